From an optimization exercise on the open Yosys and OpenROAD flow, aimed at small area, a short achievable clock period and few clock cycles per item; shortcuts taken in it are not production practice. At most, simulation tests tie the RTL to the original design; equivalence was not proved. Order is by start time. A run may have started before the one above it ended, and the first run may already hold edits. Some runs may be left out. An edit can pass the tests and still lose a function that they never use. Only the layout flow was run in runs 6 to 13, 21, 22, 25 and 30; the RTL was not checked for function there. No activity file was given, so power comes from the tool's default toggle rates.

### design/flow/constraint.sdc
create_clock -name core_clock -period 7.0 [get_ports {clk}]
set_input_delay 1.4000 -clock core_clock [delete_from_list [all_inputs] [get_ports {clk}]]
set_output_delay 1.4000 -clock core_clock [all_outputs]
set_load 0.01 [all_outputs]
### design/flow/run.sh
#!/bin/bash
# synth_recipe.tcl (not shown) runs the flow's synth.tcl, then flattens the netlist and writes it again
# the make line also repeats each setting of config.mk as NAME=value (left out here)
make -C /OpenROAD-flow-scripts/flow DESIGN_CONFIG=/design/flow/config.mk WORK_HOME=/design/flow/orfs CLKGATE_MAP_FILE= SYNTH_SCRIPT=/design/flow/synth_recipe.tcl finish
### design/flow/config.mk
export PLATFORM = sky130hd
export DESIGN_NAME = text_full_justify_top
export DESIGN_NICKNAME = text_full_justify_top
export VERILOG_FILES = /design/flow/design.v
export SDC_FILE = /design/flow/constraint.sdc
export NUM_CORES = 4
export LEC_CHECK = 0
export CAP_MARGIN = 20
export CORE_MARGIN = 2
export CORE_UTILIZATION = 40
export SLEW_MARGIN = 20
### design/flow/design.v
`default_nettype none
package tfj_pkg;
	localparam int MAX_WIDTH = 32;
	localparam int MAX_WORDS = 16;
	localparam logic [7:0] SPACE_CHAR = 8'd32;
	localparam logic [5:0] WIDTH_RESET = 6'd16;
	typedef struct packed {
		logic take;
		logic copy;
		logic div;
		logic full;
		logic emit;
		logic line_clear;
	} tfj_cmd_t;
	typedef struct packed {
		logic tend;
		logic wl_zero;
		logic words_zero;
		logic need_break;
		logic copy_last;
		logic div_done;
		logic emit_done;
	} tfj_sts_t;
endpackage
`default_nettype wire
`default_nettype none
module tfj_ctrl (
	input  wire logic              clk,
	input  wire logic              arst_n,
	input  wire logic              in_valid,
	input  wire logic              in_closes,
	output logic                   in_ready,
	input  wire tfj_pkg::tfj_sts_t sts,
	output tfj_pkg::tfj_cmd_t      cmd
);
	localparam logic [2:0] S_IDLE = 3'd0;
	localparam logic [2:0] S_FIN  = 3'd1;
	localparam logic [2:0] S_COPY = 3'd2;
	localparam logic [2:0] S_DIV  = 3'd3;
	localparam logic [2:0] S_EMIT = 3'd4;
	logic [2:0] state_q;
	logic [2:0] state_d;
	logic       full_q;
	logic       full_d;
	logic       ret_q;
	logic       ret_d;
	assign in_ready = state_q == S_IDLE;
	always_comb begin
		state_d = state_q;
		full_d  = full_q;
		ret_d   = ret_q;
		cmd     = '0;
		cmd.full = full_q;
		case (state_q)
			S_IDLE: begin
				cmd.take = in_valid;
				if (in_valid && in_closes) begin
					state_d = S_FIN;
				end
			end
			S_FIN: begin
				if (sts.wl_zero) begin
					if (sts.tend && !sts.words_zero) begin
						full_d  = 1'b0;
						ret_d   = 1'b0;
						state_d = S_DIV;
					end else begin
						state_d = S_IDLE;
					end
				end else if (sts.need_break) begin
					full_d  = 1'b1;
					ret_d   = 1'b1;
					state_d = S_DIV;
				end else begin
					state_d = S_COPY;
				end
			end
			S_COPY: begin
				cmd.copy = 1'b1;
				if (sts.copy_last) begin
					if (sts.tend) begin
						full_d  = 1'b0;
						ret_d   = 1'b0;
						state_d = S_DIV;
					end else begin
						state_d = S_IDLE;
					end
				end
			end
			S_DIV: begin
				cmd.div = 1'b1;
				if (sts.div_done) begin
					state_d = S_EMIT;
				end
			end
			S_EMIT: begin
				cmd.emit = 1'b1;
				if (sts.emit_done) begin
					cmd.line_clear = 1'b1;
					state_d = ret_q ? S_COPY : S_IDLE;
				end
			end
			default: state_d = S_IDLE;
		endcase
	end
	always_ff @(posedge clk or negedge arst_n) begin
		if (!arst_n) begin
			state_q <= S_IDLE;
			full_q  <= 1'b0;
			ret_q   <= 1'b0;
		end else begin
			state_q <= state_d;
			full_q  <= full_d;
			ret_q   <= ret_d;
		end
	end
endmodule
`default_nettype wire
`default_nettype none
module tfj_dp (
	input  wire logic            clk,
	input  wire logic            arst_n,
	input  wire tfj_pkg::tfj_cmd_t cmd,
	output tfj_pkg::tfj_sts_t    sts,
	input  wire logic            cfg_we,
	input  wire logic [5:0]      cfg_wdata,
	input  wire logic [7:0]      text_byte,
	input  wire logic            byte_valid,
	input  wire logic            text_end,
	output logic                 out_valid,
	input  wire logic            out_ready,
	output logic [7:0]           out_byte,
	output logic                 line_last,
	output logic                 word_cut
);
	localparam logic [1:0] PH_LET = 2'd0;
	localparam logic [1:0] PH_GAP = 2'd1;
	localparam logic [1:0] PH_PAD = 2'd2;
	logic [7:0] word_mem [tfj_pkg::MAX_WIDTH];
	logic [7:0] line_mem [tfj_pkg::MAX_WIDTH];
	logic [4:0] gap_q    [tfj_pkg::MAX_WORDS];
	logic [5:0] width_q;
	logic [5:0] wl_q;
	logic [5:0] letters_q;
	logic [4:0] words_q;
	logic       cut_q;
	logic       tend_q;
	logic [4:0] j_q;
	logic [2:0] cnt_q;
	logic [5:0] dq_q;
	logic [3:0] dr_q;
	logic       full_q;
	logic [5:0] base_q;
	logic [3:0] rem_q;
	logic [5:0] pos_q;
	logic [3:0] k_q;
	logic [5:0] i_q;
	logic [5:0] sp_q;
	logic [1:0] ph_q;
	logic       ov_q;
	logic [7:0] ob_q;
	logic       ol_q;
	logic       oc_q;
	logic [5:0] w;
	logic [5:0] wlc;
	logic       cut;
	logic [6:0] fit_sum;
	logic [5:0] spare;
	logic [3:0] gaps;
	logic [4:0] tmp;
	logic       qbit;
	logic [4:0] kn;
	logic       has_next;
	logic [5:0] e;
	logic [5:0] g;
	logic       slot_free;
	logic       step;
	logic       load;
	logic [7:0] load_byte;
	logic [4:0] lidx;
	always_comb begin
		if (width_q == 6'd0) begin
			w = 6'd1;
		end else if (width_q > 6'(tfj_pkg::MAX_WIDTH)) begin
			w = 6'(tfj_pkg::MAX_WIDTH);
		end else begin
			w = width_q;
		end
	end
	assign wlc      = (wl_q < w) ? wl_q : w;
	assign cut      = wl_q > w;
	assign fit_sum  = {1'b0, letters_q} + {2'b00, words_q} + {1'b0, wlc};
	assign spare    = (w > letters_q) ? (w - letters_q) : 6'd0;
	assign gaps     = words_q[3:0] - 4'd1;
	assign tmp      = {dr_q, dq_q[5]};
	assign qbit     = tmp >= {1'b0, gaps};
	assign kn       = {1'b0, k_q} + 5'd1;
	assign has_next = kn < words_q;
	assign e        = has_next ? {1'b0, gap_q[kn[3:0]]} : letters_q;
	assign g        = base_q + ((k_q < rem_q) ? 6'd1 : 6'd0);
	assign lidx     = letters_q[4:0] + j_q;
	assign sts.tend       = tend_q;
	assign sts.wl_zero    = wl_q == 6'd0;
	assign sts.words_zero = words_q == 5'd0;
	assign sts.need_break = (words_q != 5'd0)
		&& ((fit_sum > {1'b0, w}) || (words_q >= 5'(tfj_pkg::MAX_WORDS)));
	assign sts.copy_last  = ({1'b0, j_q} + 6'd1) == wlc;
	assign sts.div_done   = cnt_q == 3'd7;
	assign sts.emit_done  = pos_q == w;
	assign slot_free = !ov_q || out_ready;
	assign step      = cmd.emit && (pos_q != w) && slot_free;
	always_comb begin
		load      = 1'b0;
		load_byte = tfj_pkg::SPACE_CHAR;
		case (ph_q)
			PH_LET: begin
				if (i_q < e) begin
					load      = step;
					load_byte = line_mem[i_q[4:0]];
				end
			end
			PH_GAP: load = step && (sp_q != 6'd0);
			PH_PAD: load = step;
			default: load = 1'b0;
		endcase
	end
	always_ff @(posedge clk or negedge arst_n) begin
		if (!arst_n) begin
			width_q   <= tfj_pkg::WIDTH_RESET;
			wl_q      <= 6'd0;
			letters_q <= 6'd0;
			words_q   <= 5'd0;
			cut_q     <= 1'b0;
			tend_q    <= 1'b0;
			j_q       <= 5'd0;
		end else begin
			if (cfg_we) begin
				width_q <= cfg_wdata;
			end
			if (cmd.take) begin
				tend_q <= text_end;
				if (byte_valid && wl_q < 6'(tfj_pkg::MAX_WIDTH + 1)) begin
					wl_q <= wl_q + 6'd1;
				end
			end
			if (cmd.copy) begin
				if (sts.copy_last) begin
					letters_q <= letters_q + wlc;
					words_q   <= words_q + 5'd1;
					cut_q     <= cut_q | cut;
					wl_q      <= 6'd0;
					j_q       <= 5'd0;
				end else begin
					j_q <= j_q + 5'd1;
				end
			end
			if (cmd.line_clear) begin
				letters_q <= 6'd0;
				words_q   <= 5'd0;
				cut_q     <= 1'b0;
			end
		end
	end
	always_ff @(posedge clk) begin
		if (cmd.take && byte_valid && wl_q < 6'(tfj_pkg::MAX_WIDTH)) begin
			word_mem[wl_q[4:0]] <= text_byte;
		end
		if (cmd.copy) begin
			line_mem[lidx] <= word_mem[j_q];
			if (sts.copy_last) begin
				gap_q[words_q[3:0]] <= letters_q[4:0];
			end
		end
	end
	always_ff @(posedge clk or negedge arst_n) begin
		if (!arst_n) begin
			cnt_q  <= 3'd0;
			full_q <= 1'b0;
			ph_q   <= PH_LET;
			pos_q  <= 6'd0;
		end else begin
			if (!cmd.div) begin
				cnt_q <= 3'd0;
			end else if (cnt_q == 3'd0) begin
				dq_q   <= spare;
				dr_q   <= 4'd0;
				full_q <= cmd.full;
				cnt_q  <= 3'd1;
			end else if (cnt_q != 3'd7) begin
				dr_q  <= qbit ? 4'(tmp - {1'b0, gaps}) : tmp[3:0];
				dq_q  <= {dq_q[4:0], qbit};
				cnt_q <= cnt_q + 3'd1;
			end else begin
				if (full_q && gaps != 4'd0) begin
					base_q <= dq_q;
					rem_q  <= dr_q;
				end else begin
					base_q <= 6'd1;
					rem_q  <= 4'd0;
				end
				pos_q <= 6'd0;
				k_q   <= 4'd0;
				i_q   <= 6'd0;
				ph_q  <= PH_LET;
			end
			if (step) begin
				if (load) begin
					pos_q <= pos_q + 6'd1;
				end
				case (ph_q)
					PH_LET: begin
						if (i_q < e) begin
							i_q <= i_q + 6'd1;
						end else if (has_next) begin
							ph_q <= PH_GAP;
							sp_q <= g;
						end else begin
							ph_q <= PH_PAD;
						end
					end
					PH_GAP: begin
						if (sp_q != 6'd0) begin
							sp_q <= sp_q - 6'd1;
						end else begin
							k_q  <= kn[3:0];
							ph_q <= PH_LET;
						end
					end
					default: ph_q <= PH_PAD;
				endcase
			end
		end
	end
	always_ff @(posedge clk or negedge arst_n) begin
		if (!arst_n) begin
			ov_q <= 1'b0;
		end else if (load) begin
			ov_q <= 1'b1;
		end else if (out_ready) begin
			ov_q <= 1'b0;
		end
	end
	always_ff @(posedge clk) begin
		if (load) begin
			ob_q <= load_byte;
			ol_q <= (pos_q + 6'd1) == w;
			oc_q <= cut_q;
		end
	end
	assign out_valid = ov_q;
	assign out_byte  = ob_q;
	assign line_last = ol_q;
	assign word_cut  = oc_q;
endmodule
`default_nettype wire
`default_nettype none
module text_full_justify_top (
	input  wire logic       clk,
	input  wire logic       arst_n,
	input  wire logic       cfg_we,
	input  wire logic [5:0] cfg_wdata,
	input  wire logic       in_valid,
	output logic            in_ready,
	input  wire logic [7:0] in_byte,
	input  wire logic       in_byte_valid,
	input  wire logic       in_word_end,
	input  wire logic       in_text_end,
	output logic            out_valid,
	input  wire logic       out_ready,
	output logic [7:0]      out_byte,
	output logic            out_line_last,
	output logic            out_word_cut
);
	tfj_pkg::tfj_cmd_t cmd;
	tfj_pkg::tfj_sts_t sts;
	tfj_ctrl u_ctrl (
		.clk       (clk),
		.arst_n    (arst_n),
		.in_valid  (in_valid),
		.in_closes (in_word_end | in_text_end),
		.in_ready  (in_ready),
		.sts       (sts),
		.cmd       (cmd)
	);
	tfj_dp u_dp (
		.clk        (clk),
		.arst_n     (arst_n),
		.cmd        (cmd),
		.sts        (sts),
		.cfg_we     (cfg_we),
		.cfg_wdata  (cfg_wdata),
		.text_byte  (in_byte),
		.byte_valid (in_byte_valid),
		.text_end   (in_text_end),
		.out_valid  (out_valid),
		.out_ready  (out_ready),
		.out_byte   (out_byte),
		.line_last  (out_line_last),
		.word_cut   (out_word_cut)
	);
endmodule
`default_nettype wire
==> impl.org, run 1 <==
** STA
- Final-report setup violation count :: 0
- Post-route setup slack :: 1.235 ns
- Slew @ Worst Pin :: 1.174 ns
- Setup Total Neg Slack :: 0 ns
- The final count of pins violating max slew was 0.
- Timing would allow up to 173.5 MHz.
- The count of endpoints failing hold in the final timing report is 0.
- For the final database, setup skew stands at 0.02302 ns.
- In the finished design, the share of the clock period the worst path needs comes to 0.8236.
- Headroom to the max-slew limit came out at 0.2176.
- After layout, the minimum clock period comes to 5.765 ns.
- Setup repair after global routing left no endpoint under its margin.

** Synthesis
- During synthesis, Yosys emitted a total of 2 warnings.
- Most used flip-flop cell after synthesis :: edfxtp_1
- Distinct cell type count of the synthesized netlist :: 76
- The portion of synthesized area spent on multiplexers is 0.1389.
- Counting every instance in the synthesized netlist gives 1801.
- Post-synthesis xor/xnor area fraction :: 0.01553
- Post-synth net total :: 1903
- Dominant combinational cell family by area after synthesis :: multiplexers
- Simple-Gate Fraction of Synth Area :: 0.06274
- By area the synthesized netlist is led by edfxtp_1 (64%), mux4_2 (10%), dfrtp_1 (3.9%).
- The synthesized-area fraction occupied by ao, oa, aoi and oai cells was 0.04654.
- Summing every instance area after synthesis gives 29810 sq um.
- Of all flip-flops after synthesis, the portion carrying an async set or reset was 0.06861.
- For this run, the register share of the synthesized area comes to 0.6821.
- Of the post-synthesis cell area, the dominant cell type holds 0.6426.
- Mean instance size in the synthesized netlist :: 16.55 sq um
- Number of register bits inferred by synthesis :: 685
- Of the total synthesized cell area, the portion taken by full adders, half adders and majority gates is 0.03609.
- The biggest area contributor in the post-synthesis netlist is edfxtp_1.
- Yosys mapped a number of flops with a built-in enable equal to 638.

** Global routing
- Global-route wire length before repair :: 102700 um
- Summed over all layers, the global routing overflow is 0.
- The initial antenna violation count came to 3.
- All-Layer GR Usage :: 0.1764
- The via count of the first global-routing pass was 16405.
- Largest net degree at the start of global routing :: 68

** Final layout
- Layout cell share with drive strength beyond 1 :: 0.1640
- In the final design database the tool counted 1970 nets.
- Final Instance Count excl. Fillers :: 2897
- Synthesis-to-layout area growth :: 13.01%
- Share of the core filled with cells in the final layout :: 0.4548

** Power
- Pwr Density :: 405.5 nW/um^2
- Peak VDD IR :: 0.0002905 V
- Leakage power :: 11.61 nW

** Detailed routing
- The first TritonRoute pass finished after 5 iterations.
- Wires add up to 67030 um.
- Dividing the detail-routed via count by the number of cells gives 5.487.
- The routed layout has 15897 vias.
- Detailed router's first-iteration violation count :: 1465
- In the routed design, unresolved DRC markers number 0.
- Post-detailed-route wirelength per cell :: 23.14 um
- Number of nets with antenna violations after routing :: 0

** CTS
- Counting along the longest clock path gives a buffer depth of 3.
- TritonCTS Buffers :: 75
- Cts-stage hold buffer count :: 0
- Clock tree synthesis found a total of 685 sinks.
- Level count of the clock H-tree :: 3
- The number of gates resized after CTS was 0.
- Clock edge transition at the registers on the reported setup and hold paths :: 0.06 ns
- In this run the post-CTS setup repair buffer count came out at 0.
- TritonCTS built the clock tree.
- At the later pin of the worst-skew pair, clock insertion delay measures 0.61 ns.
- The tree is rooted in a clkbuf_16.

** Critical path
- The worst setup path is captured at a register.
- Crit-path slowest cell :: dfrtp_1
- The largest single stage delay on the critical path is 0.54 ns.
- Setup CP Type :: reg2reg
- Along the worst path, the maximum fanout reaches 10.
- STA classifies the critical path startpoint as a register.
- Reg-to-reg slack, setup :: 1.23 ns
- Data on the critical path is required at its endpoint by 7.50 ns.
- The worst register-to-register path has a depth of 20.
- The endpoint identified for the worst register-to-register timing path is u_ctrl.state_q[0].
- Crit path DAT :: 6.26 ns
- Worst r2r src :: u_dp.width_q[5]
- Walking the worst path, the cells encountered are clkinv_1 -> nand2_1 -> ha_1 -> and3b_1 -> o21ai_1 -> and2_2 -> a21o_1 -> fa_1 -> ha_1 -> fa_1 -> a21o_1 -> a21oi_1 -> xnor2_1 -> ha_1 -> o21a_1 -> o211ai_1 -> a21oi_1 -> o41ai_1 -> a221oi_1 -> a21o_1.

** Placed design
- Worst setup slack after placement :: 1.282 ns
- Number of input and output port buffers inserted :: 33
- Post-DP HPWL :: 43800 um
- The congestion estimate from routability-driven global placement came to 0.8660.
- Instance count after placement with tap cells included :: 2760

** Die
- Io pins :: 34
- For this configuration, the core starts out at a cell density of 0.4025.
- Core Footprint :: 74070 sq um
- From left edge to right edge, the die measures 277.0 um.
- Die Footprint :: 76730 sq um
- Total number of placement rows :: 100
- Measured along the y axis, the die boundary spans 277.0 um.

** Worst hold path
- Start point of the worst hold path :: u_dp.cut_q
- The path with the worst hold slack has its endpoint at u_dp.oc_q.
- Worst min-delay path class :: reg2reg
- Hold Crit Depth :: 0

** Run status
- The run finished with no timing, DRC or antenna violations.

** Flow run
- The tool flagged a number of max-cap violations equal to 0.
-- layout make-up --
cell class	count	area (sq um)
Fill cell	6354	40380
Sequential cell	685	20340
Multi-Input combinational cell	979	8974
Clock buffer	91	1968
Tap cell	969	1212
Timing Repair Buffer	68	578.1
Clock inverter	45	395.4
Inverter	59	221.5
Antenna cell	1	2.502
-- flip-flops by register name, indices dropped and copies added (netlist names), 2 cells and up --
signal / flops
u_dp.word_mem: 256
u_dp.line_mem: 256
u_dp.cnt_q: 3
u_ctrl.state_q: 3
u_dp.letters_q: 6
u_dp.base_q: 6
u_dp.gap_q: 80
u_dp.ob_q: 8
u_dp.rem_q: 4
u_dp.words_q: 5
u_dp.pos_q: 6
u_dp.i_q: 6
u_dp.width_q: 6
u_dp.dq_q: 6
u_dp.ph_q: 2
u_dp.k_q: 4
u_dp.j_q: 5
u_dp.sp_q: 6
u_dp.wl_q: 6
u_dp.dr_q: 4
-- kinds of logic after synthesis --
logic type | after synthesis
buf+inv | 137
fa+ha+maj | 80
simple gates | 404
mux | 240
flops | 685
compound gates | 203
xor+xnor | 52
-- cells in the final DEF (no fill, tap or decap), types with 5 or more instances in the layout --
cell type	Yosys	layout
a21o_1	26	26
a21oi_1	43	43
a22o_1	7	7
a31oi_1	8	8
and2_1	11	11
and3_1	6	6
and4_1	18	18
buf_4	2	35
bufinv_16	0	5
clkbuf_1	51	14
clkbuf_16	0	76
clkdlybuf4s50_1	0	30
clkinv_1	1	18
clkinv_2	0	12
dfrtp_1	46	45
edfxtp_1	638	638
fa_1	10	10
ha_1	70	70
inv_1	57	57
mux2_2	5	5
mux2i_1	96	96
mux4_2	134	134
nand2_1	127	127
nand2b_1	7	7
nand3_1	18	18
nand3b_1	7	7
nand4_1	8	8
nor2_1	157	157
nor2b_1	12	12
nor3_1	13	13
o21ai_0	50	42
o21ai_2	3	11
o221ai_1	24	24
o22ai_1	13	13
or3_1	5	5
xnor2_1	31	31
xor2_1	20	20
-- where the power goes --
part | total (mW) | switching [mW] | internal (mW) | leakage (nW)
Combinational | 4.04 | 2.67 | 1.37 | 4.10
Sequential | 5.82 | 0.278 | 5.54 | 6.36
Clock | 3.80 | 1.60 | 2.20 | 1.15
-- cell usage after synthesis (2+ instances only) --
master      n
a21oi_1    43
nor2b_1    12
nor2_1    157
ha_1       70
and3_1      6
o21ai_0    50
mux4_2    134
buf_1      16
o221ai_1   24
a31oi_1     8
a211o_1     2
clkbuf_1   51
nand2_1   127
o211ai_1    2
o22ai_1    13
and2_1     11
nand4_1     8
nand3b_1    7
dfrtp_1    46
xor2_1     20
and4_1     18
mux2i_1    96
fa_1       10
nor2_2      2
nor4_1      3
o41ai_1     2
xnor2_1    31
nand3_1    18
buf_2       8
nand2b_1    7
or2_2       2
a22o_1      7
mux2_2      5
a21oi_2     2
o21a_1      3
nor3_1     13
o21ai_2     3
edfxtp_1  638
a21o_1     26
mux4_1      3
inv_1      57
buf_4       2
or3_1       5
-- critical path: cells and delay by family (launching register included) --
kind | cells | cell delay, ns
XOR/XNOR | 1 | 0.15
AND/OR/NAND/NOR | 3 | 0.79
buffers and inverters | 1 | 0.31
AO/OA/AOI/OAI | 10 | 2.12
adder cells (fa/ha/maj) | 5 | 1.74
flip-flops | 1 | 0.54
-- per-layer routing --
metal  track usage  vias to the layer above  wire length, um
li1              -                     7178                -
met1        0.2430                     8196            29400
met2        0.2810                      411            32160
met3       0.03501                      108             3782
met4       0.06034                        4             1656
met5             0                        -               27
-- per-stage QoR --
| step | hold slack, ns | area, sq um | total power [mW] |
|---|---|---|---|
| floorplan | 0.4253 | 29810 | 8.471 |
| global placement | 0.4424 | 31330 | 9.853 |
| detailed placement | 0.4545 | 31330 | 9.961 |
| CTS | 0.4712 | 33690 | 13.78 |
| global route | 0.4727 | 33690 | 14.36 |
| finish | 0.4694 | 33690 | 13.66 |
-- worst max-delay path by stage --
stage                    startpoint                 to  slack (ns)  cells after the start
global placement    u_dp.width_q[5]  u_ctrl.state_q[0]        1.44                     20
CTS                 u_dp.width_q[5]  u_ctrl.state_q[0]        1.25                     20
global route        u_dp.width_q[5]  u_ctrl.state_q[0]        0.81                     20
detailed placement  u_dp.width_q[5]  u_ctrl.state_q[0]        1.28                     20
finish              u_dp.width_q[5]  u_ctrl.state_q[0]        1.23                     20
floorplan           u_dp.width_q[1]  u_ctrl.state_q[0]        1.97                     22
Testbench counts, summed over its fixed seeds: cycles 46,772, bytes 14,730.
==> run 2: changes to the inputs <==
==> design/flow/design.v (replaced) <==
`default_nettype none
package tfj_pkg;
	localparam int MAX_WIDTH = 32;
	localparam int MAX_WORDS = 16;
	localparam logic [7:0] SPACE_CHAR = 8'd32;
	localparam logic [5:0] WIDTH_RESET = 6'd16;
	typedef struct packed {
		logic take;
		logic copy;
		logic div;
		logic full;
		logic emit;
		logic line_clear;
	} tfj_cmd_t;
	typedef struct packed {
		logic tend;
		logic wl_zero;
		logic words_zero;
		logic need_break;
		logic copy_last;
		logic div_done;
		logic emit_done;
	} tfj_sts_t;
endpackage
`default_nettype wire
`default_nettype none
module tfj_ctrl (
	input  wire logic       clk,
	input  wire logic       arst_n,
	input  wire logic [4:0] wm1,
	input  wire logic       nl_ready,
	input  wire logic [5:0] nl_len,
	input  wire logic       nl_cut,
	input  wire logic [4:0] nl_bm1,
	input  wire logic [3:0] nl_rem,
	output logic            nl_take,
	input  wire logic       q_v,
	input  wire logic [8:0] q_data,
	output logic            rd_take,
	input  wire logic       out_ready,
	output logic            out_valid,
	output logic [7:0]      out_byte,
	output logic            out_line_last,
	output logic            out_word_cut
);
	logic       cur_q;
	logic [4:0] pos_q;
	logic [5:0] let_q;
	logic [4:0] gap_q;
	logic [4:0] bm1_q;
	logic [3:0] rem_q;
	logic       ng_q;
	logic       cut_q;
	logic       ov_q;
	logic [7:0] ob_q;
	logic       ol_q;
	logic       oc_q;
	logic c_gap;
	logic c_pad;
	logic c_gs;
	logic c_let;
	logic emit;
	logic last;
	assign c_gap = gap_q != 5'd0;
	assign c_pad = !c_gap && let_q == 6'd0;
	assign c_gs  = !c_gap && !c_pad && q_v && q_data[8] && ng_q;
	assign c_let = !c_gap && !c_pad && q_v && !(q_data[8] && ng_q);
	assign emit  = cur_q && (!ov_q || out_ready) && (c_gap || c_pad || q_v);
	assign last  = pos_q == 5'd0;
	assign rd_take = emit && c_let;
	assign nl_take = nl_ready && (!cur_q || (emit && last));
	always_ff @(posedge clk or negedge arst_n) begin
		if (!arst_n) begin
			cur_q <= 1'b0;
			pos_q <= 5'd0;
			let_q <= 6'd0;
			gap_q <= 5'd0;
			ng_q  <= 1'b0;
			ov_q  <= 1'b0;
		end else begin
			if (emit) begin
				pos_q <= pos_q - 5'd1;
				if (c_gap) begin
					gap_q <= gap_q - 5'd1;
				end
				if (c_gs) begin
					gap_q <= bm1_q + {4'd0, rem_q != 4'd0};
					ng_q  <= 1'b0;
				end
				if (c_let) begin
					let_q <= let_q - 6'd1;
					ng_q  <= 1'b1;
				end
				if (last) begin
					cur_q <= 1'b0;
				end
			end
			if (nl_take) begin
				cur_q <= 1'b1;
				pos_q <= wm1;
				let_q <= nl_len;
				gap_q <= 5'd0;
				ng_q  <= 1'b0;
			end
			if (emit) begin
				ov_q <= 1'b1;
			end else if (out_ready) begin
				ov_q <= 1'b0;
			end
		end
	end
	always_ff @(posedge clk) begin
		if (emit && c_gs && rem_q != 4'd0) begin
			rem_q <= rem_q - 4'd1;
		end
		if (nl_take) begin
			bm1_q <= nl_bm1;
			rem_q <= nl_rem;
			cut_q <= nl_cut;
		end
		if (emit) begin
			ob_q <= c_let ? q_data[7:0] : tfj_pkg::SPACE_CHAR;
			ol_q <= last;
			oc_q <= cut_q;
		end
	end
	assign out_valid     = ov_q;
	assign out_byte      = ob_q;
	assign out_line_last = ol_q;
	assign out_word_cut  = oc_q;
endmodule
`default_nettype wire
`default_nettype none
module tfj_dp (
	input  wire logic       clk,
	input  wire logic       arst_n,
	input  wire logic       wr_en,
	input  wire logic [8:0] wr_data,
	input  wire logic       rd_take,
	output logic            q_v,
	output logic [8:0]      q_data,
	output logic [6:0]      occ
);
	logic [8:0] mem [64];
	logic [6:0] wp_q;
	logic [6:0] ra_q;
	logic       load;
	assign occ  = wp_q - ra_q;
	assign load = (rd_take || !q_v) && (ra_q != wp_q);
	always_ff @(posedge clk) begin
		if (wr_en) begin
			mem[wp_q[5:0]] <= wr_data;
		end
		if (load) begin
			q_data <= mem[ra_q[5:0]];
		end
	end
	always_ff @(posedge clk or negedge arst_n) begin
		if (!arst_n) begin
			wp_q <= 7'd0;
			ra_q <= 7'd0;
			q_v  <= 1'b0;
		end else begin
			if (wr_en) begin
				wp_q <= wp_q + 7'd1;
			end
			if (load) begin
				ra_q <= ra_q + 7'd1;
				q_v  <= 1'b1;
			end else if (rd_take) begin
				q_v <= 1'b0;
			end
		end
	end
endmodule
`default_nettype wire
`default_nettype none
module text_full_justify_top (
	input  wire logic       clk,
	input  wire logic       arst_n,
	input  wire logic       cfg_we,
	input  wire logic [5:0] cfg_wdata,
	input  wire logic       in_valid,
	output logic            in_ready,
	input  wire logic [7:0] in_byte,
	input  wire logic       in_byte_valid,
	input  wire logic       in_word_end,
	input  wire logic       in_text_end,
	output logic            out_valid,
	input  wire logic       out_ready,
	output logic [7:0]      out_byte,
	output logic            out_line_last,
	output logic            out_word_cut
);
	logic [5:0] w_q;
	logic [4:0] wm1_q;
	logic       rdy_q;
	logic       it_v;
	logic [7:0] it_b;
	logic       it_bv;
	logic       it_cl;
	logic       it_te;
	logic [5:0] wlc_q;    
	logic       ovf_q;    
	logic [5:0] len_q;    
	logic [4:0] n_q;      
	logic       cut_q;
	logic [5:0] rp1_q;    
	logic       dst_q;
	logic [2:0] dcnt_q;
	logic [4:0] ds_q;
	logic [3:0] dr_q;
	logic       nl_v;
	logic [5:0] nl_len;
	logic       nl_cut;
	logic [4:0] nl_bm1;
	logic [3:0] nl_rem;
	logic       nl_take;
	logic       q_v;
	logic [8:0] q_data;
	logic       rd_take;
	logic [6:0] occ;
	logic       accept;
	logic       wfull;
	logic       store;
	logic [5:0] wlc_new;
	logic       ovf_new;
	logic       closing;
	logic       brk;
	logic       te_push;
	logic       div_done;
	logic       stall;
	logic       proc;
	logic       consume;
	logic [5:0] add_len;
	logic       add_cut;
	logic       fresh;
	logic [4:0] t5;
	logic       qbit;
	logic [3:0] gaps;
	logic       it_v_nx;
	logic       cl_nx;
	logic       te_nx;
	logic       blk_nx;
	logic [6:0] occ_up;
	logic       wfull_safe;
	assign accept = in_valid && rdy_q;
	assign in_ready = rdy_q;
	assign wfull    = wlc_q == w_q;
	assign store    = it_v && it_bv && !wfull;
	assign wlc_new  = wlc_q + {5'd0, it_bv && !wfull};
	assign ovf_new  = ovf_q || (it_bv && wfull);
	assign closing  = it_v && it_cl && (wlc_q != 6'd0 || it_bv);
	assign brk      = closing && n_q != 5'd0 && (wlc_new >= rp1_q || n_q[4]);
	assign fresh    = brk || n_q == 5'd0;
	assign add_len  = (fresh ? 6'd0 : len_q) + wlc_new;
	assign add_cut  = (fresh ? 1'b0 : cut_q) | ovf_new;
	assign te_push  = it_v && it_te && !brk && (closing || n_q != 5'd0);
	assign div_done = !dst_q && dcnt_q == 3'd5;
	assign stall    = (brk && (nl_v || !div_done)) || (te_push && nl_v);
	assign proc     = it_v && !stall;
	assign consume  = proc && !(brk && it_te);
	assign gaps = n_q[3:0] - 4'd1;
	assign t5   = {dr_q, ds_q[4]};
	assign qbit = t5 >= {1'b0, gaps};
	always_ff @(posedge clk or negedge arst_n) begin
		if (!arst_n) begin
			w_q    <= tfj_pkg::WIDTH_RESET;
			wm1_q  <= 5'(tfj_pkg::WIDTH_RESET - 6'd1);
			rdy_q  <= 1'b1;
			it_v   <= 1'b0;
			wlc_q  <= 6'd0;
			ovf_q  <= 1'b0;
			len_q  <= 6'd0;
			n_q    <= 5'd0;
			cut_q  <= 1'b0;
			rp1_q  <= 6'd0;
			dst_q  <= 1'b0;
			dcnt_q <= 3'd0;
			nl_v   <= 1'b0;
		end else begin
			if (cfg_we) begin
				if (cfg_wdata == 6'd0) begin
					w_q   <= 6'd1;
					wm1_q <= 5'd0;
				end else if (cfg_wdata > 6'd32) begin
					w_q   <= 6'd32;
					wm1_q <= 5'd31;
				end else begin
					w_q   <= cfg_wdata;
					wm1_q <= 5'(cfg_wdata - 6'd1);
				end
			end
			if (accept) begin
				it_v <= 1'b1;
			end else if (consume) begin
				it_v <= 1'b0;
			end
			if (proc) begin
				if (closing) begin
					wlc_q  <= 6'd0;
					ovf_q  <= 1'b0;
					len_q  <= add_len;
					n_q    <= (fresh ? 5'd0 : n_q) + 5'd1;
					cut_q  <= add_cut;
					rp1_q  <= fresh ? (w_q - wlc_new) : (rp1_q - wlc_new - 6'd1);
				end else begin
					wlc_q <= wlc_new;
					ovf_q <= ovf_new;
				end
				if (te_push) begin
					len_q <= 6'd0;
					n_q   <= 5'd0;
					cut_q <= 1'b0;
				end
			end
			dst_q <= proc && closing;
			if (dst_q) begin
				dcnt_q <= 3'd0;
			end else if (dcnt_q != 3'd5) begin
				dcnt_q <= dcnt_q + 3'd1;
			end
			if (proc && (brk || te_push)) begin
				nl_v <= 1'b1;
			end else if (nl_take) begin
				nl_v <= 1'b0;
			end
			rdy_q <= !blk_nx && (occ_up <= 7'd62 || wfull_safe);
		end
	end
	always_ff @(posedge clk) begin
		if (accept) begin
			it_b  <= in_byte;
			it_bv <= in_byte_valid;
			it_cl <= in_word_end | in_text_end;
			it_te <= in_text_end;
		end else if (proc && brk && it_te) begin
			it_bv <= 1'b0;
		end
		if (dst_q) begin
			ds_q <= 5'(w_q - len_q);
			dr_q <= 4'd0;
		end else if (dcnt_q != 3'd5) begin
			ds_q <= {ds_q[3:0], qbit};
			dr_q <= qbit ? 4'(t5 - {1'b0, gaps}) : t5[3:0];
		end
		if (proc && brk) begin
			nl_len <= len_q;
			nl_cut <= cut_q;
			nl_bm1 <= ds_q - 5'd1;
			nl_rem <= dr_q;
		end else if (proc && te_push) begin
			nl_len <= add_len;
			nl_cut <= add_cut;
			nl_bm1 <= 5'd0;
			nl_rem <= 4'd0;
		end
	end
	assign it_v_nx = accept || (it_v && !consume);
	assign cl_nx   = accept ? (in_word_end | in_text_end) : it_cl;
	assign te_nx   = accept ? in_text_end : it_te;
	assign blk_nx  = it_v_nx && cl_nx
		&& (te_nx || nl_v || (proc && (brk || te_push)) || dst_q || (proc && closing) || dcnt_q < 3'd4);
	assign occ_up  = occ + {6'd0, it_v && it_bv};
	assign wfull_safe = !(it_v && it_cl) && !(accept && (in_word_end | in_text_end))
		&& (wfull || (it_v && it_bv && wlc_q + 6'd1 == w_q));
	tfj_dp u_dp (
		.clk     (clk),
		.arst_n  (arst_n),
		.wr_en   (proc && store),
		.wr_data ({wlc_q == 6'd0, it_b}),
		.rd_take (rd_take),
		.q_v     (q_v),
		.q_data  (q_data),
		.occ     (occ)
	);
	tfj_ctrl u_ctrl (
		.clk           (clk),
		.arst_n        (arst_n),
		.wm1           (wm1_q),
		.nl_ready      (nl_v),
		.nl_len        (nl_len),
		.nl_cut        (nl_cut),
		.nl_bm1        (nl_bm1),
		.nl_rem        (nl_rem),
		.nl_take       (nl_take),
		.q_v           (q_v),
		.q_data        (q_data),
		.rd_take       (rd_take),
		.out_ready     (out_ready),
		.out_valid     (out_valid),
		.out_byte      (out_byte),
		.out_line_last (out_line_last),
		.out_word_cut  (out_word_cut)
	);
endmodule
`default_nettype wire
==> run 2 against run 1 <==
  * Clock skew rose by 0.019 ns
  * Via count rose by 4.1%
  * Global-route usage rose by 0.84 points
  * Clock power rose by 2%
  * Wire length rose by 7.1%
  * Clock-buffer cell count rose by 6
  * Synthesized cell count rose by 1.1%
  * Register-to-register slack got worse by 0.70 ns
  * Total power rose by 0.18%
  * Sequential power fell by 5.0%
  * Die area rose by 2.1%
==> impl.org, run 2 <==
** Detailed routing
- Vias per std cell :: 5.555 (was 5.487)
- Detailed router's first-iteration violation count :: 1471 (was 1465)
- The wire length per cell after detailed routing is 24.10 um (was 23.14 um).
- Detailed-routing iteration count for the pre-antenna-repair pass :: 7 (was 5)
- The post-route DRC violation count is 0 (unchanged).
- The total wire length is 71770 um (was 67030 um).
- The count of nets left with antenna violations after detail routing was 0 (unchanged).
- Vias :: 16542 (was 15897)

** Global routing
- The all-layer global routing usage came to 0.1848 (was 0.1764).
- The initial antenna violation count is 1 (was 3).
- The via count of the first global-routing pass is 16734 (was 16405).
- The first-pass GRT wire length came to 107300 um (was 102700 um).
- Overflow left after global routing :: 0 (unchanged)
- The largest net degree at the start of global routing came to 75 (was 68).

** Critical path
- Crit-path slowest cell :: or4_1 (was dfrtp_1)
- Type of element capturing the critical path :: register (unchanged)
- Cell breakdown of the critical path :: xor2_1 -> nor4_1 -> and2_1 -> nand2b_1 -> clkinv_1 -> ha_1 -> ha_1 -> nand3_1 -> xor2_1 -> inv_1 -> ha_1 -> a211oi_1 -> o211ai_1 -> and3_1 -> o31a_1 -> or4_1 -> nor2_1 (was clkinv_1 -> nand2_1 -> ha_1 -> and3b_1 -> o21ai_1 -> and2_2 -> a21o_1 -> fa_1 -> ha_1 -> fa_1 -> a21o_1 -> a21oi_1 -> xnor2_1 -> ha_1 -> o21a_1 -> o211ai_1 -> a21oi_1 -> o41ai_1 -> a221oi_1 -> a21o_1)
- The cell type group with the largest total delay on the critical path is simple AND/OR/NAND/NOR gates (was compound AO/OA/AOI/OAI gates).
- The number of buffers and inverters on the critical path is 2 (was 1).
- Setup CP Type :: reg2reg (unchanged)
- Launching element type of the critical path :: register (unchanged)
- The required time reported for the critical path endpoint came to 7.26 ns (was 7.50 ns).
- The maximum fanout along the worst path was 13 (was 10).
- Counting stages on the worst path, the most repeated cell is ha_1.
- The peak per-stage delay on the critical path came to 0.79 ns (was 0.54 ns).
- The arrival time at the worst endpoint was 6.73 ns (was 6.26 ns).

** STA
- The slew at the pin with the worst max-slew slack was 0.9599 ns (was 1.174 ns).
- Unrepaired setup endpoints after global routing: no (unchanged).
- Final-report hold violation count :: 0 (unchanged)
- The worst slew margin relative to its limit came to 0.3601 (was 0.2176).
- Post-route worst hold slack :: 0.4182 ns (was 0.4694 ns)
- The sum of negative setup slack came to 0 ns (unchanged).
- The final period demand of the worst path came to 6.464 ns (was 5.765 ns).
- The maximum achievable frequency is 154.7 MHz (was 173.5 MHz).
- Final worst clock skew :: 0.04179 ns (was 0.02302 ns)
- The final count of pins violating max slew was 0 (unchanged).
- Share of the cycle needed by the critical path after routing :: 0.9235 (was 0.8236)
- Final-report setup violation count :: 0 (unchanged)

** Final layout
- Post-route cell area :: 34780 sq um (was 33690 sq um)
- Final Instance Count excl. Fillers :: 2978 (was 2897)
- The register with the most flip-flops in the layout has 576 of them.
- Most used cells in the layout excluding fill and tap cells :: edfxtp_1 (635), mux4_2 (135), nor2_1 (118) (was edfxtp_1 (638), nor2_1 (157), mux4_2 (134))
- Commonest non-fill, non-tap cell in the layout :: edfxtp_1 (unchanged)
- The final net count came to 2030 (was 1970).
- Synthesis-to-layout area growth :: 14.22% (was 13.01%)
- The ratio of cells with drive above 1 in the final layout came to 0.1836 (was 0.1640).

** Synthesis
- Commonest cells in the synthesized netlist: edfxtp_1 (635), mux4_2 (135), nor2_1 (118) (was edfxtp_1 (638), nor2_1 (157), mux4_2 (134)).
- Most used flip-flop cell after synthesis :: edfxtp_1 (unchanged)
- The synthesized netlist cell count was 1821 (was 1801).
- The number of different library cells in the post-synthesis netlist was 69 (was 76).
- The cell taking the most area after synthesis is edfxtp_1 (unchanged).
- Number of flops mapped to enable cells by yosys :: 635 (was 638)
- The Yosys warning count was 3 (was 2).
- The most frequent cell after synthesis is edfxtp_1 (unchanged).
- Post-synthesis async set-or-reset flop share :: 0.1072 (was 0.06861)
- The post-synthesis average cell area is 16.72 sq um (was 16.55 sq um).
- Number of register bits inferred by synthesis :: 718 (was 685)
- Area of the mapped netlist :: 30450 sq um (was 29810 sq um)
- Area contributors post-synth: edfxtp_1 (63%), mux4_2 (10%), dfrtp_1 (5.8%) (was edfxtp_1 (64%), mux4_2 (10%), dfrtp_1 (3.9%)).
- Post-synth net total :: 1912 (was 1903)
- Post-synthesis sequential area ratio :: 0.6936 (was 0.6821)
- Fraction of synthesized cell area taken by the top area cell type :: 0.6262 (was 0.6426)

** Power
- The power density relative to cell area is 393.5 nW/um^2 (was 405.5 nW/um^2).
- Leakage power :: 12.04 nW (was 11.61 nW)
- The power consumption was 13.69 mW (was 13.66 mW).
- Peak VDD IR :: 0.0002274 V (was 0.0002905 V)

** Die
- The die area is 78350 sq um (was 76730 sq um).
- The die boundary width was 279.9 um (was 277.0 um).
- Chip height :: 279.9 um (was 277.0 um)
- The starting utilization of the core area is 0.4023 (was 0.4025).
- Total number of placement rows :: 101 (was 100)
- The I/O pin count is 34 (unchanged).
- The area of the core is 75700 sq um (was 74070 sq um).

** CTS
- Number of cells upsized or downsized after cts :: 0 (unchanged)
- Post-CTS Setup Inserts :: 0 (unchanged)
- The buffer depth of the longest clock path was 3 (unchanged).
- The clock tree from TritonCTS was built (unchanged).
- Clk Latency, worst-skew pair :: 0.64 ns (was 0.61 ns)
- The clock transition time at the flip-flop clock pins of the worst setup and hold paths is 0.06 ns (about the same).
- Cts-stage hold buffer count :: 0 (unchanged)
- The number of clock sinks seen by CTS came to 718 (was 685).
- CTS Root Cell :: clkbuf_16 (unchanged)
- TritonCTS Buffers :: 76 (was 75)
- Level count of the clock H-tree :: 3 (unchanged)

** Placed design
- Number of input and output port buffers inserted :: 33 (unchanged)
- The area after detailed placement came to 32360 sq um (was 31330 sq um).
- The placer congestion estimate came to 0.8531 (was 0.8660).
- The HPWL after detailed placement is 44810 um (was 43800 um).
- The cell total after placement was 2839 (was 2760).

** Flow run
- The total of max-cap violations is 0 (unchanged).

** Run status
- Run status :: complete, no violations (unchanged)

** Worst hold path
- Worst min-delay path class :: reg2reg (unchanged)
run 2: cell count changes after synthesis, sizes merged, moves of 10 or more:
cell	delta
a21o	-14
dfrtp	+25
and4	-18
mux2i	-17
nor2	-41
nor3	+14
nand2	-45
nand3	+10
inv	+15
o221ai	+13
run 2: logic make-up (layout without fill, tap and decap cells):
kind of cell | count (synthesis) | count (layout) | synth area share
flip-flops | 718 | 718 | 0.6936
other | 0 | 1 | 0
AO/OA/AOI/OAI | 229 | 229 | 0.05054
AND/OR/NAND/NOR | 354 | 354 | 0.05567
multiplexers | 225 | 225 | 0.1299
buffers and inverters | 155 | 333 | 0.01993
XOR/XNOR | 69 | 69 | 0.01985
adder cells (fa/ha/maj) | 71 | 71 | 0.03049
run 2: layer usage:
| metal | GRT usage | share of wire |
|---|---|---|
| met1 | 0.2604 | 0.44 |
| met2 | 0.2910 | 0.47 |
| met3 | 0.03378 | 0.061 |
| met4 | 0.06170 | 0.029 |
| met5 | 0 | 0.00011 |
run 2: layout make-up:
| type | instances | area (sq um) |
|---|---|---|
| Fill cell | 6476 | 40910 |
| Clock buffer | 97 | 2064 |
| Timing Repair Buffer | 119 | 985.9 |
| Sequential cell | 718 | 21130 |
| Tap cell | 978 | 1224 |
| Antenna cell | 1 | 2.502 |
| Inverter | 76 | 285.3 |
| Multi-Input combinational cell | 948 | 8735 |
| Clock inverter | 41 | 356.6 |
run 2: worst reg2reg max path, stage by stage, from the launching register on:
cell,delay (ns)
dfrtp_1,0.53
xor2_1,0.25
nor4_1,0.32
and2_1,0.21
nand2b_1,0.26
clkinv_1,0.30
ha_1,0.28
ha_1,0.23
nand3_1,0.11
xor2_1,0.31
inv_1,0.12
ha_1,0.20
a211oi_1,0.34
o211ai_1,0.29
and3_1,0.37
o31a_1,0.48
or4_1,0.79
nor2_1,0.73
run 2: path summary, 6_finish.rpt:
| path | startpoint | endpoint | slack (ns) | cells past startpoint |
|---|---|---|---|---|
| worst max-delay path | wlc_q[2] | u_dp.mem[24][1] | 0.54 | 17 |
| worst min-delay path | u_ctrl.cut_q | u_ctrl.oc_q | 0.42 | 0 |
| worst max register to register | wlc_q[2] | u_dp.mem[24][1] | 0.54 | 17 |
| worst min register to register | u_ctrl.cut_q | u_ctrl.oc_q | 0.42 | 0 |
| max in group asynchronous | arst_n | u_dp.ra_q[1] | 5.14 | 2 |
| min in group asynchronous | arst_n | dcnt_q[0] | 0.66 | 1 |
run 2: through the flow:
stage / utilization / setup WS [ns]
after floorplan: - / 1.512
after global placement: 0.4275 / 0.8466
after detailed placement: 0.4275 / 0.6207
final: 0.4595 / 0.5357
after CTS: 0.4595 / 0.6043
after global routing: 0.4595 / 0.09998
run 2: power by group:
part / total, mW / switching [mW] / internal, mW
combinational: 4.28 / 2.51 / 1.77
sequential: 5.53 / 0.337 / 5.19
clock: 3.88 / 1.67 / 2.22
Testbench counts for the RTL of run 2, summed over its fixed seeds: cycles 14,965, bytes 14,730.
==> run 3: changes to the inputs <==
--- a/design/flow/design.v
+++ b/design/flow/design.v
@@ -55,18 +55,24 @@
 	logic [7:0] ob_q;
 	logic       ol_q;
 	logic       oc_q;
-	logic c_gap;
-	logic c_pad;
-	logic c_gs;
-	logic c_let;
-	logic emit;
-	logic last;
+	logic       sv_q;
+	logic [7:0] sb_q;
+	logic       sl_q;
+	logic       sc_q;
+	logic       c_gap;
+	logic       c_pad;
+	logic       c_gs;
+	logic       c_let;
+	logic       emit;
+	logic       last;
+	logic [7:0] eb;
 	assign c_gap = gap_q != 5'd0;
 	assign c_pad = !c_gap && let_q == 6'd0;
 	assign c_gs  = !c_gap && !c_pad && q_v && q_data[8] && ng_q;
 	assign c_let = !c_gap && !c_pad && q_v && !(q_data[8] && ng_q);
-	assign emit  = cur_q && (!ov_q || out_ready) && (c_gap || c_pad || q_v);
+	assign emit  = cur_q && !sv_q && (c_gap || c_pad || q_v);
 	assign last  = pos_q == 5'd0;
+	assign eb    = c_let ? q_data[7:0] : tfj_pkg::SPACE_CHAR;
 	assign rd_take = emit && c_let;
 	assign nl_take = nl_ready && (!cur_q || (emit && last));
 	always_ff @(posedge clk or negedge arst_n) begin
@@ -77,6 +83,7 @@
 			gap_q <= 5'd0;
 			ng_q  <= 1'b0;
 			ov_q  <= 1'b0;
+			sv_q  <= 1'b0;
 		end else begin
 			if (emit) begin
 				pos_q <= pos_q - 5'd1;
@@ -102,10 +109,11 @@
 				gap_q <= 5'd0;
 				ng_q  <= 1'b0;
 			end
-			if (emit) begin
-				ov_q <= 1'b1;
-			end else if (out_ready) begin
-				ov_q <= 1'b0;
+			if (!ov_q || out_ready) begin
+				ov_q <= emit || sv_q;
+				sv_q <= 1'b0;
+			end else if (emit) begin
+				sv_q <= 1'b1;
 			end
 		end
 	end
@@ -118,10 +126,21 @@
 			rem_q <= nl_rem;
 			cut_q <= nl_cut;
 		end
+		if (!ov_q || out_ready) begin
+			if (sv_q) begin
+				ob_q <= sb_q;
+				ol_q <= sl_q;
+				oc_q <= sc_q;
+			end else begin
+				ob_q <= eb;
+				ol_q <= last;
+				oc_q <= cut_q;
+			end
+		end
 		if (emit) begin
-			ob_q <= c_let ? q_data[7:0] : tfj_pkg::SPACE_CHAR;
-			ol_q <= last;
-			oc_q <= cut_q;
+			sb_q <= eb;
+			sl_q <= last;
+			sc_q <= cut_q;
 		end
 	end
 	assign out_valid     = ov_q;
@@ -201,7 +220,15 @@
 	logic       it_cl;
 	logic       it_te;
 	logic [5:0] wlc_q;    
+	logic       wfull_q;  
 	logic       ovf_q;    
+	logic [6:0] occ_q;    
+	logic       b_v;
+	logic [5:0] b_wl;
+	logic       b_ovf;
+	logic       b_ne;     
+	logic       b_brk;    
+	logic       b_tep;    
 	logic [5:0] len_q;    
 	logic [4:0] n_q;      
 	logic       cut_q;
@@ -221,63 +248,66 @@
 	logic       rd_take;
 	logic [6:0] occ;
 	logic       accept;
-	logic       wfull;
+	logic       in_cl;
+	logic       a_stall;
+	logic       a_cons;
 	logic       store;
 	logic [5:0] wlc_new;
-	logic       ovf_new;
-	logic       closing;
-	logic       brk;
-	logic       te_push;
-	logic       div_done;
-	logic       stall;
-	logic       proc;
-	logic       consume;
+	logic       xfer;
+	logic       ne_new;
+	logic       b_fresh;
 	logic [5:0] add_len;
 	logic       add_cut;
-	logic       fresh;
+	logic       div_done;
+	logic       b_stall;
+	logic       b_proc;
+	logic       b_cons;
+	logic       b_v_d;
 	logic [4:0] t5;
 	logic       qbit;
 	logic [3:0] gaps;
 	logic       it_v_nx;
 	logic       cl_nx;
-	logic       te_nx;
-	logic       blk_nx;
-	logic [6:0] occ_up;
+	logic       room;
 	logic       wfull_safe;
+	assign in_cl  = in_word_end | in_text_end;
 	assign accept = in_valid && rdy_q;
 	assign in_ready = rdy_q;
-	assign wfull    = wlc_q == w_q;
-	assign store    = it_v && it_bv && !wfull;
-	assign wlc_new  = wlc_q + {5'd0, it_bv && !wfull};
-	assign ovf_new  = ovf_q || (it_bv && wfull);
-	assign closing  = it_v && it_cl && (wlc_q != 6'd0 || it_bv);
-	assign brk      = closing && n_q != 5'd0 && (wlc_new >= rp1_q || n_q[4]);
-	assign fresh    = brk || n_q == 5'd0;
-	assign add_len  = (fresh ? 6'd0 : len_q) + wlc_new;
-	assign add_cut  = (fresh ? 1'b0 : cut_q) | ovf_new;
-	assign te_push  = it_v && it_te && !brk && (closing || n_q != 5'd0);
+	assign a_stall = it_cl && b_v;
+	assign a_cons  = it_v && !a_stall;
+	assign store   = a_cons && it_bv && !wfull_q;
+	assign wlc_new = wlc_q + {5'd0, it_bv && !wfull_q};
+	assign xfer    = a_cons && it_cl;
+	assign ne_new  = wlc_q != 6'd0 || it_bv;
+	assign b_fresh  = b_brk || n_q == 5'd0;
+	assign add_len  = (b_fresh ? 6'd0 : len_q) + b_wl;
+	assign add_cut  = (b_fresh ? 1'b0 : cut_q) | b_ovf;
 	assign div_done = !dst_q && dcnt_q == 3'd5;
-	assign stall    = (brk && (nl_v || !div_done)) || (te_push && nl_v);
-	assign proc     = it_v && !stall;
-	assign consume  = proc && !(brk && it_te);
+	assign b_stall  = b_brk ? (nl_v || !div_done) : (b_tep && nl_v);
+	assign b_proc   = b_v && !b_stall;
+	assign b_cons   = b_proc && !(b_brk && b_tep);
+	assign b_v_d    = xfer || (b_v && !b_cons);
 	assign gaps = n_q[3:0] - 4'd1;
 	assign t5   = {dr_q, ds_q[4]};
 	assign qbit = t5 >= {1'b0, gaps};
 	always_ff @(posedge clk or negedge arst_n) begin
 		if (!arst_n) begin
-			w_q    <= tfj_pkg::WIDTH_RESET;
-			wm1_q  <= 5'(tfj_pkg::WIDTH_RESET - 6'd1);
-			rdy_q  <= 1'b1;
-			it_v   <= 1'b0;
-			wlc_q  <= 6'd0;
-			ovf_q  <= 1'b0;
-			len_q  <= 6'd0;
-			n_q    <= 5'd0;
-			cut_q  <= 1'b0;
-			rp1_q  <= 6'd0;
-			dst_q  <= 1'b0;
-			dcnt_q <= 3'd0;
-			nl_v   <= 1'b0;
+			w_q     <= tfj_pkg::WIDTH_RESET;
+			wm1_q   <= 5'(tfj_pkg::WIDTH_RESET - 6'd1);
+			rdy_q   <= 1'b1;
+			it_v    <= 1'b0;
+			wlc_q   <= 6'd0;
+			wfull_q <= 1'b0;
+			ovf_q   <= 1'b0;
+			occ_q   <= 7'd0;
+			b_v     <= 1'b0;
+			len_q   <= 6'd0;
+			n_q     <= 5'd0;
+			cut_q   <= 1'b0;
+			rp1_q   <= 6'd0;
+			dst_q   <= 1'b0;
+			dcnt_q  <= 3'd0;
+			nl_v    <= 1'b0;
 		end else begin
 			if (cfg_we) begin
 				if (cfg_wdata == 6'd0) begin
@@ -293,49 +323,66 @@
 			end
 			if (accept) begin
 				it_v <= 1'b1;
-			end else if (consume) begin
+			end else if (a_cons) begin
 				it_v <= 1'b0;
 			end
-			if (proc) begin
-				if (closing) begin
-					wlc_q  <= 6'd0;
-					ovf_q  <= 1'b0;
-					len_q  <= add_len;
-					n_q    <= (fresh ? 5'd0 : n_q) + 5'd1;
-					cut_q  <= add_cut;
-					rp1_q  <= fresh ? (w_q - wlc_new) : (rp1_q - wlc_new - 6'd1);
+			if (xfer) begin
+				wlc_q   <= 6'd0;
+				wfull_q <= 1'b0;
+				ovf_q   <= 1'b0;
+			end else if (a_cons && it_bv) begin
+				if (!wfull_q) begin
+					wlc_q   <= wlc_new;
+					wfull_q <= wlc_q[4:0] == wm1_q;
 				end else begin
-					wlc_q <= wlc_new;
-					ovf_q <= ovf_new;
-				end
-				if (te_push) begin
-					len_q <= 6'd0;
-					n_q   <= 5'd0;
-					cut_q <= 1'b0;
+					ovf_q <= 1'b1;
 				end
 			end
-			dst_q <= proc && closing;
+			occ_q <= occ_q + {6'd0, store} - {6'd0, rd_take};
+			b_v <= b_v_d;
+			if (b_proc && b_ne) begin
+				len_q <= add_len;
+				n_q   <= (b_fresh ? 5'd0 : n_q) + 5'd1;
+				cut_q <= add_cut;
+				rp1_q <= b_fresh ? (w_q - b_wl) : (rp1_q + ~b_wl);
+			end
+			if (b_proc && !b_brk && b_tep) begin
+				len_q <= 6'd0;
+				n_q   <= 5'd0;
+				cut_q <= 1'b0;
+			end
+			dst_q <= b_proc && b_ne;
 			if (dst_q) begin
 				dcnt_q <= 3'd0;
 			end else if (dcnt_q != 3'd5) begin
 				dcnt_q <= dcnt_q + 3'd1;
 			end
-			if (proc && (brk || te_push)) begin
+			if (b_proc && (b_brk || b_tep)) begin
 				nl_v <= 1'b1;
 			end else if (nl_take) begin
 				nl_v <= 1'b0;
 			end
-			rdy_q <= !blk_nx && (occ_up <= 7'd62 || wfull_safe);
+			rdy_q <= !(it_v_nx && cl_nx && b_v_d) && (room || wfull_safe);
 		end
 	end
 	always_ff @(posedge clk) begin
 		if (accept) begin
 			it_b  <= in_byte;
 			it_bv <= in_byte_valid;
-			it_cl <= in_word_end | in_text_end;
+			it_cl <= in_cl;
 			it_te <= in_text_end;
-		end else if (proc && brk && it_te) begin
-			it_bv <= 1'b0;
+		end
+		if (xfer) begin
+			b_wl  <= wlc_new;
+			b_ovf <= ovf_q || (it_bv && wfull_q);
+			b_ne  <= ne_new;
+			b_brk <= ne_new && n_q != 5'd0 && (wlc_new >= rp1_q || n_q[4]);
+			b_tep <= it_te && (ne_new || n_q != 5'd0);
+		end else if (b_proc && b_brk) begin
+			b_wl  <= 6'd0;
+			b_ovf <= 1'b0;
+			b_ne  <= 1'b0;
+			b_brk <= 1'b0;
 		end
 		if (dst_q) begin
 			ds_q <= 5'(w_q - len_q);
@@ -344,30 +391,27 @@
 			ds_q <= {ds_q[3:0], qbit};
 			dr_q <= qbit ? 4'(t5 - {1'b0, gaps}) : t5[3:0];
 		end
-		if (proc && brk) begin
+		if (b_proc && b_brk) begin
 			nl_len <= len_q;
 			nl_cut <= cut_q;
 			nl_bm1 <= ds_q - 5'd1;
 			nl_rem <= dr_q;
-		end else if (proc && te_push) begin
+		end else if (b_proc && b_tep) begin
 			nl_len <= add_len;
 			nl_cut <= add_cut;
 			nl_bm1 <= 5'd0;
 			nl_rem <= 4'd0;
 		end
 	end
-	assign it_v_nx = accept || (it_v && !consume);
-	assign cl_nx   = accept ? (in_word_end | in_text_end) : it_cl;
-	assign te_nx   = accept ? in_text_end : it_te;
-	assign blk_nx  = it_v_nx && cl_nx
-		&& (te_nx || nl_v || (proc && (brk || te_push)) || dst_q || (proc && closing) || dcnt_q < 3'd4);
-	assign occ_up  = occ + {6'd0, it_v && it_bv};
-	assign wfull_safe = !(it_v && it_cl) && !(accept && (in_word_end | in_text_end))
-		&& (wfull || (it_v && it_bv && wlc_q + 6'd1 == w_q));
+	assign it_v_nx = accept || (it_v && !a_cons);
+	assign cl_nx   = accept ? in_cl : it_cl;
+	assign room    = store ? (occ_q <= 7'd62) : (occ_q <= 7'd63);
+	assign wfull_safe = !(it_v && it_cl) && !(accept && in_cl)
+		&& (wfull_q || (it_v && it_bv && wlc_q[4:0] == wm1_q));
 	tfj_dp u_dp (
 		.clk     (clk),
 		.arst_n  (arst_n),
-		.wr_en   (proc && store),
+		.wr_en   (store),
 		.wr_data ({wlc_q == 6'd0, it_b}),
 		.rd_take (rd_take),
 		.q_v     (q_v),
==> run 3 against run 2 <==
  * Still clean on timing, DRC and antenna
  * Sequential power grew 6.9%
  * Utilization shrank 0.52 points
  * Combinational power shrank 14%
  * Worst setup slack gained 2.8 ns
  * Register-to-register slack gained 2.8 ns
  * Flip-flop and latch count grew 30
  * Die area grew 2.5%
  * Sequential share of layout area grew 1.8 points
  * Hold slack lost 0.0049 ns
  * Non-clock buffer count shrank 64
==> impl.org, run 3 <==
** CTS
- The buffer depth of the longest clock path was 3 (unchanged).
- Level count of the clock H-tree :: 3 (unchanged)
- The total clock buffers created by CTS is 79 (was 76).
- Post-CTS Setup Inserts :: 0 (unchanged)
- Cts-stage hold buffer count :: 0 (unchanged)
- The clock tree from TritonCTS is built (unchanged).
- The number of clock sinks seen by CTS is 748 (was 718).
- The clock transition time at the flip-flop clock pins of the worst setup and hold paths was 0.06 ns (about the same).
- The count of instances resized after the clock tree is built was 0 (unchanged).
- The root buffer selected by CTS is clkbuf_16 (unchanged).
- Clk Latency, worst-skew pair :: 0.64 ns (about the same)

** Critical path
- The worst setup path category is reg2reg (unchanged).
- Crit path DAT :: 3.88 ns (was 6.73 ns)
- WP data required :: 7.24 ns (was 7.26 ns)
- The maximum fanout along the worst path came to 14 (was 13).
- Type of element capturing the critical path :: register (unchanged)
- Launching element type of the critical path :: register (unchanged)

** Placed design
- The HPWL after detailed placement came to 43210 um (was 44810 um).
- The placer congestion estimate came to 0.8138 (was 0.8531).
- Number of input and output port buffers inserted :: 33 (unchanged)

** Global routing
- The via count of the first global-routing pass came to 16701 (was 16734).
- Overflow left after global routing :: 0 (unchanged)
- All-Layer GR Usage :: 0.1749 (was 0.1848)
- Largest net degree at the start of global routing :: 100 (was 75)
- The initial antenna violation count came to 0 (was 1).
- Global-route wire length before repair :: 106600 um (was 107300 um)

** Synthesis
- Arithmetic-cell share of the synthesized area counting full adders, half adders and majority gates :: 0.02951 (was 0.03049)
- Mean instance size in the synthesized netlist :: 16.81 sq um (was 16.72 sq um)
- Dominant combinational cell family by area after synthesis :: multiplexers (unchanged)
- The number of flip-flops and latches in the synthesized netlist was 748 (was 718).
- The xor and xnor fraction of the mapped netlist area was 0.02105 (was 0.01985).
- The cell taking the most area after synthesis is edfxtp_1 (unchanged).
- Post-synthesis async set-or-reset flop share :: 0.1163 (was 0.1072)
- The portion of the post-synthesis area used by sequential elements came to 0.7044 (was 0.6936).
- Mux share of post-synthesis cell area :: 0.1140 (was 0.1299)
- Synth warn :: 3 (unchanged)
- Commonest cells in the synthesized netlist :: edfxtp_1 (656), mux4_2 (128), nor2_1 (128) (was edfxtp_1 (635), mux4_2 (135), nor2_1 (118))
- Fraction of synthesized cell area taken by the top area cell type :: 0.6312 (was 0.6262)
- Most used flip-flop cell after synthesis :: edfxtp_1 (unchanged)
- Area contributors post-synth: edfxtp_1 (63%), mux4_2 (9.2%), dfrtp_1 (6.5%) (was edfxtp_1 (63%), mux4_2 (10%), dfrtp_1 (5.8%)).
- Post-synthesis compound-gate area fraction :: 0.05472 (was 0.05054)
- The number of nets produced by synthesis was 1945 (was 1912).
- Number of flops mapped to enable cells by yosys :: 656 (was 635)
- The simple-gate share of the synthesized area came to 0.05464 (was 0.05567).
- The post-synthesis instance area was 31210 sq um (was 30450 sq um).
- The number of different library cells in the post-synthesis netlist came to 75 (was 69).
- The synthesized netlist cell count was 1857 (was 1821).
- Most instantiated library cell after synthesis :: edfxtp_1 (unchanged)

** Die
- Total number of placement rows :: 102 (was 101)
- Die Footprint :: 80270 sq um (was 78350 sq um)
- The starting utilization of the core area came to 0.4035 (was 0.4023).
- The die boundary width came to 283.3 um (was 279.9 um).
- The area of the core is 77340 sq um (was 75700 sq um).
- Chip height :: 283.3 um (was 279.9 um)
- The I/O pin count came to 34 (unchanged).

** Detailed routing
- The count of nets left with antenna violations after detail routing came to 0 (unchanged).
- DRC violations left :: 0 (unchanged)
- The total via count in the routed design came to 16419 (was 16542).
- The number of search-and-repair iterations in the first detailed-routing pass was 5 (was 7).
- The detailed-route vias per instance was 5.458 (was 5.555).
- The total wire length came to 70050 um (was 71770 um).
- The wire length per cell after detailed routing came to 23.29 um (was 24.10 um).
- The violation count after the first detailed-routing iteration came to 1479 (was 1471).

** Final layout
- N_diodes :: 0 (was 1)
- Most used cells in the layout excluding fill and tap cells :: edfxtp_1 (656), mux4_2 (128), nor2_1 (125) (was edfxtp_1 (635), mux4_2 (135), nor2_1 (118))
- Total number of nets in the final design :: 1991 (was 2030)
- The area growth from synthesis to final layout was 12.58% (was 14.22%).
- The ratio of cells with drive above 1 in the final layout is 0.1636 (was 0.1836).
- The fill cell total of the finished layout was 6670 (was 6476).
- The most common library cell in the layout ignoring fill and taps was edfxtp_1 (unchanged).
- Largest register FFs :: 576 (unchanged)

** Power
- Switching share of power :: 0.3116 (was 0.3294)
- Peak VDD IR :: 0.0002457 V (was 0.0002274 V)
- Relative contribution of sequential cells to total power :: 0.433 (was 0.404)
- Int Pwr :: 9.389 mW (was 9.178 mW)
- Net load switching power :: 4.249 mW (was 4.509 mW)
- Sum of internal, switching and leakage power :: 13.64 mW (was 13.69 mW)
- Pwr Density :: 388.2 nW/um^2 (was 393.5 nW/um^2)
- The share of total power in combinational logic is 0.271 (was 0.312).
- The leakage power figure is 11.85 nW (was 12.04 nW).
- The clock share of power came to 0.296 (was 0.284).

** STA
- Final max-slew violation count :: 0 (unchanged)
- Final-report hold violation count :: 0 (unchanged)
- Slew @ Worst Pin :: 1.149 ns (was 0.9599 ns)
- The post-route fraction of the period consumed by the critical path came to 0.5193 (was 0.9235).
- Time the final worst path needs with I/O delays and setup :: 3.635 ns (was 6.464 ns)
- The final setup violation count was 0 (unchanged).
- The worst slew margin relative to its limit came to 0.2342 (was 0.3601).
- Setup Total Neg Slack :: 0 ns (unchanged)
- Final worst clock skew :: 0.02848 ns (was 0.04179 ns)
- Top achievable clock speed :: 275.1 MHz (was 154.7 MHz)
- Unrepaired setup endpoints after global routing: no (unchanged).

** Flow run
- The total of max-cap violations came to 0 (unchanged).

** Run status
- Run status :: complete, no violations (unchanged)

** Worst hold path
- The classification of the worst-slack hold path is reg2reg (unchanged).
==> run 3: changes by cell type after synthesis, sizes merged, moves of 10 or more <==
cell,change
and3,-12
nor2,+11
a22o,+21
a21oi,+11
o221ai,-23
dfrtp,+10
mux2i,-34
a221oi,+16
o22ai,-10
a22oi,+15
edfxtp,+21
==> run 3: cell families after synthesis <==
family / Yosys count
muxes: 193
AOI/OAI and AO/OA: 256
buffers and inverters: 157
DFF: 748
and+or+nand+nor: 357
adders and majority gates: 71
xor gates and xnor gates: 75
==> run 3: through the flow <==
stage	utilization	cell area, sq um	hold WS (ns)	cells	worst slack, ns
after floorplan	-	31210	0.4003	1857	2.825
after global placement	0.4220	32630	0.4040	2862	3.457
after detailed placement	0.4220	32630	0.4045	2862	3.433
after CTS	0.4542	35130	0.4149	3008	3.424
after global routing	0.4543	35140	0.4392	3008	3.208
final	0.4543	35140	0.4133	3008	3.365
==> run 3: final timing paths <==
check | startpoint | depth (start not counted) | slack [ns] | end
max in group asynchronous | arst_n | 2 | 5.08 | u_dp.ra_q[0]
worst max-delay path | b_v | 7 | 3.37 | u_dp.mem[1][5]
min in group asynchronous | arst_n | 1 | 0.73 | rp1_q[3]
worst min-delay path | nl_bm1[3] | 0 | 0.41 | u_ctrl.bm1_q[3]
worst max register to register | b_v | 7 | 3.37 | u_dp.mem[1][5]
worst min register to register | nl_bm1[3] | 0 | 0.41 | u_ctrl.bm1_q[3]
==> run 3: worst max-delay path, stage by stage (launching register included) <==
cell	delay [ns]
dfrtp_1	0.52
nand2_1	0.14
nor3b_2	0.17
buf_4	0.21
clkinv_1	0.26
nor2_1	0.28
nand3b_1	0.72
nor2_1	0.94
==> run 3: metal layers <==
layer  track usage  routed length, um
met5             0                  0
met4       0.04616               1565
met3       0.03084               3604
met2        0.2879              34150
met1        0.2410              30730
==> run 3: power groups by stage <==
stage               Clock (mW)  Sequential, mW  Combinational, mW
floorplan                    0            5.82               2.74
global placement             0            5.99               3.66
detailed placement           0            6.00               3.74
CTS                       4.11            5.91               3.75
global route              4.28            5.96               4.05
finish                    4.04            5.91               3.69
==> run 3: cell type report <==
type | count | area, sq um | share of cell area
well taps | 1040 | 1301 | 0.03703
multi-input cells | 952 | 8577 | 0.2441
inverters | 67 | 251.5 | 0.007158
clock inverters | 45 | 377.9 | 0.01075
repair buffers | 55 | 518.0 | 0.01474
clock buffers | 101 | 2120 | 0.06032
flip-flops and latches | 748 | 21990 | 0.6259
Testbench counts for the RTL of run 3, summed over its fixed seeds: cycles 14,959, bytes 14,730.
==> run 4: changes to the inputs <==
--- a/design/flow/config.mk
+++ b/design/flow/config.mk
@@ -5,7 +5,9 @@
 export SDC_FILE = /design/flow/constraint.sdc
 export NUM_CORES = 4
 export LEC_CHECK = 0
+export ABC_CLOCK_PERIOD_IN_PS = 2000
 export CAP_MARGIN = 20
 export CORE_MARGIN = 2
 export CORE_UTILIZATION = 40
+export SETUP_SLACK_MARGIN = 5
 export SLEW_MARGIN = 20
==> run 4 against run 3 <==
  * Still clean on timing, DRC and antenna
  * Total power is 17% higher
  * Utilization grew 7.9 points
  * Sequential power down 0.8%
  * Critical endpoint is now u_ctrl.gap_q[2]
==> impl.org, run 4 <==
** Power
- The total net switching power was 5.167 mW (was 4.249 mW).
- The power density relative to cell area came to 385.5 nW/um^2 (was 388.2 nW/um^2).
- The cell-internal power came to 10.72 mW (was 9.389 mW).
- Leakage power :: 14.27 nW (was 11.85 nW)
- The share of total power consumed by net switching is 0.3251 (was 0.3116).
- Peak VDD IR :: 0.0002151 V (was 0.0002457 V)
- Relative contribution of sequential cells to total power :: 0.369 (was 0.433)
- The clock share of power is 0.256 (was 0.296).
- Combinational share of power :: 0.375 (was 0.271)
- The power consumption is 15.89 mW (was 13.64 mW).

** Final layout
- The number of flip-flops in the largest register is 576 (unchanged).
- The final net count is 2298 (was 1991).
- N_diodes :: 0 (unchanged)
- Most used cells in the layout excluding fill and tap cells :: edfxtp_1 (656), buf_4 (149), mux4_2 (128) (was edfxtp_1 (656), mux4_2 (128), nor2_1 (125))
- Layout cell share with drive strength beyond 1 :: 0.4058 (was 0.1636)
- Synthesis-to-layout area growth :: 32.09% (was 12.58%)
- Commonest non-fill, non-tap cell in the layout :: edfxtp_1 (unchanged)

** Critical path
- Type of element capturing the critical path :: register (unchanged)
- The most numerous cell on the critical path is buf_4 (was nor2_1).
- R2R Path End :: u_ctrl.gap_q[2] (was u_dp.mem[1][5])
- The launch point of the worst reg-to-reg path is u_ctrl.gap_q[0] (was b_v).
- The peak per-stage delay on the critical path was 0.36 ns (was 0.94 ns).
- The highest-delay cell along the critical path is dfrtp_1 (was nor2_1).
- The worst setup path category is reg2reg (unchanged).
- Reg-to-reg slack, setup :: 4.06 ns (was 3.37 ns)
- The worst reg-to-reg path cell count was 20 (was 7).
- The maximum fanout along the worst path came to 4 (was 14).
- Cell breakdown of the critical path :: inv_2 -> buf_4 -> buf_4 -> buf_4 -> buf_4 -> buf_4 -> buf_4 -> buf_4 -> buf_4 -> buf_4 -> buf_4 -> buf_4 -> buf_4 -> buf_4 -> buf_4 -> ha_2 -> nor2_2 -> nor2_1 -> o22ai_1 -> nor2_1 (was nand2_1 -> nor3b_2 -> buf_4 -> clkinv_1 -> nor2_1 -> nand3b_1 -> nor2_1)
- The launching element type of the critical path is a register (unchanged).
- Crit path DAT :: 3.46 ns (was 3.88 ns)
- The required time reported for the critical path endpoint is 7.52 ns (was 7.24 ns).

** Detailed routing
- Vias per std cell :: 5.544 (was 5.458)
- Post-detailed-route wirelength per cell :: 25.07 um (was 23.29 um)
- The count of nets left with antenna violations after detail routing came to 0 (unchanged).
- The post-route DRC violation count came to 0 (unchanged).
- Detailed-routing iteration count for the pre-antenna-repair pass :: 7 (was 5)
- Vias :: 18362 (was 16419)
- The violation count after the first detailed-routing iteration came to 1936 (was 1479).
- The total wire length was 83050 um (was 70050 um).

** Global routing
- The first-pass GRT wire length was 120000 um (was 106600 um).
- Met1 layer usage reported by global route :: 0.2680 (was 0.2410)
- The via count of the first global-routing pass is 18359 (was 16701).
- The largest net degree at the start of global routing came to 65 (was 100).
- Met2 demand-to-capacity share in global routing :: 0.3303 (was 0.2879)
- Overflow left after global routing :: 0 (unchanged)
- The initial antenna violation count was 2 (was 0).
- The busiest metal layer after global routing was met2 (unchanged).
- The all-layer global routing usage is 0.2001 (was 0.1749).
- GR met3 Demand/Resource :: 0.03953 (was 0.03084)

** STA
- The final count of pins violating max slew is 0 (unchanged).
- Setup Total Neg Slack :: 0 ns (unchanged)
- Slew @ Worst Pin :: 0.9924 ns (was 1.149 ns)
- The post-route fraction of the period consumed by the critical path is 0.4196 (was 0.5193).
- The final period demand of the worst path was 2.937 ns (was 3.635 ns).
- Unrepaired setup endpoints after global routing :: yes (was no)
- The worst hold-check slack is 0.4293 ns (was 0.4133 ns).
- The worst slew margin relative to its limit came to 0.3377 (was 0.2342).
- Top achievable clock speed :: 340.5 MHz (was 275.1 MHz)
- The final setup violation count came to 0 (unchanged).
- The worst setup skew after layout came to 0.02158 ns (was 0.02848 ns).
- The count of endpoints failing hold in the final timing report is 0 (unchanged).

** Die
- The vertical extent of the die is 283.3 um (unchanged).
- Total number of placement rows :: 102 (unchanged)
- The die boundary width came to 283.3 um (unchanged).
- Io pins :: 34 (unchanged)
- The die area is 80270 sq um (unchanged).
- The area of the core came to 77340 sq um (unchanged).
- The starting utilization of the core area came to 0.4035 (unchanged).

** Synthesis
- The number of synthesized flops with an enable pin is 656 (unchanged).
- The portion of synthesized cell area occupied by the leading cell type was 0.6312 (unchanged).
- Commonest cells in the synthesized netlist :: edfxtp_1 (656), mux4_2 (128), nor2_1 (128) (unchanged)
- The portion of the post-synthesis area used by sequential elements is 0.7044 (unchanged).
- Mean instance size in the synthesized netlist :: 16.81 sq um (unchanged)
- Post-synthesis async set-or-reset flop share :: 0.1163 (unchanged)
- Arithmetic-cell share of the synthesized area counting full adders, half adders and majority gates :: 0.02951 (unchanged)
- Post-synth net total :: 1945 (unchanged)
- Area contributors post-synth: edfxtp_1 (63%), mux4_2 (9.2%), dfrtp_1 (6.5%) (unchanged).
- The number of different library cells in the post-synthesis netlist is 75 (unchanged).
- Post-synthesis xor/xnor area fraction :: 0.02105 (unchanged)
- The cell taking the most area after synthesis was edfxtp_1 (unchanged).
- The synthesized-area fraction occupied by ao, oa, aoi and oai cells was 0.05472 (unchanged).
- Mux share of post-synthesis cell area :: 0.1140 (unchanged)
- The post-synthesis instance area came to 31210 sq um (unchanged).
- The most frequent cell after synthesis is edfxtp_1 (unchanged).
- Dominant combinational cell family by area after synthesis :: multiplexers (unchanged)
- Most used flip-flop cell after synthesis :: edfxtp_1 (unchanged)
- Synth warn :: 3 (unchanged)
- The synthesized netlist cell count came to 1857 (unchanged).
- The simple-gate share of the synthesized area is 0.05464 (unchanged).
- Number of register bits inferred by synthesis :: 748 (unchanged)

** CTS
- The buffer depth of the longest clock path is 3 (unchanged).
- TritonCTS Buffers :: 78 (was 79)
- CTS Root Cell :: clkbuf_16 (unchanged)
- Level count of the clock H-tree :: 3 (unchanged)
- The clock transition time at the flip-flop clock pins of the worst setup and hold paths came to 0.06 ns (about the same).
- Clk Latency, worst-skew pair :: 0.64 ns (about the same)
- Clock tree from TritonCTS :: built (unchanged)
- Sink count of the clock tree :: 748 (unchanged)

** Placed design
- The placer congestion estimate was 0.8069 (was 0.8138).
- The HPWL after detailed placement came to 44320 um (was 43210 um).
- Number of input and output port buffers inserted :: 33 (unchanged)

** Run status
- Run status :: complete, no violations (unchanged)

** Worst hold path
- Hold Path End :: u_ctrl.bm1_q[1] (was u_ctrl.bm1_q[3])
- Worst min-delay path class :: reg2reg (unchanged)
- The startpoint of the most critical hold path is nl_bm1[1] (was nl_bm1[3]).
- Hold Crit Depth :: 0 (unchanged)

** Flow run
- The total of max-cap violations is 0 (unchanged).
-- run 4: through the flow --
step                      cell area, sq um  setup slack [ns]  instances    util
after floorplan                      32110             4.156       1857       -
after detailed placement             33310             3.396       2863  0.4306
after global placement               33310             3.432       2863  0.4306
final                                41220             4.063       3312  0.5330
after global routing                 41220             3.979       3312  0.5330
after CTS                            39290             4.102       3205  0.5080
-- run 4: repair_timing --
| item | CTS | global route |
|---|---|---|
| cloned | 15 | 11 |
| setup buffers | 185 | 96 |
| pin swaps | 113 | 97 |
| resized for setup | 276 | 200 |
| endpoints found under the setup margin | 819 | 782 |
| hold buffers | 0 | 0 |
-- run 4: per-layer routing --
metal / part of all wire / vias to the layer above
met4: 0.026 / 0
met2: 0.50 / 683
met1: 0.41 / 9569
li1: - / 7985
met3: 0.069 / 125
met5: 0 / -
-- run 4: final cells by class --
type,instances,area (sq um)
sequential,748,22010
timing repair buffer,355,4511
clock inverter,36,404.1
inverter,67,312.8
timing repair inverter,2,20.02
multi-input combinational,958,10560
tap,1040,1301
fill,5967,36110
clock buffer,106,2107
-- run 4: worst max-delay path, delay by kind of cell (launching register included) --
family / cells / cell delay, ns
buffers and inverters: 15 / 1.79
and+or+nand+nor: 3 / 0.24
DFF: 1 / 0.36
AOI/OAI and AO/OA: 1 / 0.23
adders and majority gates: 1 / 0.22
-- run 4: worst max-delay path by stage --
stage,to,startpoint,slack (ns)
final,u_ctrl.gap_q[2],u_ctrl.gap_q[0],4.06
after global routing,occ_q[6],u_ctrl.gap_q[0],3.98
after CTS,occ_q[6],u_ctrl.gap_q[0],4.10
after detailed placement,u_dp.q_data[2],u_dp.ra_q[0],3.40
after global placement,u_dp.q_data[2],u_dp.ra_q[0],3.43
after floorplan,occ_q[6],u_ctrl.gap_q[0],4.16
-- run 4: kinds of logic after synthesis --
group	count (synthesis)
flip-flops	748
AND/OR/NAND/NOR	357
AO/OA/AOI/OAI	256
multiplexers	193
buffers and inverters	157
XOR/XNOR	75
adder cells (fa/ha/maj)	71
-- run 4: power groups by stage --
stage          clock, mW  sequential, mW  combinational [mW]
2_1_floorplan          0            5.82                3.03
3_3_place_gp           0            5.99                3.81
3_5_place_dp           0            6.01                3.89
4_1_cts             4.14            5.83                5.16
5_1_grt             4.31            5.89                6.34
6_report            4.07            5.86                5.96
==> run 5: changes to the inputs <==
--- a/design/flow/config.mk
+++ b/design/flow/config.mk
@@ -5,9 +5,9 @@
 export SDC_FILE = /design/flow/constraint.sdc
 export NUM_CORES = 4
 export LEC_CHECK = 0
-export ABC_CLOCK_PERIOD_IN_PS = 2000
+export ABC_CLOCK_PERIOD_IN_PS = 3000
 export CAP_MARGIN = 20
 export CORE_MARGIN = 2
 export CORE_UTILIZATION = 40
-export SETUP_SLACK_MARGIN = 5
+export SETUP_SLACK_MARGIN = 4
 export SLEW_MARGIN = 20
==> run 5 against run 4 <==
  * Sequential share of layout area grew 7.9 points
  * Critical path depth shrank 15
  * Cell count shrank 8.3%
  * Clock skew grew 0.0056 ns
  * Die area is the same
  * Register-to-register slack lost 0.06 ns
  * Clock power grew 2%
  * Utilization shrank 6.9 points
  * Flip-flop and latch count is the same
  * Wire length shrank 15%
  * Critical endpoint is now u_dp.mem[60][2]
==> impl.org, run 5 <==
** Run status
- Run status :: complete, no violations (unchanged)

** Synthesis
- Post-synth net total :: 1945 (unchanged)
- The number of different library cells in the post-synthesis netlist came to 75 (unchanged).
- Number of register bits inferred by synthesis :: 748 (unchanged)
- The synthesized netlist cell count was 1857 (unchanged).
- Commonest cells in the synthesized netlist: edfxtp_1 (656), mux4_2 (128), nor2_1 (128) (unchanged).
- The Yosys warning count came to 3 (unchanged).
- Most used flip-flop cell after synthesis :: edfxtp_1 (unchanged)
- Area contributors post-synth: edfxtp_1 (63%), mux4_2 (9.2%), dfrtp_1 (6.5%) (unchanged).
- The number of synthesized flops with an enable pin came to 656 (unchanged).
- Most instantiated library cell after synthesis :: edfxtp_1 (unchanged)
- Fraction of synthesized cell area taken by the top area cell type :: 0.6312 (unchanged)
- Post-synthesis sequential area ratio :: 0.7044 (unchanged)
- Area of the mapped netlist :: 31210 sq um (unchanged)
- Post-synthesis async set-or-reset flop share :: 0.1163 (unchanged)
- Yosys top cell by area :: edfxtp_1 (unchanged)
- The post-synthesis average cell area is 16.81 sq um (unchanged).

** Power
- The power consumption was 13.99 mW (was 15.89 mW).
- Peak VDD IR :: 0.0002236 V (was 0.0002151 V)
- The leakage power figure was 12.08 nW (was 14.27 nW).
- Pwr Density :: 389.8 nW/um^2 (was 385.5 nW/um^2)

** Final layout
- Synthesis-to-layout area growth :: 15.02% (was 32.09%)
- Final Instance Count excl. Fillers :: 3037 (was 3312)
- Total number of nets in the final design :: 2024 (was 2298)
- The combined area of the multi-input logic cells was 8916 sq um (was 10560 sq um).
- Largest register FFs :: 576 (unchanged)
- The post-route cell area was 35900 sq um (was 41220 sq um).
- Most used cells in the layout excluding fill and tap cells: edfxtp_1 (656), mux4_2 (128), nand2_1 (88) (was edfxtp_1 (656), buf_4 (149), mux4_2 (128)).
- The fill cell total of the finished layout came to 6540 (was 5967).
- Commonest non-fill, non-tap cell in the layout :: edfxtp_1 (unchanged)
- Reg area :: 21990 sq um (was 22010 sq um)
- The ratio of cells with drive above 1 in the final layout is 0.2073 (was 0.4058).
- The antenna diode count came to 0 (unchanged).

** Die
- Core Footprint :: 77340 sq um (unchanged)
- The die area is 80270 sq um (unchanged).
- The I/O pin count was 34 (unchanged).
- The starting utilization of the core area is 0.4035 (unchanged).
- The site row count was 102 (unchanged).
- The die boundary width was 283.3 um (unchanged).
- Chip height :: 283.3 um (unchanged)

** Global routing
- Global-route wire length before repair :: 106800 um (was 120000 um)
- The via count of the first global-routing pass is 17084 (was 18359).
- The aggregate global routing overflow was 0 (unchanged).
- The largest net degree at the start of global routing is 125 (was 65).
- Number of antenna violations at the first check in global routing :: 3 (was 2)
- The all-layer global routing usage was 0.1756 (was 0.2001).

** STA
- Final worst clock skew :: 0.02715 ns (was 0.02158 ns)
- The worst-case setup margin in the final layout is 4.004 ns (was 4.063 ns).
- The final period demand of the worst path is 2.996 ns (was 2.937 ns).
- The slew at the pin with the worst max-slew slack was 1.038 ns (was 0.9924 ns).
- Setup Total Neg Slack :: 0 ns (unchanged)
- Unrepaired setup endpoints after global routing: yes (unchanged).
- The count of endpoints failing hold in the final timing report came to 0 (unchanged).
- Relative slew slack :: 0.3071 (was 0.3377)
- Final max-slew violation count :: 0 (unchanged)
- The final setup violation count came to 0 (unchanged).
- The post-route fraction of the period consumed by the critical path is 0.4281 (was 0.4196).
- The maximum achievable frequency is 333.7 MHz (was 340.5 MHz).

** Critical path
- Launching element type of the critical path :: register (unchanged)
- Type of element capturing the critical path :: register (unchanged)
- The highest-delay cell along the critical path is nor2_1 (was dfrtp_1).
- Crit path DAT :: 3.25 ns (was 3.46 ns)
- The peak per-stage delay on the critical path was 0.93 ns (was 0.36 ns).
- Cell breakdown of the critical path: nand2_1 -> nor3b_2 -> buf_4 -> nand3_1 -> nor2_1 (was inv_2 -> buf_4 -> buf_4 -> buf_4 -> buf_4 -> buf_4 -> buf_4 -> buf_4 -> buf_4 -> buf_4 -> buf_4 -> buf_4 -> buf_4 -> buf_4 -> buf_4 -> ha_2 -> nor2_2 -> nor2_1 -> o22ai_1 -> nor2_1).
- The maximum fanout along the worst path was 14 (was 4).
- The worst setup path category was reg2reg (unchanged).
- The launch point of the worst reg-to-reg path is b_v (was u_ctrl.gap_q[0]).
- The required time reported for the critical path endpoint came to 7.25 ns (was 7.52 ns).
- The beginning of the critical path is b_v (was u_ctrl.gap_q[0]).

** CTS
- The clock transition time at the flip-flop clock pins of the worst setup and hold paths was 0.06 ns (about the same).
- The clock insertion delay at the later pin of the skew report came to 0.63 ns (was 0.64 ns).
- The number of clock sinks seen by CTS came to 748 (unchanged).
- The total clock buffers created by CTS was 78 (unchanged).
- The maximum level of the CTS H-tree was 3 (unchanged).
- The root buffer selected by CTS is clkbuf_16 (unchanged).
- Cts-stage hold buffer count :: 0 (unchanged)
- The buffer depth of the longest clock path came to 3 (unchanged).
- The clock tree from TritonCTS is built (unchanged).

** Detailed routing
- Post-detailed-route wirelength per cell :: 23.37 um (was 25.07 um)
- Detailed-routing iteration count for the pre-antenna-repair pass :: 5 (was 7)
- Detailed router's first-iteration violation count :: 1312 (was 1936)
- The total via count in the routed design is 16679 (was 18362).
- The count of nets left with antenna violations after detail routing was 0 (unchanged).
- Vias per std cell :: 5.492 (was 5.544)
- The post-route DRC violation count was 0 (unchanged).
- Total wire length :: 70980 um (was 83050 um)

** Placed design
- The worst setup slack after placement came to 3.416 ns (was 3.396 ns).
- The HPWL after detailed placement came to 42820 um (was 44320 um).
- Number of input and output port buffers inserted :: 33 (unchanged)
- Post-detailed-placement cell area :: 32640 sq um (was 33310 sq um)
- The placer congestion estimate is 0.8341 (was 0.8069).
- Instance count after placement with tap cells included :: 2862 (was 2863)

** Flow run
- # Max-Cap Violations :: 0 (unchanged)

** Worst hold path
- Worst min-delay path class :: reg2reg (unchanged)
- The startpoint of the most critical hold path is nl_bm1[0] (was nl_bm1[1]).
## run 5: cell types whose count changed in the layout (fill, tap and decap cells not counted), sizes merged
cell | previous run | this run
clkinv | 28 | 24
inv | 70 | 67
bufinv | 5 | 8
clkdlybuf4s15 | 1 | 0
nand2 | 91 | 89
buf | 332 | 53
clkdlybuf4s50 | 13 | 31
clkinvlp | 2 | 3
nor2 | 132 | 130
clkbuf | 112 | 108
bufbuf | 2 | 0
## run 5: critical path, delay by kind of cell, from the launching register on
kind          cells  cell delay (ns)
simple gates      4             1.89
flops             1             0.49
buf+inv           1             0.22
## run 5: cell type report
type,count,area share
Inverter,67,0.007180
Multi-Input combinational cell,954,0.2484
Sequential cell,748,0.6127
Tap cell,1040,0.03625
Timing Repair Buffer,87,0.02419
Clock buffer,106,0.05988
Clock inverter,35,0.01147
## run 5: repair_timing
item                       CTS  global route
cloned                       1             3
pin swaps                    4             7
setup buffers               26             4
gates resized for setup     68            35
setup endpoints to repair  541           229
## run 5: path summary, 6_finish.rpt
| kind | to | slack, ns | depth (start not counted) |
|---|---|---|---|
| worst min-delay path | u_ctrl.bm1_q[0] | 0.43 | 0 |
| max in group asynchronous | u_dp.ra_q[0] | 5.04 | 2 |
| worst max register to register | u_dp.mem[60][2] | 4.00 | 5 |
| worst min register to register | u_ctrl.bm1_q[0] | 0.43 | 0 |
| worst max-delay path | u_dp.mem[60][2] | 4.00 | 5 |
| min in group asynchronous | n_q[0] | 0.69 | 1 |
## run 5: logic make-up (layout without fill, tap and decap cells)
kind of cell | after synthesis | count (layout) | synth area share
xor+xnor | 75 | 75 | 0.02105
mux | 193 | 193 | 0.1140
fa+ha+maj | 71 | 71 | 0.02951
buf+inv | 157 | 295 | 0.02165
compound gates | 256 | 256 | 0.05472
simple gates | 357 | 359 | 0.05464
flops | 748 | 748 | 0.7044
## run 5: power breakdown
group / internal (mW) / switching, mW
Sequential: 5.48 / 0.392
Combinational: 1.74 / 2.24
Clock: 2.45 / 1.69
## run 5: through the flow
step	hold WS, ns	util
6_report	0.4250	0.4641
5_1_grt	0.4361	0.4641
4_1_cts	0.4260	0.4613
3_5_place_dp	0.4080	0.4221
3_3_place_gp	0.4063	0.4220
2_1_floorplan	0.4003	-
## run 5: per-layer routing
layer,vias up,GRT usage,part of all wire
li1,7387,-,-
met1,8621,0.2356,0.41
met2,553,0.2888,0.49
met3,118,0.03229,0.068
met4,0,0.06019,0.027
met5,-,0,0
==> run 6: changes to the inputs <==
--- a/design/flow/design.v
+++ b/design/flow/design.v
@@ -59,6 +59,9 @@
 	logic [7:0] sb_q;
 	logic       sl_q;
 	logic       sc_q;
+	logic       gz_q;     
+	logic       lz_q;     
+	logic       lst_q;    
 	logic       c_gap;
 	logic       c_pad;
 	logic       c_gs;
@@ -66,12 +69,12 @@
 	logic       emit;
 	logic       last;
 	logic [7:0] eb;
-	assign c_gap = gap_q != 5'd0;
-	assign c_pad = !c_gap && let_q == 6'd0;
+	assign c_gap = !gz_q;
+	assign c_pad = gz_q && lz_q;
 	assign c_gs  = !c_gap && !c_pad && q_v && q_data[8] && ng_q;
 	assign c_let = !c_gap && !c_pad && q_v && !(q_data[8] && ng_q);
 	assign emit  = cur_q && !sv_q && (c_gap || c_pad || q_v);
-	assign last  = pos_q == 5'd0;
+	assign last  = lst_q;
 	assign eb    = c_let ? q_data[7:0] : tfj_pkg::SPACE_CHAR;
 	assign rd_take = emit && c_let;
 	assign nl_take = nl_ready && (!cur_q || (emit && last));
@@ -82,20 +85,27 @@
 			let_q <= 6'd0;
 			gap_q <= 5'd0;
 			ng_q  <= 1'b0;
+			gz_q  <= 1'b1;
+			lz_q  <= 1'b1;
+			lst_q <= 1'b1;
 			ov_q  <= 1'b0;
 			sv_q  <= 1'b0;
 		end else begin
 			if (emit) begin
 				pos_q <= pos_q - 5'd1;
+				lst_q <= pos_q == 5'd1;
 				if (c_gap) begin
 					gap_q <= gap_q - 5'd1;
+					gz_q  <= gap_q == 5'd1;
 				end
 				if (c_gs) begin
 					gap_q <= bm1_q + {4'd0, rem_q != 4'd0};
+					gz_q  <= bm1_q == 5'd0 && rem_q == 4'd0;
 					ng_q  <= 1'b0;
 				end
 				if (c_let) begin
 					let_q <= let_q - 6'd1;
+					lz_q  <= let_q == 6'd1;
 					ng_q  <= 1'b1;
 				end
 				if (last) begin
@@ -105,8 +115,11 @@
 			if (nl_take) begin
 				cur_q <= 1'b1;
 				pos_q <= wm1;
+				lst_q <= wm1 == 5'd0;
 				let_q <= nl_len;
+				lz_q  <= nl_len == 6'd0;
 				gap_q <= 5'd0;
+				gz_q  <= 1'b1;
 				ng_q  <= 1'b0;
 			end
 			if (!ov_q || out_ready) begin
@@ -154,37 +167,42 @@
 	input  wire logic       clk,
 	input  wire logic       arst_n,
 	input  wire logic       wr_en,
+	input  wire logic       wr_adv,
 	input  wire logic [8:0] wr_data,
 	input  wire logic       rd_take,
 	output logic            q_v,
-	output logic [8:0]      q_data,
-	output logic [6:0]      occ
+	output logic [8:0]      q_data
 );
 	logic [8:0] mem [64];
-	logic [6:0] wp_q;
-	logic [6:0] ra_q;
+	logic [5:0] wp_q;
+	logic [5:0] ra_q;
+	logic [6:0] mc_q;     
+	logic       ne_q;     
 	logic       load;
-	assign occ  = wp_q - ra_q;
-	assign load = (rd_take || !q_v) && (ra_q != wp_q);
+	assign load = (rd_take || !q_v) && ne_q;
 	always_ff @(posedge clk) begin
 		if (wr_en) begin
-			mem[wp_q[5:0]] <= wr_data;
+			mem[wp_q] <= wr_data;
 		end
 		if (load) begin
-			q_data <= mem[ra_q[5:0]];
+			q_data <= mem[ra_q];
 		end
 	end
 	always_ff @(posedge clk or negedge arst_n) begin
 		if (!arst_n) begin
-			wp_q <= 7'd0;
-			ra_q <= 7'd0;
+			wp_q <= 6'd0;
+			ra_q <= 6'd0;
+			mc_q <= 7'd0;
+			ne_q <= 1'b0;
 			q_v  <= 1'b0;
 		end else begin
-			if (wr_en) begin
-				wp_q <= wp_q + 7'd1;
+			if (wr_adv) begin
+				wp_q <= wp_q + 6'd1;
 			end
+			mc_q <= mc_q + {6'd0, wr_adv} - {6'd0, load};
+			ne_q <= wr_adv || (ne_q && !(mc_q == 7'd1 && load));
 			if (load) begin
-				ra_q <= ra_q + 7'd1;
+				ra_q <= ra_q + 6'd1;
 				q_v  <= 1'b1;
 			end else if (rd_take) begin
 				q_v <= 1'b0;
@@ -246,7 +264,6 @@
 	logic       q_v;
 	logic [8:0] q_data;
 	logic       rd_take;
-	logic [6:0] occ;
 	logic       accept;
 	logic       in_cl;
 	logic       a_stall;
@@ -411,12 +428,12 @@
 	tfj_dp u_dp (
 		.clk     (clk),
 		.arst_n  (arst_n),
-		.wr_en   (store),
+		.wr_en   (it_v && it_bv && !wfull_q),
+		.wr_adv  (store),
 		.wr_data ({wlc_q == 6'd0, it_b}),
 		.rd_take (rd_take),
 		.q_v     (q_v),
-		.q_data  (q_data),
-		.occ     (occ)
+		.q_data  (q_data)
 	);
 	tfj_ctrl u_ctrl (
 		.clk           (clk),
==> run 6 against run 5 <==
  * Clock-buffer cell count decreased by 8
  * Sequential power grew 2%
  * Sequential share of layout area rose by 0.24 points
  * Combinational power rose by 3%
  * Global-route usage fell by 0.12 points
  * Register-to-register slack about the same
  * Non-clock buffer count decreased by 13
  * Flip-flop and latch count rose by 9
  * Via count is 0.69% higher
  * Critical endpoint is now u_dp.mem[5][3]
  * Largest cell class unchanged
==> impl.org, run 6 <==
** Synthesis
- The fraction of synthesis flops using an asynchronous set or reset pin is 0.1268 (was 0.1163).
- Distinct cell type count of the synthesized netlist :: 69 (was 75)
- The portion of the post-synthesis area used by sequential elements was 0.6989 (was 0.7044).
- Number of flops mapped to enable cells by yosys :: 656 (unchanged)
- The post-synthesis average cell area came to 16.66 sq um (was 16.81 sq um).
- Area contributors post-synth: edfxtp_1 (62%), mux4_2 (10%), dfrtp_1 (6.8%) (was edfxtp_1 (63%), mux4_2 (9.2%), dfrtp_1 (6.5%)).
- Commonest cells in the synthesized netlist: edfxtp_1 (656), mux4_2 (147), nor2_1 (140) (was edfxtp_1 (656), mux4_2 (128), nor2_1 (128)).
- The number of flip-flops and latches in the synthesized netlist is 757 (was 748).
- Fraction of synthesized cell area taken by the top area cell type :: 0.6198 (was 0.6312)
- Most instantiated library cell after synthesis :: edfxtp_1 (unchanged)
- The number of nets produced by synthesis is 2008 (was 1945).
- The cell taking the most area after synthesis was edfxtp_1 (unchanged).
- The post-synthesis instance area was 31780 sq um (was 31210 sq um).
- The synthesized netlist cell count was 1908 (was 1857).
- The Yosys warning count is 3 (unchanged).
- The predominant post-synthesis flop cell is edfxtp_1 (unchanged).

** Critical path
- Launching element type of the critical path :: register (unchanged)
- WP data required :: 7.24 ns (was 7.25 ns)
- Reg-to-reg slack, setup :: 3.99 ns (was 4.00 ns)
- Most used cell along the critical path :: nor2_1
- The worst setup path category was reg2reg (unchanged).
- Worst r2r src :: wfull_q (was b_v)
- Reg2reg path depth :: 5 (unchanged)
- R2R Path End :: u_dp.mem[5][3] (was u_dp.mem[60][2])
- The critical path endpoint category was a register (unchanged).
- The cell type group with the largest total delay on the critical path is simple AND/OR/NAND/NOR gates (unchanged).
- Crit-path max FO :: 9 (was 14)
- Cell breakdown of the critical path: nand3b_1 -> buf_4 -> nor2_1 -> nand3_1 -> nor2_1 (was nand2_1 -> nor3b_2 -> buf_4 -> nand3_1 -> nor2_1).
- Buffers plus inverters on the worst setup path :: 1 (unchanged)
- Crit-path slowest cell :: nor2_1 (unchanged)
- Highest cell delay on the worst timing path :: 1.02 ns (was 0.93 ns)
- Crit path DAT :: 3.25 ns (about the same)

** CTS
- The clock transition time at the flip-flop clock pins of the worst setup and hold paths was 0.06 ns (about the same).
- The total clock buffers created by CTS is 79 (was 78).
- The clock tree from TritonCTS was built (unchanged).
- The number of clock sinks seen by CTS came to 757 (was 748).
- The root buffer selected by CTS is clkbuf_16 (unchanged).
- The clock insertion delay at the later pin of the skew report is 0.64 ns (was 0.63 ns).
- Level count of the clock H-tree :: 3 (unchanged)
- The buffer depth of the longest clock path was 3 (unchanged).
- Cts-stage hold buffer count :: 0 (unchanged)

** Placed design
- Number of input and output port buffers inserted :: 33 (unchanged)
- Routability congestion estimate :: 0.8160 (was 0.8341)
- Post-DP HPWL :: 43120 um (was 42820 um)

** Global routing
- All-Layer GR Usage :: 0.1744 (was 0.1756)
- Overflow left after global routing :: 0 (unchanged)
- Global-route wire length before repair :: 108100 um (was 106800 um)
- The via count of the first global-routing pass came to 17449 (was 17084).
- The initial antenna violation count is 1 (was 3).
- Largest net degree at the start of global routing :: 65 (was 125)

** STA
- Final-report setup violation count :: 0 (unchanged)
- Time the final worst path needs with I/O delays and setup :: 3.011 ns (was 2.996 ns)
- The count of endpoints failing hold in the final timing report was 0 (unchanged).
- Setup Total Neg Slack :: 0 ns (unchanged)
- The post-route fraction of the period consumed by the critical path came to 0.4301 (was 0.4281).
- Final max-slew violation count :: 0 (unchanged)
- Unrepaired setup endpoints after global routing :: yes (unchanged)
- Slew @ Worst Pin :: 1.171 ns (was 1.038 ns)
- Final worst clock skew :: 0.03299 ns (was 0.02715 ns)
- The maximum achievable frequency was 332.2 MHz (was 333.7 MHz).
- Relative slew slack :: 0.2167 (was 0.3071)

** Final layout
- The ratio of cells with drive above 1 in the final layout came to 0.1861 (was 0.2073).
- Commonest non-fill, non-tap cell in the layout :: edfxtp_1 (unchanged)
- Most used cells in the layout excluding fill and tap cells :: edfxtp_1 (656), mux4_2 (147), nor2_1 (130) (was edfxtp_1 (656), mux4_2 (128), nand2_1 (88))
- Synthesis-to-layout area growth :: 13.70% (was 15.02%)
- Share of the core filled with cells in the final layout :: 0.4582 (was 0.4641)
- Total number of nets in the final design :: 2075 (was 2024)
- The antenna diode count was 0 (unchanged).
- The number of flip-flops in the largest register is 576 (unchanged).

** Worst hold path
- The hold-critical path endpoint is u_ctrl.bm1_q[4] (was u_ctrl.bm1_q[0]).
- Start point of the worst hold path :: nl_bm1[4] (was nl_bm1[0])
- The instance count along the most critical hold path was 0 (unchanged).
- The classification of the worst-slack hold path was reg2reg (unchanged).

** Die
- The vertical extent of the die was 285.9 um (was 283.3 um).
- The starting utilization of the core area came to 0.4030 (was 0.4035).
- Total number of placement rows :: 103 (was 102)
- The I/O pin count is 34 (unchanged).
- Die Footprint :: 81730 sq um (was 80270 sq um)
- Die outline width :: 285.9 um (was 283.3 um)
- Core Footprint :: 78870 sq um (was 77340 sq um)

** Detailed routing
- DRC violations left :: 0 (unchanged)
- Number of nets with antenna violations after routing :: 0 (unchanged)
- Total wire length :: 70410 um (was 70980 um)
- Post-detailed-route wirelength per cell :: 22.81 um (was 23.37 um)
- Detailed-routing iteration count for the pre-antenna-repair pass :: 5 (unchanged)
- The violation count after the first detailed-routing iteration is 1595 (was 1312).
- Vias :: 16794 (was 16679)
- The detailed-route vias per instance is 5.442 (was 5.492).

** Flow run
- # Max-Cap Violations :: 0 (unchanged)

** Run status
- Run status :: complete, no violations (unchanged)

** Power
- The leakage power figure was 12.20 nW (was 12.08 nW).
- The power density relative to cell area came to 391.9 nW/um^2 (was 389.8 nW/um^2).
- Peak VDD IR :: 0.0001907 V (was 0.0002236 V)
==> run 6: per-layer routing <==
layer / part of all wire / up-vias / global-route usage
met5: 0 / - / 0
met4: 0.020 / 0 / 0.04791
met3: 0.057 / 90 / 0.02974
met2: 0.48 / 465 / 0.2836
met1: 0.44 / 8738 / 0.2438
li1: - / 7501 / -
==> run 6: kinds of logic (layout without fill, tap and decap cells) <==
family	count (synthesis)	in the layout	synth area share
AND/OR/NAND/NOR	389	389	0.05787
XOR/XNOR	70	70	0.01929
flip-flops	757	757	0.6989
adder cells (fa/ha/maj)	83	83	0.03393
multiplexers	199	199	0.1213
buffers and inverters	170	298	0.02157
AO/OA/AOI/OAI	240	240	0.04712
==> run 6: final cells by class <==
cell class	instances	area (sq um)
Inverter	82	311.5
Sequential cell	757	22230
Clock inverter	44	410.4
Tap cell	1050	1314
Timing Repair Buffer	74	772.0
Multi-Input combinational cell	981	9012
Fill cell	6733	42730
Clock buffer	98	2090
==> run 6: metrics by stage <==
step / total power [mW] / hold slack, ns / setup slack [ns] / instance area, sq um / instances
after CTS: 14.21 / 0.4213 / 3.931 / 35950 / 3072
after detailed placement: 10.02 / 0.4070 / 3.420 / 33270 / 2923
after global routing: 14.87 / 0.4294 / 3.876 / 36140 / 3086
final: 14.16 / 0.4194 / 3.990 / 36140 / 3086
after global placement: 9.919 / 0.4049 / 3.421 / 33270 / 2923
after floorplan: 8.814 / 0.4003 / 4.000 / 31810 / 1908
==> run 6: repair_timing <==
item,in CTS,in global routing
setup buffers,5,11
cloned,2,0
pin swaps,1,3
setup endpoints to repair,125,131
gates resized for setup,12,13
==> run 6: power breakdown <==
group	leakage (nW)	total, mW	switching (mW)	internal, mW
Combinational	3.83	4.11	2.24	1.86
Sequential	7.14	6.00	0.439	5.56
Clock	1.23	4.06	1.74	2.32
Total	12.2	14.2	4.42	9.74
==> run 6: worst max path at each step <==
stage,from,endpoint,slack [ns],cells after the start
2_1_floorplan,u_ctrl.gz_q,u_dp.mc_q[6],4.00,14
3_3_place_gp,u_ctrl.sv_q,u_dp.mc_q[6],3.42,14
3_5_place_dp,u_ctrl.sv_q,u_dp.mc_q[6],3.42,14
4_1_cts,u_ctrl.sv_q,u_ctrl.rem_q[2],3.93,5
5_1_grt,wfull_q,u_dp.mem[53][8],3.88,5
6_report,wfull_q,u_dp.mem[5][3],3.99,5
==> run 6: worst reg2reg max path, cell delays in order (launching register included) <==
cell and delay [ns]:
dfrtp_2 0.44, nand3b_1 0.18, buf_4 0.19, nor2_1 0.19
nand3_1 0.59, nor2_1 1.03
==> run 7: changes to the inputs <==
--- a/design/flow/config.mk
+++ b/design/flow/config.mk
@@ -5,9 +5,9 @@
 export SDC_FILE = /design/flow/constraint.sdc
 export NUM_CORES = 4
 export LEC_CHECK = 0
-export ABC_CLOCK_PERIOD_IN_PS = 3000
+export ABC_CLOCK_PERIOD_IN_PS = 2600
 export CAP_MARGIN = 20
 export CORE_MARGIN = 2
 export CORE_UTILIZATION = 40
-export SETUP_SLACK_MARGIN = 4
+export SETUP_SLACK_MARGIN = 4.4
 export SLEW_MARGIN = 20
==> run 7 against run 6 <==
  * Still clean on timing, DRC and antenna
  * Global-route usage increased by 1.0 points
  * First-iteration DRC count increased by 0.75%
  * Critical path depth decreased by 1
  * Clock skew decreased by 0.011 ns
  * Design area increased by 3.1%
  * Largest cell class unchanged
  * Highest routed layer unchanged
==> impl.org, run 7 <==
** Global routing
- The aggregate global routing overflow was 0 (unchanged).
- The all-layer global routing usage came to 0.1849 (was 0.1744).
- The initial antenna violation count is 2 (was 1).
- Largest net degree at the start of global routing :: 65 (unchanged)
- Vias in the first global route :: 17614 (was 17449)
- The first-pass GRT wire length is 112800 um (was 108100 um).

** Placed design
- The HPWL after detailed placement was 45460 um (was 43120 um).
- Number of input and output port buffers inserted :: 33 (unchanged)
- The placer congestion estimate is 0.8364 (was 0.8160).
- Instance count after placement with tap cells included :: 2924 (was 2923)

** Synthesis
- The number of different library cells in the post-synthesis netlist was 69 (unchanged).
- The most frequent cell after synthesis is edfxtp_1 (unchanged).
- Area contributors post-synth :: edfxtp_1 (62%), mux4_2 (10%), dfrtp_1 (6.8%) (unchanged)
- Synth warn :: 3 (unchanged)
- Mean instance size in the synthesized netlist :: 16.66 sq um (unchanged)
- The portion of synthesized cell area occupied by the leading cell type came to 0.6198 (unchanged).
- Area of the mapped netlist :: 31780 sq um (unchanged)
- Commonest cells in the synthesized netlist :: edfxtp_1 (656), mux4_2 (147), nor2_1 (140) (unchanged)
- Gate count after technology mapping :: 1908 (unchanged)
- Post-synth net total :: 2008 (unchanged)
- Number of flops mapped to enable cells by yosys :: 656 (unchanged)
- The cell taking the most area after synthesis was edfxtp_1 (unchanged).
- The fraction of synthesis flops using an asynchronous set or reset pin is 0.1268 (unchanged).
- Post-synthesis sequential area ratio :: 0.6989 (unchanged)
- The number of flip-flops and latches in the synthesized netlist is 757 (unchanged).
- The predominant post-synthesis flop cell was edfxtp_1 (unchanged).

** Critical path
- The beginning of the critical path was wfull_q (unchanged).
- The required time reported for the critical path endpoint is 7.27 ns (was 7.24 ns).
- Cell breakdown of the critical path: nand3b_1 -> nor2_1 -> nand2_1 -> nor2_2 (was nand3b_1 -> buf_4 -> nor2_1 -> nand3_1 -> nor2_1).
- The highest-delay cell along the critical path was nor2_2 (was nor2_1).
- The worst setup path category is reg2reg (unchanged).
- Reg-to-reg slack, setup :: 4.25 ns (was 3.99 ns)
- Highest cell delay on the worst timing path :: 0.74 ns (was 1.02 ns)
- The destination of the critical timing path is u_dp.mem[44][7] (was u_dp.mem[5][3]).
- The arrival time at the worst endpoint was 3.02 ns (was 3.25 ns).
- The maximum fanout along the worst path was 9 (unchanged).
- Type of element capturing the critical path :: register (unchanged)
- Worst r2r src :: wfull_q (unchanged)
- R2R Path End :: u_dp.mem[44][7] (was u_dp.mem[5][3])
- Reg2reg path depth :: 4 (was 5)
- The launching element type of the critical path is a register (unchanged).

** Flow run
- # Max-Cap Violations :: 0 (unchanged)

** STA
- The maximum achievable frequency came to 363.0 MHz (was 332.2 MHz).
- Unrepaired setup endpoints after global routing :: yes (unchanged)
- Relative slew slack :: 0.2793 (was 0.2167)
- The slew at the pin with the worst max-slew slack is 1.078 ns (was 1.171 ns).
- The count of endpoints failing hold in the final timing report was 0 (unchanged).
- The final setup violation count was 0 (unchanged).
- The worst setup skew after layout was 0.02240 ns (was 0.03299 ns).
- The final count of pins violating max slew came to 0 (unchanged).
- The post-route fraction of the period consumed by the critical path came to 0.3935 (was 0.4301).
- The worst hold-check slack is 0.4181 ns (was 0.4194 ns).
- The sum of negative setup slack was 0 ns (unchanged).
- The final period demand of the worst path is 2.755 ns (was 3.011 ns).

** Die
- The site row count is 103 (unchanged).
- The I/O pin count is 34 (unchanged).
- Core Footprint :: 78870 sq um (unchanged)
- The vertical extent of the die is 285.9 um (unchanged).
- Die outline width :: 285.9 um (unchanged)
- Die Footprint :: 81730 sq um (unchanged)
- The starting utilization of the core area was 0.4030 (unchanged).

** Detailed routing
- The total via count in the routed design is 17388 (was 16794).
- Post-detailed-route wirelength per cell :: 24.02 um (was 22.81 um)
- Number of nets with antenna violations after routing :: 0 (unchanged)
- DRC violations left :: 0 (unchanged)
- The total wire length was 75390 um (was 70410 um).
- Detailed router's first-iteration violation count :: 1607 (was 1595)
- Vias per std cell :: 5.539 (was 5.442)
- Detailed-routing iteration count for the pre-antenna-repair pass :: 6 (was 5)

** Power
- The power density relative to cell area was 395.1 nW/um^2 (was 391.9 nW/um^2).
- Peak VDD IR :: 0.0001790 V (was 0.0001907 V)
- Leakage power :: 12.54 nW (was 12.20 nW)

** Final layout
- Reg area :: 22230 sq um (about the same)
- Commonest non-fill, non-tap cell in the layout :: edfxtp_1 (unchanged)
- Number of fillers in the final layout :: 6610 (was 6733)
- The area growth from synthesis to final layout is 17.16% (was 13.70%).
- The final cell count without fillers is 3139 (was 3086).
- Most used cells in the layout excluding fill and tap cells: edfxtp_1 (656), mux4_2 (147), nand2_1 (94) (was edfxtp_1 (656), mux4_2 (147), nor2_1 (130)).
- The final net count came to 2129 (was 2075).
- The number of flip-flops in the largest register was 576 (unchanged).
- The combined area of the multi-input logic cells came to 9563 sq um (was 9012 sq um).
- Layout cell share with drive strength beyond 1 :: 0.2561 (was 0.1861)
- The antenna diode count came to 0 (unchanged).

** CTS
- Maximum number of buffers from clock root to sink :: 3 (unchanged)
- The root buffer selected by CTS was clkbuf_16 (unchanged).
- The maximum level of the CTS H-tree was 3 (unchanged).
- The number of clock sinks seen by CTS is 757 (unchanged).
- Cts-stage hold buffer count :: 0 (unchanged)
- Clock edge transition at the registers on the reported setup and hold paths :: 0.06 ns (about the same)
- Clk Latency, worst-skew pair :: 0.63 ns (was 0.64 ns)
- Clock tree from TritonCTS :: built (unchanged)
- TritonCTS Buffers :: 79 (unchanged)

** Run status
- Run status: complete, no violations (unchanged).

** Worst hold path
- The classification of the worst-slack hold path is reg2reg (unchanged).
## run 7: cell counts after synthesis
No cell type changed its count.
## run 7: stage by stage
stage	setup slack [ns]	area, sq um	utilization	power [mW]
6_report	4.245	37240	0.4721	14.71
5_1_grt	4.127	37240	0.4721	15.41
4_1_cts	4.058	36610	0.4642	14.60
3_5_place_dp	3.495	33340	0.4227	10.13
3_3_place_gp	3.449	33340	0.4227	10.01
2_1_floorplan	4.138	31880	-	8.847
## run 7: worst max-delay path: cells and delay by family, from the launching register on
kind,cells,cell delay [ns]
simple gates,4,1.98
flops,1,0.41
## run 7: cells by family (layout without fill, tap and decap cells)
group,after synthesis,in the layout,share of synthesized area
flops,757,757,0.6989
simple gates,389,389,0.05787
compound gates,240,240,0.04712
mux,199,199,0.1213
buf+inv,170,351,0.02157
fa+ha+maj,83,83,0.03393
xor+xnor,70,70,0.01929
## run 7: layout make-up
type | count | area share
sequential | 757 | 0.5969
multi-input combinational | 981 | 0.2568
clock buffer | 102 | 0.05709
tap | 1050 | 0.03528
timing repair buffer | 127 | 0.03303
clock inverter | 39 | 0.01216
inverter | 82 | 0.008534
timing repair inverter | 1 | 0.0002016
## run 7: worst min-delay path by stage
stage               from         endpoint  slack [ns]  cells past startpoint
2_1_floorplan  nl_bm1[0]  u_ctrl.bm1_q[0]        0.40                      0
5_1_grt        nl_bm1[4]  u_ctrl.bm1_q[4]        0.42                      0
4_1_cts        nl_bm1[1]  u_ctrl.bm1_q[1]        0.42                      0
6_report       nl_bm1[1]  u_ctrl.bm1_q[1]        0.42                      0
3_3_place_gp   nl_bm1[1]  u_ctrl.bm1_q[1]        0.41                      0
3_5_place_dp   nl_bm1[1]  u_ctrl.bm1_q[1]        0.40                      0
## run 7: power by group
group	internal, mW	total [mW]	switching [mW]
combinational	2.06	4.56	2.50
sequential	5.56	5.96	0.406
clock	2.45	4.19	1.73
## run 7: timing repair
item	4_1_cts	5_1_grt
pin swaps	13	45
gates cloned	3	1
resized for setup	142	78
setup endpoints to repair	542	274
setup buffers	37	33
## run 7: per-layer routing
| layer | global-route usage | up-vias | part of all wire |
|---|---|---|---|
| li1 | - | 7620 | - |
| met1 | 0.2447 | 9060 | 0.41 |
| met2 | 0.3083 | 582 | 0.50 |
| met3 | 0.03094 | 126 | 0.060 |
| met4 | 0.06741 | 0 | 0.029 |
| met5 | 0 | - | 0 |
==> run 8: changes to the inputs <==
--- a/design/flow/design.v
+++ b/design/flow/design.v
@@ -174,15 +174,19 @@
 	output logic [8:0]      q_data
 );
 	logic [8:0] mem [64];
-	logic [5:0] wp_q;
+	logic [3:0] wa_q;
+	logic [3:0] wb_q;
+	logic [3:0] wc_q;
 	logic [5:0] ra_q;
 	logic [6:0] mc_q;     
 	logic       ne_q;     
 	logic       load;
 	assign load = (rd_take || !q_v) && ne_q;
 	always_ff @(posedge clk) begin
-		if (wr_en) begin
-			mem[wp_q] <= wr_data;
+		for (int i = 0; i < 64; i++) begin
+			if (wr_en && wa_q[i % 4] && wb_q[(i / 4) % 4] && wc_q[i / 16]) begin
+				mem[i] <= wr_data;
+			end
 		end
 		if (load) begin
 			q_data <= mem[ra_q];
@@ -190,16 +194,28 @@
 	end
 	always_ff @(posedge clk or negedge arst_n) begin
 		if (!arst_n) begin
-			wp_q <= 6'd0;
+			wa_q <= 4'b0001;
+			wb_q <= 4'b0001;
+			wc_q <= 4'b0001;
 			ra_q <= 6'd0;
 			mc_q <= 7'd0;
 			ne_q <= 1'b0;
 			q_v  <= 1'b0;
 		end else begin
 			if (wr_adv) begin
-				wp_q <= wp_q + 6'd1;
+				wa_q <= {wa_q[2:0], wa_q[3]};
+				if (wa_q[3]) begin
+					wb_q <= {wb_q[2:0], wb_q[3]};
+					if (wb_q[3]) begin
+						wc_q <= {wc_q[2:0], wc_q[3]};
+					end
+				end
+			end
+			if (wr_adv && !load) begin
+				mc_q <= mc_q + 7'd1;
+			end else if (!wr_adv && load) begin
+				mc_q <= mc_q - 7'd1;
 			end
-			mc_q <= mc_q + {6'd0, wr_adv} - {6'd0, load};
 			ne_q <= wr_adv || (ne_q && !(mc_q == 7'd1 && load));
 			if (load) begin
 				ra_q <= ra_q + 6'd1;
@@ -251,6 +267,7 @@
 	logic [4:0] n_q;      
 	logic       cut_q;
 	logic [5:0] rp1_q;    
+	logic       le_q;     
 	logic       dst_q;
 	logic [2:0] dcnt_q;
 	logic [4:0] ds_q;
@@ -296,7 +313,7 @@
 	assign wlc_new = wlc_q + {5'd0, it_bv && !wfull_q};
 	assign xfer    = a_cons && it_cl;
 	assign ne_new  = wlc_q != 6'd0 || it_bv;
-	assign b_fresh  = b_brk || n_q == 5'd0;
+	assign b_fresh  = b_brk || le_q;
 	assign add_len  = (b_fresh ? 6'd0 : len_q) + b_wl;
 	assign add_cut  = (b_fresh ? 1'b0 : cut_q) | b_ovf;
 	assign div_done = !dst_q && dcnt_q == 3'd5;
@@ -322,6 +339,7 @@
 			n_q     <= 5'd0;
 			cut_q   <= 1'b0;
 			rp1_q   <= 6'd0;
+			le_q    <= 1'b1;
 			dst_q   <= 1'b0;
 			dcnt_q  <= 3'd0;
 			nl_v    <= 1'b0;
@@ -355,17 +373,23 @@
 					ovf_q <= 1'b1;
 				end
 			end
-			occ_q <= occ_q + {6'd0, store} - {6'd0, rd_take};
+			if (store && !rd_take) begin
+				occ_q <= occ_q + 7'd1;
+			end else if (!store && rd_take) begin
+				occ_q <= occ_q - 7'd1;
+			end
 			b_v <= b_v_d;
 			if (b_proc && b_ne) begin
 				len_q <= add_len;
 				n_q   <= (b_fresh ? 5'd0 : n_q) + 5'd1;
+				le_q  <= 1'b0;
 				cut_q <= add_cut;
 				rp1_q <= b_fresh ? (w_q - b_wl) : (rp1_q + ~b_wl);
 			end
 			if (b_proc && !b_brk && b_tep) begin
 				len_q <= 6'd0;
 				n_q   <= 5'd0;
+				le_q  <= 1'b1;
 				cut_q <= 1'b0;
 			end
 			dst_q <= b_proc && b_ne;
@@ -393,8 +417,8 @@
 			b_wl  <= wlc_new;
 			b_ovf <= ovf_q || (it_bv && wfull_q);
 			b_ne  <= ne_new;
-			b_brk <= ne_new && n_q != 5'd0 && (wlc_new >= rp1_q || n_q[4]);
-			b_tep <= it_te && (ne_new || n_q != 5'd0);
+			b_brk <= ne_new && !le_q && (wlc_new >= rp1_q || n_q[4]);
+			b_tep <= it_te && (ne_new || !le_q);
 		end else if (b_proc && b_brk) begin
 			b_wl  <= 6'd0;
 			b_ovf <= 1'b0;
==> run 8 against run 7 <==
  * Total power shrank 5.2%
  * Area after synthesis increased by 1.7%
  * Register-to-register slack got worse by 0.34 ns
  * Flip-flop and latch count is 7 higher
  * Clock skew increased by 0.028 ns
  * Sequential power shrank 2%
  * Global-route usage increased by 9.6 points
==> impl.org, run 8 <==
** Power
- Clock Power Share :: 0.321 (was 0.284)
- The cell-internal power was 9.596 mW (was 10.07 mW).
- Combinational share of power :: 0.258 (was 0.310)
- Relative contribution of sequential cells to total power :: 0.421 (was 0.405)
- Peak VDD IR :: 0.0002122 V (was 0.0001790 V)
- Leakage power :: 13.96 nW (was 12.54 nW)
- Net load switching power :: 4.348 mW (was 4.641 mW)
- Pwr Density :: 359.5 nW/um^2 (was 395.1 nW/um^2)
- The share of total power consumed by net switching is 0.3118 (was 0.3154).

** Die
- The die boundary width came to 288.3 um (was 285.9 um).
- Chip height :: 288.3 um (was 285.9 um)
- Io pins :: 34 (unchanged)
- Core Footprint :: 80290 sq um (was 78870 sq um)
- Total number of placement rows :: 104 (was 103)
- The starting utilization of the core area was 0.4027 (was 0.4030).
- Die Footprint :: 83110 sq um (was 81730 sq um)

** Detailed routing
- The post-route DRC violation count was 0 (unchanged).
- Total wire length :: 118000 um (was 75390 um)
- The number of search-and-repair iterations in the first detailed-routing pass is 6 (unchanged).
- The total via count in the routed design was 22523 (was 17388).
- Post-detailed-route wirelength per cell :: 33.07 um (was 24.02 um)
- The violation count after the first detailed-routing iteration came to 3281 (was 1607).
- Vias per std cell :: 6.311 (was 5.539)
- The count of nets left with antenna violations after detail routing is 0 (unchanged).

** Synthesis
- The simple-gate share of the synthesized area came to 0.1210 (was 0.05787).
- The number of flip-flops and latches in the synthesized netlist came to 764 (was 757).
- Synth warn :: 4 (was 3)
- Most used flip-flop cell after synthesis :: edfxtp_1 (unchanged)
- Post-synthesis async set-or-reset flop share :: 0.1348 (was 0.1268)
- The mux contribution to synthesized area is 0.01351 (was 0.1213).
- Arithmetic-cell share of the synthesized area counting full adders, half adders and majority gates :: 0.02825 (was 0.03393)
- Post-synth net total :: 2359 (was 2008)
- Post-synthesis sequential area ratio :: 0.6927 (was 0.6989)
- The synthesized netlist cell count was 2270 (was 1908).
- Distinct cell type count of the synthesized netlist :: 89 (was 69)
- The number of synthesized flops with an enable pin came to 656 (unchanged).
- The cell taking the most area after synthesis is edfxtp_1 (unchanged).
- Most instantiated library cell after synthesis :: edfxtp_1 (unchanged)
- The post-synthesis instance area was 32330 sq um (was 31780 sq um).
- Post-synthesis compound-gate area fraction :: 0.1012 (was 0.04712)
- The portion of synthesized cell area occupied by the leading cell type came to 0.6093 (was 0.6198).
- Commonest cells in the synthesized netlist: edfxtp_1 (656), and3_1 (130), a22oi_1 (116) (was edfxtp_1 (656), mux4_2 (147), nor2_1 (140)).
- Area contributors post-synth: edfxtp_1 (61%), dfrtp_1 (7.0%), a22oi_1 (2.7%) (was edfxtp_1 (62%), mux4_2 (10%), dfrtp_1 (6.8%)).
- The combinational family with the most area after synthesis is simple AND/OR/NAND/NOR gates (was multiplexers).
- Mean instance size in the synthesized netlist :: 14.24 sq um (was 16.66 sq um)
- The xor and xnor fraction of the mapped netlist area came to 0.01761 (was 0.01929).

** CTS
- The clock insertion delay at the later pin of the skew report came to 0.66 ns (was 0.63 ns).
- Clock edge transition at the registers on the reported setup and hold paths :: 0.06 ns (about the same)
- The total clock buffers created by CTS was 81 (was 79).
- Maximum number of buffers from clock root to sink :: 3 (unchanged)
- CTS Root Cell :: clkbuf_16 (unchanged)
- Sink count of the clock tree :: 764 (was 757)
- Level count of the clock H-tree :: 3 (unchanged)
- Clock tree from TritonCTS :: built (unchanged)
- Cts-stage hold buffer count :: 0 (unchanged)

** Final layout
- Number of fillers in the final layout :: 6792 (was 6610)
- Total number of nets in the final design :: 2527 (was 2129)
- Layout cell share with drive strength beyond 1 :: 0.2084 (was 0.2561)
- Largest register FFs :: 576 (unchanged)
- The most common library cell in the layout ignoring fill and taps was edfxtp_1 (unchanged).
- Most used cells in the layout excluding fill and tap cells :: edfxtp_1 (656), and3_1 (120), buf_4 (116) (was edfxtp_1 (656), mux4_2 (147), nand2_1 (94))
- Synthesis-to-layout area growth :: 19.97% (was 17.16%)

** Critical path
- Buffers plus inverters on the worst setup path :: 2 (was 0)
- Most used cell along the critical path :: buf_4
- Type of element capturing the critical path :: register (unchanged)
- Family with the most delay on the worst path :: simple AND/OR/NAND/NOR gates (unchanged)
- Crit path DAT :: 3.48 ns (was 3.02 ns)
- Highest cell delay on the worst timing path :: 0.64 ns (was 0.74 ns)
- The highest-delay cell along the critical path is or4_4 (was nor2_2).
- Cell breakdown of the critical path: buf_4 -> ha_4 -> buf_4 -> a22oi_2 -> nor4_1 -> a2111oi_4 -> nand4_1 -> or4_4 -> a211o_1 (was nand3b_1 -> nor2_1 -> nand2_1 -> nor2_2).
- The required time reported for the critical path endpoint is 7.38 ns (was 7.27 ns).
- Launching element type of the critical path :: register (unchanged)
- Crit-path max FO :: 9 (unchanged)
- The worst setup path category is reg2reg (unchanged).

** STA
- Final-report hold violation count :: 0 (unchanged)
- Unrepaired setup endpoints after global routing :: yes (unchanged)
- Setup Total Neg Slack :: 0 ns (unchanged)
- Final max-slew violation count :: 0 (unchanged)
- Relative slew slack :: 0.1729 (was 0.2793)
- Top achievable clock speed :: 323.1 MHz (was 363.0 MHz)
- Share of the cycle needed by the critical path after routing :: 0.4421 (was 0.3935)
- Final worst clock skew :: 0.05073 ns (was 0.02240 ns)
- The worst hold-check slack is 0.4227 ns (was 0.4181 ns).
- The final setup violation count was 0 (unchanged).
- The final period demand of the worst path came to 3.095 ns (was 2.755 ns).
- Slew @ Worst Pin :: 1.236 ns (was 1.078 ns)

** Global routing
- The aggregate global routing overflow came to 0 (unchanged).
- Number of antenna violations at the first check in global routing :: 6 (was 2)
- The first-pass GRT wire length came to 162700 um (was 112800 um).
- Vias in the first global route :: 21632 (was 17614)
- The largest net degree at the start of global routing is 65 (unchanged).
- The all-layer global routing usage was 0.2806 (was 0.1849).

** Placed design
- Post-DP HPWL :: 73210 um (was 45460 um)
- The number of buffers added on ports came to 33 (unchanged).
- The placer congestion estimate is 1.016 (was 0.8364).

** Run status
- Run status: complete, no violations (unchanged).

** Flow run
- The total of max-cap violations was 0 (unchanged).

** Worst hold path
- Worst min-delay path class :: reg2reg (unchanged)
run 8: changes by cell type after synthesis, moves of 28 or more:
cell,previous run,this run
mux4_2,147,0
and3_1,3,130
a22oi_1,11,116
and2_1,16,88
a32oi_1,0,58
nand3_1,33,87
nand4_1,7,41
nor2_1,140,112
run 8: logic make-up (layout without fill, tap and decap cells):
kind of cell / count (synthesis) / in the layout
flip-flops: 764 / 764
AND/OR/NAND/NOR: 705 / 707
AO/OA/AOI/OAI: 444 / 444
buffers and inverters: 182 / 415
adder cells (fa/ha/maj): 70 / 70
XOR/XNOR: 65 / 65
multiplexers: 40 / 40
other: 0 / 4
run 8: layout make-up:
type                    count  area [sq um]  area share
clock inverters            42         565.5     0.01458
multi-input cells        1326         10230      0.2637
flip-flops and latches    764         22400      0.5776
repair buffers            186          1703     0.04391
inverters                  79         337.8    0.008711
clock buffers             108          2210     0.05697
well taps                1060          1326     0.03420
diodes                      4         10.01   0.0002581
run 8: final timing paths:
| kind | from | end | slack [ns] | cells past startpoint |
|---|---|---|---|---|
| max reg2reg | u_dp.ra_q[0] | u_dp.q_data[8] | 3.91 | 9 |
| min reg2reg | nl_bm1[3] | u_ctrl.bm1_q[3] | 0.42 | 0 |
| min | nl_bm1[3] | u_ctrl.bm1_q[3] | 0.42 | 0 |
| min in group asynchronous | arst_n | u_dp.ra_q[5] | 0.83 | 1 |
| max in group asynchronous | arst_n | u_dp.wb_q[3] | 4.91 | 2 |
| max | u_dp.ra_q[0] | u_dp.q_data[8] | 3.91 | 9 |
run 8: power by group through the flow:
stage | sequential, mW | clock (mW) | combinational (mW)
4_1_cts | 5.87 | 4.50 | 3.38
3_5_place_dp | 5.96 | 0 | 2.96
3_3_place_gp | 5.94 | 0 | 2.88
2_1_floorplan | 5.91 | 0 | 1.93
5_1_grt | 5.90 | 4.67 | 3.83
6_report | 5.87 | 4.48 | 3.60
run 8: layer usage:
layer	GRT usage	vias to the layer above	wire length, um
met5	0	-	25
met1	0.3723	11277	44180
met3	0.08562	373	15270
met4	0.1488	4	7467
li1	-	9186	-
met2	0.4147	1683	51080
run 8: through the flow:
| stage | utilization | area [sq um] | worst slack (ns) | total power, mW | std cells |
|---|---|---|---|---|---|
| floorplan | - | 32670 | 4.213 | 7.846 | 2270 |
| detailed placement | 0.4251 | 34130 | 2.929 | 8.918 | 3309 |
| global route | 0.4829 | 38770 | 3.881 | 14.40 | 3565 |
| global placement | 0.4250 | 34120 | 2.832 | 8.818 | 3309 |
| finish | 0.4831 | 38780 | 3.905 | 13.94 | 3569 |
| CTS | 0.4763 | 38240 | 3.980 | 13.75 | 3540 |
run 8: what timing repair did:
| action | in CTS | in global routing |
|---|---|---|
| gates cloned | 3 | 2 |
| setup endpoints to repair | 471 | 37 |
| setup buffers | 78 | 23 |
| resized for setup | 212 | 68 |
| pin swaps | 62 | 44 |
==> run 9: changes to the inputs <==
--- a/design/flow/design.v
+++ b/design/flow/design.v
@@ -181,6 +181,20 @@
 	logic [6:0] mc_q;     
 	logic       ne_q;     
 	logic       load;
+	logic [8:0] r1 [16];
+	logic [8:0] r2 [4];
+	logic [8:0] rd;
+	always_comb begin
+		for (int i = 0; i < 16; i++) begin
+			r1[i] = ra_q[1] ? (ra_q[0] ? mem[4 * i + 3] : mem[4 * i + 2])
+				: (ra_q[0] ? mem[4 * i + 1] : mem[4 * i]);
+		end
+		for (int i = 0; i < 4; i++) begin
+			r2[i] = ra_q[3] ? (ra_q[2] ? r1[4 * i + 3] : r1[4 * i + 2])
+				: (ra_q[2] ? r1[4 * i + 1] : r1[4 * i]);
+		end
+		rd = ra_q[5] ? (ra_q[4] ? r2[3] : r2[2]) : (ra_q[4] ? r2[1] : r2[0]);
+	end
 	assign load = (rd_take || !q_v) && ne_q;
 	always_ff @(posedge clk) begin
 		for (int i = 0; i < 64; i++) begin
@@ -189,7 +203,7 @@
 			end
 		end
 		if (load) begin
-			q_data <= mem[ra_q];
+			q_data <= rd;
 		end
 	end
 	always_ff @(posedge clk or negedge arst_n) begin
==> run 9 against run 8 <==
  * Still clean on timing, DRC and antenna
  * Combinational power grew 27%
  * Die area shrank 1.2%
  * Clock power shrank 5.4%
  * Design area shrank 5.1%
  * Total power grew 5.7%
  * Clock-buffer cell count shrank 6
  * Critical path depth shrank 8
  * Hold slack lost 0.0040 ns
  * Global-route usage shrank 9.7 points
  * Synthesized cell count shrank 15%
  * Critical endpoint is now in_ready
  * Highest routed layer is now met4
==> impl.org, run 9 <==
** Run status
- Run status: complete, no violations (unchanged).

** Critical path
- Cell breakdown of the critical path :: buf_6 (was buf_4 -> ha_4 -> buf_4 -> a22oi_2 -> nor4_1 -> a2111oi_4 -> nand4_1 -> or4_4 -> a211o_1)
- The cell type group with the largest total delay on the critical path was flip-flops (was simple AND/OR/NAND/NOR gates).
- Type of element capturing the critical path :: primary output (was register)
- The peak per-stage delay on the critical path is 0.56 ns (was 0.64 ns).
- The launching element type of the critical path was a register (unchanged).
- The required time reported for the critical path endpoint was 5.60 ns (was 7.38 ns).
- The maximum fanout along the worst path is 2 (was 9).
- Buffers plus inverters on the worst setup path :: 1 (was 2)
- The arrival time at the worst endpoint is 1.30 ns (was 3.48 ns).
- Setup CP Type :: reg2out (was reg2reg)
- The highest-delay cell along the critical path is dfstp_2 (was or4_4).

** STA
- The slew at the pin with the worst max-slew slack is 0.8528 ns (was 1.236 ns).
- The post-route fraction of the period consumed by the critical path came to 0.3863 (was 0.4421).
- The worst-case setup margin in the final layout came to 4.296 ns (was 3.905 ns).
- Unrepaired setup endpoints after global routing :: yes (unchanged)
- Relative slew slack :: 0.4314 (was 0.1729)
- The final period demand of the worst path is 2.704 ns (was 3.095 ns).
- Top achievable clock speed :: 369.8 MHz (was 323.1 MHz)
- The count of endpoints failing hold in the final timing report is 0 (unchanged).
- The final setup violation count came to 0 (unchanged).
- Setup Total Neg Slack :: 0 ns (unchanged)
- Final max-slew violation count :: 0 (unchanged)
- Final worst clock skew :: 0.03963 ns (was 0.05073 ns)

** Global routing
- Peak-usage layer in the global routing report :: met2 (unchanged)
- Overflow left after global routing :: 0 (unchanged)
- Met2 demand-to-capacity share in global routing :: 0.3036 (was 0.4147)
- The first-pass GRT wire length came to 111900 um (was 162700 um).
- The via count of the first global-routing pass came to 17564 (was 21632).
- GR met3 Demand/Resource :: 0.03585 (was 0.08562)
- Number of antenna violations at the first check in global routing :: 2 (was 6)
- The all-layer global routing usage is 0.1834 (was 0.2806).
- The largest net degree at the start of global routing came to 65 (unchanged).
- Met1 layer usage reported by global route :: 0.2430 (was 0.3723)

** Detailed routing
- The total wire length was 74640 um (was 118000 um).
- The count of nets left with antenna violations after detail routing was 0 (unchanged).
- Vias per std cell :: 5.474 (was 6.311)
- The violation count after the first detailed-routing iteration was 1507 (was 3281).
- The total via count in the routed design was 17176 (was 22523).
- Post-detailed-route wirelength per cell :: 23.79 um (was 33.07 um)
- Detailed-routing iteration count for the pre-antenna-repair pass :: 7 (was 6)
- The post-route DRC violation count is 0 (unchanged).

** Die
- The starting utilization of the core area was 0.4043 (was 0.4027).
- The I/O pin count is 34 (unchanged).
- Die outline width :: 286.6 um (was 288.3 um)
- The area of the core is 79000 sq um (was 80290 sq um).
- The vertical extent of the die is 286.6 um (was 288.3 um).
- The site row count is 103 (was 104).
- The die area was 82130 sq um (was 83110 sq um).

** Final layout
- The most common library cell in the layout ignoring fill and taps is edfxtp_1 (unchanged).
- Total number of nets in the final design :: 2105 (was 2527)
- Share of the core filled with cells in the final layout :: 0.4657 (was 0.4831)
- Final Instance Count excl. Fillers :: 3138 (was 3569)
- The ratio of cells with drive above 1 in the final layout is 0.2070 (was 0.2084).
- Most used cells in the layout excluding fill and tap cells: edfxtp_1 (656), mux4_2 (135), nand2_1 (97) (was edfxtp_1 (656), and3_1 (120), buf_4 (116)).
- The number of flip-flops in the largest register was 576 (unchanged).
- The area growth from synthesis to final layout came to 15.19% (was 19.97%).

** Placed design
- The number of buffers added on ports is 33 (unchanged).
- Post-DP HPWL :: 45560 um (was 73210 um)
- The cell total after placement was 2947 (was 3309).
- Routability congestion estimate :: 0.8425 (was 1.016)
- The worst setup slack after placement was 3.505 ns (was 2.929 ns).

** Flow run
- # Max-Cap Violations :: 0 (unchanged)

** CTS
- TritonCTS Buffers :: 80 (was 81)
- The number of buffers inserted for hold repair after clock tree synthesis is 0 (unchanged).
- Clk Latency, worst-skew pair :: 0.64 ns (was 0.66 ns)
- Clock tree from TritonCTS :: built (unchanged)
- The number of clock sinks seen by CTS is 764 (unchanged).
- The clock transition time at the flip-flop clock pins of the worst setup and hold paths came to 0.06 ns (about the same).
- Maximum number of buffers from clock root to sink :: 3 (unchanged)
- The root buffer selected by CTS was clkbuf_16 (unchanged).
- Level count of the clock H-tree :: 3 (unchanged)

** Synthesis
- Commonest cells in the synthesized netlist :: edfxtp_1 (656), mux4_2 (135), nand2_1 (101) (was edfxtp_1 (656), and3_1 (130), a22oi_1 (116))
- The post-synthesis average cell area came to 16.58 sq um (was 14.24 sq um).
- Number of flops mapped to enable cells by yosys :: 656 (unchanged)
- Most instantiated library cell after synthesis :: edfxtp_1 (unchanged)
- Post-synthesis async set-or-reset flop share :: 0.1348 (unchanged)
- The portion of the post-synthesis area used by sequential elements is 0.7010 (was 0.6927).
- The Yosys warning count came to 6 (was 4).
- Area contributors post-synth: edfxtp_1 (62%), mux4_2 (9.5%), dfrtp_1 (7.1%) (was edfxtp_1 (61%), dfrtp_1 (7.0%), a22oi_1 (2.7%)).
- The post-synthesis instance area is 31940 sq um (was 32330 sq um).
- Fraction of synthesized cell area taken by the top area cell type :: 0.6167 (was 0.6093)
- The number of flip-flops and latches in the synthesized netlist was 764 (unchanged).
- Distinct cell type count of the synthesized netlist :: 71 (was 89)
- The predominant post-synthesis flop cell is edfxtp_1 (unchanged).
- The cell taking the most area after synthesis is edfxtp_1 (unchanged).
- Post-synth net total :: 2013 (was 2359)
- Gate count after technology mapping :: 1927 (was 2270)

** Power
- Leakage power :: 12.65 nW (was 13.96 nW)
- Peak VDD IR :: 0.0002400 V (was 0.0002122 V)
- The power density relative to cell area came to 400.6 nW/um^2 (was 359.5 nW/um^2).
- Sum of internal, switching and leakage power :: 14.74 mW (was 13.94 mW)

** Worst hold path
- The classification of the worst-slack hold path is reg2reg (unchanged).
[run 9: what timing repair did]
item,in CTS,in global routing
setup buffers,15,21
gates resized for setup,78,30
hold endpoints to repair,0,0
cloned,4,0
setup endpoints to repair,373,28
pin swaps,11,12
[run 9: worst paths after layout]
check	from	endpoint	slack, ns	cells past startpoint
worst max register to register	u_ctrl.gz_q	occ_q[6]	4.30	13
max in group asynchronous	arst_n	n_q[4]	4.93	2
min in group asynchronous	arst_n	u_ctrl.sv_q	0.81	1
worst min-delay path	nl_bm1[0]	u_ctrl.bm1_q[0]	0.42	0
worst max-delay path	rdy_q	in_ready	4.30	1
worst min register to register	nl_bm1[0]	u_ctrl.bm1_q[0]	0.42	0
[run 9: cells by family after synthesis]
logic type	count (synthesis)	synth area share
AO/OA/AOI/OAI	281	0.05511
flip-flops	764	0.7010
multiplexers	187	0.1125
buffers and inverters	150	0.01915
adder cells (fa/ha/maj)	67	0.02742
XOR/XNOR	69	0.01892
AND/OR/NAND/NOR	409	0.06581
[run 9: cell type report]
| cell class | count | area [sq um] |
|---|---|---|
| Fill cell | 6593 | 42210 |
| Sequential cell | 764 | 22410 |
| Multi-Input combinational cell | 1013 | 9223 |
| Clock buffer | 102 | 2155 |
| Tap cell | 1050 | 1314 |
| Timing Repair Buffer | 92 | 920.9 |
| Clock inverter | 48 | 490.5 |
| Inverter | 67 | 275.3 |
| Timing Repair inverter | 1 | 7.507 |
| Antenna cell | 1 | 2.502 |
[run 9: power breakdown]
part | leakage, nW | internal (mW) | switching [mW]
registers | 7.24 | 5.58 | 0.365
clock network | 1.30 | 2.43 | 1.81
logic | 4.12 | 1.97 | 2.59
total | 12.7 | 9.98 | 4.76
[run 9: stage by stage]
stage / hold slack [ns] / area (sq um)
finish: 0.4187 / 36790
global route: 0.4292 / 36790
CTS: 0.4228 / 36490
detailed placement: 0.4075 / 33490
global placement: 0.4068 / 33490
floorplan: 0.3994 / 32030
[run 9: worst reg2reg max path: stages, from the launching register on]
cell and delay (ns):
dfstp_2 0.57, nor3b_4 0.21, or3b_4 0.22, inv_12 0.04, nand2_8 0.08, ha_4 0.17
inv_6 0.06, buf_4 0.14, ha_4 0.29, nor4_1 0.06, a41o_1 0.20, a31oi_1 0.20
o211ai_1 0.16, xor2_1 0.16
[run 9: routing by layer]
metal / vias up / wire, um
li1: 7683 / -
met1: 8928 / 31320
met2: 455 / 36770
met3: 110 / 4407
met4: 0 / 2151
met5: - / 0
==> run 10: changes to the inputs <==
==> design/flow/design.v: back to that of run 6 <==
--- a/design/flow/config.mk
+++ b/design/flow/config.mk
@@ -8,6 +8,6 @@
 export ABC_CLOCK_PERIOD_IN_PS = 2600
 export CAP_MARGIN = 20
 export CORE_MARGIN = 2
-export CORE_UTILIZATION = 40
+export CORE_UTILIZATION = 60
 export SETUP_SLACK_MARGIN = 4.4
 export SLEW_MARGIN = 20
==> run 10 against run 9 <==
  * Critical path type is now reg2reg
  * Clock power decreased by 5.4%
  * Design area decreased by 0.20%
  * Utilization increased by 23 points
  * Wire length decreased by 1.9%
  * Global-route usage increased by 9.1 points
  * Still clean
==> impl.org, run 10 <==
** STA
- The sum of negative setup slack came to 0 ns (unchanged).
- Final worst clock skew :: 0.01819 ns (was 0.03963 ns)
- Final max-slew violation count :: 0 (unchanged)
- Relative slew slack :: 0.3767 (was 0.4314)
- The maximum achievable frequency is 365.9 MHz (was 369.8 MHz).
- The post-route fraction of the period consumed by the critical path was 0.3904 (was 0.3863).
- The slew at the pin with the worst max-slew slack was 0.9315 ns (was 0.8528 ns).
- Unrepaired setup endpoints after global routing: yes (unchanged).
- Time the final worst path needs with I/O delays and setup :: 2.733 ns (was 2.704 ns)
- The count of endpoints failing hold in the final timing report is 0 (unchanged).
- The final setup violation count is 0 (unchanged).

** Final layout
- The ratio of cells with drive above 1 in the final layout was 0.2587 (was 0.2070).
- Synthesis-to-layout area growth :: 15.53% (was 15.19%)
- Total number of nets in the final design :: 2126 (was 2105)
- Final Instance Count excl. Fillers :: 2776 (was 3138)
- The post-route cell area was 36720 sq um (was 36790 sq um).
- Commonest non-fill, non-tap cell in the layout :: edfxtp_1 (unchanged)
- Most used cells in the layout excluding fill and tap cells :: edfxtp_1 (656), mux4_2 (147), nand2_1 (94) (was edfxtp_1 (656), mux4_2 (135), nand2_1 (97))
- Share of the core filled with cells in the final layout :: 0.7001 (was 0.4657)
- The number of flip-flops in the largest register is 576 (unchanged).

** CTS
- Sink count of the clock tree :: 757 (was 764)
- Clk Latency, worst-skew pair :: 0.62 ns (was 0.64 ns)
- The clock transition time at the flip-flop clock pins of the worst setup and hold paths was 0.06 ns (about the same).
- The buffer depth of the longest clock path was 3 (unchanged).
- The total clock buffers created by CTS is 78 (was 80).
- The root buffer selected by CTS is clkbuf_16 (unchanged).
- The maximum level of the CTS H-tree was 3 (unchanged).
- The number of buffers inserted for hold repair after clock tree synthesis came to 0 (unchanged).
- Clock tree from TritonCTS :: built (unchanged)

** Synthesis
- Fraction of synthesized cell area taken by the top area cell type :: 0.6198 (was 0.6167)
- The portion of the post-synthesis area used by sequential elements is 0.6989 (was 0.7010).
- Gate count after technology mapping :: 1908 (was 1927)
- Distinct cell type count of the synthesized netlist :: 69 (was 71)
- Number of register bits inferred by synthesis :: 757 (was 764)
- Post-synth net total :: 2008 (was 2013)
- Post-synthesis async set-or-reset flop share :: 0.1268 (was 0.1348)
- The post-synthesis average cell area is 16.66 sq um (was 16.58 sq um).
- The number of synthesized flops with an enable pin was 656 (unchanged).
- The Yosys warning count is 3 (was 6).
- The predominant post-synthesis flop cell was edfxtp_1 (unchanged).
- Most instantiated library cell after synthesis :: edfxtp_1 (unchanged)
- The post-synthesis instance area was 31780 sq um (was 31940 sq um).
- Area contributors post-synth: edfxtp_1 (62%), mux4_2 (10%), dfrtp_1 (6.8%) (was edfxtp_1 (62%), mux4_2 (9.5%), dfrtp_1 (7.1%)).
- Commonest cells in the synthesized netlist :: edfxtp_1 (656), mux4_2 (147), nor2_1 (140) (was edfxtp_1 (656), mux4_2 (135), nand2_1 (101))
- The cell taking the most area after synthesis was edfxtp_1 (unchanged).

** Detailed routing
- Vias :: 17324 (was 17176)
- The number of search-and-repair iterations in the first detailed-routing pass is 5 (was 7).
- The detailed-route vias per instance is 6.241 (was 5.474).
- Total wire length :: 73190 um (was 74640 um)
- The wire length per cell after detailed routing came to 26.36 um (was 23.79 um).
- Number of nets with antenna violations after routing :: 0 (unchanged)
- DRC violations left :: 0 (unchanged)
- Detailed router's first-iteration violation count :: 1670 (was 1507)

** Die
- The starting utilization of the core area was 0.6060 (was 0.4043).
- Core Footprint :: 52450 sq um (was 79000 sq um)
- Die Footprint :: 54830 sq um (was 82130 sq um)
- The site row count came to 84 (was 103).
- Die outline width :: 234.2 um (was 286.6 um)
- Io pins :: 34 (unchanged)
- Chip height :: 234.2 um (was 286.6 um)

** Run status
- Run status :: complete, no violations (unchanged)

** Flow run
- The total of max-cap violations came to 0 (unchanged).

** Global routing
- Overflow left after global routing :: 0 (unchanged)
- Number of antenna violations at the first check in global routing :: 3 (was 2)
- Global-route wire length before repair :: 109300 um (was 111900 um)
- All-Layer GR Usage :: 0.2747 (was 0.1834)
- Vias in the first global route :: 17300 (was 17564)
- The largest net degree at the start of global routing is 65 (unchanged).

** Power
- Peak VDD IR :: 0.0002376 V (was 0.0002400 V)
- Pwr Density :: 398.2 nW/um^2 (was 400.6 nW/um^2)
- The leakage power figure is 12.48 nW (was 12.65 nW).
- Sum of internal, switching and leakage power :: 14.62 mW (was 14.74 mW)

** Placed design
- The cell total after placement was 2563 (was 2947).
- Post-DP HPWL :: 43760 um (was 45560 um)
- The placer congestion estimate was 0.8169 (was 0.8425).
- The number of buffers added on ports was 33 (unchanged).
- Post-detailed-placement cell area :: 32900 sq um (was 33490 sq um)

** Worst hold path
- The classification of the worst-slack hold path is reg2reg (unchanged).

** Critical path
- The maximum fanout along the worst path came to 9 (was 2).
- Type of element capturing the critical path :: register (was primary output)
- The launching element type of the critical path is a register (unchanged).
- Setup CP Type :: reg2reg (was reg2out)
- The arrival time at the worst endpoint is 2.98 ns (was 1.30 ns).
- The required time reported for the critical path endpoint is 7.25 ns (was 5.60 ns).
## run 10: cell count changes after synthesis, sizes merged, moves of 11 or more
cell / previous run / this run
nand3: 22 / 33
and3: 28 / 3
o21ai: 82 / 71
nor2: 93 / 140
ha: 58 / 71
and2: 73 / 16
a22oi: 47 / 11
mux4: 135 / 147
inv: 67 / 81
## run 10: through the flow
stage,hold WS (ns),setup WS [ns]
after detailed placement,0.4168,3.509
after global routing,0.4330,4.222
after floorplan,0.4003,4.138
after global placement,0.4065,3.495
after CTS,0.4163,4.126
final,0.4126,4.267
## run 10: logic make-up (layout without fill, tap and decap cells)
kind of cell             after synthesis  in the layout  synth area share
multiplexers                         199            199            0.1213
AND/OR/NAND/NOR                      389            389           0.05787
AO/OA/AOI/OAI                        240            240           0.04712
flip-flops                           757            757            0.6989
buffers and inverters                170            349           0.02157
other                                  0              1                 0
XOR/XNOR                              70             70           0.01929
adder cells (fa/ha/maj)               83             83           0.03393
## run 10: where the power goes
group	internal [mW]	switching, mW	total (mW)
logic	2.12	2.53	4.65
clock network	2.30	1.70	4.01
registers	5.56	0.410	5.97
total	9.98	4.64	14.6
## run 10: cell type report
type                    count  area, sq um
clock buffers             100         2054
clock inverters            41        385.4
repair buffers            125         1276
multi-input cells         981         9587
inverters                  82        317.8
repair inverters            1        7.507
well taps                 688        860.8
fillers                  3369        15730
diodes                      1        2.502
flip-flops and latches    757        22230
## run 10: timing repair
| action | 4_1_cts | 5_1_grt |
|---|---|---|
| setup buffers | 56 | 12 |
| pin swaps | 11 | 28 |
| gates cloned | 2 | 1 |
| gates resized for setup | 140 | 101 |
| endpoints found under the setup margin | 558 | 356 |
## run 10: path summary, 6_finish.rpt
check                          start              end  slack (ns)  depth (start not counted)
max                          wfull_q  u_dp.mem[24][4]        4.27                          5
min                        nl_bm1[4]  u_ctrl.bm1_q[4]        0.41                          0
max reg2reg                  wfull_q  u_dp.mem[24][4]        4.27                          5
min reg2reg                nl_bm1[4]  u_ctrl.bm1_q[4]        0.41                          0
max in group asynchronous     arst_n     u_dp.ra_q[2]        5.00                          2
min in group asynchronous     arst_n         rp1_q[1]        0.86                          1
## run 10: metal layers
metal  up-vias  global-route usage  wire length (um)
met4         0             0.08703              2033
li1       7619                   -                 -
met3       127             0.04548              4732
met2       601              0.4346             35180
met1      8977              0.3975             31240
met5         -                   0                 0
## run 10: critical path, stage by stage (launching register included)
cell      delay [ns]
dfrtp_2         0.42
nand3b_1        0.20
buf_6           0.16
nor2_1          0.22
nand2_1         0.61
nor2_2          0.75
==> run 11: changes to the inputs <==
--- a/design/flow/design.v
+++ b/design/flow/design.v
@@ -55,10 +55,6 @@
 	logic [7:0] ob_q;
 	logic       ol_q;
 	logic       oc_q;
-	logic       sv_q;
-	logic [7:0] sb_q;
-	logic       sl_q;
-	logic       sc_q;
 	logic       gz_q;     
 	logic       lz_q;     
 	logic       lst_q;    
@@ -73,7 +69,7 @@
 	assign c_pad = gz_q && lz_q;
 	assign c_gs  = !c_gap && !c_pad && q_v && q_data[8] && ng_q;
 	assign c_let = !c_gap && !c_pad && q_v && !(q_data[8] && ng_q);
-	assign emit  = cur_q && !sv_q && (c_gap || c_pad || q_v);
+	assign emit  = cur_q && (!ov_q || out_ready) && (c_gap || c_pad || q_v);
 	assign last  = lst_q;
 	assign eb    = c_let ? q_data[7:0] : tfj_pkg::SPACE_CHAR;
 	assign rd_take = emit && c_let;
@@ -89,7 +85,6 @@
 			lz_q  <= 1'b1;
 			lst_q <= 1'b1;
 			ov_q  <= 1'b0;
-			sv_q  <= 1'b0;
 		end else begin
 			if (emit) begin
 				pos_q <= pos_q - 5'd1;
@@ -122,11 +117,10 @@
 				gz_q  <= 1'b1;
 				ng_q  <= 1'b0;
 			end
-			if (!ov_q || out_ready) begin
-				ov_q <= emit || sv_q;
-				sv_q <= 1'b0;
-			end else if (emit) begin
-				sv_q <= 1'b1;
+			if (emit) begin
+				ov_q <= 1'b1;
+			end else if (out_ready) begin
+				ov_q <= 1'b0;
 			end
 		end
 	end
@@ -139,21 +133,10 @@
 			rem_q <= nl_rem;
 			cut_q <= nl_cut;
 		end
-		if (!ov_q || out_ready) begin
-			if (sv_q) begin
-				ob_q <= sb_q;
-				ol_q <= sl_q;
-				oc_q <= sc_q;
-			end else begin
-				ob_q <= eb;
-				ol_q <= last;
-				oc_q <= cut_q;
-			end
-		end
 		if (emit) begin
-			sb_q <= eb;
-			sl_q <= last;
-			sc_q <= cut_q;
+			ob_q <= eb;
+			ol_q <= last;
+			oc_q <= cut_q;
 		end
 	end
 	assign out_valid     = ov_q;
@@ -174,32 +157,62 @@
 	output logic [8:0]      q_data
 );
 	logic [8:0] mem [64];
-	logic [5:0] wp_q;
+	logic [3:0] wa_q;
+	logic [3:0] wb_q;
+	logic [3:0] wc_q;
 	logic [5:0] ra_q;
 	logic [6:0] mc_q;     
 	logic       ne_q;     
 	logic       load;
+	logic [8:0] r1 [16];
+	logic [8:0] r2 [4];
+	logic [8:0] rd;
+	always_comb begin
+		for (int i = 0; i < 16; i++) begin
+			r1[i] = ra_q[1] ? (ra_q[0] ? mem[4 * i + 3] : mem[4 * i + 2])
+				: (ra_q[0] ? mem[4 * i + 1] : mem[4 * i]);
+		end
+		for (int i = 0; i < 4; i++) begin
+			r2[i] = ra_q[3] ? (ra_q[2] ? r1[4 * i + 3] : r1[4 * i + 2])
+				: (ra_q[2] ? r1[4 * i + 1] : r1[4 * i]);
+		end
+		rd = ra_q[5] ? (ra_q[4] ? r2[3] : r2[2]) : (ra_q[4] ? r2[1] : r2[0]);
+	end
 	assign load = (rd_take || !q_v) && ne_q;
 	always_ff @(posedge clk) begin
-		if (wr_en) begin
-			mem[wp_q] <= wr_data;
+		for (int i = 0; i < 64; i++) begin
+			if (wr_en && wa_q[i % 4] && wb_q[(i / 4) % 4] && wc_q[i / 16]) begin
+				mem[i] <= wr_data;
+			end
 		end
 		if (load) begin
-			q_data <= mem[ra_q];
+			q_data <= rd;
 		end
 	end
 	always_ff @(posedge clk or negedge arst_n) begin
 		if (!arst_n) begin
-			wp_q <= 6'd0;
+			wa_q <= 4'b0001;
+			wb_q <= 4'b0001;
+			wc_q <= 4'b0001;
 			ra_q <= 6'd0;
 			mc_q <= 7'd0;
 			ne_q <= 1'b0;
 			q_v  <= 1'b0;
 		end else begin
 			if (wr_adv) begin
-				wp_q <= wp_q + 6'd1;
+				wa_q <= {wa_q[2:0], wa_q[3]};
+				if (wa_q[3]) begin
+					wb_q <= {wb_q[2:0], wb_q[3]};
+					if (wb_q[3]) begin
+						wc_q <= {wc_q[2:0], wc_q[3]};
+					end
+				end
+			end
+			if (wr_adv && !load) begin
+				mc_q <= mc_q + 7'd1;
+			end else if (!wr_adv && load) begin
+				mc_q <= mc_q - 7'd1;
 			end
-			mc_q <= mc_q + {6'd0, wr_adv} - {6'd0, load};
 			ne_q <= wr_adv || (ne_q && !(mc_q == 7'd1 && load));
 			if (load) begin
 				ra_q <= ra_q + 6'd1;
@@ -251,6 +264,7 @@
 	logic [4:0] n_q;      
 	logic       cut_q;
 	logic [5:0] rp1_q;    
+	logic       le_q;     
 	logic       dst_q;
 	logic [2:0] dcnt_q;
 	logic [4:0] ds_q;
@@ -296,7 +310,7 @@
 	assign wlc_new = wlc_q + {5'd0, it_bv && !wfull_q};
 	assign xfer    = a_cons && it_cl;
 	assign ne_new  = wlc_q != 6'd0 || it_bv;
-	assign b_fresh  = b_brk || n_q == 5'd0;
+	assign b_fresh  = b_brk || le_q;
 	assign add_len  = (b_fresh ? 6'd0 : len_q) + b_wl;
 	assign add_cut  = (b_fresh ? 1'b0 : cut_q) | b_ovf;
 	assign div_done = !dst_q && dcnt_q == 3'd5;
@@ -322,6 +336,7 @@
 			n_q     <= 5'd0;
 			cut_q   <= 1'b0;
 			rp1_q   <= 6'd0;
+			le_q    <= 1'b1;
 			dst_q   <= 1'b0;
 			dcnt_q  <= 3'd0;
 			nl_v    <= 1'b0;
@@ -355,17 +370,23 @@
 					ovf_q <= 1'b1;
 				end
 			end
-			occ_q <= occ_q + {6'd0, store} - {6'd0, rd_take};
+			if (store && !rd_take) begin
+				occ_q <= occ_q + 7'd1;
+			end else if (!store && rd_take) begin
+				occ_q <= occ_q - 7'd1;
+			end
 			b_v <= b_v_d;
 			if (b_proc && b_ne) begin
 				len_q <= add_len;
 				n_q   <= (b_fresh ? 5'd0 : n_q) + 5'd1;
+				le_q  <= 1'b0;
 				cut_q <= add_cut;
 				rp1_q <= b_fresh ? (w_q - b_wl) : (rp1_q + ~b_wl);
 			end
 			if (b_proc && !b_brk && b_tep) begin
 				len_q <= 6'd0;
 				n_q   <= 5'd0;
+				le_q  <= 1'b1;
 				cut_q <= 1'b0;
 			end
 			dst_q <= b_proc && b_ne;
@@ -393,8 +414,8 @@
 			b_wl  <= wlc_new;
 			b_ovf <= ovf_q || (it_bv && wfull_q);
 			b_ne  <= ne_new;
-			b_brk <= ne_new && n_q != 5'd0 && (wlc_new >= rp1_q || n_q[4]);
-			b_tep <= it_te && (ne_new || n_q != 5'd0);
+			b_brk <= ne_new && !le_q && (wlc_new >= rp1_q || n_q[4]);
+			b_tep <= it_te && (ne_new || !le_q);
 		end else if (b_proc && b_brk) begin
 			b_wl  <= 6'd0;
 			b_ovf <= 1'b0;
--- a/design/flow/config.mk
+++ b/design/flow/config.mk
@@ -8,6 +8,6 @@
 export ABC_CLOCK_PERIOD_IN_PS = 2600
 export CAP_MARGIN = 20
 export CORE_MARGIN = 2
-export CORE_UTILIZATION = 60
+export CORE_UTILIZATION = 40
 export SETUP_SLACK_MARGIN = 4.4
 export SLEW_MARGIN = 20
==> run 11 against run 10 <==
  * Combinational power is 7.1% higher
  * Synthesized cell count is 3.0% lower
  * First-iteration DRC count is 5.1% lower
  * Sequential share of layout area is 0.69 points lower
  * Cell count is 11% higher
  * Global-route usage is 9.7 points lower
  * Design area is 0.48% higher
  * Hold slack better by 0.0085 ns
  * Critical path type is now in2reg
  * Critical endpoint is now occ_q[6]
  * Largest power group unchanged
==> impl.org, run 11 <==
** Run status
- Run status: complete, no violations (unchanged).

** STA
- Relative slew slack :: 0.4441 (was 0.3767)
- The final setup violation count came to 0 (unchanged).
- The slew at the pin with the worst max-slew slack is 0.8338 ns (was 0.9315 ns).
- The count of endpoints failing hold in the final timing report is 0 (unchanged).
- The worst setup skew after layout came to 0.05132 ns (was 0.01819 ns).
- Unrepaired setup endpoints after global routing :: yes (unchanged)
- The post-route fraction of the period consumed by the critical path was 0.4194 (was 0.3904).
- The final count of pins violating max slew came to 0 (unchanged).
- The final period demand of the worst path is 2.936 ns (was 2.733 ns).
- The maximum achievable frequency is 340.6 MHz (was 365.9 MHz).
- Setup Total Neg Slack :: 0 ns (unchanged)

** Global routing
- The all-layer global routing usage was 0.1778 (was 0.2747).
- The initial antenna violation count came to 4 (was 3).
- The first-pass GRT wire length is 108500 um (was 109300 um).
- Vias in the first global route :: 17173 (was 17300)
- Largest net degree at the start of global routing :: 65 (unchanged)
- Overflow left after global routing :: 0 (unchanged)

** Synthesis
- The predominant post-synthesis flop cell is edfxtp_1 (unchanged).
- Fraction of synthesized cell area taken by the top area cell type :: 0.6122 (was 0.6198)
- Mean instance size in the synthesized netlist :: 17.12 sq um (was 16.66 sq um)
- The portion of the post-synthesis area used by sequential elements was 0.6965 (was 0.6989).
- The most frequent cell after synthesis was edfxtp_1 (unchanged).
- Commonest cells in the synthesized netlist: edfxtp_1 (646), mux4_2 (154), nand2_1 (95) (was edfxtp_1 (656), mux4_2 (147), nor2_1 (140)).
- Synth warn :: 6 (was 3)
- The post-synthesis instance area came to 31690 sq um (was 31780 sq um).
- The number of flip-flops and latches in the synthesized netlist is 753 (was 757).
- Distinct cell type count of the synthesized netlist :: 73 (was 69)
- The cell taking the most area after synthesis is edfxtp_1 (unchanged).
- The number of synthesized flops with an enable pin came to 646 (was 656).
- The number of nets produced by synthesis came to 1936 (was 2008).
- Area contributors post-synth: edfxtp_1 (61%), mux4_2 (11%), dfrtp_1 (7.0%) (was edfxtp_1 (62%), mux4_2 (10%), dfrtp_1 (6.8%)).
- The synthesized netlist cell count came to 1851 (was 1908).
- The fraction of synthesis flops using an asynchronous set or reset pin came to 0.1355 (was 0.1268).

** Power
- Peak VDD IR :: 0.0002238 V (was 0.0002376 V)
- Leakage power :: 12.74 nW (was 12.48 nW)
- The power consumption came to 14.83 mW (was 14.62 mW).
- Pwr Density :: 401.9 nW/um^2 (was 398.2 nW/um^2)

** Final layout
- Most used cells in the layout excluding fill and tap cells: edfxtp_1 (646), mux4_2 (155), nand2_1 (92) (was edfxtp_1 (656), mux4_2 (147), nand2_1 (94)).
- Commonest non-fill, non-tap cell in the layout :: edfxtp_1 (unchanged)
- The register area came to 22080 sq um (was 22230 sq um).
- The area growth from synthesis to final layout was 16.45% (was 15.53%).
- Total number of nets in the final design :: 2056 (was 2126)
- The final cell count without fillers came to 3081 (was 2776).
- The combined area of the multi-input logic cells came to 9315 sq um (was 9587 sq um).
- Layout cell share with drive strength beyond 1 :: 0.2316 (was 0.2587)
- Largest register FFs :: 576 (unchanged)
- The fill cell total of the finished layout was 6641 (was 3369).

** CTS
- Level count of the clock H-tree :: 3 (unchanged)
- The number of buffers inserted for hold repair after clock tree synthesis was 0 (unchanged).
- The clock transition time at the flip-flop clock pins of the worst setup and hold paths came to 0.06 ns (about the same).
- Sink count of the clock tree :: 753 (was 757)
- Clk Latency, worst-skew pair :: 0.63 ns (was 0.62 ns)
- The buffer depth of the longest clock path was 3 (unchanged).
- The total clock buffers created by CTS came to 76 (was 78).
- CTS Root Cell :: clkbuf_16 (unchanged)
- The clock tree from TritonCTS is built (unchanged).

** Worst hold path
- Hold Path End :: u_ctrl.bm1_q[3] (was u_ctrl.bm1_q[4])
- The instance count along the most critical hold path came to 0 (unchanged).
- The classification of the worst-slack hold path was reg2reg (unchanged).
- Start point of the worst hold path :: nl_bm1[3] (was nl_bm1[4])

** Placed design
- Routability congestion estimate :: 0.8239 (was 0.8169)
- Post-DP HPWL :: 42980 um (was 43760 um)
- Number of input and output port buffers inserted :: 33 (unchanged)
- The cell total after placement came to 2874 (was 2563).

** Critical path
- The highest-delay cell along the critical path is fa_2 (was nor2_2).
- The register-to-register path setup slack was 4.08 ns (was 4.27 ns).
- The peak per-stage delay on the critical path was 0.39 ns (was 0.75 ns).
- Launching element type of the critical path :: input pin (was register)
- The launch point of the worst reg-to-reg path was u_ctrl.gz_q (was wfull_q).
- The number of buffers and inverters on the critical path came to 3 (was 1).
- The worst reg-to-reg path cell count was 13 (was 5).
- The cell type group with the largest total delay on the critical path is compound AO/OA/AOI/OAI gates (was simple AND/OR/NAND/NOR gates).
- WP data required :: 7.46 ns (was 7.25 ns)
- Setup CP Type :: in2reg (was reg2reg)
- R2R Path End :: occ_q[6] (was u_dp.mem[24][4])
- Crit path DAT :: 3.40 ns (was 2.98 ns)
- The critical path endpoint category is a register (unchanged).
- Cell breakdown of the critical path: buf_6 -> nand2b_4 -> nand3_4 -> inv_12 -> nand2_8 -> ha_4 -> inv_6 -> fa_2 -> a21o_1 -> a21oi_2 -> o21bai_2 -> mux2i_1 -> o211ai_1 -> xor2_1 (was nand3b_1 -> buf_6 -> nor2_1 -> nand2_1 -> nor2_2).
- The maximum fanout along the worst path came to 6 (was 9).

** Flow run
- The total of max-cap violations was 0 (unchanged).

** Die
- The site row count is 103 (was 84).
- Initial cell density of the core :: 0.4024 (was 0.6060)
- The vertical extent of the die was 285.5 um (was 234.2 um).
- The area of the core was 78740 sq um (was 52450 sq um).
- Die outline width :: 285.5 um (was 234.2 um)
- The I/O pin count was 34 (unchanged).
- The die area is 81480 sq um (was 54830 sq um).

** Detailed routing
- Post-detailed-route wirelength per cell :: 23.57 um (was 26.36 um)
- The detailed-route vias per instance is 5.441 (was 6.241).
- The count of nets left with antenna violations after detail routing is 0 (unchanged).
- The total wire length came to 72610 um (was 73190 um).
- DRC violations left :: 0 (unchanged)
- Detailed router's first-iteration violation count :: 1584 (was 1670)
- The total via count in the routed design was 16764 (was 17324).
- Detailed-routing iteration count for the pre-antenna-repair pass :: 5 (unchanged)
## run 11: worst reg2reg max path: stages (launching register included)
cell and delay, ns:
dfstp_2 0.56, or3b_4 0.40, nand3_4 0.14, inv_12 0.05, nand2_8 0.07, ha_4 0.17, inv_6 0.05, fa_2 0.39
a21o_1 0.20, a21oi_2 0.17, o21bai_2 0.10, mux2i_1 0.18, o211ai_1 0.12, xor2_1 0.16
## run 11: stage by stage
step                      setup WS (ns)    util  hold WS [ns]  area [sq um]
final                             4.064  0.4686        0.4211         36900
after global routing              3.945  0.4685        0.4373         36890
after CTS                         4.141  0.4617        0.4250         36360
after detailed placement          3.019  0.4220        0.4089         33230
after global placement            3.049  0.4220        0.4034         33230
after floorplan                   3.701       -        0.3994         31880
## run 11: repair_timing
action | 4_1_cts | 5_1_grt
setup buffers | 38 | 23
endpoints found under the setup margin | 256 | 43
cloned | 4 | 4
resized for setup | 99 | 49
pin swaps | 19 | 18
## run 11: how the worst max path moves through the flow
stage	end	slack, ns	from	cells past startpoint
6_report	occ_q[6]	4.06	out_ready	14
5_1_grt	occ_q[6]	3.94	u_ctrl.gz_q	13
4_1_cts	occ_q[6]	4.14	out_ready	14
3_5_place_dp	occ_q[6]	3.02	out_ready	14
3_3_place_gp	occ_q[6]	3.05	out_ready	14
2_1_floorplan	occ_q[6]	3.70	out_ready	13
## run 11: area by class of cell
class                   count  area share
repair buffers            122     0.03764
diodes                      2   0.0001356
well taps                1050     0.03561
multi-input cells         945      0.2525
clock inverters            39     0.01275
clock buffers              97     0.05477
flip-flops and latches    753      0.5984
inverters                  73    0.008240
## run 11: cell families after synthesis
group / after synthesis / synth area share
buffers and inverters: 153 / 0.02184
DFF: 753 / 0.6965
AOI/OAI and AO/OA: 216 / 0.04194
xor gates and xnor gates: 64 / 0.01769
adders and majority gates: 65 / 0.02693
muxes: 212 / 0.1321
and+or+nand+nor: 388 / 0.06302
## run 11: routing by layer
layer / routed length, um / track usage
met1: 32070 / 0.2521
met4: 1559 / 0.04791
met5: 27 / 0
met3: 4046 / 0.03038
met2: 34900 / 0.2857
## run 11: report_power, final
| part | switching [mW] | internal (mW) | leakage [nW] |
|---|---|---|---|
| clock | 1.72 | 2.33 | 1.20 |
| sequential | 0.326 | 5.47 | 7.11 |
| combinational | 2.61 | 2.37 | 4.43 |
==> run 12: changes to the inputs <==
--- a/design/flow/design.v
+++ b/design/flow/design.v
@@ -55,6 +55,10 @@
 	logic [7:0] ob_q;
 	logic       ol_q;
 	logic       oc_q;
+	logic       sv_q;
+	logic [7:0] sb_q;
+	logic       sl_q;
+	logic       sc_q;
 	logic       gz_q;     
 	logic       lz_q;     
 	logic       lst_q;    
@@ -69,7 +73,7 @@
 	assign c_pad = gz_q && lz_q;
 	assign c_gs  = !c_gap && !c_pad && q_v && q_data[8] && ng_q;
 	assign c_let = !c_gap && !c_pad && q_v && !(q_data[8] && ng_q);
-	assign emit  = cur_q && (!ov_q || out_ready) && (c_gap || c_pad || q_v);
+	assign emit  = cur_q && !sv_q && (c_gap || c_pad || q_v);
 	assign last  = lst_q;
 	assign eb    = c_let ? q_data[7:0] : tfj_pkg::SPACE_CHAR;
 	assign rd_take = emit && c_let;
@@ -85,6 +89,7 @@
 			lz_q  <= 1'b1;
 			lst_q <= 1'b1;
 			ov_q  <= 1'b0;
+			sv_q  <= 1'b0;
 		end else begin
 			if (emit) begin
 				pos_q <= pos_q - 5'd1;
@@ -117,10 +122,11 @@
 				gz_q  <= 1'b1;
 				ng_q  <= 1'b0;
 			end
-			if (emit) begin
-				ov_q <= 1'b1;
-			end else if (out_ready) begin
-				ov_q <= 1'b0;
+			if (!ov_q || out_ready) begin
+				ov_q <= emit || sv_q;
+				sv_q <= 1'b0;
+			end else if (emit) begin
+				sv_q <= 1'b1;
 			end
 		end
 	end
@@ -133,10 +139,21 @@
 			rem_q <= nl_rem;
 			cut_q <= nl_cut;
 		end
+		if (!ov_q || out_ready) begin
+			if (sv_q) begin
+				ob_q <= sb_q;
+				ol_q <= sl_q;
+				oc_q <= sc_q;
+			end else begin
+				ob_q <= eb;
+				ol_q <= last;
+				oc_q <= cut_q;
+			end
+		end
 		if (emit) begin
-			ob_q <= eb;
-			ol_q <= last;
-			oc_q <= cut_q;
+			sb_q <= eb;
+			sl_q <= last;
+			sc_q <= cut_q;
 		end
 	end
 	assign out_valid     = ov_q;
--- a/design/flow/config.mk
+++ b/design/flow/config.mk
@@ -8,6 +8,6 @@
 export ABC_CLOCK_PERIOD_IN_PS = 2600
 export CAP_MARGIN = 20
 export CORE_MARGIN = 2
-export CORE_UTILIZATION = 40
+export CORE_UTILIZATION = 60
 export SETUP_SLACK_MARGIN = 4.4
 export SLEW_MARGIN = 20
==> run 12 against run 11 <==
  * Still clean
  * Highest routed layer unchanged
  * Register-to-register slack better by 0.25 ns
  * Fmax is 10% higher
  * Sequential power is 2% higher
  * Critical path type is now reg2reg
  * Largest cell class unchanged
  * Worst setup slack better by 0.27 ns
  * Flip-flop and latch count is 11 higher
==> impl.org, run 12 <==
** STA
- Time the final worst path needs with I/O delays and setup :: 2.666 ns (was 2.936 ns)
- The worst setup skew after layout came to 0.02220 ns (was 0.05132 ns).
- Relative slew slack :: 0.2620 (was 0.4441)
- Final max-slew violation count :: 0 (unchanged)
- The count of endpoints failing hold in the final timing report came to 0 (unchanged).
- The worst-case setup margin in the final layout came to 4.334 ns (was 4.064 ns).
- The sum of negative setup slack was 0 ns (unchanged).
- The worst hold-check slack is 0.4173 ns (was 0.4211 ns).
- The maximum achievable frequency was 375.1 MHz (was 340.6 MHz).
- The post-route fraction of the period consumed by the critical path came to 0.3809 (was 0.4194).
- Unrepaired setup endpoints after global routing :: yes (unchanged)
- Final-report setup violation count :: 0 (unchanged)
- Slew @ Worst Pin :: 1.107 ns (was 0.8338 ns)

** Die
- The die boundary width came to 234.7 um (was 285.5 um).
- Total number of placement rows :: 84 (was 103)
- The starting utilization of the core area was 0.6078 (was 0.4024).
- The vertical extent of the die came to 234.7 um (was 285.5 um).
- Io pins :: 34 (unchanged)
- Core Footprint :: 52550 sq um (was 78740 sq um)
- The die area is 55100 sq um (was 81480 sq um).

** Critical path
- Cell breakdown of the critical path: nor3b_4 -> or3b_4 -> inv_12 -> nand2_8 -> ha_4 -> inv_8 -> ha_4 -> a21o_1 -> a21oi_2 -> o21bai_1 -> a21oi_1 -> xor2_1 -> o21ai_1 (was buf_6 -> nand2b_4 -> nand3_4 -> inv_12 -> nand2_8 -> ha_4 -> inv_6 -> fa_2 -> a21o_1 -> a21oi_2 -> o21bai_2 -> mux2i_1 -> o211ai_1 -> xor2_1).
- Crit-path slowest cell :: dfstp_2 (was fa_2)
- The worst setup path category was reg2reg (was in2reg).
- The number of buffers and inverters on the critical path came to 2 (was 3).
- Family with the most delay on the worst path :: compound AO/OA/AOI/OAI gates (unchanged)
- The critical path endpoint category is a register (unchanged).
- The arrival time at the worst endpoint came to 3.15 ns (was 3.40 ns).
- Highest cell delay on the worst timing path :: 0.55 ns (was 0.39 ns)
- Launching element type of the critical path :: register (was input pin)
- Crit-path max FO :: 6 (unchanged)
- Most used cell along the critical path :: ha_4
- WP data required :: 7.49 ns (was 7.46 ns)

** Synthesis
- Most instantiated library cell after synthesis :: edfxtp_1 (unchanged)
- Dominant combinational cell family by area after synthesis :: multiplexers (unchanged)
- Number of flops mapped to enable cells by yosys :: 656 (was 646)
- Arithmetic-cell share of the synthesized area counting full adders, half adders and majority gates :: 0.02742 (was 0.02693)
- The mux contribution to synthesized area came to 0.1125 (was 0.1321).
- The synthesized-area fraction occupied by ao, oa, aoi and oai cells is 0.05511 (was 0.04194).
- Fraction of synthesized cell area taken by the top area cell type :: 0.6167 (was 0.6122)
- Distinct cell type count of the synthesized netlist :: 71 (was 73)
- Yosys top cell by area :: edfxtp_1 (unchanged)
- The Yosys warning count was 6 (unchanged).
- Post-synth net total :: 2013 (was 1936)
- Most used flip-flop cell after synthesis :: edfxtp_1 (unchanged)
- The portion of the post-synthesis area used by sequential elements is 0.7010 (was 0.6965).
- Commonest cells in the synthesized netlist: edfxtp_1 (656), mux4_2 (135), nand2_1 (101) (was edfxtp_1 (646), mux4_2 (154), nand2_1 (95)).
- The xor and xnor fraction of the mapped netlist area is 0.01892 (was 0.01769).
- The fraction of synthesis flops using an asynchronous set or reset pin came to 0.1348 (was 0.1355).
- Gate count after technology mapping :: 1927 (was 1851)
- The number of flip-flops and latches in the synthesized netlist was 764 (was 753).
- Area contributors post-synth :: edfxtp_1 (62%), mux4_2 (9.5%), dfrtp_1 (7.1%) (was edfxtp_1 (61%), mux4_2 (11%), dfrtp_1 (7.0%))
- The post-synthesis average cell area came to 16.58 sq um (was 17.12 sq um).
- The post-synthesis instance area is 31940 sq um (was 31690 sq um).
- The simple-gate share of the synthesized area came to 0.06581 (was 0.06302).

** Detailed routing
- The detailed-route vias per instance came to 6.304 (was 5.441).
- Number of nets with antenna violations after routing :: 0 (unchanged)
- Post-detailed-route wirelength per cell :: 26.93 um (was 23.57 um)
- Total wire length :: 74690 um (was 72610 um)
- Detailed router's first-iteration violation count :: 1617 (was 1584)
- The number of search-and-repair iterations in the first detailed-routing pass is 7 (was 5).
- Vias :: 17488 (was 16764)
- The post-route DRC violation count came to 0 (unchanged).

** Power
- The maximum resistive drop on vdd is 0.0002876 V (was 0.0002238 V).
- The power consumption came to 14.80 mW (was 14.83 mW).
- Leakage power :: 12.68 nW (was 12.74 nW)
- The power density relative to cell area came to 405.2 nW/um^2 (was 401.9 nW/um^2).

** CTS
- The clock transition time at the flip-flop clock pins of the worst setup and hold paths was 0.06 ns (about the same).
- The root buffer selected by CTS is clkbuf_16 (unchanged).
- Clk Latency, worst-skew pair :: 0.61 ns (was 0.63 ns)
- The clock tree from TritonCTS is built (unchanged).
- The maximum level of the CTS H-tree came to 3 (unchanged).
- Sink count of the clock tree :: 764 (was 753)
- The number of buffers inserted for hold repair after clock tree synthesis is 0 (unchanged).
- Maximum number of buffers from clock root to sink :: 3 (unchanged)
- The total clock buffers created by CTS came to 77 (was 76).

** Worst hold path
- The classification of the worst-slack hold path was reg2reg (unchanged).

** Flow run
- # Max-Cap Violations :: 0 (unchanged)

** Placed design
- The number of buffers added on ports came to 33 (unchanged).
- Post-detailed-placement cell area :: 33050 sq um (was 33230 sq um)
- Instance count after placement with tap cells included :: 2588 (was 2874)
- Routability congestion estimate :: 0.8416 (was 0.8239)
- The HPWL after detailed placement was 45230 um (was 42980 um).
- The worst setup slack after placement is 3.110 ns (was 3.019 ns).

** Final layout
- Number of fillers in the final layout :: 3469 (was 6641)
- The core utilization of the finished layout was 0.6949 (was 0.4686).
- Multi-input gate area in the final layout :: 9324 sq um (was 9315 sq um)
- The post-route cell area was 36520 sq um (was 36900 sq um).
- Layout cell share with drive strength beyond 1 :: 0.2149 (was 0.2316)
- The final net count is 2112 (was 2056).
- Commonest non-fill, non-tap cell in the layout :: edfxtp_1 (unchanged)
- The number of flip-flops in the largest register was 576 (unchanged).
- Reg area :: 22410 sq um (was 22080 sq um)
- Final Instance Count excl. Fillers :: 2774 (was 3081)
- Most used cells in the layout excluding fill and tap cells :: edfxtp_1 (656), mux4_2 (135), nand2_1 (98) (was edfxtp_1 (646), mux4_2 (155), nand2_1 (92))
- The area growth from synthesis to final layout came to 14.32% (was 16.45%).

** Global routing
- Vias in the first global route :: 17165 (was 17173)
- The aggregate global routing overflow came to 0 (unchanged).
- Number of antenna violations at the first check in global routing :: 1 (was 4)
- The first-pass GRT wire length is 109600 um (was 108500 um).
- The largest net degree at the start of global routing came to 79 (was 65).
- All-Layer GR Usage :: 0.2682 (was 0.1778)

** Run status
- Run status: complete, no violations (unchanged).
run 12: cell types whose count changed after synthesis, moves of 8 or more:
cell      delta
a22oi_1     +45
clkbuf_1     +8
edfxtp_1    +10
mux2_2       +8
mux4_2      -19
nor2_1      +18
nor3_1      -10
o21ai_0     +10
o22ai_1      +9
run 12: cells by family after synthesis:
family,count (synthesis)
XOR/XNOR,69
flip-flops,764
AO/OA/AOI/OAI,281
adder cells (fa/ha/maj),67
AND/OR/NAND/NOR,409
multiplexers,187
buffers and inverters,150
run 12: area by class of cell:
| type | instances | share of cell area |
|---|---|---|
| multi-input combinational | 1013 | 0.2553 |
| antenna | 1 | 0.00006853 |
| tap | 688 | 0.02357 |
| timing repair inverter | 1 | 0.0002056 |
| clock inverter | 37 | 0.01007 |
| inverter | 67 | 0.007675 |
| clock buffer | 101 | 0.05725 |
| timing repair buffer | 102 | 0.03228 |
| sequential | 764 | 0.6135 |
run 12: path summary, 6_finish.rpt:
check | from | endpoint | slack, ns | cells past startpoint
setup / recovery | u_ctrl.lz_q | occ_q[5] | 4.33 | 13
hold / removal | nl_bm1[0] | u_ctrl.bm1_q[0] | 0.42 | 0
setup reg to reg | u_ctrl.lz_q | occ_q[5] | 4.33 | 13
hold reg to reg | nl_bm1[0] | u_ctrl.bm1_q[0] | 0.42 | 0
max in group asynchronous | arst_n | u_dp.ra_q[0] | 4.72 | 2
min in group asynchronous | arst_n | u_dp.ra_q[3] | 0.87 | 1
run 12: report_power, final:
part	switching, mW	internal, mW
Combinational	2.69	2.13
Clock	1.69	2.33
Sequential	0.366	5.58
run 12: metal layers:
layer / track usage / part of all wire / vias up
met5: 0 / 0.00017 / -
met4: 0.07614 / 0.021 / 2
met3: 0.05804 / 0.072 / 99
met2: 0.4016 / 0.47 / 630
met1: 0.4039 / 0.44 / 9055
li1: - / - / 7702
run 12: what timing repair did:
item,in CTS,in global routing
cloned,3,7
setup endpoints to repair,466,27
setup buffers,19,17
resized for setup,99,44
pin swaps,14,25
==> run 13: changes to the inputs <==
--- a/design/flow/design.v
+++ b/design/flow/design.v
@@ -271,6 +271,7 @@
 	logic       wfull_q;  
 	logic       ovf_q;    
 	logic [6:0] occ_q;    
+	logic       rdt_q;    
 	logic       b_v;
 	logic [5:0] b_wl;
 	logic       b_ovf;
@@ -348,6 +349,7 @@
 			wfull_q <= 1'b0;
 			ovf_q   <= 1'b0;
 			occ_q   <= 7'd0;
+			rdt_q   <= 1'b0;
 			b_v     <= 1'b0;
 			len_q   <= 6'd0;
 			n_q     <= 5'd0;
@@ -387,9 +389,10 @@
 					ovf_q <= 1'b1;
 				end
 			end
-			if (store && !rd_take) begin
+			rdt_q <= rd_take;
+			if (store && !rdt_q) begin
 				occ_q <= occ_q + 7'd1;
-			end else if (!store && rd_take) begin
+			end else if (!store && rdt_q) begin
 				occ_q <= occ_q - 7'd1;
 			end
 			b_v <= b_v_d;
--- a/design/flow/config.mk
+++ b/design/flow/config.mk
@@ -5,9 +5,9 @@
 export SDC_FILE = /design/flow/constraint.sdc
 export NUM_CORES = 4
 export LEC_CHECK = 0
-export ABC_CLOCK_PERIOD_IN_PS = 2600
+export ABC_CLOCK_PERIOD_IN_PS = 2500
 export CAP_MARGIN = 20
 export CORE_MARGIN = 2
 export CORE_UTILIZATION = 60
-export SETUP_SLACK_MARGIN = 4.4
+export SETUP_SLACK_MARGIN = 4.5
 export SLEW_MARGIN = 20
==> run 13 against run 12 <==
  * Flip-flop and latch count increased by 1
  * Area after synthesis increased by 0.44%
  * Die area increased by 0.43%
  * Clock-buffer cell count decreased by 2
  * Global-route usage increased by 1.9 points
  * Clock skew increased by 0.0039 ns
  * Cell count increased by 2.4%
  * Critical path type is now reg2out
  * Critical endpoint is now in_ready
  * Largest power group unchanged
==> impl.org, run 13 <==
** Critical path
- The maximum fanout along the worst path came to 2 (was 6).
- The register-to-register path setup slack was 4.37 ns (was 4.33 ns).
- Reg2reg path depth :: 9 (was 13)
- The peak per-stage delay on the critical path came to 0.53 ns (was 0.55 ns).
- Cell breakdown of the critical path :: buf_6 (was nor3b_4 -> or3b_4 -> inv_12 -> nand2_8 -> ha_4 -> inv_8 -> ha_4 -> a21o_1 -> a21oi_2 -> o21bai_1 -> a21oi_1 -> xor2_1 -> o21ai_1)
- The critical path endpoint category is a primary output (was register).
- The worst setup path category was reg2out (was reg2reg).
- The required time reported for the critical path endpoint was 5.60 ns (was 7.49 ns).
- CP Depth :: 1 (was 13)
- Launching element type of the critical path :: register (unchanged)
- Family with the most delay on the worst path :: flip-flops (was compound AO/OA/AOI/OAI gates)
- Crit path DAT :: 1.25 ns (was 3.15 ns)
- The number of buffers and inverters on the critical path was 1 (was 2).
- The highest-delay cell along the critical path is dfstp_2 (unchanged).

** Synthesis
- The adder and majority cell fraction of the synthesized area was 0.02730 (was 0.02742).
- Area of the mapped netlist :: 32080 sq um (was 31940 sq um)
- Post-synthesis sequential area ratio :: 0.6988 (was 0.7010)
- Mux share of post-synthesis cell area :: 0.1175 (was 0.1125)
- Gate count after technology mapping :: 1953 (was 1927)
- Most instantiated library cell after synthesis :: edfxtp_1 (unchanged)
- Post-synth net total :: 2039 (was 2013)
- Area contributors post-synth :: edfxtp_1 (61%), mux4_2 (8.2%), dfrtp_1 (7.1%) (was edfxtp_1 (62%), mux4_2 (9.5%), dfrtp_1 (7.1%))
- The synthesized-area fraction occupied by ao, oa, aoi and oai cells is 0.05269 (was 0.05511).
- Fraction of synthesized cell area taken by the top area cell type :: 0.6140 (was 0.6167)
- Mean instance size in the synthesized netlist :: 16.43 sq um (was 16.58 sq um)
- The cell taking the most area after synthesis was edfxtp_1 (unchanged).
- The xor and xnor fraction of the mapped netlist area is 0.01884 (was 0.01892).
- The predominant post-synthesis flop cell is edfxtp_1 (unchanged).
- Number of register bits inferred by synthesis :: 765 (was 764)
- The number of synthesized flops with an enable pin was 656 (unchanged).
- The fraction of synthesis flops using an asynchronous set or reset pin is 0.1359 (was 0.1348).
- Simple-Gate Fraction of Synth Area :: 0.06384 (was 0.06581)
- Synth warn :: 6 (unchanged)
- Commonest cells in the synthesized netlist: edfxtp_1 (656), mux4_2 (117), nand2_1 (114) (was edfxtp_1 (656), mux4_2 (135), nand2_1 (101)).
- Dominant combinational cell family by area after synthesis :: multiplexers (unchanged)
- Distinct cell type count of the synthesized netlist :: 68 (was 71)

** STA
- The worst setup skew after layout is 0.02611 ns (was 0.02220 ns).
- The worst slew margin relative to its limit was 0.4701 (was 0.2620).
- The maximum achievable frequency came to 377.6 MHz (was 375.1 MHz).
- Post-route worst hold slack :: 0.4199 ns (was 0.4173 ns)
- Slew @ Worst Pin :: 0.7866 ns (was 1.107 ns)
- Setup Total Neg Slack :: 0 ns (unchanged)
- Time the final worst path needs with I/O delays and setup :: 2.648 ns (was 2.666 ns)
- Final-report setup violation count :: 0 (unchanged)
- Unrepaired setup endpoints after global routing: yes (unchanged).
- Final max-slew violation count :: 0 (unchanged)
- The post-route fraction of the period consumed by the critical path is 0.3783 (was 0.3809).
- The count of endpoints failing hold in the final timing report is 0 (unchanged).

** Worst hold path
- Worst min-delay path class :: reg2reg (unchanged)
- The instance count along the most critical hold path came to 0 (unchanged).

** CTS
- Maximum number of buffers from clock root to sink :: 3 (unchanged)
- The number of buffers inserted for hold repair after clock tree synthesis was 0 (unchanged).
- The root buffer selected by CTS is clkbuf_16 (unchanged).
- Level count of the clock H-tree :: 3 (unchanged)
- The clock transition time at the flip-flop clock pins of the worst setup and hold paths is 0.06 ns (about the same).
- Clock tree from TritonCTS :: built (unchanged)
- The number of clock sinks seen by CTS is 765 (was 764).
- Clk Latency, worst-skew pair :: 0.63 ns (was 0.61 ns)
- TritonCTS Buffers :: 79 (was 77)

** Power
- Leakage power :: 13.25 nW (was 12.68 nW)
- Pwr Density :: 404.9 nW/um^2 (was 405.2 nW/um^2)
- The power consumption came to 15.17 mW (was 14.80 mW).
- Peak VDD IR :: 0.0002533 V (was 0.0002876 V)

** Run status
- Run status :: complete, no violations (unchanged)

** Placed design
- The placer congestion estimate is 0.8474 (was 0.8416).
- Post-DP HPWL :: 46890 um (was 45230 um)
- Number of input and output port buffers inserted :: 33 (unchanged)

** Die
- The I/O pin count came to 34 (unchanged).
- The site row count was 84 (unchanged).
- The die area was 55340 sq um (was 55100 sq um).
- Chip height :: 235.2 um (was 234.7 um)
- The starting utilization of the core area was 0.6081 (was 0.6078).
- Die outline width :: 235.2 um (was 234.7 um)
- The area of the core came to 52760 sq um (was 52550 sq um).

** Final layout
- Commonest non-fill, non-tap cell in the layout :: edfxtp_1 (unchanged)
- Layout cell share with drive strength beyond 1 :: 0.2380 (was 0.2149)
- Most used cells in the layout excluding fill and tap cells: edfxtp_1 (656), mux4_2 (117), nand2_1 (100) (was edfxtp_1 (656), mux4_2 (135), nand2_1 (98)).
- Largest register FFs :: 576 (unchanged)
- Total number of nets in the final design :: 2173 (was 2112)
- The area growth from synthesis to final layout is 16.82% (was 14.32%).

** Detailed routing
- Post-detailed-route wirelength per cell :: 27.91 um (was 26.93 um)
- The violation count after the first detailed-routing iteration is 1814 (was 1617).
- Vias :: 18001 (was 17488)
- The detailed-route vias per instance was 6.338 (was 6.304).
- Number of nets with antenna violations after routing :: 0 (unchanged)
- Total wire length :: 79260 um (was 74690 um)
- DRC violations left :: 0 (unchanged)
- The number of search-and-repair iterations in the first detailed-routing pass came to 5 (was 7).

** Global routing
- Vias in the first global route :: 17725 (was 17165)
- The all-layer global routing usage came to 0.2868 (was 0.2682).
- The largest net degree at the start of global routing came to 65 (was 79).
- Global-route wire length before repair :: 115700 um (was 109600 um)
- The aggregate global routing overflow came to 0 (unchanged).
- Number of antenna violations at the first check in global routing :: 1 (unchanged)

** Flow run
- The total of max-cap violations is 0 (unchanged).
[run 13: changes by cell type after synthesis, moves of 9 or more]
cell	change
a21oi_1	-12
nand2_1	+13
buf_4	+9
nor2_1	-15
a22oi_1	-32
mux2i_1	+49
mux4_2	-18
buf_2	-9
[run 13: cell families after synthesis]
family / after synthesis
AO/OA/AOI/OAI: 266
XOR/XNOR: 69
adder cells (fa/ha/maj): 67
buffers and inverters: 159
flip-flops: 765
multiplexers: 226
AND/OR/NAND/NOR: 401
[run 13: worst paths after layout]
| kind | from | end |
|---|---|---|
| max | rdy_q | in_ready |
| min in group asynchronous | arst_n | u_dp.mc_q[1] |
| max reg2reg | u_dp.ra_q[0] | u_dp.q_data[1] |
| max in group asynchronous | arst_n | u_dp.ra_q[0] |
| min | nl_bm1[0] | u_ctrl.bm1_q[0] |
| min reg2reg | nl_bm1[0] | u_ctrl.bm1_q[0] |
[run 13: cell type report]
type	count	area, sq um
diodes	1	2.502
clock buffers	99	2105
clock inverters	46	478.0
fillers	3368	15280
inverters	72	296.5
multi-input cells	1029	9595
flip-flops and latches	765	22430
well taps	688	860.8
repair buffers	139	1704
repair inverters	1	7.507
[run 13: per-layer routing]
layer / vias up / routed length, um / global-route usage
li1: 7839 / - / -
met1: 9300 / 32140 / 0.4018
met2: 729 / 38870 / 0.4662
met3: 131 / 5918 / 0.04937
met4: 2 / 2320 / 0.09303
met5: - / 13 / 0
[run 13: per-stage QoR]
| stage | util | cell area [sq um] | cells | setup WS [ns] |
|---|---|---|---|---|
| floorplan | - | 32160 | 1953 | 4.501 |
| global placement | 0.6280 | 33130 | 2610 | 2.712 |
| detailed placement | 0.6283 | 33150 | 2611 | 3.131 |
| CTS | 0.6965 | 36750 | 2803 | 4.320 |
| global route | 0.7103 | 37480 | 2839 | 4.316 |
| finish | 0.7103 | 37480 | 2840 | 4.352 |
[run 13: power by group]
part | switching [mW] | total, mW | internal [mW]
Combinational | 2.70 | 5.02 | 2.33
Clock | 1.73 | 4.21 | 2.47
Sequential | 0.361 | 5.94 | 5.58
[run 13: timing repair]
| action | in CTS | in global routing |
|---|---|---|
| endpoints found under the hold margin | 0 | 0 |
| setup buffers | 39 | 31 |
| cloned | 8 | 5 |
| endpoints found under the setup margin | 410 | 55 |
| gates resized for setup | 153 | 54 |
| pin swaps | 15 | 25 |
==> run 14: changes to the inputs <==
--- a/design/flow/design.v
+++ b/design/flow/design.v
@@ -27,7 +27,7 @@
 module tfj_ctrl (
 	input  wire logic       clk,
 	input  wire logic       arst_n,
-	input  wire logic [4:0] wm1,
+	input  wire logic [5:0] w,
 	input  wire logic       nl_ready,
 	input  wire logic [5:0] nl_len,
 	input  wire logic       nl_cut,
@@ -44,7 +44,7 @@
 	output logic            out_word_cut
 );
 	logic       cur_q;
-	logic [4:0] pos_q;
+	logic [5:0] pos_q;    
 	logic [5:0] let_q;
 	logic [4:0] gap_q;
 	logic [4:0] bm1_q;
@@ -81,7 +81,7 @@
 	always_ff @(posedge clk or negedge arst_n) begin
 		if (!arst_n) begin
 			cur_q <= 1'b0;
-			pos_q <= 5'd0;
+			pos_q <= 6'd0;
 			let_q <= 6'd0;
 			gap_q <= 5'd0;
 			ng_q  <= 1'b0;
@@ -92,8 +92,8 @@
 			sv_q  <= 1'b0;
 		end else begin
 			if (emit) begin
-				pos_q <= pos_q - 5'd1;
-				lst_q <= pos_q == 5'd1;
+				pos_q <= pos_q - 6'd1;
+				lst_q <= pos_q == 6'd2;
 				if (c_gap) begin
 					gap_q <= gap_q - 5'd1;
 					gz_q  <= gap_q == 5'd1;
@@ -114,8 +114,8 @@
 			end
 			if (nl_take) begin
 				cur_q <= 1'b1;
-				pos_q <= wm1;
-				lst_q <= wm1 == 5'd0;
+				pos_q <= w;
+				lst_q <= w == 6'd1;
 				let_q <= nl_len;
 				lz_q  <= nl_len == 6'd0;
 				gap_q <= 5'd0;
@@ -171,7 +171,8 @@
 	input  wire logic [8:0] wr_data,
 	input  wire logic       rd_take,
 	output logic            q_v,
-	output logic [8:0]      q_data
+	output logic [8:0]      q_data,
+	output logic [6:0]      mc
 );
 	logic [8:0] mem [64];
 	logic [3:0] wa_q;
@@ -196,6 +197,7 @@
 		rd = ra_q[5] ? (ra_q[4] ? r2[3] : r2[2]) : (ra_q[4] ? r2[1] : r2[0]);
 	end
 	assign load = (rd_take || !q_v) && ne_q;
+	assign mc   = mc_q;
 	always_ff @(posedge clk) begin
 		for (int i = 0; i < 64; i++) begin
 			if (wr_en && wa_q[i % 4] && wb_q[(i / 4) % 4] && wc_q[i / 16]) begin
@@ -260,7 +262,6 @@
 	output logic            out_word_cut
 );
 	logic [5:0] w_q;
-	logic [4:0] wm1_q;
 	logic       rdy_q;
 	logic       it_v;
 	logic [7:0] it_b;
@@ -270,8 +271,6 @@
 	logic [5:0] wlc_q;    
 	logic       wfull_q;  
 	logic       ovf_q;    
-	logic [6:0] occ_q;    
-	logic       rdt_q;    
 	logic       b_v;
 	logic [5:0] b_wl;
 	logic       b_ovf;
@@ -296,6 +295,7 @@
 	logic       q_v;
 	logic [8:0] q_data;
 	logic       rd_take;
+	logic [6:0] mc;
 	logic       accept;
 	logic       in_cl;
 	logic       a_stall;
@@ -342,14 +342,11 @@
 	always_ff @(posedge clk or negedge arst_n) begin
 		if (!arst_n) begin
 			w_q     <= tfj_pkg::WIDTH_RESET;
-			wm1_q   <= 5'(tfj_pkg::WIDTH_RESET - 6'd1);
 			rdy_q   <= 1'b1;
 			it_v    <= 1'b0;
 			wlc_q   <= 6'd0;
 			wfull_q <= 1'b0;
 			ovf_q   <= 1'b0;
-			occ_q   <= 7'd0;
-			rdt_q   <= 1'b0;
 			b_v     <= 1'b0;
 			len_q   <= 6'd0;
 			n_q     <= 5'd0;
@@ -362,14 +359,11 @@
 		end else begin
 			if (cfg_we) begin
 				if (cfg_wdata == 6'd0) begin
-					w_q   <= 6'd1;
-					wm1_q <= 5'd0;
+					w_q <= 6'd1;
 				end else if (cfg_wdata > 6'd32) begin
-					w_q   <= 6'd32;
-					wm1_q <= 5'd31;
+					w_q <= 6'd32;
 				end else begin
-					w_q   <= cfg_wdata;
-					wm1_q <= 5'(cfg_wdata - 6'd1);
+					w_q <= cfg_wdata;
 				end
 			end
 			if (accept) begin
@@ -384,17 +378,11 @@
 			end else if (a_cons && it_bv) begin
 				if (!wfull_q) begin
 					wlc_q   <= wlc_new;
-					wfull_q <= wlc_q[4:0] == wm1_q;
+					wfull_q <= wlc_new == w_q;
 				end else begin
 					ovf_q <= 1'b1;
 				end
 			end
-			rdt_q <= rd_take;
-			if (store && !rdt_q) begin
-				occ_q <= occ_q + 7'd1;
-			end else if (!store && rdt_q) begin
-				occ_q <= occ_q - 7'd1;
-			end
 			b_v <= b_v_d;
 			if (b_proc && b_ne) begin
 				len_q <= add_len;
@@ -463,9 +451,9 @@
 	end
 	assign it_v_nx = accept || (it_v && !a_cons);
 	assign cl_nx   = accept ? in_cl : it_cl;
-	assign room    = store ? (occ_q <= 7'd62) : (occ_q <= 7'd63);
+	assign room    = (mc + {6'd0, q_v} + {6'd0, store}) <= 7'd63;
 	assign wfull_safe = !(it_v && it_cl) && !(accept && in_cl)
-		&& (wfull_q || (it_v && it_bv && wlc_q[4:0] == wm1_q));
+		&& (wfull_q || (it_v && it_bv && wlc_q + 6'd1 == w_q));
 	tfj_dp u_dp (
 		.clk     (clk),
 		.arst_n  (arst_n),
@@ -474,12 +462,13 @@
 		.wr_data ({wlc_q == 6'd0, it_b}),
 		.rd_take (rd_take),
 		.q_v     (q_v),
-		.q_data  (q_data)
+		.q_data  (q_data),
+		.mc      (mc)
 	);
 	tfj_ctrl u_ctrl (
 		.clk           (clk),
 		.arst_n        (arst_n),
-		.wm1           (wm1_q),
+		.w             (w_q),
 		.nl_ready      (nl_v),
 		.nl_len        (nl_len),
 		.nl_cut        (nl_cut),
--- a/design/flow/config.mk
+++ b/design/flow/config.mk
@@ -5,9 +5,9 @@
 export SDC_FILE = /design/flow/constraint.sdc
 export NUM_CORES = 4
 export LEC_CHECK = 0
-export ABC_CLOCK_PERIOD_IN_PS = 2500
+export ABC_CLOCK_PERIOD_IN_PS = 2600
 export CAP_MARGIN = 20
 export CORE_MARGIN = 2
 export CORE_UTILIZATION = 60
-export SETUP_SLACK_MARGIN = 4.5
+export SETUP_SLACK_MARGIN = 4.4
 export SLEW_MARGIN = 20
==> run 14 against run 13 <==
  * Critical path type unchanged
  * Worst setup slack improved by 0.0055 ns
  * Sequential share of layout area rose by 2.4 points
  * First-iteration DRC count rose by 5.0%
  * Largest cell class unchanged
==> impl.org, run 14 <==
** Critical path
- The required time reported for the critical path endpoint came to 5.60 ns (about the same).
- Buffers plus inverters on the worst setup path :: 1 (unchanged)
- Cell breakdown of the critical path: buf_6 (unchanged).
- The worst reg-to-reg path cell count was 6 (was 9).
- The destination of the critical timing path is in_ready (unchanged).
- Worst r2r src :: u_dp.ra_q[2] (was u_dp.ra_q[0])
- The path length in cells of the critical path is 1 (unchanged).
- Highest cell delay on the worst timing path :: 0.54 ns (was 0.53 ns)
- Reg-to-reg slack, setup :: 4.43 ns (was 4.37 ns)
- The worst flop-to-flop path endpoint was u_dp.q_data[5] (was u_dp.q_data[1]).
- Launching element type of the critical path :: register (unchanged)
- The critical path endpoint category was a primary output (unchanged).
- The worst setup path category is reg2out (unchanged).
- The highest-delay cell along the critical path was dfstp_2 (unchanged).
- Crit path DAT :: 1.24 ns (was 1.25 ns)
- Crit-path max FO :: 2 (unchanged)
- The beginning of the critical path is rdy_q (unchanged).
- The cell type group with the largest total delay on the critical path is flip-flops (unchanged).

** Final layout
- The core utilization of the finished layout was 0.6885 (was 0.7103).
- The most common library cell in the layout ignoring fill and taps was edfxtp_1 (unchanged).
- Total number of nets in the final design :: 2053 (was 2173)
- The fill cell total of the finished layout is 3407 (was 3368).
- Most used cells in the layout excluding fill and tap cells :: edfxtp_1 (656), mux4_2 (125), nand2_1 (98) (was edfxtp_1 (656), mux4_2 (117), nand2_1 (100))
- The antenna diode count is 0 (was 1).
- The area growth from synthesis to final layout came to 13.00% (was 16.82%).
- The ratio of cells with drive above 1 in the final layout is 0.1933 (was 0.2380).
- Largest register FFs :: 576 (unchanged)

** CTS
- CTS Root Cell :: clkbuf_16 (unchanged)
- Level count of the clock H-tree :: 3 (unchanged)
- The buffer depth of the longest clock path was 3 (unchanged).
- The total clock buffers created by CTS was 75 (was 79).
- The clock transition time at the flip-flop clock pins of the worst setup and hold paths came to 0.06 ns (about the same).
- Clock tree from TritonCTS :: built (unchanged)
- Sink count of the clock tree :: 753 (was 765)
- Clk Latency, worst-skew pair :: 0.63 ns (about the same)

** Run status
- Run status: complete, no violations (unchanged).

** Die
- The site row count is 83 (was 84).
- Io pins :: 34 (unchanged)
- Die outline width :: 232.9 um (was 235.2 um)
- The starting utilization of the core area is 0.6093 (was 0.6081).
- The area of the core is 51610 sq um (was 52760 sq um).
- Chip height :: 232.9 um (was 235.2 um)
- Die Footprint :: 54260 sq um (was 55340 sq um)

** Detailed routing
- The number of search-and-repair iterations in the first detailed-routing pass came to 6 (was 5).
- Number of nets with antenna violations after routing :: 0 (unchanged)
- The total via count in the routed design was 17544 (was 18001).
- Total wire length :: 76170 um (was 79260 um)
- The wire length per cell after detailed routing is 28.08 um (was 27.91 um).
- Detailed router's first-iteration violation count :: 1905 (was 1814)
- Vias per std cell :: 6.467 (was 6.338)
- DRC violations left :: 0 (unchanged)

** Synthesis
- Distinct cell type count of the synthesized netlist :: 70 (was 68)
- Arithmetic-cell share of the synthesized area counting full adders, half adders and majority gates :: 0.02467 (was 0.02730)
- Synth warn :: 6 (unchanged)
- The combinational family with the most area after synthesis is multiplexers (unchanged).
- The predominant post-synthesis flop cell is edfxtp_1 (unchanged).
- Fraction of synthesized cell area taken by the top area cell type :: 0.6264 (was 0.6140)
- The fraction of synthesis flops using an asynchronous set or reset pin is 0.1222 (was 0.1359).
- The cell taking the most area after synthesis is edfxtp_1 (unchanged).
- Number of register bits inferred by synthesis :: 753 (was 765)
- The portion of the post-synthesis area used by sequential elements was 0.7032 (was 0.6988).
- Post-synthesis compound-gate area fraction :: 0.05304 (was 0.05269)
- Commonest cells in the synthesized netlist :: edfxtp_1 (656), mux4_2 (125), nand2_1 (103) (was edfxtp_1 (656), mux4_2 (117), nand2_1 (114))
- Mux share of post-synthesis cell area :: 0.1132 (was 0.1175)
- Area contributors post-synth :: edfxtp_1 (63%), mux4_2 (9.0%), dfrtp_1 (6.6%) (was edfxtp_1 (61%), mux4_2 (8.2%), dfrtp_1 (7.1%))
- The number of synthesized flops with an enable pin was 656 (unchanged).
- The number of nets produced by synthesis was 1973 (was 2039).
- Post-synthesis xor/xnor area fraction :: 0.02033 (was 0.01884)
- Gate count after technology mapping :: 1892 (was 1953)
- The simple-gate share of the synthesized area came to 0.06700 (was 0.06384).
- The most frequent cell after synthesis was edfxtp_1 (unchanged).
- Area of the mapped netlist :: 31450 sq um (was 32080 sq um)
- Mean instance size in the synthesized netlist :: 16.62 sq um (was 16.43 sq um)

** Flow run
- The total of max-cap violations is 0 (unchanged).

** STA
- The maximum achievable frequency is 378.4 MHz (was 377.6 MHz).
- The worst-case setup margin in the final layout is 4.358 ns (was 4.352 ns).
- The post-route fraction of the period consumed by the critical path is 0.3775 (was 0.3783).
- Slew @ Worst Pin :: 0.9138 ns (was 0.7866 ns)
- The final count of pins violating max slew is 0 (unchanged).
- Unrepaired setup endpoints after global routing: yes (unchanged).
- Relative slew slack :: 0.3908 (was 0.4701)
- Setup Total Neg Slack :: 0 ns (unchanged)
- The count of endpoints failing hold in the final timing report is 0 (unchanged).
- Final-report setup violation count :: 0 (unchanged)
- The final period demand of the worst path came to 2.642 ns (was 2.648 ns).
- The worst setup skew after layout came to 0.03537 ns (was 0.02611 ns).
- Post-route worst hold slack :: 0.4133 ns (was 0.4199 ns)

** Power
- The leakage power figure came to 12.29 nW (was 13.25 nW).
- Relative contribution of sequential cells to total power :: 0.413 (was 0.392)
- Sum of internal, switching and leakage power :: 14.34 mW (was 15.17 mW)
- The share of total power in combinational logic is 0.313 (was 0.331).
- Int Pwr :: 9.686 mW (was 10.38 mW)
- Peak VDD IR :: 0.0002940 V (was 0.0002533 V)
- The share of total power consumed by net switching is 0.3247 (was 0.3158).
- The total net switching power is 4.657 mW (was 4.792 mW).
- The clock share of power is 0.274 (was 0.277).
- The power density relative to cell area was 403.6 nW/um^2 (was 404.9 nW/um^2).

** Placed design
- Routability congestion estimate :: 0.8610 (was 0.8474)
- Worst setup slack after placement :: 3.605 ns (was 3.131 ns)
- Number of input and output port buffers inserted :: 33 (unchanged)
- Post-DP HPWL :: 45200 um (was 46890 um)

** Global routing
- Vias in the first global route :: 16976 (was 17725)
- The aggregate global routing overflow was 0 (unchanged).
- Number of antenna violations at the first check in global routing :: 5 (was 1)
- The all-layer global routing usage came to 0.2866 (was 0.2868).
- Largest net degree at the start of global routing :: 66 (was 65)
- Global-route wire length before repair :: 112000 um (was 115700 um)

** Worst hold path
- Worst min-delay path class :: reg2reg (unchanged)
[run 14: power groups by stage]
| stage | registers [mW] | logic, mW | clock network [mW] |
|---|---|---|---|
| after detailed placement | 6.08 | 3.89 | 0 |
| after global placement | 6.06 | 3.83 | 0 |
| after CTS | 5.93 | 4.26 | 3.97 |
| after floorplan | 5.88 | 2.82 | 0 |
| final | 5.93 | 4.49 | 3.93 |
| after global routing | 5.96 | 4.83 | 4.14 |
[run 14: cells by family (layout without fill, tap and decap cells)]
logic type | count (synthesis) | in the layout
DFF | 753 | 753
and+or+nand+nor | 407 | 407
AOI/OAI and AO/OA | 258 | 258
muxes | 196 | 196
buffers and inverters | 146 | 287
xor gates and xnor gates | 73 | 73
adders and majority gates | 59 | 59
[run 14: worst min-delay path by stage]
stage | from | endpoint | cells after the start
2_1_floorplan | nl_len[3] | u_ctrl.lz_q | 1
3_3_place_gp | nl_bm1[2] | u_ctrl.bm1_q[2] | 0
3_5_place_dp | nl_bm1[4] | u_ctrl.bm1_q[4] | 0
4_1_cts | nl_bm1[1] | u_ctrl.bm1_q[1] | 0
5_1_grt | nl_bm1[1] | u_ctrl.bm1_q[1] | 0
6_report | nl_bm1[2] | u_ctrl.bm1_q[2] | 0
[run 14: cell type report]
class                   instances  area (sq um)  share of cell area
inverters                      59         236.5            0.006654
clock buffers                  96          1998             0.05623
clock inverters                42         377.9             0.01063
flip-flops and latches        753         22130              0.6227
well taps                     680         850.8             0.02394
multi-input cells             993          9005              0.2534
repair inverters                2         13.76           0.0003873
repair buffers                 88         925.9             0.02605
[run 14: what timing repair did]
action	4_1_cts	5_1_grt
pin swaps	2	4
setup buffers	14	14
setup endpoints to repair	433	45
gates cloned	5	3
hold buffers	0	0
resized for setup	94	33
[run 14: per-layer routing]
| layer | vias up | global-route usage | share of wire |
|---|---|---|---|
| met2 | 888 | 0.4200 | 0.45 |
| met1 | 8974 | 0.4488 | 0.44 |
| li1 | 7570 | - | - |
| met3 | 108 | 0.05490 | 0.095 |
| met5 | - | 0 | 0.00034 |
| met4 | 4 | 0.07086 | 0.019 |
[run 14: stage by stage]
stage	cell area [sq um]	instances
finish	35540	2713
detailed placement	32480	2539
global placement	32480	2539
global route	35540	2713
CTS	35210	2696
floorplan	31490	1892
Testbench counts for the RTL of run 14, summed over its fixed seeds: cycles 14,959, bytes 14,730.
==> run 15: changes to the inputs <==
--- a/design/flow/config.mk
+++ b/design/flow/config.mk
@@ -9,5 +9,7 @@
 export CAP_MARGIN = 20
 export CORE_MARGIN = 2
 export CORE_UTILIZATION = 60
+export CTS_CLUSTER_DIAMETER = 100
+export CTS_CLUSTER_SIZE = 30
 export SETUP_SLACK_MARGIN = 4.4
 export SLEW_MARGIN = 20
==> run 15 against run 14 <==
  * Sequential power is essentially flat
  * Cell count decreased by 2.5%
  * Area after synthesis unchanged
  * Design area decreased by 3.7%
  * Critical path depth is the same
  * Total power down 11%
  * Via count fell by 2.3%
  * Combinational power increased by 0.9%
  * Critical endpoint unchanged
  * Largest power group unchanged
==> impl.org, run 15 <==
** Run status
- Run status :: complete, no violations (unchanged)

** Synthesis
- Post-synthesis async set-or-reset flop share :: 0.1222 (unchanged)
- The predominant post-synthesis flop cell is edfxtp_1 (unchanged).
- Most instantiated library cell after synthesis :: edfxtp_1 (unchanged)
- Synth warn :: 6 (unchanged)
- The number of different library cells in the post-synthesis netlist was 70 (unchanged).
- Fraction of synthesized cell area taken by the top area cell type :: 0.6264 (unchanged)
- Commonest cells in the synthesized netlist :: edfxtp_1 (656), mux4_2 (125), nand2_1 (103) (unchanged)
- Mean instance size in the synthesized netlist :: 16.62 sq um (unchanged)
- The number of synthesized flops with an enable pin is 656 (unchanged).
- Area contributors post-synth :: edfxtp_1 (63%), mux4_2 (9.0%), dfrtp_1 (6.6%) (unchanged)
- The portion of the post-synthesis area used by sequential elements came to 0.7032 (unchanged).
- Area of the mapped netlist :: 31450 sq um (unchanged)
- Yosys top cell by area :: edfxtp_1 (unchanged)
- The synthesized netlist cell count is 1892 (unchanged).
- Number of register bits inferred by synthesis :: 753 (unchanged)
- The number of nets produced by synthesis came to 1973 (unchanged).

** Detailed routing
- The count of nets left with antenna violations after detail routing is 0 (unchanged).
- The detailed-route vias per instance came to 6.486 (was 6.467).
- The total via count in the routed design is 17149 (was 17544).
- Detailed-routing iteration count for the pre-antenna-repair pass :: 7 (was 6)
- Detailed router's first-iteration violation count :: 2062 (was 1905)
- The wire length per cell after detailed routing was 28.37 um (was 28.08 um).
- The post-route DRC violation count is 0 (unchanged).
- The total wire length came to 75020 um (was 76170 um).

** Critical path
- Launching element type of the critical path :: register (unchanged)
- The maximum fanout along the worst path is 2 (unchanged).
- Crit-path slowest cell :: dfstp_2 (unchanged)
- Buffers plus inverters on the worst setup path :: 1 (unchanged)
- The arrival time at the worst endpoint was 1.30 ns (was 1.24 ns).
- The peak per-stage delay on the critical path came to 0.55 ns (was 0.54 ns).
- The required time reported for the critical path endpoint came to 5.60 ns (about the same).
- Cell breakdown of the critical path: buf_6 (unchanged).
- The worst setup path category is reg2out (unchanged).
- The critical path endpoint category was a primary output (unchanged).
- Family with the most delay on the worst path :: flip-flops (unchanged)

** STA
- Post-route worst hold slack :: 0.4297 ns (was 0.4133 ns)
- Unrepaired setup endpoints after global routing :: yes (unchanged)
- Time the final worst path needs with I/O delays and setup :: 2.697 ns (was 2.642 ns)
- The sum of negative setup slack came to 0 ns (unchanged).
- Final worst clock skew :: 0.03243 ns (was 0.03537 ns)
- Share of the cycle needed by the critical path after routing :: 0.3853 (was 0.3775)
- The final setup violation count came to 0 (unchanged).
- The slew at the pin with the worst max-slew slack is 0.9228 ns (was 0.9138 ns).
- The worst slew margin relative to its limit came to 0.3848 (was 0.3908).
- Top achievable clock speed :: 370.7 MHz (was 378.4 MHz)
- The count of endpoints failing hold in the final timing report is 0 (unchanged).
- Final max-slew violation count :: 0 (unchanged)

** CTS
- The number of clock sinks seen by CTS is 753 (unchanged).
- Clk Latency, worst-skew pair :: 0.65 ns (was 0.63 ns)
- Cts-stage hold buffer count :: 0 (unchanged)
- The buffer depth of the longest clock path is 3 (unchanged).
- The root buffer selected by CTS is clkbuf_16 (unchanged).
- The total clock buffers created by CTS came to 31 (was 75).
- The clock tree from TritonCTS is built (unchanged).
- The maximum level of the CTS H-tree was 1 (was 3).
- The clock transition time at the flip-flop clock pins of the worst setup and hold paths is 0.11 ns (was 0.06 ns).

** Placed design
- Number of input and output port buffers inserted :: 33 (unchanged)
- Routability congestion estimate :: 0.8610 (unchanged)
- Post-DP HPWL :: 45200 um (unchanged)
- The area after detailed placement came to 32480 sq um (unchanged).

** Die
- The die area came to 54260 sq um (unchanged).
- Core Footprint :: 51610 sq um (unchanged)
- Total number of placement rows :: 83 (unchanged)
- The starting utilization of the core area came to 0.6093 (unchanged).
- Io pins :: 34 (unchanged)
- The die boundary width is 232.9 um (unchanged).
- Chip height :: 232.9 um (unchanged)

** Global routing
- The first-pass GRT wire length was 109800 um (was 112000 um).
- The initial antenna violation count came to 3 (was 5).
- The via count of the first global-routing pass is 16454 (was 16976).
- Largest net degree at the start of global routing :: 66 (unchanged)
- The all-layer global routing usage came to 0.2793 (was 0.2866).
- Overflow left after global routing :: 0 (unchanged)

** Final layout
- The post-route cell area came to 34210 sq um (was 35540 sq um).
- Total number of nets in the final design :: 2016 (was 2053)
- Most used cells in the layout excluding fill and tap cells: edfxtp_1 (656), mux4_2 (125), nand2_1 (98) (unchanged).
- Synthesis-to-layout area growth :: 8.777% (was 13.00%)
- The number of flip-flops in the largest register was 576 (unchanged).
- Layout cell share with drive strength beyond 1 :: 0.1735 (was 0.1933)
- The most common library cell in the layout ignoring fill and taps is edfxtp_1 (unchanged).

** Power
- The maximum resistive drop on vdd came to 0.0002826 V (was 0.0002940 V).
- The power density relative to cell area came to 371.3 nW/um^2 (was 403.6 nW/um^2).
- Sum of internal, switching and leakage power :: 12.70 mW (was 14.34 mW)
- Leakage power :: 11.65 nW (was 12.29 nW)

** Worst hold path
- The classification of the worst-slack hold path is reg2reg (unchanged).

** Flow run
- # Max-Cap Violations :: 0 (unchanged)
run 15: path summary, 6_finish.rpt:
check / startpoint / endpoint / slack [ns] / cells after the start
worst max-delay path: rdy_q / in_ready / 4.30 / 1
max in group asynchronous: arst_n / u_dp.ra_q[1] / 4.85 / 2
worst min-delay path: nl_bm1[1] / u_ctrl.bm1_q[1] / 0.43 / 0
worst max register to register: u_dp.ra_q[0] / u_dp.q_data[6] / 4.40 / 7
worst min register to register: nl_bm1[1] / u_ctrl.bm1_q[1] / 0.43 / 0
min in group asynchronous: arst_n / u_dp.wc_q[2] / 0.72 / 1
run 15: what timing repair did:
item	CTS	global route
setup buffers	15	18
cloned	6	4
gates resized for setup	91	30
pin swaps	1	2
setup endpoints to repair	456	47
run 15: logic make-up after synthesis:
family	Yosys count	share of synthesized area
flops	753	0.7032
simple gates	407	0.06700
compound gates	258	0.05304
mux	196	0.1132
buf+inv	146	0.01866
xor+xnor	73	0.02033
fa+ha+maj	59	0.02467
run 15: where the power goes:
part	internal [mW]	switching [mW]
clock network	0.868	1.38
logic	1.96	2.57
registers	5.52	0.404
run 15: per-stage QoR:
step	util	std cells	setup WS (ns)
after floorplan	-	1892	4.402
after global placement	0.6293	2539	3.561
after detailed placement	0.6293	2539	3.605
after CTS	0.6551	2618	4.275
after global routing	0.6626	2640	4.272
final	0.6628	2644	4.303
run 15: layout make-up:
| type | instances | area (sq um) |
|---|---|---|
| repair buffers | 95 | 1056 |
| diodes | 4 | 10.01 |
| flip-flops and latches | 753 | 22130 |
| inverters | 59 | 236.5 |
| multi-input cells | 993 | 8960 |
| clock buffers | 47 | 835.8 |
| repair inverters | 2 | 13.76 |
| clock inverters | 11 | 115.1 |
| well taps | 680 | 850.8 |
| fillers | 3539 | 17410 |
run 15: per-layer routing:
metal,share of wire,global-route usage
met1,0.45,0.4444
met4,0.020,0.05792
met3,0.084,0.04890
met2,0.45,0.4108
met5,0,0
==> run 16: changes to the inputs <==
--- a/design/flow/config.mk
+++ b/design/flow/config.mk
@@ -9,7 +9,7 @@
 export CAP_MARGIN = 20
 export CORE_MARGIN = 2
 export CORE_UTILIZATION = 60
-export CTS_CLUSTER_DIAMETER = 100
-export CTS_CLUSTER_SIZE = 30
+export CTS_CLUSTER_DIAMETER = 70
+export CTS_CLUSTER_SIZE = 24
 export SETUP_SLACK_MARGIN = 4.4
 export SLEW_MARGIN = 20
==> run 16 against run 15 <==
  * Still clean
  * Die area unchanged
  * Sequential power about the same
  * First-iteration DRC count down 7.8%
  * Clock power up 28%
  * Register-to-register slack about the same
  * Combinational power about the same
  * Hold slack worse by 0.0051 ns
  * Total power up 4.8%
  * Critical path depth unchanged
  * Largest power group unchanged
==> impl.org, run 16 <==
** Global routing
- The first-pass GRT wire length was 110500 um (was 109800 um).
- The all-layer global routing usage is 0.2822 (was 0.2793).
- Overflow left after global routing :: 0 (unchanged)
- The largest net degree at the start of global routing is 66 (unchanged).
- Vias in the first global route :: 16597 (was 16454)
- The initial antenna violation count was 2 (was 3).

** CTS
- Clock edge transition at the registers on the reported setup and hold paths :: 0.09 ns (was 0.11 ns)
- The clock tree from TritonCTS is built (unchanged).
- The root buffer selected by CTS was clkbuf_16 (unchanged).
- The maximum level of the CTS H-tree came to 2 (was 1).
- The number of buffers inserted for hold repair after clock tree synthesis is 0 (unchanged).
- The buffer depth of the longest clock path is 3 (unchanged).
- Sink count of the clock tree :: 753 (unchanged)
- The clock insertion delay at the later pin of the skew report is 0.61 ns (was 0.65 ns).
- TritonCTS Buffers :: 42 (was 31)

** Power
- Pwr Density :: 383.4 nW/um^2 (was 371.3 nW/um^2)
- Peak VDD IR :: 0.0002874 V (was 0.0002826 V)
- Leakage power :: 11.86 nW (was 11.65 nW)

** Final layout
- Most used cells in the layout excluding fill and tap cells :: edfxtp_1 (656), mux4_2 (125), nand2_1 (98) (unchanged)
- Layout cell share with drive strength beyond 1 :: 0.1845 (was 0.1735)
- Number of fillers in the final layout :: 3474 (was 3539)
- Share of the core filled with cells in the final layout :: 0.6726 (was 0.6628)
- Total number of nets in the final design :: 2023 (was 2016)
- Largest register FFs :: 576 (unchanged)
- Synthesis-to-layout area growth :: 10.39% (was 8.777%)
- The most common library cell in the layout ignoring fill and taps is edfxtp_1 (unchanged).

** Detailed routing
- Total wire length :: 75510 um (was 75020 um)
- The count of nets left with antenna violations after detail routing is 0 (unchanged).
- Detailed router's first-iteration violation count :: 1901 (was 2062)
- The number of search-and-repair iterations in the first detailed-routing pass came to 6 (was 7).
- The post-route DRC violation count came to 0 (unchanged).
- Post-detailed-route wirelength per cell :: 28.39 um (was 28.37 um)
- Vias per std cell :: 6.485 (was 6.486)
- The total via count in the routed design came to 17251 (was 17149).

** Synthesis
- The number of nets produced by synthesis was 1973 (unchanged).
- The portion of the post-synthesis area used by sequential elements is 0.7032 (unchanged).
- The Yosys warning count is 6 (unchanged).
- The portion of synthesized cell area occupied by the leading cell type came to 0.6264 (unchanged).
- The number of flip-flops and latches in the synthesized netlist is 753 (unchanged).
- Distinct cell type count of the synthesized netlist :: 70 (unchanged)
- Commonest cells in the synthesized netlist :: edfxtp_1 (656), mux4_2 (125), nand2_1 (103) (unchanged)
- Area of the mapped netlist :: 31450 sq um (unchanged)
- The most frequent cell after synthesis is edfxtp_1 (unchanged).
- Post-synthesis async set-or-reset flop share :: 0.1222 (unchanged)
- The synthesized netlist cell count came to 1892 (unchanged).
- Area contributors post-synth :: edfxtp_1 (63%), mux4_2 (9.0%), dfrtp_1 (6.6%) (unchanged)
- The predominant post-synthesis flop cell is edfxtp_1 (unchanged).
- Mean instance size in the synthesized netlist :: 16.62 sq um (unchanged)
- The cell taking the most area after synthesis is edfxtp_1 (unchanged).
- Number of flops mapped to enable cells by yosys :: 656 (unchanged)

** Placed design
- The HPWL after detailed placement is 45200 um (unchanged).
- The number of buffers added on ports came to 33 (unchanged).
- The placer congestion estimate came to 0.8610 (unchanged).

** Critical path
- The cell type group with the largest total delay on the critical path is flip-flops (unchanged).
- CP Depth :: 1 (unchanged)
- Highest cell delay on the worst timing path :: 0.54 ns (was 0.55 ns)
- Cell breakdown of the critical path: buf_6 (unchanged).
- Capture point of the critical path :: in_ready (unchanged)
- Launching element type of the critical path :: register (unchanged)
- The required time reported for the critical path endpoint is 5.60 ns (about the same).
- Buffers plus inverters on the worst setup path :: 1 (unchanged)
- R2R Path End :: u_dp.q_data[3] (was u_dp.q_data[6])
- The maximum fanout along the worst path is 2 (unchanged).
- The launch point of the worst reg-to-reg path is u_dp.ra_q[2] (was u_dp.ra_q[0]).
- The arrival time at the worst endpoint came to 1.24 ns (was 1.30 ns).
- Type of element capturing the critical path :: primary output (unchanged)
- Setup CP Type :: reg2out (unchanged)
- The beginning of the critical path was rdy_q (unchanged).
- The register-to-register path setup slack is 4.39 ns (was 4.40 ns).
- The worst reg-to-reg path cell count came to 6 (was 7).
- The highest-delay cell along the critical path is dfstp_2 (unchanged).

** STA
- Time the final worst path needs with I/O delays and setup :: 2.639 ns (was 2.697 ns)
- The maximum achievable frequency was 379.0 MHz (was 370.7 MHz).
- The final setup violation count is 0 (unchanged).
- Setup Total Neg Slack :: 0 ns (unchanged)
- Final max-slew violation count :: 0 (unchanged)
- The worst setup skew after layout is 0.01928 ns (was 0.03243 ns).
- The count of endpoints failing hold in the final timing report is 0 (unchanged).
- Unrepaired setup endpoints after global routing :: yes (unchanged)
- The post-route fraction of the period consumed by the critical path was 0.3770 (was 0.3853).
- Relative slew slack :: 0.3855 (was 0.3848)
- Slew @ Worst Pin :: 0.9217 ns (was 0.9228 ns)

** Die
- Core Footprint :: 51610 sq um (unchanged)
- Io pins :: 34 (unchanged)
- The die boundary width came to 232.9 um (unchanged).
- Initial cell density of the core :: 0.6093 (unchanged)
- The die area is 54260 sq um (unchanged).
- Chip height :: 232.9 um (unchanged)
- The site row count is 83 (unchanged).

** Worst hold path
- The instance count along the most critical hold path came to 0 (unchanged).
- Worst min-delay path class :: reg2reg (unchanged)

** Run status
- Run status: complete, no violations (unchanged).

** Flow run
- # Max-Cap Violations :: 0 (unchanged)
## run 16: cell counts after synthesis
No cell type changed its count.
## run 16: worst reg2reg max path: cells and delay by family, from the launching register on
family | cells | cell delay, ns
and+or+nand+nor | 3 | 0.94
AOI/OAI and AO/OA | 2 | 0.49
DFF | 1 | 0.65
buffers and inverters | 1 | 0.37
## run 16: power breakdown
group / internal [mW] / switching [mW]
clock network: 1.38 / 1.49
logic: 1.93 / 2.59
registers: 5.52 / 0.400
## run 16: layer usage
metal	global-route usage	share of wire
met1	0.4508	0.44
met2	0.4105	0.45
met3	0.04939	0.088
met4	0.06429	0.021
met5	0	0
## run 16: cell type report
cell class,count,area (sq um),share of cell area
multi-input combinational,993,9025,0.2600
timing repair buffer,91,985.9,0.02840
clock inverter,19,275.3,0.007929
inverter,59,236.5,0.006812
tap,680,850.8,0.02451
timing repair inverter,2,13.76,0.0003965
clock buffer,56,1181,0.03402
antenna,7,17.52,0.0005046
sequential,753,22130,0.6374
## run 16: per-stage QoR
stage | instances | hold slack [ns] | area, sq um | power [mW] | setup slack (ns)
finish | 2660 | 0.4246 | 34710 | 13.31 | 4.361
global route | 2653 | 0.4350 | 34700 | 13.89 | 4.330
CTS | 2632 | 0.4270 | 34290 | 13.08 | 4.334
detailed placement | 2539 | 0.4045 | 32480 | 9.973 | 3.605
global placement | 2539 | 0.4063 | 32480 | 9.896 | 3.561
floorplan | 1892 | 0.3994 | 31490 | 8.701 | 4.402
## run 16: worst min path at each step
stage	slack (ns)	end	startpoint
4_1_cts	0.43	u_ctrl.bm1_q[1]	nl_bm1[1]
3_5_place_dp	0.40	u_ctrl.bm1_q[4]	nl_bm1[4]
3_3_place_gp	0.41	u_ctrl.bm1_q[2]	nl_bm1[2]
5_1_grt	0.44	u_ctrl.bm1_q[1]	nl_bm1[1]
2_1_floorplan	0.40	u_ctrl.lz_q	nl_len[3]
6_report	0.42	u_ctrl.bm1_q[4]	nl_bm1[4]
## run 16: cell families (layout without fill, tap and decap cells)
family                   Yosys count  in the layout  synth area share
flip-flops                       753            753            0.7032
AND/OR/NAND/NOR                  407            407           0.06700
AO/OA/AOI/OAI                    258            258           0.05304
multiplexers                     196            196            0.1132
buffers and inverters            146            227           0.01866
XOR/XNOR                          73             73           0.02033
adder cells (fa/ha/maj)           59             59           0.02467
other                              0              7                 0
## run 16: timing repair
action,in CTS,in global routing
pin swaps,1,5
setup buffers,13,17
setup endpoints to repair,456,44
cloned,5,4
resized for setup,97,35
==> run 17: changes to the inputs <==
--- a/design/flow/design.v
+++ b/design/flow/design.v
@@ -342,7 +342,7 @@
 	always_ff @(posedge clk or negedge arst_n) begin
 		if (!arst_n) begin
 			w_q     <= tfj_pkg::WIDTH_RESET;
-			rdy_q   <= 1'b1;
+			rdy_q   <= 1'b0;
 			it_v    <= 1'b0;
 			wlc_q   <= 6'd0;
 			wfull_q <= 1'b0;
--- a/design/flow/config.mk
+++ b/design/flow/config.mk
@@ -5,11 +5,12 @@
 export SDC_FILE = /design/flow/constraint.sdc
 export NUM_CORES = 4
 export LEC_CHECK = 0
+export ABC_AREA = 1
 export ABC_CLOCK_PERIOD_IN_PS = 2600
 export CAP_MARGIN = 20
 export CORE_MARGIN = 2
 export CORE_UTILIZATION = 60
-export CTS_CLUSTER_DIAMETER = 70
-export CTS_CLUSTER_SIZE = 24
+export CTS_CLUSTER_DIAMETER = 100
+export CTS_CLUSTER_SIZE = 30
 export SETUP_SLACK_MARGIN = 4.4
 export SLEW_MARGIN = 20
==> run 17 against run 16 <==
  * First-iteration DRC count grew 39%
  * Hold slack improved by 0.012 ns
  * Sequential power hardly changed
  * Worst setup slack improved by 0.024 ns
  * Die area increased by 3.6%
  * Via count increased by 26%
  * Cell count grew 36%
  * Fmax rose by 0.91%
  * Wire length rose by 9.9%
  * Clock-buffer cell count fell by 8
  * Global-route usage grew 1.0 points
  * Critical path type is now reg2reg
==> impl.org, run 17 <==
** Run status
- Run status: complete, no violations (unchanged).

** Detailed routing
- The total wire length came to 83020 um (was 75510 um).
- Vias per std cell :: 6.002 (was 6.485)
- Post-detailed-route wirelength per cell :: 22.93 um (was 28.39 um)
- The violation count after the first detailed-routing iteration was 2644 (was 1901).
- The number of search-and-repair iterations in the first detailed-routing pass was 5 (was 6).
- Number of nets with antenna violations after routing :: 0 (unchanged)
- The post-route DRC violation count is 0 (unchanged).
- The total via count in the routed design was 21729 (was 17251).

** CTS
- The clock insertion delay at the later pin of the skew report was 0.63 ns (was 0.61 ns).
- The number of buffers inserted for hold repair after clock tree synthesis was 0 (unchanged).
- The buffer depth of the longest clock path came to 3 (unchanged).
- Clock tree from TritonCTS :: built (unchanged)
- Clock edge transition at the registers on the reported setup and hold paths :: 0.11 ns (was 0.09 ns)
- Sink count of the clock tree :: 753 (unchanged)
- TritonCTS Buffers :: 29 (was 42)
- CTS Root Cell :: clkbuf_16 (unchanged)
- Level count of the clock H-tree :: 1 (was 2)

** STA
- Top achievable clock speed :: 382.4 MHz (was 379.0 MHz)
- Unrepaired setup endpoints after global routing :: yes (unchanged)
- Time the final worst path needs with I/O delays and setup :: 2.615 ns (was 2.639 ns)
- The sum of negative setup slack came to 0 ns (unchanged).
- Final max-slew violation count :: 0 (unchanged)
- Slew @ Worst Pin :: 0.9865 ns (was 0.9217 ns)
- The worst slew margin relative to its limit came to 0.3399 (was 0.3855).
- The count of endpoints failing hold in the final timing report came to 0 (unchanged).
- Final worst clock skew :: 0.01941 ns (was 0.01928 ns)
- Final-report setup violation count :: 0 (unchanged)
- Share of the cycle needed by the critical path after routing :: 0.3736 (was 0.3770)

** Die
- The I/O pin count was 34 (unchanged).
- The die boundary width is 237.0 um (was 232.9 um).
- Core Footprint :: 53710 sq um (was 51610 sq um)
- Die Footprint :: 56190 sq um (was 54260 sq um)
- Chip height :: 237.0 um (was 232.9 um)
- Initial cell density of the core :: 0.6067 (was 0.6093)
- The site row count was 85 (was 83).

** Final layout
- Number of fillers in the final layout :: 4210 (was 3474)
- The post-route cell area came to 34760 sq um (was 34710 sq um).
- N_diodes :: 0 (was 7)
- The final net count came to 2983 (was 2023).
- The number of flip-flops in the largest register is 576 (unchanged).
- The most common library cell in the layout ignoring fill and taps is edfxtp_1 (unchanged).
- Most used cells in the layout excluding fill and tap cells: edfxtp_1 (656), nor2_1 (491), nand2_1 (449) (was edfxtp_1 (656), mux4_2 (125), nand2_1 (98)).
- Layout cell share with drive strength beyond 1 :: 0.07798 (was 0.1845)
- The area growth from synthesis to final layout is 6.673% (was 10.39%).
- Share of the core filled with cells in the final layout :: 0.6472 (was 0.6726)

** Synthesis
- Most instantiated library cell after synthesis :: edfxtp_1 (unchanged)
- Post-synthesis compound-gate area fraction :: 0.08820 (was 0.05304)
- The mux contribution to synthesized area came to 0 (was 0.1132).
- The simple-gate share of the synthesized area was 0.1530 (was 0.06700).
- Number of flops mapped to enable cells by yosys :: 656 (unchanged)
- The predominant post-synthesis flop cell is edfxtp_1 (unchanged).
- Post-synthesis sequential area ratio :: 0.6785 (was 0.7032)
- The synthesized netlist cell count came to 2924 (was 1892).
- The post-synthesis instance area came to 32590 sq um (was 31450 sq um).
- Area contributors post-synth :: edfxtp_1 (60%), dfrtp_1 (6.5%), nor2_1 (6.2%) (was edfxtp_1 (63%), mux4_2 (9.0%), dfrtp_1 (6.6%))
- Yosys top cell by area :: edfxtp_1 (unchanged)
- The number of flip-flops and latches in the synthesized netlist came to 753 (unchanged).
- The number of nets produced by synthesis came to 3005 (was 1973).
- The post-synthesis average cell area came to 11.14 sq um (was 16.62 sq um).
- Dominant combinational cell family by area after synthesis :: simple AND/OR/NAND/NOR gates (was multiplexers)
- Commonest cells in the synthesized netlist :: edfxtp_1 (656), nor2_1 (540), nand2_1 (454) (was edfxtp_1 (656), mux4_2 (125), nand2_1 (103))
- Distinct cell type count of the synthesized netlist :: 43 (was 70)
- Post-synthesis async set-or-reset flop share :: 0.1222 (unchanged)
- The xor and xnor fraction of the mapped netlist area was 0.01425 (was 0.02033).
- Arithmetic-cell share of the synthesized area counting full adders, half adders and majority gates :: 0.02381 (was 0.02467)
- Synth warn :: 6 (unchanged)
- The portion of synthesized cell area occupied by the leading cell type came to 0.6045 (was 0.6264).

** Critical path
- Reg2reg path depth :: 6 (unchanged)
- The critical path endpoint category is a register (was primary output).
- WP data required :: 7.26 ns (was 5.60 ns)
- The worst setup path category was reg2reg (was reg2out).
- Most used cell along the critical path :: nor2_1
- Highest cell delay on the worst timing path :: 0.78 ns (was 0.54 ns)
- Cell breakdown of the critical path :: nand2_1 -> nor2_1 -> inv_1 -> nor2_1 -> nand2_1 -> nor2_1 (was buf_6)
- The arrival time at the worst endpoint came to 2.87 ns (was 1.24 ns).
- The register-to-register path setup slack came to 4.39 ns (about the same).
- The highest-delay cell along the critical path is nor2_1 (was dfstp_2).
- Worst r2r src :: it_bv (was u_dp.ra_q[2])
- The launching element type of the critical path was a register (unchanged).
- Crit-path max FO :: 9 (was 2)
- The worst flop-to-flop path endpoint was u_dp.mem[6][1] (was u_dp.q_data[3]).

** Global routing
- Overflow left after global routing :: 0 (unchanged)
- The first-pass GRT wire length is 124400 um (was 110500 um).
- Vias in the first global route :: 20630 (was 16597)
- All-Layer GR Usage :: 0.2926 (was 0.2822)
- Number of antenna violations at the first check in global routing :: 0 (was 2)
- The largest net degree at the start of global routing was 124 (was 66).

** Power
- Leakage power :: 12.46 nW (was 11.86 nW)
- Sum of internal, switching and leakage power :: 13.50 mW (was 13.31 mW)
- Pwr Density :: 388.5 nW/um^2 (was 383.4 nW/um^2)
- The maximum resistive drop on vdd came to 0.0003264 V (was 0.0002874 V).

** Worst hold path
- Start point of the worst hold path :: nl_bm1[3] (was nl_bm1[4])
- Hold Crit Depth :: 0 (unchanged)
- Hold Path End :: u_ctrl.bm1_q[3] (was u_ctrl.bm1_q[4])
- The classification of the worst-slack hold path was reg2reg (unchanged).

** Placed design
- Routability congestion estimate :: 0.8823 (was 0.8610)
- The HPWL after detailed placement came to 49450 um (was 45200 um).
- Number of input and output port buffers inserted :: 33 (unchanged)
- The area after detailed placement was 33280 sq um (was 32480 sq um).

** Flow run
- # Max-Cap Violations :: 0 (unchanged)
==> run 17: worst max-delay path by stage <==
| stage | start | endpoint | slack, ns |
|---|---|---|---|
| CTS | it_bv | u_dp.mem[61][2] | 4.30 |
| finish | it_bv | u_dp.mem[6][1] | 4.39 |
| floorplan | wlc_q[0] | b_brk | 4.47 |
| global route | wfull_q | u_dp.mem[6][4] | 4.28 |
| global placement | u_dp.ra_q[0] | u_dp.q_data[4] | 3.28 |
| detailed placement | u_dp.ra_q[0] | u_dp.q_data[4] | 3.28 |
==> run 17: cell families after synthesis <==
family / Yosys count
compound gates: 526
buf+inv: 308
fa+ha+maj: 59
flops: 753
simple gates: 1225
xor+xnor: 53
==> run 17: final cells by class <==
cell class | instances | area, sq um | area share
multi-input cells | 1863 | 9375 | 0.2697
clock inverters | 5 | 33.78 | 0.0009719
well taps | 696 | 870.8 | 0.02505
clock buffers | 48 | 817.0 | 0.02350
inverters | 175 | 711.9 | 0.02048
repair inverters | 1 | 11.26 | 0.0003240
flip-flops and latches | 753 | 22120 | 0.6364
repair buffers | 79 | 818.3 | 0.02354
==> run 17: worst max-delay path: cells and delay by family, from the launching register on <==
kind | cells | cell delay [ns]
buffers and inverters | 1 | 0.13
flip-flops | 1 | 0.38
AND/OR/NAND/NOR | 5 | 1.72
==> run 17: power by group <==
group	internal [mW]	switching, mW	total (mW)
registers	5.54	0.349	5.89
clock network	0.817	1.33	2.15
logic	1.69	3.78	5.46
total	8.05	5.46	13.5
==> run 17: routing by layer <==
metal | part of all wire | vias to the layer above | global-route usage
li1 | - | 10026 | -
met5 | 0 | - | 0
met1 | 0.44 | 10708 | 0.4471
met3 | 0.076 | 100 | 0.03696
met4 | 0.022 | 0 | 0.06713
met2 | 0.46 | 895 | 0.4540
==> run 17: what timing repair did <==
action,4_1_cts,5_1_grt
setup endpoints to repair,248,360
pin swaps,0,6
resized for setup,97,54
setup buffers,5,16
gates cloned,2,1
==> run 17: through the flow <==
step,cells,hold slack [ns],setup slack [ns]
2_1_floorplan,2924,0.4003,4.472
3_3_place_gp,3542,0.4065,3.280
3_5_place_dp,3542,0.4116,3.275
4_1_cts,3602,0.4384,4.301
5_1_grt,3620,0.4552,4.280
6_report,3620,0.4365,4.385
Testbench counts for the RTL of run 17, summed over its fixed seeds: cycles 14,959, bytes 14,730.
==> run 18: changes to the inputs <==
--- a/design/flow/config.mk
+++ b/design/flow/config.mk
@@ -5,7 +5,6 @@
 export SDC_FILE = /design/flow/constraint.sdc
 export NUM_CORES = 4
 export LEC_CHECK = 0
-export ABC_AREA = 1
 export ABC_CLOCK_PERIOD_IN_PS = 2600
 export CAP_MARGIN = 20
 export CORE_MARGIN = 2
==> run 18 against run 17 <==
  * Hold slack gained 0.012 ns
  * Clock skew up 0.0025 ns
  * Critical path type unchanged
  * Combinational power decreased by 19%
  * Fmax fell by 2.1%
==> impl.org, run 18 <==
** STA
- The final count of pins violating max slew is 0 (unchanged).
- The final period demand of the worst path was 2.671 ns (was 2.615 ns).
- The worst-case setup margin in the final layout came to 4.329 ns (was 4.385 ns).
- Unrepaired setup endpoints after global routing :: yes (unchanged)
- The worst setup skew after layout was 0.02191 ns (was 0.01941 ns).
- Relative slew slack :: 0.2270 (was 0.3399)
- Post-route worst hold slack :: 0.4484 ns (was 0.4365 ns)
- The final setup violation count came to 0 (unchanged).
- The post-route fraction of the period consumed by the critical path is 0.3816 (was 0.3736).
- Final-report hold violation count :: 0 (unchanged)
- The sum of negative setup slack is 0 ns (unchanged).
- Slew @ Worst Pin :: 1.157 ns (was 0.9865 ns)
- Top achievable clock speed :: 374.4 MHz (was 382.4 MHz)

** Synthesis
- The number of different library cells in the post-synthesis netlist came to 70 (was 43).
- The post-synthesis instance area came to 31450 sq um (was 32590 sq um).
- The xor and xnor fraction of the mapped netlist area came to 0.02033 (was 0.01425).
- Commonest cells in the synthesized netlist :: edfxtp_1 (656), mux4_2 (125), nand2_1 (103) (was edfxtp_1 (656), nor2_1 (540), nand2_1 (454))
- Post-synthesis compound-gate area fraction :: 0.05304 (was 0.08820)
- Number of flops mapped to enable cells by yosys :: 656 (unchanged)
- The synthesized netlist cell count is 1892 (was 2924).
- Fraction of synthesized cell area taken by the top area cell type :: 0.6264 (was 0.6045)
- Synth warn :: 6 (unchanged)
- Mux share of post-synthesis cell area :: 0.1132 (was 0)
- Number of register bits inferred by synthesis :: 753 (unchanged)
- The cell taking the most area after synthesis is edfxtp_1 (unchanged).
- Arithmetic-cell share of the synthesized area counting full adders, half adders and majority gates :: 0.02467 (was 0.02381)
- Post-synthesis sequential area ratio :: 0.7031 (was 0.6785)
- Mean instance size in the synthesized netlist :: 16.62 sq um (was 11.14 sq um)
- The predominant post-synthesis flop cell is edfxtp_1 (unchanged).
- Dominant combinational cell family by area after synthesis :: multiplexers (was simple AND/OR/NAND/NOR gates)
- The most frequent cell after synthesis is edfxtp_1 (unchanged).
- The fraction of synthesis flops using an asynchronous set or reset pin was 0.1222 (unchanged).
- Area contributors post-synth: edfxtp_1 (63%), mux4_2 (9.0%), dfrtp_1 (6.7%) (was edfxtp_1 (60%), dfrtp_1 (6.5%), nor2_1 (6.2%)).
- Simple-Gate Fraction of Synth Area :: 0.06700 (was 0.1530)
- The number of nets produced by synthesis is 1973 (was 3005).

** Final layout
- The number of flip-flops in the largest register came to 576 (unchanged).
- Total number of nets in the final design :: 2022 (was 2983)
- Final Instance Count excl. Fillers :: 2643 (was 3620)
- Most used cells in the layout excluding fill and tap cells: edfxtp_1 (656), mux4_2 (125), nand2_1 (98) (was edfxtp_1 (656), nor2_1 (491), nand2_1 (449)).
- Reg area :: 22130 sq um (was 22120 sq um)
- The most common library cell in the layout ignoring fill and taps is edfxtp_1 (unchanged).
- The post-route cell area came to 34040 sq um (was 34760 sq um).
- The combined area of the multi-input logic cells was 9014 sq um (was 9375 sq um).
- The core utilization of the finished layout is 0.6595 (was 0.6472).
- Number of fillers in the final layout :: 3462 (was 4210)
- N_diodes :: 0 (unchanged)
- Layout cell share with drive strength beyond 1 :: 0.1722 (was 0.07798)
- Synthesis-to-layout area growth :: 8.252% (was 6.673%)

** Critical path
- The worst setup path category is reg2reg (unchanged).
- The critical path endpoint category is a register (unchanged).
- Launching element type of the critical path :: register (unchanged)
- Cell breakdown of the critical path: nor2b_1 -> a22o_1 -> a2111oi_1 -> nor3_1 -> o211ai_1 -> a211oi_1 (was nand2_1 -> nor2_1 -> inv_1 -> nor2_1 -> nand2_1 -> nor2_1).
- Reg-to-reg slack, setup :: 4.33 ns (was 4.39 ns)
- Family with the most delay on the worst path :: simple AND/OR/NAND/NOR gates (unchanged)
- Crit path DAT :: 3.14 ns (was 2.87 ns)
- Highest cell delay on the worst timing path :: 0.92 ns (was 0.78 ns)
- The number of buffers and inverters on the critical path is 0 (was 1).
- The highest-delay cell along the critical path is nor2b_1 (was nor2_1).
- Crit-path max FO :: 13 (was 9)
- WP data required :: 7.47 ns (was 7.26 ns)

** Detailed routing
- Detailed-routing iteration count for the pre-antenna-repair pass :: 5 (unchanged)
- The detailed-route vias per instance was 6.491 (was 6.002).
- Total wire length :: 73600 um (was 83020 um)
- The wire length per cell after detailed routing came to 27.85 um (was 22.93 um).
- The violation count after the first detailed-routing iteration was 1879 (was 2644).
- Vias :: 17155 (was 21729)
- The post-route DRC violation count was 0 (unchanged).
- Number of nets with antenna violations after routing :: 0 (unchanged)

** Power
- Leakage power :: 11.57 nW (was 12.46 nW)
- Pwr Density :: 365.6 nW/um^2 (was 388.5 nW/um^2)
- Sum of internal, switching and leakage power :: 12.45 mW (was 13.50 mW)
- Peak VDD IR :: 0.0002303 V (was 0.0003264 V)

** Global routing
- The aggregate global routing overflow was 0 (unchanged).
- All-Layer GR Usage :: 0.2728 (was 0.2926)
- Largest net degree at the start of global routing :: 66 (was 124)
- The initial antenna violation count came to 0 (unchanged).
- The first-pass GRT wire length came to 106800 um (was 124400 um).
- Vias in the first global route :: 16409 (was 20630)

** Flow run
- # Max-Cap Violations :: 0 (unchanged)

** CTS
- CTS Root Cell :: clkbuf_16 (unchanged)
- Clock tree from TritonCTS :: built (unchanged)
- The buffer depth of the longest clock path is 3 (unchanged).
- TritonCTS Buffers :: 29 (unchanged)
- Clock edge transition at the registers on the reported setup and hold paths :: 0.12 ns (was 0.11 ns)
- Level count of the clock H-tree :: 1 (unchanged)
- The number of clock sinks seen by CTS was 753 (unchanged).
- Clk Latency, worst-skew pair :: 0.63 ns (about the same)

** Placed design
- Post-DP HPWL :: 45940 um (was 49450 um)
- The cell total after placement came to 2543 (was 3542).
- The worst setup slack after placement is 3.544 ns (was 3.275 ns).
- Number of input and output port buffers inserted :: 33 (unchanged)
- The area after detailed placement was 32480 sq um (was 33280 sq um).
- The placer congestion estimate came to 0.8871 (was 0.8823).

** Die
- The die boundary width is 232.9 um (was 237.0 um).
- Core Footprint :: 51610 sq um (was 53710 sq um)
- The I/O pin count was 34 (unchanged).
- Die Footprint :: 54260 sq um (was 56190 sq um)
- Initial cell density of the core :: 0.6093 (was 0.6067)
- Total number of placement rows :: 83 (was 85)
- Chip height :: 232.9 um (was 237.0 um)

** Worst hold path
- Worst min-delay path class :: reg2reg (unchanged)

** Run status
- Run status: complete, no violations (unchanged).
[run 18: changes by cell type after synthesis, sizes merged, moves of 50 or more]
cell	delta
and2	+59
buf	-50
inv	-112
mux4	+125
nand2	-359
nand3	-153
nor2	-471
o211ai	-68
o21ai	-280
[run 18: logic make-up after synthesis]
family                   after synthesis
flip-flops                           753
AND/OR/NAND/NOR                      407
AO/OA/AOI/OAI                        258
multiplexers                         196
buffers and inverters                146
XOR/XNOR                              73
adder cells (fa/ha/maj)               59
[run 18: what timing repair did]
action | 4_1_cts | 5_1_grt
setup buffers | 19 | 24
pin swaps | 2 | 4
resized for setup | 93 | 40
hold buffers | 0 | 0
gates cloned | 2 | 2
setup endpoints to repair | 389 | 30
[run 18: where the power goes]
group,internal (mW),switching (mW),leakage (nW),total [mW]
logic,1.89,2.53,4.05,4.42
registers,5.51,0.386,7.11,5.90
clock network,0.812,1.31,0.405,2.12
[run 18: path summary, 6_finish.rpt]
kind,start,end,cells past startpoint
worst max-delay path,u_dp.ra_q[3],u_dp.q_data[8],6
worst min-delay path,nl_bm1[2],u_ctrl.bm1_q[2],0
worst max register to register,u_dp.ra_q[3],u_dp.q_data[8],6
worst min register to register,nl_bm1[2],u_ctrl.bm1_q[2],0
max in group asynchronous,arst_n,wfull_q,2
min in group asynchronous,arst_n,u_dp.ra_q[3],1
[run 18: cell type report]
cell class | instances | share of cell area
multi-input combinational | 993 | 0.2648
inverter | 59 | 0.006947
clock inverter | 3 | 0.0009556
clock buffer | 50 | 0.02393
sequential | 753 | 0.6501
tap | 680 | 0.02499
timing repair inverter | 2 | 0.0004043
timing repair buffer | 103 | 0.02793
[run 18: worst reg2reg max path, cell delays in order (launching register included)]
cell	delay (ns)
dfrtp_4	0.61
nor2b_1	0.93
a22o_1	0.29
a2111oi_1	0.06
nor3_1	0.22
o211ai_1	0.16
a211oi_1	0.25
[run 18: per-layer routing]
layer / routed length, um / track usage
met1: 32510 / 0.4251
met2: 32900 / 0.3978
met3: 6324 / 0.05944
met4: 1858 / 0.06529
met5: 0 / 0
==> run 19: changes to the inputs <==
--- a/design/flow/config.mk
+++ b/design/flow/config.mk
@@ -8,7 +8,7 @@
 export ABC_CLOCK_PERIOD_IN_PS = 2600
 export CAP_MARGIN = 20
 export CORE_MARGIN = 2
-export CORE_UTILIZATION = 60
+export CORE_UTILIZATION = 70
 export CTS_CLUSTER_DIAMETER = 100
 export CTS_CLUSTER_SIZE = 30
 export SETUP_SLACK_MARGIN = 4.4
==> run 19 against run 18 <==
  * Synthesized cell count stayed put
  * Highest routed layer is now met5
  * Global-route usage is 4.3 points higher
  * Fmax is 4.3% higher
  * Wire length is 1.6% lower
  * Sequential power hardly changed
  * Clock power hardly changed
  * Critical path type is now reg2out
  * First-iteration DRC count is 26% higher
  * Die area is 14% lower
  * Still clean on timing, DRC and antenna
  * Flip-flop and latch count stayed put
  * Clock-buffer cell count is 2 higher
==> impl.org, run 19 <==
** Critical path
- Crit-path slowest cell :: dfrtp_1 (was nor2b_1)
- The arrival time at the worst endpoint was 1.16 ns (was 3.14 ns).
- The worst setup path category was reg2out (was reg2reg).
- Reg2reg path depth :: 5 (was 6)
- Type of element capturing the critical path :: primary output (was register)
- Worst setup path start :: rdy_q (was u_dp.ra_q[3])
- The peak per-stage delay on the critical path came to 0.39 ns (was 0.92 ns).
- Cell breakdown of the critical path: buf_2 (was nor2b_1 -> a22o_1 -> a2111oi_1 -> nor3_1 -> o211ai_1 -> a211oi_1).
- The required time reported for the critical path endpoint came to 5.60 ns (was 7.47 ns).
- The destination of the critical timing path is in_ready (was u_dp.q_data[8]).
- Buffers plus inverters on the worst setup path :: 1 (was 0)
- Crit-path max FO :: 2 (was 13)
- The cell type group with the largest total delay on the critical path is flip-flops (was simple AND/OR/NAND/NOR gates).
- The register-to-register path setup slack came to 4.44 ns (was 4.33 ns).
- CP Depth :: 1 (was 6)
- The launching element type of the critical path was a register (unchanged).
- The worst flop-to-flop path endpoint is u_dp.mem[55][5] (was u_dp.q_data[8]).
- The launch point of the worst reg-to-reg path is it_bv (was u_dp.ra_q[3]).

** Detailed routing
- DRT met1 WL :: 29840 um (was 32510 um)
- The post-route DRC violation count came to 0 (unchanged).
- Detailed-routing iteration count for the pre-antenna-repair pass :: 6 (was 5)
- The routed wire length on met2 came to 33220 um (was 32900 um).
- Post-detailed-route wirelength per cell :: 28.41 um (was 27.85 um)
- Vias per std cell :: 6.861 (was 6.491)
- Number of nets with antenna violations after routing :: 0 (unchanged)
- The highest metal layer with signal wires was met5 (was met4).
- Vias :: 17483 (was 17155)
- Total wire length :: 72390 um (was 73600 um)
- Wire length on met3 :: 7598 um (was 6324 um)
- The violation count after the first detailed-routing iteration is 2361 (was 1879).

** CTS
- The total clock buffers created by CTS came to 29 (unchanged).
- Clock tree from TritonCTS :: built (unchanged)
- The clock insertion delay at the later pin of the skew report came to 0.65 ns (was 0.63 ns).
- Sink count of the clock tree :: 753 (unchanged)
- The buffer depth of the longest clock path is 3 (unchanged).
- Level count of the clock H-tree :: 1 (unchanged)
- The root buffer selected by CTS is clkbuf_16 (unchanged).
- Clock edge transition at the registers on the reported setup and hold paths :: 0.11 ns (was 0.12 ns)

** Power
- Peak VDD IR :: 0.0002725 V (was 0.0002303 V)
- Relative contribution of sequential cells to total power :: 0.474 (about the same)
- Combinational share of power :: 0.357 (was 0.355)
- The power density relative to cell area came to 367.1 nW/um^2 (was 365.6 nW/um^2).
- The total net switching power came to 4.234 mW (was 4.229 mW).
- Clock Power Share :: 0.169 (was 0.171)
- Int Pwr :: 8.202 mW (was 8.216 mW)
- The share of total power consumed by net switching is 0.3404 (was 0.3398).
- Leakage power :: 11.54 nW (was 11.57 nW)

** Die
- The starting utilization of the core area was 0.7096 (was 0.6093).
- The area of the core came to 44320 sq um (was 51610 sq um).
- The I/O pin count was 34 (unchanged).
- Die outline width :: 216.0 um (was 232.9 um)
- The site row count came to 77 (was 83).
- The vertical extent of the die came to 216.0 um (was 232.9 um).
- The die area was 46630 sq um (was 54260 sq um).

** STA
- Final-report setup violation count :: 0 (unchanged)
- Time the final worst path needs with I/O delays and setup :: 2.561 ns (was 2.671 ns)
- Unrepaired setup endpoints after global routing :: yes (unchanged)
- Relative slew slack :: 0.4583 (was 0.2270)
- Final-report hold violation count :: 0 (unchanged)
- The maximum achievable frequency came to 390.5 MHz (was 374.4 MHz).
- Setup Total Neg Slack :: 0 ns (unchanged)
- The worst setup skew after layout is 0.04672 ns (was 0.02191 ns).
- The final count of pins violating max slew was 0 (unchanged).
- Slew @ Worst Pin :: 0.8096 ns (was 1.157 ns)
- Share of the cycle needed by the critical path after routing :: 0.3658 (was 0.3816)

** Placed design
- Routability congestion estimate :: 0.9233 (was 0.8871)
- The HPWL after detailed placement was 44830 um (was 45940 um).
- Instance count after placement with tap cells included :: 2455 (was 2543)
- Number of input and output port buffers inserted :: 33 (unchanged)

** Flow run
- The total of max-cap violations was 0 (unchanged).

** Synthesis
- Most used flip-flop cell after synthesis :: edfxtp_1 (unchanged)
- Area contributors post-synth :: edfxtp_1 (63%), mux4_2 (9.0%), dfrtp_1 (6.7%) (unchanged)
- Commonest cells in the synthesized netlist: edfxtp_1 (656), mux4_2 (125), nand2_1 (103) (unchanged).
- The cell taking the most area after synthesis was edfxtp_1 (unchanged).
- The Yosys warning count is 6 (unchanged).
- Number of register bits inferred by synthesis :: 753 (unchanged)
- The number of different library cells in the post-synthesis netlist was 70 (unchanged).
- The portion of synthesized cell area occupied by the leading cell type came to 0.6264 (unchanged).
- The post-synthesis average cell area was 16.62 sq um (unchanged).
- The post-synthesis instance area was 31450 sq um (unchanged).
- Post-synthesis sequential area ratio :: 0.7031 (unchanged)
- Gate count after technology mapping :: 1892 (unchanged)
- The most frequent cell after synthesis is edfxtp_1 (unchanged).
- The fraction of synthesis flops using an asynchronous set or reset pin came to 0.1222 (unchanged).
- Number of flops mapped to enable cells by yosys :: 656 (unchanged)
- The number of nets produced by synthesis came to 1973 (unchanged).

** Global routing
- The initial antenna violation count was 4 (was 0).
- The largest net degree at the start of global routing came to 78 (was 66).
- The all-layer global routing usage was 0.3155 (was 0.2728).
- The aggregate global routing overflow is 0 (unchanged).
- Global-route wire length before repair :: 108900 um (was 106800 um)
- Vias in the first global route :: 16976 (was 16409)

** Final layout
- Commonest non-fill, non-tap cell in the layout :: edfxtp_1 (unchanged)
- The final cell count without fillers is 2548 (was 2643).
- Largest register FFs :: 576 (unchanged)
- Synthesis-to-layout area growth :: 7.735% (was 8.252%)
- The final net count came to 2013 (was 2022).
- Layout cell share with drive strength beyond 1 :: 0.1652 (was 0.1722)
- Most used cells in the layout excluding fill and tap cells :: edfxtp_1 (656), mux4_2 (125), nand2_1 (98) (unchanged)

** Run status
- Run status :: complete, no violations (unchanged)

** Worst hold path
- Worst min-delay path class :: reg2reg (unchanged)
[run 19: cell families (layout without fill, tap and decap cells)]
| family | Yosys count | count (layout) | synth area share |
|---|---|---|---|
| xor+xnor | 73 | 73 | 0.02033 |
| buf+inv | 146 | 209 | 0.01866 |
| fa+ha+maj | 59 | 59 | 0.02467 |
| mux | 196 | 196 | 0.1132 |
| simple gates | 407 | 407 | 0.06700 |
| flops | 753 | 753 | 0.7031 |
| compound gates | 258 | 258 | 0.05304 |
| other cells | 0 | 1 | 0 |
[run 19: power by group through the flow]
| stage | combinational (mW) | sequential, mW | clock [mW] |
|---|---|---|---|
| 2_1_floorplan | 2.82 | 5.88 | 0 |
| 3_3_place_gp | 3.83 | 6.03 | 0 |
| 3_5_place_dp | 3.92 | 6.05 | 0 |
| 4_1_cts | 4.20 | 5.89 | 2.11 |
| 5_1_grt | 4.76 | 5.93 | 2.24 |
| 6_report | 4.44 | 5.89 | 2.11 |
[run 19: layout make-up]
cell class | count | area, sq um
fillers | 2557 | 10440
diodes | 1 | 2.502
repair buffers | 94 | 930.9
clock buffers | 52 | 812.0
clock inverters | 2 | 38.79
multi-input cells | 993 | 8975
well taps | 592 | 740.7
repair inverters | 2 | 13.76
inverters | 59 | 237.7
flip-flops and latches | 753 | 22130
[run 19: worst min path at each step]
stage / start / to / slack, ns / cells after the start
floorplan: nl_len[3] / u_ctrl.lz_q / 0.40 / 1
global route: nl_bm1[1] / u_ctrl.bm1_q[1] / 0.44 / 0
global placement: nl_bm1[1] / u_ctrl.bm1_q[1] / 0.40 / 0
detailed placement: nl_bm1[4] / u_ctrl.bm1_q[4] / 0.40 / 0
finish: nl_bm1[2] / u_ctrl.bm1_q[2] / 0.43 / 0
CTS: nl_bm1[4] / u_ctrl.bm1_q[4] / 0.43 / 0
[run 19: what timing repair did]
item                                    in CTS  in global routing
pin swaps                                    3                  3
endpoints found under the setup margin     495                 37
cloned                                       4                  2
gates resized for setup                     87                 41
hold buffers                                 0                  0
setup buffers                               13                 19
[run 19: worst reg2reg max path, cell delays in order, from the launching register on]
cell      delay [ns]
edfxtp_1        0.36
buf_4           0.14
nand2_1         0.10
nor2_4          0.22
and2_1          0.69
and3_1          0.67
[run 19: stage by stage]
stage	util	worst slack, ns	total power [mW]	area, sq um	hold WS (ns)
2_1_floorplan	-	4.402	8.699	31490	0.3994
3_3_place_gp	0.7308	3.597	9.852	32390	0.4015
3_5_place_dp	0.7308	3.439	9.965	32390	0.4045
4_1_cts	0.7564	4.373	12.21	33520	0.4304
5_1_grt	0.7644	4.330	12.94	33880	0.4400
6_report	0.7645	4.439	12.44	33880	0.4314
[run 19: per-layer routing]
metal / track usage / vias up
li1: - / 7417
met4: 0.06530 / 6
met5: 0 / -
met3: 0.06145 / 116
met2: 0.4725 / 969
met1: 0.4975 / 8975
==> run 20: changes to the inputs <==
--- a/design/flow/config.mk
+++ b/design/flow/config.mk
@@ -9,7 +9,7 @@
 export CAP_MARGIN = 20
 export CORE_MARGIN = 2
 export CORE_UTILIZATION = 70
-export CTS_CLUSTER_DIAMETER = 100
+export CTS_CLUSTER_DIAMETER = 60
 export CTS_CLUSTER_SIZE = 30
-export SETUP_SLACK_MARGIN = 4.4
+export SETUP_SLACK_MARGIN = 4.5
 export SLEW_MARGIN = 20
==> run 20 against run 19 <==
  * Critical endpoint is now u_dp.q_data[0]
  * Sequential share of layout area is 1.8 points lower
  * Wire length rose by 4.5%
  * Via count rose by 2.2%
  * Largest power group unchanged
  * Fmax is 2.3% lower
  * Clock skew shrank 0.025 ns
  * Hold slack worse by 0.015 ns
==> impl.org, run 20 <==
** Final layout
- Most used cells in the layout excluding fill and tap cells: edfxtp_1 (656), mux4_2 (125), nand2_1 (97) (was edfxtp_1 (656), mux4_2 (125), nand2_1 (98)).
- Share of the core filled with cells in the final layout :: 0.7863 (was 0.7645)
- N_diodes :: 0 (was 1)
- Synthesis-to-layout area growth :: 10.81% (was 7.735%)
- The ratio of cells with drive above 1 in the final layout was 0.1984 (was 0.1652).
- The most common library cell in the layout ignoring fill and taps is edfxtp_1 (unchanged).
- The number of flip-flops in the largest register is 576 (unchanged).
- The final net count was 2038 (was 2013).

** CTS
- Level count of the clock H-tree :: 2 (was 1)
- The clock tree from TritonCTS was built (unchanged).
- The buffer depth of the longest clock path was 3 (unchanged).
- The number of buffers inserted for hold repair after clock tree synthesis came to 0 (unchanged).
- The clock insertion delay at the later pin of the skew report is 0.61 ns (was 0.65 ns).
- The total clock buffers created by CTS is 43 (was 29).
- Clock edge transition at the registers on the reported setup and hold paths :: 0.10 ns (was 0.11 ns)
- Sink count of the clock tree :: 753 (unchanged)
- The root buffer selected by CTS was clkbuf_16 (unchanged).

** Die
- The die area was 46630 sq um (unchanged).
- The vertical extent of the die came to 216.0 um (unchanged).
- Initial cell density of the core :: 0.7096 (unchanged)
- The die boundary width came to 216.0 um (unchanged).
- Total number of placement rows :: 77 (unchanged)
- The I/O pin count came to 34 (unchanged).
- The area of the core came to 44320 sq um (unchanged).

** Synthesis
- Area contributors post-synth :: edfxtp_1 (63%), mux4_2 (9.0%), dfrtp_1 (6.7%) (unchanged)
- The number of synthesized flops with an enable pin came to 656 (unchanged).
- The post-synthesis instance area was 31450 sq um (unchanged).
- The fraction of synthesis flops using an asynchronous set or reset pin was 0.1222 (unchanged).
- Most instantiated library cell after synthesis :: edfxtp_1 (unchanged)
- Distinct cell type count of the synthesized netlist :: 70 (unchanged)
- The number of flip-flops and latches in the synthesized netlist is 753 (unchanged).
- Post-synthesis sequential area ratio :: 0.7031 (unchanged)
- Synth warn :: 6 (unchanged)
- The post-synthesis average cell area was 16.62 sq um (unchanged).
- Post-synth net total :: 1973 (unchanged)
- The synthesized netlist cell count was 1892 (unchanged).
- Commonest cells in the synthesized netlist :: edfxtp_1 (656), mux4_2 (125), nand2_1 (103) (unchanged)
- The portion of synthesized cell area occupied by the leading cell type came to 0.6264 (unchanged).
- The cell taking the most area after synthesis was edfxtp_1 (unchanged).
- Most used flip-flop cell after synthesis :: edfxtp_1 (unchanged)

** Critical path
- Family with the most delay on the worst path :: buffers and inverters (was flip-flops)
- CP Depth :: 5 (was 1)
- Crit path DAT :: 2.98 ns (was 1.16 ns)
- The number of buffers and inverters on the critical path was 2 (was 1).
- The critical path endpoint category is a register (was primary output).
- Highest cell delay on the worst timing path :: 0.54 ns (was 0.39 ns)
- Crit-path max FO :: 28 (was 2)
- Setup CP Type :: reg2reg (was reg2out)
- Crit-path slowest cell :: or3_1 (was dfrtp_1)
- Launching element type of the critical path :: register (unchanged)
- The required time reported for the critical path endpoint was 7.36 ns (was 5.60 ns).
- Reg2reg path depth :: 5 (unchanged)
- Cell breakdown of the critical path: buf_4 -> clkinv_2 -> or3_1 -> o22ai_1 -> o41ai_1 (was buf_2).

** Detailed routing
- Total wire length :: 75660 um (was 72390 um)
- DRC violations left :: 0 (unchanged)
- Vias per std cell :: 6.914 (was 6.861)
- The count of nets left with antenna violations after detail routing came to 0 (unchanged).
- Detailed-routing iteration count for the pre-antenna-repair pass :: 5 (was 6)
- The total via count in the routed design came to 17859 (was 17483).
- The wire length per cell after detailed routing was 29.29 um (was 28.41 um).
- The violation count after the first detailed-routing iteration is 2373 (was 2361).

** Placed design
- Worst setup slack after placement :: 3.540 ns (was 3.439 ns)
- Post-DP HPWL :: 44950 um (was 44830 um)
- The placer congestion estimate was 0.9204 (was 0.9233).
- Number of input and output port buffers inserted :: 33 (unchanged)

** Global routing
- The first-pass GRT wire length came to 110400 um (was 108900 um).
- Vias in the first global route :: 17240 (was 16976)
- The initial antenna violation count is 2 (was 4).
- Largest net degree at the start of global routing :: 75 (was 78)
- Overflow left after global routing :: 0 (unchanged)
- The all-layer global routing usage was 0.3267 (was 0.3155).

** Worst hold path
- The instance count along the most critical hold path came to 0 (unchanged).
- Worst min-delay path class :: reg2reg (unchanged)

** Power
- Leakage power :: 11.99 nW (was 11.54 nW)
- The maximum resistive drop on vdd was 0.0004690 V (was 0.0002725 V).
- Pwr Density :: 388.6 nW/um^2 (was 367.1 nW/um^2)

** Flow run
- The total of max-cap violations was 0 (unchanged).

** STA
- Time the final worst path needs with I/O delays and setup :: 2.621 ns (was 2.561 ns)
- The count of endpoints failing hold in the final timing report came to 0 (unchanged).
- The maximum achievable frequency came to 381.6 MHz (was 390.5 MHz).
- Setup Total Neg Slack :: 0 ns (unchanged)
- Slew @ Worst Pin :: 0.8269 ns (was 0.8096 ns)
- The final setup violation count is 0 (unchanged).
- Unrepaired setup endpoints after global routing: yes (unchanged).
- The worst setup skew after layout was 0.02195 ns (was 0.04672 ns).
- Post-route setup slack :: 4.379 ns (was 4.439 ns)
- The worst slew margin relative to its limit is 0.4487 (was 0.4583).
- Final max-slew violation count :: 0 (unchanged)
- The post-route fraction of the period consumed by the critical path was 0.3744 (was 0.3658).

** Run status
- Run status :: complete, no violations (unchanged)
==> run 20: cell counts after synthesis <==
No cell type changed its count.
==> run 20: timing repair <==
action                                  4_1_cts  5_1_grt
resized for setup                            98       45
pin swaps                                     2        7
gates cloned                                  6        2
endpoints found under the setup margin      509       36
setup buffers                                14       26
hold endpoints to repair                      0        0
==> run 20: stage by stage <==
stage | instance area [sq um] | hold WS, ns | total power, mW | instances
finish | 34840 | 0.4161 | 13.54 | 2583
floorplan | 31520 | 0.3994 | 8.711 | 1892
global placement | 32440 | 0.4050 | 9.852 | 2456
CTS | 34400 | 0.4187 | 13.22 | 2555
global route | 34840 | 0.4198 | 14.08 | 2583
detailed placement | 32440 | 0.4072 | 9.959 | 2456
==> run 20: where the power goes <==
| group | internal [mW] | switching [mW] | total [mW] | leakage (nW) |
|---|---|---|---|---|
| combinational | 1.99 | 2.63 | 4.61 | 4.11 |
| sequential | 5.51 | 0.409 | 5.92 | 7.11 |
| clock | 1.42 | 1.58 | 3.00 | 0.769 |
| total | 8.92 | 4.62 | 13.5 | 12.0 |
==> run 20: worst reg2reg max path, stage by stage, from the launching register on <==
cell,delay (ns)
dfrtp_1,0.40
buf_4,0.43
clkinv_2,0.40
or3_1,0.55
o22ai_1,0.47
o41ai_1,0.13
==> run 20: worst paths after layout <==
kind	start	to	slack, ns
min in group asynchronous	arst_n	u_dp.ra_q[0]	0.68
setup reg to reg	u_dp.ra_q[4]	u_dp.q_data[0]	4.38
hold reg to reg	nl_bm1[1]	u_ctrl.bm1_q[1]	0.42
max in group asynchronous	arst_n	wlc_q[2]	5.19
hold / removal	nl_bm1[1]	u_ctrl.bm1_q[1]	0.42
setup / recovery	u_dp.ra_q[4]	u_dp.q_data[0]	4.38
==> run 20: layer usage <==
layer  GRT usage  wire [um]
met4     0.08105       2059
met3      0.1064       9251
met5           0         25
met1      0.4737      29350
met2      0.4930      34970
==> run 20: cell families after synthesis <==
logic type | count (synthesis) | share of synthesized area
AOI/OAI and AO/OA | 258 | 0.05304
xor gates and xnor gates | 73 | 0.02033
adders and majority gates | 59 | 0.02467
buffers and inverters | 146 | 0.01866
DFF | 753 | 0.7031
muxes | 196 | 0.1132
and+or+nand+nor | 407 | 0.06700
==> run 20: layout make-up <==
type	count	area (sq um)
sequential	753	22130
clock inverter	32	454.2
clock buffer	47	1134
fill	2406	9473
inverter	59	235.2
timing repair buffer	105	1082
tap	592	740.7
multi-input combinational	993	9054
timing repair inverter	2	13.76
==> run 21: changes to the inputs <==
--- a/design/flow/design.v
+++ b/design/flow/design.v
@@ -172,14 +172,15 @@
 	input  wire logic       rd_take,
 	output logic            q_v,
 	output logic [8:0]      q_data,
-	output logic [6:0]      mc
+	output logic [6:0]      mc_o
 );
 	logic [8:0] mem [64];
 	logic [3:0] wa_q;
 	logic [3:0] wb_q;
 	logic [3:0] wc_q;
-	logic [5:0] ra_q;
-	logic [6:0] mc_q;     
+	logic [6:0] ra_q;     
+	logic [6:0] wn_q;     
+	logic [6:0] mc;       
 	logic       ne_q;     
 	logic       load;
 	logic [8:0] r1 [16];
@@ -197,7 +198,8 @@
 		rd = ra_q[5] ? (ra_q[4] ? r2[3] : r2[2]) : (ra_q[4] ? r2[1] : r2[0]);
 	end
 	assign load = (rd_take || !q_v) && ne_q;
-	assign mc   = mc_q;
+	assign mc   = wn_q - ra_q;
+	assign mc_o = mc;
 	always_ff @(posedge clk) begin
 		for (int i = 0; i < 64; i++) begin
 			if (wr_en && wa_q[i % 4] && wb_q[(i / 4) % 4] && wc_q[i / 16]) begin
@@ -213,8 +215,8 @@
 			wa_q <= 4'b0001;
 			wb_q <= 4'b0001;
 			wc_q <= 4'b0001;
-			ra_q <= 6'd0;
-			mc_q <= 7'd0;
+			ra_q <= 7'd0;
+			wn_q <= 7'd0;
 			ne_q <= 1'b0;
 			q_v  <= 1'b0;
 		end else begin
@@ -227,14 +229,12 @@
 					end
 				end
 			end
-			if (wr_adv && !load) begin
-				mc_q <= mc_q + 7'd1;
-			end else if (!wr_adv && load) begin
-				mc_q <= mc_q - 7'd1;
+			if (wr_adv) begin
+				wn_q <= wn_q + 7'd1;
 			end
-			ne_q <= wr_adv || (ne_q && !(mc_q == 7'd1 && load));
+			ne_q <= wr_adv || (ne_q && !(mc == 7'd1 && load));
 			if (load) begin
-				ra_q <= ra_q + 6'd1;
+				ra_q <= ra_q + 7'd1;
 				q_v  <= 1'b1;
 			end else if (rd_take) begin
 				q_v <= 1'b0;
@@ -463,7 +463,7 @@
 		.rd_take (rd_take),
 		.q_v     (q_v),
 		.q_data  (q_data),
-		.mc      (mc)
+		.mc_o    (mc)
 	);
 	tfj_ctrl u_ctrl (
 		.clk           (clk),
--- a/design/flow/config.mk
+++ b/design/flow/config.mk
@@ -9,7 +9,7 @@
 export CAP_MARGIN = 20
 export CORE_MARGIN = 2
 export CORE_UTILIZATION = 70
-export CTS_CLUSTER_DIAMETER = 60
-export CTS_CLUSTER_SIZE = 30
+export CTS_CLUSTER_DIAMETER = 70
+export CTS_CLUSTER_SIZE = 24
 export SETUP_SLACK_MARGIN = 4.5
 export SLEW_MARGIN = 20
==> run 21 against run 20 <==
  * Combinational power up 3%
  * Clock-buffer cell count up 10
  * Die area rose by 1.2%
  * Fmax is 1.3% lower
  * Total power is 3.5% lower
  * Sequential power down 2%
  * Design area grew 0.54%
  * Area after synthesis up 1.2%
==> impl.org, run 21 <==
** Critical path
- Setup CP Type :: reg2reg (unchanged)
- The register-to-register path setup slack is 4.35 ns (was 4.38 ns).
- Crit-path slowest cell :: dfrtp_4 (was or3_1)
- The peak per-stage delay on the critical path came to 0.53 ns (was 0.54 ns).
- The cell type group with the largest total delay on the critical path is compound AO/OA/AOI/OAI gates (was buffers and inverters).
- Cell breakdown of the critical path: buf_6 -> buf_8 -> buf_16 -> buf_4 -> mux4_2 -> a211oi_2 -> a211o_1 -> o221ai_1 (was buf_4 -> clkinv_2 -> or3_1 -> o22ai_1 -> o41ai_1).
- Worst r2r src :: u_dp.ra_q[0] (was u_dp.ra_q[4])
- Launching element type of the critical path :: register (unchanged)
- The number of buffers and inverters on the critical path was 4 (was 2).
- WP data required :: 7.29 ns (was 7.36 ns)
- R2R Path End :: u_dp.q_data[1] (was u_dp.q_data[0])
- The maximum fanout along the worst path was 7 (was 28).
- The critical path endpoint category is a register (unchanged).
- The worst reg-to-reg path cell count was 8 (was 5).
- Crit path DAT :: 2.95 ns (was 2.98 ns)

** Synthesis
- The adder and majority cell fraction of the synthesized area came to 0.02642 (was 0.02467).
- Number of register bits inferred by synthesis :: 754 (was 753)
- Post-synthesis xor/xnor area fraction :: 0.02036 (was 0.02033)
- Dominant combinational cell family by area after synthesis :: multiplexers (unchanged)
- The Yosys warning count is 6 (unchanged).
- Post-synth net total :: 1966 (was 1973)
- The fraction of synthesis flops using an asynchronous set or reset pin came to 0.1233 (was 0.1222).
- The simple-gate share of the synthesized area was 0.06054 (was 0.06700).
- Fraction of synthesized cell area taken by the top area cell type :: 0.6190 (was 0.6264)
- The portion of the post-synthesis area used by sequential elements came to 0.6955 (was 0.7031).
- The number of different library cells in the post-synthesis netlist came to 80 (was 70).
- The most frequent cell after synthesis was edfxtp_1 (unchanged).
- The synthesized-area fraction occupied by ao, oa, aoi and oai cells was 0.06196 (was 0.05304).
- Yosys top cell by area :: edfxtp_1 (unchanged)
- Most used flip-flop cell after synthesis :: edfxtp_1 (unchanged)
- Commonest cells in the synthesized netlist: edfxtp_1 (656), mux4_2 (116), nand2_1 (101) (was edfxtp_1 (656), mux4_2 (125), nand2_1 (103)).
- The post-synthesis instance area was 31830 sq um (was 31450 sq um).
- The number of synthesized flops with an enable pin is 656 (unchanged).
- The post-synthesis average cell area was 16.92 sq um (was 16.62 sq um).
- Mux share of post-synthesis cell area :: 0.1113 (was 0.1132)
- Area contributors post-synth :: edfxtp_1 (62%), mux4_2 (8.2%), dfrtp_1 (6.7%) (was edfxtp_1 (63%), mux4_2 (9.0%), dfrtp_1 (6.7%))
- The synthesized netlist cell count was 1881 (was 1892).

** Global routing
- The via count of the first global-routing pass was 17073 (was 17240).
- The all-layer global routing usage came to 0.3145 (was 0.3267).
- The busiest metal layer after global routing is met2 (unchanged).
- GR met3 Demand/Resource :: 0.05521 (was 0.1064)
- The first-pass GRT wire length was 107500 um (was 110400 um).
- Overflow left after global routing :: 0 (unchanged)
- Met1 layer usage reported by global route :: 0.4354 (was 0.4737)
- Largest net degree at the start of global routing :: 66 (was 75)
- The met2 demand-to-capacity share in global routing was 0.5151 (was 0.4930).
- Number of antenna violations at the first check in global routing :: 5 (was 2)

** STA
- Share of the cycle needed by the critical path after routing :: 0.3791 (was 0.3744)
- Setup Total Neg Slack :: 0 ns (unchanged)
- The count of endpoints failing hold in the final timing report came to 0 (unchanged).
- Slew @ Worst Pin :: 0.7974 ns (was 0.8269 ns)
- Post-route worst hold slack :: 0.4334 ns (was 0.4161 ns)
- The final count of pins violating max slew was 0 (unchanged).
- Final worst clock skew :: 0.02656 ns (was 0.02195 ns)
- Unrepaired setup endpoints after global routing :: yes (unchanged)
- Time the final worst path needs with I/O delays and setup :: 2.654 ns (was 2.621 ns)
- Relative slew slack :: 0.4684 (was 0.4487)
- Top achievable clock speed :: 376.8 MHz (was 381.6 MHz)
- The final setup violation count was 0 (unchanged).

** Final layout
- Layout cell share with drive strength beyond 1 :: 0.1898 (was 0.1984)
- The post-route cell area was 35030 sq um (was 34840 sq um).
- The area growth from synthesis to final layout came to 10.08% (was 10.81%).
- Commonest non-fill, non-tap cell in the layout :: edfxtp_1 (unchanged)
- Most used cells in the layout excluding fill and tap cells: edfxtp_1 (656), mux4_2 (116), nand2_1 (99) (was edfxtp_1 (656), mux4_2 (125), nand2_1 (97)).
- The number of flip-flops in the largest register came to 576 (unchanged).
- The core utilization of the finished layout was 0.7770 (was 0.7863).
- The final net count was 2047 (was 2038).
- Number of fillers in the final layout :: 2452 (was 2406)

** Power
- The power density relative to cell area is 372.9 nW/um^2 (was 388.6 nW/um^2).
- Peak VDD IR :: 0.0002700 V (was 0.0004690 V)
- The leakage power figure came to 12.19 nW (was 11.99 nW).
- Sum of internal, switching and leakage power :: 13.07 mW (was 13.54 mW)

** Detailed routing
- The count of nets left with antenna violations after detail routing was 0 (unchanged).
- Detailed router's first-iteration violation count :: 2284 (was 2373)
- Detailed-routing iteration count for the pre-antenna-repair pass :: 6 (was 5)
- The total via count in the routed design was 17614 (was 17859).
- The wire length per cell after detailed routing is 28.92 um (was 29.29 um).
- DRC violations left :: 0 (unchanged)
- The detailed-route vias per instance was 6.801 (was 6.914).
- The total wire length was 74900 um (was 75660 um).

** CTS
- CTS Root Cell :: clkbuf_16 (unchanged)
- The clock tree from TritonCTS is built (unchanged).
- Clock edge transition at the registers on the reported setup and hold paths :: 0.10 ns (about the same)
- TritonCTS Buffers :: 40 (was 43)
- Maximum number of buffers from clock root to sink :: 3 (unchanged)
- Level count of the clock H-tree :: 2 (unchanged)
- The number of clock sinks seen by CTS was 754 (was 753).
- Clk Latency, worst-skew pair :: 0.59 ns (was 0.61 ns)

** Worst hold path
- The classification of the worst-slack hold path was reg2reg (unchanged).
- Hold Path End :: u_ctrl.bm1_q[1] (unchanged)
- The startpoint of the most critical hold path is nl_bm1[1] (unchanged).
- Hold Crit Depth :: 0 (unchanged)

** Die
- Die outline width :: 217.2 um (was 216.0 um)
- The die area came to 47190 sq um (was 46630 sq um).
- Total number of placement rows :: 78 (was 77)
- The I/O pin count was 34 (unchanged).
- Chip height :: 217.2 um (was 216.0 um)
- The starting utilization of the core area was 0.7058 (was 0.7096).
- The area of the core came to 45090 sq um (was 44320 sq um).

** Placed design
- The placer congestion estimate was 0.8659 (was 0.9204).
- The number of buffers added on ports came to 33 (unchanged).
- Post-DP HPWL :: 43490 um (was 44950 um)
- Post-detailed-placement cell area :: 32600 sq um (was 32440 sq um)

** Flow run
- The total of max-cap violations came to 0 (unchanged).

** Run status
- Run status: complete, no violations (unchanged).
==> run 21: cell types whose count changed in the layout (fill, tap and decap cells not counted), sizes merged, moves of 9 or more <==
cell	change
a21oi	-17
nor3	-9
clkbuf	+14
nor2	-9
a221oi	+18
buf	+19
a22o	+16
a22oi	-9
==> run 21: worst max path at each step <==
| stage | startpoint | end | cells past startpoint |
|---|---|---|---|
| after floorplan | le_q | nl_len[4] | 12 |
| after global placement | u_dp.ra_q[0] | u_dp.q_data[5] | 6 |
| after detailed placement | u_dp.ra_q[0] | u_dp.q_data[5] | 6 |
| after CTS | rdy_q | in_ready | 1 |
| after global routing | u_dp.ra_q[0] | u_dp.q_data[1] | 8 |
| final | u_dp.ra_q[0] | u_dp.q_data[1] | 8 |
==> run 21: cell families after synthesis <==
| logic type | Yosys count |
|---|---|
| buf+inv | 155 |
| xor+xnor | 74 |
| flops | 754 |
| compound gates | 274 |
| simple gates | 373 |
| fa+ha+maj | 63 |
| mux | 188 |
==> run 21: routing by layer <==
| metal | up-vias | routed length, um |
|---|---|---|
| met5 | - | 11 |
| met3 | 177 | 6653 |
| met1 | 9006 | 27890 |
| met4 | 2 | 3132 |
| met2 | 905 | 37200 |
| li1 | 7524 | - |
==> run 21: area by class of cell <==
class / count / area, sq um / area share
clock inverter: 9 / 100.1 / 0.002857
tap: 600 / 750.7 / 0.02143
timing repair buffer: 128 / 1431 / 0.04086
antenna: 4 / 10.01 / 0.0002857
sequential: 754 / 22160 / 0.6324
inverter: 66 / 256.5 / 0.007321
clock buffer: 57 / 1096 / 0.03129
multi-input combinational: 972 / 9233 / 0.2635
==> run 21: worst register-to-register path, stage by stage (launching register included) <==
cell and delay, ns:
dfrtp_4 0.53, buf_6 0.15, buf_8 0.15, buf_16 0.17
buf_4 0.14, mux4_2 0.52, a211oi_2 0.30, a211o_1 0.23
o221ai_1 0.15
==> run 21: stage by stage <==
step | std cells | setup WS (ns)
floorplan | 1881 | 4.519
global placement | 2446 | 3.632
detailed placement | 2447 | 3.632
CTS | 2538 | 4.423
global route | 2587 | 4.342
finish | 2590 | 4.346
==> run 21: report_power, final <==
group | switching (mW) | leakage [nW] | internal (mW)
logic | 2.59 | 4.47 | 2.14
registers | 0.330 | 7.13 | 5.47
clock network | 1.41 | 0.580 | 1.13
total | 4.33 | 12.2 | 8.74
==> run 21: repair_timing <==
item / in CTS / in global routing
hold buffers: 0 / 0
gates resized for setup: 100 / 43
setup endpoints to repair: 450 / 55
setup buffers: 17 / 42
gates cloned: 8 / 6
pin swaps: 4 / 19
==> run 22: changes to the inputs <==
--- a/design/flow/config.mk
+++ b/design/flow/config.mk
@@ -8,8 +8,8 @@
 export ABC_CLOCK_PERIOD_IN_PS = 2600
 export CAP_MARGIN = 20
 export CORE_MARGIN = 2
-export CORE_UTILIZATION = 70
-export CTS_CLUSTER_DIAMETER = 70
-export CTS_CLUSTER_SIZE = 24
+export CORE_UTILIZATION = 65
+export CTS_CLUSTER_DIAMETER = 80
+export CTS_CLUSTER_SIZE = 28
 export SETUP_SLACK_MARGIN = 4.5
 export SLEW_MARGIN = 20
==> run 22 against run 21 <==
  * Still clean
  * Sequential power about the same
  * Fmax grew 3.5%
  * Critical path depth fell by 7
  * Utilization shrank 6.2 points
  * First-iteration DRC count down 14%
  * Sequential share of layout area rose by 0.42 points
  * Flip-flop and latch count unchanged
  * Non-clock buffer count fell by 14
  * Largest cell class unchanged
  * Largest power group unchanged
==> impl.org, run 22 <==
** STA
- Top achievable clock speed :: 389.8 MHz (was 376.8 MHz)
- The post-route fraction of the period consumed by the critical path was 0.3665 (was 0.3791).
- Setup Total Neg Slack :: 0 ns (unchanged)
- Relative slew slack :: 0.3730 (was 0.4684)
- Unrepaired setup endpoints after global routing :: yes (unchanged)
- Slew @ Worst Pin :: 0.9404 ns (was 0.7974 ns)
- Final-report setup violation count :: 0 (unchanged)
- Final max-slew violation count :: 0 (unchanged)
- Final worst clock skew :: 0.02911 ns (was 0.02656 ns)
- Time the final worst path needs with I/O delays and setup :: 2.566 ns (was 2.654 ns)
- Final-report hold violation count :: 0 (unchanged)

** Critical path
- Highest cell delay on the worst timing path :: 0.43 ns (was 0.53 ns)
- The cell type group with the largest total delay on the critical path was flip-flops (was compound AO/OA/AOI/OAI gates).
- Cell breakdown of the critical path :: buf_2 (was buf_6 -> buf_8 -> buf_16 -> buf_4 -> mux4_2 -> a211oi_2 -> a211o_1 -> o221ai_1)
- The number of buffers and inverters on the critical path came to 1 (was 4).
- The worst reg-to-reg path cell count is 8 (unchanged).
- The required time reported for the critical path endpoint is 5.60 ns (was 7.29 ns).
- Launching element type of the critical path :: register (unchanged)
- The worst setup path category is reg2out (was reg2reg).
- Crit path DAT :: 1.17 ns (was 2.95 ns)
- The register-to-register path setup slack was 4.45 ns (was 4.35 ns).
- The launch point of the worst reg-to-reg path was u_dp.ra_q[5] (was u_dp.ra_q[0]).
- The maximum fanout along the worst path is 2 (was 7).
- Type of element capturing the critical path :: primary output (was register)
- R2R Path End :: rdy_q (was u_dp.q_data[1])
- Crit-path slowest cell :: dfrtp_1 (was dfrtp_4)

** Synthesis
- The post-synthesis average cell area is 16.92 sq um (unchanged).
- Number of register bits inferred by synthesis :: 754 (unchanged)
- Commonest cells in the synthesized netlist: edfxtp_1 (656), mux4_2 (116), nand2_1 (101) (unchanged).
- Area of the mapped netlist :: 31830 sq um (unchanged)
- The number of different library cells in the post-synthesis netlist came to 80 (unchanged).
- The fraction of synthesis flops using an asynchronous set or reset pin was 0.1233 (unchanged).
- Gate count after technology mapping :: 1881 (unchanged)
- The portion of the post-synthesis area used by sequential elements was 0.6955 (unchanged).
- The Yosys warning count was 6 (unchanged).
- Most instantiated library cell after synthesis :: edfxtp_1 (unchanged)
- The predominant post-synthesis flop cell was edfxtp_1 (unchanged).
- The number of synthesized flops with an enable pin was 656 (unchanged).
- The cell taking the most area after synthesis was edfxtp_1 (unchanged).
- The portion of synthesized cell area occupied by the leading cell type is 0.6190 (unchanged).
- Area contributors post-synth :: edfxtp_1 (62%), mux4_2 (8.2%), dfrtp_1 (6.7%) (unchanged)
- Post-synth net total :: 1966 (unchanged)

** Global routing
- The initial antenna violation count came to 5 (unchanged).
- Vias in the first global route :: 16675 (was 17073)
- Global-route wire length before repair :: 105800 um (was 107500 um)
- The largest net degree at the start of global routing came to 69 (was 66).
- All-Layer GR Usage :: 0.2891 (was 0.3145)
- The aggregate global routing overflow came to 0 (unchanged).

** Final layout
- Commonest non-fill, non-tap cell in the layout :: edfxtp_1 (unchanged)
- The number of flip-flops in the largest register was 576 (unchanged).
- The register area came to 22150 sq um (was 22160 sq um).
- Layout cell share with drive strength beyond 1 :: 0.1858 (was 0.1898)
- The core utilization of the finished layout came to 0.7152 (was 0.7770).
- Multi-input gate area in the final layout :: 9240 sq um (was 9233 sq um)
- Total number of nets in the final design :: 2029 (was 2047)
- Most used cells in the layout excluding fill and tap cells :: edfxtp_1 (656), mux4_2 (117), nand2_1 (96) (was edfxtp_1 (656), mux4_2 (116), nand2_1 (99))
- Number of fillers in the final layout :: 3050 (was 2452)
- Synthesis-to-layout area growth :: 9.318% (was 10.08%)

** Power
- The leakage power figure came to 12.03 nW (was 12.19 nW).
- Int Pwr :: 8.582 mW (was 8.736 mW)
- Peak VDD IR :: 0.0002814 V (was 0.0002700 V)
- Switching share of power :: 0.3285 (was 0.3314)
- The power consumption came to 12.78 mW (was 13.07 mW).
- The share of total power in combinational logic is 0.351 (was 0.362).
- The clock share of power was 0.195 (was 0.194).
- The power density relative to cell area is 367.4 nW/um^2 (was 372.9 nW/um^2).
- The share of power burned in registers came to 0.454 (was 0.444).
- The total net switching power is 4.199 mW (was 4.330 mW).

** Die
- The vertical extent of the die is 225.3 um (was 217.2 um).
- The die boundary width was 225.3 um (was 217.2 um).
- The area of the core came to 48650 sq um (was 45090 sq um).
- Die Footprint :: 50750 sq um (was 47190 sq um)
- Total number of placement rows :: 81 (was 78)
- The I/O pin count is 34 (unchanged).
- The starting utilization of the core area was 0.6542 (was 0.7058).

** Detailed routing
- Total wire length :: 72600 um (was 74900 um)
- The wire length per cell after detailed routing is 27.99 um (was 28.92 um).
- Number of nets with antenna violations after routing :: 0 (unchanged)
- The number of search-and-repair iterations in the first detailed-routing pass is 5 (was 6).
- Detailed router's first-iteration violation count :: 1964 (was 2284)
- Vias per std cell :: 6.619 (was 6.801)
- DRC violations left :: 0 (unchanged)
- Vias :: 17170 (was 17614)

** CTS
- Sink count of the clock tree :: 754 (unchanged)
- Clock tree from TritonCTS :: built (unchanged)
- Level count of the clock H-tree :: 2 (unchanged)
- The clock transition time at the flip-flop clock pins of the worst setup and hold paths is 0.10 ns (about the same).
- The clock insertion delay at the later pin of the skew report came to 0.59 ns (about the same).
- The number of buffers inserted for hold repair after clock tree synthesis is 0 (unchanged).
- The buffer depth of the longest clock path was 3 (unchanged).
- TritonCTS Buffers :: 36 (was 40)
- CTS Root Cell :: clkbuf_16 (unchanged)

** Placed design
- The HPWL after detailed placement came to 43940 um (was 43490 um).
- Number of input and output port buffers inserted :: 33 (unchanged)
- The placer congestion estimate came to 0.8500 (was 0.8659).

** Worst hold path
- Worst min-delay path class :: reg2reg (unchanged)
- The instance count along the most critical hold path was 0 (unchanged).
- Hold Path End :: u_ctrl.bm1_q[2] (was u_ctrl.bm1_q[1])
- Start point of the worst hold path :: nl_bm1[2] (was nl_bm1[1])

** Flow run
- # Max-Cap Violations :: 0 (unchanged)

** Run status
- Run status :: complete, no violations (unchanged)
[run 22: cell count changes in the layout (fill, tap and decap cells not counted), moves of 5 or more]
cell and delta:
buf_4 -9, a22oi_2 -5, clkbuf_16 -7, a22oi_1 +5
[run 22: worst max-delay path by stage]
stage / cells past startpoint / from / slack, ns / to
global placement: 10 / u_dp.ra_q[0] / 3.49 / rdy_q
finish: 1 / rdy_q / 4.43 / in_ready
detailed placement: 10 / u_dp.ra_q[0] / 3.46 / rdy_q
CTS: 8 / u_dp.ra_q[3] / 4.32 / rdy_q
floorplan: 12 / le_q / 4.52 / nl_len[4]
global route: 1 / rdy_q / 4.41 / in_ready
[run 22: through the flow]
step | cell area (sq um) | setup slack (ns) | std cells | hold WS (ns)
after floorplan | 31840 | 4.519 | 1881 | 0.4003
after global placement | 32630 | 3.495 | 2470 | 0.4143
after detailed placement | 32630 | 3.462 | 2470 | 0.4054
after CTS | 34260 | 4.320 | 2565 | 0.4357
after global routing | 34790 | 4.407 | 2592 | 0.4417
final | 34790 | 4.435 | 2594 | 0.4349
[run 22: layer usage]
layer,vias to the layer above,wire length [um],global-route usage
met5,-,13,0
met4,2,2124,0.08438
met3,127,5191,0.04785
met2,717,36480,0.4769
met1,8823,28790,0.4047
li1,7501,-,-
[run 22: power groups by stage]
stage	registers (mW)	clock network (mW)	logic [mW]
after global placement	5.96	0	3.69
final	5.80	2.49	4.49
after CTS	5.80	2.53	4.19
after detailed placement	5.96	0	3.78
after global routing	5.83	2.67	4.84
after floorplan	5.81	0	2.87
[run 22: final cells by class]
| type | count | share of cell area |
|---|---|---|
| inverter | 66 | 0.007337 |
| tap | 622 | 0.02237 |
| timing repair buffer | 114 | 0.03492 |
| clock buffer | 54 | 0.02845 |
| antenna | 2 | 0.0001439 |
| multi-input combinational | 972 | 0.2656 |
| clock inverter | 10 | 0.004567 |
| sequential | 754 | 0.6366 |
[run 22: logic make-up after synthesis]
| family | Yosys count | synth area share |
|---|---|---|
| XOR/XNOR | 74 | 0.02036 |
| AND/OR/NAND/NOR | 373 | 0.06054 |
| AO/OA/AOI/OAI | 274 | 0.06196 |
| buffers and inverters | 155 | 0.02390 |
| multiplexers | 188 | 0.1113 |
| flip-flops | 754 | 0.6955 |
| adder cells (fa/ha/maj) | 63 | 0.02642 |
[run 22: what timing repair did]
| action | CTS | global route |
|---|---|---|
| endpoints found under the hold margin | 0 | 0 |
| gates resized for setup | 95 | 55 |
| setup endpoints to repair | 422 | 42 |
| pin swaps | 3 | 31 |
| setup buffers | 27 | 24 |
| gates cloned | 4 | 3 |
==> run 23: changes to the inputs <==
--- a/design/flow/design.v
+++ b/design/flow/design.v
@@ -172,15 +172,14 @@
 	input  wire logic       rd_take,
 	output logic            q_v,
 	output logic [8:0]      q_data,
-	output logic [6:0]      mc_o
+	output logic [6:0]      mc
 );
 	logic [8:0] mem [64];
 	logic [3:0] wa_q;
 	logic [3:0] wb_q;
 	logic [3:0] wc_q;
-	logic [6:0] ra_q;     
-	logic [6:0] wn_q;     
-	logic [6:0] mc;       
+	logic [5:0] ra_q;
+	logic [6:0] mc_q;     
 	logic       ne_q;     
 	logic       load;
 	logic [8:0] r1 [16];
@@ -198,8 +197,7 @@
 		rd = ra_q[5] ? (ra_q[4] ? r2[3] : r2[2]) : (ra_q[4] ? r2[1] : r2[0]);
 	end
 	assign load = (rd_take || !q_v) && ne_q;
-	assign mc   = wn_q - ra_q;
-	assign mc_o = mc;
+	assign mc   = mc_q;
 	always_ff @(posedge clk) begin
 		for (int i = 0; i < 64; i++) begin
 			if (wr_en && wa_q[i % 4] && wb_q[(i / 4) % 4] && wc_q[i / 16]) begin
@@ -215,8 +213,8 @@
 			wa_q <= 4'b0001;
 			wb_q <= 4'b0001;
 			wc_q <= 4'b0001;
-			ra_q <= 7'd0;
-			wn_q <= 7'd0;
+			ra_q <= 6'd0;
+			mc_q <= 7'd0;
 			ne_q <= 1'b0;
 			q_v  <= 1'b0;
 		end else begin
@@ -229,12 +227,14 @@
 					end
 				end
 			end
-			if (wr_adv) begin
-				wn_q <= wn_q + 7'd1;
+			if (wr_adv && !load) begin
+				mc_q <= mc_q + 7'd1;
+			end else if (!wr_adv && load) begin
+				mc_q <= mc_q - 7'd1;
 			end
-			ne_q <= wr_adv || (ne_q && !(mc == 7'd1 && load));
+			ne_q <= wr_adv || (ne_q && !(mc_q == 7'd1 && load));
 			if (load) begin
-				ra_q <= ra_q + 7'd1;
+				ra_q <= ra_q + 6'd1;
 				q_v  <= 1'b1;
 			end else if (rd_take) begin
 				q_v <= 1'b0;
@@ -463,7 +463,7 @@
 		.rd_take (rd_take),
 		.q_v     (q_v),
 		.q_data  (q_data),
-		.mc_o    (mc)
+		.mc      (mc)
 	);
 	tfj_ctrl u_ctrl (
 		.clk           (clk),
--- a/design/flow/config.mk
+++ b/design/flow/config.mk
@@ -8,8 +8,8 @@
 export ABC_CLOCK_PERIOD_IN_PS = 2600
 export CAP_MARGIN = 20
 export CORE_MARGIN = 2
-export CORE_UTILIZATION = 65
-export CTS_CLUSTER_DIAMETER = 80
-export CTS_CLUSTER_SIZE = 28
+export CORE_UTILIZATION = 70
+export CTS_CLUSTER_DIAMETER = 70
+export CTS_CLUSTER_SIZE = 24
 export SETUP_SLACK_MARGIN = 4.5
 export SLEW_MARGIN = 20
==> run 23 against run 22 <==
  * Global-route usage up 3.8 points
  * Register-to-register slack about the same
  * Fmax fell by 0.28%
  * Critical endpoint is now out_byte[1]
  * Largest cell class unchanged
  * Highest routed layer unchanged
==> impl.org, run 23 <==
** STA
- Share of the cycle needed by the critical path after routing :: 0.3675 (was 0.3665)
- The worst slew margin relative to its limit is 0.4608 (was 0.3730).
- Post-route setup slack :: 4.427 ns (was 4.435 ns)
- The final setup violation count came to 0 (unchanged).
- The count of endpoints failing hold in the final timing report came to 0 (unchanged).
- Top achievable clock speed :: 388.7 MHz (was 389.8 MHz)
- Unrepaired setup endpoints after global routing :: yes (unchanged)
- The final period demand of the worst path is 2.573 ns (was 2.566 ns).
- Final max-slew violation count :: 0 (unchanged)
- Final worst clock skew :: 0.02400 ns (was 0.02911 ns)
- Slew @ Worst Pin :: 0.8088 ns (was 0.9404 ns)
- The sum of negative setup slack was 0 ns (unchanged).

** Critical path
- Crit-path max FO :: 1 (was 2)
- Cell breakdown of the critical path: buf_2 (unchanged).
- The highest-delay cell along the critical path is edfxtp_1 (was dfrtp_1).
- Type of element capturing the critical path :: primary output (unchanged)
- Launching element type of the critical path :: register (unchanged)
- The peak per-stage delay on the critical path was 0.41 ns (was 0.43 ns).
- The cell type group with the largest total delay on the critical path was flip-flops (unchanged).
- WP data required :: 5.60 ns (about the same)
- The worst setup path category was reg2out (unchanged).
- The arrival time at the worst endpoint is 1.17 ns (about the same).
- Buffers plus inverters on the worst setup path :: 1 (unchanged)

** Final layout
- Reg area :: 22130 sq um (was 22150 sq um)
- Commonest non-fill, non-tap cell in the layout :: edfxtp_1 (unchanged)
- Multi-input gate area in the final layout :: 9091 sq um (was 9240 sq um)
- The number of flip-flops in the largest register is 576 (unchanged).
- The ratio of cells with drive above 1 in the final layout was 0.1876 (was 0.1858).
- The area growth from synthesis to final layout was 9.748% (was 9.318%).
- Post-route cell area :: 34510 sq um (was 34790 sq um)
- Number of fillers in the final layout :: 2441 (was 3050)
- The final net count was 2027 (was 2029).
- The core utilization of the finished layout was 0.7787 (was 0.7152).
- Most used cells in the layout excluding fill and tap cells :: edfxtp_1 (656), mux4_2 (125), nand2_1 (97) (was edfxtp_1 (656), mux4_2 (117), nand2_1 (96))

** CTS
- The total clock buffers created by CTS came to 40 (was 36).
- Maximum number of buffers from clock root to sink :: 3 (unchanged)
- The number of buffers inserted for hold repair after clock tree synthesis came to 0 (unchanged).
- The root buffer selected by CTS is clkbuf_16 (unchanged).
- The clock tree from TritonCTS was built (unchanged).
- Clock edge transition at the registers on the reported setup and hold paths :: 0.10 ns (about the same)
- Level count of the clock H-tree :: 2 (unchanged)
- Clk Latency, worst-skew pair :: 0.61 ns (was 0.59 ns)
- Sink count of the clock tree :: 753 (was 754)

** Detailed routing
- Post-detailed-route wirelength per cell :: 29.14 um (was 27.99 um)
- Number of nets with antenna violations after routing :: 0 (unchanged)
- The number of search-and-repair iterations in the first detailed-routing pass was 8 (was 5).
- The highest metal layer with signal wires is met5 (unchanged).
- Vias :: 17683 (was 17170)
- The routed metal-1 wirelength was 29640 um (was 28790 um).
- The routed wire length on met2 was 34150 um (was 36480 um).
- Detailed router's first-iteration violation count :: 2484 (was 1964)
- The met3 routed wirelength was 8605 um (was 5191 um).
- Vias per std cell :: 6.907 (was 6.619)
- The total wire length is 74610 um (was 72600 um).
- DRC violations left :: 0 (unchanged)

** Synthesis
- Most instantiated library cell after synthesis :: edfxtp_1 (unchanged)
- Gate count after technology mapping :: 1892 (was 1881)
- The number of nets produced by synthesis was 1973 (was 1966).
- Number of flops mapped to enable cells by yosys :: 656 (unchanged)
- The post-synthesis average cell area came to 16.62 sq um (was 16.92 sq um).
- The post-synthesis instance area was 31450 sq um (was 31830 sq um).
- The predominant post-synthesis flop cell is edfxtp_1 (unchanged).
- Synth warn :: 6 (unchanged)
- Commonest cells in the synthesized netlist: edfxtp_1 (656), mux4_2 (125), nand2_1 (103) (was edfxtp_1 (656), mux4_2 (116), nand2_1 (101)).
- Yosys top cell by area :: edfxtp_1 (unchanged)
- Distinct cell type count of the synthesized netlist :: 70 (was 80)
- The portion of synthesized cell area occupied by the leading cell type is 0.6264 (was 0.6190).
- The fraction of synthesis flops using an asynchronous set or reset pin came to 0.1222 (was 0.1233).
- Area contributors post-synth :: edfxtp_1 (63%), mux4_2 (9.0%), dfrtp_1 (6.7%) (was edfxtp_1 (62%), mux4_2 (8.2%), dfrtp_1 (6.7%))
- Number of register bits inferred by synthesis :: 753 (was 754)
- The portion of the post-synthesis area used by sequential elements came to 0.7031 (was 0.6955).

** Run status
- Run status: complete, no violations (unchanged).

** Global routing
- All-Layer GR Usage :: 0.3268 (was 0.2891)
- Global-route wire length before repair :: 110500 um (was 105800 um)
- Overflow left after global routing :: 0 (unchanged)
- Number of antenna violations at the first check in global routing :: 8 (was 5)
- Largest net degree at the start of global routing :: 75 (was 69)
- Vias in the first global route :: 17224 (was 16675)

** Power
- The maximum resistive drop on vdd was 0.0003028 V (was 0.0002814 V).
- Combinational share of power :: 0.346 (was 0.351)
- Leakage power :: 11.81 nW (was 12.03 nW)
- Relative contribution of sequential cells to total power :: 0.449 (was 0.454)
- Switching share of power :: 0.3354 (was 0.3285)
- Int Pwr :: 8.754 mW (was 8.582 mW)
- The power consumption is 13.17 mW (was 12.78 mW).
- Net load switching power :: 4.417 mW (was 4.199 mW)
- The power density relative to cell area came to 381.6 nW/um^2 (was 367.4 nW/um^2).
- The clock share of power was 0.204 (was 0.195).

** Die
- Total number of placement rows :: 77 (was 81)
- The starting utilization of the core area came to 0.7096 (was 0.6542).
- The vertical extent of the die came to 216.0 um (was 225.3 um).
- The die boundary width was 216.0 um (was 225.3 um).
- Core Footprint :: 44320 sq um (was 48650 sq um)
- Io pins :: 34 (unchanged)
- Die Footprint :: 46630 sq um (was 50750 sq um)

** Placed design
- The area after detailed placement is 32440 sq um (was 32630 sq um).
- The worst setup slack after placement came to 3.540 ns (was 3.462 ns).
- Post-DP HPWL :: 44950 um (was 43940 um)
- The number of buffers added on ports was 33 (unchanged).
- Routability congestion estimate :: 0.9204 (was 0.8500)

** Flow run
- # Max-Cap Violations :: 0 (unchanged)

** Worst hold path
- The classification of the worst-slack hold path is reg2reg (unchanged).
==> run 23: cells by family after synthesis <==
family                     share of synthesized area
and+or+nand+nor                              0.06700
adders and majority gates                    0.02467
DFF                                           0.7031
xor gates and xnor gates                     0.02033
buffers and inverters                        0.01866
AOI/OAI and AO/OA                            0.05304
muxes                                         0.1132
==> run 23: final cells by class <==
cell class | count | share of cell area
repair inverters | 2 | 0.0003988
multi-input cells | 993 | 0.2634
clock inverters | 16 | 0.007432
clock buffers | 47 | 0.03038
inverters | 59 | 0.006816
diodes | 1 | 0.00007251
well taps | 592 | 0.02146
repair buffers | 97 | 0.02879
flip-flops and latches | 753 | 0.6412
==> run 23: per-layer routing <==
| layer | track usage | vias to the layer above |
|---|---|---|
| met4 | 0.09155 | 8 |
| li1 | - | 7467 |
| met1 | 0.4887 | 9027 |
| met2 | 0.4853 | 1017 |
| met3 | 0.09020 | 164 |
| met5 | 0 | - |
==> run 23: path summary, 6_finish.rpt <==
kind	startpoint	endpoint	slack, ns	cells past startpoint
worst min-delay path	nl_bm1[1]	u_ctrl.bm1_q[1]	0.41	0
worst min register to register	nl_bm1[1]	u_ctrl.bm1_q[1]	0.41	0
worst max register to register	u_dp.ra_q[0]	u_dp.q_data[8]	4.44	7
min in group asynchronous	arst_n	u_dp.ra_q[0]	0.69	1
worst max-delay path	u_ctrl.ob_q[1]	out_byte[1]	4.43	1
max in group asynchronous	arst_n	u_dp.ra_q[2]	5.17	2
==> run 23: timing repair <==
action	4_1_cts	5_1_grt
endpoints found under the hold margin	0	0
setup buffers	14	18
pin swaps	2	7
gates resized for setup	99	46
cloned	7	1
endpoints found under the setup margin	519	54
==> run 23: power groups by stage <==
stage	registers [mW]	logic, mW	clock network (mW)
4_1_cts	5.91	4.33	2.70
5_1_grt	5.95	4.89	2.85
3_3_place_gp	6.03	3.82	0
2_1_floorplan	5.88	2.83	0
3_5_place_dp	6.05	3.91	0
6_report	5.91	4.56	2.69
==> run 23: per-stage QoR <==
step           hold WS [ns]  std cells
2_1_floorplan        0.3994       1892
3_3_place_gp         0.4050       2456
3_5_place_dp         0.4072       2456
4_1_cts              0.4176       2540
5_1_grt              0.4210       2559
6_report             0.4125       2560
Testbench counts for the RTL of run 23, summed over its fixed seeds: cycles 14,959, bytes 14,730.
==> run 24: changes to the inputs <==
--- a/design/flow/config.mk
+++ b/design/flow/config.mk
@@ -8,7 +8,7 @@
 export ABC_CLOCK_PERIOD_IN_PS = 2600
 export CAP_MARGIN = 20
 export CORE_MARGIN = 2
-export CORE_UTILIZATION = 70
+export CORE_UTILIZATION = 78
 export CTS_CLUSTER_DIAMETER = 70
 export CTS_CLUSTER_SIZE = 24
 export SETUP_SLACK_MARGIN = 4.5
==> run 24 against run 23 <==
  * Still clean on timing, DRC and antenna
  * Design area increased by 0.37%
  * Fmax down 2.9%
  * Critical path depth rose by 6
  * Worst setup slack worse by 0.076 ns
  * Wire length rose by 16%
  * Global-route usage grew 6.6 points
  * Via count is 8.6% higher
  * Critical endpoint is now u_dp.q_data[7]
==> impl.org, run 24 <==
** STA
- The worst setup skew after layout was 0.02575 ns (was 0.02400 ns).
- The sum of negative setup slack came to 0 ns (unchanged).
- The maximum achievable frequency is 377.6 MHz (was 388.7 MHz).
- Post-route worst hold slack :: 0.4145 ns (was 0.4125 ns)
- Post-route setup slack :: 4.352 ns (was 4.427 ns)
- Slew @ Worst Pin :: 0.9605 ns (was 0.8088 ns)
- The worst slew margin relative to its limit came to 0.3597 (was 0.4608).
- Unrepaired setup endpoints after global routing :: yes (unchanged)
- The final count of pins violating max slew came to 0 (unchanged).
- The final setup violation count came to 0 (unchanged).
- The post-route fraction of the period consumed by the critical path is 0.3783 (was 0.3675).
- The final period demand of the worst path came to 2.648 ns (was 2.573 ns).
- Final-report hold violation count :: 0 (unchanged)

** Power
- Int Pwr :: 8.753 mW (was 8.754 mW)
- Switching share of power :: 0.3507 (was 0.3354)
- Sum of internal, switching and leakage power :: 13.48 mW (was 13.17 mW)
- The total net switching power was 4.727 mW (was 4.417 mW).
- The leakage power figure is 11.86 nW (was 11.81 nW).
- Combinational share of power :: 0.365 (was 0.346)
- Peak VDD IR :: 0.0002786 V (was 0.0003028 V)
- The clock share of power came to 0.194 (was 0.204).
- The power density relative to cell area was 389.2 nW/um^2 (was 381.6 nW/um^2).
- Relative contribution of sequential cells to total power :: 0.441 (was 0.449)

** CTS
- TritonCTS Buffers :: 39 (was 40)
- Level count of the clock H-tree :: 2 (unchanged)
- CTS Root Cell :: clkbuf_16 (unchanged)
- The clock transition time at the flip-flop clock pins of the worst setup and hold paths was 0.10 ns (about the same).
- The clock tree from TritonCTS is built (unchanged).
- The number of clock sinks seen by CTS is 753 (unchanged).
- Clk Latency, worst-skew pair :: 0.62 ns (was 0.61 ns)
- Maximum number of buffers from clock root to sink :: 3 (unchanged)

** Die
- The area of the core came to 39730 sq um (was 44320 sq um).
- The die boundary width was 204.8 um (was 216.0 um).
- Chip height :: 204.8 um (was 216.0 um)
- The site row count came to 73 (was 77).
- The die area is 41940 sq um (was 46630 sq um).
- Initial cell density of the core :: 0.7915 (was 0.7096)
- The I/O pin count was 34 (unchanged).

** Final layout
- Synthesis-to-layout area growth :: 10.15% (was 9.748%)
- The post-route cell area is 34640 sq um (was 34510 sq um).
- The final net count came to 2034 (was 2027).
- Most used cells in the layout excluding fill and tap cells :: edfxtp_1 (656), mux4_2 (125), nand2_1 (96) (was edfxtp_1 (656), mux4_2 (125), nand2_1 (97))
- Layout cell share with drive strength beyond 1 :: 0.1997 (was 0.1876)
- Largest register FFs :: 576 (unchanged)
- The final cell count without fillers is 2510 (was 2560).
- The most common library cell in the layout ignoring fill and taps is edfxtp_1 (unchanged).
- The core utilization of the finished layout is 0.8718 (was 0.7787).

** Worst hold path
- Worst min-delay path class :: reg2reg (unchanged)
- Hold Crit Depth :: 0 (unchanged)

** Global routing
- The via count of the first global-routing pass was 18294 (was 17224).
- Largest net degree at the start of global routing :: 66 (was 75)
- The all-layer global routing usage came to 0.3932 (was 0.3268).
- The initial antenna violation count was 2 (was 8).
- Global-route wire length before repair :: 117300 um (was 110500 um)
- The aggregate global routing overflow is 0 (unchanged).

** Synthesis
- Number of register bits inferred by synthesis :: 753 (unchanged)
- The number of synthesized flops with an enable pin was 656 (unchanged).
- The synthesized netlist cell count is 1892 (unchanged).
- Most used flip-flop cell after synthesis :: edfxtp_1 (unchanged)
- Commonest cells in the synthesized netlist: edfxtp_1 (656), mux4_2 (125), nand2_1 (103) (unchanged).
- Mean instance size in the synthesized netlist :: 16.62 sq um (unchanged)
- Post-synthesis async set-or-reset flop share :: 0.1222 (unchanged)
- Area contributors post-synth: edfxtp_1 (63%), mux4_2 (9.0%), dfrtp_1 (6.7%) (unchanged).
- Distinct cell type count of the synthesized netlist :: 70 (unchanged)
- Post-synth net total :: 1973 (unchanged)
- Area of the mapped netlist :: 31450 sq um (unchanged)
- The portion of the post-synthesis area used by sequential elements came to 0.7031 (unchanged).
- The portion of synthesized cell area occupied by the leading cell type was 0.6264 (unchanged).
- The cell taking the most area after synthesis was edfxtp_1 (unchanged).
- The Yosys warning count was 6 (unchanged).
- Most instantiated library cell after synthesis :: edfxtp_1 (unchanged)

** Detailed routing
- Number of nets with antenna violations after routing :: 0 (unchanged)
- The violation count after the first detailed-routing iteration came to 3472 (was 2484).
- The total wire length was 86660 um (was 74610 um).
- The wire length per cell after detailed routing came to 34.53 um (was 29.14 um).
- DRC violations left :: 0 (unchanged)
- Vias per std cell :: 7.653 (was 6.907)
- The total via count in the routed design came to 19209 (was 17683).
- Detailed-routing iteration count for the pre-antenna-repair pass :: 6 (was 8)

** Critical path
- R2R Path End :: u_dp.q_data[7] (was u_dp.q_data[8])
- Reg-to-reg slack, setup :: 4.35 ns (was 4.44 ns)
- Worst setup path start :: u_dp.ra_q[2] (was u_ctrl.ob_q[1])
- The worst reg-to-reg path cell count came to 7 (unchanged).
- The maximum fanout along the worst path came to 28 (was 1).
- The arrival time at the worst endpoint came to 3.00 ns (was 1.17 ns).
- Launching element type of the critical path :: register (unchanged)
- The destination of the critical timing path was u_dp.q_data[7] (was out_byte[1]).
- The critical path endpoint category was a register (was primary output).
- Worst r2r src :: u_dp.ra_q[2] (was u_dp.ra_q[0])
- The worst setup path category is reg2reg (was reg2out).
- WP data required :: 7.36 ns (was 5.60 ns)

** Run status
- Run status :: complete, no violations (unchanged)

** Placed design
- Post-DP HPWL :: 45160 um (was 44950 um)
- Post-detailed-placement cell area :: 32310 sq um (was 32440 sq um)
- Routability congestion estimate :: 0.8692 (was 0.9204)
- Worst setup slack after placement :: 3.389 ns (was 3.540 ns)
- The cell total after placement was 2384 (was 2456).
- Number of input and output port buffers inserted :: 33 (unchanged)

** Flow run
- The total of max-cap violations is 0 (unchanged).
==> run 24: cell count changes in the layout (fill, tap and decap cells not counted), sizes merged, moves of 2 or more <==
| cell | before | now |
|---|---|---|
| bufinv | 5 | 1 |
| buf | 75 | 80 |
| clkinv | 9 | 7 |
| clkbuf | 48 | 59 |
| diode | 1 | 7 |
| inv | 61 | 59 |
==> run 24: final cells by class <==
cell class,count,area (sq um)
diodes,7,17.52
repair inverters,2,13.76
well taps,525,656.9
fillers,1513,5092
clock buffers,57,1106
multi-input cells,994,9223
flip-flops and latches,753,22130
inverters,59,236.5
repair buffers,104,1151
clock inverters,9,101.3
==> run 24: power groups by stage <==
stage	sequential (mW)	combinational, mW	clock (mW)
floorplan	5.88	2.83	0
global placement	6.07	3.67	0
detailed placement	6.10	3.79	0
CTS	5.93	4.38	2.55
global route	5.97	5.15	2.71
finish	5.94	4.92	2.62
==> run 24: layer usage <==
layer	GRT usage	wire [um]
met1	0.5522	28520
met2	0.5998	41250
met3	0.1047	12680
met4	0.1646	4117
met5	0	94
==> run 24: kinds of logic after synthesis <==
family,share of synthesized area
AO/OA/AOI/OAI,0.05304
XOR/XNOR,0.02033
adder cells (fa/ha/maj),0.02467
buffers and inverters,0.01866
flip-flops,0.7031
multiplexers,0.1132
AND/OR/NAND/NOR,0.06700
==> run 24: worst max-delay path, cell delays in order (launching register included) <==
cell and delay, ns:
dfrtp_4 0.66, buf_6 0.37, mux2i_2 0.42, and3_1 0.23
a211oi_1 0.05, a21oi_1 0.25, a21oi_1 0.10, o211a_1 0.25
==> run 24: timing repair <==
item	CTS	global route
hold buffers	0	0
endpoints found under the hold margin	0	0
pin swaps	5	13
gates resized for setup	122	52
setup buffers	22	21
cloned	6	3
setup endpoints to repair	646	64
==> run 24: worst min-delay path by stage <==
stage	to	slack, ns	from
floorplan	u_ctrl.lz_q	0.40	nl_len[3]
global placement	u_ctrl.bm1_q[2]	0.41	nl_bm1[2]
detailed placement	u_ctrl.bm1_q[2]	0.40	nl_bm1[2]
CTS	u_ctrl.bm1_q[2]	0.42	nl_bm1[2]
global route	u_ctrl.bm1_q[1]	0.43	nl_bm1[1]
finish	u_ctrl.bm1_q[2]	0.41	nl_bm1[2]
==> run 25: changes to the inputs <==
--- a/design/flow/design.v
+++ b/design/flow/design.v
@@ -280,7 +280,6 @@
 	logic [5:0] len_q;    
 	logic [4:0] n_q;      
 	logic       cut_q;
-	logic [5:0] rp1_q;    
 	logic       le_q;     
 	logic       dst_q;
 	logic [2:0] dcnt_q;
@@ -351,7 +350,6 @@
 			len_q   <= 6'd0;
 			n_q     <= 5'd0;
 			cut_q   <= 1'b0;
-			rp1_q   <= 6'd0;
 			le_q    <= 1'b1;
 			dst_q   <= 1'b0;
 			dcnt_q  <= 3'd0;
@@ -389,7 +387,6 @@
 				n_q   <= (b_fresh ? 5'd0 : n_q) + 5'd1;
 				le_q  <= 1'b0;
 				cut_q <= add_cut;
-				rp1_q <= b_fresh ? (w_q - b_wl) : (rp1_q + ~b_wl);
 			end
 			if (b_proc && !b_brk && b_tep) begin
 				len_q <= 6'd0;
@@ -422,7 +419,7 @@
 			b_wl  <= wlc_new;
 			b_ovf <= ovf_q || (it_bv && wfull_q);
 			b_ne  <= ne_new;
-			b_brk <= ne_new && !le_q && (wlc_new >= rp1_q || n_q[4]);
+			b_brk <= ne_new && !le_q && ({1'b0, len_q} + {2'b0, n_q} + {1'b0, wlc_new} > {1'b0, w_q} || n_q[4]);
 			b_tep <= it_te && (ne_new || !le_q);
 		end else if (b_proc && b_brk) begin
 			b_wl  <= 6'd0;
--- a/design/flow/config.mk
+++ b/design/flow/config.mk
@@ -8,7 +8,7 @@
 export ABC_CLOCK_PERIOD_IN_PS = 2600
 export CAP_MARGIN = 20
 export CORE_MARGIN = 2
-export CORE_UTILIZATION = 78
+export CORE_UTILIZATION = 70
 export CTS_CLUSTER_DIAMETER = 70
 export CTS_CLUSTER_SIZE = 24
 export SETUP_SLACK_MARGIN = 4.5
==> run 25 against run 24 <==
  * Hold slack better by 0.016 ns
  * Synthesized cell count is 0.42% higher
  * Sequential power is 2% lower
  * Via count is 9.8% lower
  * Sequential share of layout area is 0.21 points higher
  * Die area is 11% higher
  * Fmax is 26% lower
  * Utilization is 9.8 points lower
  * Wire length is 18% lower
  * Register-to-register slack worse by 0.92 ns
  * Area after synthesis hardly changed
  * Critical path type unchanged
  * Largest cell class unchanged
  * Largest power group unchanged
  * Highest routed layer is now met4
==> impl.org, run 25 <==
** Die
- Die outline width :: 215.9 um (was 204.8 um)
- Die Footprint :: 46620 sq um (was 41940 sq um)
- Core Footprint :: 44320 sq um (was 39730 sq um)
- Io pins :: 34 (unchanged)
- The site row count is 77 (was 73).
- Initial cell density of the core :: 0.7094 (was 0.7915)
- Chip height :: 215.9 um (was 204.8 um)

** STA
- Final-report setup violation count :: 0 (unchanged)
- Unrepaired setup endpoints after global routing :: yes (unchanged)
- Final max-slew violation count :: 0 (unchanged)
- The worst-case setup margin in the final layout came to 3.435 ns (was 4.352 ns).
- Share of the cycle needed by the critical path after routing :: 0.5092 (was 0.3783)
- Final-report hold violation count :: 0 (unchanged)
- The sum of negative setup slack was 0 ns (unchanged).
- The slew at the pin with the worst max-slew slack came to 0.9559 ns (was 0.9605 ns).
- Post-route worst hold slack :: 0.4300 ns (was 0.4145 ns)
- Final worst clock skew :: 0.02717 ns (was 0.02575 ns)
- Relative slew slack :: 0.3627 (was 0.3597)
- The final period demand of the worst path came to 3.565 ns (was 2.648 ns).
- The maximum achievable frequency was 280.5 MHz (was 377.6 MHz).

** Critical path
- The launching element type of the critical path is a register (unchanged).
- Worst r2r src :: it_bv (was u_dp.ra_q[2])
- The worst setup path category is reg2reg (unchanged).
- Crit-path max FO :: 3 (was 28)
- Worst setup path start :: it_bv (was u_dp.ra_q[2])
- The register-to-register path setup slack came to 3.44 ns (was 4.35 ns).
- The required time reported for the critical path endpoint was 7.35 ns (was 7.36 ns).
- Type of element capturing the critical path :: register (unchanged)
- Crit path DAT :: 3.92 ns (was 3.00 ns)

** Placed design
- Routability congestion estimate :: 0.9150 (was 0.8692)
- The area after detailed placement is 32200 sq um (was 32310 sq um).
- Worst setup slack after placement :: 3.204 ns (was 3.389 ns)
- Instance count after placement with tap cells included :: 2457 (was 2384)
- Number of input and output port buffers inserted :: 33 (unchanged)
- The HPWL after detailed placement came to 43100 um (was 45160 um).

** Synthesis
- The portion of synthesized cell area occupied by the leading cell type was 0.6266 (was 0.6264).
- Commonest cells in the synthesized netlist :: edfxtp_1 (656), mux4_2 (108), nand2_1 (106) (was edfxtp_1 (656), mux4_2 (125), nand2_1 (103))
- Yosys top cell by area :: edfxtp_1 (unchanged)
- The number of synthesized flops with an enable pin was 656 (unchanged).
- The most frequent cell after synthesis was edfxtp_1 (unchanged).
- Post-synthesis sequential area ratio :: 0.6986 (was 0.7031)
- The number of nets produced by synthesis is 1981 (was 1973).
- Post-synthesis async set-or-reset flop share :: 0.1151 (was 0.1222)
- Distinct cell type count of the synthesized netlist :: 80 (was 70)
- Number of register bits inferred by synthesis :: 747 (was 753)
- Area of the mapped netlist :: 31440 sq um (was 31450 sq um)
- The Yosys warning count came to 6 (unchanged).
- Mean instance size in the synthesized netlist :: 16.55 sq um (was 16.62 sq um)
- The predominant post-synthesis flop cell is edfxtp_1 (unchanged).
- Gate count after technology mapping :: 1900 (was 1892)
- Area contributors post-synth: edfxtp_1 (63%), mux4_2 (7.7%), dfrtp_1 (6.2%) (was edfxtp_1 (63%), mux4_2 (9.0%), dfrtp_1 (6.7%)).

** CTS
- The maximum level of the CTS H-tree is 2 (unchanged).
- TritonCTS Buffers :: 39 (unchanged)
- Clock tree from TritonCTS :: built (unchanged)
- Maximum number of buffers from clock root to sink :: 3 (unchanged)
- Clk Latency, worst-skew pair :: 0.60 ns (was 0.62 ns)
- CTS Root Cell :: clkbuf_16 (unchanged)
- Clock edge transition at the registers on the reported setup and hold paths :: 0.10 ns (about the same)
- The number of clock sinks seen by CTS came to 747 (was 753).
- Cts-stage hold buffer count :: 0 (unchanged)

** Global routing
- Number of antenna violations at the first check in global routing :: 1 (was 2)
- All-Layer GR Usage :: 0.3147 (was 0.3932)
- Largest net degree at the start of global routing :: 70 (was 66)
- Overflow left after global routing :: 0 (unchanged)
- The first-pass GRT wire length was 107300 um (was 117300 um).
- Vias in the first global route :: 17061 (was 18294)

** Power
- The power density relative to cell area was 376.0 nW/um^2 (was 389.2 nW/um^2).
- The maximum resistive drop on vdd is 0.0002831 V (was 0.0002786 V).
- The power consumption is 12.89 mW (was 13.48 mW).
- Leakage power :: 11.93 nW (was 11.86 nW)

** Final layout
- The final cell count without fillers came to 2568 (was 2510).
- Layout cell share with drive strength beyond 1 :: 0.1852 (was 0.1997)
- The fill cell total of the finished layout is 2554 (was 1513).
- The area growth from synthesis to final layout is 9.038% (was 10.15%).
- The final net count came to 2031 (was 2034).
- The number of flip-flops in the largest register came to 576 (unchanged).
- The core utilization of the finished layout came to 0.7735 (was 0.8718).
- The post-route cell area was 34280 sq um (was 34640 sq um).
- Commonest non-fill, non-tap cell in the layout :: edfxtp_1 (unchanged)
- N_diodes :: 0 (was 7)
- Most used cells in the layout excluding fill and tap cells: edfxtp_1 (656), mux4_2 (108), nand2_1 (102) (was edfxtp_1 (656), mux4_2 (125), nand2_1 (96)).

** Detailed routing
- The total wire length was 71270 um (was 86660 um).
- Detailed-routing iteration count for the pre-antenna-repair pass :: 5 (was 6)
- Vias per std cell :: 6.746 (was 7.653)
- The violation count after the first detailed-routing iteration came to 2245 (was 3472).
- The total via count in the routed design was 17323 (was 19209).
- DRC violations left :: 0 (unchanged)
- Post-detailed-route wirelength per cell :: 27.75 um (was 34.53 um)
- The count of nets left with antenna violations after detail routing is 0 (unchanged).

** Worst hold path
- Worst min-delay path class :: reg2reg (unchanged)
- Start point of the worst hold path :: nl_bm1[1] (was nl_bm1[2])

** Run status
- Run status: complete, no violations (unchanged).

** Flow run
- # Max-Cap Violations :: 0 (unchanged)
[run 25: cell types whose count changed in the layout (fill, tap and decap cells not counted), moves of 14 or more]
| cell | before | now |
|---|---|---|
| mux2i_1 | 41 | 73 |
| mux4_2 | 125 | 108 |
| a211o_1 | 0 | 14 |
| nor2_1 | 66 | 90 |
| and3_1 | 40 | 19 |
| and3_2 | 0 | 15 |
| o21ai_0 | 60 | 46 |
[run 25: cells by family after synthesis]
logic type | Yosys count | synth area share
DFF | 747 | 0.6986
muxes | 213 | 0.1139
and+or+nand+nor | 432 | 0.07001
xor gates and xnor gates | 65 | 0.01811
AOI/OAI and AO/OA | 238 | 0.05019
adders and majority gates | 59 | 0.02587
buffers and inverters | 146 | 0.02336
[run 25: power by group]
part           total (mW)  internal [mW]  switching [mW]
Sequential           5.82           5.47           0.353
Clock                2.49           1.11            1.38
Combinational        4.58           1.93            2.64
Total                12.9           8.51            4.38
[run 25: area by class of cell]
type / instances / area [sq um] / share of cell area
flip-flops and latches: 747 / 21970 / 0.6411
well taps: 592 / 740.7 / 0.02161
inverters: 59 / 235.2 / 0.006862
repair buffers: 95 / 1050 / 0.03062
multi-input cells: 1008 / 9094 / 0.2653
clock buffers: 57 / 1085 / 0.03165
clock inverters: 10 / 100.1 / 0.002920
[run 25: path summary, 6_finish.rpt]
path / depth (start not counted) / endpoint
max: 15 / b_brk
min: 0 / u_ctrl.bm1_q[1]
max reg2reg: 15 / b_brk
min reg2reg: 0 / u_ctrl.bm1_q[1]
max in group asynchronous: 2 / u_dp.ra_q[0]
min in group asynchronous: 1 / u_dp.ra_q[4]
[run 25: critical path, cell delays in order, from the launching register on]
cell      delay (ns)
edfxtp_1        0.41
nor2b_4         0.15
ha_4            0.17
ha_4            0.18
xnor2_4         0.14
inv_2           0.05
fa_1            0.51
ha_1            0.32
a21o_1          0.17
a21oi_2         0.16
xnor2_1         0.14
ha_1            0.27
a21o_1          0.17
a21oi_2         0.11
a21oi_1         0.07
o311a_1         0.28
[run 25: metal layers]
layer	global-route usage	routed length, um	vias up
li1	-	-	7438
met3	0.06061	7649	142
met1	0.4863	29090	8784
met2	0.4669	32180	959
met4	0.09566	2350	0
met5	0	0	-
[run 25: repair_timing]
item                       in CTS  in global routing
cloned                          4                  1
resized for setup             101                 61
setup endpoints to repair     227                238
setup buffers                  31                  8
pin swaps                      14                  7
hold endpoints to repair        0                  0
==> run 26: changes to the inputs <==
--- a/design/flow/design.v
+++ b/design/flow/design.v
@@ -280,6 +280,7 @@
 	logic [5:0] len_q;    
 	logic [4:0] n_q;      
 	logic       cut_q;
+	logic [5:0] rp1_q;    
 	logic       le_q;     
 	logic       dst_q;
 	logic [2:0] dcnt_q;
@@ -350,6 +351,7 @@
 			len_q   <= 6'd0;
 			n_q     <= 5'd0;
 			cut_q   <= 1'b0;
+			rp1_q   <= 6'd0;
 			le_q    <= 1'b1;
 			dst_q   <= 1'b0;
 			dcnt_q  <= 3'd0;
@@ -387,6 +389,7 @@
 				n_q   <= (b_fresh ? 5'd0 : n_q) + 5'd1;
 				le_q  <= 1'b0;
 				cut_q <= add_cut;
+				rp1_q <= b_fresh ? (w_q - b_wl) : (rp1_q + ~b_wl);
 			end
 			if (b_proc && !b_brk && b_tep) begin
 				len_q <= 6'd0;
@@ -419,7 +422,7 @@
 			b_wl  <= wlc_new;
 			b_ovf <= ovf_q || (it_bv && wfull_q);
 			b_ne  <= ne_new;
-			b_brk <= ne_new && !le_q && ({1'b0, len_q} + {2'b0, n_q} + {1'b0, wlc_new} > {1'b0, w_q} || n_q[4]);
+			b_brk <= ne_new && !le_q && (wlc_new >= rp1_q || n_q[4]);
 			b_tep <= it_te && (ne_new || !le_q);
 		end else if (b_proc && b_brk) begin
 			b_wl  <= 6'd0;
--- a/design/flow/config.mk
+++ b/design/flow/config.mk
@@ -8,8 +8,8 @@
 export ABC_CLOCK_PERIOD_IN_PS = 2600
 export CAP_MARGIN = 20
 export CORE_MARGIN = 2
-export CORE_UTILIZATION = 70
-export CTS_CLUSTER_DIAMETER = 70
-export CTS_CLUSTER_SIZE = 24
+export CORE_UTILIZATION = 60
+export CTS_CLUSTER_DIAMETER = 100
+export CTS_CLUSTER_SIZE = 30
 export SETUP_SLACK_MARGIN = 4.5
 export SLEW_MARGIN = 20
==> run 26 against run 25 <==
  * Cell count is 3.5% higher
  * Synthesized cell count is 0.42% lower
  * Area after synthesis hardly changed
  * Hold slack better by 0.0013 ns
  * Critical path depth is 14 lower
  * Clock-buffer cell count is 7 lower
  * Largest cell class unchanged
==> impl.org, run 26 <==
** Run status
- Run status :: complete, no violations (unchanged)

** Synthesis
- The mux contribution to synthesized area was 0.1132 (was 0.1139).
- The predominant post-synthesis flop cell is edfxtp_1 (unchanged).
- The most frequent cell after synthesis was edfxtp_1 (unchanged).
- Commonest cells in the synthesized netlist: edfxtp_1 (656), mux4_2 (125), nand2_1 (103) (was edfxtp_1 (656), mux4_2 (108), nand2_1 (106)).
- Gate count after technology mapping :: 1892 (was 1900)
- Number of register bits inferred by synthesis :: 753 (was 747)
- Yosys top cell by area :: edfxtp_1 (unchanged)
- Dominant combinational cell family by area after synthesis :: multiplexers (unchanged)
- The number of synthesized flops with an enable pin is 656 (unchanged).
- The synthesized-area fraction occupied by ao, oa, aoi and oai cells was 0.05304 (was 0.05019).
- Area contributors post-synth: edfxtp_1 (63%), mux4_2 (9.0%), dfrtp_1 (6.7%) (was edfxtp_1 (63%), mux4_2 (7.7%), dfrtp_1 (6.2%)).
- The fraction of synthesis flops using an asynchronous set or reset pin came to 0.1222 (was 0.1151).
- The number of nets produced by synthesis was 1973 (was 1981).
- The post-synthesis instance area was 31450 sq um (was 31440 sq um).
- The xor and xnor fraction of the mapped netlist area came to 0.02033 (was 0.01811).
- The Yosys warning count came to 6 (unchanged).
- Distinct cell type count of the synthesized netlist :: 70 (was 80)
- Mean instance size in the synthesized netlist :: 16.62 sq um (was 16.55 sq um)
- Fraction of synthesized cell area taken by the top area cell type :: 0.6264 (was 0.6266)
- The adder and majority cell fraction of the synthesized area was 0.02467 (was 0.02587).
- The portion of the post-synthesis area used by sequential elements was 0.7031 (was 0.6986).
- Simple-Gate Fraction of Synth Area :: 0.06700 (was 0.07001)

** Detailed routing
- Vias per std cell :: 6.513 (was 6.746)
- The wire length per cell after detailed routing was 28.30 um (was 27.75 um).
- The met3 routed wirelength came to 7108 um (was 7649 um).
- The violation count after the first detailed-routing iteration was 2089 (was 2245).
- Total wire length :: 75250 um (was 71270 um)
- The post-route DRC violation count came to 0 (unchanged).
- Detailed-routing iteration count for the pre-antenna-repair pass :: 5 (unchanged)
- Wire length on met2 :: 33140 um (was 32180 um)
- DR top layer :: met5 (was met4)
- The routed metal-1 wirelength is 33210 um (was 29090 um).
- Number of nets with antenna violations after routing :: 0 (unchanged)
- Vias :: 17319 (was 17323)

** CTS
- Maximum number of buffers from clock root to sink :: 3 (unchanged)
- Clock edge transition at the registers on the reported setup and hold paths :: 0.11 ns (was 0.10 ns)
- The root buffer selected by CTS is clkbuf_16 (unchanged).
- The total clock buffers created by CTS came to 30 (was 39).
- The number of buffers inserted for hold repair after clock tree synthesis was 0 (unchanged).
- The clock insertion delay at the later pin of the skew report is 0.65 ns (was 0.60 ns).
- The clock tree from TritonCTS was built (unchanged).
- Level count of the clock H-tree :: 1 (was 2)
- The number of clock sinks seen by CTS is 753 (was 747).

** Die
- Die Footprint :: 54260 sq um (was 46620 sq um)
- The I/O pin count was 34 (unchanged).
- Chip height :: 232.9 um (was 215.9 um)
- The area of the core was 51610 sq um (was 44320 sq um).
- Die outline width :: 232.9 um (was 215.9 um)
- Total number of placement rows :: 83 (was 77)
- Initial cell density of the core :: 0.6093 (was 0.7094)

** Final layout
- The register area was 22130 sq um (was 21970 sq um).
- Synthesis-to-layout area growth :: 9.617% (was 9.038%)
- The combined area of the multi-input logic cells is 9120 sq um (was 9094 sq um).
- Share of the core filled with cells in the final layout :: 0.6679 (was 0.7735)
- Layout cell share with drive strength beyond 1 :: 0.1893 (was 0.1852)
- Post-route cell area :: 34470 sq um (was 34280 sq um)
- Total number of nets in the final design :: 2033 (was 2031)
- Commonest non-fill, non-tap cell in the layout :: edfxtp_1 (unchanged)
- Most used cells in the layout excluding fill and tap cells: edfxtp_1 (656), mux4_2 (125), nand2_1 (97) (was edfxtp_1 (656), mux4_2 (108), nand2_1 (102)).
- The fill cell total of the finished layout came to 3527 (was 2554).
- Largest register FFs :: 576 (unchanged)

** Worst hold path
- Worst min-delay path class :: reg2reg (unchanged)
- Hold Crit Depth :: 0 (unchanged)
- Hold Path End :: u_ctrl.cut_q (was u_ctrl.bm1_q[1])
- Start point of the worst hold path :: nl_cut (was nl_bm1[1])

** STA
- Final worst clock skew :: 0.03104 ns (was 0.02717 ns)
- Share of the cycle needed by the critical path after routing :: 0.3664 (was 0.5092)
- The final period demand of the worst path was 2.565 ns (was 3.565 ns).
- Unrepaired setup endpoints after global routing: yes (unchanged).
- The final count of pins violating max slew came to 0 (unchanged).
- Post-route worst hold slack :: 0.4313 ns (was 0.4300 ns)
- The final setup violation count was 0 (unchanged).
- Top achievable clock speed :: 389.9 MHz (was 280.5 MHz)
- The sum of negative setup slack was 0 ns (unchanged).
- The count of endpoints failing hold in the final timing report was 0 (unchanged).
- Relative slew slack :: 0.3821 (was 0.3627)
- The slew at the pin with the worst max-slew slack came to 0.9269 ns (was 0.9559 ns).

** Critical path
- The worst flop-to-flop path endpoint is u_dp.q_data[4] (was b_brk).
- Crit path DAT :: 1.17 ns (was 3.92 ns)
- Launching element type of the critical path :: register (unchanged)
- Buffers plus inverters on the worst setup path :: 1 (unchanged)
- Type of element capturing the critical path :: primary output (was register)
- The register-to-register path setup slack is 4.46 ns (was 3.44 ns).
- The highest-delay cell along the critical path is dfrtp_1 (was fa_1).
- WP data required :: 5.60 ns (was 7.35 ns)
- Highest cell delay on the worst timing path :: 0.40 ns (was 0.51 ns)
- The cell type group with the largest total delay on the critical path is flip-flops (was adder cells).
- The launch point of the worst reg-to-reg path was u_dp.ra_q[0] (was it_bv).
- The worst setup path category was reg2out (was reg2reg).
- Reg2reg path depth :: 9 (was 15)
- Cell breakdown of the critical path :: buf_2 (was nor2b_4 -> ha_4 -> ha_4 -> xnor2_4 -> inv_2 -> fa_1 -> ha_1 -> a21o_1 -> a21oi_2 -> xnor2_1 -> ha_1 -> a21o_1 -> a21oi_2 -> a21oi_1 -> o311a_1)
- Crit-path max FO :: 2 (was 3)

** Power
- Peak VDD IR :: 0.0002783 V (was 0.0002831 V)
- The share of total power in combinational logic came to 0.372 (was 0.355).
- Clock Power Share :: 0.170 (was 0.194)
- The leakage power figure is 11.75 nW (was 11.93 nW).
- Switching share of power :: 0.3459 (was 0.3396)
- Pwr Density :: 373.7 nW/um^2 (was 376.0 nW/um^2)
- The total net switching power is 4.455 mW (was 4.378 mW).
- Relative contribution of sequential cells to total power :: 0.459 (was 0.451)
- Int Pwr :: 8.426 mW (was 8.511 mW)

** Placed design
- Post-detailed-placement cell area :: 32520 sq um (was 32200 sq um)
- The number of buffers added on ports is 33 (unchanged).
- Routability congestion estimate :: 0.8628 (was 0.9150)
- Post-DP HPWL :: 46410 um (was 43100 um)

** Global routing
- Global-route wire length before repair :: 110900 um (was 107300 um)
- The largest net degree at the start of global routing was 66 (was 70).
- The initial antenna violation count is 7 (was 1).
- Vias in the first global route :: 16887 (was 17061)
- All-Layer GR Usage :: 0.2815 (was 0.3147)
- The aggregate global routing overflow is 0 (unchanged).

** Flow run
- # Max-Cap Violations :: 0 (unchanged)
-- run 26: changes by cell type in the layout (fill, tap and decap cells not counted), sizes merged, moves of 10 or more --
cell and delta:
a211o -14, a211oi +11, a22oi +17, buf +11
mux2i -30, mux4 +13, nand3 -10, nor2 -18
o21ai +16, o22ai -17, xnor2 +10
-- run 26: power by group through the flow --
stage / combinational, mW / clock, mW / sequential (mW)
after floorplan: 2.83 / 0 / 5.88
after global placement: 3.90 / 0 / 6.07
after detailed placement: 3.97 / 0 / 6.08
after CTS: 4.45 / 2.22 / 5.92
after global routing: 5.13 / 2.36 / 5.95
final: 4.79 / 2.19 / 5.91
-- run 26: area by class of cell --
type                    instances  share of cell area
flip-flops and latches        753              0.6419
multi-input cells             993              0.2646
repair buffers                113             0.03495
well taps                     680             0.02468
clock buffers                  50             0.02396
inverters                      59            0.006824
clock inverters                 6            0.002468
repair inverters                2           0.0003993
diodes                          3           0.0002178
-- run 26: logic make-up (layout without fill, tap and decap cells) --
family	after synthesis	after routing
mux	196	196
simple gates	407	407
other cells	0	3
compound gates	258	258
buf+inv	146	230
xor+xnor	73	73
fa+ha+maj	59	59
flops	753	753
-- run 26: timing repair --
action	CTS	global route
setup buffers	20	27
pin swaps	3	12
setup endpoints to repair	433	37
cloned	7	4
gates resized for setup	120	42
-- run 26: how the worst max path moves through the flow --
stage | from | to | slack, ns | depth (start not counted)
2_1_floorplan | u_ctrl.lz_q | u_dp.mc_q[5] | 4.46 | 13
3_3_place_gp | u_dp.ra_q[0] | u_dp.q_data[8] | 3.41 | 6
3_5_place_dp | u_dp.ra_q[0] | u_dp.q_data[8] | 3.45 | 6
4_1_cts | u_dp.ra_q[1] | u_dp.q_data[8] | 4.34 | 6
5_1_grt | u_ctrl.ob_q[2] | out_byte[2] | 4.39 | 1
6_report | u_ctrl.ov_q | out_valid | 4.43 | 1
-- run 26: metrics by stage --
stage               instances  setup WS (ns)  power [mW]
floorplan                1892          4.456       8.711
global placement         2540          3.414       9.970
detailed placement       2541          3.446       10.05
CTS                      2624          4.341       12.60
global route             2656          4.389       13.45
finish                   2659          4.435       12.88
-- run 26: per-layer routing --
metal,track usage,up-vias
li1,-,7479
met1,0.4478,8969
met2,0.4109,760
met3,0.05515,103
met4,0.05533,8
met5,0,-
Testbench counts for the RTL of run 26, summed over its fixed seeds: cycles 14,959, bytes 14,730.
==> run 27: changes to the inputs <==
--- a/design/flow/config.mk
+++ b/design/flow/config.mk
@@ -8,8 +8,8 @@
 export ABC_CLOCK_PERIOD_IN_PS = 2600
 export CAP_MARGIN = 20
 export CORE_MARGIN = 2
-export CORE_UTILIZATION = 60
-export CTS_CLUSTER_DIAMETER = 100
-export CTS_CLUSTER_SIZE = 30
+export CORE_UTILIZATION = 65
+export CTS_CLUSTER_DIAMETER = 85
+export CTS_CLUSTER_SIZE = 27
 export SETUP_SLACK_MARGIN = 4.5
 export SLEW_MARGIN = 20
==> run 27 against run 26 <==
  * Largest cell class unchanged
  * Wire length fell by 0.30%
  * Area after synthesis did not move
  * Synthesized cell count is the same
  * Register-to-register slack better by 0.03 ns
  * Clock skew down 0.013 ns
  * Critical path type is now reg2reg
==> impl.org, run 27 <==
** Run status
- Run status: complete, no violations (unchanged).

** Die
- The starting utilization of the core area is 0.6586 (was 0.6093).
- Die outline width :: 224.0 um (was 232.9 um)
- Core Footprint :: 47750 sq um (was 51610 sq um)
- Chip height :: 224.0 um (was 232.9 um)
- Io pins :: 34 (unchanged)
- The die area came to 50150 sq um (was 54260 sq um).
- The site row count is 80 (was 83).

** Placed design
- Post-DP HPWL :: 44840 um (was 46410 um)
- Number of input and output port buffers inserted :: 33 (unchanged)
- Worst setup slack after placement :: 3.390 ns (was 3.446 ns)
- The placer congestion estimate was 0.8562 (was 0.8628).

** Detailed routing
- The total via count in the routed design was 17469 (was 17319).
- The wire length per cell after detailed routing was 28.93 um (was 28.30 um).
- Vias per std cell :: 6.737 (was 6.513)
- The number of search-and-repair iterations in the first detailed-routing pass came to 8 (was 5).
- The count of nets left with antenna violations after detail routing was 0 (unchanged).
- The total wire length is 75020 um (was 75250 um).
- The post-route DRC violation count was 0 (unchanged).
- The violation count after the first detailed-routing iteration came to 2198 (was 2089).

** Critical path
- The register-to-register path setup slack is 4.49 ns (was 4.46 ns).
- R2R Path End :: u_dp.q_data[5] (was u_dp.q_data[4])
- The launch point of the worst reg-to-reg path is u_dp.ra_q[0] (unchanged).
- The required time reported for the critical path endpoint was 7.30 ns (was 5.60 ns).
- The worst reg-to-reg path cell count came to 7 (was 9).
- Setup CP Type :: reg2reg (was reg2out)
- The maximum fanout along the worst path was 15 (was 2).
- The arrival time at the worst endpoint came to 2.81 ns (was 1.17 ns).
- The critical path endpoint category was a register (was primary output).
- The launching element type of the critical path was a register (unchanged).

** Synthesis
- Commonest cells in the synthesized netlist: edfxtp_1 (656), mux4_2 (125), nand2_1 (103) (unchanged).
- The number of different library cells in the post-synthesis netlist came to 70 (unchanged).
- The post-synthesis instance area came to 31450 sq um (unchanged).
- The Yosys warning count was 6 (unchanged).
- The number of synthesized flops with an enable pin is 656 (unchanged).
- The predominant post-synthesis flop cell is edfxtp_1 (unchanged).
- The fraction of synthesis flops using an asynchronous set or reset pin is 0.1222 (unchanged).
- The post-synthesis average cell area came to 16.62 sq um (unchanged).
- Yosys top cell by area :: edfxtp_1 (unchanged)
- The most frequent cell after synthesis is edfxtp_1 (unchanged).
- Number of register bits inferred by synthesis :: 753 (unchanged)
- Post-synthesis sequential area ratio :: 0.7031 (unchanged)
- Area contributors post-synth :: edfxtp_1 (63%), mux4_2 (9.0%), dfrtp_1 (6.7%) (unchanged)
- The synthesized netlist cell count came to 1892 (unchanged).
- Fraction of synthesized cell area taken by the top area cell type :: 0.6264 (unchanged)
- The number of nets produced by synthesis was 1973 (unchanged).

** Final layout
- Share of the core filled with cells in the final layout :: 0.7270 (was 0.6679)
- The area growth from synthesis to final layout was 10.38% (was 9.617%).
- The final net count was 2035 (was 2033).
- Commonest non-fill, non-tap cell in the layout :: edfxtp_1 (unchanged)
- Layout cell share with drive strength beyond 1 :: 0.1988 (was 0.1893)
- The fill cell total of the finished layout is 2950 (was 3527).
- Most used cells in the layout excluding fill and tap cells :: edfxtp_1 (656), mux4_2 (125), nand2_1 (96) (was edfxtp_1 (656), mux4_2 (125), nand2_1 (97))
- The number of flip-flops in the largest register is 576 (unchanged).

** CTS
- Clk Latency, worst-skew pair :: 0.59 ns (was 0.65 ns)
- The maximum level of the CTS H-tree is 2 (was 1).
- Clock tree from TritonCTS :: built (unchanged)
- Cts-stage hold buffer count :: 0 (unchanged)
- The root buffer selected by CTS is clkbuf_16 (unchanged).
- The clock transition time at the flip-flop clock pins of the worst setup and hold paths came to 0.10 ns (was 0.11 ns).
- The number of clock sinks seen by CTS was 753 (unchanged).
- The total clock buffers created by CTS is 36 (was 30).
- Maximum number of buffers from clock root to sink :: 3 (unchanged)

** Worst hold path
- Worst min-delay path class :: reg2reg (unchanged)
- Hold Path End :: u_ctrl.cut_q (unchanged)
- The instance count along the most critical hold path came to 0 (unchanged).
- Start point of the worst hold path :: nl_cut (unchanged)

** STA
- Slew @ Worst Pin :: 0.9723 ns (was 0.9269 ns)
- The count of endpoints failing hold in the final timing report came to 0 (unchanged).
- The post-route fraction of the period consumed by the critical path is 0.3584 (was 0.3664).
- The worst hold-check slack is 0.4289 ns (was 0.4313 ns).
- The maximum achievable frequency is 398.6 MHz (was 389.9 MHz).
- The final count of pins violating max slew is 0 (unchanged).
- Time the final worst path needs with I/O delays and setup :: 2.509 ns (was 2.565 ns)
- The final setup violation count was 0 (unchanged).
- The worst-case setup margin in the final layout is 4.491 ns (was 4.435 ns).
- Unrepaired setup endpoints after global routing: yes (unchanged).
- The worst slew margin relative to its limit was 0.3518 (was 0.3821).
- Setup Total Neg Slack :: 0 ns (unchanged)
- Final worst clock skew :: 0.01798 ns (was 0.03104 ns)

** Power
- The power density relative to cell area came to 380.5 nW/um^2 (was 373.7 nW/um^2).
- The power consumption came to 13.21 mW (was 12.88 mW).
- The leakage power figure is 11.85 nW (was 11.75 nW).
- The maximum resistive drop on vdd is 0.0002691 V (was 0.0002783 V).

** Global routing
- The largest net degree at the start of global routing is 67 (was 66).
- All-Layer GR Usage :: 0.3031 (was 0.2815)
- Global-route wire length before repair :: 109700 um (was 110900 um)
- The aggregate global routing overflow came to 0 (unchanged).
- The initial antenna violation count is 0 (was 7).
- Vias in the first global route :: 16852 (was 16887)

** Flow run
- The total of max-cap violations came to 0 (unchanged).
==> run 27: stage by stage <==
step | cell area (sq um) | std cells
after floorplan | 31520 | 1892
after global placement | 32420 | 2474
after detailed placement | 32420 | 2474
after CTS | 34260 | 2564
after global routing | 34710 | 2592
final | 34710 | 2593
==> run 27: layer usage <==
metal / global-route usage / routed length [um] / up-vias
met3: 0.08421 / 8376 / 95
met5: 0 / 0 / -
met2: 0.4480 / 33850 / 929
li1: - / - / 7463
met1: 0.4611 / 31410 / 8982
met4: 0.06344 / 1379 / 0
==> run 27: power by group <==
group	internal, mW	leakage (nW)	switching (mW)
combinational	2.08	4.18	2.71
clock	1.13	0.559	1.38
sequential	5.52	7.11	0.384
==> run 27: what timing repair did <==
action,in CTS,in global routing
cloned,6,2
setup buffers,23,26
pin swaps,8,13
hold endpoints to repair,0,0
gates resized for setup,131,44
endpoints found under the setup margin,449,33
==> run 27: cell type report <==
type / count / area (sq um) / share of cell area
tap: 615 / 769.5 / 0.02217
timing repair buffer: 109 / 1141 / 0.03288
antenna: 1 / 2.502 / 0.00007210
timing repair inverter: 2 / 13.76 / 0.0003965
inverter: 59 / 236.5 / 0.006813
sequential: 753 / 22140 / 0.6377
clock buffer: 49 / 980.9 / 0.02826
multi-input combinational: 993 / 9245 / 0.2664
clock inverter: 12 / 185.2 / 0.005335
==> run 27: worst max-delay path by stage <==
stage,slack (ns),end,from,depth (start not counted)
6_report,4.49,u_dp.q_data[5],u_dp.ra_q[0],7
5_1_grt,4.40,u_dp.mc_q[5],u_ctrl.lz_q,11
4_1_cts,4.38,u_dp.q_data[4],u_dp.ra_q[3],7
3_5_place_dp,3.39,u_dp.q_data[5],u_dp.ra_q[0],6
3_3_place_gp,3.36,u_dp.q_data[2],u_dp.ra_q[0],6
2_1_floorplan,4.46,u_dp.mc_q[5],u_ctrl.lz_q,13
==> run 27: worst max-delay path: stages, from the launching register on <==
cell	delay, ns
dfrtp_4	0.51
buf_12	0.17
buf_16	0.18
mux4_2	0.56
o32ai_4	0.40
nor3_2	0.14
o21ai_0	0.13
o21ai_0	0.10
==> run 27: kinds of logic after synthesis <==
kind of cell / count (synthesis) / share of synthesized area
AND/OR/NAND/NOR: 407 / 0.06700
flip-flops: 753 / 0.7031
multiplexers: 196 / 0.1132
AO/OA/AOI/OAI: 258 / 0.05304
XOR/XNOR: 73 / 0.02033
adder cells (fa/ha/maj): 59 / 0.02467
buffers and inverters: 146 / 0.01866
==> run 28: changes to the inputs <==
--- a/design/flow/config.mk
+++ b/design/flow/config.mk
@@ -11,5 +11,6 @@
 export CORE_UTILIZATION = 65
 export CTS_CLUSTER_DIAMETER = 85
 export CTS_CLUSTER_SIZE = 27
+export PLACE_DENSITY = 0.8
 export SETUP_SLACK_MARGIN = 4.5
 export SLEW_MARGIN = 20
==> run 28 against run 27 <==
  * Register-to-register slack worse by 0.12 ns
  * Wire length down 2.6%
  * Combinational power down 2%
  * Die area unchanged
  * Clock-buffer cell count up 8
  * Total power down 1.7%
  * Design area down 0.13%
  * Fmax down 4.5%
  * Still clean on timing, DRC and antenna
  * Synthesized cell count unchanged
  * Critical path type unchanged
  * Via count up 1.8%
  * Critical path depth up 2
  * Non-clock buffer count up 6
==> impl.org, run 28 <==
** Critical path
- Crit path DAT :: 2.95 ns (was 2.81 ns)
- Highest cell delay on the worst timing path :: 0.57 ns (was 0.56 ns)
- Crit-path max FO :: 7 (was 15)
- The highest-delay cell along the critical path was dfrtp_4 (was mux4_2).
- Cell breakdown of the critical path: buf_12 -> buf_6 -> buf_16 -> buf_4 -> mux4_2 -> mux2i_1 -> o21ai_0 -> a2111oi_2 -> a211oi_1 (was buf_12 -> buf_16 -> mux4_2 -> o32ai_4 -> nor3_2 -> o21ai_0 -> o21ai_0).
- The number of buffers and inverters on the critical path is 4 (was 2).
- Reg-to-reg slack, setup :: 4.37 ns (was 4.49 ns)
- The required time reported for the critical path endpoint is 7.32 ns (was 7.30 ns).
- The worst flop-to-flop path endpoint is u_dp.q_data[8] (was u_dp.q_data[5]).
- Worst r2r src :: u_dp.ra_q[0] (unchanged)
- Family with the most delay on the worst path :: multiplexers (was compound AO/OA/AOI/OAI gates)
- Setup CP Type :: reg2reg (unchanged)
- The launching element type of the critical path is a register (unchanged).
- Reg2reg path depth :: 9 (was 7)
- Type of element capturing the critical path :: register (unchanged)

** STA
- Top achievable clock speed :: 380.6 MHz (was 398.6 MHz)
- The worst setup skew after layout is 0.04190 ns (was 0.01798 ns).
- The post-route fraction of the period consumed by the critical path was 0.3754 (was 0.3584).
- Post-route worst hold slack :: 0.4315 ns (was 0.4289 ns)
- Unrepaired setup endpoints after global routing :: yes (unchanged)
- The worst slew margin relative to its limit came to 0.3867 (was 0.3518).
- The sum of negative setup slack came to 0 ns (unchanged).
- The final period demand of the worst path came to 2.628 ns (was 2.509 ns).
- The final count of pins violating max slew was 0 (unchanged).
- The slew at the pin with the worst max-slew slack came to 0.9199 ns (was 0.9723 ns).
- Final-report setup violation count :: 0 (unchanged)
- The count of endpoints failing hold in the final timing report was 0 (unchanged).

** CTS
- The buffer depth of the longest clock path is 3 (unchanged).
- The clock tree from TritonCTS is built (unchanged).
- The root buffer selected by CTS is clkbuf_16 (unchanged).
- TritonCTS Buffers :: 35 (was 36)
- Clk Latency, worst-skew pair :: 0.61 ns (was 0.59 ns)
- The maximum level of the CTS H-tree is 2 (unchanged).
- The number of clock sinks seen by CTS was 753 (unchanged).
- Clock edge transition at the registers on the reported setup and hold paths :: 0.10 ns (about the same)

** Global routing
- All-Layer GR Usage :: 0.2946 (was 0.3031)
- The via count of the first global-routing pass was 17444 (was 16852).
- The met2 demand-to-capacity share in global routing came to 0.4640 (was 0.4480).
- The met3 routing resource usage after global routing is 0.05273 (was 0.08421).
- The aggregate global routing overflow is 0 (unchanged).
- The first-pass GRT wire length is 108500 um (was 109700 um).
- The largest net degree at the start of global routing was 69 (was 67).
- Peak-usage layer in the global routing report :: met2 (was met1)
- The met1 usage in global routing was 0.4299 (was 0.4611).
- Number of antenna violations at the first check in global routing :: 4 (was 0)

** Synthesis
- The number of flip-flops and latches in the synthesized netlist is 753 (unchanged).
- Distinct cell type count of the synthesized netlist :: 70 (unchanged)
- The adder and majority cell fraction of the synthesized area was 0.02467 (unchanged).
- Commonest cells in the synthesized netlist: edfxtp_1 (656), mux4_2 (125), nand2_1 (103) (unchanged).
- Post-synth net total :: 1973 (unchanged)
- The Yosys warning count is 6 (unchanged).
- Post-synthesis xor/xnor area fraction :: 0.02033 (unchanged)
- Most instantiated library cell after synthesis :: edfxtp_1 (unchanged)
- Post-synthesis sequential area ratio :: 0.7031 (unchanged)
- The synthesized netlist cell count is 1892 (unchanged).
- The synthesized-area fraction occupied by ao, oa, aoi and oai cells is 0.05304 (unchanged).
- The fraction of synthesis flops using an asynchronous set or reset pin was 0.1222 (unchanged).
- Dominant combinational cell family by area after synthesis :: multiplexers (unchanged)
- The simple-gate share of the synthesized area is 0.06700 (unchanged).
- Fraction of synthesized cell area taken by the top area cell type :: 0.6264 (unchanged)
- Mean instance size in the synthesized netlist :: 16.62 sq um (unchanged)
- The cell taking the most area after synthesis is edfxtp_1 (unchanged).
- The post-synthesis instance area came to 31450 sq um (unchanged).
- The mux contribution to synthesized area came to 0.1132 (unchanged).
- The predominant post-synthesis flop cell was edfxtp_1 (unchanged).
- Number of flops mapped to enable cells by yosys :: 656 (unchanged)
- Area contributors post-synth :: edfxtp_1 (63%), mux4_2 (9.0%), dfrtp_1 (6.7%) (unchanged)

** Detailed routing
- The total wire length is 73090 um (was 75020 um).
- Vias :: 17792 (was 17469)
- DRC violations left :: 0 (unchanged)
- The count of nets left with antenna violations after detail routing came to 0 (unchanged).
- The number of search-and-repair iterations in the first detailed-routing pass was 6 (was 8).
- The violation count after the first detailed-routing iteration came to 2695 (was 2198).
- Post-detailed-route wirelength per cell :: 28.09 um (was 28.93 um)
- The detailed-route vias per instance came to 6.838 (was 6.737).

** Power
- The maximum resistive drop on vdd was 0.0002355 V (was 0.0002691 V).
- The power density relative to cell area was 374.7 nW/um^2 (was 380.5 nW/um^2).
- The leakage power figure came to 11.84 nW (was 11.85 nW).

** Final layout
- The most common library cell in the layout ignoring fill and taps is edfxtp_1 (unchanged).
- The number of flip-flops in the largest register came to 576 (unchanged).
- Most used cells in the layout excluding fill and tap cells: edfxtp_1 (656), mux4_2 (125), nand2_1 (97) (was edfxtp_1 (656), mux4_2 (125), nand2_1 (96)).
- The final cell count without fillers was 2602 (was 2593).
- Synthesis-to-layout area growth :: 10.23% (was 10.38%)
- The ratio of cells with drive above 1 in the final layout came to 0.1974 (was 0.1988).
- The final net count was 2040 (was 2035).
- The fill cell total of the finished layout came to 2790 (was 2950).

** Die
- The vertical extent of the die came to 224.0 um (unchanged).
- Core Footprint :: 47750 sq um (unchanged)
- The starting utilization of the core area came to 0.6586 (unchanged).
- Total number of placement rows :: 80 (unchanged)
- The I/O pin count is 34 (unchanged).
- Die outline width :: 224.0 um (unchanged)
- The die area came to 50150 sq um (unchanged).

** Worst hold path
- Start point of the worst hold path :: nl_bm1[1] (was nl_cut)
- Hold Path End :: u_ctrl.bm1_q[1] (was u_ctrl.cut_q)
- The instance count along the most critical hold path was 0 (unchanged).
- The classification of the worst-slack hold path is reg2reg (unchanged).

** Flow run
- # Max-Cap Violations :: 0 (unchanged)

** Placed design
- Post-DP HPWL :: 42200 um (was 44840 um)
- The cell total after placement came to 2473 (was 2474).
- Routability congestion estimate :: 0.8743 (was 0.8562)
- Number of input and output port buffers inserted :: 33 (unchanged)

** Run status
- Run status :: complete, no violations (unchanged)
==> run 28: cell count changes in the layout (fill, tap and decap cells not counted), moves of 3 or more <==
cell       delta
a211oi_1      +3
a21oi_1       +3
a21oi_2       -3
buf_12        +3
buf_6         +3
bufinv_16     -3
clkbuf_1      +8
dfrtp_1       +3
nor2_1        -5
nor2_2        +5
o32ai_4       -3
==> run 28: worst max path at each step <==
stage,start,cells past startpoint,slack (ns),to
floorplan,u_ctrl.lz_q,13,4.46,u_dp.mc_q[5]
global placement,u_dp.ra_q[0],7,3.34,u_dp.q_data[8]
detailed placement,u_dp.ra_q[0],7,3.36,u_dp.q_data[8]
CTS,u_dp.ra_q[0],9,4.41,u_dp.q_data[8]
global route,u_dp.ra_q[0],7,4.37,u_dp.q_data[0]
finish,u_dp.ra_q[0],9,4.37,u_dp.q_data[8]
==> run 28: cell families after synthesis <==
kind of cell	count (synthesis)
multiplexers	196
XOR/XNOR	73
flip-flops	753
AND/OR/NAND/NOR	407
adder cells (fa/ha/maj)	59
buffers and inverters	146
AO/OA/AOI/OAI	258
==> run 28: timing repair <==
item                                   CTS  global route
resized for setup                      122            43
endpoints found under the hold margin    0             0
setup buffers                           34            21
hold buffers                             0             0
gates cloned                             8             1
pin swaps                                8            12
setup endpoints to repair              398            41
==> run 28: final cells by class <==
type	instances	area, sq um	share of cell area
diodes	1	2.502	0.00007219
flip-flops and latches	753	22130	0.6384
repair buffers	115	1240	0.03577
repair inverters	2	13.76	0.0003970
clock inverters	7	83.83	0.002418
clock buffers	57	1011	0.02916
multi-input cells	993	9178	0.2648
well taps	615	769.5	0.02220
inverters	59	237.7	0.006858
==> run 28: per-stage QoR <==
stage | power [mW] | utilization | setup WS, ns | area (sq um)
final | 12.99 | 0.7260 | 4.372 | 34660
after global routing | 13.50 | 0.7260 | 4.367 | 34660
after CTS | 12.68 | 0.7177 | 4.412 | 34270
after detailed placement | 9.818 | 0.6791 | 3.362 | 32430
after global placement | 9.682 | 0.6791 | 3.340 | 32430
after floorplan | 8.711 | - | 4.456 | 31520
==> run 28: layer usage <==
metal / vias up / wire length, um / share of wire
met1: 9018 / 27970 / 0.38
met4: 2 / 2407 / 0.033
li1: 7479 / - / -
met2: 1113 / 34910 / 0.48
met5: - / 13 / 0.00018
met3: 180 / 7790 / 0.11
==> run 28: power breakdown <==
part / internal (mW) / switching (mW)
clock network: 1.03 / 1.38
logic: 2.09 / 2.60
registers: 5.51 / 0.364
total: 8.64 / 4.35
==> run 29: changes to the inputs <==
--- a/design/flow/config.mk
+++ b/design/flow/config.mk
@@ -8,9 +8,9 @@
 export ABC_CLOCK_PERIOD_IN_PS = 2600
 export CAP_MARGIN = 20
 export CORE_MARGIN = 2
-export CORE_UTILIZATION = 65
-export CTS_CLUSTER_DIAMETER = 85
-export CTS_CLUSTER_SIZE = 27
-export PLACE_DENSITY = 0.8
+export CORE_UTILIZATION = 60
+export CTS_CLUSTER_DIAMETER = 100
+export CTS_CLUSTER_SIZE = 30
+export PLACE_DENSITY = 0.72
 export SETUP_SLACK_MARGIN = 4.5
 export SLEW_MARGIN = 20
==> run 29 against run 28 <==
  * Die area is 8.2% higher
  * Worst setup slack better by 0.051 ns
  * Register-to-register slack better by 0.06 ns
==> impl.org, run 29 <==
** Detailed routing
- The count of nets left with antenna violations after detail routing is 0 (unchanged).
- The total via count in the routed design was 17495 (was 17792).
- Vias per std cell :: 6.565 (was 6.838)
- Total wire length :: 74260 um (was 73090 um)
- The wire length per cell after detailed routing came to 27.86 um (was 28.09 um).
- The post-route DRC violation count is 0 (unchanged).
- The number of search-and-repair iterations in the first detailed-routing pass came to 6 (unchanged).
- The violation count after the first detailed-routing iteration came to 2364 (was 2695).

** Synthesis
- The post-synthesis average cell area came to 16.62 sq um (unchanged).
- The number of flip-flops and latches in the synthesized netlist was 753 (unchanged).
- The post-synthesis instance area came to 31450 sq um (unchanged).
- Commonest cells in the synthesized netlist: edfxtp_1 (656), mux4_2 (125), nand2_1 (103) (unchanged).
- Post-synthesis async set-or-reset flop share :: 0.1222 (unchanged)
- Distinct cell type count of the synthesized netlist :: 70 (unchanged)
- Most used flip-flop cell after synthesis :: edfxtp_1 (unchanged)
- The synthesized netlist cell count came to 1892 (unchanged).
- Most instantiated library cell after synthesis :: edfxtp_1 (unchanged)
- Fraction of synthesized cell area taken by the top area cell type :: 0.6264 (unchanged)
- The Yosys warning count was 6 (unchanged).
- The cell taking the most area after synthesis is edfxtp_1 (unchanged).
- Area contributors post-synth :: edfxtp_1 (63%), mux4_2 (9.0%), dfrtp_1 (6.7%) (unchanged)
- The number of nets produced by synthesis was 1973 (unchanged).
- Post-synthesis sequential area ratio :: 0.7031 (unchanged)
- Number of flops mapped to enable cells by yosys :: 656 (unchanged)

** STA
- Setup Total Neg Slack :: 0 ns (unchanged)
- The worst hold-check slack came to 0.4330 ns (was 0.4315 ns).
- The final setup violation count was 0 (unchanged).
- The maximum achievable frequency came to 388.1 MHz (was 380.6 MHz).
- Final max-slew violation count :: 0 (unchanged)
- Time the final worst path needs with I/O delays and setup :: 2.577 ns (was 2.628 ns)
- The worst slew margin relative to its limit is 0.3726 (was 0.3867).
- Final worst clock skew :: 0.03811 ns (was 0.04190 ns)
- Slew @ Worst Pin :: 0.9411 ns (was 0.9199 ns)
- The post-route fraction of the period consumed by the critical path is 0.3681 (was 0.3754).
- The count of endpoints failing hold in the final timing report came to 0 (unchanged).
- Unrepaired setup endpoints after global routing: yes (unchanged).

** CTS
- The clock tree from TritonCTS was built (unchanged).
- The root buffer selected by CTS was clkbuf_16 (unchanged).
- Clk Latency, worst-skew pair :: 0.64 ns (was 0.61 ns)
- The maximum level of the CTS H-tree was 1 (was 2).
- Maximum number of buffers from clock root to sink :: 3 (unchanged)
- Clock edge transition at the registers on the reported setup and hold paths :: 0.11 ns (was 0.10 ns)
- The number of clock sinks seen by CTS came to 753 (unchanged).
- The number of buffers inserted for hold repair after clock tree synthesis was 0 (unchanged).
- TritonCTS Buffers :: 29 (was 35)

** Critical path
- Reg-to-reg slack, setup :: 4.43 ns (was 4.37 ns)
- The worst flop-to-flop path endpoint was u_dp.q_data[0] (was u_dp.q_data[8]).
- The cell type group with the largest total delay on the critical path was flip-flops (was multiplexers).
- Reg2reg path depth :: 7 (was 9)
- Cell breakdown of the critical path: buf_2 (was buf_12 -> buf_6 -> buf_16 -> buf_4 -> mux4_2 -> mux2i_1 -> o21ai_0 -> a2111oi_2 -> a211oi_1).
- The peak per-stage delay on the critical path was 0.40 ns (was 0.57 ns).
- The launch point of the worst reg-to-reg path was u_dp.ra_q[0] (unchanged).
- Buffers plus inverters on the worst setup path :: 1 (was 4)
- Launching element type of the critical path :: register (unchanged)
- Crit-path slowest cell :: dfrtp_1 (was dfrtp_4)
- The worst setup path category is reg2out (was reg2reg).
- Type of element capturing the critical path :: primary output (was register)
- The required time reported for the critical path endpoint is 5.60 ns (was 7.32 ns).
- The arrival time at the worst endpoint is 1.18 ns (was 2.95 ns).
- Crit-path max FO :: 2 (was 7)

** Power
- Int Pwr :: 8.432 mW (was 8.639 mW)
- The clock share of power was 0.166 (was 0.186).
- The maximum resistive drop on vdd was 0.0004007 V (was 0.0002355 V).
- The share of power burned in registers was 0.459 (was 0.452).
- Net load switching power :: 4.348 mW (was 4.349 mW)
- Pwr Density :: 370.0 nW/um^2 (was 374.7 nW/um^2)
- Sum of internal, switching and leakage power :: 12.78 mW (was 12.99 mW)
- The share of total power consumed by net switching was 0.3402 (was 0.3348).
- The share of total power in combinational logic came to 0.376 (was 0.362).
- The leakage power figure is 11.77 nW (was 11.84 nW).

** Die
- Core Footprint :: 51610 sq um (was 47750 sq um)
- The I/O pin count was 34 (unchanged).
- Die Footprint :: 54260 sq um (was 50150 sq um)
- Initial cell density of the core :: 0.6093 (was 0.6586)
- The vertical extent of the die came to 232.9 um (was 224.0 um).
- The die boundary width is 232.9 um (was 224.0 um).
- Total number of placement rows :: 83 (was 80)

** Flow run
- The total of max-cap violations came to 0 (unchanged).

** Final layout
- Commonest non-fill, non-tap cell in the layout :: edfxtp_1 (unchanged)
- The final net count came to 2042 (was 2040).
- The fill cell total of the finished layout was 3358 (was 2790).
- The number of flip-flops in the largest register is 576 (unchanged).
- Layout cell share with drive strength beyond 1 :: 0.1895 (was 0.1974)
- Most used cells in the layout excluding fill and tap cells: edfxtp_1 (656), mux4_2 (125), nand2_1 (97) (unchanged).
- Share of the core filled with cells in the final layout :: 0.6693 (was 0.7260)
- Synthesis-to-layout area growth :: 9.848% (was 10.23%)

** Global routing
- All-Layer GR Usage :: 0.2702 (was 0.2946)
- The largest net degree at the start of global routing came to 70 (was 69).
- The aggregate global routing overflow is 0 (unchanged).
- The initial antenna violation count was 4 (unchanged).
- Vias in the first global route :: 16558 (was 17444)
- Global-route wire length before repair :: 107300 um (was 108500 um)

** Worst hold path
- Start point of the worst hold path :: nl_bm1[4] (was nl_bm1[1])
- Hold Path End :: u_ctrl.bm1_q[4] (was u_ctrl.bm1_q[1])
- The classification of the worst-slack hold path is reg2reg (unchanged).
- Hold Crit Depth :: 0 (unchanged)

** Placed design
- Post-DP HPWL :: 44260 um (was 42200 um)
- Number of input and output port buffers inserted :: 33 (unchanged)
- The placer congestion estimate is 0.8932 (was 0.8743).

** Run status
- Run status: complete, no violations (unchanged).
run 29: worst register-to-register path: cells and delay by family (launching register included):
family,cells,cell delay [ns]
buffers and inverters,3,0.41
muxes,1,0.52
DFF,1,0.45
AOI/OAI and AO/OA,3,0.92
run 29: kinds of logic after synthesis:
kind of cell               after synthesis  synth area share
muxes                                  196            0.1132
adders and majority gates               59           0.02467
buffers and inverters                  146           0.01866
DFF                                    753            0.7031
AOI/OAI and AO/OA                      258           0.05304
xor gates and xnor gates                73           0.02033
and+or+nand+nor                        407           0.06700
run 29: worst max path at each step:
stage / from / to / slack [ns] / cells after the start
after floorplan: u_ctrl.lz_q / u_dp.mc_q[5] / 4.46 / 13
after global placement: u_dp.ra_q[0] / u_dp.q_data[8] / 3.53 / 7
after detailed placement: u_dp.ra_q[0] / u_dp.q_data[8] / 3.54 / 7
after CTS: rdy_q / in_ready / 4.39 / 1
after global routing: rdy_q / in_ready / 4.39 / 1
final: rdy_q / in_ready / 4.42 / 1
run 29: layout make-up:
type | count | area [sq um] | share of cell area
Timing Repair Buffer | 121 | 1254 | 0.03629
Sequential cell | 753 | 22130 | 0.6406
Antenna cell | 1 | 2.502 | 0.00007244
Multi-Input combinational cell | 995 | 9208 | 0.2666
Clock buffer | 52 | 812.0 | 0.02351
Clock inverter | 2 | 38.79 | 0.001123
Timing Repair inverter | 2 | 13.76 | 0.0003984
Inverter | 59 | 235.2 | 0.006810
Tap cell | 680 | 850.8 | 0.02463
run 29: metal layers:
layer | global-route usage | part of all wire
met5 | 0 | 0
met4 | 0.06907 | 0.031
met3 | 0.04203 | 0.090
met2 | 0.4167 | 0.47
met1 | 0.4097 | 0.41
run 29: metrics by stage:
step | worst slack, ns | std cells | area [sq um]
6_report | 4.423 | 2665 | 34540
5_1_grt | 4.385 | 2664 | 34540
4_1_cts | 4.388 | 2621 | 33860
3_5_place_dp | 3.543 | 2539 | 32510
3_3_place_gp | 3.534 | 2539 | 32510
2_1_floorplan | 4.456 | 1892 | 31520
run 29: power by group through the flow:
| stage | combinational (mW) | sequential [mW] | clock, mW |
|---|---|---|---|
| 2_1_floorplan | 2.83 | 5.88 | 0 |
| 3_3_place_gp | 3.83 | 6.01 | 0 |
| 3_5_place_dp | 3.91 | 6.03 | 0 |
| 4_1_cts | 4.34 | 5.86 | 2.14 |
| 5_1_grt | 5.13 | 5.90 | 2.27 |
| 6_report | 4.80 | 5.86 | 2.12 |
run 29: what timing repair did:
| item | CTS | global route |
|---|---|---|
| setup endpoints to repair | 318 | 53 |
| setup buffers | 23 | 37 |
| pin swaps | 6 | 20 |
| gates resized for setup | 115 | 50 |
| cloned | 5 | 6 |
==> run 30: changes to the inputs <==
--- a/design/flow/design.v
+++ b/design/flow/design.v
@@ -172,14 +172,15 @@
 	input  wire logic       rd_take,
 	output logic            q_v,
 	output logic [8:0]      q_data,
-	output logic [6:0]      mc
+	output logic [6:0]      mc_o
 );
 	logic [8:0] mem [64];
 	logic [3:0] wa_q;
 	logic [3:0] wb_q;
 	logic [3:0] wc_q;
-	logic [5:0] ra_q;
-	logic [6:0] mc_q;     
+	logic [6:0] ra_q;     
+	logic [6:0] wn_q;     
+	logic [6:0] mc;       
 	logic       ne_q;     
 	logic       load;
 	logic [8:0] r1 [16];
@@ -197,7 +198,8 @@
 		rd = ra_q[5] ? (ra_q[4] ? r2[3] : r2[2]) : (ra_q[4] ? r2[1] : r2[0]);
 	end
 	assign load = (rd_take || !q_v) && ne_q;
-	assign mc   = mc_q;
+	assign mc   = wn_q - ra_q;
+	assign mc_o = mc;
 	always_ff @(posedge clk) begin
 		for (int i = 0; i < 64; i++) begin
 			if (wr_en && wa_q[i % 4] && wb_q[(i / 4) % 4] && wc_q[i / 16]) begin
@@ -213,8 +215,8 @@
 			wa_q <= 4'b0001;
 			wb_q <= 4'b0001;
 			wc_q <= 4'b0001;
-			ra_q <= 6'd0;
-			mc_q <= 7'd0;
+			ra_q <= 7'd0;
+			wn_q <= 7'd0;
 			ne_q <= 1'b0;
 			q_v  <= 1'b0;
 		end else begin
@@ -227,14 +229,12 @@
 					end
 				end
 			end
-			if (wr_adv && !load) begin
-				mc_q <= mc_q + 7'd1;
-			end else if (!wr_adv && load) begin
-				mc_q <= mc_q - 7'd1;
+			if (wr_adv) begin
+				wn_q <= wn_q + 7'd1;
 			end
-			ne_q <= wr_adv || (ne_q && !(mc_q == 7'd1 && load));
+			ne_q <= wr_adv || (ne_q && !(mc == 7'd1 && load));
 			if (load) begin
-				ra_q <= ra_q + 6'd1;
+				ra_q <= ra_q + 7'd1;
 				q_v  <= 1'b1;
 			end else if (rd_take) begin
 				q_v <= 1'b0;
@@ -463,7 +463,7 @@
 		.rd_take (rd_take),
 		.q_v     (q_v),
 		.q_data  (q_data),
-		.mc      (mc)
+		.mc_o    (mc)
 	);
 	tfj_ctrl u_ctrl (
 		.clk           (clk),
--- a/design/flow/config.mk
+++ b/design/flow/config.mk
@@ -11,6 +11,5 @@
 export CORE_UTILIZATION = 60
 export CTS_CLUSTER_DIAMETER = 100
 export CTS_CLUSTER_SIZE = 30
-export PLACE_DENSITY = 0.72
 export SETUP_SLACK_MARGIN = 4.5
 export SLEW_MARGIN = 20
==> run 30 against run 29 <==
  * Still clean
  * Clock power up 4%
  * Clock skew down 0.0098 ns
  * Utilization down 0.44 points
  * Wire length down 0.20%
  * Cell count up 0.53%
  * Via count down 2.0%
  * Clock-buffer cell count down 3
  * Worst setup slack worse by 0.038 ns
  * Critical endpoint unchanged
==> impl.org, run 30 <==
** Run status
- Run status: complete, no violations (unchanged).

** Power
- The power density relative to cell area was 362.8 nW/um^2 (was 370.0 nW/um^2).
- Peak VDD IR :: 0.0002790 V (was 0.0004007 V)
- The share of power burned in registers came to 0.456 (was 0.459).
- The share of total power in combinational logic was 0.370 (was 0.376).
- Switching share of power :: 0.3323 (was 0.3402)
- The cell-internal power is 8.464 mW (was 8.432 mW).
- Net load switching power :: 4.212 mW (was 4.348 mW)
- The clock share of power was 0.174 (was 0.166).
- The leakage power figure is 12.08 nW (was 11.77 nW).

** Synthesis
- The number of synthesized flops with an enable pin came to 656 (unchanged).
- Post-synthesis sequential area ratio :: 0.6955 (was 0.7031)
- Post-synthesis async set-or-reset flop share :: 0.1233 (was 0.1222)
- The post-synthesis instance area was 31830 sq um (was 31450 sq um).
- The synthesized netlist cell count was 1881 (was 1892).
- The portion of synthesized cell area occupied by the leading cell type came to 0.6190 (was 0.6264).
- The Yosys warning count is 6 (unchanged).
- The number of flip-flops and latches in the synthesized netlist came to 754 (was 753).
- Commonest cells in the synthesized netlist :: edfxtp_1 (656), mux4_2 (116), nand2_1 (101) (was edfxtp_1 (656), mux4_2 (125), nand2_1 (103))
- The post-synthesis average cell area came to 16.92 sq um (was 16.62 sq um).
- The number of nets produced by synthesis was 1966 (was 1973).
- Area contributors post-synth :: edfxtp_1 (62%), mux4_2 (8.2%), dfrtp_1 (6.7%) (was edfxtp_1 (63%), mux4_2 (9.0%), dfrtp_1 (6.7%))
- Most used flip-flop cell after synthesis :: edfxtp_1 (unchanged)
- Yosys top cell by area :: edfxtp_1 (unchanged)
- The number of different library cells in the post-synthesis netlist came to 80 (was 70).
- The most frequent cell after synthesis is edfxtp_1 (unchanged).

** Critical path
- The maximum fanout along the worst path came to 2 (unchanged).
- Crit-path slowest cell :: dfrtp_1 (unchanged)
- The number of buffers and inverters on the critical path came to 1 (unchanged).
- Family with the most delay on the worst path :: flip-flops (unchanged)
- Highest cell delay on the worst timing path :: 0.43 ns (was 0.40 ns)
- Crit path DAT :: 1.21 ns (was 1.18 ns)
- Cell breakdown of the critical path: buf_2 (unchanged).
- The launching element type of the critical path was a register (unchanged).
- The required time reported for the critical path endpoint is 5.60 ns (about the same).
- Type of element capturing the critical path :: primary output (unchanged)
- Setup CP Type :: reg2out (unchanged)

** CTS
- Clock tree from TritonCTS :: built (unchanged)
- The root buffer selected by CTS is clkbuf_16 (unchanged).
- Clock edge transition at the registers on the reported setup and hold paths :: 0.11 ns (about the same)
- Maximum number of buffers from clock root to sink :: 3 (unchanged)
- TritonCTS Buffers :: 30 (was 29)
- The maximum level of the CTS H-tree was 1 (unchanged).
- Sink count of the clock tree :: 754 (was 753)
- Clk Latency, worst-skew pair :: 0.65 ns (was 0.64 ns)

** Global routing
- The largest net degree at the start of global routing came to 66 (was 70).
- Global-route wire length before repair :: 108700 um (was 107300 um)
- Number of antenna violations at the first check in global routing :: 1 (was 4)
- The via count of the first global-routing pass is 16727 (was 16558).
- The aggregate global routing overflow is 0 (unchanged).
- The all-layer global routing usage was 0.2721 (was 0.2702).

** Detailed routing
- The violation count after the first detailed-routing iteration came to 1601 (was 2364).
- Wire length on met3 :: 4166 um (was 6659 um)
- The highest metal layer with signal wires is met4 (unchanged).
- Number of nets with antenna violations after routing :: 0 (unchanged)
- The post-route DRC violation count is 0 (unchanged).
- Wire length on met2 :: 36630 um (was 34810 um)
- The wire length per cell after detailed routing is 27.66 um (was 27.86 um).
- Detailed-routing iteration count for the pre-antenna-repair pass :: 7 (was 6)
- Vias per std cell :: 6.398 (was 6.565)
- The total via count in the routed design came to 17139 (was 17495).
- The total wire length was 74110 um (was 74260 um).
- The routed metal-1 wirelength came to 31030 um (was 30470 um).

** Die
- The vertical extent of the die was 234.3 um (was 232.9 um).
- Die Footprint :: 54900 sq um (was 54260 sq um)
- The area of the core came to 52550 sq um (was 51610 sq um).
- The starting utilization of the core area came to 0.6056 (was 0.6093).
- Die outline width :: 234.3 um (was 232.9 um)
- The I/O pin count was 34 (unchanged).
- Total number of placement rows :: 84 (was 83)

** STA
- The worst setup skew after layout is 0.02833 ns (was 0.03811 ns).
- Final max-slew violation count :: 0 (unchanged)
- Unrepaired setup endpoints after global routing :: yes (unchanged)
- The post-route fraction of the period consumed by the critical path came to 0.3735 (was 0.3681).
- Final-report setup violation count :: 0 (unchanged)
- Time the final worst path needs with I/O delays and setup :: 2.614 ns (was 2.577 ns)
- Relative slew slack :: 0.4743 (was 0.3726)
- The worst hold-check slack came to 0.4416 ns (was 0.4330 ns).
- The maximum achievable frequency came to 382.5 MHz (was 388.1 MHz).
- Final-report hold violation count :: 0 (unchanged)
- Setup Total Neg Slack :: 0 ns (unchanged)
- Slew @ Worst Pin :: 0.7886 ns (was 0.9411 ns)

** Final layout
- Number of fillers in the final layout :: 3681 (was 3358)
- The post-route cell area was 34940 sq um (was 34540 sq um).
- Layout cell share with drive strength beyond 1 :: 0.1950 (was 0.1895)
- The number of flip-flops in the largest register came to 576 (unchanged).
- Commonest non-fill, non-tap cell in the layout :: edfxtp_1 (unchanged)
- The area growth from synthesis to final layout is 9.778% (was 9.848%).
- Most used cells in the layout excluding fill and tap cells :: edfxtp_1 (656), mux4_2 (117), nand2_1 (98) (was edfxtp_1 (656), mux4_2 (125), nand2_1 (97))
- The final net count is 2051 (was 2042).

** Placed design
- The HPWL after detailed placement came to 45060 um (was 44260 um).
- Post-detailed-placement cell area :: 32720 sq um (was 32510 sq um)
- Number of input and output port buffers inserted :: 33 (unchanged)
- Routability congestion estimate :: 0.8575 (was 0.8932)

** Worst hold path
- The classification of the worst-slack hold path is reg2reg (unchanged).

** Flow run
- # Max-Cap Violations :: 0 (unchanged)
## run 30: changes by cell type after synthesis, sizes merged, moves of 6 or more
cell / change
nor2: -9
buf: +16
inv: +9
mux2i: -7
a22oi: -9
a211oi: +6
a211o: +7
a21oi: -17
clkbuf: -14
a22o: +16
nor3: -9
or3: -8
a221oi: +18
## run 30: logic make-up after synthesis
logic type	Yosys count	synth area share
adder cells (fa/ha/maj)	63	0.02642
XOR/XNOR	74	0.02036
buffers and inverters	155	0.02390
multiplexers	188	0.1113
flip-flops	754	0.6955
AO/OA/AOI/OAI	274	0.06196
AND/OR/NAND/NOR	373	0.06054
## run 30: metrics by stage
| stage | power [mW] | setup slack [ns] | util | std cells |
|---|---|---|---|---|
| after detailed placement | 9.776 | 3.585 | 0.6227 | 2536 |
| after floorplan | 8.682 | 4.519 | - | 1881 |
| after global routing | 13.24 | 4.356 | 0.6648 | 2678 |
| final | 12.68 | 4.386 | 0.6648 | 2679 |
| after CTS | 12.43 | 4.353 | 0.6532 | 2636 |
| after global placement | 9.718 | 3.682 | 0.6227 | 2536 |
## run 30: power groups by stage
stage	Sequential [mW]	Combinational [mW]	Clock (mW)
after detailed placement	5.96	3.81	0
after global routing	5.83	5.03	2.38
after global placement	5.95	3.76	0
after floorplan	5.81	2.87	0
after CTS	5.81	4.38	2.24
final	5.79	4.69	2.20
## run 30: path summary, 6_finish.rpt
kind / startpoint / to / slack, ns / cells after the start
worst max-delay path: rdy_q / in_ready / 4.39 / 1
worst min-delay path: nl_bm1[1] / u_ctrl.bm1_q[1] / 0.44 / 0
worst max register to register: u_dp.ra_q[0] / u_dp.q_data[7] / 4.48 / 7
worst min register to register: nl_bm1[1] / u_ctrl.bm1_q[1] / 0.44 / 0
max in group asynchronous: arst_n / u_dp.ra_q[1] / 5.03 / 2
min in group asynchronous: arst_n / u_ctrl.gap_q[2] / 0.74 / 1
## run 30: area by class of cell
class                      count  area, sq um  share of cell area
tap                          688        860.8             0.02464
clock inverter                 7        87.58            0.002507
sequential                   754        22150              0.6339
timing repair buffer         142         1484             0.04247
clock buffer                  49        822.0             0.02353
antenna                        1        2.502          0.00007163
multi-input combinational    972         9273              0.2654
inverter                      66        260.3            0.007449
## run 30: repair_timing
item                                    CTS  global route
setup buffers                            37            40
resized for setup                        97            57
endpoints found under the setup margin  500            46
gates cloned                              7             2
pin swaps                                 7            27
hold buffers                              0             0
## run 30: routing by layer
| metal | global-route usage | vias to the layer above |
|---|---|---|
| met1 | 0.3946 | 8933 |
| met3 | 0.02845 | 114 |
| met4 | 0.07449 | 0 |
| met2 | 0.4470 | 567 |
| met5 | 0 | - |
| li1 | - | 7525 |

==> afterwards: timing with drivers on the ports <==
No port has a modelled driver above. Below, the same layouts with a new extraction and two added sets of constraints. Step 1: set_driving_cell puts a clkbuf_16 on clk and a buf_2 on each other input, an assumption about the parent block. Step 2 adds t to the input delays and takes it off the output delays; t is the mean of the earliest and latest rising clock arrival at the registers after step 1. Input paths then give back, and output paths get back, about the clock's delay inside the block. Three values: ideal ports, drivers, drivers and shift; two values: the first two.
run | shift t [ns] | setup WS [ns] | worst setup path after step 2 | latest minus earliest clock arrival (ns) | worst slew at a driven data input, ns
run 1 | 0.668 | 1.235 / 1.235 / 1.235 | register to register | 0.026 / 0.026 | 0.08
run 2 | 0.677 | 0.536 / 0.536 / 0.536 | register to register | 0.043 / 0.043 | 0.04
run 3 | 0.686 | 3.365 / 3.365 / 3.365 | register to register | 0.029 / 0.029 | 0.06
run 4 | 0.694 | 4.063 / 4.063 / 4.063 | register to register | 0.022 / 0.022 | 0.07
run 5 | 0.690 | 4.004 / 4.004 / 3.762 | input to register | 0.029 / 0.029 | 0.05
run 6 | 0.686 | 3.989 / 3.989 / 3.818 | input to register | 0.034 / 0.034 | 0.04
run 7 | 0.692 | 4.245 / 4.226 / 3.865 | input to register | 0.025 / 0.025 | 0.07
run 8 | 0.694 | 3.905 / 3.905 / 3.762 | input to register | 0.054 / 0.054 | 0.03
run 9 | 0.689 | 4.296 / 4.231 / 3.883 | input to register | 0.041 / 0.041 | 0.04
run 10 | 0.669 | 4.267 / 4.267 / 3.875 | input to register | 0.025 / 0.025 | 0.04
run 11 | 0.672 | 4.064 / 4.078 / 3.423 | input to register | 0.051 / 0.051 | 0.04
run 12 | 0.663 | 4.334 / 4.297 / 3.840 | input to register | 0.024 / 0.024 | 0.05
run 13 | 0.680 | 4.352 / 4.291 / 3.937 | input to register | 0.034 / 0.034 | 0.03
run 14 | 0.676 | 4.358 / 4.298 / 4.183 | input, reset recovery | 0.037 / 0.038 | 0.06
run 15 | 0.697 | 4.303 / 4.241 / 4.187 | input, reset recovery | 0.041 / 0.041 | 0.06
run 16 | 0.666 | 4.361 / 4.295 / 4.175 | input, reset recovery | 0.019 / 0.020 | 0.06
run 17 | 0.683 | 4.385 / 4.379 / 3.927 | input to register | 0.021 / 0.022 | 0.04
run 18 | 0.675 | 4.329 / 4.329 / 4.307 | input, reset recovery | 0.026 / 0.025 | 0.04
run 19 | 0.686 | 4.439 / 4.377 / 4.343 | input to register | 0.048 / 0.049 | 0.04
run 20 | 0.655 | 4.379 / 4.379 / 4.315 | input to register | 0.026 / 0.027 | 0.04
run 21 | 0.643 | 4.346 / 4.346 / 4.033 | input to register | 0.032 / 0.033 | 0.04
run 22 | 0.639 | 4.435 / 4.373 / 4.022 | input to register | 0.032 / 0.031 | 0.04
run 23 | 0.659 | 4.427 / 4.366 / 4.308 | input to register | 0.027 / 0.026 | 0.04
run 24 | 0.663 | 4.352 / 4.352 / 4.289 | input, reset recovery | 0.028 / 0.027 | 0.06
run 25 | 0.645 | 3.435 / 3.435 / 3.435 | register to register | 0.027 / 0.027 | 0.06
run 26 | 0.693 | 4.435 / 4.376 / 4.214 | input, reset recovery | 0.031 / 0.032 | 0.03
run 27 | 0.637 | 4.491 / 4.435 / 4.295 | input, reset recovery | 0.023 / 0.024 | 0.04
run 28 | 0.645 | 4.372 / 4.372 / 4.317 | input to register | 0.044 / 0.044 | 0.04
run 29 | 0.683 | 4.423 / 4.362 / 4.320 | input to register | 0.048 / 0.047 | 0.03
run 30 | 0.706 | 4.386 / 4.321 / 4.053 | input to register | 0.030 / 0.030 | 0.06
After both steps setup and hold are still met in every run listed. For run 11, which loses most, drivers alone change the setup slack by +0.014 ns; drivers and shift together by -0.641 ns. The worst setup slack also covers recovery checks on asynchronous resets.
